From an optimization exercise on the open Yosys and OpenROAD flow, aimed at small area, a short achievable clock period and few clock cycles; shortcuts taken in it are not production practice. RTL that was checked went through simulation tests only; none was proved equivalent to the original. Runs are listed by start time; runs that overlapped did not see each other's results, and the first one shown may already differ from the original design. Not every run is shown, and edits may drop behaviour that the tests do not exercise. No functional check of the RTL was part of runs 2 and 10. Power and IR drop assume default switching activity.

--- flow/design.v ---
`timescale 1ns / 1ps
package evad_pkg;
  typedef enum logic [1:0] {
    OP_SAMPLE = 2'd0,
    OP_TICK   = 2'd1,
    OP_OPEN   = 2'd2,
    OP_STOP   = 2'd3
  } op_t;
  localparam logic [2:0] CFG_LOUD_MEAN_SQUARE = 3'd0;
  localparam logic [2:0] CFG_SPEECH_MIN_TIME  = 3'd1;
  localparam logic [2:0] CFG_SILENCE_END_TIME = 3'd2;
  localparam logic [2:0] CFG_MAX_UTTER_TIME   = 3'd3;
  localparam logic [2:0] CFG_TICK_TIME        = 3'd4;
  localparam int CFG_IDX_W  = 3;
  localparam int CFG_DATA_W = 31;
  localparam int LMS_W      = 31;
  localparam int TMS_W      = 16;
  localparam int TICK_W     = 10;
  localparam int SAMPLE_W   = 16;
  localparam int SQ_W       = 31;
  localparam logic [LMS_W-1:0]  LMS_RESET     = 31'd68719;
  localparam logic [TMS_W-1:0]  SPEECH_RESET  = 16'd400;
  localparam logic [TMS_W-1:0]  SILENCE_RESET = 16'd900;
  localparam logic [TMS_W-1:0]  MAX_RESET     = 16'd20000;
  localparam logic [TICK_W-1:0] TICK_RESET    = 10'd50;
  localparam int              TIME_W   = 17;
  localparam logic [TIME_W-1:0] TIME_MAX = 17'h1FFFF;
  typedef struct packed {
    logic valid;
    logic last;
  } level_step_t;
endpackage
`timescale 1ns / 1ps
import evad_pkg::*;
module evad_level #(
  parameter int MAX_BLOCK = 4096
) (
  input  logic             clk,
  input  logic             rst,
  input  logic             lms_we,
  input  logic [LMS_W-1:0] lms_wdata,
  input  evad_pkg::level_step_t step,
  input  logic [SQ_W-1:0]  sq,
  output logic             loud_next
);
  localparam int CNT_W = $clog2(MAX_BLOCK + 1);
  localparam int ACC_W = SQ_W + CNT_W;
  localparam logic [CNT_W-1:0] CNT_LIMIT = CNT_W'(MAX_BLOCK);
  logic [LMS_W-1:0] lms;
  logic [ACC_W-1:0] square_sum;
  logic [ACC_W-1:0] thr;          
  logic [CNT_W-1:0] block_count;
  logic             loud_level;
  logic             cnt_ok;
  logic [ACC_W-1:0] sum_add;
  logic [ACC_W-1:0] thr_add;
  logic [CNT_W-1:0] cnt_add;
  logic [ACC_W-1:0] thr_load;
  assign cnt_ok  = block_count < CNT_LIMIT;
  assign sum_add = cnt_ok ? square_sum + ACC_W'(sq) : square_sum;
  assign thr_add = cnt_ok ? thr + ACC_W'(lms) : thr;
  assign cnt_add = cnt_ok ? block_count + CNT_W'(1) : block_count;
  assign thr_load = ACC_W'(lms_wdata) * ACC_W'(block_count);
  always_comb begin
    loud_next = loud_level;
    if (step.valid && step.last) begin
      loud_next = (cnt_add == '0) ? 1'b0 : (sum_add > thr_add);
    end
  end
  always_ff @(posedge clk) begin
    if (rst) begin
      lms         <= LMS_RESET;
      square_sum  <= '0;
      thr         <= '0;
      block_count <= '0;
      loud_level  <= 1'b0;
    end else begin
      if (lms_we) begin
        lms <= lms_wdata;
        thr <= thr_load;
      end
      if (step.valid) begin
        loud_level <= loud_next;
        if (step.last) begin
          square_sum  <= '0;
          thr         <= '0;
          block_count <= '0;
        end else begin
          square_sum  <= sum_add;
          thr         <= thr_add;
          block_count <= cnt_add;
        end
      end
    end
  end
endmodule
`timescale 1ns / 1ps
import evad_pkg::*;
module energy_vad_endpoint_detector_core #(
  parameter int MAX_BLOCK = 4096
) (
  input  logic                  clk,
  input  logic                  rst,
  input  logic                  s_tvalid,
  output logic                  s_tready,
  input  logic [15:0]           s_tdata,    
  input  logic [1:0]            s_tuser,    
  input  logic                  s_tlast,
  output logic                  m_tvalid,
  input  logic                  m_tready,
  output logic [7:0]            m_tdata,    
  input  logic                  cfg_we,
  input  logic [CFG_IDX_W-1:0]  cfg_index,
  input  logic [CFG_DATA_W-1:0] cfg_wdata
);
  logic [TMS_W-1:0]  speech_min_time;
  logic [TMS_W-1:0]  silence_end_time;
  logic [TMS_W-1:0]  max_utter_time;
  logic [TICK_W-1:0] tick_time;
  always_ff @(posedge clk) begin
    if (rst) begin
      speech_min_time  <= SPEECH_RESET;
      silence_end_time <= SILENCE_RESET;
      max_utter_time   <= MAX_RESET;
      tick_time        <= TICK_RESET;
    end else if (cfg_we) begin
      case (cfg_index)
        CFG_SPEECH_MIN_TIME:  speech_min_time  <= cfg_wdata[TMS_W-1:0];
        CFG_SILENCE_END_TIME: silence_end_time <= cfg_wdata[TMS_W-1:0];
        CFG_MAX_UTTER_TIME:   max_utter_time   <= cfg_wdata[TMS_W-1:0];
        CFG_TICK_TIME:        tick_time        <= cfg_wdata[TICK_W-1:0];
        default: ;
      endcase
    end
  end
  logic valid1;
  logic out_adv;
  logic work;
  assign out_adv  = !m_tvalid || m_tready;
  assign s_tready = !valid1 || out_adv;
  assign work     = valid1 && out_adv;
  logic [SAMPLE_W-1:0] mag;
  logic [SQ_W-1:0]     sq_in;
  evad_pkg::op_t       op1;
  logic                last1;
  logic [SQ_W-1:0]     sq1;
  assign mag   = s_tdata[SAMPLE_W-1] ? (~s_tdata + SAMPLE_W'(1)) : s_tdata;
  assign sq_in = SQ_W'(mag) * SQ_W'(mag);
  always_ff @(posedge clk) begin
    if (rst) begin
      valid1 <= 1'b0;
    end else if (s_tready) begin
      valid1 <= s_tvalid;
    end
  end
  always_ff @(posedge clk) begin
    if (s_tready) begin
      op1   <= evad_pkg::op_t'(s_tuser);
      last1 <= s_tlast;
      sq1   <= sq_in;
    end
  end
  evad_pkg::level_step_t step;
  logic        loud_next;
  assign step.valid = work && (op1 == OP_SAMPLE);
  assign step.last  = last1;
  evad_level #(
    .MAX_BLOCK (MAX_BLOCK)
  ) u_level (
    .clk       (clk),
    .rst       (rst),
    .lms_we    (cfg_we && (cfg_index == CFG_LOUD_MEAN_SQUARE)),
    .lms_wdata (cfg_wdata[LMS_W-1:0]),
    .step      (step),
    .sq        (sq1),
    .loud_next (loud_next)
  );
  logic              turn_open, turn_open_next;
  logic [TIME_W-1:0] speech_time, speech_time_next;
  logic [TIME_W-1:0] quiet_time, quiet_time_next;
  logic              had_speech, had_speech_next;
  logic              end_done, end_done_next;
  logic              endpoint_next, cause_next, forward_next;
  logic [TIME_W:0]   speech_sum, quiet_sum;
  logic [TIME_W-1:0] speech_sat, quiet_sat;
  logic [TIME_W:0]   total;
  assign speech_sum = (TIME_W+1)'(speech_time) + (TIME_W+1)'(tick_time);
  assign quiet_sum  = (TIME_W+1)'(quiet_time) + (TIME_W+1)'(tick_time);
  assign speech_sat = (speech_sum > (TIME_W+1)'(TIME_MAX)) ? TIME_MAX
                                                           : speech_sum[TIME_W-1:0];
  assign quiet_sat  = (quiet_sum > (TIME_W+1)'(TIME_MAX)) ? TIME_MAX
                                                          : quiet_sum[TIME_W-1:0];
  always_comb begin
    turn_open_next   = turn_open;
    speech_time_next = speech_time;
    quiet_time_next  = quiet_time;
    had_speech_next  = had_speech;
    end_done_next    = end_done;
    endpoint_next    = 1'b0;
    cause_next       = 1'b0;
    forward_next     = 1'b0;
    total            = '0;
    case (op1)
      OP_SAMPLE: begin
        forward_next = turn_open;
      end
      OP_TICK: begin
        if (turn_open && !end_done) begin
          if (loud_next) begin
            speech_time_next = speech_sat;
            quiet_time_next  = '0;
            if (speech_sat >= TIME_W'(speech_min_time)) begin
              had_speech_next = 1'b1;
            end
          end else begin
            quiet_time_next = quiet_sat;
            if (had_speech && quiet_sat >= TIME_W'(silence_end_time)) begin
              end_done_next = 1'b1;
              endpoint_next = 1'b1;
            end
          end
          total = (TIME_W+1)'(speech_time_next) + (TIME_W+1)'(quiet_time_next);
          if (!end_done_next && total >= (TIME_W+1)'(max_utter_time)) begin
            end_done_next = 1'b1;
            endpoint_next = 1'b1;
            cause_next    = 1'b1;
          end
        end
      end
      OP_OPEN: begin
        speech_time_next = '0;
        quiet_time_next  = '0;
        had_speech_next  = 1'b0;
        end_done_next    = 1'b0;
        turn_open_next   = 1'b1;
      end
      OP_STOP: begin
        turn_open_next = 1'b0;
      end
      default: ;
    endcase
  end
  always_ff @(posedge clk) begin
    if (rst) begin
      turn_open   <= 1'b0;
      speech_time <= '0;
      quiet_time  <= '0;
      had_speech  <= 1'b0;
      end_done    <= 1'b0;
    end else if (work) begin
      turn_open   <= turn_open_next;
      speech_time <= speech_time_next;
      quiet_time  <= quiet_time_next;
      had_speech  <= had_speech_next;
      end_done    <= end_done_next;
    end
  end
  always_ff @(posedge clk) begin
    if (rst) begin
      m_tvalid <= 1'b0;
    end else if (out_adv) begin
      m_tvalid <= valid1;
    end
  end
  always_ff @(posedge clk) begin
    if (work) begin
      m_tdata <= {2'b00, had_speech_next, forward_next, turn_open_next,
                  loud_next, cause_next, endpoint_next};
    end
  end
endmodule
--- flow/run.sh ---
#!/bin/bash
# synth_recipe.tcl (not shown) runs the flow's synth.tcl, then flattens the netlist and writes it again
# the make line also repeats each setting of config.mk as NAME=value (left out here)
make -C /OpenROAD-flow-scripts/flow DESIGN_CONFIG=/design/flow/config.mk WORK_HOME=/design/flow/orfs CLKGATE_MAP_FILE= SYNTH_SCRIPT=/design/flow/synth_recipe.tcl finish
--- flow/config.mk ---
export PLATFORM = sky130hd
export DESIGN_NAME = energy_vad_endpoint_detector_core
export DESIGN_NICKNAME = energy_vad_endpoint_detector_core
export VERILOG_FILES = /design/flow/design.v
export SDC_FILE = /design/flow/constraint.sdc
export NUM_CORES = 4
export LEC_CHECK = 0
export CAP_MARGIN = 20
export CORE_MARGIN = 2
export CORE_UTILIZATION = 40
export SLEW_MARGIN = 20
--- flow/constraint.sdc ---
create_clock -name core_clock -period 10.0 [get_ports {clk}]
set_input_delay 2.0000 -clock core_clock [delete_from_list [all_inputs] [get_ports {clk}]]
set_output_delay 2.0000 -clock core_clock [all_outputs]
set_load 0.01 [all_outputs]
==> metrics.md, run 1 <==
| Metric | Value |
|---|---|
| Reg2reg start | `u_level.thr[0]$_SDFFE_PP0P_` |
| Clock root buffer | `clkbuf_16` |
| 1st-pass router iterations | `6` |
| Synth top cells by count | `nand2_1, inv_1, fa_1` |
| Clk pin slew, worst setup/hold paths | `~0.060 ns` |
| Longest Clk Path Bufs | `3` |
| DRC Markers | `0` |
| Routed Antenna Nets | `0` |
| Total wire length | `104 mm` |
| Net Sw Frac | `between 40 and 50%` |
| TritonCTS buffer count | `34` |
| Clock sink count | `269` |
| GPL Wtd Cong | `0.920` |
| Setup WS post-layout | `between 0.6 and 0.7 ns` |
| PD cells | `219 mW/mm2` |
| Reg2Reg Depth | `36` |
| Filler Cell Count | `between 9,000 and 10,000` |
| Hold Crit Class | `reg -> reg` |
| Tmin final | `~9.3 ns` |
| Via count | `approximately 32,000` |
| Die area | `a little under 0.1 mm2` |
| Element type at the critical path start | `primary input` |
| Fin. Hold Viols | `0` |
| Synth warnings | `2` |
| Clk network pwr share | `around 15%` |
| First-pass GRT wire length | `~170 mm` |
| WS Path Type | `in -> reg` |
| CP max-delay cell | `fa_1` |
| Synth Area per Inst | `8.29 um2` |
| 1st-iter DRT viols | `a little under 2,000` |
| Wire per inst | `17.5 um` |
| Remaining global-route overflow | `0` |
| Internal | `5010 uW` |
| Status | `timing/DRC/antenna clean` |
| Worst path most repeated cell | `inv_1` |
| Cell accounting for the most synthesized area | `fa_1` |
| Slew Limit Headroom | `27.8%` |
| CP Capture Point | `sq1[29]$_DFFE_PP_` |
| Most numerous cell in the Yosys netlist | `nand2_1` |
| Worst Clk Skew | `between 0.03 and 0.04 ns` |
| Worst EP arrival | `around 9.6 ns` |
| Die width | `314 um` |
| Area contributors post-synth | `fa_1, ha_1, dfxtp_1` |
| Leakage Power | `0.0190 uW` |
| Initial core utilization | `a little over 40%` |
| Largest net degree at the start of global routing | `83` |
| Slew @ Worst Pin | `approximately 1.1 ns` |
| P_sw | `4120 uW` |
| Post-synth EDFFs | `39` |
| Max VDD drop | `about 600 uV` |
| Port bufs | `65` |
| Crit-path max FO | `4` |
| Reg-to-Reg End | `m_tdata[0]$_SDFFCE_PN0P_` |
| Distinct cells, synth | `95` |
| Initial antenna violation count | `0` |
| Syn Inst Count | `between 4,000 and 5,000` |
| Via density | `~5.4` |
| Synthesized area | `0.0385 mm2` |
| IO Count | `around 70` |
| R2R setup slack | `between 1 and 1.5 ns` |
| Final Max Slew Viols | `0` |
| Seq/Total Area, Yosys | `between 10% and 20%` |
| RSZ-0062 raised after global routing | `false` |
| CTS tree | `done` |
| Post-synthesis async set-or-reset flop share | `0%` |
| Slowest cell delay on critical path | `between 0.5 and 0.6 ns` |
| CP endpoint kind | `register` |
| CTS Hold Buffers Added | `0` |
| Synthesized flop and latch total | `269` |
| Max-cap violations | `0` |
| DP Worst Slack | `0.127 ns` |
| Final number of setup-violating endpoints | `0` |
| Vias in the first global route | `around 32,000` |
| Proportion of layout cells with a drive suffix above 1 | `about 4.4%` |
| Layout net count | `between 5,000 and 6,000` |
| Final TNS setup | `0 ns` |
| Die span in y | `314 um` |
| FMAX | `~110 MHz` |
| Area Overhead vs Synth | `8.50%` |
| Critical path startpoint | `s_tdata[0]` |
| Part of the power in combinational logic | `68.4%` |
| Worst EP required | `10.31 ns` |
| Sequential Power Share | `16.9%` |
| Final HPWL DP | `81.2 mm` |
| Top FF cell, synth | `dfxtp_1` |
| Site row count | `between 100 and 150` |
| GR Util All Layers | `21.4%` |
| Core footprint | `between 0.09 and 0.1 mm2` |
| Synth top area share | `around a quarter` |
| Final period utilization | `between 90% and 100%` |
| Worst skew pair latency | `approximately 0.57 ns` |
| H-tree Lvls | `2` |
[routing by layer]
layer / track usage (%) / vias up / wire length, um
met5: 0 / - / 0
met3: 2.34 / 127 / 4290
met1: 29.7 / 15700 / 48200
met2: 36.1 / 608 / 49400
met4: 3.99 / 0 / 1680
li1: - / 15300 / -
[how the worst min path moves through the flow]
stage | startpoint | end | slack (ns) | cells past startpoint
2_1_floorplan | quiet_time[0]$_SDFFE_PP0P_ | quiet_time[0]$_SDFFE_PP0P_ | 0.43 | 2
3_3_place_gp | quiet_time[0]$_SDFFE_PP0P_ | quiet_time[0]$_SDFFE_PP0P_ | 0.44 | 2
3_5_place_dp | silence_end_time[4]$_SDFFE_PP0P_ | silence_end_time[4]$_SDFFE_PP0P_ | 0.45 | 2
4_1_cts | silence_end_time[4]$_SDFFE_PP0P_ | silence_end_time[4]$_SDFFE_PP0P_ | 0.45 | 2
5_1_grt | silence_end_time[13]$_SDFFE_PP0P_ | silence_end_time[13]$_SDFFE_PP0P_ | 0.47 | 2
6_report | speech_min_time[14]$_SDFFE_PP0P_ | speech_min_time[14]$_SDFFE_PP0P_ | 0.45 | 2
[power by group through the flow]
stage          combinational [uW]  sequential (uW)  clock [uW]
6_report                     6240             1550        1340
3_5_place_dp                 6260             1570           0
2_1_floorplan                4880             1550           0
3_3_place_gp                 6240             1570           0
5_1_grt                      7210             1550        1410
4_1_cts                      6300             1550        1360
[critical path: cells and delay by family]
family | cells | cell delay (ns)
AOI/OAI and AO/OA | 8 | 1.96
adders and majority gates | 8 | 3.49
xor gates and xnor gates | 1 | 0.38
and+or+nand+nor | 5 | 0.92
buffers and inverters | 8 | 0.83
[layout by cell type (no fill, tap or decap), types with 23 or more instances in the layout]
cell type        Yosys  layout
nor3_1              61      59
clkbuf_16            0      35
o21ai_0            171     171
mux2i_1             33      33
o21bai_1            23      23
fa_1               487     487
xnor2_1            102     102
nand4_1             39      39
a31oi_1             30      30
a21o_1              79      79
nor2_1             251     249
nand2_1            742     739
dfxtp_1            230     229
nor2b_1             29      29
a21oi_1            273     271
nand2b_1            29      29
ha_1               377     377
inv_1              620     618
edfxtp_1            39      39
and2_1             164     164
buf_4                3      85
and3_1              39      39
clkdlybuf4s50_1      0      64
xor2_1              82      82
nand3_1             90      90
o211ai_1            35      35
a22o_1              32      32
a211oi_1            39      39
o21a_1              25      25
[state kept, by name, indices dropped and copies added (netlist names)]
name                 cells
u_level.loud_level       1
m_tvalid                 1
last1                    1
quiet_time              17
turn_open                1
tick_time               10
end_done                 1
u_level.block_count     13
op1                      2
speech_time             17
speech_min_time         16
had_speech               1
u_level.lms             31
max_utter_time          16
u_level.square_sum      44
valid1                   1
silence_end_time        16
sq1                     30
m_tdata                  6
u_level.thr             44
[what timing repair did]
item | in CTS | in global routing
resized for setup | 0 | 6
setup endpoints to repair | 0 | 3
setup buffers | 0 | 0
[kinds of logic after synthesis]
family / after synthesis / share of synthesized area (%)
and+or+nand+nor: 1524 / 18.2
AOI/OAI and AO/OA: 890 / 15.1
adders and majority gates: 864 / 37.6
buffers and inverters: 853 / 8.44
DFF: 269 / 15.0
xor gates and xnor gates: 185 / 4.23
muxes: 52 / 1.42
other: 2 / 0.0195
[metrics by stage]
| step | power, uW | instance area (um2) | util [%] | std cells | hold slack [ns] |
|---|---|---|---|---|---|
| after detailed placement | 7830 | 40500 | 42.6 | 5841 | 0.447 |
| final | 9130 | 41700 | 43.9 | 5904 | 0.455 |
| after CTS | 9210 | 41700 | 43.8 | 5903 | 0.455 |
| after floorplan | 6430 | 38500 | - | 4651 | 0.429 |
| after global routing | 10200 | 41700 | 43.8 | 5903 | 0.474 |
| after global placement | 7810 | 40500 | 42.6 | 5841 | 0.443 |
[cell type report]
cell class | instances | area (um2) | share of cell area (%)
diodes | 1 | 2.50 | 0.00600
clock buffers | 50 | 1010 | 2.43
clock inverters | 12 | 185 | 0.444
inverters | 629 | 2360 | 5.66
multi-input cells | 3529 | 29500 | 70.8
flip-flops and latches | 269 | 5780 | 13.9
well taps | 1265 | 1580 | 3.79
repair buffers | 149 | 1280 | 3.06
Testbench counts, summed over its fixed seeds: cycles 160,016.
==> inputs of run 2 (changes only) <==
==> flow/design.v (replaced) <==
`timescale 1ns / 1ps
package evad_pkg;
  localparam logic [1:0] OP_SAMPLE = 2'd0;
  localparam logic [1:0] OP_TICK   = 2'd1;
  localparam logic [1:0] OP_OPEN   = 2'd2;
  localparam logic [1:0] OP_STOP   = 2'd3;
  localparam logic [2:0] CFG_LOUD_MEAN_SQUARE = 3'd0;
  localparam logic [2:0] CFG_SPEECH_MIN_TIME  = 3'd1;
  localparam logic [2:0] CFG_SILENCE_END_TIME = 3'd2;
  localparam logic [2:0] CFG_MAX_UTTER_TIME   = 3'd3;
  localparam logic [2:0] CFG_TICK_TIME        = 3'd4;
  localparam logic [30:0] LMS_RESET     = 31'd68719;
  localparam logic [15:0] SPEECH_RESET  = 16'd400;
  localparam logic [15:0] SILENCE_RESET = 16'd900;
  localparam logic [15:0] MAX_RESET     = 16'd20000;
  localparam logic [9:0]  TICK_RESET    = 10'd50;
endpackage
`timescale 1ns / 1ps
module evad_square (
  input  logic [15:0] x,
  input  logic [30:0] nl,
  output logic [32:0] u_a,
  output logic [32:0] u_b
);
  logic        s;
  logic [14:0] y;
  logic p_0_1, p_0_2, p_0_3, p_0_4, p_0_5, p_0_6, p_0_7, p_0_8, p_0_9, p_0_10, p_0_11, p_0_12;
  logic p_0_13, p_0_14, p_1_2, p_1_3, p_1_4, p_1_5, p_1_6, p_1_7, p_1_8, p_1_9, p_1_10, p_1_11;
  logic p_1_12, p_1_13, p_1_14, p_2_3, p_2_4, p_2_5, p_2_6, p_2_7, p_2_8, p_2_9, p_2_10, p_2_11;
  logic p_2_12, p_2_13, p_2_14, p_3_4, p_3_5, p_3_6, p_3_7, p_3_8, p_3_9, p_3_10, p_3_11, p_3_12;
  logic p_3_13, p_3_14, p_4_5, p_4_6, p_4_7, p_4_8, p_4_9, p_4_10, p_4_11, p_4_12, p_4_13, p_4_14;
  logic p_5_6, p_5_7, p_5_8, p_5_9, p_5_10, p_5_11, p_5_12, p_5_13, p_5_14, p_6_7, p_6_8, p_6_9;
  logic p_6_10, p_6_11, p_6_12, p_6_13, p_6_14, p_7_8, p_7_9, p_7_10, p_7_11, p_7_12, p_7_13, p_7_14;
  logic p_8_9, p_8_10, p_8_11, p_8_12, p_8_13, p_8_14, p_9_10, p_9_11, p_9_12, p_9_13, p_9_14, p_10_11;
  logic p_10_12, p_10_13, p_10_14, p_11_12, p_11_13, p_11_14, p_12_13, p_12_14, p_13_14, t_0, t_1, t_2;
  logic t_3, t_4, t_5, t_6, t_7, t_8, t_9, t_10, t_11, t_12, t_13, t_14;
  logic w1, w2, w3, w4, w5, w6, w7, w8, w9, w10, w11, w12;
  logic w13, w14, w15, w16, w17, w18, w19, w20, w21, w22, w23, w24;
  logic w25, w26, w27, w28, w29, w30, w31, w32, w33, w34, w35, w36;
  logic w37, w38, w39, w40, w41, w42, w43, w44, w45, w46, w47, w48;
  logic w49, w50, w51, w52, w53, w54, w55, w56, w57, w58, w59, w60;
  logic w61, w62, w63, w64, w65, w66, w67, w68, w69, w70, w71, w72;
  logic w73, w74, w75, w76, w77, w78, w79, w80, w81, w82, w83, w84;
  logic w85, w86, w87, w88, w89, w90, w91, w92, w93, w94, w95, w96;
  logic w97, w98, w99, w100, w101, w102, w103, w104, w105, w106, w107, w108;
  logic w109, w110, w111, w112, w113, w114, w115, w116, w117, w118, w119, w120;
  logic w121, w122, w123, w124, w125, w126, w127, w128, w129, w130, w131, w132;
  logic w133, w134, w135, w136, w137, w138, w139, w140, w141, w142, w143, w144;
  logic w145, w146, w147, w148, w149, w150, w151, w152, w153, w154, w155, w156;
  logic w157, w158, w159, w160, w161, w162, w163, w164, w165, w166, w167, w168;
  logic w169, w170, w171, w172, w173, w174, w175, w176, w177, w178, w179, w180;
  logic w181, w182, w183, w184, w185, w186, w187, w188, w189, w190, w191, w192;
  logic w193, w194, w195, w196, w197, w198, w199, w200, w201, w202, w203, w204;
  logic w205, w206, w207, w208, w209, w210, w211, w212, w213, w214, w215, w216;
  logic w217, w218, w219, w220, w221, w222, w223, w224, w225, w226, w227, w228;
  logic w229, w230, w231, w232, w233, w234, w235, w236, w237, w238, w239, w240;
  logic w241, w242, w243, w244, w245, w246, w247, w248, w249, w250, w251, w252;
  logic w253, w254, w255, w256, w257, w258, w259, w260, w261, w262, w263, w264;
  logic w265, w266, w267, w268, w269, w270;
  assign s = x[15];
  assign y = x[14:0] ^ {15{s}};
  assign p_0_1 = y[0] & y[1];
  assign p_0_2 = y[0] & y[2];
  assign p_0_3 = y[0] & y[3];
  assign p_0_4 = y[0] & y[4];
  assign p_0_5 = y[0] & y[5];
  assign p_0_6 = y[0] & y[6];
  assign p_0_7 = y[0] & y[7];
  assign p_0_8 = y[0] & y[8];
  assign p_0_9 = y[0] & y[9];
  assign p_0_10 = y[0] & y[10];
  assign p_0_11 = y[0] & y[11];
  assign p_0_12 = y[0] & y[12];
  assign p_0_13 = y[0] & y[13];
  assign p_0_14 = y[0] & y[14];
  assign p_1_2 = y[1] & y[2];
  assign p_1_3 = y[1] & y[3];
  assign p_1_4 = y[1] & y[4];
  assign p_1_5 = y[1] & y[5];
  assign p_1_6 = y[1] & y[6];
  assign p_1_7 = y[1] & y[7];
  assign p_1_8 = y[1] & y[8];
  assign p_1_9 = y[1] & y[9];
  assign p_1_10 = y[1] & y[10];
  assign p_1_11 = y[1] & y[11];
  assign p_1_12 = y[1] & y[12];
  assign p_1_13 = y[1] & y[13];
  assign p_1_14 = y[1] & y[14];
  assign p_2_3 = y[2] & y[3];
  assign p_2_4 = y[2] & y[4];
  assign p_2_5 = y[2] & y[5];
  assign p_2_6 = y[2] & y[6];
  assign p_2_7 = y[2] & y[7];
  assign p_2_8 = y[2] & y[8];
  assign p_2_9 = y[2] & y[9];
  assign p_2_10 = y[2] & y[10];
  assign p_2_11 = y[2] & y[11];
  assign p_2_12 = y[2] & y[12];
  assign p_2_13 = y[2] & y[13];
  assign p_2_14 = y[2] & y[14];
  assign p_3_4 = y[3] & y[4];
  assign p_3_5 = y[3] & y[5];
  assign p_3_6 = y[3] & y[6];
  assign p_3_7 = y[3] & y[7];
  assign p_3_8 = y[3] & y[8];
  assign p_3_9 = y[3] & y[9];
  assign p_3_10 = y[3] & y[10];
  assign p_3_11 = y[3] & y[11];
  assign p_3_12 = y[3] & y[12];
  assign p_3_13 = y[3] & y[13];
  assign p_3_14 = y[3] & y[14];
  assign p_4_5 = y[4] & y[5];
  assign p_4_6 = y[4] & y[6];
  assign p_4_7 = y[4] & y[7];
  assign p_4_8 = y[4] & y[8];
  assign p_4_9 = y[4] & y[9];
  assign p_4_10 = y[4] & y[10];
  assign p_4_11 = y[4] & y[11];
  assign p_4_12 = y[4] & y[12];
  assign p_4_13 = y[4] & y[13];
  assign p_4_14 = y[4] & y[14];
  assign p_5_6 = y[5] & y[6];
  assign p_5_7 = y[5] & y[7];
  assign p_5_8 = y[5] & y[8];
  assign p_5_9 = y[5] & y[9];
  assign p_5_10 = y[5] & y[10];
  assign p_5_11 = y[5] & y[11];
  assign p_5_12 = y[5] & y[12];
  assign p_5_13 = y[5] & y[13];
  assign p_5_14 = y[5] & y[14];
  assign p_6_7 = y[6] & y[7];
  assign p_6_8 = y[6] & y[8];
  assign p_6_9 = y[6] & y[9];
  assign p_6_10 = y[6] & y[10];
  assign p_6_11 = y[6] & y[11];
  assign p_6_12 = y[6] & y[12];
  assign p_6_13 = y[6] & y[13];
  assign p_6_14 = y[6] & y[14];
  assign p_7_8 = y[7] & y[8];
  assign p_7_9 = y[7] & y[9];
  assign p_7_10 = y[7] & y[10];
  assign p_7_11 = y[7] & y[11];
  assign p_7_12 = y[7] & y[12];
  assign p_7_13 = y[7] & y[13];
  assign p_7_14 = y[7] & y[14];
  assign p_8_9 = y[8] & y[9];
  assign p_8_10 = y[8] & y[10];
  assign p_8_11 = y[8] & y[11];
  assign p_8_12 = y[8] & y[12];
  assign p_8_13 = y[8] & y[13];
  assign p_8_14 = y[8] & y[14];
  assign p_9_10 = y[9] & y[10];
  assign p_9_11 = y[9] & y[11];
  assign p_9_12 = y[9] & y[12];
  assign p_9_13 = y[9] & y[13];
  assign p_9_14 = y[9] & y[14];
  assign p_10_11 = y[10] & y[11];
  assign p_10_12 = y[10] & y[12];
  assign p_10_13 = y[10] & y[13];
  assign p_10_14 = y[10] & y[14];
  assign p_11_12 = y[11] & y[12];
  assign p_11_13 = y[11] & y[13];
  assign p_11_14 = y[11] & y[14];
  assign p_12_13 = y[12] & y[13];
  assign p_12_14 = y[12] & y[14];
  assign p_13_14 = y[13] & y[14];
  assign t_0 = y[0] & s;
  assign t_1 = y[1] & s;
  assign t_2 = y[2] & s;
  assign t_3 = y[3] & s;
  assign t_4 = y[4] & s;
  assign t_5 = y[5] & s;
  assign t_6 = y[6] & s;
  assign t_7 = y[7] & s;
  assign t_8 = y[8] & s;
  assign t_9 = y[9] & s;
  assign t_10 = y[10] & s;
  assign t_11 = y[11] & s;
  assign t_12 = y[12] & s;
  assign t_13 = y[13] & s;
  assign t_14 = y[14] & s;
  assign w1 = p_0_13 ^ p_1_12;
  assign w2 = p_0_13 & p_1_12;
  assign w3 = p_0_14 ^ p_1_13;
  assign w4 = p_0_14 & p_1_13;
  assign w5 = p_1_14 ^ p_2_13;
  assign w6 = p_1_14 & p_2_13;
  assign w7 = p_0_7 ^ p_1_6;
  assign w8 = p_0_7 & p_1_6;
  assign w9 = p_0_8 ^ p_1_7;
  assign w10 = p_0_8 & p_1_7;
  assign w11 = p_0_9 ^ p_1_8 ^ p_2_7;
  assign w12 = (p_0_9 & p_1_8) | (p_0_9 & p_2_7) | (p_1_8 & p_2_7);
  assign w13 = p_3_6 ^ p_4_5;
  assign w14 = p_3_6 & p_4_5;
  assign w15 = p_0_10 ^ p_1_9 ^ p_2_8;
  assign w16 = (p_0_10 & p_1_9) | (p_0_10 & p_2_8) | (p_1_9 & p_2_8);
  assign w17 = p_3_7 ^ p_4_6;
  assign w18 = p_3_7 & p_4_6;
  assign w19 = p_0_11 ^ p_1_10 ^ p_2_9;
  assign w20 = (p_0_11 & p_1_10) | (p_0_11 & p_2_9) | (p_1_10 & p_2_9);
  assign w21 = p_3_8 ^ p_4_7 ^ p_5_6;
  assign w22 = (p_3_8 & p_4_7) | (p_3_8 & p_5_6) | (p_4_7 & p_5_6);
  assign w23 = y[6] ^ t_11;
  assign w24 = y[6] & t_11;
  assign w25 = p_0_12 ^ p_1_11 ^ p_2_10;
  assign w26 = (p_0_12 & p_1_11) | (p_0_12 & p_2_10) | (p_1_11 & p_2_10);
  assign w27 = p_3_9 ^ p_4_8 ^ p_5_7;
  assign w28 = (p_3_9 & p_4_8) | (p_3_9 & p_5_7) | (p_4_8 & p_5_7);
  assign w29 = t_12 ^ nl[13];
  assign w30 = t_12 & nl[13];
  assign w31 = w1 ^ p_2_11 ^ p_3_10;
  assign w32 = (w1 & p_2_11) | (w1 & p_3_10) | (p_2_11 & p_3_10);
  assign w33 = p_4_9 ^ p_5_8 ^ p_6_7;
  assign w34 = (p_4_9 & p_5_8) | (p_4_9 & p_6_7) | (p_5_8 & p_6_7);
  assign w35 = y[7] ^ t_13 ^ nl[14];
  assign w36 = (y[7] & t_13) | (y[7] & nl[14]) | (t_13 & nl[14]);
  assign w37 = w2 ^ w3 ^ p_2_12;
  assign w38 = (w2 & w3) | (w2 & p_2_12) | (w3 & p_2_12);
  assign w39 = p_3_11 ^ p_4_10 ^ p_5_9;
  assign w40 = (p_3_11 & p_4_10) | (p_3_11 & p_5_9) | (p_4_10 & p_5_9);
  assign w41 = p_6_8 ^ t_14 ^ nl[15];
  assign w42 = (p_6_8 & t_14) | (p_6_8 & nl[15]) | (t_14 & nl[15]);
  assign w43 = w4 ^ w5 ^ p_3_12;
  assign w44 = (w4 & w5) | (w4 & p_3_12) | (w5 & p_3_12);
  assign w45 = p_4_11 ^ p_5_10 ^ p_6_9;
  assign w46 = (p_4_11 & p_5_10) | (p_4_11 & p_6_9) | (p_5_10 & p_6_9);
  assign w47 = p_7_8 ^ y[8] ^ nl[16];
  assign w48 = (p_7_8 & y[8]) | (p_7_8 & nl[16]) | (y[8] & nl[16]);
  assign w49 = w6 ^ p_2_14 ^ p_3_13;
  assign w50 = (w6 & p_2_14) | (w6 & p_3_13) | (p_2_14 & p_3_13);
  assign w51 = p_4_12 ^ p_5_11 ^ p_6_10;
  assign w52 = (p_4_12 & p_5_11) | (p_4_12 & p_6_10) | (p_5_11 & p_6_10);
  assign w53 = p_7_9 ^ nl[17];
  assign w54 = p_7_9 & nl[17];
  assign w55 = p_3_14 ^ p_4_13 ^ p_5_12;
  assign w56 = (p_3_14 & p_4_13) | (p_3_14 & p_5_12) | (p_4_13 & p_5_12);
  assign w57 = p_6_11 ^ p_7_10 ^ p_8_9;
  assign w58 = (p_6_11 & p_7_10) | (p_6_11 & p_8_9) | (p_7_10 & p_8_9);
  assign w59 = y[9] ^ nl[18];
  assign w60 = y[9] & nl[18];
  assign w61 = p_4_14 ^ p_5_13 ^ p_6_12;
  assign w62 = (p_4_14 & p_5_13) | (p_4_14 & p_6_12) | (p_5_13 & p_6_12);
  assign w63 = p_7_11 ^ p_8_10;
  assign w64 = p_7_11 & p_8_10;
  assign w65 = p_5_14 ^ p_6_13 ^ p_7_12;
  assign w66 = (p_5_14 & p_6_13) | (p_5_14 & p_7_12) | (p_6_13 & p_7_12);
  assign w67 = p_8_11 ^ p_9_10;
  assign w68 = p_8_11 & p_9_10;
  assign w69 = p_6_14 ^ p_7_13;
  assign w70 = p_6_14 & p_7_13;
  assign w71 = p_7_14 ^ p_8_13;
  assign w72 = p_7_14 & p_8_13;
  assign w73 = p_0_3 ^ p_1_2;
  assign w74 = p_0_3 & p_1_2;
  assign w75 = p_0_4 ^ p_1_3;
  assign w76 = p_0_4 & p_1_3;
  assign w77 = p_0_5 ^ p_1_4 ^ p_2_3;
  assign w78 = (p_0_5 & p_1_4) | (p_0_5 & p_2_3) | (p_1_4 & p_2_3);
  assign w79 = y[3] ^ t_5;
  assign w80 = y[3] & t_5;
  assign w81 = p_0_6 ^ p_1_5 ^ p_2_4;
  assign w82 = (p_0_6 & p_1_5) | (p_0_6 & p_2_4) | (p_1_5 & p_2_4);
  assign w83 = t_6 ^ nl[7];
  assign w84 = t_6 & nl[7];
  assign w85 = w7 ^ p_2_5 ^ p_3_4;
  assign w86 = (w7 & p_2_5) | (w7 & p_3_4) | (p_2_5 & p_3_4);
  assign w87 = y[4] ^ t_7 ^ nl[8];
  assign w88 = (y[4] & t_7) | (y[4] & nl[8]) | (t_7 & nl[8]);
  assign w89 = w8 ^ w9 ^ p_2_6;
  assign w90 = (w8 & w9) | (w8 & p_2_6) | (w9 & p_2_6);
  assign w91 = p_3_5 ^ t_8 ^ nl[9];
  assign w92 = (p_3_5 & t_8) | (p_3_5 & nl[9]) | (t_8 & nl[9]);
  assign w93 = w10 ^ w11 ^ w13;
  assign w94 = (w10 & w11) | (w10 & w13) | (w11 & w13);
  assign w95 = y[5] ^ t_9 ^ nl[10];
  assign w96 = (y[5] & t_9) | (y[5] & nl[10]) | (t_9 & nl[10]);
  assign w97 = w12 ^ w14 ^ w15;
  assign w98 = (w12 & w14) | (w12 & w15) | (w14 & w15);
  assign w99 = w17 ^ t_10 ^ nl[11];
  assign w100 = (w17 & t_10) | (w17 & nl[11]) | (t_10 & nl[11]);
  assign w101 = w16 ^ w18 ^ w19;
  assign w102 = (w16 & w18) | (w16 & w19) | (w18 & w19);
  assign w103 = w21 ^ w23 ^ nl[12];
  assign w104 = (w21 & w23) | (w21 & nl[12]) | (w23 & nl[12]);
  assign w105 = w20 ^ w22 ^ w24;
  assign w106 = (w20 & w22) | (w20 & w24) | (w22 & w24);
  assign w107 = w25 ^ w27 ^ w29;
  assign w108 = (w25 & w27) | (w25 & w29) | (w27 & w29);
  assign w109 = w26 ^ w28 ^ w30;
  assign w110 = (w26 & w28) | (w26 & w30) | (w28 & w30);
  assign w111 = w31 ^ w33 ^ w35;
  assign w112 = (w31 & w33) | (w31 & w35) | (w33 & w35);
  assign w113 = w32 ^ w34 ^ w36;
  assign w114 = (w32 & w34) | (w32 & w36) | (w34 & w36);
  assign w115 = w37 ^ w39 ^ w41;
  assign w116 = (w37 & w39) | (w37 & w41) | (w39 & w41);
  assign w117 = w38 ^ w40 ^ w42;
  assign w118 = (w38 & w40) | (w38 & w42) | (w40 & w42);
  assign w119 = w43 ^ w45 ^ w47;
  assign w120 = (w43 & w45) | (w43 & w47) | (w45 & w47);
  assign w121 = w44 ^ w46 ^ w48;
  assign w122 = (w44 & w46) | (w44 & w48) | (w46 & w48);
  assign w123 = w49 ^ w51 ^ w53;
  assign w124 = (w49 & w51) | (w49 & w53) | (w51 & w53);
  assign w125 = w50 ^ w52 ^ w54;
  assign w126 = (w50 & w52) | (w50 & w54) | (w52 & w54);
  assign w127 = w55 ^ w57 ^ w59;
  assign w128 = (w55 & w57) | (w55 & w59) | (w57 & w59);
  assign w129 = w56 ^ w58 ^ w60;
  assign w130 = (w56 & w58) | (w56 & w60) | (w58 & w60);
  assign w131 = w61 ^ w63 ^ nl[19];
  assign w132 = (w61 & w63) | (w61 & nl[19]) | (w63 & nl[19]);
  assign w133 = w62 ^ w64 ^ w65;
  assign w134 = (w62 & w64) | (w62 & w65) | (w64 & w65);
  assign w135 = w67 ^ y[10] ^ nl[20];
  assign w136 = (w67 & y[10]) | (w67 & nl[20]) | (y[10] & nl[20]);
  assign w137 = w66 ^ w68 ^ w69;
  assign w138 = (w66 & w68) | (w66 & w69) | (w68 & w69);
  assign w139 = p_8_12 ^ p_9_11 ^ nl[21];
  assign w140 = (p_8_12 & p_9_11) | (p_8_12 & nl[21]) | (p_9_11 & nl[21]);
  assign w141 = w70 ^ w71 ^ p_9_12;
  assign w142 = (w70 & w71) | (w70 & p_9_12) | (w71 & p_9_12);
  assign w143 = p_10_11 ^ y[11] ^ nl[22];
  assign w144 = (p_10_11 & y[11]) | (p_10_11 & nl[22]) | (y[11] & nl[22]);
  assign w145 = w72 ^ p_8_14 ^ p_9_13;
  assign w146 = (w72 & p_8_14) | (w72 & p_9_13) | (p_8_14 & p_9_13);
  assign w147 = p_10_12 ^ nl[23];
  assign w148 = p_10_12 & nl[23];
  assign w149 = p_9_14 ^ p_10_13 ^ p_11_12;
  assign w150 = (p_9_14 & p_10_13) | (p_9_14 & p_11_12) | (p_10_13 & p_11_12);
  assign w151 = y[12] ^ nl[24];
  assign w152 = y[12] & nl[24];
  assign w153 = p_10_14 ^ p_11_13;
  assign w154 = p_10_14 & p_11_13;
  assign w155 = p_11_14 ^ p_12_13;
  assign w156 = p_11_14 & p_12_13;
  assign w157 = p_0_1 ^ y[1];
  assign w158 = p_0_1 & y[1];
  assign w159 = p_0_2 ^ t_2;
  assign w160 = p_0_2 & t_2;
  assign w161 = w73 ^ y[2] ^ t_3;
  assign w162 = (w73 & y[2]) | (w73 & t_3) | (y[2] & t_3);
  assign w163 = w74 ^ w75 ^ t_4;
  assign w164 = (w74 & w75) | (w74 & t_4) | (w75 & t_4);
  assign w165 = w76 ^ w77 ^ w79;
  assign w166 = (w76 & w77) | (w76 & w79) | (w77 & w79);
  assign w167 = w78 ^ w80 ^ w81;
  assign w168 = (w78 & w80) | (w78 & w81) | (w80 & w81);
  assign w169 = w82 ^ w84 ^ w85;
  assign w170 = (w82 & w84) | (w82 & w85) | (w84 & w85);
  assign w171 = w86 ^ w88 ^ w89;
  assign w172 = (w86 & w88) | (w86 & w89) | (w88 & w89);
  assign w173 = w90 ^ w92 ^ w93;
  assign w174 = (w90 & w92) | (w90 & w93) | (w92 & w93);
  assign w175 = w94 ^ w96 ^ w97;
  assign w176 = (w94 & w96) | (w94 & w97) | (w96 & w97);
  assign w177 = w98 ^ w100 ^ w101;
  assign w178 = (w98 & w100) | (w98 & w101) | (w100 & w101);
  assign w179 = w102 ^ w104 ^ w105;
  assign w180 = (w102 & w104) | (w102 & w105) | (w104 & w105);
  assign w181 = w106 ^ w108 ^ w109;
  assign w182 = (w106 & w108) | (w106 & w109) | (w108 & w109);
  assign w183 = w110 ^ w112 ^ w113;
  assign w184 = (w110 & w112) | (w110 & w113) | (w112 & w113);
  assign w185 = w114 ^ w116 ^ w117;
  assign w186 = (w114 & w116) | (w114 & w117) | (w116 & w117);
  assign w187 = w118 ^ w120 ^ w121;
  assign w188 = (w118 & w120) | (w118 & w121) | (w120 & w121);
  assign w189 = w122 ^ w124 ^ w125;
  assign w190 = (w122 & w124) | (w122 & w125) | (w124 & w125);
  assign w191 = w126 ^ w128 ^ w129;
  assign w192 = (w126 & w128) | (w126 & w129) | (w128 & w129);
  assign w193 = w130 ^ w132 ^ w133;
  assign w194 = (w130 & w132) | (w130 & w133) | (w132 & w133);
  assign w195 = w134 ^ w136 ^ w137;
  assign w196 = (w134 & w136) | (w134 & w137) | (w136 & w137);
  assign w197 = w138 ^ w140 ^ w141;
  assign w198 = (w138 & w140) | (w138 & w141) | (w140 & w141);
  assign w199 = w142 ^ w144 ^ w145;
  assign w200 = (w142 & w144) | (w142 & w145) | (w144 & w145);
  assign w201 = w146 ^ w148 ^ w149;
  assign w202 = (w146 & w148) | (w146 & w149) | (w148 & w149);
  assign w203 = w150 ^ w152 ^ w153;
  assign w204 = (w150 & w152) | (w150 & w153) | (w152 & w153);
  assign w205 = w154 ^ w155 ^ y[13];
  assign w206 = (w154 & w155) | (w154 & y[13]) | (w155 & y[13]);
  assign w207 = w156 ^ p_12_14;
  assign w208 = w156 & p_12_14;
  assign w209 = p_13_14 ^ y[14];
  assign w210 = p_13_14 & y[14];
  assign w211 = y[0] ^ s;
  assign w212 = y[0] & s;
  assign w213 = t_0 ^ nl[1];
  assign w214 = t_0 & nl[1];
  assign w215 = w157 ^ t_1 ^ nl[2];
  assign w216 = (w157 & t_1) | (w157 & nl[2]) | (t_1 & nl[2]);
  assign w217 = w158 ^ w159 ^ nl[3];
  assign w218 = (w158 & w159) | (w158 & nl[3]) | (w159 & nl[3]);
  assign w219 = w160 ^ w161 ^ nl[4];
  assign w220 = (w160 & w161) | (w160 & nl[4]) | (w161 & nl[4]);
  assign w221 = w162 ^ w163 ^ nl[5];
  assign w222 = (w162 & w163) | (w162 & nl[5]) | (w163 & nl[5]);
  assign w223 = w164 ^ w165 ^ nl[6];
  assign w224 = (w164 & w165) | (w164 & nl[6]) | (w165 & nl[6]);
  assign w225 = w166 ^ w167 ^ w83;
  assign w226 = (w166 & w167) | (w166 & w83) | (w167 & w83);
  assign w227 = w168 ^ w169 ^ w87;
  assign w228 = (w168 & w169) | (w168 & w87) | (w169 & w87);
  assign w229 = w170 ^ w171 ^ w91;
  assign w230 = (w170 & w171) | (w170 & w91) | (w171 & w91);
  assign w231 = w172 ^ w173 ^ w95;
  assign w232 = (w172 & w173) | (w172 & w95) | (w173 & w95);
  assign w233 = w174 ^ w175 ^ w99;
  assign w234 = (w174 & w175) | (w174 & w99) | (w175 & w99);
  assign w235 = w176 ^ w177 ^ w103;
  assign w236 = (w176 & w177) | (w176 & w103) | (w177 & w103);
  assign w237 = w178 ^ w179 ^ w107;
  assign w238 = (w178 & w179) | (w178 & w107) | (w179 & w107);
  assign w239 = w180 ^ w181 ^ w111;
  assign w240 = (w180 & w181) | (w180 & w111) | (w181 & w111);
  assign w241 = w182 ^ w183 ^ w115;
  assign w242 = (w182 & w183) | (w182 & w115) | (w183 & w115);
  assign w243 = w184 ^ w185 ^ w119;
  assign w244 = (w184 & w185) | (w184 & w119) | (w185 & w119);
  assign w245 = w186 ^ w187 ^ w123;
  assign w246 = (w186 & w187) | (w186 & w123) | (w187 & w123);
  assign w247 = w188 ^ w189 ^ w127;
  assign w248 = (w188 & w189) | (w188 & w127) | (w189 & w127);
  assign w249 = w190 ^ w191 ^ w131;
  assign w250 = (w190 & w191) | (w190 & w131) | (w191 & w131);
  assign w251 = w192 ^ w193 ^ w135;
  assign w252 = (w192 & w193) | (w192 & w135) | (w193 & w135);
  assign w253 = w194 ^ w195 ^ w139;
  assign w254 = (w194 & w195) | (w194 & w139) | (w195 & w139);
  assign w255 = w196 ^ w197 ^ w143;
  assign w256 = (w196 & w197) | (w196 & w143) | (w197 & w143);
  assign w257 = w198 ^ w199 ^ w147;
  assign w258 = (w198 & w199) | (w198 & w147) | (w199 & w147);
  assign w259 = w200 ^ w201 ^ w151;
  assign w260 = (w200 & w201) | (w200 & w151) | (w201 & w151);
  assign w261 = w202 ^ w203 ^ nl[25];
  assign w262 = (w202 & w203) | (w202 & nl[25]) | (w203 & nl[25]);
  assign w263 = w204 ^ w205 ^ nl[26];
  assign w264 = (w204 & w205) | (w204 & nl[26]) | (w205 & nl[26]);
  assign w265 = w206 ^ w207 ^ nl[27];
  assign w266 = (w206 & w207) | (w206 & nl[27]) | (w207 & nl[27]);
  assign w267 = w208 ^ w209 ^ nl[28];
  assign w268 = (w208 & w209) | (w208 & nl[28]) | (w209 & nl[28]);
  assign w269 = w210 ^ nl[29];
  assign w270 = w210 & nl[29];
  assign u_a = {1'b0, 1'b0, w270, w268, w266, w264, w262, w260, w258, w256, w254, w252, w250, w248, w246, w244, w242, w240, w238, w236, w234, w232, w230, w228, w226, w224, w222, w220, w218, w216, w214, w212, w211};
  assign u_b = {1'b0, 1'b0, nl[30], w269, w267, w265, w263, w261, w259, w257, w255, w253, w251, w249, w247, w245, w243, w241, w239, w237, w235, w233, w231, w229, w227, w225, w223, w221, w219, w217, w215, w213, nl[0]};
endmodule
`timescale 1ns / 1ps
import evad_pkg::*;
module energy_vad_endpoint_detector_core (
  input  logic        clk,
  input  logic        rst,
  input  logic        s_tvalid,
  output logic        s_tready,
  input  logic [15:0] s_tdata,
  input  logic [1:0]  s_tuser,
  input  logic        s_tlast,
  output logic        m_tvalid,
  input  logic        m_tready,
  output logic [7:0]  m_tdata,
  input  logic        cfg_we,
  input  logic [2:0]  cfg_index,
  input  logic [30:0] cfg_wdata
);
  logic [30:0] nlms;          
  logic [15:0] speech_min;
  logic [15:0] silence_end;
  logic [15:0] max_utter;
  logic [9:0]  tick;
  logic        wr_lms;
  assign wr_lms = cfg_we && (cfg_index == CFG_LOUD_MEAN_SQUARE);
  always_ff @(posedge clk) begin
    if (rst) begin
      nlms        <= ~LMS_RESET;
      speech_min  <= SPEECH_RESET;
      silence_end <= SILENCE_RESET;
      max_utter   <= MAX_RESET;
      tick        <= TICK_RESET;
    end else if (cfg_we) begin
      case (cfg_index)
        CFG_LOUD_MEAN_SQUARE: nlms        <= ~cfg_wdata;
        CFG_SPEECH_MIN_TIME:  speech_min  <= cfg_wdata[15:0];
        CFG_SILENCE_END_TIME: silence_end <= cfg_wdata[15:0];
        CFG_MAX_UTTER_TIME:   max_utter   <= cfg_wdata[15:0];
        CFG_TICK_TIME:        tick        <= cfg_wdata[9:0];
        default: ;
      endcase
    end
  end
  logic [15:0] x0;
  logic [1:0]  op0;
  logic        last0;
  logic        v0;
  logic        accept;
  assign accept = s_tvalid && s_tready;
  always_ff @(posedge clk) begin
    x0    <= s_tdata;
    op0   <= s_tuser;
    last0 <= s_tlast;
    v0    <= !rst && accept;
  end
  logic [32:0] sq_a, sq_b;    
  logic [43:0] a1;
  logic [30:0] b1;
  logic [1:0]  op1;
  logic        last1;
  logic        v1;
  evad_square u_square (
    .x  (x0),
    .nl  (nlms),
    .u_a (sq_a),
    .u_b (sq_b)
  );
  logic        pass_a, pass_b, dirty;
  logic [3:0]  step;
  logic        step_last;
  logic        corr_start, restart;
  logic        busy_n;          
  logic [12:0] count;
  assign step_last  = (step == 4'd12);
  assign corr_start = wr_lms && !pass_a && !pass_b && (count != '0);
  assign restart    = pass_b && step_last && (dirty || wr_lms);
  assign busy_n     = !corr_start && !pass_a && !(pass_b && !(step_last && !restart));
  always_ff @(posedge clk) begin
    op1   <= op0;
    last1 <= last0;
    v1    <= !rst && v0;
    if (corr_start)                    a1 <= {13'd0, ~nlms};
    else if (pass_a && step_last)      a1 <= {13'h1FFF, nlms};
    else if (restart)                  a1 <= {13'd0, ~a1[42:12]};
    else if (pass_a)                   a1 <= {a1[42:0], 1'b0};
    else if (pass_b)                   a1 <= {a1[42:0], 1'b1};
    else                               a1 <= {13'd0, sq_a[30:0]};
    b1 <= busy_n ? sq_b[30:0] : 31'd0;
  end
  always_ff @(posedge clk) begin
    if (rst) begin
      pass_a <= 1'b0;
      pass_b <= 1'b0;
      dirty  <= 1'b0;
      step   <= '0;
    end else begin
      if (corr_start || restart) begin
        pass_a <= 1'b1;
        pass_b <= 1'b0;
        step   <= '0;
      end else if (pass_a && step_last) begin
        pass_a <= 1'b0;
        pass_b <= 1'b1;
        step   <= '0;
      end else if (pass_b && step_last) begin
        pass_b <= 1'b0;
        step   <= '0;
      end else if (pass_a || pass_b) begin
        step   <= step + 4'd1;
      end
      if (pass_b && step_last) dirty <= 1'b0;
      else if (wr_lms && (pass_b || (pass_a && step_last))) dirty <= 1'b1;
    end
  end
  logic [43:0] acc_e;
  logic [43:0] sum_e;
  logic        add_c;
  logic [43:0] k_add;
  logic [43:0] cs1_s, cs1_c, cs2_s, cs2_c;
  logic        level;
  logic        level_next;
  logic        smp1;
  logic        busy;
  logic        count_bit;
  assign busy  = pass_a || pass_b;
  assign smp1  = v1 && (op1 == OP_SAMPLE);
  assign add_c = busy ? pass_b : 1'b1;
  assign k_add = busy ? 44'd0 : {13'h1FFF, 31'd0};    
  assign cs1_s = acc_e ^ a1 ^ 44'(b1);
  assign cs1_c = (acc_e & a1) | (acc_e & 44'(b1)) | (a1 & 44'(b1));
  assign cs2_s = cs1_s ^ {cs1_c[42:0], add_c} ^ k_add;
  assign cs2_c = (cs1_s & {cs1_c[42:0], add_c}) | (cs1_s & k_add) | ({cs1_c[42:0], add_c} & k_add);
  assign sum_e = cs2_s + {cs2_c[42:0], 1'b0};
  assign count_bit = count[step];
  always_comb begin
    level_next = level;
    if (smp1 && last1) level_next = count[12] ? !acc_e[43] : !sum_e[43];
  end
  always_ff @(posedge clk) begin
    if (rst) begin
      acc_e <= '1;
      count <= '0;
      level <= 1'b0;
    end else if (busy) begin
      if (count_bit) acc_e <= sum_e;
    end else if (smp1) begin
      level <= level_next;
      if (last1) begin
        acc_e <= '1;
        count <= '0;
      end else if (!count[12]) begin
        acc_e <= sum_e;
        count <= count + 13'd1;
      end
    end
  end
  logic        turn_open, heard, ended;
  logic [15:0] speech_time, quiet_time;
  logic [16:0] speech_sum, quiet_sum;
  logic        ge_smin, ge_sil, ge_max_loud, ge_max_quiet;
  logic        open_next, heard_next, ended_next;
  logic [15:0] speech_next, quiet_next;
  logic        endpoint, cause, forward;
  function automatic logic ge_sum2(input logic [16:0] a, input logic [16:0] b,
                                   input logic [16:0] c);
    logic [18:0] s, k, d;
    s = 19'(a) ^ 19'(b) ^ ~(19'(c));
    k = (19'(a) & 19'(b)) | (19'(a) & ~(19'(c))) | (19'(b) & ~(19'(c)));
    d = s + {k[17:0], 1'b1};
    ge_sum2 = ~d[18];
  endfunction
  function automatic logic ge_sum3(input logic [16:0] a, input logic [16:0] b,
                                   input logic [16:0] t, input logic [16:0] c);
    logic [18:0] s1, k1, s2, k2, d;
    s1 = 19'(a) ^ 19'(b) ^ 19'(t);
    k1 = (19'(a) & 19'(b)) | (19'(a) & 19'(t)) | (19'(b) & 19'(t));
    s2 = s1 ^ {k1[17:0], 1'b0} ^ ~(19'(c));
    k2 = (s1 & {k1[17:0], 1'b0}) | (s1 & ~(19'(c))) | ({k1[17:0], 1'b0} & ~(19'(c)));
    d = s2 + {k2[17:0], 1'b1};
    ge_sum3 = ~d[18];
  endfunction
  assign speech_sum   = 17'(speech_time) + 17'(tick);
  assign quiet_sum    = 17'(quiet_time) + 17'(tick);
  assign ge_smin      = ge_sum2(17'(speech_time), 17'(tick), 17'(speech_min));
  assign ge_sil       = ge_sum2(17'(quiet_time), 17'(tick), 17'(silence_end));
  assign ge_max_loud  = ge_sum2(17'(speech_time), 17'(tick), 17'(max_utter));
  assign ge_max_quiet = ge_sum3(17'(speech_time), 17'(quiet_time), 17'(tick),
                                17'(max_utter));
  always_comb begin
    open_next   = turn_open;
    heard_next  = heard;
    ended_next  = ended;
    speech_next = speech_time;
    quiet_next  = quiet_time;
    endpoint    = 1'b0;
    cause       = 1'b0;
    forward     = 1'b0;
    case (op1)
      OP_SAMPLE: forward = turn_open;
      OP_TICK: begin
        if (turn_open && !ended) begin
          if (level) begin
            speech_next = speech_sum[16] ? 16'hFFFF : speech_sum[15:0];
            quiet_next  = '0;
            if (ge_smin) heard_next = 1'b1;
            if (ge_max_loud) begin
              ended_next = 1'b1;
              endpoint   = 1'b1;
              cause      = 1'b1;
            end
          end else begin
            quiet_next = quiet_sum[16] ? 16'hFFFF : quiet_sum[15:0];
            if (heard && ge_sil) begin
              ended_next = 1'b1;
              endpoint   = 1'b1;
            end else if (ge_max_quiet) begin
              ended_next = 1'b1;
              endpoint   = 1'b1;
              cause      = 1'b1;
            end
          end
        end
      end
      OP_OPEN: begin
        speech_next = '0;
        quiet_next  = '0;
        heard_next  = 1'b0;
        ended_next  = 1'b0;
        open_next   = 1'b1;
      end
      default: open_next = 1'b0;
    endcase
  end
  always_ff @(posedge clk) begin
    if (rst) begin
      turn_open   <= 1'b0;
      heard       <= 1'b0;
      ended       <= 1'b0;
      speech_time <= '0;
      quiet_time  <= '0;
    end else if (v1) begin
      turn_open   <= open_next;
      heard       <= heard_next;
      ended       <= ended_next;
      speech_time <= speech_next;
      quiet_time  <= quiet_next;
    end
  end
  logic [5:0] res;
  logic [5:0] q0, q1, q2;
  logic [1:0] qc;
  logic [5:0] m_flags;
  logic       out_free;
  logic       take;
  logic [2:0] inflight, inflight_next;
  assign res      = {heard_next, forward, open_next, level_next, cause, endpoint};
  assign out_free = !m_tvalid || m_tready;
  assign take     = m_tvalid && m_tready;
  assign m_tdata  = {2'b00, m_flags};
  always_ff @(posedge clk) begin
    if (out_free) begin
      if (qc != 2'd0) begin
        m_flags <= q0;
        q0 <= q1;
        q1 <= q2;
        if (v1) begin
          case (qc)
            2'd1:    q0 <= res;
            2'd2:    q1 <= res;
            default: q2 <= res;
          endcase
        end
      end else begin
        m_flags <= res;
      end
    end else if (v1) begin
      case (qc)
        2'd0:    q0 <= res;
        2'd1:    q1 <= res;
        default: q2 <= res;
      endcase
    end
  end
  always_ff @(posedge clk) begin
    if (rst) begin
      m_tvalid <= 1'b0;
      qc       <= '0;
    end else if (out_free) begin
      if (qc != 2'd0) begin
        m_tvalid <= 1'b1;
        qc       <= qc - 2'd1 + 2'(v1);
      end else begin
        m_tvalid <= v1;
      end
    end else if (v1) begin
      qc <= qc + 2'd1;
    end
  end
  assign inflight_next = inflight + 3'(accept) - 3'(take);
  always_ff @(posedge clk) begin
    if (rst) begin
      inflight <= '0;
      s_tready <= 1'b0;
    end else begin
      inflight <= inflight_next;
      s_tready <= (inflight_next <= 3'd3) && !corr_start && !(busy && !(pass_b && step_last && !restart));
    end
  end
endmodule
==> run 2 against run 1 <==
  * Still clean on timing, DRC and antenna
  * Clock power rose by 16%
  * Critical path depth down 16
  * First-iteration DRC count is 23% lower
  * Synthesized area is 36% lower
  * Critical path type is now reg -> reg
  * Highest routed layer unchanged
==> metrics.md, run 2 <==
| Metric | Value |
|---|---|
| Initial antenna violation count | `0 (unchanged)` |
| Most common cell after layout, fill and taps aside | `inv_1 (was nand2_1)` |
| Max VDD drop | `212 uV (was 602 uV)` |
| Adder-cell share of the synthesized area | `29.4% (was 37.6%)` |
| Synth top cells by count | `inv_1, nand2_1, dfxtp_1 (was nand2_1, inv_1, fa_1)` |
| Worst EP required | `10.44 ns (was 10.31 ns)` |
| Top FF cell, synth | `dfxtp_1 (unchanged)` |
| H-tree Lvls | `2 (unchanged)` |
| Die span in y | `251 um (was 314 um)` |
| WS Path Type | `reg -> reg (was in -> reg)` |
| Hold Crit Class | `reg -> reg (unchanged)` |
| Synth top area share | `24.2% (was 25.4%)` |
| Leakage Power | `0.0125 uW (was 0.0190 uW)` |
| Worst Clk Skew | `0.0121 ns (was 0.0363 ns)` |
| Clock root buffer | `clkbuf_16 (unchanged)` |
| RSZ-0062 raised after global routing | `false (unchanged)` |
| Final period utilization | `45.3% (was 93.2%)` |
| Dpl cell area | `0.0257 mm2 (was 0.0405 mm2)` |
| Final number of setup-violating endpoints | `0 (unchanged)` |
| Fin. Hold Viols | `0 (unchanged)` |
| Resized Gates After CTS | `0 (unchanged)` |
| Via count | `19,500 (was 31,700)` |
| DRC Markers | `0 (unchanged)` |
| IO Count | `68 (unchanged)` |
| Initial core utilization | `40.5% (was 40.4%)` |
| Remaining global-route overflow | `0 (unchanged)` |
| Port bufs | `65 (unchanged)` |
| FMAX | `221 MHz (was 107 MHz)` |
| Slew Limit Headroom | `28.7% (was 27.8%)` |
| Synthesized flop and latch total | `319 (was 269)` |
| Final Max Slew Viols | `0 (unchanged)` |
| Via density | `5.28 (was 5.37)` |
| Most numerous cell in the Yosys netlist | `inv_1 (was nand2_1)` |
| Die width | `251 um (was 314 um)` |
| 1st-iter DRT viols | `1,493 (was 1,951)` |
| GPL Wtd Cong | `0.882 (was 0.920)` |
| 1st-pass router iterations | `6 (unchanged)` |
| Final TNS setup | `0 ns (unchanged)` |
| Setup repair bufs after CTS | `0 (unchanged)` |
| Synth Area per Inst | `8.46 um2 (was 8.29 um2)` |
| Wire per inst | `17.4 um (was 17.5 um)` |
| Worst hold slack | `0.329 ns (was 0.455 ns)` |
| Post-layout util | `44.9% (was 43.9%)` |
| Final HPWL DP | `49.5 mm (was 81.2 mm)` |
| Distinct cells, synth | `71 (was 95)` |
| Max-cap violations | `0 (unchanged)` |
| Longest Clk Path Bufs | `3 (unchanged)` |
| Largest net degree at the start of global routing | `61 (was 83)` |
| Area share of and/or/nand/nor cells after synthesis | `16.6% (was 18.2%)` |
| Clk pin slew, worst setup/hold paths | `0.06 ns (about the same)` |
| Routed Antenna Nets | `0 (unchanged)` |
| Area Overhead vs Synth | `10.9% (was 8.50%)` |
| Post-synthesis xor/xnor area fraction | `2.44% (was 4.23%)` |
| Die area | `0.0631 mm2 (was 0.0986 mm2)` |
| Slew @ Worst Pin | `1.07 ns (was 1.08 ns)` |
| CTS tree | `done (unchanged)` |
| Layout net count | `3,392 (was 5,534)` |
| Worst EP arrival | `4.97 ns (was 9.63 ns)` |
| CP endpoint kind | `register (unchanged)` |
| PD cells | `273 mW/mm2 (was 219 mW/mm2)` |
| Worst skew pair latency | `0.57 ns (about the same)` |
| R2R setup slack | `5.47 ns (was 1.09 ns)` |
| Syn Inst Count | `2,887 (was 4,639)` |
| Element type at the critical path start | `register (was primary input)` |
| Crit-path max FO | `16 (was 4)` |
| GR Util All Layers | `20.3% (was 21.4%)` |
| Largest family of logic cells by synthesized area | `adder cells (unchanged)` |
| Biggest registers after layout | `a1 (44), acc_e (44) (was u_level.square_sum (44), u_level.thr (44), u_level.lms (31))` |
| Cell accounting for the most synthesized area | `dfxtp_1 (was fa_1)` |
| Post-synth EDFFs | `24 (was 39)` |
| Seq/Total Area, Yosys | `27.1% (was 15.0%)` |
| ANT cells | `0 (was 1)` |
| First-pass GRT wire length | `103 mm (was 172 mm)` |
| Mux cell area share after synthesis | `0.886% (was 1.42%)` |
| Synth warnings | `1 (was 2)` |
| Vias in the first global route | `19,000 (was 32,000)` |
| Site row count | `90 (was 113)` |
| Most frequent cells in the layout | `inv_1, nand2_1, dfxtp_1, ha_1, a21oi_1 (was nand2_1, inv_1, fa_1, ha_1, a21oi_1)` |
| Tmin final | `4.53 ns (was 9.32 ns)` |
| TritonCTS buffer count | `38 (was 34)` |
| Total wire length | `64.2 mm (was 104 mm)` |
| Proportion of layout cells with a drive suffix above 1 | `4.98% (was 4.40%)` |
| Core footprint | `0.0604 mm2 (was 0.0952 mm2)` |
| CTS Hold Buffers Added | `0 (unchanged)` |
| Status | `timing/DRC/antenna clean (unchanged)` |
| Design Area, Final | `0.0271 mm2 (was 0.0417 mm2)` |
| Area contributors post-synth | `dfxtp_1, fa_1, ha_1 (was fa_1, ha_1, dfxtp_1)` |
| Post-synthesis async set-or-reset flop share | `0% (unchanged)` |
| Synthesized area | `0.0244 mm2 (was 0.0385 mm2)` |
| Compound-Gate Fraction of Synth Area | `14.5% (was 15.1%)` |
| Clock sink count | `319 (was 269)` |
## run 2: cell types whose count changed after synthesis, sizes merged, moves of 45 or more
cell | before | now
and2 | 166 | 35
clkbuf | 184 | 110
dfxtp | 230 | 295
fa | 487 | 205
ha | 377 | 246
inv | 621 | 450
nand2 | 743 | 320
nand3 | 90 | 45
o21ai | 177 | 114
xnor2 | 103 | 40
xor2 | 82 | 28
## run 2: path summary, 6_finish.rpt
check                         to            from  depth (start not counted)
setup / recovery  a1[21]$_DFF_P_  x0[15]$_DFF_P_                         14
hold / removal     last1$_DFF_P_   last0$_DFF_P_                          0
setup reg to reg  a1[21]$_DFF_P_  x0[15]$_DFF_P_                         14
hold reg to reg    last1$_DFF_P_   last0$_DFF_P_                          0
## run 2: through the flow
stage	total power, uW	setup slack (ns)	cells
floorplan	4690	5.81	2888
detailed placement	5740	5.25	3625
CTS	7350	5.46	3694
finish	7380	5.47	3694
global route	7980	5.17	3694
global placement	5700	5.41	3625
## run 2: cell type report
class	instances	area, um2
fill	5938	33300
multi-input combinational	1995	15600
sequential	319	6630
inverter	450	1690
clock buffer	47	1060
tap	782	978
timing repair buffer	79	753
clock inverter	22	348
## run 2: report_power, final
group | switching, uW | internal, uW | total, uW
combinational | 2490 | 1720 | 4210
clock | 600 | 962 | 1560
sequential | 116 | 1490 | 1610
## run 2: worst max-delay path, cell delays in order (launching register included)
cell and delay [ns]:
dfxtp_1 0.70, ha_1 0.54, or2_2 0.40, fa_1 0.53, inv_1 0.05, fa_1 0.53, inv_1 0.06, fa_1 0.52
inv_1 0.05, fa_1 0.39, nand2_1 0.06, and3_1 0.15, a21oi_1 0.06, a211oi_1 0.30, a21oi_1 0.06
## run 2: cell families (layout without fill, tap and decap cells)
group	count (synthesis)	after routing
multiplexers	15	15
AND/OR/NAND/NOR	875	875
adder cells (fa/ha/maj)	451	451
flip-flops	319	319
buffers and inverters	574	598
AO/OA/AOI/OAI	584	584
other	1	2
XOR/XNOR	68	68
## run 2: per-layer routing
metal / vias up / global-route usage (%) / routed length (um)
met5: - / 0 / 0
met4: 0 / 5.31 / 1560
met3: 88 / 2.51 / 3460
met2: 550 / 31.6 / 28100
met1: 9413 / 29.9 / 31000
li1: 9467 / - / -
==> inputs of run 3 (changes only) <==
--- a/flow/design.v
+++ b/flow/design.v
@@ -19,3 +19,4 @@
 module evad_square (
-  input  logic [15:0] x,
+  input  logic [14:0] y,       
+  input  logic        s,       
   input  logic [30:0] nl,
@@ -24,4 +25,2 @@
 );
-  logic        s;
-  logic [14:0] y;
   logic p_0_1, p_0_2, p_0_3, p_0_4, p_0_5, p_0_6, p_0_7, p_0_8, p_0_9, p_0_10, p_0_11, p_0_12;
@@ -59,4 +58,2 @@
   logic w265, w266, w267, w268, w269, w270;
-  assign s = x[15];
-  assign y = x[14:0] ^ {15{s}};
   assign p_0_1 = y[0] & y[1];
@@ -496,3 +493,4 @@
   end
-  logic [15:0] x0;
+  logic [14:0] y0;            
+  logic        s0;            
   logic [1:0]  op0;
@@ -503,3 +501,4 @@
   always_ff @(posedge clk) begin
-    x0    <= s_tdata;
+    y0    <= s_tdata[14:0] ^ {15{s_tdata[15]}};
+    s0    <= s_tdata[15];
     op0   <= s_tuser;
@@ -515,3 +514,4 @@
   evad_square u_square (
-    .x  (x0),
+    .y   (y0),
+    .s   (s0),
     .nl  (nlms),
@@ -585,3 +585,9 @@
   assign cs2_c = (cs1_s & {cs1_c[42:0], add_c}) | (cs1_s & k_add) | ({cs1_c[42:0], add_c} & k_add);
-  assign sum_e = cs2_s + {cs2_c[42:0], 1'b0};
+  evad_add #(
+    .W (44)
+  ) u_add_e (
+    .a (cs2_s),
+    .b ({cs2_c[42:0], 1'b0}),
+    .s (sum_e)
+  );
   assign count_bit = count[step];
@@ -611,4 +617,6 @@
   logic [15:0] speech_time, quiet_time;
-  logic [16:0] speech_sum, quiet_sum;
-  logic        ge_smin, ge_sil, ge_max_loud, ge_max_quiet;
+  logic [15:0] time_base, time_thr, time_other;
+  logic [16:0] time_sum;
+  logic [15:0] time_sat;
+  logic        ge_thr, ge_max;
   logic        open_next, heard_next, ended_next;
@@ -634,9 +642,10 @@
   endfunction
-  assign speech_sum   = 17'(speech_time) + 17'(tick);
-  assign quiet_sum    = 17'(quiet_time) + 17'(tick);
-  assign ge_smin      = ge_sum2(17'(speech_time), 17'(tick), 17'(speech_min));
-  assign ge_sil       = ge_sum2(17'(quiet_time), 17'(tick), 17'(silence_end));
-  assign ge_max_loud  = ge_sum2(17'(speech_time), 17'(tick), 17'(max_utter));
-  assign ge_max_quiet = ge_sum3(17'(speech_time), 17'(quiet_time), 17'(tick),
-                                17'(max_utter));
+  assign time_base  = level ? speech_time : quiet_time;
+  assign time_thr   = level ? speech_min : silence_end;
+  assign time_other = level ? 16'd0 : speech_time;
+  assign time_sum   = 17'(time_base) + 17'(tick);
+  assign time_sat   = time_sum[16] ? 16'hFFFF : time_sum[15:0];
+  assign ge_thr     = ge_sum2(17'(time_base), 17'(tick), 17'(time_thr));
+  assign ge_max     = ge_sum3(17'(time_base), 17'(tick), 17'(time_other),
+                              17'(max_utter));
   always_comb begin
@@ -655,20 +664,15 @@
           if (level) begin
-            speech_next = speech_sum[16] ? 16'hFFFF : speech_sum[15:0];
+            speech_next = time_sat;
             quiet_next  = '0;
-            if (ge_smin) heard_next = 1'b1;
-            if (ge_max_loud) begin
-              ended_next = 1'b1;
-              endpoint   = 1'b1;
-              cause      = 1'b1;
-            end
+            if (ge_thr) heard_next = 1'b1;
           end else begin
-            quiet_next = quiet_sum[16] ? 16'hFFFF : quiet_sum[15:0];
-            if (heard && ge_sil) begin
-              ended_next = 1'b1;
-              endpoint   = 1'b1;
-            end else if (ge_max_quiet) begin
-              ended_next = 1'b1;
-              endpoint   = 1'b1;
-              cause      = 1'b1;
-            end
+            quiet_next = time_sat;
+          end
+          if (!level && heard && ge_thr) begin
+            ended_next = 1'b1;
+            endpoint   = 1'b1;
+          end else if (ge_max) begin
+            ended_next = 1'b1;
+            endpoint   = 1'b1;
+            cause      = 1'b1;
           end
@@ -762 +766,27 @@
 endmodule
+module evad_add #(
+  parameter int W = 44
+) (
+  input  logic [W-1:0] a,
+  input  logic [W-1:0] b,
+  output logic [W-1:0] s
+);
+  localparam int LV = $clog2(W);
+  logic [W-1:0] gp [0:LV];    
+  logic [W-1:0] pp [0:LV];    
+  assign gp[0] = a & b;
+  assign pp[0] = a ^ b;
+  for (genvar l = 0; l < LV; l++) begin : g_level
+    for (genvar i = 0; i < W; i++) begin : g_bit
+      if (((i >> l) & 1) == 1) begin : g_comb
+        localparam int J = ((i >> l) << l) - 1;
+        assign gp[l+1][i] = gp[l][i] | (pp[l][i] & gp[l][J]);
+        assign pp[l+1][i] = pp[l][i] & pp[l][J];
+      end else begin : g_pass
+        assign gp[l+1][i] = gp[l][i];
+        assign pp[l+1][i] = pp[l][i];
+      end
+    end
+  end
+  assign s = (a ^ b) ^ {gp[LV][W-2:0], 1'b0};
+endmodule
==> run 3 against run 2 <==
  * Still clean
  * Via count down 9.2%
  * Clock-buffer cell count rose by 8
  * Sequential cell count stayed put
  * Critical endpoint is now m_flags[0]$_DFFE_PN_
  * Highest routed layer unchanged
==> metrics.md, run 3 <==
| Metric | Value |
|---|---|
| Worst EP required | `10.32 ns (was 10.44 ns)` |
| Fin. Hold Viols | `0 (unchanged)` |
| Reg area | `0.00663 mm2 (about the same)` |
| Max VDD drop | `183 uV (was 212 uV)` |
| Biggest registers after layout | `a1 (44), acc_e (44) (unchanged)` |
| GR Util All Layers | `20.2% (was 20.3%)` |
| Final period utilization | `50.6% (was 45.3%)` |
| Clock sink count | `319 (unchanged)` |
| Worst EP arrival | `5.38 ns (was 4.97 ns)` |
| Area Overhead vs Synth | `11.0% (was 10.9%)` |
| Port bufs | `65 (unchanged)` |
| Via density | `5.21 (was 5.28)` |
| Dpl cell area | `0.0239 mm2 (was 0.0257 mm2)` |
| WS Path Type | `reg -> reg (unchanged)` |
| Slew Limit Headroom | `38.2% (was 28.7%)` |
| Post-synthesis async set-or-reset flop share | `0% (unchanged)` |
| Part of the power in combinational logic | `51.5% (was 57.1%)` |
| Clock root buffer | `clkbuf_16 (unchanged)` |
| Synthesized area | `0.0227 mm2 (was 0.0244 mm2)` |
| ANT cells | `0 (unchanged)` |
| Total wire length | `59.0 mm (was 64.2 mm)` |
| Crit-path max FO | `47 (was 16)` |
| GPL Wtd Cong | `0.882 (about the same)` |
| Initial core utilization | `40.4% (was 40.5%)` |
| Resized Gates After CTS | `0 (unchanged)` |
| Die area | `0.0586 mm2 (was 0.0631 mm2)` |
| Routed Antenna Nets | `0 (unchanged)` |
| Net Sw Frac | `40.4% (was 43.4%)` |
| Tmin final | `5.06 ns (was 4.53 ns)` |
| Leakage Power | `0.0113 uW (was 0.0125 uW)` |
| First-pass GRT wire length | `96.2 mm (was 103 mm)` |
| Final number of setup-violating endpoints | `0 (unchanged)` |
| Synth top area share | `26.0% (was 24.2%)` |
| IO Count | `68 (unchanged)` |
| Max-cap violations | `0 (unchanged)` |
| P_sw | `2510 uW (was 3210 uW)` |
| Proportion of layout cells with a drive suffix above 1 | `4.12% (was 4.98%)` |
| Via count | `17,700 (was 19,500)` |
| Reg2reg start | `level$_SDFFE_PP0P_ (was x0[15]$_DFF_P_)` |
| Setup repair bufs after CTS | `0 (unchanged)` |
| Crit path cell chain | `buf_4 -> inv_1 -> nand2_1 -> fa_1 -> fa_1 -> inv_1 -> ha_1 -> a211oi_1 -> o21ai_0 -> a21oi_1 -> o21ai_0 -> a311oi_1 -> a21boi_0 -> mux2_2 (was ha_1 -> or2_2 -> fa_1 -> inv_1 -> fa_1 -> inv_1 -> fa_1 -> inv_1 -> fa_1 -> nand2_1 -> and3_1 -> a21oi_1 -> a211oi_1 -> a21oi_1)` |
| Synth Area per Inst | `8.66 um2 (was 8.46 um2)` |
| CTS tree | `done (unchanged)` |
| Initial antenna violation count | `0 (unchanged)` |
| Internal | `3700 uW (was 4180 uW)` |
| Site row count | `87 (was 90)` |
| Filler Cell Count | `5,536 (was 5,938)` |
| Hold Crit Class | `reg -> reg (unchanged)` |
| 1st-iter DRT viols | `1,152 (was 1,493)` |
| Core footprint | `0.0562 mm2 (was 0.0604 mm2)` |
| Worst skew pair latency | `0.57 ns (about the same)` |
| Largest net degree at the start of global routing | `115 (was 61)` |
| CP endpoint kind | `register (unchanged)` |
| TritonCTS buffer count | `38 (unchanged)` |
| Die width | `242 um (was 251 um)` |
| Most frequent cells in the layout | `inv_1, nand2_1, dfxtp_1, a21oi_1, fa_1 (was inv_1, nand2_1, dfxtp_1, ha_1, a21oi_1)` |
| Synthesized flop and latch total | `319 (unchanged)` |
| PD cells | `247 mW/mm2 (was 273 mW/mm2)` |
| FMAX | `198 MHz (was 221 MHz)` |
| Distinct cells, synth | `73 (was 71)` |
| Die span in y | `242 um (was 251 um)` |
| Element type at the critical path start | `register (unchanged)` |
| Slowest cell delay on critical path | `0.56 ns (was 0.70 ns)` |
| Most common cell after layout, fill and taps aside | `inv_1 (unchanged)` |
| 1st-pass router iterations | `5 (was 6)` |
| Status | `timing/DRC/antenna clean (unchanged)` |
| Clk pin slew, worst setup/hold paths | `0.06 ns (about the same)` |
| Sequential Power Share | `26.3% (was 21.7%)` |
| Most numerous cell in the Yosys netlist | `inv_1 (unchanged)` |
| Vias in the first global route | `18,000 (was 19,000)` |
| Synth top cells by count | `inv_1, nand2_1, dfxtp_1 (unchanged)` |
| H-tree Lvls | `2 (unchanged)` |
| Area contributors post-synth | `dfxtp_1, fa_1, ha_1 (unchanged)` |
| Hold path start | `op0[1]$_DFF_P_ (was last0$_DFF_P_)` |
| Clk network pwr share | `22.3% (was 21.2%)` |
| Final TNS setup | `0 ns (unchanged)` |
| Design Area, Final | `0.0252 mm2 (was 0.0271 mm2)` |
| Wire per inst | `17.3 um (was 17.4 um)` |
| Slew @ Worst Pin | `0.925 ns (was 1.07 ns)` |
| Syn Inst Count | `2,619 (was 2,887)` |
| Layout net count | `3,047 (was 3,392)` |
| Synth warnings | `4 (was 1)` |
| Worst Clk Skew | `0.0252 ns (was 0.0121 ns)` |
| CP max-delay cell | `buf_4 (was dfxtp_1)` |
| Multi-input gate area | `0.0141 mm2 (was 0.0156 mm2)` |
| Longest Clk Path Bufs | `3 (unchanged)` |
| RSZ-0062 raised after global routing | `false (unchanged)` |
| Final HPWL DP | `44.1 mm (was 49.5 mm)` |
| DRC Markers | `0 (unchanged)` |
| Cell accounting for the most synthesized area | `dfxtp_1 (unchanged)` |
| Seq/Total Area, Yosys | `29.2% (was 27.1%)` |
| CTS Hold Buffers Added | `0 (unchanged)` |
| Critical path startpoint | `level$_SDFFE_PP0P_ (was x0[15]$_DFF_P_)` |
| Remaining global-route overflow | `0 (unchanged)` |
| Final Max Slew Viols | `0 (unchanged)` |
| Top FF cell, synth | `dfxtp_1 (unchanged)` |
| Post-synth EDFFs | `24 (unchanged)` |
-- run 3: critical path, delay by kind of cell, from the launching register on --
kind                     cells  cell delay [ns]
AO/OA/AOI/OAI                6             1.55
adder cells (fa/ha/maj)      3             1.27
buffers and inverters        3             1.12
flip-flops                   1             0.31
multiplexers                 1             0.33
AND/OR/NAND/NOR              1             0.18
-- run 3: cell families (layout without fill, tap and decap cells) --
kind of cell,after synthesis,after routing,share of synthesized area (%)
buf+inv,506,533,8.54
flops,319,319,29.2
fa+ha+maj,368,368,26.5
other cells,1,2,0.0165
compound gates,498,498,13.6
simple gates,817,817,17.3
mux,47,47,2.37
xor+xnor,63,63,2.47
-- run 3: cell type report --
| type | count | share of cell area (%) |
|---|---|---|
| clock buffers | 55 | 4.32 |
| clock inverters | 11 | 0.527 |
| inverters | 385 | 5.74 |
| multi-input cells | 1795 | 56.2 |
| flip-flops and latches | 319 | 26.3 |
| well taps | 756 | 3.76 |
| repair buffers | 82 | 3.13 |
-- run 3: final timing paths --
| check | endpoint | slack (ns) | cells after the start |
|---|---|---|---|
| min reg2reg | op1[1]$_DFF_P_ | 0.33 | 0 |
| max | m_flags[0]$_DFFE_PN_ | 4.94 | 14 |
| max reg2reg | m_flags[0]$_DFFE_PN_ | 4.94 | 14 |
| min | op1[1]$_DFF_P_ | 0.33 | 0 |
-- run 3: routing by layer --
metal / up-vias / GRT usage (%) / wire length (um)
met5: - / 0 / 0
li1: 8592 / - / -
met3: 84 / 3.11 / 3190
met1: 8582 / 27.9 / 27500
met2: 463 / 32.6 / 26700
met4: 0 / 6.32 / 1630
-- run 3: metrics by stage --
step | power [uW] | worst slack [ns] | hold slack [ns] | instances | utilization, %
2_1_floorplan | 4050 | 5.50 | 0.310 | 2620 | -
6_report | 6220 | 4.94 | 0.328 | 3403 | 44.8
5_1_grt | 6790 | 4.49 | 0.339 | 3403 | 44.8
4_1_cts | 6250 | 4.98 | 0.334 | 3402 | 44.8
3_3_place_gp | 4740 | 5.05 | 0.314 | 3336 | 42.6
3_5_place_dp | 4830 | 4.97 | 0.315 | 3336 | 42.6
-- run 3: power groups by stage --
stage               registers [uW]  clock network, uW  logic (uW)
floorplan                     1590                  0        2460
global placement              1660                  0        3080
detailed placement            1660                  0        3170
CTS                           1630               1410        3200
global route                  1650               1460        3680
finish                        1630               1380        3200
Testbench counts for the RTL of run 3, summed over its fixed seeds: cycles 160,134.
==> inputs of run 4 (changes only) <==
--- a/flow/design.v
+++ b/flow/design.v
@@ -520,12 +520,10 @@
   );
-  logic        pass_a, pass_b, dirty;
+  logic        pass_a, pass_b, tail, dirty;
   logic [3:0]  step;
   logic        step_last;
-  logic        corr_start, restart;
-  logic        busy_n;          
+  logic        corr_start, again;
   logic [12:0] count;
   assign step_last  = (step == 4'd12);
-  assign corr_start = wr_lms && !pass_a && !pass_b && (count != '0);
-  assign restart    = pass_b && step_last && (dirty || wr_lms);
-  assign busy_n     = !corr_start && !pass_a && !(pass_b && !(step_last && !restart));
+  assign corr_start = wr_lms && !pass_a && !pass_b && !tail && (count != '0);
+  assign again      = tail && (dirty || wr_lms);
   always_ff @(posedge clk) begin
@@ -534,9 +532,9 @@
     v1    <= !rst && v0;
-    if (corr_start)                    a1 <= {13'd0, ~nlms};
+    if (v0)                            a1 <= {13'h1FFF, sq_a[30:0]};   
     else if (pass_a && step_last)      a1 <= {13'h1FFF, nlms};
-    else if (restart)                  a1 <= {13'd0, ~a1[42:12]};
     else if (pass_a)                   a1 <= {a1[42:0], 1'b0};
     else if (pass_b)                   a1 <= {a1[42:0], 1'b1};
-    else                               a1 <= {13'd0, sq_a[30:0]};
-    b1 <= busy_n ? sq_b[30:0] : 31'd0;
+    else if (tail)                     a1 <= {13'd0, ~a1[43:13]};
+    else                               a1 <= {13'd0, ~nlms};
+    b1 <= v0 ? sq_b[30:0] : 31'd0;
   end
@@ -546,2 +544,3 @@
       pass_b <= 1'b0;
+      tail   <= 1'b0;
       dirty  <= 1'b0;
@@ -549,5 +548,5 @@
     end else begin
-      if (corr_start || restart) begin
+      tail <= pass_b && step_last;
+      if (corr_start || again) begin
         pass_a <= 1'b1;
-        pass_b <= 1'b0;
         step   <= '0;
@@ -563,3 +562,3 @@
       end
-      if (pass_b && step_last) dirty <= 1'b0;
+      if (tail) dirty <= 1'b0;
       else if (wr_lms && (pass_b || (pass_a && step_last))) dirty <= 1'b1;
@@ -570,4 +569,3 @@
   logic        add_c;
-  logic [43:0] k_add;
-  logic [43:0] cs1_s, cs1_c, cs2_s, cs2_c;
+  logic [43:0] cs1_s, cs1_c;
   logic        level;
@@ -577,10 +575,7 @@
   logic        count_bit;
-  assign busy  = pass_a || pass_b;
+  assign busy  = pass_a || pass_b;    
   assign smp1  = v1 && (op1 == OP_SAMPLE);
   assign add_c = busy ? pass_b : 1'b1;
-  assign k_add = busy ? 44'd0 : {13'h1FFF, 31'd0};    
   assign cs1_s = acc_e ^ a1 ^ 44'(b1);
   assign cs1_c = (acc_e & a1) | (acc_e & 44'(b1)) | (a1 & 44'(b1));
-  assign cs2_s = cs1_s ^ {cs1_c[42:0], add_c} ^ k_add;
-  assign cs2_c = (cs1_s & {cs1_c[42:0], add_c}) | (cs1_s & k_add) | ({cs1_c[42:0], add_c} & k_add);
   evad_add #(
@@ -588,4 +583,4 @@
   ) u_add_e (
-    .a (cs2_s),
-    .b ({cs2_c[42:0], 1'b0}),
+    .a (cs1_s),
+    .b ({cs1_c[42:0], add_c}),
     .s (sum_e)
@@ -617,6 +612,6 @@
   logic [15:0] speech_time, quiet_time;
-  logic [15:0] time_base, time_thr, time_other;
+  logic [15:0] time_base, time_other;
   logic [16:0] time_sum;
   logic [15:0] time_sat;
-  logic        ge_thr, ge_max;
+  logic        ge_smin, ge_sil, ge_thr, ge_max;
   logic        open_next, heard_next, ended_next;
@@ -624,28 +619,16 @@
   logic        endpoint, cause, forward;
-  function automatic logic ge_sum2(input logic [16:0] a, input logic [16:0] b,
-                                   input logic [16:0] c);
-    logic [18:0] s, k, d;
-    s = 19'(a) ^ 19'(b) ^ ~(19'(c));
-    k = (19'(a) & 19'(b)) | (19'(a) & ~(19'(c))) | (19'(b) & ~(19'(c)));
-    d = s + {k[17:0], 1'b1};
-    ge_sum2 = ~d[18];
-  endfunction
-  function automatic logic ge_sum3(input logic [16:0] a, input logic [16:0] b,
-                                   input logic [16:0] t, input logic [16:0] c);
-    logic [18:0] s1, k1, s2, k2, d;
-    s1 = 19'(a) ^ 19'(b) ^ 19'(t);
-    k1 = (19'(a) & 19'(b)) | (19'(a) & 19'(t)) | (19'(b) & 19'(t));
-    s2 = s1 ^ {k1[17:0], 1'b0} ^ ~(19'(c));
-    k2 = (s1 & {k1[17:0], 1'b0}) | (s1 & ~(19'(c))) | ({k1[17:0], 1'b0} & ~(19'(c)));
-    d = s2 + {k2[17:0], 1'b1};
-    ge_sum3 = ~d[18];
-  endfunction
   assign time_base  = level ? speech_time : quiet_time;
-  assign time_thr   = level ? speech_min : silence_end;
-  assign time_other = level ? 16'd0 : speech_time;
   assign time_sum   = 17'(time_base) + 17'(tick);
   assign time_sat   = time_sum[16] ? 16'hFFFF : time_sum[15:0];
-  assign ge_thr     = ge_sum2(17'(time_base), 17'(tick), 17'(time_thr));
-  assign ge_max     = ge_sum3(17'(time_base), 17'(tick), 17'(time_other),
-                              17'(max_utter));
+  assign time_other = quiet_time & {16{!level}};
+  evad_ge u_ge_smin (
+    .a (speech_time), .b (16'd0), .t (tick), .c (speech_min), .ge (ge_smin)
+  );
+  evad_ge u_ge_sil (
+    .a (quiet_time), .b (16'd0), .t (tick), .c (silence_end), .ge (ge_sil)
+  );
+  evad_ge u_ge_max (
+    .a (speech_time), .b (time_other), .t (tick), .c (max_utter), .ge (ge_max)
+  );
+  assign ge_thr = level ? ge_smin : ge_sil;
   always_comb begin
@@ -706,5 +689,8 @@
   logic [5:0] res;
-  logic [5:0] q0, q1, q2;
-  logic [1:0] qc;
+  logic [5:0] ring [0:2];
+  logic [1:0] wr_ptr, rd_ptr;
+  logic [1:0] qc;             
   logic [5:0] m_flags;
+  logic [5:0] head;
+  logic       have, load;
   logic       out_free;
@@ -715,26 +701,9 @@
   assign take     = m_tvalid && m_tready;
+  assign have     = (qc != 2'd0) || v1;
+  assign load     = out_free && have;
+  assign head     = (qc != 2'd0) ? ring[rd_ptr] : res;
   assign m_tdata  = {2'b00, m_flags};
   always_ff @(posedge clk) begin
-    if (out_free) begin
-      if (qc != 2'd0) begin
-        m_flags <= q0;
-        q0 <= q1;
-        q1 <= q2;
-        if (v1) begin
-          case (qc)
-            2'd1:    q0 <= res;
-            2'd2:    q1 <= res;
-            default: q2 <= res;
-          endcase
-        end
-      end else begin
-        m_flags <= res;
-      end
-    end else if (v1) begin
-      case (qc)
-        2'd0:    q0 <= res;
-        2'd1:    q1 <= res;
-        default: q2 <= res;
-      endcase
-    end
+    if (v1) ring[wr_ptr] <= res;
+    if (out_free) m_flags <= head;
   end
@@ -744,11 +713,9 @@
       qc       <= '0;
-    end else if (out_free) begin
-      if (qc != 2'd0) begin
-        m_tvalid <= 1'b1;
-        qc       <= qc - 2'd1 + 2'(v1);
-      end else begin
-        m_tvalid <= v1;
-      end
-    end else if (v1) begin
-      qc <= qc + 2'd1;
+      wr_ptr   <= '0;
+      rd_ptr   <= '0;
+    end else begin
+      if (out_free) m_tvalid <= have;
+      qc <= qc + 2'(v1) - 2'(load);
+      if (v1)   wr_ptr <= (wr_ptr == 2'd2) ? 2'd0 : wr_ptr + 2'd1;
+      if (load) rd_ptr <= (rd_ptr == 2'd2) ? 2'd0 : rd_ptr + 2'd1;
     end
@@ -762,3 +729,4 @@
       inflight <= inflight_next;
-      s_tready <= (inflight_next <= 3'd3) && !corr_start && !(busy && !(pass_b && step_last && !restart));
+      s_tready <= (inflight_next <= 3'd3) && !corr_start && !pass_a && !pass_b
+                  && !(tail && (dirty || wr_lms));
     end
@@ -792 +760,32 @@
 endmodule
+module evad_ge (
+  input  logic [15:0] a,
+  input  logic [15:0] b,
+  input  logic [9:0]  t,
+  input  logic [15:0] c,
+  output logic        ge
+);
+  logic [17:0] s1, k1, nc, s2, k2;
+  logic [17:0] gp [0:5];
+  logic [17:0] pp [0:5];
+  assign nc = ~{2'b00, c};
+  assign s1 = 18'(a) ^ 18'(b) ^ 18'(t);
+  assign k1 = (18'(a) & 18'(b)) | (18'(a) & 18'(t)) | (18'(b) & 18'(t));
+  assign s2 = s1 ^ {k1[16:0], 1'b0} ^ nc;
+  assign k2 = (s1 & {k1[16:0], 1'b0}) | (s1 & nc) | ({k1[16:0], 1'b0} & nc);
+  assign gp[0] = s2 & {k2[16:0], 1'b1};
+  assign pp[0] = s2 ^ {k2[16:0], 1'b1};
+  for (genvar l = 0; l < 5; l++) begin : g_level
+    for (genvar i = 0; i < 18; i++) begin : g_bit
+      if (((i >> l) & 1) == 1) begin : g_comb
+        localparam int J = ((i >> l) << l) - 1;
+        assign gp[l+1][i] = gp[l][i] | (pp[l][i] & gp[l][J]);
+        assign pp[l+1][i] = pp[l][i] & pp[l][J];
+      end else begin : g_pass
+        assign gp[l+1][i] = gp[l][i];
+        assign pp[l+1][i] = pp[l][i];
+      end
+    end
+  end
+  assign ge = gp[5][17] | k2[17];
+endmodule
==> run 4 against run 3 <==
  * Synthesized cell count fell by 9.0%
  * Still clean
  * Critical endpoint is now m_flags[0]$_DFFE_PP_
  * Highest routed layer unchanged
  * Largest power group unchanged
  * Sequential share of layout area rose by 1.5 points
  * Maximum frequency rose by 9.6%
  * Largest cell class unchanged
  * Via count fell by 8.5%
==> metrics.md, run 4 <==
| Metric | Value |
|---|---|
| Design Area, Final | `0.0243 mm2 (was 0.0252 mm2)` |
| Final number of setup-violating endpoints | `0 (unchanged)` |
| Final TNS setup | `0 ns (unchanged)` |
| Wire per inst | `17.3 um (about the same)` |
| ANT cells | `0 (unchanged)` |
| Port bufs | `65 (unchanged)` |
| Vias in the first global route | `16,500 (was 18,000)` |
| Initial core utilization | `40.5% (was 40.4%)` |
| Final period utilization | `46.2% (was 50.6%)` |
| Most frequent cells in the layout | `dfxtp_1, inv_1, nand2_1, nor2_1 (was inv_1, nand2_1, dfxtp_1, a21oi_1, fa_1)` |
| Via density | `5.20 (was 5.21)` |
| WHS Path Cells | `0 (unchanged)` |
| Most numerous cell in the Yosys netlist | `dfxtp_1 (was inv_1)` |
| Seq/Total Area, Yosys | `31.0% (was 29.2%)` |
| Max VDD drop | `116 uV (was 183 uV)` |
| DP Worst Slack | `5.41 ns (was 4.97 ns)` |
| Synthesized area | `0.0218 mm2 (was 0.0227 mm2)` |
| Hold Crit Class | `reg -> reg (unchanged)` |
| Max-cap violations | `0 (unchanged)` |
| Status | `timing/DRC/antenna clean (unchanged)` |
| Net Sw Frac | `35.1% (was 40.4%)` |
| Leakage Power | `0.0105 uW (was 0.0113 uW)` |
| Clock sink count | `326 (was 319)` |
| CP endpoint kind | `register (unchanged)` |
| WS Path Type | `reg -> reg (unchanged)` |
| Element type at the critical path start | `register (unchanged)` |
| Synth Area per Inst | `9.15 um2 (was 8.66 um2)` |
| Syn Inst Count | `2,384 (was 2,619)` |
| Worst Clk Skew | `0.0270 ns (was 0.0252 ns)` |
| CTS Hold Buffers Added | `0 (unchanged)` |
| Initial antenna violation count | `0 (unchanged)` |
| Hold path endpoint | `last1$_DFF_P_ (was op1[1]$_DFF_P_)` |
| Top FF cell, synth | `dfxtp_1 (unchanged)` |
| Total wire length | `53.9 mm (was 59.0 mm)` |
| Slew @ Worst Pin | `1.09 ns (was 0.925 ns)` |
| Via count | `16,200 (was 17,700)` |
| DRC Markers | `0 (unchanged)` |
| GPL Wtd Cong | `0.857 (was 0.882)` |
| Proportion of layout cells with a drive suffix above 1 | `4.42% (was 4.12%)` |
| Reg2reg start | `level$_SDFFE_PP0P_ (unchanged)` |
| Tmin final | `4.62 ns (was 5.06 ns)` |
| Post-layout util | `45.1% (was 44.8%)` |
| IO Count | `68 (unchanged)` |
| Sequential Power Share | `33.5% (was 26.3%)` |
| Longest Clk Path Bufs | `3 (unchanged)` |
| Clk network pwr share | `30.8% (was 22.3%)` |
| P_sw | `1600 uW (was 2510 uW)` |
| PD cells | `187 mW/mm2 (was 247 mW/mm2)` |
| Die width | `238 um (was 242 um)` |
| Synth warnings | `7 (was 4)` |
| Routed Antenna Nets | `0 (unchanged)` |
| Post-synthesis async set-or-reset flop share | `0% (unchanged)` |
| Die span in y | `238 um (was 242 um)` |
| GR Util All Layers | `19.5% (was 20.2%)` |
| Hold path start | `last0$_DFF_P_ (was op0[1]$_DFF_P_)` |
| Setup repair bufs after CTS | `0 (unchanged)` |
| Post-synth EDFFs | `24 (unchanged)` |
| 1st-pass router iterations | `5 (unchanged)` |
| Worst EP arrival | `4.90 ns (was 5.38 ns)` |
| Worst EP required | `10.28 ns (was 10.32 ns)` |
| Synthesized flop and latch total | `326 (was 319)` |
| Crit path cell chain | `inv_1 -> nand2_1 -> fa_1 -> inv_1 -> fa_1 -> ha_1 -> a21o_1 -> a21o_1 -> a21o_1 -> a21o_1 -> a21oi_1 -> o311a_1 -> a311oi_1 -> nor2_1 -> o22ai_1 (was buf_4 -> inv_1 -> nand2_1 -> fa_1 -> fa_1 -> inv_1 -> ha_1 -> a211oi_1 -> o21ai_0 -> a21oi_1 -> o21ai_0 -> a311oi_1 -> a21boi_0 -> mux2_2)` |
| FMAX | `217 MHz (was 198 MHz)` |
| Part of the power in combinational logic | `35.6% (was 51.5%)` |
| Synth top area share | `27.7% (was 26.0%)` |
| Slowest cell delay on critical path | `0.76 ns (was 0.56 ns)` |
| WP buf/inv | `2 (was 3)` |
| CP max-delay cell | `dfxtp_1 (was buf_4)` |
| First-pass GRT wire length | `87.9 mm (was 96.2 mm)` |
| Die area | `0.0564 mm2 (was 0.0586 mm2)` |
| Crit-path max FO | `24 (was 47)` |
| Reg-to-Reg End | `m_flags[0]$_DFFE_PP_ (was m_flags[0]$_DFFE_PN_)` |
| H-tree Lvls | `2 (unchanged)` |
| Worst path most repeated cell | `a21o_1` |
| 1st-iter DRT viols | `896 (was 1,152)` |
| Final Max Slew Viols | `0 (unchanged)` |
| Setup WS post-layout | `5.38 ns (was 4.94 ns)` |
| Biggest registers after layout | `a1 (44), acc_e (44) (unchanged)` |
| RSZ-0062 raised after global routing | `false (unchanged)` |
| Clock root buffer | `clkbuf_16 (unchanged)` |
| CTS tree | `done (unchanged)` |
| Synth top cells by count | `dfxtp_1, inv_1, nand2_1 (was inv_1, nand2_1, dfxtp_1)` |
| Reg2Reg Depth | `15 (was 14)` |
| R2R setup slack | `5.38 ns (was 4.94 ns)` |
| Dpl cell area | `0.0230 mm2 (was 0.0239 mm2)` |
| Area contributors post-synth | `dfxtp_1, fa_1, ha_1 (unchanged)` |
| Clk pin slew, worst setup/hold paths | `0.06 ns (about the same)` |
| TritonCTS buffer count | `39 (was 38)` |
| Final HPWL DP | `40.7 mm (was 44.1 mm)` |
| Distinct cells, synth | `72 (was 73)` |
| Most common cell after layout, fill and taps aside | `dfxtp_1 (was inv_1)` |
| CP delay by family, top | `compound AO/OA/AOI/OAI gates (unchanged)` |
| Core footprint | `0.0539 mm2 (was 0.0562 mm2)` |
| Resized Gates After CTS | `0 (unchanged)` |
| Internal | `2960 uW (was 3700 uW)` |
| Layout net count | `2,825 (was 3,047)` |
| Remaining global-route overflow | `0 (unchanged)` |
| Fin. Hold Viols | `0 (unchanged)` |
| Site row count | `85 (was 87)` |
| Slew Limit Headroom | `27.0% (was 38.2%)` |
| Worst skew pair latency | `0.57 ns (about the same)` |
| Area Overhead vs Synth | `11.4% (was 11.0%)` |
| Largest net degree at the start of global routing | `94 (was 115)` |
| Cell accounting for the most synthesized area | `dfxtp_1 (unchanged)` |
[run 4: power groups by stage]
stage,logic [uW],clock network [uW],registers (uW)
6_report,1620,1400,1530
5_1_grt,1860,1490,1540
4_1_cts,1620,1440,1530
3_5_place_dp,1610,0,1560
3_3_place_gp,1550,0,1560
2_1_floorplan,1210,0,1500
[run 4: final cells by class]
type	count	area, um2
Clock buffer	53	1110
Clock inverter	18	159
Fill cell	5214	29600
Inverter	273	1020
Multi-Input combinational cell	1678	13600
Sequential cell	326	6770
Tap cell	696	871
Timing Repair Buffer	75	723
[run 4: cells by family (layout without fill, tap and decap cells)]
group           after synthesis  after routing  synth area share, %
simple gates                731            731                 16.0
compound gates              453            453                 13.3
buf+inv                     381            419                 6.61
fa+ha+maj                   374            374                 27.9
flops                       326            326                 31.0
xor+xnor                     70             70                 2.81
mux                          48             48                 2.38
other cells                   1              2               0.0172
[run 4: worst max-delay path by stage]
stage / startpoint / endpoint / slack, ns / depth (start not counted)
floorplan: level$_SDFFE_PP0P_ / m_flags[0]$_DFFE_PP_ / 6.25 / 17
global placement: level$_SDFFE_PP0P_ / m_flags[0]$_DFFE_PP_ / 5.48 / 15
detailed placement: level$_SDFFE_PP0P_ / m_flags[0]$_DFFE_PP_ / 5.41 / 15
CTS: level$_SDFFE_PP0P_ / m_flags[0]$_DFFE_PP_ / 5.39 / 15
global route: level$_SDFFE_PP0P_ / m_flags[0]$_DFFE_PP_ / 5.00 / 15
finish: level$_SDFFE_PP0P_ / m_flags[0]$_DFFE_PP_ / 5.38 / 15
[run 4: metal layers]
layer,vias to the layer above,wire (um),track usage (%)
li1,7931,-,-
met1,7870,25300,26.4
met2,330,24900,32.4
met3,83,2400,2.47
met4,0,1330,6.33
met5,-,0,0
[run 4: metrics by stage]
| step | hold WS (ns) | total power, uW | std cells |
|---|---|---|---|
| 5_1_grt | 0.341 | 4890 | 3119 |
| 2_1_floorplan | 0.310 | 2710 | 2385 |
| 3_3_place_gp | 0.318 | 3110 | 3048 |
| 4_1_cts | 0.332 | 4590 | 3119 |
| 3_5_place_dp | 0.316 | 3170 | 3048 |
| 6_report | 0.329 | 4550 | 3119 |
Testbench counts for the RTL of run 4, summed over its fixed seeds: cycles 160,139.
==> inputs of run 5 (changes only) <==
==> flow/flow/run.sh (new file) <==
#!/bin/bash
# Layout flow: the standard ORFS flow, with the timing repair after
# clock-tree synthesis and global routing aiming for setup slack of
# REPAIR_MARGIN ns (the clock period and constraints are unchanged; only the
# repair target moves). Each step's full output is in orfs/logs/; make's own
# output goes to flow_make.log here.
set -euo pipefail
REPAIR_MARGIN=6.5
bash standard.sh SETUP_SLACK_MARGIN=$REPAIR_MARGIN finish > flow_make.log 2>&1
==> flow/standard.sh (new file) <==
#!/bin/bash
# synth_recipe.tcl (not shown) runs the flow's synth.tcl, then flattens the netlist and writes it again
# the make line also repeats each setting of config.mk as NAME=value (left out here)
make -C /OpenROAD-flow-scripts/flow DESIGN_CONFIG=/design/flow/config.mk WORK_HOME=/design/flow/orfs CLKGATE_MAP_FILE= SYNTH_SCRIPT=/design/flow/synth_recipe.tcl "${@:-finish}"
removed: flow/run.sh
==> run 5 against run 4 <==
  * Core utilization grew 1.1 points
  * Clock power grew 11%
  * Total power grew 5.7%
  * Clock skew is essentially flat
  * Routed wire length grew 1.9%
  * Combinational power grew 7%
  * Die area is the same
  * Design area grew 2.5%
  * Sequential share of layout area shrank 0.52 points
  * Still clean on timing, DRC and antenna
==> metrics.md, run 5 <==
| Metric | Value |
|---|---|
| Tmin final | `3.53 ns (was 4.62 ns)` |
| Critical path startpoint | `b1[0]$_SDFF_PN0_ (was level$_SDFFE_PP0P_)` |
| GPL Wtd Cong | `0.854 (was 0.857)` |
| Wire per inst | `17.5 um (was 17.3 um)` |
| Final HPWL DP | `40.7 mm (about the same)` |
| Reg-to-Reg End | `acc_e[30]$_SDFFE_PP1P_ (was m_flags[0]$_DFFE_PP_)` |
| Slew Limit Headroom | `27.0% (about the same)` |
| Area Overhead vs Synth | `14.2% (was 11.4%)` |
| Site row count | `85 (unchanged)` |
| 1st-iter DRT viols | `831 (was 896)` |
| DRC Markers | `0 (unchanged)` |
| Most common cell after layout, fill and taps aside | `dfxtp_1 (unchanged)` |
| IO Count | `68 (unchanged)` |
| Slew @ Worst Pin | `1.09 ns (about the same)` |
| Most numerous cell in the Yosys netlist | `dfxtp_1 (unchanged)` |
| Part of the power in combinational logic | `35.9% (was 35.6%)` |
| Crit-path max FO | `4 (was 24)` |
| Synth Area per Inst | `9.15 um2 (unchanged)` |
| Worst EP required | `10.46 ns (was 10.28 ns)` |
| Routed Antenna Nets | `0 (unchanged)` |
| CTS tree | `done (unchanged)` |
| 1st-pass router iterations | `8 (was 5)` |
| RSZ-0062 raised after global routing | `true (was false)` |
| GR Util All Layers | `19.9% (was 19.5%)` |
| Worst Clk Skew | `0.0267 ns (was 0.0270 ns)` |
| Area contributors post-synth | `dfxtp_1, fa_1, ha_1 (unchanged)` |
| ANT cells | `0 (unchanged)` |
| Worst skew pair latency | `0.57 ns (about the same)` |
| Remaining global-route overflow | `0 (unchanged)` |
| Final Max Slew Viols | `0 (unchanged)` |
| Final number of setup-violating endpoints | `0 (unchanged)` |
| M1 GR Usage | `26.5% (was 26.4%)` |
| Via density | `5.22 (was 5.20)` |
| Most frequent cells in the layout | `dfxtp_1, inv_1, nand2_1, nor2_1, fa_1 (was dfxtp_1, inv_1, nand2_1, nor2_1)` |
| Synthesized area | `0.0218 mm2 (unchanged)` |
| Vias in the first global route | `16,800 (was 16,500)` |
| Leakage Power | `0.0107 uW (was 0.0105 uW)` |
| Final period utilization | `35.3% (was 46.2%)` |
| H-tree Lvls | `2 (unchanged)` |
| Seq/Total Area, Yosys | `31.0% (unchanged)` |
| Clock sink count | `326 (unchanged)` |
| Busiest layer in global routing | `met2 (unchanged)` |
| Clk network pwr share | `32.3% (was 30.8%)` |
| Post-synth EDFFs | `24 (unchanged)` |
| Fin. Hold Viols | `0 (unchanged)` |
| Sequential Power Share | `31.8% (was 33.5%)` |
| Initial core utilization | `40.5% (unchanged)` |
| Synth top cells by count | `dfxtp_1, inv_1, nand2_1 (unchanged)` |
| Core footprint | `0.0539 mm2 (unchanged)` |
| Die span in y | `238 um (unchanged)` |
| First-pass GRT wire length | `89.7 mm (was 87.9 mm)` |
| Reg2reg start | `b1[0]$_SDFF_PN0_ (was level$_SDFFE_PP0P_)` |
| Post-synthesis async set-or-reset flop share | `0% (unchanged)` |
| WS Path Type | `reg -> reg (unchanged)` |
| P_sw | `1660 uW (was 1600 uW)` |
| Max VDD drop | `170 uV (was 116 uV)` |
| Hold Crit Class | `reg -> reg (unchanged)` |
| Total wire length | `54.9 mm (was 53.9 mm)` |
| Distinct cells, synth | `72 (unchanged)` |
| Synth top area share | `27.7% (unchanged)` |
| TritonCTS buffer count | `40 (was 39)` |
| R2R setup slack | `6.47 ns (was 5.38 ns)` |
| Longest Clk Path Bufs | `3 (unchanged)` |
| Element type at the critical path start | `register (unchanged)` |
| Clock root buffer | `clkbuf_16 (unchanged)` |
| Synthesized flop and latch total | `326 (unchanged)` |
| Port bufs | `65 (unchanged)` |
| Die width | `238 um (unchanged)` |
| Biggest registers after layout | `a1 (44), acc_e (44) (unchanged)` |
| Clk pin slew, worst setup/hold paths | `0.06 ns (about the same)` |
| Reg2Reg Depth | `12 (was 15)` |
| Synth warnings | `7 (unchanged)` |
| FMAX | `283 MHz (was 217 MHz)` |
| CP Capture Point | `acc_e[30]$_SDFFE_PP1P_ (was m_flags[0]$_DFFE_PP_)` |
| Largest net degree at the start of global routing | `110 (was 94)` |
| Post-layout util | `46.2% (was 45.1%)` |
| Die area | `0.0564 mm2 (unchanged)` |
| Worst EP arrival | `3.99 ns (was 4.90 ns)` |
| Initial antenna violation count | `0 (unchanged)` |
| Global-route met3 utilization | `2.25% (was 2.47%)` |
| Layout net count | `2,844 (was 2,825)` |
| Cell accounting for the most synthesized area | `dfxtp_1 (unchanged)` |
| Internal | `3150 uW (was 2960 uW)` |
| Proportion of layout cells with a drive suffix above 1 | `8.07% (was 4.42%)` |
| Syn Inst Count | `2,384 (unchanged)` |
| CTS Hold Buffers Added | `0 (unchanged)` |
| PD cells | `193 mW/mm2 (was 187 mW/mm2)` |
| Met2 Usage GRT | `33.6% (was 32.4%)` |
| Final TNS setup | `0 ns (unchanged)` |
| Via count | `16,400 (was 16,200)` |
| Top FF cell, synth | `dfxtp_1 (unchanged)` |
| Status | `timing/DRC/antenna clean (unchanged)` |
| CP endpoint kind | `register (unchanged)` |
| Max-cap violations | `0 (unchanged)` |
| Net Sw Frac | `34.6% (was 35.1%)` |
-- run 5: cell count changes in the layout (fill, tap and decap cells not counted), moves of 7 or more --
cell     previous run  this run
o21ai_0            70        63
buf_4              11        24
dfxtp_1           300       276
dfxtp_2             1        21
ha_1              187       180
-- run 5: area by class of cell --
cell class                 instances  area [um2]
inverter                         273        1030
sequential                       326        6810
timing repair buffer              92         865
timing repair inverter             1        6.26
tap                              696         871
clock buffer                      57        1220
multi-input combinational       1678       13900
fill                            5139       29000
clock inverter                    15         213
-- run 5: through the flow --
step                      setup WS [ns]  cell area [um2]  std cells  power [uW]  hold WS (ns)
after global routing               6.36            24900       3138        5150         0.349
after floorplan                    6.51            21800       2385        2710         0.310
after CTS                          6.42            24700       3131        4780         0.330
after global placement             5.77            23000       3049        3110         0.317
after detailed placement           5.66            23000       3049        3160         0.314
final                              6.47            24900       3138        4810         0.328
-- run 5: timing repair --
item                       4_1_cts  5_1_grt
pin swaps                       25       24
cloned                           1        0
resized for setup               55       48
setup buffers                    9        7
setup endpoints to repair      107       92
-- run 5: critical path: stages (launching register included) --
cell	delay, ns
dfxtp_2	0.32
fa_1	0.47
ha_2	0.19
fa_2	0.35
a211oi_2	0.21
o211ai_1	0.16
nand4b_1	0.28
a2111oi_2	0.13
o31a_2	0.34
a221o_2	0.40
a311oi_2	0.28
xor2_1	0.20
a21oi_1	0.08
-- run 5: cells by family after synthesis --
group           Yosys count  synth area share (%)
xor+xnor                 70                  2.81
fa+ha+maj               374                  27.9
mux                      48                  2.38
other cells               1                0.0172
buf+inv                 381                  6.61
flops                   326                  31.0
simple gates            731                  16.0
compound gates          453                  13.3
-- run 5: how the worst min path moves through the flow --
stage                   start              to  slack, ns  cells past startpoint
6_report        last0$_DFF_P_   last1$_DFF_P_       0.33                      0
5_1_grt         last0$_DFF_P_   last1$_DFF_P_       0.35                      0
4_1_cts         last0$_DFF_P_   last1$_DFF_P_       0.33                      0
3_5_place_dp   op0[1]$_DFF_P_  op1[1]$_DFF_P_       0.31                      0
3_3_place_gp    last0$_DFF_P_   last1$_DFF_P_       0.32                      0
2_1_floorplan   last0$_DFF_P_   last1$_DFF_P_       0.31                      0
-- run 5: per-layer routing --
| metal | up-vias | wire, um |
|---|---|---|
| met5 | - | 0 |
| met4 | 0 | 1500 |
| met1 | 7976 | 25200 |
| met2 | 363 | 25900 |
| li1 | 7971 | - |
| met3 | 86 | 2280 |
-- run 5: power groups by stage --
stage / logic (uW) / registers (uW) / clock network (uW)
after detailed placement: 1600 / 1560 / 0
after global routing: 1970 / 1540 / 1640
final: 1730 / 1530 / 1550
after global placement: 1550 / 1560 / 0
after floorplan: 1210 / 1500 / 0
after CTS: 1660 / 1530 / 1590
==> inputs of run 6 (changes only) <==
--- a/flow/design.v
+++ b/flow/design.v
@@ -612,6 +612,6 @@
   logic [15:0] speech_time, quiet_time;
-  logic [15:0] time_base, time_other;
+  logic [15:0] time_base;
   logic [16:0] time_sum;
   logic [15:0] time_sat;
-  logic        ge_smin, ge_sil, ge_thr, ge_max;
+  logic        ge_smin, ge_sil, ge_max_loud, ge_max_quiet;
   logic        open_next, heard_next, ended_next;
@@ -622,13 +622,14 @@
   assign time_sat   = time_sum[16] ? 16'hFFFF : time_sum[15:0];
-  assign time_other = quiet_time & {16{!level}};
-  evad_ge u_ge_smin (
-    .a (speech_time), .b (16'd0), .t (tick), .c (speech_min), .ge (ge_smin)
+  evad_ge2 u_ge_smin (
+    .a (speech_time), .t (tick), .c (speech_min), .ge (ge_smin)
   );
-  evad_ge u_ge_sil (
-    .a (quiet_time), .b (16'd0), .t (tick), .c (silence_end), .ge (ge_sil)
+  evad_ge2 u_ge_sil (
+    .a (quiet_time), .t (tick), .c (silence_end), .ge (ge_sil)
   );
-  evad_ge u_ge_max (
-    .a (speech_time), .b (time_other), .t (tick), .c (max_utter), .ge (ge_max)
+  evad_ge2 u_ge_max_loud (
+    .a (speech_time), .t (tick), .c (max_utter), .ge (ge_max_loud)
+  );
+  evad_ge3 u_ge_max_quiet (
+    .a (speech_time), .b (quiet_time), .t (tick), .c (max_utter), .ge (ge_max_quiet)
   );
-  assign ge_thr = level ? ge_smin : ge_sil;
   always_comb begin
@@ -649,13 +650,18 @@
             quiet_next  = '0;
-            if (ge_thr) heard_next = 1'b1;
+            if (ge_smin) heard_next = 1'b1;
+            if (ge_max_loud) begin
+              ended_next = 1'b1;
+              endpoint   = 1'b1;
+              cause      = 1'b1;
+            end
           end else begin
             quiet_next = time_sat;
-          end
-          if (!level && heard && ge_thr) begin
-            ended_next = 1'b1;
-            endpoint   = 1'b1;
-          end else if (ge_max) begin
-            ended_next = 1'b1;
-            endpoint   = 1'b1;
-            cause      = 1'b1;
+            if (heard && ge_sil) begin
+              ended_next = 1'b1;
+              endpoint   = 1'b1;
+            end else if (ge_max_quiet) begin
+              ended_next = 1'b1;
+              endpoint   = 1'b1;
+              cause      = 1'b1;
+            end
           end
@@ -760,3 +766,54 @@
 endmodule
-module evad_ge (
+module evad_carry #(
+  parameter int W = 18
+) (
+  input  logic [W-1:0] a,
+  input  logic [W-1:0] b,
+  output logic         co
+);
+  logic [31:0] gl [0:5];
+  logic [31:0] pl [0:5];
+  assign gl[0] = 32'(a & b);
+  assign pl[0] = 32'(a | b);
+  for (genvar l = 0; l < 5; l++) begin : g_level
+    localparam int N = (W + (1 << l) - 1) >> l;    
+    for (genvar j = 0; j < 16; j++) begin : g_node
+      if (2 * j + 1 < N) begin : g_comb
+        assign gl[l+1][j] = gl[l][2*j+1] | (pl[l][2*j+1] & gl[l][2*j]);
+        assign pl[l+1][j] = pl[l][2*j+1] & pl[l][2*j];
+      end else if (2 * j < N) begin : g_pass
+        assign gl[l+1][j] = gl[l][2*j];
+        assign pl[l+1][j] = pl[l][2*j];
+      end else begin : g_none
+        assign gl[l+1][j] = 1'b0;
+        assign pl[l+1][j] = 1'b0;
+      end
+    end
+    assign gl[l+1][31:16] = '0;
+    assign pl[l+1][31:16] = '0;
+  end
+  assign co = gl[5][0];
+endmodule
+module evad_ge2 (
+  input  logic [15:0] a,
+  input  logic [9:0]  t,
+  input  logic [15:0] c,
+  output logic        ge
+);
+  logic [16:0] x, nc, s, k;
+  logic        co;
+  assign x  = {1'b0, a};
+  assign nc = ~{1'b0, c};
+  assign s  = x ^ nc ^ 17'(t);
+  assign k  = (x & nc) | (x & 17'(t)) | (nc & 17'(t));
+  evad_carry #(
+    .W (17)
+  ) u_carry (
+    .a  (s),
+    .b  ({k[15:0], 1'b1}),
+    .co (co)
+  );
+  assign ge = co | k[16];
+endmodule
+module evad_ge3 (
   input  logic [15:0] a,
@@ -767,25 +824,20 @@
 );
-  logic [17:0] s1, k1, nc, s2, k2;
-  logic [17:0] gp [0:5];
-  logic [17:0] pp [0:5];
-  assign nc = ~{2'b00, c};
-  assign s1 = 18'(a) ^ 18'(b) ^ 18'(t);
-  assign k1 = (18'(a) & 18'(b)) | (18'(a) & 18'(t)) | (18'(b) & 18'(t));
-  assign s2 = s1 ^ {k1[16:0], 1'b0} ^ nc;
-  assign k2 = (s1 & {k1[16:0], 1'b0}) | (s1 & nc) | ({k1[16:0], 1'b0} & nc);
-  assign gp[0] = s2 & {k2[16:0], 1'b1};
-  assign pp[0] = s2 ^ {k2[16:0], 1'b1};
-  for (genvar l = 0; l < 5; l++) begin : g_level
-    for (genvar i = 0; i < 18; i++) begin : g_bit
-      if (((i >> l) & 1) == 1) begin : g_comb
-        localparam int J = ((i >> l) << l) - 1;
-        assign gp[l+1][i] = gp[l][i] | (pp[l][i] & gp[l][J]);
-        assign pp[l+1][i] = pp[l][i] & pp[l][J];
-      end else begin : g_pass
-        assign gp[l+1][i] = gp[l][i];
-        assign pp[l+1][i] = pp[l][i];
-      end
-    end
-  end
-  assign ge = gp[5][17] | k2[17];
+  logic [17:0] x, y, nc, s1, k1, k1s, s2, k2;
+  logic        co;
+  assign x   = {2'b00, a};
+  assign y   = {2'b00, b};
+  assign nc  = ~{2'b00, c};
+  assign s1  = x ^ y ^ 18'(t);
+  assign k1  = (x & y) | (x & 18'(t)) | (y & 18'(t));
+  assign k1s = {k1[16:0], 1'b0};
+  assign s2  = s1 ^ k1s ^ nc;
+  assign k2  = (s1 & k1s) | (s1 & nc) | (k1s & nc);
+  evad_carry #(
+    .W (18)
+  ) u_carry (
+    .a  (s2),
+    .b  ({k2[16:0], 1'b1}),
+    .co (co)
+  );
+  assign ge = co | k2[17];
 endmodule
--- a/flow/flow/run.sh
+++ b/flow/flow/run.sh
@@ -7,3 +7,3 @@
 set -euo pipefail
-REPAIR_MARGIN=6.5
+REPAIR_MARGIN=7.0
 bash standard.sh SETUP_SLACK_MARGIN=$REPAIR_MARGIN finish > flow_make.log 2>&1
==> run 6 against run 5 <==
  * Routed wire length grew 9.2%
  * Via count grew 5.8%
  * Sequential power is essentially flat
==> metrics.md, run 6 <==
| Metric | Value |
|---|---|
| H-tree Lvls | `2 (unchanged)` |
| IO Count | `68 (unchanged)` |
| Most common cell after layout, fill and taps aside | `nand2_1 (was dfxtp_1)` |
| PD cells | `198 mW/mm2 (was 193 mW/mm2)` |
| 1st-iter DRT viols | `1,184 (was 831)` |
| Initial core utilization | `40.5% (about the same)` |
| Slowest cell delay on critical path | `0.49 ns (was 0.47 ns)` |
| Slew @ Worst Pin | `1.04 ns (was 1.09 ns)` |
| FMAX | `289 MHz (was 283 MHz)` |
| CP delay by family, top | `compound AO/OA/AOI/OAI gates (unchanged)` |
| Remaining global-route overflow | `0 (unchanged)` |
| Status | `timing/DRC/antenna clean (unchanged)` |
| Area contributors post-synth | `dfxtp_1, fa_1, ha_1 (unchanged)` |
| Final HPWL DP | `43.4 mm (was 40.7 mm)` |
| DP Worst Slack | `5.87 ns (was 5.66 ns)` |
| Longest Clk Path Bufs | `3 (unchanged)` |
| Hold path start | `op0[1]$_DFF_P_ (was last0$_DFF_P_)` |
| Final Max Slew Viols | `0 (unchanged)` |
| RSZ-0062 raised after global routing | `true (unchanged)` |
| Post-synth EDFFs | `24 (unchanged)` |
| Setup WS post-layout | `6.54 ns (was 6.47 ns)` |
| Design Area, Final | `0.0266 mm2 (was 0.0249 mm2)` |
| Synthesized flop and latch total | `326 (unchanged)` |
| Synthesized area | `0.0218 mm2 (about the same)` |
| Die span in y | `238 um (about the same)` |
| Syn Inst Count | `2,399 (was 2,384)` |
| DRC Markers | `0 (unchanged)` |
| GPL Wtd Cong | `0.874 (was 0.854)` |
| GR Util All Layers | `21.5% (was 19.9%)` |
| CTS Hold Buffers Added | `0 (unchanged)` |
| Synth top cells by count | `dfxtp_1, nand2_1, inv_1 (was dfxtp_1, inv_1, nand2_1)` |
| WP buf/inv | `0 (unchanged)` |
| Most numerous cell in the Yosys netlist | `dfxtp_1 (unchanged)` |
| Via count | `17,300 (was 16,400)` |
| Total wire length | `60.0 mm (was 54.9 mm)` |
| Dpl cell area | `0.0234 mm2 (was 0.0230 mm2)` |
| Routed Antenna Nets | `0 (unchanged)` |
| Crit path cell chain | `fa_1 -> ha_4 -> nand2_2 -> a2111o_1 -> a31o_4 -> a2111oi_4 -> a211oi_4 -> o2bb2ai_4 -> or4b_4 -> nand3_4 -> a31oi_4 (was fa_1 -> ha_2 -> fa_2 -> a211oi_2 -> o211ai_1 -> nand4b_1 -> a2111oi_2 -> o31a_2 -> a221o_2 -> a311oi_2 -> xor2_1 -> a21oi_1)` |
| Initial antenna violation count | `0 (unchanged)` |
| Distinct cells, synth | `83 (was 72)` |
| Die width | `238 um (about the same)` |
| WS Path Type | `reg -> reg (unchanged)` |
| Reg2reg start | `acc_e[10]$_SDFFE_PP1P_ (was b1[0]$_SDFF_PN0_)` |
| Fin. Hold Viols | `0 (unchanged)` |
| Worst EP arrival | `3.75 ns (was 3.99 ns)` |
| Hold Crit Class | `reg -> reg (unchanged)` |
| Wire per inst | `18.6 um (was 17.5 um)` |
| Synth warnings | `10 (was 7)` |
| Slew Limit Headroom | `30.8% (was 27.0%)` |
| Max VDD drop | `145 uV (was 170 uV)` |
| Crit-path max FO | `3 (was 4)` |
| TritonCTS buffer count | `37 (was 40)` |
| Site row count | `85 (unchanged)` |
| Worst skew pair latency | `0.58 ns (was 0.57 ns)` |
| Worst Clk Skew | `0.0225 ns (was 0.0267 ns)` |
| Area Overhead vs Synth | `22.0% (was 14.2%)` |
| Die area | `0.0564 mm2 (about the same)` |
| Final period utilization | `34.6% (was 35.3%)` |
| Layout net count | `2,889 (was 2,844)` |
| Post-synthesis async set-or-reset flop share | `0% (unchanged)` |
| Proportion of layout cells with a drive suffix above 1 | `18.9% (was 8.07%)` |
| First-pass GRT wire length | `96.2 mm (was 89.7 mm)` |
| Biggest registers after layout | `a1 (44), acc_e (44) (unchanged)` |
| Synth top area share | `27.7% (about the same)` |
| CP max-delay cell | `or4b_4 (was fa_1)` |
| Cell accounting for the most synthesized area | `dfxtp_1 (unchanged)` |
| Final TNS setup | `0 ns (unchanged)` |
| CP endpoint kind | `register (unchanged)` |
| Element type at the critical path start | `register (unchanged)` |
| Clk pin slew, worst setup/hold paths | `0.06 ns (about the same)` |
| ANT cells | `0 (unchanged)` |
| Max-cap violations | `0 (unchanged)` |
| Tmin final | `3.46 ns (was 3.53 ns)` |
| Seq/Total Area, Yosys | `31.0% (about the same)` |
| Clock root buffer | `clkbuf_16 (unchanged)` |
| Critical path startpoint | `acc_e[10]$_SDFFE_PP1P_ (was b1[0]$_SDFF_PN0_)` |
| Most frequent cells in the layout | `nand2_1, inv_1, dfxtp_1, fa_1, nor2_1 (was dfxtp_1, inv_1, nand2_1, nor2_1, fa_1)` |
| Port bufs | `65 (unchanged)` |
| Largest net degree at the start of global routing | `92 (was 110)` |
| 1st-pass router iterations | `5 (was 8)` |
| CTS tree | `done (unchanged)` |
| Clock sink count | `326 (unchanged)` |
| Final number of setup-violating endpoints | `0 (unchanged)` |
| Via density | `5.37 (was 5.22)` |
| Top FF cell, synth | `dfxtp_1 (unchanged)` |
| Vias in the first global route | `17,800 (was 16,800)` |
| Worst EP required | `10.29 ns (was 10.46 ns)` |
| Leakage Power | `0.0108 uW (was 0.0107 uW)` |
| Core footprint | `0.0538 mm2 (was 0.0539 mm2)` |
| Synth Area per Inst | `9.09 um2 (was 9.15 um2)` |
==> run 6: cell count changes after synthesis, moves of 10 or more <==
cell	before	now
nor2_1	193	158
o211ai_1	3	37
a21oi_1	156	132
nand3b_1	17	4
a21o_1	45	31
nor3_1	17	42
ha_1	187	128
fa_1	187	197
nand2_1	231	275
o21ai_1	2	13
mux2i_1	44	54
a211o_1	26	3
==> run 6: per-layer routing <==
layer  wire, um  track usage (%)  share of wire, %
met1      26900             28.8                45
met2      28300             35.9                47
met3       3180             3.19               5.3
met4       1570             6.56               2.6
met5          0                0                 0
==> run 6: final cells by class <==
type	instances	area, um2
Clock buffer	48	1020
Tap cell	696	871
Sequential cell	326	6900
Timing Repair Buffer	176	1640
Inverter	274	1050
Fill cell	4957	27200
Clock inverter	16	156
Multi-Input combinational cell	1691	15000
==> run 6: final timing paths <==
| path | endpoint | slack [ns] | cells past startpoint |
|---|---|---|---|
| setup / recovery | m_flags[2]$_DFFE_PP_ | 6.54 | 11 |
| setup reg to reg | m_flags[2]$_DFFE_PP_ | 6.54 | 11 |
| hold / removal | op1[1]$_DFF_P_ | 0.33 | 0 |
| hold reg to reg | op1[1]$_DFF_P_ | 0.33 | 0 |
==> run 6: logic make-up (layout without fill, tap and decap cells) <==
group	count (synthesis)	count (layout)	synth area share (%)
and+or+nand+nor	744	744	16.1
AOI/OAI and AO/OA	478	478	14.4
buffers and inverters	383	514	6.63
adders and majority gates	336	336	25.9
DFF	326	326	31.0
muxes	66	66	3.25
xor gates and xnor gates	65	65	2.61
other	1	2	0.0172
==> run 6: through the flow <==
step	total power (uW)	hold WS (ns)	utilization, %	instances
global route	5620	0.349	49.5	3227
finish	5270	0.331	49.5	3227
floorplan	2850	0.310	-	2400
CTS	5010	0.329	47.7	3194
global placement	3240	0.316	43.4	3064
detailed placement	3280	0.315	43.4	3064
==> run 6: power by group <==
part	internal [uW]	switching [uW]
clock	773	580
combinational	1180	1190
sequential	1420	124
total	3380	1890
==> run 6: timing repair <==
item,CTS,global route
gates cloned,0,0
gates resized for setup,222,171
endpoints found under the setup margin,189,166
setup buffers,66,33
pin swaps,101,107
Testbench counts for the RTL of run 6, summed over its fixed seeds: cycles 160,139.
==> inputs of run 7 (changes only) <==
--- a/flow/config.mk
+++ b/flow/config.mk
@@ -7,2 +7,3 @@
 export LEC_CHECK = 0
+export ABC_AREA = 1
 export CAP_MARGIN = 20
==> run 7 against run 6 <==
  * Worst hold slack worse by 0.0057 ns
  * Non-clock buffer count down 42
  * Maximum frequency grew 12%
  * Critical path type is now in -> reg
  * Synthesized area increased by 3.7%
  * Final cell count grew 17%
  * Core utilization decreased by 2.6 points
  * Via count increased by 11%
  * Die area rose by 3.6%
  * Clock power up 13%
  * Register-to-register slack improved by 0.48 ns
==> metrics.md, run 7 <==
| Metric | Value |
|---|---|
| Status | `timing/DRC/antenna clean (unchanged)` |
| Top FF cell, synth | `dfxtp_1 (unchanged)` |
| Seq/Total Area, Yosys | `29.9% (was 31.0%)` |
| Post-layout util | `46.8% (was 49.5%)` |
| Final period utilization | `30.8% (was 34.6%)` |
| Synth top cells by count | `nand2_1, inv_1, dfxtp_1 (was dfxtp_1, nand2_1, inv_1)` |
| Final Max Slew Viols | `0 (unchanged)` |
| Slew @ Worst Pin | `1.09 ns (was 1.04 ns)` |
| R2R setup slack | `7.02 ns (was 6.54 ns)` |
| Synth Area per Inst | `7.75 um2 (was 9.09 um2)` |
| Via count | `19,200 (was 17,300)` |
| Final TNS setup | `0 ns (unchanged)` |
| Site row count | `87 (was 85)` |
| CP endpoint kind | `register (unchanged)` |
| Element type at the critical path start | `primary input (was register)` |
| Synth top area share | `26.7% (was 27.7%)` |
| Area Overhead vs Synth | `16.3% (was 22.0%)` |
| Crit-path max FO | `2 (was 3)` |
| Wire length on met2 | `28.5 mm (was 28.3 mm)` |
| Port bufs | `65 (unchanged)` |
| RSZ-0062 raised after global routing | `true (unchanged)` |
| Biggest registers after layout | `a1 (44), acc_e (44) (unchanged)` |
| Via density | `5.09 (was 5.37)` |
| Max VDD drop | `114 uV (was 145 uV)` |
| Clock sink count | `326 (unchanged)` |
| Worst EP required | `10.49 ns (was 10.29 ns)` |
| Initial core utilization | `40.3% (was 40.5%)` |
| Synthesized flop and latch total | `326 (unchanged)` |
| Die area | `0.0585 mm2 (was 0.0564 mm2)` |
| CTS tree | `done (unchanged)` |
| M1 wire length | `30.1 mm (was 26.9 mm)` |
| H-tree Lvls | `2 (unchanged)` |
| Fin. Hold Viols | `0 (unchanged)` |
| Multi-input gate area | `0.0137 mm2 (was 0.0150 mm2)` |
| Most frequent cells in the layout | `nand2_1, inv_1, dfxtp_1, a21oi_1, o21ai_0 (was nand2_1, inv_1, dfxtp_1, fa_1, nor2_1)` |
| ANT cells | `0 (unchanged)` |
| Reg2reg start | `y0[13]$_DFF_P_ (was acc_e[10]$_SDFFE_PP1P_)` |
| Post-synthesis async set-or-reset flop share | `0% (unchanged)` |
| Met3 WL post-DR | `3.52 mm (was 3.18 mm)` |
| Leakage Power | `0.0124 uW (was 0.0108 uW)` |
| Critical path startpoint | `m_tready (was acc_e[10]$_SDFFE_PP1P_)` |
| 1st-iter DRT viols | `1,262 (was 1,184)` |
| Core footprint | `0.0562 mm2 (was 0.0538 mm2)` |
| Setup WS post-layout | `6.92 ns (was 6.54 ns)` |
| Longest Clk Path Bufs | `3 (unchanged)` |
| Worst Clk Skew | `0.0269 ns (was 0.0225 ns)` |
| Tmin final | `3.08 ns (was 3.46 ns)` |
| Reg area | `0.00687 mm2 (was 0.00690 mm2)` |
| Worst hold slack | `0.325 ns (was 0.331 ns)` |
| Remaining global-route overflow | `0 (unchanged)` |
| Highest metal used | `met4 (unchanged)` |
| Die width | `242 um (was 238 um)` |
| Syn Inst Count | `2,920 (was 2,399)` |
| Area contributors post-synth | `dfxtp_1, fa_1, nand2_1 (was dfxtp_1, fa_1, ha_1)` |
| Die span in y | `242 um (was 238 um)` |
| Post-synth EDFFs | `24 (unchanged)` |
| TritonCTS buffer count | `40 (was 37)` |
| Routed Antenna Nets | `0 (unchanged)` |
| Initial antenna violation count | `0 (unchanged)` |
| Layout net count | `3,364 (was 2,889)` |
| Hold path start | `op0[0]$_DFF_P_ (was op0[1]$_DFF_P_)` |
| Cell accounting for the most synthesized area | `dfxtp_1 (unchanged)` |
| DP Worst Slack | `5.45 ns (was 5.87 ns)` |
| Placed cell count | `3,638 (was 3,064)` |
| Clock root buffer | `clkbuf_16 (unchanged)` |
| IO Count | `68 (unchanged)` |
| Final HPWL DP | `44.4 mm (was 43.4 mm)` |
| Most common cell after layout, fill and taps aside | `nand2_1 (unchanged)` |
| Distinct cells, synth | `63 (was 83)` |
| Synthesized area | `0.0226 mm2 (was 0.0218 mm2)` |
| Slew Limit Headroom | `27.3% (was 30.8%)` |
| Proportion of layout cells with a drive suffix above 1 | `11.1% (was 18.9%)` |
| FMAX | `324 MHz (was 289 MHz)` |
| Finished Layout Cells | `3,769 (was 3,227)` |
| 1st-pass router iterations | `6 (was 5)` |
| WS Path Type | `in -> reg (was reg -> reg)` |
| Hold Crit Class | `reg -> reg (unchanged)` |
| GPL Wtd Cong | `0.864 (was 0.874)` |
| Wire per inst | `17.0 um (was 18.6 um)` |
| Synth warnings | `10 (unchanged)` |
| Max-cap violations | `0 (unchanged)` |
| Vias in the first global route | `18,900 (was 17,800)` |
| DRC Markers | `0 (unchanged)` |
| Worst skew pair latency | `0.58 ns (about the same)` |
| Final number of setup-violating endpoints | `0 (unchanged)` |
| Worst EP arrival | `3.57 ns (was 3.75 ns)` |
| Total wire length | `64.2 mm (was 60.0 mm)` |
| Clk pin slew, worst setup/hold paths | `0.06 ns (about the same)` |
| First-pass GRT wire length | `102 mm (was 96.2 mm)` |
| PD cells | `192 mW/mm2 (was 198 mW/mm2)` |
| Largest net degree at the start of global routing | `90 (was 92)` |
| Filler Cell Count | `5,529 (was 4,957)` |
| GR Util All Layers | `21.8% (was 21.5%)` |
| Most numerous cell in the Yosys netlist | `nand2_1 (was dfxtp_1)` |
[run 7: cell count changes in the layout (fill, tap and decap cells not counted), moves of 21 or more]
cell     change
nand2_1    +290
inv_1      +289
nor2b_1     -21
and2_1     -119
o22ai_1     -32
buf_4       -24
a21oi_1    +131
a21o_1      -27
mux2i_1     -50
o31ai_1     -22
nand3_1     +77
o21ai_0    +175
[run 7: cells by family (layout without fill, tap and decap cells)]
family          count (synthesis)  in the layout  share of synthesized area (%)
other cells                     1              2                         0.0166
mux                             1              1                         0.0443
fa+ha+maj                     325            325                           24.5
flops                         326            326                           29.9
compound gates                604            604                           14.7
buf+inv                       692            781                           11.8
xor+xnor                       47             47                           1.82
simple gates                  924            927                           17.2
[run 7: path summary, 6_finish.rpt]
| check | cells past startpoint | endpoint |
|---|---|---|
| setup / recovery | 11 | s_tready$_SDFF_PP0_ |
| hold / removal | 0 | op1[0]$_DFF_P_ |
| setup reg to reg | 11 | b1[16]$_SDFF_PN0_ |
| hold reg to reg | 0 | op1[0]$_DFF_P_ |
[run 7: final cells by class]
| type | count | area share (%) |
|---|---|---|
| timing repair buffer | 134 | 4.86 |
| tap | 756 | 3.60 |
| multi-input combinational | 1906 | 51.9 |
| inverter | 573 | 8.26 |
| clock inverter | 21 | 0.994 |
| sequential | 326 | 26.1 |
| clock buffer | 53 | 4.22 |
[run 7: worst max-delay path, cell delays in order]
cell and delay, ns:
buf_8 0.10, nand2_4 0.05, inv_4 0.03, ha_4 0.24
inv_2 0.03, ha_4 0.14, fa_2 0.37, xnor2_4 0.17
xnor2_2 0.20, nand3_1 0.09, nor3_1 0.13
[run 7: per-stage QoR]
| stage | power, uW | cell area (um2) |
|---|---|---|
| 4_1_cts | 4990 | 25800 |
| 3_3_place_gp | 3290 | 23900 |
| 5_1_grt | 5420 | 26300 |
| 6_report | 5040 | 26300 |
| 3_5_place_dp | 3360 | 23900 |
| 2_1_floorplan | 2870 | 22800 |
[run 7: timing repair]
action,CTS,global route
setup endpoints to repair,222,172
hold buffers,0,0
resized for setup,127,129
gates cloned,5,1
setup buffers,31,20
pin swaps,19,42
[run 7: power breakdown]
part           switching (uW)  leakage, uW  total, uW  internal [uW]
Combinational            1170      0.00902       1960            793
Sequential                117      0.00271       1540           1430
Clock                     612     0.000683       1530            916
[run 7: layer usage]
layer,up-vias,track usage (%)
met1,9205,30.9
met4,0,7.01
met3,97,2.67
met2,523,34.6
li1,9355,-
met5,-,0
==> inputs of run 8 (changes only) <==
--- a/flow/design.v
+++ b/flow/design.v
@@ -683,5 +683,2 @@
       heard       <= 1'b0;
-      ended       <= 1'b0;
-      speech_time <= '0;
-      quiet_time  <= '0;
     end else if (v1) begin
@@ -689,2 +686,6 @@
       heard       <= heard_next;
+    end
+  end
+  always_ff @(posedge clk) begin
+    if (v1) begin
       ended       <= ended_next;
@@ -728,3 +729,13 @@
   end
-  assign inflight_next = inflight + 3'(accept) - 3'(take);
+  logic [2:0] inflight_inc, inflight_dec;
+  logic       credit_ok, hold_off;
+  assign inflight_inc  = inflight + 3'd1;
+  assign inflight_dec  = inflight - 3'd1;
+  assign inflight_next = (accept && !take) ? inflight_inc :
+                         (take && !accept) ? inflight_dec : inflight;
+  assign credit_ok = (inflight <= 3'd2)
+                  || ((inflight == 3'd3) && (!accept || take))
+                  || ((inflight == 3'd4) && take);
+  assign hold_off  = pass_a || pass_b || (tail && dirty)
+                  || (wr_lms && (tail || (count != '0)));
   always_ff @(posedge clk) begin
@@ -735,4 +746,3 @@
       inflight <= inflight_next;
-      s_tready <= (inflight_next <= 3'd3) && !corr_start && !pass_a && !pass_b
-                  && !(tail && (dirty || wr_lms));
+      s_tready <= credit_ok && !hold_off;
     end
==> run 8 against run 7 <==
  * Non-clock buffer count increased by 7
  * Still clean on timing, DRC and antenna
  * Global-route usage increased by 0.40 points
  * Sequential cell count unchanged
  * Synthesized cell count decreased by 3.3%
==> metrics.md, run 8 <==
| Metric | Value |
|---|---|
| Post-synth EDFFs | `57 (was 24)` |
| Synth Area per Inst | `7.97 um2 (was 7.75 um2)` |
| Top FF cell, synth | `dfxtp_1 (unchanged)` |
| Reg2Reg Depth | `14 (was 11)` |
| Final Max Slew Viols | `0 (unchanged)` |
| Worst skew pair latency | `0.58 ns (about the same)` |
| Reg-to-Reg End | `m_flags[0]$_DFFE_PP_ (was b1[16]$_SDFF_PN0_)` |
| CTS Hold Buffers Added | `0 (unchanged)` |
| Most common cell after layout, fill and taps aside | `inv_1 (was nand2_1)` |
| Biggest registers after layout | `a1 (44), acc_e (44) (unchanged)` |
| Layout net count | `3,286 (was 3,364)` |
| Crit path cell chain | `buf_2 (was buf_8 -> nand2_4 -> inv_4 -> ha_4 -> inv_2 -> ha_4 -> fa_2 -> xnor2_4 -> xnor2_2 -> nand3_1 -> nor3_1)` |
| Area Overhead vs Synth | `17.0% (was 16.3%)` |
| PD cells | `181 mW/mm2 (was 192 mW/mm2)` |
| Wire per inst | `17.3 um (was 17.0 um)` |
| Core footprint | `0.0554 mm2 (was 0.0562 mm2)` |
| First-pass GRT wire length | `101 mm (was 102 mm)` |
| CP max-delay cell | `edfxtp_1 (was fa_2)` |
| WHS Path Cells | `0 (unchanged)` |
| Crit-path max FO | `1 (was 2)` |
| TritonCTS buffer count | `40 (unchanged)` |
| Final TNS setup | `0 ns (unchanged)` |
| Site row count | `86 (was 87)` |
| Element type at the critical path start | `register (was primary input)` |
| Vias in the first global route | `19,100 (was 18,900)` |
| Clock sink count | `326 (unchanged)` |
| Die width | `241 um (was 242 um)` |
| Filler Cell Count | `5,370 (was 5,529)` |
| Hold path start | `last0$_DFF_P_ (was op0[0]$_DFF_P_)` |
| Status | `timing/DRC/antenna clean (unchanged)` |
| Hold path endpoint | `last1$_DFF_P_ (was op1[0]$_DFF_P_)` |
| FMAX | `328 MHz (was 324 MHz)` |
| Slew Limit Headroom | `25.0% (was 27.3%)` |
| Post-synthesis async set-or-reset flop share | `0% (unchanged)` |
| Cell accounting for the most synthesized area | `dfxtp_1 (unchanged)` |
| Routed Antenna Nets | `0 (unchanged)` |
| H-tree Lvls | `2 (unchanged)` |
| Total wire length | `63.7 mm (was 64.2 mm)` |
| R2R setup slack | `7.02 ns (about the same)` |
| Leakage Power | `0.0124 uW (about the same)` |
| GPL Wtd Cong | `0.856 (was 0.864)` |
| Syn Inst Count | `2,825 (was 2,920)` |
| Synth top cells by count | `inv_1, nand2_1, dfxtp_1 (was nand2_1, inv_1, dfxtp_1)` |
| Max VDD drop | `105 uV (was 114 uV)` |
| Final period utilization | `30.5% (was 30.8%)` |
| Via density | `5.12 (was 5.09)` |
| WS Path Type | `reg -> out (was in -> reg)` |
| 1st-pass router iterations | `5 (was 6)` |
| CTS tree | `done (unchanged)` |
| Final HPWL DP | `44.7 mm (was 44.4 mm)` |
| Via count | `18,900 (was 19,200)` |
| Tmin final | `3.05 ns (was 3.08 ns)` |
| CP endpoint kind | `primary output (was register)` |
| CP delay by family, top | `flip-flops (was adder cells)` |
| Most numerous cell in the Yosys netlist | `inv_1 (was nand2_1)` |
| Reg2reg start | `quiet_time[7]$_SDFFCE_PP0P_ (was y0[13]$_DFF_P_)` |
| Slew @ Worst Pin | `1.12 ns (was 1.09 ns)` |
| Final number of setup-violating endpoints | `0 (unchanged)` |
| IO Count | `68 (unchanged)` |
| Seq/Total Area, Yosys | `31.5% (was 29.9%)` |
| Synthesized flop and latch total | `326 (unchanged)` |
| Largest net degree at the start of global routing | `95 (was 90)` |
| Most frequent cells in the layout | `inv_1, nand2_1, dfxtp_1, a21oi_1, o21ai_0 (was nand2_1, inv_1, dfxtp_1, a21oi_1, o21ai_0)` |
| Initial core utilization | `40.6% (was 40.3%)` |
| Max-cap violations | `0 (unchanged)` |
| RSZ-0062 raised after global routing | `true (unchanged)` |
| Synth warnings | `10 (unchanged)` |
| Hold Crit Class | `reg -> reg (unchanged)` |
| Die span in y | `241 um (was 242 um)` |
| Port bufs | `65 (unchanged)` |
| Remaining global-route overflow | `0 (unchanged)` |
| Synthesized area | `0.0225 mm2 (was 0.0226 mm2)` |
| Clock root buffer | `clkbuf_16 (unchanged)` |
| Initial antenna violation count | `1 (was 0)` |
| WP buf/inv | `1 (was 3)` |
| GR Util All Layers | `22.2% (was 21.8%)` |
| Slowest cell delay on critical path | `0.35 ns (was 0.37 ns)` |
| Die area | `0.0582 mm2 (was 0.0585 mm2)` |
| Distinct cells, synth | `62 (was 63)` |
| Worst EP required | `8.00 ns (was 10.49 ns)` |
| Worst hold slack | `0.330 ns (was 0.325 ns)` |
| Fin. Hold Viols | `0 (unchanged)` |
| ANT cells | `0 (unchanged)` |
| Synth top area share | `23.9% (was 26.7%)` |
| Worst EP arrival | `1.05 ns (was 3.57 ns)` |
| DRC Markers | `0 (unchanged)` |
| Longest Clk Path Bufs | `3 (unchanged)` |
| Worst Clk Skew | `0.0305 ns (was 0.0269 ns)` |
| Proportion of layout cells with a drive suffix above 1 | `10.7% (was 11.1%)` |
| Clk pin slew, worst setup/hold paths | `0.06 ns (about the same)` |
| 1st-iter DRT viols | `1,188 (was 1,262)` |
| Area contributors post-synth | `dfxtp_1, fa_1, inv_1 (was dfxtp_1, fa_1, nand2_1)` |
-- run 8: changes by cell type after synthesis, sizes merged, moves of 6 or more --
cell    before  now
edfxtp      24   57
o21ai      253  247
dfxtp      302  269
buf         27   20
nand2      583  536
a21oi      249  228
inv        572  554
nand3      110   91
nor2       158  182
nor3        41   35
-- run 8: worst register-to-register path, cell delays in order (launching register included) --
cell,delay [ns]
edfxtp_1,0.42
fa_1,0.54
inv_2,0.04
fa_1,0.58
nand2_2,0.08
nand3_1,0.07
o21ai_1,0.08
a31oi_2,0.16
nand2_1,0.12
nand3b_1,0.16
nand3_4,0.15
nor2_4,0.12
nand2_1,0.07
nand3_1,0.07
nand2_1,0.06
-- run 8: how the worst max path moves through the flow --
stage                         startpoint  slack (ns)                         to  cells after the start
detailed placement          cfg_index[0]        5.78      nlms[23]$_SDFFE_PP1P_                      8
global route        m_flags[1]$_DFFE_PP_        6.89                 m_tdata[1]                      1
floorplan                       s_tvalid        6.97   inflight[2]$_SDFFE_PP0P_                     10
finish              m_flags[0]$_DFFE_PP_        6.95                 m_tdata[0]                      1
CTS                  s_tready$_SDFF_PP0_        6.79                   s_tready                      1
global placement                  cfg_we        5.84  max_utter[4]$_SDFFE_PP0P_                      8
-- run 8: metal layers --
metal  track usage (%)  up-vias  share of wire (%)
met5                 0        -                  0
met4              7.13        0                2.7
met3              3.01      103                5.5
met2              37.6      507                 48
met1              29.4     9131                 44
li1                  -     9133                  -
-- run 8: cells by family (layout without fill, tap and decap cells) --
kind of cell	count (synthesis)	in the layout	share of synthesized area (%)
and+or+nand+nor	886	888	16.5
buffers and inverters	665	772	11.4
AOI/OAI and AO/OA	576	576	14.2
DFF	326	326	31.5
adders and majority gates	324	324	24.6
xor gates and xnor gates	45	45	1.75
muxes	2	2	0.0889
other	1	2	0.0167
-- run 8: what timing repair did --
item	CTS	global route
gates resized for setup	111	102
setup endpoints to repair	239	114
hold endpoints to repair	0	0
gates cloned	4	3
pin swaps	18	43
setup buffers	31	30
-- run 8: layout make-up --
cell class / count / area [um2] / share of cell area (%)
clock buffers: 57 / 1230 / 4.69
inverters: 556 / 2160 / 8.18
well taps: 748 / 936 / 3.55
multi-input cells: 1837 / 13300 / 50.4
flip-flops and latches: 326 / 7180 / 27.3
repair buffers: 141 / 1380 / 5.22
repair inverters: 2 / 15.0 / 0.0570
clock inverters: 16 / 178 / 0.674
-- run 8: stage by stage --
step / setup slack, ns / cells / instance area [um2] / util (%) / total power [uW]
finish: 6.95 / 3683 / 26300 / 47.5 / 4780
global route: 6.89 / 3683 / 26300 / 47.5 / 5130
CTS: 6.79 / 3649 / 25700 / 46.4 / 4720
detailed placement: 5.78 / 3541 / 23800 / 43.0 / 3110
global placement: 5.84 / 3541 / 23800 / 43.0 / 3070
floorplan: 6.97 / 2826 / 22700 / - / 2700
-- run 8: report_power, final --
group          internal [uW]  switching (uW)
Sequential              1440             102
Clock                    941             605
Combinational            679            1010
Testbench counts for the RTL of run 8, summed over its fixed seeds: cycles 160,139.
==> inputs of run 9 (changes only) <==
--- a/flow/flow/run.sh
+++ b/flow/flow/run.sh
@@ -7,3 +7,3 @@
 set -euo pipefail
-REPAIR_MARGIN=7.0
+REPAIR_MARGIN=7.5
 bash standard.sh SETUP_SLACK_MARGIN=$REPAIR_MARGIN finish > flow_make.log 2>&1
==> run 9 against run 8 <==
  * Largest power group unchanged
  * Clock skew down 0.011 ns
  * Die area unchanged
  * Critical path type unchanged
  * Via count up 3.1%
  * Final cell count up 3.3%
  * Register-to-register slack about the same
  * Global-route usage up 0.88 points
  * Critical endpoint is now m_tdata[3]
==> metrics.md, run 9 <==
| Metric | Value |
|---|---|
| Status | `timing/DRC/antenna clean (unchanged)` |
| Final Max Slew Viols | `0 (unchanged)` |
| Hold path endpoint | `op1[1]$_DFF_P_ (was last1$_DFF_P_)` |
| Top FF cell, synth | `dfxtp_1 (unchanged)` |
| Clock root buffer | `clkbuf_16 (unchanged)` |
| H-tree Lvls | `2 (unchanged)` |
| Element type at the critical path start | `register (unchanged)` |
| CTS Hold Buffers Added | `0 (unchanged)` |
| Hold path start | `op0[1]$_DFF_P_ (was last0$_DFF_P_)` |
| Synth top area share | `23.9% (unchanged)` |
| Syn Inst Count | `2,825 (unchanged)` |
| Total wire length | `68.1 mm (was 63.7 mm)` |
| Die span in y | `241 um (unchanged)` |
| Initial core utilization | `40.6% (unchanged)` |
| Placed cell count | `3,537 (was 3,541)` |
| Die area | `0.0582 mm2 (unchanged)` |
| Core footprint | `0.0554 mm2 (unchanged)` |
| Longest Clk Path Bufs | `3 (unchanged)` |
| Distinct cells, synth | `62 (unchanged)` |
| ANT cells | `0 (unchanged)` |
| Clk pin slew, worst setup/hold paths | `0.06 ns (about the same)` |
| Final number of setup-violating endpoints | `0 (unchanged)` |
| IO Count | `68 (unchanged)` |
| Post-synth EDFFs | `57 (unchanged)` |
| Hold Crit Class | `reg -> reg (unchanged)` |
| Most frequent cells in the layout | `inv_1, nand2_1, dfxtp_1, nor2_1, fa_1 (was inv_1, nand2_1, dfxtp_1, a21oi_1, o21ai_0)` |
| GPL Wtd Cong | `0.856 (about the same)` |
| WS Path Type | `reg -> out (unchanged)` |
| Crit-path max FO | `1 (unchanged)` |
| RSZ-0062 raised after global routing | `true (unchanged)` |
| Initial antenna violation count | `0 (was 1)` |
| Via density | `5.11 (was 5.12)` |
| Synthesized area | `0.0225 mm2 (unchanged)` |
| Synth warnings | `10 (unchanged)` |
| Post-synthesis async set-or-reset flop share | `0% (unchanged)` |
| WHS Path Cells | `0 (unchanged)` |
| GR Util All Layers | `23.1% (was 22.2%)` |
| Most common cell after layout, fill and taps aside | `inv_1 (unchanged)` |
| Synth Area per Inst | `7.97 um2 (unchanged)` |
| Reg2reg start | `tick[8]$_SDFFE_PP0P_ (was quiet_time[7]$_SDFFCE_PP0P_)` |
| TritonCTS buffer count | `39 (was 40)` |
| Vias in the first global route | `19,300 (was 19,100)` |
| Proportion of layout cells with a drive suffix above 1 | `29.5% (was 10.7%)` |
| DRC Markers | `0 (unchanged)` |
| Area contributors post-synth | `dfxtp_1, fa_1, inv_1 (unchanged)` |
| Final HPWL DP | `44.2 mm (was 44.7 mm)` |
| Most numerous cell in the Yosys netlist | `inv_1 (unchanged)` |
| Layout net count | `3,409 (was 3,286)` |
| Area Overhead vs Synth | `31.2% (was 17.0%)` |
| Worst EP required | `8.00 ns (about the same)` |
| CP max-delay cell | `edfxtp_1 (unchanged)` |
| First-pass GRT wire length | `105 mm (was 101 mm)` |
| PD cells | `181 mW/mm2 (about the same)` |
| Dpl cell area | `0.0245 mm2 (was 0.0238 mm2)` |
| Cell accounting for the most synthesized area | `dfxtp_1 (unchanged)` |
| Worst EP arrival | `1.06 ns (was 1.05 ns)` |
| Reg2Reg Depth | `12 (was 14)` |
| Port bufs | `65 (unchanged)` |
| Biggest registers after layout | `a1 (44), acc_e (44) (unchanged)` |
| Final period utilization | `30.6% (was 30.5%)` |
| FMAX | `327 MHz (was 328 MHz)` |
| Largest net degree at the start of global routing | `95 (unchanged)` |
| Finished Layout Cells | `3,805 (was 3,683)` |
| Design Area, Final | `0.0295 mm2 (was 0.0263 mm2)` |
| Max-cap violations | `0 (unchanged)` |
| R2R setup slack | `7.01 ns (was 7.02 ns)` |
| WP buf/inv | `1 (unchanged)` |
| 1st-pass router iterations | `5 (unchanged)` |
| Crit path cell chain | `buf_2 (unchanged)` |
| 1st-iter DRT viols | `1,265 (was 1,188)` |
| Reg-to-Reg End | `m_flags[0]$_DFFE_PP_ (unchanged)` |
| Final TNS setup | `0 ns (unchanged)` |
| Clock sink count | `326 (unchanged)` |
| Critical path depth in cells | `1 (unchanged)` |
| Slowest cell delay on critical path | `0.36 ns (was 0.35 ns)` |
| Routed Antenna Nets | `0 (unchanged)` |
| Total chip power | `5360 uW (was 4780 uW)` |
| Wire per inst | `17.9 um (was 17.3 um)` |
| Worst skew pair latency | `0.57 ns (was 0.58 ns)` |
| Tmin final | `3.06 ns (was 3.05 ns)` |
| Synth top cells by count | `inv_1, nand2_1, dfxtp_1 (unchanged)` |
| Fin. Hold Viols | `0 (unchanged)` |
| Die width | `241 um (unchanged)` |
| CTS tree | `done (unchanged)` |
| Synthesized flop and latch total | `326 (unchanged)` |
| Filler Cell Count | `5,008 (was 5,370)` |
| Site row count | `86 (unchanged)` |
| Worst hold slack | `0.330 ns (about the same)` |
| Worst Clk Skew | `0.0192 ns (was 0.0305 ns)` |
| Via count | `19,500 (was 18,900)` |
| Slew @ Worst Pin | `0.999 ns (was 1.12 ns)` |
| Critical path startpoint | `m_flags[3]$_DFFE_PP_ (was m_flags[0]$_DFFE_PP_)` |
| CP delay by family, top | `flip-flops (unchanged)` |
| Remaining global-route overflow | `0 (unchanged)` |
| Seq/Total Area, Yosys | `31.5% (unchanged)` |
| Leakage Power | `0.0132 uW (was 0.0124 uW)` |
| CP endpoint kind | `primary output (unchanged)` |
| Slew Limit Headroom | `32.9% (was 25.0%)` |
| Max VDD drop | `118 uV (was 105 uV)` |
==> run 9: how the worst max path moves through the flow <==
stage	endpoint	slack [ns]
after floorplan	silence_end[10]$_SDFFE_PP0P_	6.98
after global placement	nlms[4]$_SDFFE_PP1P_	5.65
after detailed placement	nlms[29]$_SDFFE_PP1P_	5.59
after CTS	m_tdata[0]	6.90
after global routing	m_tdata[4]	6.89
final	m_tdata[3]	6.94
==> run 9: per-layer routing <==
metal | share of wire, % | track usage (%)
met2 | 47 | 38.2
met3 | 5.7 | 3.43
met4 | 3.0 | 6.77
met1 | 44 | 31.4
met5 | 0 | 0
==> run 9: cell families after synthesis <==
group / share of synthesized area, %
AND/OR/NAND/NOR: 16.5
buffers and inverters: 11.4
AO/OA/AOI/OAI: 14.2
flip-flops: 31.5
adder cells (fa/ha/maj): 24.6
XOR/XNOR: 1.75
multiplexers: 0.0889
other: 0.0167
==> run 9: timing repair <==
item,4_1_cts,5_1_grt
cloned,13,3
pin swaps,116,139
endpoints found under the setup margin,302,247
resized for setup,391,296
setup buffers,125,56
==> run 9: where the power goes <==
part,internal (uW),leakage [uW],total (uW),switching [uW]
combinational,1050,0.00982,2370,1320
sequential,1440,0.00274,1540,101
clock,853,0.000631,1450,597
==> run 9: cell type report <==
class / instances / area, um2 / area share (%)
multi-input combinational: 1841 / 15200 / 51.4
sequential: 326 / 7210 / 24.4
timing repair buffer: 254 / 2580 / 8.73
inverter: 556 / 2230 / 7.54
clock buffer: 57 / 1190 / 4.02
tap: 748 / 936 / 3.17
timing repair inverter: 9 / 116 / 0.394
clock inverter: 14 / 108 / 0.364
==> run 9: through the flow <==
stage,setup WS [ns],utilization [%]
3_3_place_gp,5.65,44.2
4_1_cts,6.90,50.3
5_1_grt,6.89,53.3
6_report,6.94,53.3
2_1_floorplan,6.98,-
3_5_place_dp,5.59,44.2
==> run 9: worst reg2reg max path, cell delays in order (launching register included) <==
cell and delay, ns:
dfxtp_1 0.49, inv_1 0.13, fa_1 0.53, fa_1 0.55, inv_1 0.05, nand3_1 0.09
o21ai_0 0.10, a21oi_1 0.27, nand3_4 0.17, nor2_4 0.15, nand2_1 0.06, nand3_1 0.06
nand2_1 0.07
==> inputs of run 10 (changes only) <==
--- a/flow/design.v
+++ b/flow/design.v
@@ -612,6 +612,6 @@
   logic [15:0] speech_time, quiet_time;
-  logic [15:0] time_base;
+  logic [15:0] time_base, time_thr, time_other;
   logic [16:0] time_sum;
   logic [15:0] time_sat;
-  logic        ge_smin, ge_sil, ge_max_loud, ge_max_quiet;
+  logic        ge_thr, ge_max;
   logic        open_next, heard_next, ended_next;
@@ -620,15 +620,11 @@
   assign time_base  = level ? speech_time : quiet_time;
+  assign time_thr   = level ? speech_min : silence_end;
+  assign time_other = level ? 16'd0 : speech_time;
   assign time_sum   = 17'(time_base) + 17'(tick);
   assign time_sat   = time_sum[16] ? 16'hFFFF : time_sum[15:0];
-  evad_ge2 u_ge_smin (
-    .a (speech_time), .t (tick), .c (speech_min), .ge (ge_smin)
+  evad_ge2 u_ge_thr (
+    .a (time_base), .t (tick), .c (time_thr), .ge (ge_thr)
   );
-  evad_ge2 u_ge_sil (
-    .a (quiet_time), .t (tick), .c (silence_end), .ge (ge_sil)
-  );
-  evad_ge2 u_ge_max_loud (
-    .a (speech_time), .t (tick), .c (max_utter), .ge (ge_max_loud)
-  );
-  evad_ge3 u_ge_max_quiet (
-    .a (speech_time), .b (quiet_time), .t (tick), .c (max_utter), .ge (ge_max_quiet)
+  evad_ge3 u_ge_max (
+    .a (time_base), .b (time_other), .t (tick), .c (max_utter), .ge (ge_max)
   );
@@ -650,18 +646,13 @@
             quiet_next  = '0;
-            if (ge_smin) heard_next = 1'b1;
-            if (ge_max_loud) begin
-              ended_next = 1'b1;
-              endpoint   = 1'b1;
-              cause      = 1'b1;
-            end
+            if (ge_thr) heard_next = 1'b1;
           end else begin
             quiet_next = time_sat;
-            if (heard && ge_sil) begin
-              ended_next = 1'b1;
-              endpoint   = 1'b1;
-            end else if (ge_max_quiet) begin
-              ended_next = 1'b1;
-              endpoint   = 1'b1;
-              cause      = 1'b1;
-            end
+          end
+          if (!level && heard && ge_thr) begin
+            ended_next = 1'b1;
+            endpoint   = 1'b1;
+          end else if (ge_max) begin
+            ended_next = 1'b1;
+            endpoint   = 1'b1;
+            cause      = 1'b1;
           end
--- a/flow/flow/run.sh
+++ b/flow/flow/run.sh
@@ -7,3 +7,3 @@
 set -euo pipefail
-REPAIR_MARGIN=7.5
+REPAIR_MARGIN=7.0
 bash standard.sh SETUP_SLACK_MARGIN=$REPAIR_MARGIN finish > flow_make.log 2>&1
==> run 10 against run 9 <==
  * Sequential cell count unchanged
  * Still clean
  * Routed wire length down 17%
  * Clock skew down 0.0050 ns
  * Maximum frequency down 5.5%
  * Non-clock buffer count down 129
  * Die area down 4.9%
  * Register-to-register slack worse by 0.25 ns
  * Largest power group unchanged
==> metrics.md, run 10 <==
| Metric | Value |
|---|---|
| Post-synth EDFFs | `57 (unchanged)` |
| Synth top area share | `25.2% (was 23.9%)` |
| GPL Wtd Cong | `0.877 (was 0.856)` |
| Hold Crit Class | `reg -> reg (unchanged)` |
| CTS tree | `done (unchanged)` |
| FMAX | `309 MHz (was 327 MHz)` |
| R2R setup slack | `6.76 ns (was 7.01 ns)` |
| Final HPWL DP | `40.0 mm (was 44.2 mm)` |
| Clock sink count | `326 (unchanged)` |
| Synth top cells by count | `nand2_1, inv_1, dfxtp_1 (was inv_1, nand2_1, dfxtp_1)` |
| Remaining global-route overflow | `0 (unchanged)` |
| Final Max Slew Viols | `0 (unchanged)` |
| DP Worst Slack | `5.37 ns (was 5.59 ns)` |
| Area contributors post-synth | `dfxtp_1, fa_1, nand2_1 (was dfxtp_1, fa_1, inv_1)` |
| Synthesized flop and latch total | `326 (unchanged)` |
| Reg2Reg Depth | `19 (was 12)` |
| H-tree Lvls | `2 (unchanged)` |
| Multi-input gate area | `0.0128 mm2 (was 0.0152 mm2)` |
| Wire per inst | `16.4 um (was 17.9 um)` |
| Final period utilization | `32.4% (was 30.6%)` |
| Crit-path max FO | `7 (was 1)` |
| GR Util All Layers | `20.4% (was 23.1%)` |
| Area Overhead vs Synth | `18.4% (was 31.2%)` |
| Slew @ Worst Pin | `1.10 ns (was 0.999 ns)` |
| Site row count | `84 (was 86)` |
| Clock root buffer | `clkbuf_16 (unchanged)` |
| Crit path cell chain | `buf_12 -> inv_16 -> or2_2 -> o21ai_4 -> fa_1 -> fa_1 -> nand2_2 -> nand2_2 -> a221oi_2 -> nand2_1 -> nand3_2 -> nand2_2 -> nand2_4 -> nand2_4 -> nand2_2 -> nand2_2 -> nor2_4 -> nand2_1 -> nand2_1 (was buf_2)` |
| Die width | `235 um (was 241 um)` |
| Worst hold slack | `0.326 ns (was 0.330 ns)` |
| WHS Path Cells | `0 (unchanged)` |
| Worst EP arrival | `3.67 ns (was 1.06 ns)` |
| Core footprint | `0.0528 mm2 (was 0.0554 mm2)` |
| Proportion of layout cells with a drive suffix above 1 | `12.7% (was 29.5%)` |
| Longest Clk Path Bufs | `3 (unchanged)` |
| Reg2reg start | `level$_SDFFE_PP0P_ (was tick[8]$_SDFFE_PP0P_)` |
| Worst path most repeated cell | `nand2_2` |
| DRC Markers | `0 (unchanged)` |
| Hold path endpoint | `op1[0]$_DFF_P_ (was op1[1]$_DFF_P_)` |
| Die area | `0.0553 mm2 (was 0.0582 mm2)` |
| Cell accounting for the most synthesized area | `dfxtp_1 (unchanged)` |
| Syn Inst Count | `2,677 (was 2,825)` |
| Layout net count | `3,087 (was 3,409)` |
| Setup WS post-layout | `6.76 ns (was 6.94 ns)` |
| RSZ-0062 raised after global routing | `true (unchanged)` |
| Max-cap violations | `0 (unchanged)` |
| First-pass GRT wire length | `91.5 mm (was 105 mm)` |
| PD cells | `188 mW/mm2 (was 181 mW/mm2)` |
| Max VDD drop | `97.0 uV (was 118 uV)` |
| Worst EP required | `10.43 ns (was 8.00 ns)` |
| IO Count | `68 (unchanged)` |
| Element type at the critical path start | `register (unchanged)` |
| Distinct cells, synth | `57 (was 62)` |
| CTS Hold Buffers Added | `0 (unchanged)` |
| Total wire length | `56.6 mm (was 68.1 mm)` |
| Most common cell after layout, fill and taps aside | `inv_1 (unchanged)` |
| Reg-to-Reg End | `m_flags[1]$_DFFE_PP_ (was m_flags[0]$_DFFE_PP_)` |
| Status | `timing/DRC/antenna clean (unchanged)` |
| TritonCTS buffer count | `39 (unchanged)` |
| Clk pin slew, worst setup/hold paths | `0.06 ns (about the same)` |
| ANT cells | `0 (unchanged)` |
| Routed Antenna Nets | `0 (unchanged)` |
| Worst skew pair latency | `0.57 ns (about the same)` |
| Filler Cell Count | `5,068 (was 5,008)` |
| 1st-pass router iterations | `5 (unchanged)` |
| Slowest cell delay on critical path | `0.47 ns (was 0.36 ns)` |
| Design Area, Final | `0.0253 mm2 (was 0.0295 mm2)` |
| Die span in y | `235 um (was 241 um)` |
| Largest net degree at the start of global routing | `92 (was 95)` |
| CP delay by family, top | `simple AND/OR/NAND/NOR gates (was flip-flops)` |
| Biggest registers after layout | `a1 (44), acc_e (44) (unchanged)` |
| Most frequent cells in the layout | `inv_1, nand2_1, dfxtp_1, nor2_1, o21ai_0 (was inv_1, nand2_1, dfxtp_1, nor2_1, fa_1)` |
| WP buf/inv | `2 (was 1)` |
| Final TNS setup | `0 ns (unchanged)` |
| Most numerous cell in the Yosys netlist | `nand2_1 (was inv_1)` |
| Synth Area per Inst | `7.99 um2 (was 7.97 um2)` |
| Initial core utilization | `40.5% (was 40.6%)` |
| Leakage Power | `0.0119 uW (was 0.0132 uW)` |
| Hold path start | `op0[0]$_DFF_P_ (was op0[1]$_DFF_P_)` |
| Tmin final | `3.24 ns (was 3.06 ns)` |
| Total chip power | `4760 uW (was 5360 uW)` |
| Synth warnings | `10 (unchanged)` |
| Slew Limit Headroom | `25.9% (was 32.9%)` |
| Initial antenna violation count | `0 (unchanged)` |
| Vias in the first global route | `17,400 (was 19,300)` |
| Fin. Hold Viols | `0 (unchanged)` |
| WS Path Type | `reg -> reg (was reg -> out)` |
| Via density | `5.10 (was 5.11)` |
| CP endpoint kind | `register (was primary output)` |
| Port bufs | `65 (unchanged)` |
| Seq/Total Area, Yosys | `33.2% (was 31.5%)` |
| 1st-iter DRT viols | `914 (was 1,265)` |
| Via count | `17,600 (was 19,500)` |
| Worst Clk Skew | `0.0142 ns (was 0.0192 ns)` |
| CP max-delay cell | `fa_1 (was edfxtp_1)` |
| Synthesized area | `0.0214 mm2 (was 0.0225 mm2)` |
| Top FF cell, synth | `dfxtp_1 (unchanged)` |
| Post-synthesis async set-or-reset flop share | `0% (unchanged)` |
| Reg area | `0.00718 mm2 (was 0.00721 mm2)` |
| Final number of setup-violating endpoints | `0 (unchanged)` |
| Dpl cell area | `0.0227 mm2 (was 0.0245 mm2)` |
run 10: cell count changes after synthesis, moves of 8 or more:
cell	before	now
o22ai_1	7	15
o211ai_1	18	6
ha_1	127	116
inv_1	548	487
o21ai_1	21	3
or2_2	9	17
mux2i_1	2	13
a21oi_1	227	169
nand2_1	527	506
fa_1	197	176
nor2_1	172	217
run 10: cell type report:
cell class / instances / share of cell area (%)
timing repair inverter: 2 / 0.0988
clock buffer: 49 / 4.13
clock inverter: 23 / 1.08
sequential: 326 / 28.3
timing repair buffer: 125 / 5.02
multi-input combinational: 1749 / 50.4
tap: 688 / 3.40
inverter: 494 / 7.55
run 10: kinds of logic (layout without fill, tap and decap cells):
group                      Yosys count  in the layout  share of synthesized area, %
adders and majority gates          292            292                          23.3
muxes                               13             13                         0.608
and+or+nand+nor                    904            906                          17.5
xor gates and xnor gates            47             47                          1.92
buffers and inverters              605            693                          10.8
other                                1              2                        0.0175
AOI/OAI and AO/OA                  489            489                          12.7
DFF                                326            326                          33.2
run 10: repair_timing:
| item | in CTS | in global routing |
|---|---|---|
| hold endpoints to repair | 0 | 0 |
| setup buffers | 24 | 20 |
| cloned | 6 | 1 |
| setup endpoints to repair | 247 | 157 |
| pin swaps | 27 | 57 |
| gates resized for setup | 163 | 131 |
run 10: worst max-delay path by stage:
| stage | endpoint | slack, ns | from | cells past startpoint |
|---|---|---|---|---|
| 6_report | m_flags[1]$_DFFE_PP_ | 6.76 | level$_SDFFE_PP0P_ | 19 |
| 3_3_place_gp | count[2]$_SDFFE_PP0P_ | 5.44 | rst | 5 |
| 4_1_cts | m_flags[1]$_DFFE_PP_ | 6.75 | level$_SDFFE_PP0P_ | 19 |
| 5_1_grt | m_flags[1]$_DFFE_PP_ | 6.58 | level$_SDFFE_PP0P_ | 19 |
| 2_1_floorplan | inflight[2]$_SDFFE_PP0P_ | 6.95 | s_tvalid | 9 |
| 3_5_place_dp | count[4]$_SDFFE_PP0P_ | 5.37 | rst | 5 |
run 10: per-layer routing:
layer	global-route usage, %	share of wire (%)	up-vias
li1	-	-	8612
met1	27.9	47	8516
met2	33.3	46	409
met3	3.01	5.1	91
met4	6.08	2.6	0
met5	0	0	-
run 10: power breakdown:
group | total [uW] | internal, uW | switching (uW)
logic | 1740 | 709 | 1030
registers | 1550 | 1440 | 107
clock network | 1470 | 879 | 593
run 10: metrics by stage:
step	util (%)	cells
floorplan	-	2678
finish	48.0	3456
CTS	46.6	3435
global placement	42.9	3333
detailed placement	42.9	3333
global route	48.0	3456
==> inputs of run 11 (changes only) <==
--- a/flow/design.v
+++ b/flow/design.v
@@ -612,6 +612,6 @@
   logic [15:0] speech_time, quiet_time;
-  logic [15:0] time_base, time_thr, time_other;
+  logic [15:0] time_base;
   logic [16:0] time_sum;
   logic [15:0] time_sat;
-  logic        ge_thr, ge_max;
+  logic        ge_smin, ge_sil, ge_max_loud, ge_max_quiet;
   logic        open_next, heard_next, ended_next;
@@ -620,11 +620,15 @@
   assign time_base  = level ? speech_time : quiet_time;
-  assign time_thr   = level ? speech_min : silence_end;
-  assign time_other = level ? 16'd0 : speech_time;
   assign time_sum   = 17'(time_base) + 17'(tick);
   assign time_sat   = time_sum[16] ? 16'hFFFF : time_sum[15:0];
-  evad_ge2 u_ge_thr (
-    .a (time_base), .t (tick), .c (time_thr), .ge (ge_thr)
+  evad_ge2 u_ge_smin (
+    .a (speech_time), .t (tick), .c (speech_min), .ge (ge_smin)
   );
-  evad_ge3 u_ge_max (
-    .a (time_base), .b (time_other), .t (tick), .c (max_utter), .ge (ge_max)
+  evad_ge2 u_ge_sil (
+    .a (quiet_time), .t (tick), .c (silence_end), .ge (ge_sil)
+  );
+  evad_ge2 u_ge_max_loud (
+    .a (speech_time), .t (tick), .c (max_utter), .ge (ge_max_loud)
+  );
+  evad_ge3 u_ge_max_quiet (
+    .a (speech_time), .b (quiet_time), .t (tick), .c (max_utter), .ge (ge_max_quiet)
   );
@@ -646,13 +650,18 @@
             quiet_next  = '0;
-            if (ge_thr) heard_next = 1'b1;
+            if (ge_smin) heard_next = 1'b1;
+            if (ge_max_loud) begin
+              ended_next = 1'b1;
+              endpoint   = 1'b1;
+              cause      = 1'b1;
+            end
           end else begin
             quiet_next = time_sat;
-          end
-          if (!level && heard && ge_thr) begin
-            ended_next = 1'b1;
-            endpoint   = 1'b1;
-          end else if (ge_max) begin
-            ended_next = 1'b1;
-            endpoint   = 1'b1;
-            cause      = 1'b1;
+            if (heard && ge_sil) begin
+              ended_next = 1'b1;
+              endpoint   = 1'b1;
+            end else if (ge_max_quiet) begin
+              ended_next = 1'b1;
+              endpoint   = 1'b1;
+              cause      = 1'b1;
+            end
           end
==> flow/flow/run.sh (replaced) <==
#!/bin/bash
# Layout flow: the standard ORFS flow, with two changes to how the layout
# is made (the clock period and constraints are unchanged):
#  - the timing repair after floorplan, clock-tree synthesis and global
#    routing aims for setup slack of REPAIR_MARGIN ns;
#  - every input and output port still gets its own buffer, but a plain
#    buf_1 (the repair resizes it where timing needs) instead of a delay cell.
# Each step's full output is in orfs/logs/; make's own output goes to
# flow_make.log here.
set -euo pipefail
REPAIR_MARGIN=7.0
bash standard.sh SETUP_SLACK_MARGIN=$REPAIR_MARGIN \
  "BUFFER_PORTS_ARGS=-buffer_cell sky130_fd_sc_hd__buf_1" finish > flow_make.log 2>&1
==> run 11 against run 10 <==
  * Combinational power fell by 3%
  * Routed wire length rose by 9.5%
  * First-iteration DRC count rose by 28%
  * Still clean
  * Critical path type is now reg -> out
  * Clock power rose by 6%
  * Final cell count rose by 6.1%
  * Critical path depth fell by 18
  * Sequential share of layout area fell by 0.47 points
  * Setup slack improved by 0.19 ns
  * Synthesized cell count rose by 5.5%
  * Non-clock buffer count fell by 1
  * Core utilization fell by 1.6 points
  * Maximum frequency rose by 6.4%
==> metrics.md, run 11 <==
| Metric | Value |
|---|---|
| Busiest layer in global routing | `met2 (unchanged)` |
| Die span in y | `241 um (was 235 um)` |
| Site row count | `86 (was 84)` |
| Most frequent cells in the layout | `inv_1, nand2_1, dfxtp_1, a21oi_1, o21ai_0 (was inv_1, nand2_1, dfxtp_1, nor2_1, o21ai_0)` |
| Biggest registers after layout | `a1 (44), acc_e (44) (unchanged)` |
| Final TNS setup | `0 ns (unchanged)` |
| Die width | `241 um (was 235 um)` |
| Final period utilization | `30.5% (was 32.4%)` |
| Reg area | `0.00717 mm2 (was 0.00718 mm2)` |
| TritonCTS buffer count | `39 (unchanged)` |
| Port bufs | `65 (unchanged)` |
| Final Max Slew Viols | `0 (unchanged)` |
| Proportion of layout cells with a drive suffix above 1 | `9.64% (was 12.7%)` |
| Via density | `5.09 (was 5.10)` |
| R2R setup slack | `6.97 ns (was 6.76 ns)` |
| Worst skew pair latency | `0.56 ns (was 0.57 ns)` |
| Leakage Power | `0.0121 uW (was 0.0119 uW)` |
| Syn Inst Count | `2,825 (was 2,677)` |
| Synth top area share | `23.9% (was 25.2%)` |
| M1 GR Usage | `28.4% (was 27.9%)` |
| Cell accounting for the most synthesized area | `dfxtp_1 (unchanged)` |
| PD cells | `186 mW/mm2 (was 188 mW/mm2)` |
| Wire per inst | `16.9 um (was 16.4 um)` |
| First-pass GRT wire length | `99.1 mm (was 91.5 mm)` |
| Worst Clk Skew | `0.0245 ns (was 0.0142 ns)` |
| Total wire length | `62.0 mm (was 56.6 mm)` |
| Crit path cell chain | `buf_6 (was buf_12 -> inv_16 -> or2_2 -> o21ai_4 -> fa_1 -> fa_1 -> nand2_2 -> nand2_2 -> a221oi_2 -> nand2_1 -> nand3_2 -> nand2_2 -> nand2_4 -> nand2_4 -> nand2_2 -> nand2_2 -> nor2_4 -> nand2_1 -> nand2_1)` |
| Slew @ Worst Pin | `1.13 ns (was 1.10 ns)` |
| Layout net count | `3,268 (was 3,087)` |
| RSZ-0062 raised after global routing | `true (unchanged)` |
| DRC Markers | `0 (unchanged)` |
| Initial core utilization | `40.6% (was 40.5%)` |
| Filler Cell Count | `5,312 (was 5,068)` |
| Longest Clk Path Bufs | `3 (unchanged)` |
| Met2 Usage GRT | `37.6% (was 33.3%)` |
| Clock sink count | `326 (unchanged)` |
| CTS tree | `done (unchanged)` |
| Synthesized flop and latch total | `326 (unchanged)` |
| Synth warnings | `10 (unchanged)` |
| Fin. Hold Viols | `0 (unchanged)` |
| IO Count | `68 (unchanged)` |
| H-tree Lvls | `2 (unchanged)` |
| Top FF cell, synth | `dfxtp_1 (unchanged)` |
| Die area | `0.0582 mm2 (was 0.0553 mm2)` |
| Max VDD drop | `110 uV (was 97.0 uV)` |
| Final number of setup-violating endpoints | `0 (unchanged)` |
| Via count | `18,700 (was 17,600)` |
| 1st-pass router iterations | `7 (was 5)` |
| Synthesized area | `0.0225 mm2 (was 0.0214 mm2)` |
| GPL Wtd Cong | `0.877 (unchanged)` |
| WP buf/inv | `1 (was 2)` |
| Total chip power | `4790 uW (was 4760 uW)` |
| WS Path Type | `reg -> out (was reg -> reg)` |
| Max-cap violations | `0 (unchanged)` |
| Post-layout util | `46.4% (was 48.0%)` |
| FMAX | `328 MHz (was 309 MHz)` |
| Worst EP required | `8.00 ns (was 10.43 ns)` |
| Worst hold slack | `0.326 ns (about the same)` |
| CP endpoint kind | `primary output (was register)` |
| Synth Area per Inst | `7.97 um2 (was 7.99 um2)` |
| Post-synth EDFFs | `57 (unchanged)` |
| Distinct cells, synth | `62 (was 57)` |
| Element type at the critical path start | `register (unchanged)` |
| Slowest cell delay on critical path | `0.39 ns (was 0.47 ns)` |
| CP max-delay cell | `dfxtp_4 (was fa_1)` |
| Hold Crit Class | `reg -> reg (unchanged)` |
| Final HPWL DP | `44.0 mm (was 40.0 mm)` |
| Clk pin slew, worst setup/hold paths | `0.05 ns (was 0.06 ns)` |
| Routed Antenna Nets | `0 (unchanged)` |
| DP Worst Slack | `5.59 ns (was 5.37 ns)` |
| Vias in the first global route | `18,600 (was 17,400)` |
| Global-route met3 utilization | `2.87% (was 3.01%)` |
| Most numerous cell in the Yosys netlist | `inv_1 (was nand2_1)` |
| Initial antenna violation count | `2 (was 0)` |
| Setup WS post-layout | `6.95 ns (was 6.76 ns)` |
| Most common cell after layout, fill and taps aside | `inv_1 (unchanged)` |
| CP delay by family, top | `flip-flops (was simple AND/OR/NAND/NOR gates)` |
| Core footprint | `0.0554 mm2 (was 0.0528 mm2)` |
| Area contributors post-synth | `dfxtp_1, fa_1, inv_1 (was dfxtp_1, fa_1, nand2_1)` |
| Slew Limit Headroom | `24.9% (was 25.9%)` |
| 1st-iter DRT viols | `1,166 (was 914)` |
| Crit-path max FO | `2 (was 7)` |
| Tmin final | `3.05 ns (was 3.24 ns)` |
| Worst EP arrival | `1.05 ns (was 3.67 ns)` |
| Synth top cells by count | `inv_1, nand2_1, dfxtp_1 (was nand2_1, inv_1, dfxtp_1)` |
| Remaining global-route overflow | `0 (unchanged)` |
| Area Overhead vs Synth | `14.3% (was 18.4%)` |
| Post-synthesis async set-or-reset flop share | `0% (unchanged)` |
| Largest net degree at the start of global routing | `77 (was 92)` |
| Clock root buffer | `clkbuf_16 (unchanged)` |
| Seq/Total Area, Yosys | `31.5% (was 33.2%)` |
| GR Util All Layers | `21.6% (was 20.4%)` |
| Status | `timing/DRC/antenna clean (unchanged)` |
| Multi-input gate area | `0.0132 mm2 (was 0.0128 mm2)` |
## run 11: changes by cell type after synthesis, sizes merged, moves of 12 or more
cell | before | now
inv | 490 | 554
a21oi | 169 | 228
nor2 | 223 | 182
nand2 | 509 | 536
o21ai | 221 | 247
fa | 176 | 197
o211ai | 6 | 18
## run 11: cell families after synthesis
kind of cell	Yosys count	share of synthesized area, %
compound gates	576	14.2
xor+xnor	45	1.75
fa+ha+maj	324	24.6
buf+inv	665	11.4
flops	326	31.5
mux	2	0.0889
other cells	1	0.0167
simple gates	886	16.5
## run 11: layout make-up
cell class              count  share of cell area, %
repair inverters            1                 0.0292
inverters                 556                   8.31
well taps                 748                   3.64
clock inverters            12                  0.851
clock buffers              59                   4.60
multi-input cells        1838                   51.4
diodes                      3                 0.0292
flip-flops and latches    326                   27.9
repair buffers            124                   3.30
## run 11: final timing paths
kind | start | endpoint | depth (start not counted)
min | last0$_DFF_P_ | last1$_DFF_P_ | 0
max | s_tready$_SDFF_PP0_ | s_tready | 1
max reg2reg | speech_time[7]$_SDFFCE_PP0P_ | m_flags[0]$_DFFE_PP_ | 14
min reg2reg | last0$_DFF_P_ | last1$_DFF_P_ | 0
## run 11: layer usage
| metal | vias up | routed length, um |
|---|---|---|
| li1 | 9079 | - |
| met1 | 9056 | 27400 |
| met2 | 416 | 30200 |
| met3 | 103 | 2940 |
| met4 | 2 | 1400 |
| met5 | - | 16 |
## run 11: metrics by stage
| stage | area (um2) | instances |
|---|---|---|
| after floorplan | 22700 | 2826 |
| after global placement | 23400 | 3541 |
| after detailed placement | 23400 | 3541 |
| after CTS | 25300 | 3637 |
| after global routing | 25700 | 3665 |
| final | 25700 | 3667 |
## run 11: report_power, final
group / internal, uW / switching, uW
combinational: 661 / 1020
clock: 972 / 591
sequential: 1440 / 108
## run 11: what timing repair did
action,in CTS,in global routing
hold buffers,0,0
resized for setup,73,76
gates cloned,5,1
setup buffers,20,26
pin swaps,8,24
setup endpoints to repair,236,146
Testbench counts for the RTL of run 11, summed over its fixed seeds: cycles 160,139.
==> inputs of run 12 (changes only) <==
--- a/flow/design.v
+++ b/flow/design.v
@@ -612,6 +612,6 @@
   logic [15:0] speech_time, quiet_time;
-  logic [15:0] time_base;
+  logic [15:0] time_base, time_thr, time_other;
   logic [16:0] time_sum;
   logic [15:0] time_sat;
-  logic        ge_smin, ge_sil, ge_max_loud, ge_max_quiet;
+  logic        ge_thr, ge_max;
   logic        open_next, heard_next, ended_next;
@@ -620,15 +620,11 @@
   assign time_base  = level ? speech_time : quiet_time;
+  assign time_thr   = level ? speech_min : silence_end;
+  assign time_other = level ? 16'd0 : quiet_time;
   assign time_sum   = 17'(time_base) + 17'(tick);
   assign time_sat   = time_sum[16] ? 16'hFFFF : time_sum[15:0];
-  evad_ge2 u_ge_smin (
-    .a (speech_time), .t (tick), .c (speech_min), .ge (ge_smin)
+  evad_ge2 u_ge_thr (
+    .a (time_base), .t (tick), .c (time_thr), .ge (ge_thr)
   );
-  evad_ge2 u_ge_sil (
-    .a (quiet_time), .t (tick), .c (silence_end), .ge (ge_sil)
-  );
-  evad_ge2 u_ge_max_loud (
-    .a (speech_time), .t (tick), .c (max_utter), .ge (ge_max_loud)
-  );
-  evad_ge3 u_ge_max_quiet (
-    .a (speech_time), .b (quiet_time), .t (tick), .c (max_utter), .ge (ge_max_quiet)
+  evad_ge3 u_ge_max (
+    .a (speech_time), .b (time_other), .t (tick), .c (max_utter), .ge (ge_max)
   );
@@ -650,18 +646,13 @@
             quiet_next  = '0;
-            if (ge_smin) heard_next = 1'b1;
-            if (ge_max_loud) begin
-              ended_next = 1'b1;
-              endpoint   = 1'b1;
-              cause      = 1'b1;
-            end
+            if (ge_thr) heard_next = 1'b1;
           end else begin
             quiet_next = time_sat;
-            if (heard && ge_sil) begin
-              ended_next = 1'b1;
-              endpoint   = 1'b1;
-            end else if (ge_max_quiet) begin
-              ended_next = 1'b1;
-              endpoint   = 1'b1;
-              cause      = 1'b1;
-            end
+          end
+          if (!level && heard && ge_thr) begin
+            ended_next = 1'b1;
+            endpoint   = 1'b1;
+          end else if (ge_max) begin
+            ended_next = 1'b1;
+            endpoint   = 1'b1;
+            cause      = 1'b1;
           end
@@ -839,7 +830,7 @@
   assign nc  = ~{2'b00, c};
-  assign s1  = x ^ y ^ 18'(t);
-  assign k1  = (x & y) | (x & 18'(t)) | (y & 18'(t));
+  assign s1  = x ^ nc ^ 18'(t);
+  assign k1  = (x & nc) | (x & 18'(t)) | (nc & 18'(t));
   assign k1s = {k1[16:0], 1'b0};
-  assign s2  = s1 ^ k1s ^ nc;
-  assign k2  = (s1 & k1s) | (s1 & nc) | (k1s & nc);
+  assign s2  = s1 ^ k1s ^ y;
+  assign k2  = (s1 & k1s) | (s1 & y) | (k1s & y);
   evad_carry #(
--- a/flow/config.mk
+++ b/flow/config.mk
@@ -11,2 +11,3 @@
 export CORE_UTILIZATION = 40
+export CTS_BUF_LIST = sky130_fd_sc_hd__clkbuf_4 sky130_fd_sc_hd__clkbuf_8
 export SLEW_MARGIN = 20
==> run 12 against run 11 <==
  * Via count is 3.3% lower
  * Global-route usage is 0.63 points lower
  * Total power is 4.0% lower
  * Sequential power hardly changed
  * Sequential share of layout area is 1.1 points higher
  * Design area is 3.6% lower
  * Clock skew is 0.020 ns higher
  * Final cell count is 3.0% lower
==> metrics.md, run 12 <==
| Metric | Value |
|---|---|
| Worst hold slack | `0.325 ns (was 0.326 ns)` |
| Initial antenna violation count | `1 (was 2)` |
| Worst skew pair latency | `0.67 ns (was 0.56 ns)` |
| Most common cell after layout, fill and taps aside | `nand2_1 (was inv_1)` |
| PD cells | `185 mW/mm2 (was 186 mW/mm2)` |
| Reg2reg start | `y0[13]$_DFF_P_ (was speech_time[7]$_SDFFCE_PP0P_)` |
| WS Path Type | `reg -> out (unchanged)` |
| Synth top cells by count | `inv_1, nand2_1, dfxtp_1 (unchanged)` |
| Synth Area per Inst | `7.92 um2 (was 7.97 um2)` |
| RSZ-0062 raised after global routing | `true (unchanged)` |
| GR Util All Layers | `21.0% (was 21.6%)` |
| Status | `timing/DRC/antenna clean (unchanged)` |
| Worst Clk Skew | `0.0441 ns (was 0.0245 ns)` |
| CP max-delay cell | `edfxtp_1 (was dfxtp_4)` |
| Slew Limit Headroom | `34.0% (was 24.9%)` |
| Vias in the first global route | `18,000 (was 18,600)` |
| Clk pin slew, worst setup/hold paths | `0.06 ns (was 0.05 ns)` |
| Via density | `5.08 (was 5.09)` |
| Area contributors post-synth | `dfxtp_1, fa_1, inv_1 (unchanged)` |
| Element type at the critical path start | `register (unchanged)` |
| M1 GR Usage | `27.5% (was 28.4%)` |
| Synth warnings | `10 (unchanged)` |
| Final period utilization | `31.4% (was 30.5%)` |
| Final number of setup-violating endpoints | `0 (unchanged)` |
| Worst EP arrival | `1.14 ns (was 1.05 ns)` |
| CTS tree | `done (unchanged)` |
| Biggest registers after layout | `a1 (44), acc_e (44) (unchanged)` |
| Clock sink count | `326 (unchanged)` |
| Via count | `18,000 (was 18,700)` |
| IO Count | `68 (unchanged)` |
| CTS Hold Buffers Added | `0 (unchanged)` |
| Longest Clk Path Bufs | `3 (unchanged)` |
| Tmin final | `3.14 ns (was 3.05 ns)` |
| Max-cap violations | `0 (unchanged)` |
| Leakage Power | `0.0121 uW (about the same)` |
| Synthesized area | `0.0217 mm2 (was 0.0225 mm2)` |
| Most frequent cells in the layout | `nand2_1, inv_1, dfxtp_1, o21ai_0, nor2_1 (was inv_1, nand2_1, dfxtp_1, a21oi_1, o21ai_0)` |
| Die area | `0.0561 mm2 (was 0.0582 mm2)` |
| Die span in y | `237 um (was 241 um)` |
| Layout net count | `3,160 (was 3,268)` |
| Max VDD drop | `111 uV (was 110 uV)` |
| Remaining global-route overflow | `0 (unchanged)` |
| TritonCTS buffer count | `57 (was 39)` |
| Fin. Hold Viols | `0 (unchanged)` |
| WP buf/inv | `1 (unchanged)` |
| Critical path depth in cells | `1 (unchanged)` |
| Worst EP required | `8.00 ns (about the same)` |
| Clock root buffer | `clkbuf_8 (was clkbuf_16)` |
| Cell accounting for the most synthesized area | `dfxtp_1 (unchanged)` |
| WHS Path Cells | `0 (unchanged)` |
| Seq/Total Area, Yosys | `32.7% (was 31.5%)` |
| Busiest layer in global routing | `met2 (unchanged)` |
| Routed Antenna Nets | `0 (unchanged)` |
| H-tree Lvls | `2 (unchanged)` |
| Post-layout util | `46.2% (was 46.4%)` |
| Area Overhead vs Synth | `14.4% (was 14.3%)` |
| Final TNS setup | `0 ns (unchanged)` |
| 1st-iter DRT viols | `1,268 (was 1,166)` |
| Proportion of layout cells with a drive suffix above 1 | `12.1% (was 9.64%)` |
| Global-route met3 utilization | `3.08% (was 2.87%)` |
| Syn Inst Count | `2,736 (was 2,825)` |
| Total wire length | `58.8 mm (was 62.0 mm)` |
| Critical path startpoint | `m_flags[2]$_DFFE_PP_ (was s_tready$_SDFF_PP0_)` |
| Slew @ Worst Pin | `0.990 ns (was 1.13 ns)` |
| Post-synth EDFFs | `57 (unchanged)` |
| DRC Markers | `0 (unchanged)` |
| First-pass GRT wire length | `93.9 mm (was 99.1 mm)` |
| Initial core utilization | `40.4% (was 40.6%)` |
| Top FF cell, synth | `dfxtp_1 (unchanged)` |
| CP delay by family, top | `flip-flops (unchanged)` |
| GPL Wtd Cong | `0.907 (was 0.877)` |
| Core footprint | `0.0537 mm2 (was 0.0554 mm2)` |
| Die width | `237 um (was 241 um)` |
| Synthesized flop and latch total | `326 (unchanged)` |
| Crit path cell chain | `clkbuf_2 (was buf_6)` |
| Largest net degree at the start of global routing | `86 (was 77)` |
| Final HPWL DP | `41.2 mm (was 44.0 mm)` |
| Site row count | `85 (was 86)` |
| Reg2Reg Depth | `11 (was 14)` |
| Crit-path max FO | `1 (was 2)` |
| Port bufs | `65 (unchanged)` |
| Final Max Slew Viols | `0 (unchanged)` |
| Hold path start | `last0$_DFF_P_ (unchanged)` |
| Hold Crit Class | `reg -> reg (unchanged)` |
| FMAX | `318 MHz (was 328 MHz)` |
| 1st-pass router iterations | `5 (was 7)` |
| Wire per inst | `16.5 um (was 16.9 um)` |
| Post-synthesis async set-or-reset flop share | `0% (unchanged)` |
| Met2 Usage GRT | `35.8% (was 37.6%)` |
| CP endpoint kind | `primary output (unchanged)` |
| Distinct cells, synth | `57 (was 62)` |
| Slowest cell delay on critical path | `0.37 ns (was 0.39 ns)` |
| Synth top area share | `24.8% (was 23.9%)` |
==> run 12: cell count changes in the layout (fill, tap and decap cells not counted), sizes merged, moves of 8 or more <==
cell    before  now
nor2       184  212
clkinv       6   15
nand2      537  546
a21oi      228  175
clkbuf      66   93
fa         197  176
o21ai      247  229
ha         127  115
inv        554  535
nand3       91  108
mux2i        2   13
xnor2        7   15
o211ai      18    5
==> run 12: kinds of logic (layout without fill, tap and decap cells) <==
kind of cell               Yosys count  after routing  share of synthesized area, %
DFF                                326            326                          32.7
and+or+nand+nor                    915            916                          17.5
muxes                               13             13                         0.600
buffers and inverters              643            764                          11.4
AOI/OAI and AO/OA                  500            500                          13.0
adders and majority gates          291            291                          22.9
xor gates and xnor gates            47             47                          1.90
other                                1              3                        0.0173
==> run 12: per-stage QoR <==
step	area [um2]	setup slack [ns]	power [uW]	cells
2_1_floorplan	21800	6.95	2710	2737
3_3_place_gp	22500	6.12	3040	3401
3_5_place_dp	22500	6.04	3090	3401
4_1_cts	24200	6.78	4520	3531
5_1_grt	24800	6.78	4950	3556
6_report	24800	6.86	4600	3556
==> run 12: final timing paths <==
| path | endpoint | slack (ns) |
|---|---|---|
| setup / recovery | m_tdata[2] | 6.86 |
| hold / removal | last1$_DFF_P_ | 0.32 |
| setup reg to reg | b1[15]$_SDFF_PN0_ | 7.08 |
| hold reg to reg | last1$_DFF_P_ | 0.32 |
==> run 12: timing repair <==
item	in CTS	in global routing
setup endpoints to repair	196	135
pin swaps	3	41
setup buffers	21	22
gates cloned	2	1
gates resized for setup	55	126
==> run 12: metal layers <==
metal	vias up	wire length, um
met3	111	3120
li1	8761	-
met5	-	0
met1	8707	26100
met4	0	1630
met2	468	27900
==> run 12: where the power goes <==
group	switching [uW]	leakage (uW)	internal, uW
combinational	1010	0.00867	670
sequential	98.8	0.00274	1440
clock	582	0.000702	800
total	1690	0.0121	2910
==> run 12: cell type report <==
type	instances	area (um2)
antenna	1	2.50
clock buffer	87	1130
clock inverter	20	185
fill	5163	28900
inverter	534	2030
multi-input combinational	1769	12500
sequential	326	7180
tap	696	871
timing repair buffer	123	867
Testbench counts for the RTL of run 12, summed over its fixed seeds: cycles 160,139.
==> inputs of run 13 (changes only) <==
--- a/flow/config.mk
+++ b/flow/config.mk
@@ -10,4 +10,4 @@
 export CORE_MARGIN = 2
-export CORE_UTILIZATION = 40
-export CTS_BUF_LIST = sky130_fd_sc_hd__clkbuf_4 sky130_fd_sc_hd__clkbuf_8
+export CORE_UTILIZATION = 65
+export PLACE_DENSITY = 0.75
 export SLEW_MARGIN = 20
==> run 13 against run 12 <==
  * Routed wire length is 4.0% lower
  * Synthesized area unchanged
  * Sequential cell count unchanged
  * Largest cell class unchanged
  * Critical endpoint is now m_tdata[3]
  * First-iteration DRC count increased by 14%
  * Core utilization increased by 29 points
  * Highest routed layer unchanged
  * Register-to-register slack got worse by 0.03 ns
  * Final cell count shrank 8.2%
  * Clock-buffer cell count shrank 30
  * Maximum frequency up 3.4%
  * Clock skew fell by 0.032 ns
  * Combinational power grew 2%
  * Setup slack gained 0.10 ns
==> metrics.md, run 13 <==
| Metric | Value |
|---|---|
| Top FF cell, synth | `dfxtp_1 (unchanged)` |
| Via count | `18,200 (was 18,000)` |
| PD cells | `191 mW/mm2 (was 185 mW/mm2)` |
| Leakage Power | `0.0121 uW (about the same)` |
| Max-cap violations | `0 (unchanged)` |
| Die area | `0.0348 mm2 (was 0.0561 mm2)` |
| CTS tree | `done (unchanged)` |
| Most frequent cells in the layout | `nand2_1, inv_1, dfxtp_1, o21ai_0, nor2_1 (unchanged)` |
| 1st-pass router iterations | `7 (was 5)` |
| WHS Path Cells | `0 (unchanged)` |
| Total wire length | `56.5 mm (was 58.8 mm)` |
| Hold path start | `op0[0]$_DFF_P_ (was last0$_DFF_P_)` |
| Clk pin slew, worst setup/hold paths | `0.06 ns (about the same)` |
| CTS Hold Buffers Added | `0 (unchanged)` |
| Port bufs | `65 (unchanged)` |
| Worst hold slack | `0.330 ns (was 0.325 ns)` |
| WP buf/inv | `1 (unchanged)` |
| TritonCTS buffer count | `38 (was 57)` |
| Busiest layer in global routing | `met2 (unchanged)` |
| Slew @ Worst Pin | `1.04 ns (was 0.990 ns)` |
| Site row count | `66 (was 85)` |
| First-pass GRT wire length | `91.2 mm (was 93.9 mm)` |
| Met2 Usage GRT | `51.4% (was 35.8%)` |
| Worst Clk Skew | `0.0125 ns (was 0.0441 ns)` |
| Die span in y | `187 um (was 237 um)` |
| CP max-delay cell | `edfxtp_1 (unchanged)` |
| Layout net count | `3,141 (was 3,160)` |
| 1st-iter DRT viols | `1,443 (was 1,268)` |
| Slew Limit Headroom | `30.4% (was 34.0%)` |
| Fin. Hold Viols | `0 (unchanged)` |
| Final number of setup-violating endpoints | `0 (unchanged)` |
| Routed Antenna Nets | `0 (unchanged)` |
| Worst EP arrival | `1.04 ns (was 1.14 ns)` |
| Post-layout util | `75.0% (was 46.2%)` |
| Largest net degree at the start of global routing | `92 (was 86)` |
| Synth top cells by count | `inv_1, nand2_1, dfxtp_1 (unchanged)` |
| Dpl cell area | `0.0222 mm2 (was 0.0225 mm2)` |
| Clock sink count | `326 (unchanged)` |
| Element type at the critical path start | `register (unchanged)` |
| Area contributors post-synth | `dfxtp_1, fa_1, inv_1 (unchanged)` |
| DRC Markers | `0 (unchanged)` |
| Worst skew pair latency | `0.55 ns (was 0.67 ns)` |
| Reg2Reg Depth | `11 (unchanged)` |
| GPL Wtd Cong | `0.874 (was 0.907)` |
| Cell accounting for the most synthesized area | `dfxtp_1 (unchanged)` |
| Status | `timing/DRC/antenna clean (unchanged)` |
| Vias in the first global route | `18,000 (about the same)` |
| Slowest cell delay on critical path | `0.36 ns (was 0.37 ns)` |
| Post-synthesis async set-or-reset flop share | `0% (unchanged)` |
| Core footprint | `0.0327 mm2 (was 0.0537 mm2)` |
| Hold path endpoint | `op1[0]$_DFF_P_ (was last1$_DFF_P_)` |
| Longest Clk Path Bufs | `3 (unchanged)` |
| CP endpoint kind | `primary output (unchanged)` |
| Total chip power | `4690 uW (was 4600 uW)` |
| Final Max Slew Viols | `0 (unchanged)` |
| Crit path cell chain | `buf_1 (was clkbuf_2)` |
| Final period utilization | `30.4% (was 31.4%)` |
| Seq/Total Area, Yosys | `32.7% (unchanged)` |
| Remaining global-route overflow | `0 (unchanged)` |
| M1 GR Usage | `44.9% (was 27.5%)` |
| H-tree Lvls | `2 (unchanged)` |
| Synthesized area | `0.0217 mm2 (unchanged)` |
| Die width | `187 um (was 237 um)` |
| Synth Area per Inst | `7.92 um2 (unchanged)` |
| Initial antenna violation count | `0 (was 1)` |
| CP delay by family, top | `flip-flops (unchanged)` |
| Final TNS setup | `0 ns (unchanged)` |
| RSZ-0062 raised after global routing | `true (unchanged)` |
| Clock root buffer | `clkbuf_16 (was clkbuf_8)` |
| Reg2reg start | `y0[1]$_DFF_P_ (was y0[13]$_DFF_P_)` |
| Synthesized flop and latch total | `326 (unchanged)` |
| R2R setup slack | `7.05 ns (was 7.08 ns)` |
| Synth warnings | `10 (unchanged)` |
| WS Path Type | `reg -> out (unchanged)` |
| Crit-path max FO | `1 (unchanged)` |
| Reg-to-Reg End | `b1[16]$_SDFF_PN0_ (was b1[15]$_SDFF_PN0_)` |
| Syn Inst Count | `2,736 (unchanged)` |
| Design Area, Final | `0.0245 mm2 (was 0.0248 mm2)` |
| Final HPWL DP | `38.4 mm (was 41.2 mm)` |
| Distinct cells, synth | `57 (unchanged)` |
| IO Count | `68 (unchanged)` |
| Tmin final | `3.04 ns (was 3.14 ns)` |
| Wire per inst | `17.3 um (was 16.5 um)` |
| Area Overhead vs Synth | `13.1% (was 14.4%)` |
| FMAX | `329 MHz (was 318 MHz)` |
| Hold Crit Class | `reg -> reg (unchanged)` |
| Biggest registers after layout | `a1 (44), acc_e (44) (unchanged)` |
| Worst EP required | `8.00 ns (about the same)` |
| Filler Cell Count | `2,448 (was 5,163)` |
| Most common cell after layout, fill and taps aside | `nand2_1 (unchanged)` |
| Max VDD drop | `157 uV (was 111 uV)` |
| Global-route met3 utilization | `6.11% (was 3.08%)` |
| GR Util All Layers | `32.5% (was 21.0%)` |
| Proportion of layout cells with a drive suffix above 1 | `11.0% (was 12.1%)` |
| Initial core utilization | `66.3% (was 40.4%)` |
| Post-synth EDFFs | `57 (unchanged)` |
| Via density | `5.58 (was 5.08)` |
| Synth top area share | `24.8% (unchanged)` |
==> run 13: cell counts after synthesis <==
Identical to the previous run, type by type.
==> run 13: layout make-up <==
type | instances | area, um2 | share of cell area, %
Antenna cell | 1 | 2.50 | 0.0102
Timing Repair Buffer | 122 | 848 | 3.46
Sequential cell | 326 | 7180 | 29.3
Clock inverter | 13 | 109 | 0.444
Tap cell | 442 | 553 | 2.26
Clock buffer | 57 | 1190 | 4.85
Multi-Input combinational cell | 1770 | 12600 | 51.4
Inverter | 534 | 2040 | 8.34
==> run 13: what timing repair did <==
action	CTS	global route
pin swaps	2	39
cloned	3	3
setup buffers	17	25
resized for setup	56	134
hold endpoints to repair	0	0
setup endpoints to repair	216	157
==> run 13: kinds of logic after synthesis <==
family	share of synthesized area [%]
simple gates	17.5
flops	32.7
buf+inv	11.4
compound gates	13.0
xor+xnor	1.90
fa+ha+maj	22.9
other cells	0.0173
mux	0.600
==> run 13: power breakdown <==
| group | switching (uW) | leakage (uW) | internal, uW |
|---|---|---|---|
| sequential | 104 | 0.00274 | 1440 |
| combinational | 1030 | 0.00869 | 682 |
| clock | 583 | 0.000646 | 854 |
| total | 1720 | 0.0121 | 2970 |
==> run 13: how the worst max path moves through the flow <==
stage | start | to | slack (ns) | cells past startpoint
finish | m_flags[3]$_DFFE_PP_ | m_tdata[3] | 6.96 | 1
global route | m_flags[3]$_DFFE_PP_ | m_tdata[3] | 6.92 | 1
CTS | m_flags[3]$_DFFE_PP_ | m_tdata[3] | 6.93 | 1
detailed placement | rst | step[0]$_SDFFE_PP0N_ | 5.88 | 6
global placement | rst | step[0]$_SDFFE_PP0N_ | 5.96 | 6
floorplan | s_tvalid | inflight[2]$_SDFFE_PP0P_ | 6.95 | 9
==> run 13: metrics by stage <==
| step | std cells | worst slack, ns |
|---|---|---|
| final | 3265 | 6.96 |
| after global routing | 3264 | 6.92 |
| after CTS | 3236 | 6.93 |
| after detailed placement | 3146 | 5.88 |
| after global placement | 3146 | 5.96 |
| after floorplan | 2737 | 6.95 |
==> run 13: layer usage <==
metal / up-vias / share of wire, %
met3: 120 / 8.9
met1: 8655 / 43
met4: 0 / 2.4
met5: - / 0
li1: 8739 / -
met2: 721 / 46
==> inputs of run 14 (changes only) <==
--- a/flow/config.mk
+++ b/flow/config.mk
@@ -10,4 +10,3 @@
 export CORE_MARGIN = 2
-export CORE_UTILIZATION = 65
-export PLACE_DENSITY = 0.75
+export CORE_UTILIZATION = 40
 export SLEW_MARGIN = 20
==> run 14 against run 13 <==
  * Synthesized cell count unchanged
  * Largest cell class unchanged
  * Global-route usage down 12 points
  * Clock skew up 0.015 ns
  * First-iteration DRC count down 15%
==> metrics.md, run 14 <==
| Metric | Value |
|---|---|
| Status | `timing/DRC/antenna clean (unchanged)` |
| Synthesized area | `0.0217 mm2 (unchanged)` |
| Total wire length | `59.0 mm (was 56.5 mm)` |
| Layout net count | `3,157 (was 3,141)` |
| Port bufs | `65 (unchanged)` |
| Core footprint | `0.0537 mm2 (was 0.0327 mm2)` |
| FMAX | `327 MHz (was 329 MHz)` |
| Leakage Power | `0.0121 uW (about the same)` |
| Site row count | `85 (was 66)` |
| PD cells | `189 mW/mm2 (was 191 mW/mm2)` |
| Die width | `237 um (was 187 um)` |
| CP endpoint kind | `primary output (unchanged)` |
| Die area | `0.0561 mm2 (was 0.0348 mm2)` |
| Seq/Total Area, Yosys | `32.7% (unchanged)` |
| H-tree Lvls | `2 (unchanged)` |
| Post-synth EDFFs | `57 (unchanged)` |
| Initial core utilization | `40.4% (was 66.3%)` |
| Synth Area per Inst | `7.92 um2 (unchanged)` |
| Vias in the first global route | `17,800 (was 18,000)` |
| Slew @ Worst Pin | `1.12 ns (was 1.04 ns)` |
| First-pass GRT wire length | `93.9 mm (was 91.2 mm)` |
| Element type at the critical path start | `register (unchanged)` |
| Hold Crit Class | `reg -> reg (unchanged)` |
| Proportion of layout cells with a drive suffix above 1 | `11.6% (was 11.0%)` |
| Post-layout util | `46.4% (was 75.0%)` |
| Initial antenna violation count | `1 (was 0)` |
| Remaining global-route overflow | `0 (unchanged)` |
| Final number of setup-violating endpoints | `0 (unchanged)` |
| Global-route met3 utilization | `3.07% (was 6.11%)` |
| Post-synthesis xor/xnor area fraction | `1.90% (unchanged)` |
| CTS tree | `done (unchanged)` |
| Final Max Slew Viols | `0 (unchanged)` |
| Tmin final | `3.05 ns (was 3.04 ns)` |
| Mux cell area share after synthesis | `0.600% (unchanged)` |
| IO Count | `68 (unchanged)` |
| DP Worst Slack | `6.04 ns (was 5.88 ns)` |
| Clock sink count | `326 (unchanged)` |
| Compound-Gate Fraction of Synth Area | `13.0% (unchanged)` |
| Worst EP required | `8.00 ns (about the same)` |
| Adder-cell share of the synthesized area | `22.9% (unchanged)` |
| Final TNS setup | `0 ns (unchanged)` |
| Top FF cell, synth | `dfxtp_1 (unchanged)` |
| Clock root buffer | `clkbuf_16 (unchanged)` |
| Worst EP arrival | `1.05 ns (was 1.04 ns)` |
| Final period utilization | `30.5% (was 30.4%)` |
| Syn Inst Count | `2,736 (unchanged)` |
| Worst hold slack | `0.325 ns (was 0.330 ns)` |
| Max VDD drop | `121 uV (was 157 uV)` |
| Most frequent cells in the layout | `nand2_1, inv_1, dfxtp_1, o21ai_0, nor2_1 (unchanged)` |
| Synth top cells by count | `inv_1, nand2_1, dfxtp_1 (unchanged)` |
| Biggest registers after layout | `a1 (44), acc_e (44) (unchanged)` |
| Die span in y | `237 um (was 187 um)` |
| Via density | `5.10 (was 5.58)` |
| Synth top area share | `24.8% (unchanged)` |
| GR Util All Layers | `21.0% (was 32.5%)` |
| ANT cells | `0 (was 1)` |
| RSZ-0062 raised after global routing | `true (unchanged)` |
| Largest family of logic cells by synthesized area | `adder cells (unchanged)` |
| Most common cell after layout, fill and taps aside | `nand2_1 (unchanged)` |
| CP max-delay cell | `edfxtp_1 (unchanged)` |
| Routed Antenna Nets | `0 (unchanged)` |
| Area share of and/or/nand/nor cells after synthesis | `17.5% (unchanged)` |
| Busiest layer in global routing | `met2 (unchanged)` |
| TritonCTS buffer count | `39 (was 38)` |
| Via count | `18,000 (was 18,200)` |
| Design Area, Final | `0.0249 mm2 (was 0.0245 mm2)` |
| Longest Clk Path Bufs | `3 (unchanged)` |
| Area Overhead vs Synth | `14.8% (was 13.1%)` |
| Synth warnings | `10 (unchanged)` |
| M1 GR Usage | `27.7% (was 44.9%)` |
| Crit-path max FO | `1 (unchanged)` |
| CP delay by family, top | `flip-flops (unchanged)` |
| Final HPWL DP | `41.2 mm (was 38.4 mm)` |
| Post-synthesis async set-or-reset flop share | `0% (unchanged)` |
| DRC Markers | `0 (unchanged)` |
| Crit path cell chain | `clkbuf_2 (was buf_1)` |
| Setup WS post-layout | `6.95 ns (was 6.96 ns)` |
| 1st-iter DRT viols | `1,227 (was 1,443)` |
| Area contributors post-synth | `dfxtp_1, fa_1, inv_1 (unchanged)` |
| Slew Limit Headroom | `25.2% (was 30.4%)` |
| Distinct cells, synth | `57 (unchanged)` |
| GPL Wtd Cong | `0.907 (was 0.874)` |
| Cell accounting for the most synthesized area | `dfxtp_1 (unchanged)` |
| WS Path Type | `reg -> out (unchanged)` |
| Max-cap violations | `0 (unchanged)` |
| Met2 Usage GRT | `35.8% (was 51.4%)` |
| 1st-pass router iterations | `7 (unchanged)` |
| Synthesized flop and latch total | `326 (unchanged)` |
| Worst skew pair latency | `0.55 ns (about the same)` |
| Largest net degree at the start of global routing | `86 (was 92)` |
| Fin. Hold Viols | `0 (unchanged)` |
| Wire per inst | `16.7 um (was 17.3 um)` |
| Clk pin slew, worst setup/hold paths | `0.06 ns (about the same)` |
| Dpl cell area | `0.0225 mm2 (was 0.0222 mm2)` |
| Worst Clk Skew | `0.0279 ns (was 0.0125 ns)` |
| WP buf/inv | `1 (unchanged)` |
| Slowest cell delay on critical path | `0.37 ns (was 0.36 ns)` |
==> run 14: power by group <==
group / internal [uW] / switching [uW] / leakage [uW]
Combinational: 705 / 1020 / 0.00872
Sequential: 1440 / 98.6 / 0.00274
Clock: 864 / 576 / 0.000632
Total: 3010 / 1700 / 0.0121
==> run 14: cell type report <==
class	count	area, um2
clock buffers	49	1070
repair buffers	138	975
inverters	534	2030
multi-input cells	1769	12600
clock inverters	19	205
fillers	5114	28800
flip-flops and latches	326	7180
well taps	696	871
==> run 14: through the flow <==
stage                     cells  total power, uW
after detailed placement   3401             3090
after floorplan            2737             2710
after global placement     3401             3040
after global routing       3531             5060
final                      3531             4700
after CTS                  3495             4590
==> run 14: cells by family after synthesis <==
logic type	after synthesis
AO/OA/AOI/OAI	500
buffers and inverters	643
other	1
XOR/XNOR	47
adder cells (fa/ha/maj)	291
AND/OR/NAND/NOR	915
multiplexers	13
flip-flops	326
==> run 14: worst paths after layout <==
kind	depth (start not counted)	start	endpoint	slack [ns]
max	1	m_flags[2]$_DFFE_PP_	m_tdata[2]	6.95
min	0	last0$_DFF_P_	last1$_DFF_P_	0.33
max reg2reg	16	b1[0]$_SDFF_PN0_	acc_e[26]$_SDFFE_PP1P_	7.06
min reg2reg	0	last0$_DFF_P_	last1$_DFF_P_	0.33
==> run 14: per-layer routing <==
layer  vias up  part of all wire [%]
met5         -                     0
met4         0                   2.2
met3        93                   5.7
met2       504                    48
met1      8677                    44
li1       8739                     -
==> run 14: what timing repair did <==
| item | 4_1_cts | 5_1_grt |
|---|---|---|
| cloned | 2 | 2 |
| resized for setup | 55 | 135 |
| hold endpoints to repair | 0 | 0 |
| hold buffers | 0 | 0 |
| endpoints found under the setup margin | 204 | 170 |
| pin swaps | 4 | 56 |
| setup buffers | 24 | 34 |
==> inputs of run 15 (changes only) <==
--- a/flow/flow/run.sh
+++ b/flow/flow/run.sh
@@ -10,3 +10,3 @@
 set -euo pipefail
-REPAIR_MARGIN=7.0
+REPAIR_MARGIN=6.8
 bash standard.sh SETUP_SLACK_MARGIN=$REPAIR_MARGIN \
--- a/flow/config.mk
+++ b/flow/config.mk
@@ -10,3 +10,4 @@
 export CORE_MARGIN = 2
-export CORE_UTILIZATION = 40
+export CORE_UTILIZATION = 65
+export PLACE_DENSITY = 0.75
 export SLEW_MARGIN = 20
==> run 15 against run 14 <==
  * Worst hold slack better by 0.0096 ns
  * Highest routed layer unchanged
  * Synthesized cell count stayed put
  * Critical endpoint is now b1[15]$_SDFF_PN0_
  * Total power is 4.7% lower
  * Core utilization is 26 points higher
==> metrics.md, run 15 <==
| Metric | Value |
|---|---|
| Post-synthesis async set-or-reset flop share | `0% (unchanged)` |
| Via density | `5.55 (was 5.10)` |
| ANT cells | `0 (unchanged)` |
| Compound-Gate Fraction of Synth Area | `13.0% (unchanged)` |
| Final Max Slew Viols | `0 (unchanged)` |
| Area Overhead vs Synth | `9.60% (was 14.8%)` |
| Worst path most repeated cell | `inv_1` |
| Final period utilization | `30.8% (was 30.5%)` |
| Leakage Power | `0.0118 uW (was 0.0121 uW)` |
| Post-layout util | `72.7% (was 46.4%)` |
| Die width | `187 um (was 237 um)` |
| CTS Hold Buffers Added | `0 (unchanged)` |
| Remaining global-route overflow | `0 (unchanged)` |
| Synthesized area | `0.0217 mm2 (unchanged)` |
| Most common cell after layout, fill and taps aside | `nand2_1 (unchanged)` |
| Element type at the critical path start | `register (unchanged)` |
| Worst Clk Skew | `0.0223 ns (was 0.0279 ns)` |
| Layout net count | `3,119 (was 3,157)` |
| Initial antenna violation count | `0 (was 1)` |
| CP delay by family, top | `adder cells (was flip-flops)` |
| M1 GR Usage | `44.3% (was 27.7%)` |
| First-pass GRT wire length | `87.3 mm (was 93.9 mm)` |
| Largest net degree at the start of global routing | `122 (was 86)` |
| Reg2reg start | `y0[13]$_DFF_P_ (was b1[0]$_SDFF_PN0_)` |
| FMAX | `324 MHz (was 327 MHz)` |
| Site row count | `66 (was 85)` |
| Post-synthesis xor/xnor area fraction | `1.90% (unchanged)` |
| Distinct cells, synth | `57 (unchanged)` |
| Top FF cell, synth | `dfxtp_1 (unchanged)` |
| Initial core utilization | `66.3% (was 40.4%)` |
| Global-route met3 utilization | `4.91% (was 3.07%)` |
| Most frequent cells in the layout | `nand2_1, inv_1, dfxtp_1, o21ai_0, nor2_1 (unchanged)` |
| Max VDD drop | `204 uV (was 121 uV)` |
| Fin. Hold Viols | `0 (unchanged)` |
| Setup WS post-layout | `6.92 ns (was 6.95 ns)` |
| Total wire length | `54.1 mm (was 59.0 mm)` |
| Crit path cell chain | `nand2_1 -> inv_1 -> ha_1 -> fa_1 -> inv_1 -> fa_2 -> fa_1 -> inv_1 -> fa_2 -> nand2_1 -> inv_1 (was clkbuf_2)` |
| Mux cell area share after synthesis | `0.600% (unchanged)` |
| PD cells | `189 mW/mm2 (about the same)` |
| CTS tree | `done (unchanged)` |
| Largest family of logic cells by synthesized area | `adder cells (unchanged)` |
| Synth Area per Inst | `7.92 um2 (unchanged)` |
| Tmin final | `3.08 ns (was 3.05 ns)` |
| WHS Path Cells | `0 (unchanged)` |
| Hold Crit Class | `reg -> reg (unchanged)` |
| Busiest layer in global routing | `met2 (unchanged)` |
| Area share of and/or/nand/nor cells after synthesis | `17.5% (unchanged)` |
| Clock root buffer | `clkbuf_16 (unchanged)` |
| 1st-pass router iterations | `5 (was 7)` |
| Routed Antenna Nets | `0 (unchanged)` |
| Max-cap violations | `0 (unchanged)` |
| Port bufs | `65 (unchanged)` |
| Final HPWL DP | `38.4 mm (was 41.2 mm)` |
| Synthesized flop and latch total | `326 (unchanged)` |
| Final TNS setup | `0 ns (unchanged)` |
| Adder-cell share of the synthesized area | `22.9% (unchanged)` |
| Worst hold slack | `0.335 ns (was 0.325 ns)` |
| GR Util All Layers | `30.8% (was 21.0%)` |
| IO Count | `68 (unchanged)` |
| Hold path start | `op0[1]$_DFF_P_ (was last0$_DFF_P_)` |
| WS Path Type | `reg -> reg (was reg -> out)` |
| CP max-delay cell | `fa_1 (was edfxtp_1)` |
| DRC Markers | `0 (unchanged)` |
| Clock sink count | `326 (unchanged)` |
| WP buf/inv | `4 (was 1)` |
| H-tree Lvls | `2 (unchanged)` |
| Crit-path max FO | `6 (was 1)` |
| Reg2Reg Depth | `11 (was 16)` |
| Die area | `0.0348 mm2 (was 0.0561 mm2)` |
| Final number of setup-violating endpoints | `0 (unchanged)` |
| Wire per inst | `16.7 um (about the same)` |
| Core footprint | `0.0327 mm2 (was 0.0537 mm2)` |
| Slowest cell delay on critical path | `0.56 ns (was 0.37 ns)` |
| Longest Clk Path Bufs | `3 (unchanged)` |
| Area contributors post-synth | `dfxtp_1, fa_1, inv_1 (unchanged)` |
| Hold path endpoint | `op1[1]$_DFF_P_ (was last1$_DFF_P_)` |
| Worst skew pair latency | `0.54 ns (was 0.55 ns)` |
| Synth warnings | `10 (unchanged)` |
| Proportion of layout cells with a drive suffix above 1 | `6.90% (was 11.6%)` |
| Synth top cells by count | `inv_1, nand2_1, dfxtp_1 (unchanged)` |
| Die span in y | `187 um (was 237 um)` |
| 1st-iter DRT viols | `1,398 (was 1,227)` |
| Slew Limit Headroom | `34.4% (was 25.2%)` |
| Syn Inst Count | `2,736 (unchanged)` |
| Reg-to-Reg End | `b1[15]$_SDFF_PN0_ (was acc_e[26]$_SDFFE_PP1P_)` |
| TritonCTS buffer count | `37 (was 39)` |
| R2R setup slack | `6.92 ns (was 7.06 ns)` |
| GPL Wtd Cong | `0.882 (was 0.907)` |
| Biggest registers after layout | `a1 (44), acc_e (44) (unchanged)` |
| Worst EP required | `10.48 ns (was 8.00 ns)` |
| RSZ-0062 raised after global routing | `false (was true)` |
| Clk pin slew, worst setup/hold paths | `0.06 ns (about the same)` |
| CP endpoint kind | `register (was primary output)` |
| Synth top area share | `24.8% (unchanged)` |
| DP Worst Slack | `5.76 ns (was 6.04 ns)` |
| Post-synth EDFFs | `57 (unchanged)` |
| Cell accounting for the most synthesized area | `dfxtp_1 (unchanged)` |
| Met2 Usage GRT | `48.7% (was 35.8%)` |
| Via count | `18,000 (about the same)` |
| Worst EP arrival | `3.56 ns (was 1.05 ns)` |
| Slew @ Worst Pin | `0.984 ns (was 1.12 ns)` |
| Vias in the first global route | `17,300 (was 17,800)` |
| Seq/Total Area, Yosys | `32.7% (unchanged)` |
| Status | `timing/DRC/antenna clean (unchanged)` |
run 15: cell counts after synthesis:
Identical to the previous run, type by type.
run 15: where the power goes:
part | internal (uW) | switching (uW) | total [uW]
Clock | 820 | 556 | 1380
Combinational | 617 | 954 | 1570
Sequential | 1440 | 103 | 1540
run 15: worst max path at each step:
stage,start,to,slack [ns],depth (start not counted)
6_report,y0[13]$_DFF_P_,b1[15]$_SDFF_PN0_,6.92,11
5_1_grt,y0[13]$_DFF_P_,b1[15]$_SDFF_PN0_,6.80,11
4_1_cts,level$_SDFFE_PP0P_,quiet_time[0]$_SDFFCE_PP0P_,6.78,17
3_5_place_dp,cfg_we,nlms[25]$_SDFFE_PP1P_,5.76,9
3_3_place_gp,cfg_we,nlms[30]$_SDFFE_PP1P_,5.87,9
2_1_floorplan,y0[2]$_DFF_P_,b1[18]$_SDFF_PN0_,6.80,15
run 15: per-stage QoR:
| step | cells | instance area (um2) | total power [uW] |
|---|---|---|---|
| after global placement | 3146 | 22100 | 3000 |
| after global routing | 3240 | 23800 | 4790 |
| final | 3240 | 23800 | 4490 |
| after CTS | 3215 | 23400 | 4460 |
| after floorplan | 2737 | 21700 | 2700 |
| after detailed placement | 3146 | 22100 | 3080 |
run 15: cell families after synthesis:
family	Yosys count
AO/OA/AOI/OAI	500
XOR/XNOR	47
adder cells (fa/ha/maj)	291
buffers and inverters	643
flip-flops	326
multiplexers	13
other	1
AND/OR/NAND/NOR	915
run 15: repair_timing:
action | CTS | global route
setup buffers | 1 | 23
cloned | 1 | 2
pin swaps | 0 | 5
endpoints found under the setup margin | 169 | 106
hold endpoints to repair | 0 | 0
resized for setup | 26 | 36
run 15: cell type report:
| class | instances | area, um2 |
|---|---|---|
| clock buffers | 54 | 1100 |
| clock inverters | 13 | 123 |
| fillers | 2562 | 8940 |
| inverters | 534 | 2020 |
| multi-input cells | 1769 | 12200 |
| flip-flops and latches | 326 | 7140 |
| well taps | 442 | 553 |
| repair buffers | 102 | 586 |
run 15: routing by layer:
| metal | part of all wire (%) | routed length [um] |
|---|---|---|
| met1 | 45 | 24300 |
| met2 | 45 | 24100 |
| met3 | 8.4 | 4530 |
| met4 | 2.2 | 1180 |
| met5 | 0 | 0 |
==> inputs of run 16 (changes only) <==
--- a/flow/flow/run.sh
+++ b/flow/flow/run.sh
@@ -10,3 +10,3 @@
 set -euo pipefail
-REPAIR_MARGIN=6.8
+REPAIR_MARGIN=7.0
 bash standard.sh SETUP_SLACK_MARGIN=$REPAIR_MARGIN \
--- a/flow/config.mk
+++ b/flow/config.mk
@@ -10,4 +10,4 @@
 export CORE_MARGIN = 2
-export CORE_UTILIZATION = 65
-export PLACE_DENSITY = 0.75
+export CORE_UTILIZATION = 75
+export PLACE_DENSITY = 0.85
 export SLEW_MARGIN = 20
==> run 16 against run 15 <==
  * Clock power is essentially flat
  * Global-route usage increased by 7.3 points
  * Routed wire length increased by 14%
  * First-iteration DRC count up 85%
  * Highest routed layer is now met5
  * Total power up 7.1%
  * Largest cell class unchanged
==> metrics.md, run 16 <==
| Metric | Value |
|---|---|
| Status | `timing/DRC/antenna clean (unchanged)` |
| PD cells | `196 mW/mm2 (was 189 mW/mm2)` |
| FMAX | `325 MHz (was 324 MHz)` |
| Final number of setup-violating endpoints | `0 (unchanged)` |
| Synthesized area | `0.0217 mm2 (unchanged)` |
| Total chip power | `4800 uW (was 4490 uW)` |
| Final period utilization | `30.7% (was 30.8%)` |
| Synth Area per Inst | `7.92 um2 (unchanged)` |
| ANT cells | `0 (unchanged)` |
| Synth top area share | `24.8% (unchanged)` |
| Area contributors post-synth | `dfxtp_1, fa_1, inv_1 (unchanged)` |
| Hold path start | `last0$_DFF_P_ (was op0[1]$_DFF_P_)` |
| Clock root buffer | `clkbuf_16 (unchanged)` |
| WS Path Type | `reg -> reg (unchanged)` |
| CTS tree | `done (unchanged)` |
| Wire per inst | `19.2 um (was 16.7 um)` |
| Layout net count | `3,146 (was 3,119)` |
| Critical path startpoint | `y0[13]$_DFF_P_ (unchanged)` |
| Vias in the first global route | `18,700 (was 17,300)` |
| GPL Wtd Cong | `0.949 (was 0.882)` |
| Worst EP arrival | `3.49 ns (was 3.56 ns)` |
| Cell accounting for the most synthesized area | `dfxtp_1 (unchanged)` |
| CP endpoint kind | `register (unchanged)` |
| Most common cell after layout, fill and taps aside | `nand2_1 (unchanged)` |
| GR Util All Layers | `38.0% (was 30.8%)` |
| Top FF cell, synth | `dfxtp_1 (unchanged)` |
| Site row count | `62 (was 66)` |
| Tmin final | `3.07 ns (was 3.08 ns)` |
| TritonCTS buffer count | `37 (unchanged)` |
| 1st-pass router iterations | `8 (was 5)` |
| Largest net degree at the start of global routing | `86 (was 122)` |
| Slowest cell delay on critical path | `0.55 ns (was 0.56 ns)` |
| Filler Cell Count | `1,654 (was 2,562)` |
| Crit-path max FO | `5 (was 6)` |
| Via density | `6.08 (was 5.55)` |
| Synth top cells by count | `inv_1, nand2_1, dfxtp_1 (unchanged)` |
| 1st-iter DRT viols | `2,585 (was 1,398)` |
| Fin. Hold Viols | `0 (unchanged)` |
| Initial core utilization | `75.9% (was 66.3%)` |
| Synth warnings | `10 (unchanged)` |
| Reg area | `0.00718 mm2 (was 0.00714 mm2)` |
| Final HPWL DP | `38.6 mm (was 38.4 mm)` |
| DRC Markers | `0 (unchanged)` |
| Max-cap violations | `0 (unchanged)` |
| CP max-delay cell | `fa_1 (unchanged)` |
| Leakage Power | `0.0121 uW (was 0.0118 uW)` |
| DP Worst Slack | `5.27 ns (was 5.76 ns)` |
| Distinct cells, synth | `57 (unchanged)` |
| Routed Antenna Nets | `0 (unchanged)` |
| Max VDD drop | `177 uV (was 204 uV)` |
| First-pass GRT wire length | `92.5 mm (was 87.3 mm)` |
| Element type at the critical path start | `register (unchanged)` |
| Multi-input gate area | `0.0126 mm2 (was 0.0122 mm2)` |
| Total wire length | `61.7 mm (was 54.1 mm)` |
| Post-synthesis async set-or-reset flop share | `0% (unchanged)` |
| Clock sink count | `326 (unchanged)` |
| H-tree Lvls | `2 (unchanged)` |
| Most frequent cells in the layout | `nand2_1, inv_1, dfxtp_1, o21ai_0, nor2_1 (unchanged)` |
| Post-synth EDFFs | `57 (unchanged)` |
| Clk pin slew, worst setup/hold paths | `0.06 ns (about the same)` |
| Biggest registers after layout | `a1 (44), acc_e (44) (unchanged)` |
| Remaining global-route overflow | `0 (unchanged)` |
| Slew @ Worst Pin | `1.04 ns (was 0.984 ns)` |
| Final TNS setup | `0 ns (unchanged)` |
| Post-layout util | `85.8% (was 72.7%)` |
| Final Max Slew Viols | `0 (unchanged)` |
| Port bufs | `65 (unchanged)` |
| IO Count | `68 (unchanged)` |
| Die width | `174 um (was 187 um)` |
| Slew Limit Headroom | `30.9% (was 34.4%)` |
| Reg2reg start | `y0[13]$_DFF_P_ (unchanged)` |
| Worst Clk Skew | `0.0142 ns (was 0.0223 ns)` |
| Setup WS post-layout | `6.93 ns (was 6.92 ns)` |
| Area Overhead vs Synth | `12.9% (was 9.60%)` |
| Hold Crit Class | `reg -> reg (unchanged)` |
| Syn Inst Count | `2,736 (unchanged)` |
| Longest Clk Path Bufs | `3 (unchanged)` |
| Crit path cell chain | `nand2_1 -> inv_2 -> ha_4 -> inv_1 -> fa_1 -> inv_1 -> fa_2 -> inv_1 -> fa_1 -> inv_2 -> fa_1 -> nand2_1 -> inv_1 (was nand2_1 -> inv_1 -> ha_1 -> fa_1 -> inv_1 -> fa_2 -> fa_1 -> inv_1 -> fa_2 -> nand2_1 -> inv_1)` |
| Die area | `0.0303 mm2 (was 0.0348 mm2)` |
| Synthesized flop and latch total | `326 (unchanged)` |
| Initial antenna violation count | `2 (was 0)` |
| Core footprint | `0.0285 mm2 (was 0.0327 mm2)` |
| Proportion of layout cells with a drive suffix above 1 | `11.9% (was 6.90%)` |
| Worst skew pair latency | `0.53 ns (was 0.54 ns)` |
| RSZ-0062 raised after global routing | `true (was false)` |
| Worst path most repeated cell | `inv_1 (unchanged)` |
| Worst EP required | `10.42 ns (was 10.48 ns)` |
| Seq/Total Area, Yosys | `32.7% (unchanged)` |
| Via count | `19,500 (was 18,000)` |
| Die span in y | `174 um (was 187 um)` |
run 16: cell types whose count changed in the layout (fill, tap and decap cells not counted), sizes merged:
cell / before / now
clkinv: 10 / 9
clkbuf: 56 / 60
buf: 99 / 122
clkinvlp: 1 / 2
run 16: path summary, 6_finish.rpt:
kind                       end  slack, ns  cells after the start
max reg2reg  b1[18]$_SDFF_PN0_       6.93                     13
min              last1$_DFF_P_       0.33                      0
min reg2reg      last1$_DFF_P_       0.33                      0
max          b1[18]$_SDFF_PN0_       6.93                     13
run 16: repair_timing:
action,in CTS,in global routing
setup buffers,28,24
hold buffers,0,0
endpoints found under the setup margin,236,153
gates resized for setup,69,156
hold endpoints to repair,0,0
gates cloned,2,1
pin swaps,7,57
run 16: final cells by class:
cell class	instances	share of cell area [%]
well taps	384	1.96
clock inverters	13	0.496
repair buffers	129	3.68
inverters	534	8.34
multi-input cells	1769	51.6
flip-flops and latches	326	29.3
clock buffers	54	4.64
run 16: cells by family after synthesis:
kind of cell               count (synthesis)  synth area share [%]
AOI/OAI and AO/OA                        500                  13.0
muxes                                     13                 0.600
adders and majority gates                291                  22.9
xor gates and xnor gates                  47                  1.90
buffers and inverters                    643                  11.4
and+or+nand+nor                          915                  17.5
other                                      1                0.0173
DFF                                      326                  32.7
run 16: per-layer routing:
| layer | global-route usage (%) | vias up | wire length [um] |
|---|---|---|---|
| li1 | - | 8743 | - |
| met1 | 53.0 | 9102 | 23400 |
| met2 | 60.4 | 1361 | 28300 |
| met3 | 5.21 | 298 | 6940 |
| met4 | 16.1 | 4 | 3010 |
| met5 | 0 | - | 34 |
run 16: worst max-delay path: cells and delay by family, from the launching register on:
kind          cells  cell delay (ns)
buf+inv           6             0.45
simple gates      2             0.17
flops             1             0.39
fa+ha+maj         5             1.96
run 16: stage by stage:
stage                     cell area, um2  hold slack [ns]  std cells
after global placement             22100            0.310       3087
after global routing               24500            0.331       3209
after floorplan                    21800            0.310       2737
after CTS                          23800            0.329       3184
final                              24500            0.328       3209
after detailed placement           22100            0.315       3087
run 16: power breakdown:
group / switching [uW] / total, uW / internal [uW]
registers: 103 / 1540 / 1440
logic: 1130 / 1850 / 727
clock network: 570 / 1410 / 842
total: 1800 / 4800 / 3010
==> inputs of run 17 (changes only) <==
==> flow/design.v (replaced) <==
`timescale 1ns / 1ps
package evad_pkg;
  localparam logic [1:0] OP_SAMPLE = 2'd0;
  localparam logic [1:0] OP_TICK   = 2'd1;
  localparam logic [1:0] OP_OPEN   = 2'd2;
  localparam logic [1:0] OP_STOP   = 2'd3;
  localparam logic [2:0] CFG_LOUD_MEAN_SQUARE = 3'd0;
  localparam logic [2:0] CFG_SPEECH_MIN_TIME  = 3'd1;
  localparam logic [2:0] CFG_SILENCE_END_TIME = 3'd2;
  localparam logic [2:0] CFG_MAX_UTTER_TIME   = 3'd3;
  localparam logic [2:0] CFG_TICK_TIME        = 3'd4;
  localparam logic [30:0] LMS_RESET     = 31'd68719;
  localparam logic [15:0] SPEECH_RESET  = 16'd400;
  localparam logic [15:0] SILENCE_RESET = 16'd900;
  localparam logic [15:0] MAX_RESET     = 16'd20000;
  localparam logic [9:0]  TICK_RESET    = 10'd50;
endpackage
`timescale 1ns / 1ps
module evad_square (
  input  logic [14:0] y,       
  input  logic        s,       
  input  logic [30:0] nl,
  output logic [32:0] u_a,
  output logic [32:0] u_b
);
  logic d_1, d_2, d_3, d_4, d_5, d_6, d_7, d_8, d_9, d_10, d_11, d_12;
  logic d_13, d_14, p_0_1, p_0_2, p_0_3, p_0_4, p_0_5, p_0_6, p_0_7, p_0_8, p_0_9, p_0_10;
  logic p_0_11, p_0_12, p_0_13, p_0_14, p_1_2, p_1_3, p_1_4, p_1_5, p_1_6, p_1_7, p_1_8, p_1_9;
  logic p_1_10, p_1_11, p_1_12, p_1_13, p_1_14, p_2_3, p_2_4, p_2_5, p_2_6, p_2_7, p_2_8, p_2_9;
  logic p_2_10, p_2_11, p_2_12, p_2_13, p_2_14, p_3_4, p_3_5, p_3_6, p_3_7, p_3_8, p_3_9, p_3_10;
  logic p_3_11, p_3_12, p_3_13, p_3_14, p_4_5, p_4_6, p_4_7, p_4_8, p_4_9, p_4_10, p_4_11, p_4_12;
  logic p_4_13, p_4_14, p_5_6, p_5_7, p_5_8, p_5_9, p_5_10, p_5_11, p_5_12, p_5_13, p_5_14, p_6_7;
  logic p_6_8, p_6_9, p_6_10, p_6_11, p_6_12, p_6_13, p_6_14, p_7_8, p_7_9, p_7_10, p_7_11, p_7_12;
  logic p_7_13, p_7_14, p_8_9, p_8_10, p_8_11, p_8_12, p_8_13, p_8_14, p_9_10, p_9_11, p_9_12, p_9_13;
  logic p_9_14, p_10_11, p_10_12, p_10_13, p_10_14, p_11_12, p_11_13, p_11_14, p_12_13, p_12_14, p_13_14, t_0;
  logic t_1, t_2, t_3, t_4, t_5, t_6, t_7, t_8, t_9, t_10, t_11, t_12;
  logic t_13, t_14, w1, w2, w3, w4, w5, w6, w7, w8, w9, w10;
  logic w11, w12, w13, w14, w15, w16, w17, w18, w19, w20, w21, w22;
  logic w23, w24, w25, w26, w27, w28, w29, w30, w31, w32, w33, w34;
  logic w35, w36, w37, w38, w39, w40, w41, w42, w43, w44, w45, w46;
  logic w47, w48, w49, w50, w51, w52, w53, w54, w55, w56, w57, w58;
  logic w59, w60, w61, w62, w63, w64, w65, w66, w67, w68, w69, w70;
  logic w71, w72, w73, w74, w75, w76, w77, w78, w79, w80, w81, w82;
  logic w83, w84, w85, w86, w87, w88, w89, w90, w91, w92, w93, w94;
  logic w95, w96, w97, w98, w99, w100, w101, w102, w103, w104, w105, w106;
  logic w107, w108, w109, w110, w111, w112, w113, w114, w115, w116, w117, w118;
  logic w119, w120, w121, w122, w123, w124, w125, w126, w127, w128, w129, w130;
  logic w131, w132, w133, w134, w135, w136, w137, w138, w139, w140, w141, w142;
  logic w143, w144, w145, w146, w147, w148, w149, w150, w151, w152, w153, w154;
  logic w155, w156, w157, w158, w159, w160, w161, w162, w163, w164, w165, w166;
  logic w167, w168, w169, w170, w171, w172, w173, w174, w175, w176, w177, w178;
  logic w179, w180, w181, w182, w183, w184, w185, w186, w187, w188, w189, w190;
  logic w191, w192, w193, w194, w195, w196, w197, w198, w199, w200, w201, w202;
  logic w203, w204, w205, w206, w207, w208, w209, w210, w211, w212, w213, w214;
  logic w215, w216, w217, w218, w219, w220, w221, w222, w223, w224, w225, w226;
  logic w227, w228, w229, w230, w231, w232, w233, w234, w235, w236, w237, w238;
  logic w239, w240, w241, w242;
  assign d_1 = y[1] & ~y[0];
  assign d_2 = y[2] & ~y[1];
  assign d_3 = y[3] & ~y[2];
  assign d_4 = y[4] & ~y[3];
  assign d_5 = y[5] & ~y[4];
  assign d_6 = y[6] & ~y[5];
  assign d_7 = y[7] & ~y[6];
  assign d_8 = y[8] & ~y[7];
  assign d_9 = y[9] & ~y[8];
  assign d_10 = y[10] & ~y[9];
  assign d_11 = y[11] & ~y[10];
  assign d_12 = y[12] & ~y[11];
  assign d_13 = y[13] & ~y[12];
  assign d_14 = y[14] & ~y[13];
  assign p_0_1 = y[0] & y[1];
  assign p_0_2 = y[0] & y[2];
  assign p_0_3 = y[0] & y[3];
  assign p_0_4 = y[0] & y[4];
  assign p_0_5 = y[0] & y[5];
  assign p_0_6 = y[0] & y[6];
  assign p_0_7 = y[0] & y[7];
  assign p_0_8 = y[0] & y[8];
  assign p_0_9 = y[0] & y[9];
  assign p_0_10 = y[0] & y[10];
  assign p_0_11 = y[0] & y[11];
  assign p_0_12 = y[0] & y[12];
  assign p_0_13 = y[0] & y[13];
  assign p_0_14 = y[0] & y[14];
  assign p_1_2 = y[1] & y[2];
  assign p_1_3 = y[1] & y[3];
  assign p_1_4 = y[1] & y[4];
  assign p_1_5 = y[1] & y[5];
  assign p_1_6 = y[1] & y[6];
  assign p_1_7 = y[1] & y[7];
  assign p_1_8 = y[1] & y[8];
  assign p_1_9 = y[1] & y[9];
  assign p_1_10 = y[1] & y[10];
  assign p_1_11 = y[1] & y[11];
  assign p_1_12 = y[1] & y[12];
  assign p_1_13 = y[1] & y[13];
  assign p_1_14 = y[1] & y[14];
  assign p_2_3 = y[2] & y[3];
  assign p_2_4 = y[2] & y[4];
  assign p_2_5 = y[2] & y[5];
  assign p_2_6 = y[2] & y[6];
  assign p_2_7 = y[2] & y[7];
  assign p_2_8 = y[2] & y[8];
  assign p_2_9 = y[2] & y[9];
  assign p_2_10 = y[2] & y[10];
  assign p_2_11 = y[2] & y[11];
  assign p_2_12 = y[2] & y[12];
  assign p_2_13 = y[2] & y[13];
  assign p_2_14 = y[2] & y[14];
  assign p_3_4 = y[3] & y[4];
  assign p_3_5 = y[3] & y[5];
  assign p_3_6 = y[3] & y[6];
  assign p_3_7 = y[3] & y[7];
  assign p_3_8 = y[3] & y[8];
  assign p_3_9 = y[3] & y[9];
  assign p_3_10 = y[3] & y[10];
  assign p_3_11 = y[3] & y[11];
  assign p_3_12 = y[3] & y[12];
  assign p_3_13 = y[3] & y[13];
  assign p_3_14 = y[3] & y[14];
  assign p_4_5 = y[4] & y[5];
  assign p_4_6 = y[4] & y[6];
  assign p_4_7 = y[4] & y[7];
  assign p_4_8 = y[4] & y[8];
  assign p_4_9 = y[4] & y[9];
  assign p_4_10 = y[4] & y[10];
  assign p_4_11 = y[4] & y[11];
  assign p_4_12 = y[4] & y[12];
  assign p_4_13 = y[4] & y[13];
  assign p_4_14 = y[4] & y[14];
  assign p_5_6 = y[5] & y[6];
  assign p_5_7 = y[5] & y[7];
  assign p_5_8 = y[5] & y[8];
  assign p_5_9 = y[5] & y[9];
  assign p_5_10 = y[5] & y[10];
  assign p_5_11 = y[5] & y[11];
  assign p_5_12 = y[5] & y[12];
  assign p_5_13 = y[5] & y[13];
  assign p_5_14 = y[5] & y[14];
  assign p_6_7 = y[6] & y[7];
  assign p_6_8 = y[6] & y[8];
  assign p_6_9 = y[6] & y[9];
  assign p_6_10 = y[6] & y[10];
  assign p_6_11 = y[6] & y[11];
  assign p_6_12 = y[6] & y[12];
  assign p_6_13 = y[6] & y[13];
  assign p_6_14 = y[6] & y[14];
  assign p_7_8 = y[7] & y[8];
  assign p_7_9 = y[7] & y[9];
  assign p_7_10 = y[7] & y[10];
  assign p_7_11 = y[7] & y[11];
  assign p_7_12 = y[7] & y[12];
  assign p_7_13 = y[7] & y[13];
  assign p_7_14 = y[7] & y[14];
  assign p_8_9 = y[8] & y[9];
  assign p_8_10 = y[8] & y[10];
  assign p_8_11 = y[8] & y[11];
  assign p_8_12 = y[8] & y[12];
  assign p_8_13 = y[8] & y[13];
  assign p_8_14 = y[8] & y[14];
  assign p_9_10 = y[9] & y[10];
  assign p_9_11 = y[9] & y[11];
  assign p_9_12 = y[9] & y[12];
  assign p_9_13 = y[9] & y[13];
  assign p_9_14 = y[9] & y[14];
  assign p_10_11 = y[10] & y[11];
  assign p_10_12 = y[10] & y[12];
  assign p_10_13 = y[10] & y[13];
  assign p_10_14 = y[10] & y[14];
  assign p_11_12 = y[11] & y[12];
  assign p_11_13 = y[11] & y[13];
  assign p_11_14 = y[11] & y[14];
  assign p_12_13 = y[12] & y[13];
  assign p_12_14 = y[12] & y[14];
  assign p_13_14 = y[13] & y[14];
  assign t_0 = y[0] & s;
  assign t_1 = y[1] & s;
  assign t_2 = y[2] & s;
  assign t_3 = y[3] & s;
  assign t_4 = y[4] & s;
  assign t_5 = y[5] & s;
  assign t_6 = y[6] & s;
  assign t_7 = y[7] & s;
  assign t_8 = y[8] & s;
  assign t_9 = y[9] & s;
  assign t_10 = y[10] & s;
  assign t_11 = y[11] & s;
  assign t_12 = y[12] & s;
  assign t_13 = y[13] & s;
  assign t_14 = y[14] & s;
  assign w1 = p_0_14 ^ p_1_13;
  assign w2 = p_0_14 & p_1_13;
  assign w3 = p_0_8 ^ p_1_7;
  assign w4 = p_0_8 & p_1_7;
  assign w5 = d_5 ^ p_0_9 ^ p_1_8;
  assign w6 = (d_5 & p_0_9) | (d_5 & p_1_8) | (p_0_9 & p_1_8);
  assign w7 = p_0_10 ^ p_1_9 ^ p_2_8;
  assign w8 = (p_0_10 & p_1_9) | (p_0_10 & p_2_8) | (p_1_9 & p_2_8);
  assign w9 = p_3_7 ^ p_4_5;
  assign w10 = p_3_7 & p_4_5;
  assign w11 = d_6 ^ p_0_11 ^ p_1_10;
  assign w12 = (d_6 & p_0_11) | (d_6 & p_1_10) | (p_0_11 & p_1_10);
  assign w13 = p_2_9 ^ p_3_8 ^ p_4_7;
  assign w14 = (p_2_9 & p_3_8) | (p_2_9 & p_4_7) | (p_3_8 & p_4_7);
  assign w15 = p_0_12 ^ p_1_11 ^ p_2_10;
  assign w16 = (p_0_12 & p_1_11) | (p_0_12 & p_2_10) | (p_1_11 & p_2_10);
  assign w17 = p_3_9 ^ p_4_8 ^ p_5_6;
  assign w18 = (p_3_9 & p_4_8) | (p_3_9 & p_5_6) | (p_4_8 & p_5_6);
  assign w19 = p_5_7 ^ t_12;
  assign w20 = p_5_7 & t_12;
  assign w21 = d_7 ^ p_0_13 ^ p_1_12;
  assign w22 = (d_7 & p_0_13) | (d_7 & p_1_12) | (p_0_13 & p_1_12);
  assign w23 = p_2_11 ^ p_3_10 ^ p_4_9;
  assign w24 = (p_2_11 & p_3_10) | (p_2_11 & p_4_9) | (p_3_10 & p_4_9);
  assign w25 = p_5_8 ^ t_13 ^ nl[14];
  assign w26 = (p_5_8 & t_13) | (p_5_8 & nl[14]) | (t_13 & nl[14]);
  assign w27 = w1 ^ p_2_12 ^ p_3_11;
  assign w28 = (w1 & p_2_12) | (w1 & p_3_11) | (p_2_12 & p_3_11);
  assign w29 = p_4_10 ^ p_5_9 ^ p_6_7;
  assign w30 = (p_4_10 & p_5_9) | (p_4_10 & p_6_7) | (p_5_9 & p_6_7);
  assign w31 = p_6_8 ^ t_14 ^ nl[15];
  assign w32 = (p_6_8 & t_14) | (p_6_8 & nl[15]) | (t_14 & nl[15]);
  assign w33 = w2 ^ d_8 ^ p_1_14;
  assign w34 = (w2 & d_8) | (w2 & p_1_14) | (d_8 & p_1_14);
  assign w35 = p_2_13 ^ p_3_12 ^ p_4_11;
  assign w36 = (p_2_13 & p_3_12) | (p_2_13 & p_4_11) | (p_3_12 & p_4_11);
  assign w37 = p_5_10 ^ p_6_9 ^ nl[16];
  assign w38 = (p_5_10 & p_6_9) | (p_5_10 & nl[16]) | (p_6_9 & nl[16]);
  assign w39 = p_2_14 ^ p_3_13 ^ p_4_12;
  assign w40 = (p_2_14 & p_3_13) | (p_2_14 & p_4_12) | (p_3_13 & p_4_12);
  assign w41 = p_5_11 ^ p_6_10 ^ p_7_8;
  assign w42 = (p_5_11 & p_6_10) | (p_5_11 & p_7_8) | (p_6_10 & p_7_8);
  assign w43 = p_7_9 ^ nl[17];
  assign w44 = p_7_9 & nl[17];
  assign w45 = d_9 ^ p_3_14 ^ p_4_13;
  assign w46 = (d_9 & p_3_14) | (d_9 & p_4_13) | (p_3_14 & p_4_13);
  assign w47 = p_5_12 ^ p_6_11 ^ p_7_10;
  assign w48 = (p_5_12 & p_6_11) | (p_5_12 & p_7_10) | (p_6_11 & p_7_10);
  assign w49 = p_4_14 ^ p_5_13 ^ p_6_12;
  assign w50 = (p_4_14 & p_5_13) | (p_4_14 & p_6_12) | (p_5_13 & p_6_12);
  assign w51 = p_7_11 ^ p_8_9;
  assign w52 = p_7_11 & p_8_9;
  assign w53 = d_10 ^ p_5_14 ^ p_6_13;
  assign w54 = (d_10 & p_5_14) | (d_10 & p_6_13) | (p_5_14 & p_6_13);
  assign w55 = p_6_14 ^ p_7_13;
  assign w56 = p_6_14 & p_7_13;
  assign w57 = p_0_4 ^ p_1_2;
  assign w58 = p_0_4 & p_1_2;
  assign w59 = d_3 ^ p_0_5 ^ p_1_4;
  assign w60 = (d_3 & p_0_5) | (d_3 & p_1_4) | (p_0_5 & p_1_4);
  assign w61 = p_0_6 ^ p_1_5 ^ p_2_3;
  assign w62 = (p_0_6 & p_1_5) | (p_0_6 & p_2_3) | (p_1_5 & p_2_3);
  assign w63 = p_2_4 ^ t_6;
  assign w64 = p_2_4 & t_6;
  assign w65 = d_4 ^ p_0_7 ^ p_1_6;
  assign w66 = (d_4 & p_0_7) | (d_4 & p_1_6) | (p_0_7 & p_1_6);
  assign w67 = p_2_5 ^ t_7 ^ nl[8];
  assign w68 = (p_2_5 & t_7) | (p_2_5 & nl[8]) | (t_7 & nl[8]);
  assign w69 = w3 ^ p_2_6 ^ p_3_4;
  assign w70 = (w3 & p_2_6) | (w3 & p_3_4) | (p_2_6 & p_3_4);
  assign w71 = p_3_5 ^ t_8 ^ nl[9];
  assign w72 = (p_3_5 & t_8) | (p_3_5 & nl[9]) | (t_8 & nl[9]);
  assign w73 = w4 ^ w5 ^ p_2_7;
  assign w74 = (w4 & w5) | (w4 & p_2_7) | (w5 & p_2_7);
  assign w75 = p_3_6 ^ t_9 ^ nl[10];
  assign w76 = (p_3_6 & t_9) | (p_3_6 & nl[10]) | (t_9 & nl[10]);
  assign w77 = w6 ^ w7 ^ w9;
  assign w78 = (w6 & w7) | (w6 & w9) | (w7 & w9);
  assign w79 = p_4_6 ^ t_10 ^ nl[11];
  assign w80 = (p_4_6 & t_10) | (p_4_6 & nl[11]) | (t_10 & nl[11]);
  assign w81 = w8 ^ w10 ^ w11;
  assign w82 = (w8 & w10) | (w8 & w11) | (w10 & w11);
  assign w83 = w13 ^ t_11 ^ nl[12];
  assign w84 = (w13 & t_11) | (w13 & nl[12]) | (t_11 & nl[12]);
  assign w85 = w12 ^ w14 ^ w15;
  assign w86 = (w12 & w14) | (w12 & w15) | (w14 & w15);
  assign w87 = w17 ^ w19 ^ nl[13];
  assign w88 = (w17 & w19) | (w17 & nl[13]) | (w19 & nl[13]);
  assign w89 = w16 ^ w18 ^ w20;
  assign w90 = (w16 & w18) | (w16 & w20) | (w18 & w20);
  assign w91 = w21 ^ w23 ^ w25;
  assign w92 = (w21 & w23) | (w21 & w25) | (w23 & w25);
  assign w93 = w22 ^ w24 ^ w26;
  assign w94 = (w22 & w24) | (w22 & w26) | (w24 & w26);
  assign w95 = w27 ^ w29 ^ w31;
  assign w96 = (w27 & w29) | (w27 & w31) | (w29 & w31);
  assign w97 = w28 ^ w30 ^ w32;
  assign w98 = (w28 & w30) | (w28 & w32) | (w30 & w32);
  assign w99 = w33 ^ w35 ^ w37;
  assign w100 = (w33 & w35) | (w33 & w37) | (w35 & w37);
  assign w101 = w34 ^ w36 ^ w38;
  assign w102 = (w34 & w36) | (w34 & w38) | (w36 & w38);
  assign w103 = w39 ^ w41 ^ w43;
  assign w104 = (w39 & w41) | (w39 & w43) | (w41 & w43);
  assign w105 = w40 ^ w42 ^ w44;
  assign w106 = (w40 & w42) | (w40 & w44) | (w42 & w44);
  assign w107 = w45 ^ w47 ^ nl[18];
  assign w108 = (w45 & w47) | (w45 & nl[18]) | (w47 & nl[18]);
  assign w109 = w46 ^ w48 ^ w49;
  assign w110 = (w46 & w48) | (w46 & w49) | (w48 & w49);
  assign w111 = w51 ^ p_8_10 ^ nl[19];
  assign w112 = (w51 & p_8_10) | (w51 & nl[19]) | (p_8_10 & nl[19]);
  assign w113 = w50 ^ w52 ^ w53;
  assign w114 = (w50 & w52) | (w50 & w53) | (w52 & w53);
  assign w115 = p_7_12 ^ p_8_11 ^ nl[20];
  assign w116 = (p_7_12 & p_8_11) | (p_7_12 & nl[20]) | (p_8_11 & nl[20]);
  assign w117 = w54 ^ w55 ^ p_8_12;
  assign w118 = (w54 & w55) | (w54 & p_8_12) | (w55 & p_8_12);
  assign w119 = p_9_10 ^ p_9_11 ^ nl[21];
  assign w120 = (p_9_10 & p_9_11) | (p_9_10 & nl[21]) | (p_9_11 & nl[21]);
  assign w121 = w56 ^ d_11 ^ p_7_14;
  assign w122 = (w56 & d_11) | (w56 & p_7_14) | (d_11 & p_7_14);
  assign w123 = p_8_13 ^ p_9_12 ^ nl[22];
  assign w124 = (p_8_13 & p_9_12) | (p_8_13 & nl[22]) | (p_9_12 & nl[22]);
  assign w125 = p_8_14 ^ p_9_13 ^ p_10_11;
  assign w126 = (p_8_14 & p_9_13) | (p_8_14 & p_10_11) | (p_9_13 & p_10_11);
  assign w127 = p_10_12 ^ nl[23];
  assign w128 = p_10_12 & nl[23];
  assign w129 = d_12 ^ p_9_14 ^ p_10_13;
  assign w130 = (d_12 & p_9_14) | (d_12 & p_10_13) | (p_9_14 & p_10_13);
  assign w131 = p_10_14 ^ p_11_12;
  assign w132 = p_10_14 & p_11_12;
  assign w133 = p_0_1 ^ p_0_2;
  assign w134 = p_0_1 & p_0_2;
  assign w135 = d_2 ^ p_0_3 ^ t_3;
  assign w136 = (d_2 & p_0_3) | (d_2 & t_3) | (p_0_3 & t_3);
  assign w137 = w57 ^ p_1_3 ^ t_4;
  assign w138 = (w57 & p_1_3) | (w57 & t_4) | (p_1_3 & t_4);
  assign w139 = w58 ^ w59 ^ t_5;
  assign w140 = (w58 & w59) | (w58 & t_5) | (w59 & t_5);
  assign w141 = w60 ^ w61 ^ w63;
  assign w142 = (w60 & w61) | (w60 & w63) | (w61 & w63);
  assign w143 = w62 ^ w64 ^ w65;
  assign w144 = (w62 & w64) | (w62 & w65) | (w64 & w65);
  assign w145 = w66 ^ w68 ^ w69;
  assign w146 = (w66 & w68) | (w66 & w69) | (w68 & w69);
  assign w147 = w70 ^ w72 ^ w73;
  assign w148 = (w70 & w72) | (w70 & w73) | (w72 & w73);
  assign w149 = w74 ^ w76 ^ w77;
  assign w150 = (w74 & w76) | (w74 & w77) | (w76 & w77);
  assign w151 = w78 ^ w80 ^ w81;
  assign w152 = (w78 & w80) | (w78 & w81) | (w80 & w81);
  assign w153 = w82 ^ w84 ^ w85;
  assign w154 = (w82 & w84) | (w82 & w85) | (w84 & w85);
  assign w155 = w86 ^ w88 ^ w89;
  assign w156 = (w86 & w88) | (w86 & w89) | (w88 & w89);
  assign w157 = w90 ^ w92 ^ w93;
  assign w158 = (w90 & w92) | (w90 & w93) | (w92 & w93);
  assign w159 = w94 ^ w96 ^ w97;
  assign w160 = (w94 & w96) | (w94 & w97) | (w96 & w97);
  assign w161 = w98 ^ w100 ^ w101;
  assign w162 = (w98 & w100) | (w98 & w101) | (w100 & w101);
  assign w163 = w102 ^ w104 ^ w105;
  assign w164 = (w102 & w104) | (w102 & w105) | (w104 & w105);
  assign w165 = w106 ^ w108 ^ w109;
  assign w166 = (w106 & w108) | (w106 & w109) | (w108 & w109);
  assign w167 = w110 ^ w112 ^ w113;
  assign w168 = (w110 & w112) | (w110 & w113) | (w112 & w113);
  assign w169 = w114 ^ w116 ^ w117;
  assign w170 = (w114 & w116) | (w114 & w117) | (w116 & w117);
  assign w171 = w118 ^ w120 ^ w121;
  assign w172 = (w118 & w120) | (w118 & w121) | (w120 & w121);
  assign w173 = w122 ^ w124 ^ w125;
  assign w174 = (w122 & w124) | (w122 & w125) | (w124 & w125);
  assign w175 = w126 ^ w128 ^ w129;
  assign w176 = (w126 & w128) | (w126 & w129) | (w128 & w129);
  assign w177 = w130 ^ w131 ^ p_11_13;
  assign w178 = (w130 & w131) | (w130 & p_11_13) | (w131 & p_11_13);
  assign w179 = w132 ^ d_13 ^ p_11_14;
  assign w180 = (w132 & d_13) | (w132 & p_11_14) | (d_13 & p_11_14);
  assign w181 = p_12_13 ^ p_12_14;
  assign w182 = p_12_13 & p_12_14;
  assign w183 = y[0] ^ s;
  assign w184 = y[0] & s;
  assign w185 = t_0 ^ nl[1];
  assign w186 = t_0 & nl[1];
  assign w187 = d_1 ^ t_1 ^ nl[2];
  assign w188 = (d_1 & t_1) | (d_1 & nl[2]) | (t_1 & nl[2]);
  assign w189 = w133 ^ t_2 ^ nl[3];
  assign w190 = (w133 & t_2) | (w133 & nl[3]) | (t_2 & nl[3]);
  assign w191 = w134 ^ w135 ^ nl[4];
  assign w192 = (w134 & w135) | (w134 & nl[4]) | (w135 & nl[4]);
  assign w193 = w136 ^ w137 ^ nl[5];
  assign w194 = (w136 & w137) | (w136 & nl[5]) | (w137 & nl[5]);
  assign w195 = w138 ^ w139 ^ nl[6];
  assign w196 = (w138 & w139) | (w138 & nl[6]) | (w139 & nl[6]);
  assign w197 = w140 ^ w141 ^ nl[7];
  assign w198 = (w140 & w141) | (w140 & nl[7]) | (w141 & nl[7]);
  assign w199 = w142 ^ w143 ^ w67;
  assign w200 = (w142 & w143) | (w142 & w67) | (w143 & w67);
  assign w201 = w144 ^ w145 ^ w71;
  assign w202 = (w144 & w145) | (w144 & w71) | (w145 & w71);
  assign w203 = w146 ^ w147 ^ w75;
  assign w204 = (w146 & w147) | (w146 & w75) | (w147 & w75);
  assign w205 = w148 ^ w149 ^ w79;
  assign w206 = (w148 & w149) | (w148 & w79) | (w149 & w79);
  assign w207 = w150 ^ w151 ^ w83;
  assign w208 = (w150 & w151) | (w150 & w83) | (w151 & w83);
  assign w209 = w152 ^ w153 ^ w87;
  assign w210 = (w152 & w153) | (w152 & w87) | (w153 & w87);
  assign w211 = w154 ^ w155 ^ w91;
  assign w212 = (w154 & w155) | (w154 & w91) | (w155 & w91);
  assign w213 = w156 ^ w157 ^ w95;
  assign w214 = (w156 & w157) | (w156 & w95) | (w157 & w95);
  assign w215 = w158 ^ w159 ^ w99;
  assign w216 = (w158 & w159) | (w158 & w99) | (w159 & w99);
  assign w217 = w160 ^ w161 ^ w103;
  assign w218 = (w160 & w161) | (w160 & w103) | (w161 & w103);
  assign w219 = w162 ^ w163 ^ w107;
  assign w220 = (w162 & w163) | (w162 & w107) | (w163 & w107);
  assign w221 = w164 ^ w165 ^ w111;
  assign w222 = (w164 & w165) | (w164 & w111) | (w165 & w111);
  assign w223 = w166 ^ w167 ^ w115;
  assign w224 = (w166 & w167) | (w166 & w115) | (w167 & w115);
  assign w225 = w168 ^ w169 ^ w119;
  assign w226 = (w168 & w169) | (w168 & w119) | (w169 & w119);
  assign w227 = w170 ^ w171 ^ w123;
  assign w228 = (w170 & w171) | (w170 & w123) | (w171 & w123);
  assign w229 = w172 ^ w173 ^ w127;
  assign w230 = (w172 & w173) | (w172 & w127) | (w173 & w127);
  assign w231 = w174 ^ w175 ^ nl[24];
  assign w232 = (w174 & w175) | (w174 & nl[24]) | (w175 & nl[24]);
  assign w233 = w176 ^ w177 ^ nl[25];
  assign w234 = (w176 & w177) | (w176 & nl[25]) | (w177 & nl[25]);
  assign w235 = w178 ^ w179 ^ nl[26];
  assign w236 = (w178 & w179) | (w178 & nl[26]) | (w179 & nl[26]);
  assign w237 = w180 ^ w181 ^ nl[27];
  assign w238 = (w180 & w181) | (w180 & nl[27]) | (w181 & nl[27]);
  assign w239 = w182 ^ d_14 ^ nl[28];
  assign w240 = (w182 & d_14) | (w182 & nl[28]) | (d_14 & nl[28]);
  assign w241 = p_13_14 ^ nl[29];
  assign w242 = p_13_14 & nl[29];
  assign u_a = {1'b0, 1'b0, w242, w240, w238, w236, w234, w232, w230, w228, w226, w224, w222, w220, w218, w216, w214, w212, w210, w208, w206, w204, w202, w200, w198, w196, w194, w192, w190, w188, w186, w184, w183};
  assign u_b = {1'b0, 1'b0, nl[30], w241, w239, w237, w235, w233, w231, w229, w227, w225, w223, w221, w219, w217, w215, w213, w211, w209, w207, w205, w203, w201, w199, w197, w195, w193, w191, w189, w187, w185, nl[0]};
endmodule
`timescale 1ns / 1ps
import evad_pkg::*;
module energy_vad_endpoint_detector_core (
  input  logic        clk,
  input  logic        rst,
  input  logic        s_tvalid,
  output logic        s_tready,
  input  logic [15:0] s_tdata,
  input  logic [1:0]  s_tuser,
  input  logic        s_tlast,
  output logic        m_tvalid,
  input  logic        m_tready,
  output logic [7:0]  m_tdata,
  input  logic        cfg_we,
  input  logic [2:0]  cfg_index,
  input  logic [30:0] cfg_wdata
);
  logic [30:0] nlms;          
  logic [15:0] speech_min;
  logic [15:0] silence_end;
  logic [15:0] max_utter;
  logic [9:0]  tick;
  logic        wr_lms;
  assign wr_lms = cfg_we && (cfg_index == CFG_LOUD_MEAN_SQUARE);
  always_ff @(posedge clk) begin
    if (rst) begin
      nlms        <= ~LMS_RESET;
      speech_min  <= SPEECH_RESET;
      silence_end <= SILENCE_RESET;
      max_utter   <= MAX_RESET;
      tick        <= TICK_RESET;
    end else if (cfg_we) begin
      case (cfg_index)
        CFG_LOUD_MEAN_SQUARE: nlms        <= ~cfg_wdata;
        CFG_SPEECH_MIN_TIME:  speech_min  <= cfg_wdata[15:0];
        CFG_SILENCE_END_TIME: silence_end <= cfg_wdata[15:0];
        CFG_MAX_UTTER_TIME:   max_utter   <= cfg_wdata[15:0];
        CFG_TICK_TIME:        tick        <= cfg_wdata[9:0];
        default: ;
      endcase
    end
  end
  logic [14:0] y0;            
  logic        s0;            
  logic [1:0]  op0;
  logic        last0;
  logic        v0;
  logic        accept;
  assign accept = s_tvalid && s_tready;
  always_ff @(posedge clk) begin
    y0    <= s_tdata[14:0] ^ {15{s_tdata[15]}};
    s0    <= s_tdata[15];
    op0   <= s_tuser;
    last0 <= s_tlast;
    v0    <= !rst && accept;
  end
  logic [32:0] sq_a, sq_b;    
  logic [43:0] a1;
  logic [30:0] b1;
  logic [1:0]  op1;
  logic        last1;
  logic        v1;
  evad_square u_square (
    .y   (y0),
    .s   (s0),
    .nl  (nlms),
    .u_a (sq_a),
    .u_b (sq_b)
  );
  logic        pass_a, pass_b, tail, dirty;
  logic [3:0]  step;
  logic        step_last;
  logic        corr_start, again;
  logic [12:0] count;
  assign step_last  = (step == 4'd12);
  assign corr_start = wr_lms && !pass_a && !pass_b && !tail && (count != '0);
  assign again      = tail && (dirty || wr_lms);
  always_ff @(posedge clk) begin
    op1   <= op0;
    last1 <= last0;
    v1    <= !rst && v0;
    if (v0)                            a1 <= {13'h1FFF, sq_a[30:0]};   
    else if (pass_a && step_last)      a1 <= {13'h1FFF, nlms};
    else if (pass_a)                   a1 <= {a1[42:0], 1'b0};
    else if (pass_b)                   a1 <= {a1[42:0], 1'b1};
    else if (tail)                     a1 <= {13'd0, ~a1[43:13]};
    else                               a1 <= {13'd0, ~nlms};
    b1 <= v0 ? sq_b[30:0] : 31'd0;
  end
  always_ff @(posedge clk) begin
    if (rst) begin
      pass_a <= 1'b0;
      pass_b <= 1'b0;
      tail   <= 1'b0;
      dirty  <= 1'b0;
      step   <= '0;
    end else begin
      tail <= pass_b && step_last;
      if (corr_start || again) begin
        pass_a <= 1'b1;
        step   <= '0;
      end else if (pass_a && step_last) begin
        pass_a <= 1'b0;
        pass_b <= 1'b1;
        step   <= '0;
      end else if (pass_b && step_last) begin
        pass_b <= 1'b0;
        step   <= '0;
      end else if (pass_a || pass_b) begin
        step   <= step + 4'd1;
      end
      if (tail) dirty <= 1'b0;
      else if (wr_lms && (pass_b || (pass_a && step_last))) dirty <= 1'b1;
    end
  end
  logic [43:0] acc_e;
  logic [43:0] sum_e;
  logic        add_c;
  logic [43:0] cs1_s, cs1_c;
  logic        level;
  logic        level_next;
  logic        smp1;
  logic        busy;
  logic        count_bit;
  assign busy  = pass_a || pass_b;    
  assign smp1  = v1 && (op1 == OP_SAMPLE);
  assign add_c = busy ? pass_b : 1'b1;
  assign cs1_s = acc_e ^ a1 ^ 44'(b1);
  assign cs1_c = (acc_e & a1) | (acc_e & 44'(b1)) | (a1 & 44'(b1));
  evad_add #(
    .W (44)
  ) u_add_e (
    .a (cs1_s),
    .b ({cs1_c[42:0], add_c}),
    .s (sum_e)
  );
  assign count_bit = count[step];
  always_comb begin
    level_next = level;
    if (smp1 && last1) level_next = count[12] ? !acc_e[43] : !sum_e[43];
  end
  always_ff @(posedge clk) begin
    if (rst) begin
      acc_e <= '1;
      count <= '0;
      level <= 1'b0;
    end else if (busy) begin
      if (count_bit) acc_e <= sum_e;
    end else if (smp1) begin
      level <= level_next;
      if (last1) begin
        acc_e <= '1;
        count <= '0;
      end else if (!count[12]) begin
        acc_e <= sum_e;
        count <= count + 13'd1;
      end
    end
  end
  logic        turn_open, heard, ended;
  logic [15:0] speech_time, quiet_time;
  logic [15:0] time_base, time_thr, time_other;
  logic [16:0] time_sum;
  logic [15:0] time_sat;
  logic        ge_thr, ge_max;
  logic        open_next, heard_next, ended_next;
  logic [15:0] speech_next, quiet_next;
  logic        endpoint, cause, forward;
  assign time_base  = level ? speech_time : quiet_time;
  assign time_thr   = level ? speech_min : silence_end;
  assign time_other = level ? 16'd0 : quiet_time;
  assign time_sum   = 17'(time_base) + 17'(tick);
  assign time_sat   = time_sum[16] ? 16'hFFFF : time_sum[15:0];
  evad_ge2 u_ge_thr (
    .a (time_base), .t (tick), .c (time_thr), .ge (ge_thr)
  );
  evad_ge3 u_ge_max (
    .a (speech_time), .b (time_other), .t (tick), .c (max_utter), .ge (ge_max)
  );
  always_comb begin
    open_next   = turn_open;
    heard_next  = heard;
    ended_next  = ended;
    speech_next = speech_time;
    quiet_next  = quiet_time;
    endpoint    = 1'b0;
    cause       = 1'b0;
    forward     = 1'b0;
    case (op1)
      OP_SAMPLE: forward = turn_open;
      OP_TICK: begin
        if (turn_open && !ended) begin
          if (level) begin
            speech_next = time_sat;
            quiet_next  = '0;
            if (ge_thr) heard_next = 1'b1;
          end else begin
            quiet_next = time_sat;
          end
          if (!level && heard && ge_thr) begin
            ended_next = 1'b1;
            endpoint   = 1'b1;
          end else if (ge_max) begin
            ended_next = 1'b1;
            endpoint   = 1'b1;
            cause      = 1'b1;
          end
        end
      end
      OP_OPEN: begin
        speech_next = '0;
        quiet_next  = '0;
        heard_next  = 1'b0;
        ended_next  = 1'b0;
        open_next   = 1'b1;
      end
      default: open_next = 1'b0;
    endcase
  end
  always_ff @(posedge clk) begin
    if (rst) begin
      turn_open   <= 1'b0;
      heard       <= 1'b0;
    end else if (v1) begin
      turn_open   <= open_next;
      heard       <= heard_next;
    end
  end
  always_ff @(posedge clk) begin
    if (v1) begin
      ended       <= ended_next;
      speech_time <= speech_next;
      quiet_time  <= quiet_next;
    end
  end
  logic [5:0] res;
  logic [5:0] ring [0:2];
  logic [1:0] wr_ptr, rd_ptr;
  logic [1:0] qc;             
  logic [5:0] m_flags;
  logic [5:0] head;
  logic       have, load;
  logic       out_free;
  logic       take;
  logic [2:0] inflight, inflight_next;
  assign res      = {heard_next, forward, open_next, level_next, cause, endpoint};
  assign out_free = !m_tvalid || m_tready;
  assign take     = m_tvalid && m_tready;
  assign have     = (qc != 2'd0) || v1;
  assign load     = out_free && have;
  assign head     = (qc != 2'd0) ? ring[rd_ptr] : res;
  assign m_tdata  = {2'b00, m_flags};
  always_ff @(posedge clk) begin
    if (v1) ring[wr_ptr] <= res;
    if (out_free) m_flags <= head;
  end
  always_ff @(posedge clk) begin
    if (rst) begin
      m_tvalid <= 1'b0;
      qc       <= '0;
      wr_ptr   <= '0;
      rd_ptr   <= '0;
    end else begin
      if (out_free) m_tvalid <= have;
      qc <= qc + 2'(v1) - 2'(load);
      if (v1)   wr_ptr <= (wr_ptr == 2'd2) ? 2'd0 : wr_ptr + 2'd1;
      if (load) rd_ptr <= (rd_ptr == 2'd2) ? 2'd0 : rd_ptr + 2'd1;
    end
  end
  logic [2:0] inflight_inc, inflight_dec;
  logic       credit_ok, hold_off;
  assign inflight_inc  = inflight + 3'd1;
  assign inflight_dec  = inflight - 3'd1;
  assign inflight_next = (accept && !take) ? inflight_inc :
                         (take && !accept) ? inflight_dec : inflight;
  assign credit_ok = (inflight <= 3'd2)
                  || ((inflight == 3'd3) && (!accept || take))
                  || ((inflight == 3'd4) && take);
  assign hold_off  = pass_a || pass_b || (tail && dirty)
                  || (wr_lms && (tail || (count != '0)));
  always_ff @(posedge clk) begin
    if (rst) begin
      inflight <= '0;
      s_tready <= 1'b0;
    end else begin
      inflight <= inflight_next;
      s_tready <= credit_ok && !hold_off;
    end
  end
endmodule
module evad_add #(
  parameter int W = 44
) (
  input  logic [W-1:0] a,
  input  logic [W-1:0] b,
  output logic [W-1:0] s
);
  localparam int LV = $clog2(W);
  logic [W-1:0] gp [0:LV];    
  logic [W-1:0] pp [0:LV];    
  assign gp[0] = a & b;
  assign pp[0] = a ^ b;
  for (genvar l = 0; l < LV; l++) begin : g_level
    for (genvar i = 0; i < W; i++) begin : g_bit
      if (((i >> l) & 1) == 1) begin : g_comb
        localparam int J = ((i >> l) << l) - 1;
        assign gp[l+1][i] = gp[l][i] | (pp[l][i] & gp[l][J]);
        assign pp[l+1][i] = pp[l][i] & pp[l][J];
      end else begin : g_pass
        assign gp[l+1][i] = gp[l][i];
        assign pp[l+1][i] = pp[l][i];
      end
    end
  end
  assign s = (a ^ b) ^ {gp[LV][W-2:0], 1'b0};
endmodule
module evad_carry #(
  parameter int W = 18
) (
  input  logic [W-1:0] a,
  input  logic [W-1:0] b,
  output logic         co
);
  logic [31:0] gl [0:5];
  logic [31:0] pl [0:5];
  assign gl[0] = 32'(a & b);
  assign pl[0] = 32'(a | b);
  for (genvar l = 0; l < 5; l++) begin : g_level
    localparam int N = (W + (1 << l) - 1) >> l;    
    for (genvar j = 0; j < 16; j++) begin : g_node
      if (2 * j + 1 < N) begin : g_comb
        assign gl[l+1][j] = gl[l][2*j+1] | (pl[l][2*j+1] & gl[l][2*j]);
        assign pl[l+1][j] = pl[l][2*j+1] & pl[l][2*j];
      end else if (2 * j < N) begin : g_pass
        assign gl[l+1][j] = gl[l][2*j];
        assign pl[l+1][j] = pl[l][2*j];
      end else begin : g_none
        assign gl[l+1][j] = 1'b0;
        assign pl[l+1][j] = 1'b0;
      end
    end
    assign gl[l+1][31:16] = '0;
    assign pl[l+1][31:16] = '0;
  end
  assign co = gl[5][0];
endmodule
module evad_ge2 (
  input  logic [15:0] a,
  input  logic [9:0]  t,
  input  logic [15:0] c,
  output logic        ge
);
  logic [16:0] x, nc, s, k;
  logic        co;
  assign x  = {1'b0, a};
  assign nc = ~{1'b0, c};
  assign s  = x ^ nc ^ 17'(t);
  assign k  = (x & nc) | (x & 17'(t)) | (nc & 17'(t));
  evad_carry #(
    .W (17)
  ) u_carry (
    .a  (s),
    .b  ({k[15:0], 1'b1}),
    .co (co)
  );
  assign ge = co | k[16];
endmodule
module evad_ge3 (
  input  logic [15:0] a,
  input  logic [15:0] b,
  input  logic [9:0]  t,
  input  logic [15:0] c,
  output logic        ge
);
  logic [17:0] x, y, nc, s1, k1, k1s, s2, k2;
  logic        co;
  assign x   = {2'b00, a};
  assign y   = {2'b00, b};
  assign nc  = ~{2'b00, c};
  assign s1  = x ^ nc ^ 18'(t);
  assign k1  = (x & nc) | (x & 18'(t)) | (nc & 18'(t));
  assign k1s = {k1[16:0], 1'b0};
  assign s2  = s1 ^ k1s ^ y;
  assign k2  = (s1 & k1s) | (s1 & y) | (k1s & y);
  evad_carry #(
    .W (18)
  ) u_carry (
    .a  (s2),
    .b  ({k2[16:0], 1'b1}),
    .co (co)
  );
  assign ge = co | k2[17];
endmodule
--- a/flow/config.mk
+++ b/flow/config.mk
@@ -10,4 +10,4 @@
 export CORE_MARGIN = 2
-export CORE_UTILIZATION = 75
-export PLACE_DENSITY = 0.85
+export CORE_UTILIZATION = 65
+export PLACE_DENSITY = 0.75
 export SLEW_MARGIN = 20
==> run 17 against run 16 <==
  * Largest power group unchanged
  * Highest routed layer is now met4
  * Worst hold slack lost 0.0022 ns
  * Sequential share of layout area grew 0.34 points
  * Sequential cell count did not move
  * Critical path depth fell by 12
  * Critical path type is now reg -> out
  * Synthesized area is 1.7% lower
  * Clock power about the same
==> metrics.md, run 17 <==
| Metric | Value |
|---|---|
| Wire per inst | `17.4 um (was 19.2 um)` |
| Routed Antenna Nets | `0 (unchanged)` |
| Initial core utilization | `65.8% (was 75.9%)` |
| Clk pin slew, worst setup/hold paths | `0.06 ns (about the same)` |
| Slowest cell delay on critical path | `0.37 ns (was 0.55 ns)` |
| Synth top area share | `25.3% (was 24.8%)` |
| Most frequent cells in the layout | `nand2_1, inv_1, dfxtp_1, a21oi_1, nor2_1 (was nand2_1, inv_1, dfxtp_1, o21ai_0, nor2_1)` |
| Die span in y | `185 um (was 174 um)` |
| Total chip power | `4620 uW (was 4800 uW)` |
| WS Path Type | `reg -> out (was reg -> reg)` |
| Synth Area per Inst | `7.94 um2 (was 7.92 um2)` |
| Worst hold slack | `0.326 ns (was 0.328 ns)` |
| Filler Cell Count | `2,495 (was 1,654)` |
| Final Max Slew Viols | `0 (unchanged)` |
| Synth top cells by count | `nand2_1, inv_1, dfxtp_1 (was inv_1, nand2_1, dfxtp_1)` |
| WP buf/inv | `1 (was 6)` |
| Final TNS setup | `0 ns (unchanged)` |
| Clock root buffer | `clkbuf_16 (unchanged)` |
| Multi-input gate area | `0.0124 mm2 (was 0.0126 mm2)` |
| Finished Layout Cells | `3,213 (was 3,209)` |
| RSZ-0062 raised after global routing | `true (unchanged)` |
| Reg area | `0.00718 mm2 (about the same)` |
| Worst skew pair latency | `0.55 ns (was 0.53 ns)` |
| Initial antenna violation count | `0 (was 2)` |
| Final HPWL DP | `38.6 mm (about the same)` |
| Synth warnings | `10 (unchanged)` |
| 1st-iter DRT viols | `1,376 (was 2,585)` |
| Synthesized flop and latch total | `326 (unchanged)` |
| Top FF cell, synth | `dfxtp_1 (unchanged)` |
| Slew @ Worst Pin | `1.06 ns (was 1.04 ns)` |
| ANT cells | `0 (unchanged)` |
| Via density | `5.56 (was 6.08)` |
| First-pass GRT wire length | `88.5 mm (was 92.5 mm)` |
| Worst EP required | `8.00 ns (was 10.42 ns)` |
| Tmin final | `3.05 ns (was 3.07 ns)` |
| Element type at the critical path start | `register (unchanged)` |
| Proportion of layout cells with a drive suffix above 1 | `11.1% (was 11.9%)` |
| Cell accounting for the most synthesized area | `dfxtp_1 (unchanged)` |
| Syn Inst Count | `2,683 (was 2,736)` |
| CP max-delay cell | `edfxtp_1 (was fa_1)` |
| Final period utilization | `30.5% (was 30.7%)` |
| Internal | `2970 uW (was 3010 uW)` |
| Total wire length | `55.8 mm (was 61.7 mm)` |
| Final number of setup-violating endpoints | `0 (unchanged)` |
| Leakage Power | `0.0114 uW (was 0.0121 uW)` |
| Post-synthesis async set-or-reset flop share | `0% (unchanged)` |
| Post-synth EDFFs | `57 (unchanged)` |
| DRC Markers | `0 (unchanged)` |
| Area Overhead vs Synth | `13.6% (was 12.9%)` |
| Layout net count | `3,085 (was 3,146)` |
| Synthesized area | `0.0213 mm2 (was 0.0217 mm2)` |
| IO Count | `68 (unchanged)` |
| CP endpoint kind | `primary output (was register)` |
| Clock sink count | `326 (unchanged)` |
| Most numerous cell in the Yosys netlist | `nand2_1` |
| Net Sw Frac | `35.6% (was 37.4%)` |
| Remaining global-route overflow | `0 (unchanged)` |
| CP delay by family, top | `flip-flops (was adder cells)` |
| Via count | `17,900 (was 19,500)` |
| 1st-pass router iterations | `6 (was 8)` |
| PD cells | `191 mW/mm2 (was 196 mW/mm2)` |
| Clk network pwr share | `31.3% (was 29.4%)` |
| Slew Limit Headroom | `29.4% (was 30.9%)` |
| Fin. Hold Viols | `0 (unchanged)` |
| Seq/Total Area, Yosys | `33.3% (was 32.7%)` |
| GPL Wtd Cong | `0.917 (was 0.949)` |
| GR Util All Layers | `33.0% (was 38.0%)` |
| P_sw | `1640 uW (was 1800 uW)` |
| Biggest registers after layout | `a1 (44), acc_e (44) (unchanged)` |
| Crit path cell chain | `clkbuf_2 (was nand2_1 -> inv_2 -> ha_4 -> inv_1 -> fa_1 -> inv_1 -> fa_2 -> inv_1 -> fa_1 -> inv_2 -> fa_1 -> nand2_1 -> inv_1)` |
| Part of the power in combinational logic | `35.7% (was 38.6%)` |
| Site row count | `66 (was 62)` |
| Largest net degree at the start of global routing | `84 (was 86)` |
| Core footprint | `0.0324 mm2 (was 0.0285 mm2)` |
| CTS tree | `done (unchanged)` |
| Most common cell after layout, fill and taps aside | `nand2_1 (unchanged)` |
| Crit-path max FO | `1 (was 5)` |
| Area contributors post-synth | `dfxtp_1, fa_1, nand2_1 (was dfxtp_1, fa_1, inv_1)` |
| Max-cap violations | `0 (unchanged)` |
| Hold Crit Class | `reg -> reg (unchanged)` |
| Die area | `0.0342 mm2 (was 0.0303 mm2)` |
| Worst Clk Skew | `0.0119 ns (was 0.0142 ns)` |
| TritonCTS buffer count | `38 (was 37)` |
| Status | `timing/DRC/antenna clean (unchanged)` |
| Distinct cells, synth | `59 (was 57)` |
| Die width | `185 um (was 174 um)` |
| Worst EP arrival | `1.05 ns (was 3.49 ns)` |
| Placed cell count | `3,083 (was 3,087)` |
| Vias in the first global route | `17,300 (was 18,700)` |
| Longest Clk Path Bufs | `3 (unchanged)` |
| Sequential Power Share | `33.1% (was 32.0%)` |
| H-tree Lvls | `2 (unchanged)` |
| Port bufs | `65 (unchanged)` |
| Max VDD drop | `162 uV (was 177 uV)` |
| FMAX | `328 MHz (was 325 MHz)` |
-- run 17: cell count changes after synthesis, moves of 12 or more --
| cell | change |
|---|---|
| inv_1 | -56 |
| a21oi_1 | +45 |
| o21ai_1 | +37 |
| o21ai_0 | -27 |
| nand3_1 | -26 |
| ha_1 | -12 |
-- run 17: power by group through the flow --
stage	registers, uW	logic (uW)	clock network, uW
after floorplan	1510	1110	0
after global placement	1560	1360	0
after detailed placement	1570	1430	0
after CTS	1530	1510	1460
after global routing	1540	1880	1510
final	1530	1650	1440
-- run 17: logic make-up after synthesis --
family	synth area share, %
compound gates	13.8
flops	33.3
buf+inv	10.7
mux	0.611
xor+xnor	1.81
simple gates	17.0
fa+ha+maj	22.8
other cells	0.0176
-- run 17: path summary, 6_finish.rpt --
| check | end | cells past startpoint | slack (ns) | start |
|---|---|---|---|---|
| max reg2reg | b1[10]$_SDFF_PN0_ | 12 | 7.00 | y0[5]$_DFF_P_ |
| min | op1[0]$_DFF_P_ | 0 | 0.33 | op0[0]$_DFF_P_ |
| max | m_tdata[0] | 1 | 6.95 | m_flags[0]$_DFFE_PP_ |
| min reg2reg | op1[0]$_DFF_P_ | 0 | 0.33 | op0[0]$_DFF_P_ |
-- run 17: final cells by class --
cell class / count / area share (%)
sequential: 326 / 29.7
timing repair buffer: 139 / 3.86
clock inverter: 11 / 0.802
clock buffer: 54 / 4.47
tap: 442 / 2.29
inverter: 479 / 7.58
multi-input combinational: 1762 / 51.3
-- run 17: repair_timing --
action                                  in CTS  in global routing
setup buffers                               38                 25
pin swaps                                   10                 46
endpoints found under the setup margin     229                208
cloned                                       2                  0
resized for setup                           74                132
hold buffers                                 0                  0
-- run 17: per-stage QoR --
step / setup slack (ns) / cell area (um2) / util (%)
floorplan: 6.95 / 21400 / -
global placement: 5.79 / 21800 / 67.3
detailed placement: 5.66 / 21800 / 67.3
CTS: 6.92 / 23600 / 72.9
global route: 6.91 / 24200 / 74.7
finish: 6.95 / 24200 / 74.7
-- run 17: routing by layer --
metal | global-route usage (%) | vias to the layer above | routed length, um
met3 | 6.23 | 105 | 4660
met2 | 51.4 | 647 | 25200
met1 | 46.5 | 8461 | 24500
met5 | 0.444 | - | 0
met4 | 11.2 | 0 | 1460
li1 | - | 8638 | -
Testbench counts for the RTL of run 17, summed over its fixed seeds: cycles 160,139.
==> inputs of run 18 (changes only) <==
--- a/flow/config.mk
+++ b/flow/config.mk
@@ -11,3 +11,3 @@
 export CORE_UTILIZATION = 65
-export PLACE_DENSITY = 0.75
+export PLACE_DENSITY = 0.65
 export SLEW_MARGIN = 20
==> run 18 against run 17 <==
  * Register-to-register slack improved by 0.04 ns
  * Worst hold slack better by 0.0038 ns
  * Via count increased by 1.1%
  * Still clean on timing, DRC and antenna
==> metrics.md, run 18 <==
| Metric | Value |
|---|---|
| Slew Limit Headroom | `29.8% (was 29.4%)` |
| Via density | `5.59 (was 5.56)` |
| FMAX | `330 MHz (was 328 MHz)` |
| Hold Crit Class | `reg -> reg (unchanged)` |
| Via count | `18,100 (was 17,900)` |
| Die width | `185 um (unchanged)` |
| R2R setup slack | `7.04 ns (was 7.00 ns)` |
| Post-layout util | `74.8% (was 74.7%)` |
| Slew @ Worst Pin | `1.05 ns (was 1.06 ns)` |
| CP endpoint kind | `primary output (unchanged)` |
| Filler Cell Count | `2,513 (was 2,495)` |
| 1st-iter DRT viols | `1,514 (was 1,376)` |
| Slowest cell delay on critical path | `0.37 ns (about the same)` |
| Status | `timing/DRC/antenna clean (unchanged)` |
| Post-synthesis async set-or-reset flop share | `0% (unchanged)` |
| Synthesized flop and latch total | `326 (unchanged)` |
| Wire per inst | `17.4 um (about the same)` |
| Vias in the first global route | `17,300 (about the same)` |
| Port bufs | `65 (unchanged)` |
| Tmin final | `3.03 ns (was 3.05 ns)` |
| Layout net count | `3,098 (was 3,085)` |
| WP buf/inv | `1 (unchanged)` |
| CTS tree | `done (unchanged)` |
| Reg-to-Reg End | `b1[10]$_SDFF_PN0_ (unchanged)` |
| Worst skew pair latency | `0.54 ns (was 0.55 ns)` |
| CP max-delay cell | `edfxtp_1 (unchanged)` |
| Die area | `0.0342 mm2 (unchanged)` |
| Initial antenna violation count | `0 (unchanged)` |
| Seq/Total Area, Yosys | `33.3% (unchanged)` |
| Die span in y | `185 um (unchanged)` |
| WS Path Type | `reg -> out (unchanged)` |
| Distinct cells, synth | `59 (unchanged)` |
| Clock root buffer | `clkbuf_16 (unchanged)` |
| Clock sink count | `326 (unchanged)` |
| Synth top area share | `25.3% (unchanged)` |
| Cell accounting for the most synthesized area | `dfxtp_1 (unchanged)` |
| GR Util All Layers | `32.7% (was 33.0%)` |
| Critical path startpoint | `m_flags[3]$_DFFE_PP_ (was m_flags[0]$_DFFE_PP_)` |
| Top FF cell, synth | `dfxtp_1 (unchanged)` |
| Max-cap violations | `0 (unchanged)` |
| Proportion of layout cells with a drive suffix above 1 | `11.2% (was 11.1%)` |
| Area contributors post-synth | `dfxtp_1, fa_1, nand2_1 (unchanged)` |
| Syn Inst Count | `2,683 (unchanged)` |
| Worst EP arrival | `1.03 ns (was 1.05 ns)` |
| Leakage Power | `0.0114 uW (about the same)` |
| Final number of setup-violating endpoints | `0 (unchanged)` |
| Crit path cell chain | `clkbuf_2 (unchanged)` |
| Total wire length | `56.0 mm (was 55.8 mm)` |
| Initial core utilization | `65.8% (unchanged)` |
| CP Capture Point | `m_tdata[3] (was m_tdata[0])` |
| Reg2reg start | `y0[5]$_DFF_P_ (unchanged)` |
| PD cells | `186 mW/mm2 (was 191 mW/mm2)` |
| Synth Area per Inst | `7.94 um2 (unchanged)` |
| Post-synth EDFFs | `57 (unchanged)` |
| Fin. Hold Viols | `0 (unchanged)` |
| Final HPWL DP | `38.5 mm (was 38.6 mm)` |
| Final Max Slew Viols | `0 (unchanged)` |
| Synth top cells by count | `nand2_1, inv_1, dfxtp_1 (unchanged)` |
| CP delay by family, top | `flip-flops (unchanged)` |
| Reg2Reg Depth | `12 (unchanged)` |
| Remaining global-route overflow | `0 (unchanged)` |
| Most common cell after layout, fill and taps aside | `nand2_1 (unchanged)` |
| DRC Markers | `0 (unchanged)` |
| Final TNS setup | `0 ns (unchanged)` |
| Critical path depth in cells | `1 (unchanged)` |
| Element type at the critical path start | `register (unchanged)` |
| Crit-path max FO | `1 (unchanged)` |
| Longest Clk Path Bufs | `3 (unchanged)` |
| Biggest registers after layout | `a1 (44), acc_e (44) (unchanged)` |
| First-pass GRT wire length | `88.0 mm (was 88.5 mm)` |
| Site row count | `66 (unchanged)` |
| RSZ-0062 raised after global routing | `true (unchanged)` |
| Most frequent cells in the layout | `nand2_1, inv_1, dfxtp_1, a21oi_1, nor2_1 (unchanged)` |
| Synth warnings | `10 (unchanged)` |
| TritonCTS buffer count | `38 (unchanged)` |
| Max VDD drop | `183 uV (was 162 uV)` |
| Worst Clk Skew | `0.0224 ns (was 0.0119 ns)` |
| Area Overhead vs Synth | `13.7% (was 13.6%)` |
| Most numerous cell in the Yosys netlist | `nand2_1 (unchanged)` |
| 1st-pass router iterations | `8 (was 6)` |
| Worst EP required | `8.00 ns (about the same)` |
| CTS Hold Buffers Added | `0 (unchanged)` |
| Routed Antenna Nets | `0 (unchanged)` |
| Clk pin slew, worst setup/hold paths | `0.06 ns (about the same)` |
| H-tree Lvls | `2 (unchanged)` |
| IO Count | `68 (unchanged)` |
| Core footprint | `0.0324 mm2 (unchanged)` |
| Largest net degree at the start of global routing | `89 (was 84)` |
| Final period utilization | `30.3% (was 30.5%)` |
| GPL Wtd Cong | `0.914 (was 0.917)` |
| Synthesized area | `0.0213 mm2 (unchanged)` |
-- run 18: stage by stage --
step | instances | total power [uW] | setup slack [ns] | hold WS, ns | area (um2)
6_report | 3228 | 4510 | 6.97 | 0.329 | 24200
5_1_grt | 3227 | 4810 | 6.89 | 0.340 | 24200
4_1_cts | 3185 | 4390 | 6.94 | 0.328 | 23500
3_5_place_dp | 3083 | 2990 | 5.66 | 0.314 | 21800
3_3_place_gp | 3083 | 2920 | 5.90 | 0.311 | 21800
2_1_floorplan | 2684 | 2630 | 6.95 | 0.310 | 21400
-- run 18: power by group --
part | leakage (uW) | internal [uW] | switching (uW) | total [uW]
Clock | 0.000586 | 799 | 554 | 1350
Combinational | 0.00811 | 655 | 972 | 1630
Sequential | 0.00274 | 1430 | 94.4 | 1530
Total | 0.0114 | 2890 | 1620 | 4510
-- run 18: layer usage --
layer,wire length (um),vias to the layer above,track usage [%]
met5,0,-,0
met4,1450,0,10.6
met3,4940,121,6.47
met2,25100,749,51.0
met1,24600,8528,45.9
li1,-,8658,-
-- run 18: worst min-delay path by stage --
| stage | start | endpoint | depth (start not counted) |
|---|---|---|---|
| after floorplan | last0$_DFF_P_ | last1$_DFF_P_ | 0 |
| final | last0$_DFF_P_ | last1$_DFF_P_ | 0 |
| after CTS | op0[1]$_DFF_P_ | op1[1]$_DFF_P_ | 0 |
| after global placement | op0[1]$_DFF_P_ | op1[1]$_DFF_P_ | 0 |
| after detailed placement | last0$_DFF_P_ | last1$_DFF_P_ | 0 |
| after global routing | op0[1]$_DFF_P_ | op1[1]$_DFF_P_ | 0 |
-- run 18: layout make-up --
type,count,area (um2),share of cell area (%)
multi-input combinational,1763,12400,51.1
timing repair buffer,151,1090,4.50
antenna,1,2.50,0.0103
clock inverter,11,113,0.465
clock buffer,55,1080,4.44
inverter,479,1840,7.58
tap,442,553,2.28
sequential,326,7180,29.6
-- run 18: what timing repair did --
action | in CTS | in global routing
setup buffers | 33 | 39
pin swaps | 9 | 34
setup endpoints to repair | 228 | 211
cloned | 3 | 3
resized for setup | 69 | 118
hold endpoints to repair | 0 | 0
-- run 18: logic make-up (layout without fill, tap and decap cells) --
| group | Yosys count | count (layout) | share of synthesized area, % |
|---|---|---|---|
| other cells | 1 | 3 | 0.0176 |
| flops | 326 | 326 | 33.3 |
| mux | 13 | 13 | 0.611 |
| simple gates | 885 | 887 | 17.0 |
| buf+inv | 597 | 696 | 10.7 |
| xor+xnor | 44 | 44 | 1.81 |
| compound gates | 536 | 536 | 13.8 |
| fa+ha+maj | 281 | 281 | 22.8 |
==> inputs of run 19 (changes only) <==
--- a/flow/config.mk
+++ b/flow/config.mk
@@ -10,4 +10,4 @@
 export CORE_MARGIN = 2
-export CORE_UTILIZATION = 65
-export PLACE_DENSITY = 0.65
+export CORE_UTILIZATION = 55
+export PLACE_DENSITY = 0.8
 export SLEW_MARGIN = 20
==> run 19 against run 18 <==
  * Core utilization decreased by 11 points
  * Setup slack got worse by 0.0060 ns
  * Non-clock buffer count decreased by 8
  * Routed wire length increased by 3.8%
  * Clock power increased by 4%
  * Highest routed layer unchanged
  * Clock skew about the same
  * Die area increased by 18%
  * Final cell count increased by 2.1%
  * Largest power group unchanged
  * Synthesized area unchanged
  * Sequential power about the same
  * Global-route usage decreased by 4.9 points
==> metrics.md, run 19 <==
| Metric | Value |
|---|---|
| Clock root buffer | `clkbuf_16 (unchanged)` |
| Final HPWL DP | `38.4 mm (was 38.5 mm)` |
| Filler Cell Count | `3,085 (was 2,513)` |
| PD cells | `189 mW/mm2 (was 186 mW/mm2)` |
| Leakage Power | `0.0114 uW (about the same)` |
| Clock sink count | `326 (unchanged)` |
| CP endpoint kind | `primary output (unchanged)` |
| Final TNS setup | `0 ns (unchanged)` |
| Syn Inst Count | `2,683 (unchanged)` |
| Status | `timing/DRC/antenna clean (unchanged)` |
| Post-layout util | `63.5% (was 74.8%)` |
| Initial antenna violation count | `1 (was 0)` |
| Worst Clk Skew | `0.0224 ns (about the same)` |
| Distinct cells, synth | `59 (unchanged)` |
| Synth Area per Inst | `7.94 um2 (unchanged)` |
| Longest Clk Path Bufs | `3 (unchanged)` |
| Total wire length | `58.2 mm (was 56.0 mm)` |
| Tmin final | `3.04 ns (was 3.03 ns)` |
| Largest net degree at the start of global routing | `86 (was 89)` |
| Seq/Total Area, Yosys | `33.3% (unchanged)` |
| Slew @ Worst Pin | `1.06 ns (was 1.05 ns)` |
| Clk pin slew, worst setup/hold paths | `0.06 ns (about the same)` |
| Final number of setup-violating endpoints | `0 (unchanged)` |
| CP delay by family, top | `flip-flops (unchanged)` |
| P_sw | `1700 uW (was 1620 uW)` |
| Final period utilization | `30.4% (was 30.3%)` |
| Sequential Power Share | `33.1% (was 33.9%)` |
| Site row count | `72 (was 66)` |
| Fin. Hold Viols | `0 (unchanged)` |
| Synth warnings | `10 (unchanged)` |
| Port bufs | `65 (unchanged)` |
| Wire per inst | `17.7 um (was 17.4 um)` |
| CTS Hold Buffers Added | `0 (unchanged)` |
| 1st-pass router iterations | `6 (was 8)` |
| Area contributors post-synth | `dfxtp_1, fa_1, nand2_1 (unchanged)` |
| Worst skew pair latency | `0.55 ns (was 0.54 ns)` |
| Initial core utilization | `55.4% (was 65.8%)` |
| GPL Wtd Cong | `0.916 (was 0.914)` |
| Post-synthesis async set-or-reset flop share | `0% (unchanged)` |
| CTS tree | `done (unchanged)` |
| WP buf/inv | `1 (unchanged)` |
| Synth top cells by count | `nand2_1, inv_1, dfxtp_1 (unchanged)` |
| Most numerous cell in the Yosys netlist | `nand2_1 (unchanged)` |
| Synth top area share | `25.3% (unchanged)` |
| First-pass GRT wire length | `91.3 mm (was 88.0 mm)` |
| Routed Antenna Nets | `0 (unchanged)` |
| Via density | `5.63 (was 5.59)` |
| Final Max Slew Viols | `0 (unchanged)` |
| RSZ-0062 raised after global routing | `true (unchanged)` |
| Proportion of layout cells with a drive suffix above 1 | `12.0% (was 11.2%)` |
| Layout net count | `3,088 (was 3,098)` |
| Most common cell after layout, fill and taps aside | `nand2_1 (unchanged)` |
| Synthesized area | `0.0213 mm2 (unchanged)` |
| Clk network pwr share | `30.4% (was 30.0%)` |
| Die area | `0.0403 mm2 (was 0.0342 mm2)` |
| GR Util All Layers | `27.8% (was 32.7%)` |
| Element type at the critical path start | `register (unchanged)` |
| IO Count | `68 (unchanged)` |
| Most frequent cells in the layout | `nand2_1, inv_1, dfxtp_1, a21oi_1, nor2_1 (unchanged)` |
| Die span in y | `201 um (was 185 um)` |
| Crit path cell chain | `clkbuf_2 (unchanged)` |
| Via count | `18,500 (was 18,100)` |
| Synthesized flop and latch total | `326 (unchanged)` |
| 1st-iter DRT viols | `1,564 (was 1,514)` |
| Worst hold slack | `0.326 ns (was 0.329 ns)` |
| Remaining global-route overflow | `0 (unchanged)` |
| Core footprint | `0.0385 mm2 (was 0.0324 mm2)` |
| TritonCTS buffer count | `37 (was 38)` |
| Slowest cell delay on critical path | `0.36 ns (was 0.37 ns)` |
| Max-cap violations | `0 (unchanged)` |
| Top FF cell, synth | `dfxtp_1 (unchanged)` |
| Post-synth EDFFs | `57 (unchanged)` |
| Cell accounting for the most synthesized area | `dfxtp_1 (unchanged)` |
| Area Overhead vs Synth | `14.6% (was 13.7%)` |
| Hold Crit Class | `reg -> reg (unchanged)` |
| Part of the power in combinational logic | `36.5% (was 36.1%)` |
| Worst EP required | `8.00 ns (about the same)` |
| Crit-path max FO | `1 (unchanged)` |
| Max VDD drop | `129 uV (was 183 uV)` |
| Worst EP arrival | `1.04 ns (was 1.03 ns)` |
| Vias in the first global route | `18,400 (was 17,300)` |
| Net Sw Frac | `36.7% (was 35.9%)` |
| FMAX | `329 MHz (was 330 MHz)` |
| CP max-delay cell | `edfxtp_1 (unchanged)` |
| DRC Markers | `0 (unchanged)` |
| Slew Limit Headroom | `29.2% (was 29.8%)` |
| Internal | `2930 uW (was 2890 uW)` |
| H-tree Lvls | `2 (unchanged)` |
| Biggest registers after layout | `a1 (44), acc_e (44) (unchanged)` |
| Die width | `201 um (was 185 um)` |
| WS Path Type | `reg -> out (unchanged)` |
==> run 19: cell counts after synthesis <==
No cell type changed its count.
==> run 19: final cells by class <==
class	instances	area, um2	area share (%)
Inverter	479	1830	7.48
Sequential cell	326	7180	29.4
Clock inverter	21	231	0.948
Antenna cell	1	2.50	0.0102
Tap cell	518	648	2.65
Multi-Input combinational cell	1762	12500	51.1
Timing Repair Buffer	143	1020	4.18
Clock buffer	46	1020	4.18
==> run 19: final timing paths <==
check        depth (start not counted)                 start  slack [ns]                end
max                                  1  m_flags[0]$_DFFE_PP_        6.96         m_tdata[0]
min                                  0         last0$_DFF_P_        0.33      last1$_DFF_P_
max reg2reg                         11         y0[5]$_DFF_P_        7.01  b1[10]$_SDFF_PN0_
min reg2reg                          0         last0$_DFF_P_        0.33      last1$_DFF_P_
==> run 19: repair_timing <==
action	CTS	global route
setup endpoints to repair	195	209
resized for setup	54	162
cloned	1	5
setup buffers	32	31
pin swaps	7	41
==> run 19: power groups by stage <==
stage | Combinational (uW) | Clock, uW | Sequential, uW
floorplan | 1110 | 0 | 1510
global placement | 1330 | 0 | 1570
detailed placement | 1410 | 0 | 1570
CTS | 1520 | 1410 | 1530
global route | 1890 | 1460 | 1540
finish | 1690 | 1410 | 1530
==> run 19: routing by layer <==
layer | track usage (%) | up-vias | part of all wire [%]
met3 | 4.50 | 164 | 8.7
li1 | - | 8622 | -
met2 | 46.5 | 921 | 48
met1 | 35.7 | 8838 | 40
met5 | 0 | - | 0
met4 | 12.0 | 0 | 3.7
==> run 19: cell families after synthesis <==
family	count (synthesis)	share of synthesized area [%]
and+or+nand+nor	885	17.0
buffers and inverters	597	10.7
AOI/OAI and AO/OA	536	13.8
DFF	326	33.3
adders and majority gates	281	22.8
xor gates and xnor gates	44	1.81
muxes	13	0.611
other	1	0.0176
==> run 19: stage by stage <==
step	cell area, um2	instances	power, uW	setup WS [ns]
2_1_floorplan	21400	2684	2630	6.95
3_3_place_gp	21900	3159	2890	6.18
3_5_place_dp	21900	3159	2980	6.08
4_1_cts	23500	3259	4460	6.94
5_1_grt	24400	3295	4890	6.86
6_report	24400	3296	4630	6.96

re-timing with driven ports:
Ports are ideal in the flow. The routed layouts listed here were re-timed in OpenROAD. Step 1 sets driving cells, clkbuf_16 on the clock port and buf_2 on the other inputs (assumed; they add their load-dependent delay and slew). Step 2 times the ports against the registers' clock, not the clock port: input delays grow and output delays shrink by t, the midpoint of the rising clock arrivals with the driver on. Three values: ideal ports, drivers, drivers and shift; two values: the first two.
run	shift t [ns]	setup slack, ns	hold slack, ns	slew at the worst register clock pin (ns)
run 1	0.615	0.682 / 0.723 / 0.108	0.455 / 0.455 / 0.455	0.06 / 0.06
run 2	0.621	5.466 / 5.466 / 5.277	0.329 / 0.329 / 0.329	0.06 / 0.06
run 3	0.615	4.938 / 4.938 / 4.938	0.328 / 0.328 / 0.328	0.07 / 0.07
run 4	0.608	5.381 / 5.381 / 5.381	0.329 / 0.329 / 0.329	0.07 / 0.07
run 5	0.617	6.466 / 6.466 / 5.991	0.328 / 0.328 / 0.328	0.06 / 0.06
run 6	0.619	6.542 / 6.542 / 6.235	0.331 / 0.331 / 0.331	0.07 / 0.07
run 7	0.619	6.915 / 6.864 / 6.312	0.325 / 0.325 / 0.325	0.06 / 0.06
run 8	0.619	6.949 / 6.889 / 6.505	0.330 / 0.330 / 0.330	0.06 / 0.06
run 9	0.617	6.938 / 6.877 / 6.737	0.330 / 0.330 / 0.330	0.06 / 0.06
run 10	0.620	6.759 / 6.759 / 6.508	0.326 / 0.326 / 0.326	0.07 / 0.07
run 11	0.605	6.953 / 6.898 / 6.502	0.326 / 0.326 / 0.326	0.07 / 0.07
run 12	0.703	6.856 / 6.803 / 6.482	0.325 / 0.325 / 0.325	0.07 / 0.07
run 13	0.600	6.960 / 6.905 / 6.512	0.330 / 0.330 / 0.330	0.07 / 0.07
run 14	0.596	6.946 / 6.889 / 6.561	0.325 / 0.325 / 0.325	0.06 / 0.06
run 15	0.579	6.915 / 6.915 / 6.370	0.335 / 0.335 / 0.335	0.06 / 0.06
run 16	0.579	6.927 / 6.924 / 6.483	0.328 / 0.328 / 0.328	0.07 / 0.07
run 17	0.603	6.952 / 6.895 / 6.570	0.326 / 0.326 / 0.326	0.06 / 0.06
run 18	0.583	6.969 / 6.916 / 6.571	0.329 / 0.329 / 0.329	0.06 / 0.06
run 19	0.593	6.963 / 6.906 / 6.504	0.326 / 0.326 / 0.326	0.07 / 0.07
After both steps every run listed still meets setup and hold. The setup slack of run 7, which loses most, moves by -0.051 ns with the drivers and by -0.603 ns with both steps.
